What follows belongs to an exercise in optimizing a design on an open flow for small area, a short achievable clock period and few clock cycles per item; a production flow would make more cautious choices.
Where RTL was checked, it was by simulation tests only, not by an equivalence proof against the original.
Runs are listed by start time; runs that overlapped did not see each other's results, and the first one shown may already differ from the original design.
Some runs may be left out. An edit can pass the tests and still lose a function that they never use.
No functional check of the RTL was part of runs 2 to 6.
No activity file was given, so power comes from the tool's default toggle rates.

==> run.sh <==
#!/bin/bash
# synth_recipe.tcl (not shown) runs the flow's synth.tcl, then flattens the netlist and writes it again
# the make line also repeats each setting of config.mk as NAME=value (left out here)
make -C /OpenROAD-flow-scripts/flow DESIGN_CONFIG=/design/flow/config.mk WORK_HOME=/design/flow/orfs CLKGATE_MAP_FILE= SYNTH_SCRIPT=/design/flow/synth_recipe.tcl finish
==> design.v <==
package des_pkg;
    localparam int BLOCK_W    = 64;
    localparam int HALF_W     = 32;
    localparam int SUBKEY_W   = 48;
    localparam int CD_W       = 28;
    localparam int SBOX_IN_W  = 6;
    localparam int SBOX_OUT_W = 4;
    localparam int ROUNDS       = 16;
    localparam int PIPE_LATENCY = ROUNDS + 2;
    typedef logic [BLOCK_W-1:0]  block_t;
    typedef logic [HALF_W-1:0]   half_t;
    typedef logic [SUBKEY_W-1:0] subkey_t;
    typedef logic [CD_W-1:0]     cd_t;
    typedef struct packed {
        half_t left;
        half_t right;
    } half_pair_t;
    typedef logic [ROUNDS:1][SUBKEY_W-1:0] subkey_array_t;
    localparam logic [511:0] IP_TABLE = {
        8'd58, 8'd50, 8'd42, 8'd34, 8'd26, 8'd18, 8'd10, 8'd 2,
        8'd60, 8'd52, 8'd44, 8'd36, 8'd28, 8'd20, 8'd12, 8'd 4,
        8'd62, 8'd54, 8'd46, 8'd38, 8'd30, 8'd22, 8'd14, 8'd 6,
        8'd64, 8'd56, 8'd48, 8'd40, 8'd32, 8'd24, 8'd16, 8'd 8,
        8'd57, 8'd49, 8'd41, 8'd33, 8'd25, 8'd17, 8'd 9, 8'd 1,
        8'd59, 8'd51, 8'd43, 8'd35, 8'd27, 8'd19, 8'd11, 8'd 3,
        8'd61, 8'd53, 8'd45, 8'd37, 8'd29, 8'd21, 8'd13, 8'd 5,
        8'd63, 8'd55, 8'd47, 8'd39, 8'd31, 8'd23, 8'd15, 8'd 7
    };
    localparam logic [511:0] FP_TABLE = {
        8'd40, 8'd 8, 8'd48, 8'd16, 8'd56, 8'd24, 8'd64, 8'd32,
        8'd39, 8'd 7, 8'd47, 8'd15, 8'd55, 8'd23, 8'd63, 8'd31,
        8'd38, 8'd 6, 8'd46, 8'd14, 8'd54, 8'd22, 8'd62, 8'd30,
        8'd37, 8'd 5, 8'd45, 8'd13, 8'd53, 8'd21, 8'd61, 8'd29,
        8'd36, 8'd 4, 8'd44, 8'd12, 8'd52, 8'd20, 8'd60, 8'd28,
        8'd35, 8'd 3, 8'd43, 8'd11, 8'd51, 8'd19, 8'd59, 8'd27,
        8'd34, 8'd 2, 8'd42, 8'd10, 8'd50, 8'd18, 8'd58, 8'd26,
        8'd33, 8'd 1, 8'd41, 8'd 9, 8'd49, 8'd17, 8'd57, 8'd25
    };
    localparam logic [383:0] E_TABLE = {
        8'd32, 8'd 1, 8'd 2, 8'd 3, 8'd 4, 8'd 5,
        8'd 4, 8'd 5, 8'd 6, 8'd 7, 8'd 8, 8'd 9,
        8'd 8, 8'd 9, 8'd10, 8'd11, 8'd12, 8'd13,
        8'd12, 8'd13, 8'd14, 8'd15, 8'd16, 8'd17,
        8'd16, 8'd17, 8'd18, 8'd19, 8'd20, 8'd21,
        8'd20, 8'd21, 8'd22, 8'd23, 8'd24, 8'd25,
        8'd24, 8'd25, 8'd26, 8'd27, 8'd28, 8'd29,
        8'd28, 8'd29, 8'd30, 8'd31, 8'd32, 8'd 1
    };
    localparam logic [255:0] P_TABLE = {
        8'd16, 8'd 7, 8'd20, 8'd21, 8'd29, 8'd12, 8'd28, 8'd17,
        8'd 1, 8'd15, 8'd23, 8'd26, 8'd 5, 8'd18, 8'd31, 8'd10,
        8'd 2, 8'd 8, 8'd24, 8'd14, 8'd32, 8'd27, 8'd 3, 8'd 9,
        8'd19, 8'd13, 8'd30, 8'd 6, 8'd22, 8'd11, 8'd 4, 8'd25
    };
    localparam logic [447:0] PC1_TABLE = {
        8'd57, 8'd49, 8'd41, 8'd33, 8'd25, 8'd17, 8'd 9,
        8'd 1, 8'd58, 8'd50, 8'd42, 8'd34, 8'd26, 8'd18,
        8'd10, 8'd 2, 8'd59, 8'd51, 8'd43, 8'd35, 8'd27,
        8'd19, 8'd11, 8'd 3, 8'd60, 8'd52, 8'd44, 8'd36,
        8'd63, 8'd55, 8'd47, 8'd39, 8'd31, 8'd23, 8'd15,
        8'd 7, 8'd62, 8'd54, 8'd46, 8'd38, 8'd30, 8'd22,
        8'd14, 8'd 6, 8'd61, 8'd53, 8'd45, 8'd37, 8'd29,
        8'd21, 8'd13, 8'd 5, 8'd28, 8'd20, 8'd12, 8'd 4
    };
    localparam logic [383:0] PC2_TABLE = {
        8'd14, 8'd17, 8'd11, 8'd24, 8'd 1, 8'd 5,
        8'd 3, 8'd28, 8'd15, 8'd 6, 8'd21, 8'd10,
        8'd23, 8'd19, 8'd12, 8'd 4, 8'd26, 8'd 8,
        8'd16, 8'd 7, 8'd27, 8'd20, 8'd13, 8'd 2,
        8'd41, 8'd52, 8'd31, 8'd37, 8'd47, 8'd55,
        8'd30, 8'd40, 8'd51, 8'd45, 8'd33, 8'd48,
        8'd44, 8'd49, 8'd39, 8'd56, 8'd34, 8'd53,
        8'd46, 8'd42, 8'd50, 8'd36, 8'd29, 8'd32
    };
    localparam logic [127:0] SHIFT_TABLE = {
        8'd 1, 8'd 1, 8'd 2, 8'd 2, 8'd 2, 8'd 2, 8'd 2, 8'd 2,
        8'd 1, 8'd 2, 8'd 2, 8'd 2, 8'd 2, 8'd 2, 8'd 2, 8'd 1
    };
endpackage
import des_pkg::*;
module des_key_schedule
(
    input  des_pkg::block_t        key,
    output logic [ROUNDS:1][SUBKEY_W-1:0] subkeys
);
    logic [2*CD_W-1:0] pc1_out;
    logic [ROUNDS:0][CD_W-1:0] c;
    logic [ROUNDS:0][CD_W-1:0] d;
    always_comb begin
        for (int i = 0; i < 2*CD_W; i++) begin
            pc1_out[2*CD_W-1-i] = key[BLOCK_W-PC1_TABLE[(2*CD_W-1-(i))*8 +: 8]];
        end
    end
    assign c[0] = pc1_out[2*CD_W-1 -: CD_W];
    assign d[0] = pc1_out[CD_W-1:0];
    for (genvar r = 1; r <= ROUNDS; r++) begin : g_round_key
        logic [2*CD_W-1:0] cd;
        logic [SUBKEY_W-1:0] pc2_out;
        assign c[r] = (c[r-1] << SHIFT_TABLE[(ROUNDS-1-(r-1))*8 +: 8]) | (c[r-1] >> (CD_W-SHIFT_TABLE[(ROUNDS-1-(r-1))*8 +: 8]));
        assign d[r] = (d[r-1] << SHIFT_TABLE[(ROUNDS-1-(r-1))*8 +: 8]) | (d[r-1] >> (CD_W-SHIFT_TABLE[(ROUNDS-1-(r-1))*8 +: 8]));
        assign cd = {c[r], d[r]};
        always_comb begin
            for (int i = 0; i < SUBKEY_W; i++) begin
                pc2_out[SUBKEY_W-1-i] = cd[2*CD_W-PC2_TABLE[(SUBKEY_W-1-(i))*8 +: 8]];
            end
        end
        assign subkeys[r] = pc2_out;
    end
endmodule
import des_pkg::*;
module des_sbox #(
    parameter int S = 0
) (
    input  logic [SBOX_IN_W-1:0]  idx,
    output logic [SBOX_OUT_W-1:0] q
);
    always_comb begin
        case ({3'(S), idx})
            9'd0: q = 4'd14;
            9'd1: q = 4'd4;
            9'd2: q = 4'd13;
            9'd3: q = 4'd1;
            9'd4: q = 4'd2;
            9'd5: q = 4'd15;
            9'd6: q = 4'd11;
            9'd7: q = 4'd8;
            9'd8: q = 4'd3;
            9'd9: q = 4'd10;
            9'd10: q = 4'd6;
            9'd11: q = 4'd12;
            9'd12: q = 4'd5;
            9'd13: q = 4'd9;
            9'd14: q = 4'd0;
            9'd15: q = 4'd7;
            9'd16: q = 4'd0;
            9'd17: q = 4'd15;
            9'd18: q = 4'd7;
            9'd19: q = 4'd4;
            9'd20: q = 4'd14;
            9'd21: q = 4'd2;
            9'd22: q = 4'd13;
            9'd23: q = 4'd1;
            9'd24: q = 4'd10;
            9'd25: q = 4'd6;
            9'd26: q = 4'd12;
            9'd27: q = 4'd11;
            9'd28: q = 4'd9;
            9'd29: q = 4'd5;
            9'd30: q = 4'd3;
            9'd31: q = 4'd8;
            9'd32: q = 4'd4;
            9'd33: q = 4'd1;
            9'd34: q = 4'd14;
            9'd35: q = 4'd8;
            9'd36: q = 4'd13;
            9'd37: q = 4'd6;
            9'd38: q = 4'd2;
            9'd39: q = 4'd11;
            9'd40: q = 4'd15;
            9'd41: q = 4'd12;
            9'd42: q = 4'd9;
            9'd43: q = 4'd7;
            9'd44: q = 4'd3;
            9'd45: q = 4'd10;
            9'd46: q = 4'd5;
            9'd47: q = 4'd0;
            9'd48: q = 4'd15;
            9'd49: q = 4'd12;
            9'd50: q = 4'd8;
            9'd51: q = 4'd2;
            9'd52: q = 4'd4;
            9'd53: q = 4'd9;
            9'd54: q = 4'd1;
            9'd55: q = 4'd7;
            9'd56: q = 4'd5;
            9'd57: q = 4'd11;
            9'd58: q = 4'd3;
            9'd59: q = 4'd14;
            9'd60: q = 4'd10;
            9'd61: q = 4'd0;
            9'd62: q = 4'd6;
            9'd63: q = 4'd13;
            9'd64: q = 4'd15;
            9'd65: q = 4'd1;
            9'd66: q = 4'd8;
            9'd67: q = 4'd14;
            9'd68: q = 4'd6;
            9'd69: q = 4'd11;
            9'd70: q = 4'd3;
            9'd71: q = 4'd4;
            9'd72: q = 4'd9;
            9'd73: q = 4'd7;
            9'd74: q = 4'd2;
            9'd75: q = 4'd13;
            9'd76: q = 4'd12;
            9'd77: q = 4'd0;
            9'd78: q = 4'd5;
            9'd79: q = 4'd10;
            9'd80: q = 4'd3;
            9'd81: q = 4'd13;
            9'd82: q = 4'd4;
            9'd83: q = 4'd7;
            9'd84: q = 4'd15;
            9'd85: q = 4'd2;
            9'd86: q = 4'd8;
            9'd87: q = 4'd14;
            9'd88: q = 4'd12;
            9'd89: q = 4'd0;
            9'd90: q = 4'd1;
            9'd91: q = 4'd10;
            9'd92: q = 4'd6;
            9'd93: q = 4'd9;
            9'd94: q = 4'd11;
            9'd95: q = 4'd5;
            9'd96: q = 4'd0;
            9'd97: q = 4'd14;
            9'd98: q = 4'd7;
            9'd99: q = 4'd11;
            9'd100: q = 4'd10;
            9'd101: q = 4'd4;
            9'd102: q = 4'd13;
            9'd103: q = 4'd1;
            9'd104: q = 4'd5;
            9'd105: q = 4'd8;
            9'd106: q = 4'd12;
            9'd107: q = 4'd6;
            9'd108: q = 4'd9;
            9'd109: q = 4'd3;
            9'd110: q = 4'd2;
            9'd111: q = 4'd15;
            9'd112: q = 4'd13;
            9'd113: q = 4'd8;
            9'd114: q = 4'd10;
            9'd115: q = 4'd1;
            9'd116: q = 4'd3;
            9'd117: q = 4'd15;
            9'd118: q = 4'd4;
            9'd119: q = 4'd2;
            9'd120: q = 4'd11;
            9'd121: q = 4'd6;
            9'd122: q = 4'd7;
            9'd123: q = 4'd12;
            9'd124: q = 4'd0;
            9'd125: q = 4'd5;
            9'd126: q = 4'd14;
            9'd127: q = 4'd9;
            9'd128: q = 4'd10;
            9'd129: q = 4'd0;
            9'd130: q = 4'd9;
            9'd131: q = 4'd14;
            9'd132: q = 4'd6;
            9'd133: q = 4'd3;
            9'd134: q = 4'd15;
            9'd135: q = 4'd5;
            9'd136: q = 4'd1;
            9'd137: q = 4'd13;
            9'd138: q = 4'd12;
            9'd139: q = 4'd7;
            9'd140: q = 4'd11;
            9'd141: q = 4'd4;
            9'd142: q = 4'd2;
            9'd143: q = 4'd8;
            9'd144: q = 4'd13;
            9'd145: q = 4'd7;
            9'd146: q = 4'd0;
            9'd147: q = 4'd9;
            9'd148: q = 4'd3;
            9'd149: q = 4'd4;
            9'd150: q = 4'd6;
            9'd151: q = 4'd10;
            9'd152: q = 4'd2;
            9'd153: q = 4'd8;
            9'd154: q = 4'd5;
            9'd155: q = 4'd14;
            9'd156: q = 4'd12;
            9'd157: q = 4'd11;
            9'd158: q = 4'd15;
            9'd159: q = 4'd1;
            9'd160: q = 4'd13;
            9'd161: q = 4'd6;
            9'd162: q = 4'd4;
            9'd163: q = 4'd9;
            9'd164: q = 4'd8;
            9'd165: q = 4'd15;
            9'd166: q = 4'd3;
            9'd167: q = 4'd0;
            9'd168: q = 4'd11;
            9'd169: q = 4'd1;
            9'd170: q = 4'd2;
            9'd171: q = 4'd12;
            9'd172: q = 4'd5;
            9'd173: q = 4'd10;
            9'd174: q = 4'd14;
            9'd175: q = 4'd7;
            9'd176: q = 4'd1;
            9'd177: q = 4'd10;
            9'd178: q = 4'd13;
            9'd179: q = 4'd0;
            9'd180: q = 4'd6;
            9'd181: q = 4'd9;
            9'd182: q = 4'd8;
            9'd183: q = 4'd7;
            9'd184: q = 4'd4;
            9'd185: q = 4'd15;
            9'd186: q = 4'd14;
            9'd187: q = 4'd3;
            9'd188: q = 4'd11;
            9'd189: q = 4'd5;
            9'd190: q = 4'd2;
            9'd191: q = 4'd12;
            9'd192: q = 4'd7;
            9'd193: q = 4'd13;
            9'd194: q = 4'd14;
            9'd195: q = 4'd3;
            9'd196: q = 4'd0;
            9'd197: q = 4'd6;
            9'd198: q = 4'd9;
            9'd199: q = 4'd10;
            9'd200: q = 4'd1;
            9'd201: q = 4'd2;
            9'd202: q = 4'd8;
            9'd203: q = 4'd5;
            9'd204: q = 4'd11;
            9'd205: q = 4'd12;
            9'd206: q = 4'd4;
            9'd207: q = 4'd15;
            9'd208: q = 4'd13;
            9'd209: q = 4'd8;
            9'd210: q = 4'd11;
            9'd211: q = 4'd5;
            9'd212: q = 4'd6;
            9'd213: q = 4'd15;
            9'd214: q = 4'd0;
            9'd215: q = 4'd3;
            9'd216: q = 4'd4;
            9'd217: q = 4'd7;
            9'd218: q = 4'd2;
            9'd219: q = 4'd12;
            9'd220: q = 4'd1;
            9'd221: q = 4'd10;
            9'd222: q = 4'd14;
            9'd223: q = 4'd9;
            9'd224: q = 4'd10;
            9'd225: q = 4'd6;
            9'd226: q = 4'd9;
            9'd227: q = 4'd0;
            9'd228: q = 4'd12;
            9'd229: q = 4'd11;
            9'd230: q = 4'd7;
            9'd231: q = 4'd13;
            9'd232: q = 4'd15;
            9'd233: q = 4'd1;
            9'd234: q = 4'd3;
            9'd235: q = 4'd14;
            9'd236: q = 4'd5;
            9'd237: q = 4'd2;
            9'd238: q = 4'd8;
            9'd239: q = 4'd4;
            9'd240: q = 4'd3;
            9'd241: q = 4'd15;
            9'd242: q = 4'd0;
            9'd243: q = 4'd6;
            9'd244: q = 4'd10;
            9'd245: q = 4'd1;
            9'd246: q = 4'd13;
            9'd247: q = 4'd8;
            9'd248: q = 4'd9;
            9'd249: q = 4'd4;
            9'd250: q = 4'd5;
            9'd251: q = 4'd11;
            9'd252: q = 4'd12;
            9'd253: q = 4'd7;
            9'd254: q = 4'd2;
            9'd255: q = 4'd14;
            9'd256: q = 4'd2;
            9'd257: q = 4'd12;
            9'd258: q = 4'd4;
            9'd259: q = 4'd1;
            9'd260: q = 4'd7;
            9'd261: q = 4'd10;
            9'd262: q = 4'd11;
            9'd263: q = 4'd6;
            9'd264: q = 4'd8;
            9'd265: q = 4'd5;
            9'd266: q = 4'd3;
            9'd267: q = 4'd15;
            9'd268: q = 4'd13;
            9'd269: q = 4'd0;
            9'd270: q = 4'd14;
            9'd271: q = 4'd9;
            9'd272: q = 4'd14;
            9'd273: q = 4'd11;
            9'd274: q = 4'd2;
            9'd275: q = 4'd12;
            9'd276: q = 4'd4;
            9'd277: q = 4'd7;
            9'd278: q = 4'd13;
            9'd279: q = 4'd1;
            9'd280: q = 4'd5;
            9'd281: q = 4'd0;
            9'd282: q = 4'd15;
            9'd283: q = 4'd10;
            9'd284: q = 4'd3;
            9'd285: q = 4'd9;
            9'd286: q = 4'd8;
            9'd287: q = 4'd6;
            9'd288: q = 4'd4;
            9'd289: q = 4'd2;
            9'd290: q = 4'd1;
            9'd291: q = 4'd11;
            9'd292: q = 4'd10;
            9'd293: q = 4'd13;
            9'd294: q = 4'd7;
            9'd295: q = 4'd8;
            9'd296: q = 4'd15;
            9'd297: q = 4'd9;
            9'd298: q = 4'd12;
            9'd299: q = 4'd5;
            9'd300: q = 4'd6;
            9'd301: q = 4'd3;
            9'd302: q = 4'd0;
            9'd303: q = 4'd14;
            9'd304: q = 4'd11;
            9'd305: q = 4'd8;
            9'd306: q = 4'd12;
            9'd307: q = 4'd7;
            9'd308: q = 4'd1;
            9'd309: q = 4'd14;
            9'd310: q = 4'd2;
            9'd311: q = 4'd13;
            9'd312: q = 4'd6;
            9'd313: q = 4'd15;
            9'd314: q = 4'd0;
            9'd315: q = 4'd9;
            9'd316: q = 4'd10;
            9'd317: q = 4'd4;
            9'd318: q = 4'd5;
            9'd319: q = 4'd3;
            9'd320: q = 4'd12;
            9'd321: q = 4'd1;
            9'd322: q = 4'd10;
            9'd323: q = 4'd15;
            9'd324: q = 4'd9;
            9'd325: q = 4'd2;
            9'd326: q = 4'd6;
            9'd327: q = 4'd8;
            9'd328: q = 4'd0;
            9'd329: q = 4'd13;
            9'd330: q = 4'd3;
            9'd331: q = 4'd4;
            9'd332: q = 4'd14;
            9'd333: q = 4'd7;
            9'd334: q = 4'd5;
            9'd335: q = 4'd11;
            9'd336: q = 4'd10;
            9'd337: q = 4'd15;
            9'd338: q = 4'd4;
            9'd339: q = 4'd2;
            9'd340: q = 4'd7;
            9'd341: q = 4'd12;
            9'd342: q = 4'd9;
            9'd343: q = 4'd5;
            9'd344: q = 4'd6;
            9'd345: q = 4'd1;
            9'd346: q = 4'd13;
            9'd347: q = 4'd14;
            9'd348: q = 4'd0;
            9'd349: q = 4'd11;
            9'd350: q = 4'd3;
            9'd351: q = 4'd8;
            9'd352: q = 4'd9;
            9'd353: q = 4'd14;
            9'd354: q = 4'd15;
            9'd355: q = 4'd5;
            9'd356: q = 4'd2;
            9'd357: q = 4'd8;
            9'd358: q = 4'd12;
            9'd359: q = 4'd3;
            9'd360: q = 4'd7;
            9'd361: q = 4'd0;
            9'd362: q = 4'd4;
            9'd363: q = 4'd10;
            9'd364: q = 4'd1;
            9'd365: q = 4'd13;
            9'd366: q = 4'd11;
            9'd367: q = 4'd6;
            9'd368: q = 4'd4;
            9'd369: q = 4'd3;
            9'd370: q = 4'd2;
            9'd371: q = 4'd12;
            9'd372: q = 4'd9;
            9'd373: q = 4'd5;
            9'd374: q = 4'd15;
            9'd375: q = 4'd10;
            9'd376: q = 4'd11;
            9'd377: q = 4'd14;
            9'd378: q = 4'd1;
            9'd379: q = 4'd7;
            9'd380: q = 4'd6;
            9'd381: q = 4'd0;
            9'd382: q = 4'd8;
            9'd383: q = 4'd13;
            9'd384: q = 4'd4;
            9'd385: q = 4'd11;
            9'd386: q = 4'd2;
            9'd387: q = 4'd14;
            9'd388: q = 4'd15;
            9'd389: q = 4'd0;
            9'd390: q = 4'd8;
            9'd391: q = 4'd13;
            9'd392: q = 4'd3;
            9'd393: q = 4'd12;
            9'd394: q = 4'd9;
            9'd395: q = 4'd7;
            9'd396: q = 4'd5;
            9'd397: q = 4'd10;
            9'd398: q = 4'd6;
            9'd399: q = 4'd1;
            9'd400: q = 4'd13;
            9'd401: q = 4'd0;
            9'd402: q = 4'd11;
            9'd403: q = 4'd7;
            9'd404: q = 4'd4;
            9'd405: q = 4'd9;
            9'd406: q = 4'd1;
            9'd407: q = 4'd10;
            9'd408: q = 4'd14;
            9'd409: q = 4'd3;
            9'd410: q = 4'd5;
            9'd411: q = 4'd12;
            9'd412: q = 4'd2;
            9'd413: q = 4'd15;
            9'd414: q = 4'd8;
            9'd415: q = 4'd6;
            9'd416: q = 4'd1;
            9'd417: q = 4'd4;
            9'd418: q = 4'd11;
            9'd419: q = 4'd13;
            9'd420: q = 4'd12;
            9'd421: q = 4'd3;
            9'd422: q = 4'd7;
            9'd423: q = 4'd14;
            9'd424: q = 4'd10;
            9'd425: q = 4'd15;
            9'd426: q = 4'd6;
            9'd427: q = 4'd8;
            9'd428: q = 4'd0;
            9'd429: q = 4'd5;
            9'd430: q = 4'd9;
            9'd431: q = 4'd2;
            9'd432: q = 4'd6;
            9'd433: q = 4'd11;
            9'd434: q = 4'd13;
            9'd435: q = 4'd8;
            9'd436: q = 4'd1;
            9'd437: q = 4'd4;
            9'd438: q = 4'd10;
            9'd439: q = 4'd7;
            9'd440: q = 4'd9;
            9'd441: q = 4'd5;
            9'd442: q = 4'd0;
            9'd443: q = 4'd15;
            9'd444: q = 4'd14;
            9'd445: q = 4'd2;
            9'd446: q = 4'd3;
            9'd447: q = 4'd12;
            9'd448: q = 4'd13;
            9'd449: q = 4'd2;
            9'd450: q = 4'd8;
            9'd451: q = 4'd4;
            9'd452: q = 4'd6;
            9'd453: q = 4'd15;
            9'd454: q = 4'd11;
            9'd455: q = 4'd1;
            9'd456: q = 4'd10;
            9'd457: q = 4'd9;
            9'd458: q = 4'd3;
            9'd459: q = 4'd14;
            9'd460: q = 4'd5;
            9'd461: q = 4'd0;
            9'd462: q = 4'd12;
            9'd463: q = 4'd7;
            9'd464: q = 4'd1;
            9'd465: q = 4'd15;
            9'd466: q = 4'd13;
            9'd467: q = 4'd8;
            9'd468: q = 4'd10;
            9'd469: q = 4'd3;
            9'd470: q = 4'd7;
            9'd471: q = 4'd4;
            9'd472: q = 4'd12;
            9'd473: q = 4'd5;
            9'd474: q = 4'd6;
            9'd475: q = 4'd11;
            9'd476: q = 4'd0;
            9'd477: q = 4'd14;
            9'd478: q = 4'd9;
            9'd479: q = 4'd2;
            9'd480: q = 4'd7;
            9'd481: q = 4'd11;
            9'd482: q = 4'd4;
            9'd483: q = 4'd1;
            9'd484: q = 4'd9;
            9'd485: q = 4'd12;
            9'd486: q = 4'd14;
            9'd487: q = 4'd2;
            9'd488: q = 4'd0;
            9'd489: q = 4'd6;
            9'd490: q = 4'd10;
            9'd491: q = 4'd13;
            9'd492: q = 4'd15;
            9'd493: q = 4'd3;
            9'd494: q = 4'd5;
            9'd495: q = 4'd8;
            9'd496: q = 4'd2;
            9'd497: q = 4'd1;
            9'd498: q = 4'd14;
            9'd499: q = 4'd7;
            9'd500: q = 4'd4;
            9'd501: q = 4'd10;
            9'd502: q = 4'd8;
            9'd503: q = 4'd13;
            9'd504: q = 4'd15;
            9'd505: q = 4'd12;
            9'd506: q = 4'd9;
            9'd507: q = 4'd0;
            9'd508: q = 4'd3;
            9'd509: q = 4'd5;
            9'd510: q = 4'd6;
            9'd511: q = 4'd11;
            default: q = 4'd0;
        endcase
    end
endmodule
import des_pkg::*;
module des_feistel
(
    input  des_pkg::half_t   right,
    input  des_pkg::subkey_t subkey,
    output des_pkg::half_t   f_out
);
    logic [SUBKEY_W-1:0] expanded;
    logic [SUBKEY_W-1:0] mixed;
    logic [HALF_W-1:0] sbox_out;
    always_comb begin
        for (int i = 0; i < SUBKEY_W; i++) begin
            expanded[SUBKEY_W-1-i] = right[HALF_W-E_TABLE[(SUBKEY_W-1-(i))*8 +: 8]];
        end
    end
    assign mixed = expanded ^ subkey;
    for (genvar s = 0; s < SUBKEY_W/SBOX_IN_W; s++) begin : g_sbox
        logic [SBOX_IN_W-1:0] group;
        assign group = mixed[SUBKEY_W-1-SBOX_IN_W*s -: SBOX_IN_W];
        des_sbox #(.S(s)) u_sbox (
            .idx ({group[SBOX_IN_W-1], group[0], group[SBOX_IN_W-2:1]}),
            .q   (sbox_out[HALF_W-1-SBOX_OUT_W*s -: SBOX_OUT_W])
        );
    end
    always_comb begin
        for (int i = 0; i < HALF_W; i++) begin
            f_out[HALF_W-1-i] = sbox_out[HALF_W-P_TABLE[(HALF_W-1-(i))*8 +: 8]];
        end
    end
endmodule
import des_pkg::*;
module des_round
(
    input  logic       clock,
    input  logic       rst,
    input  logic       in_valid,
    input  des_pkg::half_pair_t in_state,
    input  des_pkg::subkey_t    subkey,
    output logic       out_valid,
    output des_pkg::half_pair_t out_state
);
    logic [HALF_W-1:0] f_out;
    des_feistel u_feistel (
        .right  (in_state.right),
        .subkey (subkey),
        .f_out  (f_out)
    );
    always_ff @(posedge clock) begin
        if (rst) begin
            out_valid <= 1'b0;
            out_state <= '0;
        end else begin
            out_valid       <= in_valid;
            out_state.left  <= in_state.right;
            out_state.right <= in_state.left ^ f_out;
        end
    end
endmodule
import des_pkg::*;
module des_input_stage
(
    input  logic       clock,
    input  logic       rst,
    input  logic       iv,
    input  des_pkg::block_t     plaintext,
    output logic       out_valid,
    output des_pkg::half_pair_t out_state
);
    logic [BLOCK_W-1:0] ip_out;
    always_comb begin
        for (int i = 0; i < BLOCK_W; i++) begin
            ip_out[BLOCK_W-1-i] = plaintext[BLOCK_W-IP_TABLE[(BLOCK_W-1-(i))*8 +: 8]];
        end
    end
    always_ff @(posedge clock) begin
        if (rst) begin
            out_valid <= 1'b0;
            out_state <= '0;
        end else begin
            out_valid       <= iv;
            out_state.left  <= ip_out[BLOCK_W-1 -: HALF_W];
            out_state.right <= ip_out[HALF_W-1:0];
        end
    end
endmodule
import des_pkg::*;
module des_output_stage
(
    input  logic       clock,
    input  logic       rst,
    input  logic       in_valid,
    input  des_pkg::half_pair_t in_state,
    output des_pkg::block_t     ciphertext,
    output logic       ov
);
    logic [BLOCK_W-1:0] preoutput;
    logic [BLOCK_W-1:0] fp_out;
    assign preoutput = {in_state.right, in_state.left};
    always_comb begin
        for (int i = 0; i < BLOCK_W; i++) begin
            fp_out[BLOCK_W-1-i] = preoutput[BLOCK_W-FP_TABLE[(BLOCK_W-1-(i))*8 +: 8]];
        end
    end
    always_ff @(posedge clock) begin
        if (rst) begin
            ov         <= 1'b0;
            ciphertext <= '0;
        end else begin
            ov         <= in_valid;
            ciphertext <= fp_out;
        end
    end
endmodule
import des_pkg::*;
module des
(
    input  logic   clock,
    input  logic   rst,
    input  des_pkg::block_t key,
    input  des_pkg::block_t plaintext,
    input  logic   iv,
    output des_pkg::block_t ciphertext,
    output logic   ov
);
    logic [ROUNDS:1][SUBKEY_W-1:0] subkeys;
    logic [ROUNDS:0][BLOCK_W-1:0] state;
    logic [ROUNDS:0]       v;
    des_key_schedule u_key_schedule (
        .key     (key),
        .subkeys (subkeys)
    );
    des_input_stage u_input_stage (
        .clock     (clock),
        .rst       (rst),
        .iv        (iv),
        .plaintext (plaintext),
        .out_valid (v[0]),
        .out_state (state[0])
    );
    for (genvar i = 1; i <= ROUNDS; i++) begin : g_round
        des_round u_round (
            .clock     (clock),
            .rst       (rst),
            .in_valid  (v[i-1]),
            .in_state  (state[i-1]),
            .subkey    (subkeys[i]),
            .out_valid (v[i]),
            .out_state (state[i])
        );
    end
    des_output_stage u_output_stage (
        .clock      (clock),
        .rst        (rst),
        .in_valid   (v[ROUNDS]),
        .in_state   (state[ROUNDS]),
        .ciphertext (ciphertext),
        .ov         (ov)
    );
endmodule
==> config.mk <==
export PLATFORM = sky130hd
export DESIGN_NAME = des
export DESIGN_NICKNAME = des
export VERILOG_FILES = /design/flow/design.v
export SDC_FILE = /design/flow/constraint.sdc
export NUM_CORES = 4
export LEC_CHECK = 0
export CAP_MARGIN = 20
export CORE_MARGIN = 2
export CORE_UTILIZATION = 30
export SLEW_MARGIN = 20
==> constraint.sdc <==
create_clock -name core_clock -period 3.5 [get_ports {clock}]
set_input_delay 0.7000 -clock core_clock [delete_from_list [all_inputs] [get_ports {clock}]]
set_output_delay 0.7000 -clock core_clock [all_outputs]
set_load 0.01 [all_outputs]
==> flow_summary.html, run 1 <==
<table>
<tr><th>Metric</th><th>Value</th></tr>
<tr><th colspan="2">Clocking</th></tr>
<tr><td>Worst-Skew Late Latency</td><td>880 ps</td></tr>
<tr><td>H-tree lvl count</td><td>4</td></tr>
<tr><td>Maximum buffer depth of the clock tree</td><td>4</td></tr>
<tr><td>Clock tree from TritonCTS</td><td>done</td></tr>
<tr><td>Clock-pin slew reported for the worst setup and hold paths after clock tree synthesis</td><td>approximately 60 ps</td></tr>
<tr><td>Total of cells resized after clock tree synthesis</td><td>0</td></tr>
<tr><td>Number of buffers added to fix hold violations after cts</td><td>0</td></tr>
<tr><td>Clock tree root buffer cell</td><td>sky130_fd_sc_hd__clkbuf_16</td></tr>
<tr><td>Postcts setup bufs</td><td>0</td></tr>
<tr><td>Cts bufs inserted</td><td>about 140</td></tr>
<tr><td>Clock sink count</td><td>around 1.2k</td></tr>
<tr><th colspan="2">Yosys</th></tr>
<tr><td>EDFF count, synth</td><td>0</td></tr>
<tr><td>Flip-flop and latch count after synthesis</td><td>between 1k and 1.5k</td></tr>
<tr><td>Cell Area, Synth</td><td>between 100000 and 150000 um^2</td></tr>
<tr><td>Most frequently used flop master after synthesis</td><td>sky130_fd_sc_hd__dfxtp_1</td></tr>
<tr><td>Gate Count Post-Synth</td><td>between 15k and 20k</td></tr>
<tr><td>FFs w/ async S/R, synth</td><td>0</td></tr>
<tr><td>Mapped Avg Cell Area</td><td>between 7 and 8 um^2</td></tr>
<tr><td>Synthesized Nets</td><td>between 15k and 20k</td></tr>
<tr><td>Post-synthesis cell type count</td><td>92</td></tr>
<tr><td>Sequential area share after synthesis</td><td>0.1982</td></tr>
<tr><td>Ys Warns</td><td>13</td></tr>
<tr><th colspan="2">Timing</th></tr>
<tr><td>Slew @ Worst Pin</td><td>between 1000 and 1500 ps</td></tr>
<tr><td>Fin. max-slew vios</td><td>0</td></tr>
<tr><td>Clock Skew</td><td>between 50 and 60 ps</td></tr>
<tr><td>Count of final setup violators</td><td>0</td></tr>
<tr><td>Setup repair after global routing missed its margin</td><td>false</td></tr>
<tr><td>Share of the clock period used by the worst path</td><td>0.8809</td></tr>
<tr><td>Worst hold slack</td><td>approximately 250 ps</td></tr>
<tr><td>Final-report hold violation count</td><td>0</td></tr>
<tr><td>Highest Clock Rate</td><td>between 300 and 400 MHz</td></tr>
<tr><td>Shortest clock period the worst path allows after layout</td><td>3083 ps</td></tr>
<tr><td>Slew Limit Headroom</td><td>0.2665</td></tr>
<tr><th colspan="2">GRT</th></tr>
<tr><td>First-pass GRT wire length</td><td>~700000 um</td></tr>
<tr><td>Total Routing Usage GR</td><td>0.2184</td></tr>
<tr><td>Antenna violations before repair</td><td>31</td></tr>
<tr><td>GRT Residual Overflow</td><td>0</td></tr>
<tr><td>Maximum number of pins on one net before global-route repair</td><td>87</td></tr>
<tr><td>Via count of the first global-routing pass</td><td>about 110k</td></tr>
<tr><th colspan="2">Placed design</th></tr>
<tr><td>Post-detailed-placement cell area</td><td>135400 um^2</td></tr>
<tr><td>Gp weighted congestion</td><td>between 0.9 and 1</td></tr>
<tr><td>Post-DP HPWL</td><td>346200 um</td></tr>
<tr><td>IO Port Bufs</td><td>187</td></tr>
<tr><th colspan="2">Critical path</th></tr>
<tr><td>Destination of the worst register-to-register timing path</td><td>g_round[15].u_round.out_state[21]$_SDFF_PP0_</td></tr>
<tr><td>Maximum fanout encountered on the critical timing path</td><td>9</td></tr>
<tr><td>Worst R2R Path Depth</td><td>7</td></tr>
<tr><td>Reg2reg setup slack</td><td>about 420 ps</td></tr>
<tr><td>Crit. End Element</td><td>flip-flop</td></tr>
<tr><td>Worst Path Arrival</td><td>3790 ps</td></tr>
<tr><td>Kind of critical path</td><td>reg2reg</td></tr>
<tr><td>Cells along the critical path</td><td>xor2_1, nor2_1, a2111oi_0, a311oi_1, a211oi_1, xnor2_1, nor2_1</td></tr>
<tr><td>Launch point of the worst path</td><td>g_round[14].u_round.out_state[8]$_SDFF_PP0_</td></tr>
<tr><td>End of the critical path</td><td>g_round[15].u_round.out_state[21]$_SDFF_PP0_</td></tr>
<tr><td>Worst path slowest cell</td><td>sky130_fd_sc_hd__dfxtp_1</td></tr>
<tr><td>Cell occurring most often along the worst timing path</td><td>sky130_fd_sc_hd__nor2_1</td></tr>
<tr><td>Worst endpoint required time</td><td>around 4200 ps</td></tr>
<tr><td>Longest individual stage delay on the worst path</td><td>a little under 800 ps</td></tr>
<tr><td>Worst reg2reg path startpoint</td><td>g_round[14].u_round.out_state[8]$_SDFF_PP0_</td></tr>
<tr><td>Category of the worst setup path launch point</td><td>flip-flop</td></tr>
<tr><th colspan="2">Worst hold path</th></tr>
<tr><td>Hold Crit Class</td><td>in2reg</td></tr>
<tr><th colspan="2">Route</th></tr>
<tr><td>WL/cell</td><td>between 20 and 25 um</td></tr>
<tr><td>Routed vias/inst</td><td>a little under 6</td></tr>
<tr><td>Overall routed net length</td><td>around 460000 um</td></tr>
<tr><td>Detailed Route Iter0 Violations</td><td>about 15k</td></tr>
<tr><td>Via total after detailed routing</td><td>128.9k</td></tr>
<tr><td>First-pass DRT Iterations</td><td>7</td></tr>
<tr><td>Post-route ant nets</td><td>0</td></tr>
<tr><td>Residual DRC count</td><td>0</td></tr>
<tr><th colspan="2">Finish</th></tr>
<tr><td>Fraction of final layout cells sized beyond drive strength 1</td><td>0.1601</td></tr>
<tr><td>Layout Nets</td><td>17.17k</td></tr>
<tr><td>Area Overhead vs Synth</td><td>18.76%</td></tr>
<tr><td>Final std cell area, no fill</td><td>about 140000 um^2</td></tr>
<tr><th colspan="2">Die</th></tr>
<tr><td>Total die area</td><td>between 300000 and 400000 um^2</td></tr>
<tr><td>Width of the chip</td><td>~630 um</td></tr>
<tr><td>Total number of placement rows</td><td>230</td></tr>
<tr><td>Starting Density</td><td>0.3013</td></tr>
<tr><td>Core region area</td><td>slightly below 400000 um^2</td></tr>
<tr><td>Y dimension of the die</td><td>around 630 um</td></tr>
<tr><td>Number of top-level design ports</td><td>approximately 200</td></tr>
<tr><th colspan="2">Power and ir drop</th></tr>
<tr><td>Max rail drop VDD</td><td>about 0.5 mV</td></tr>
<tr><td>Leakage power</td><td>approximately 51 nW</td></tr>
<tr><td>Pwr Density</td><td>about 1000 nW/um^2</td></tr>
<tr><td>Sum of internal, switching and leakage power</td><td>~140 mW</td></tr>
<tr><th colspan="2">Job</th></tr>
<tr><td>Max-cap violation count</td><td>0</td></tr>
<tr><th colspan="2">Run status</th></tr>
<tr><td>Outcome</td><td>complete, no violations</td></tr>
</table>
==> cell usage after synthesis (60+ instances only) <==
master | instances | share of area
sky130_fd_sc_hd__o22ai_1 | 239 | 0.013
sky130_fd_sc_hd__mux2_2 | 136 | 0.013
sky130_fd_sc_hd__nand4_1 | 108 | 0.0057
sky130_fd_sc_hd__maj3_1 | 60 | 0.0051
sky130_fd_sc_hd__a31oi_1 | 300 | 0.016
sky130_fd_sc_hd__clkbuf_1 | 1084 | 0.034
sky130_fd_sc_hd__nor3_1 | 805 | 0.034
sky130_fd_sc_hd__mux2i_1 | 129 | 0.011
sky130_fd_sc_hd__xor2_1 | 862 | 0.064
sky130_fd_sc_hd__a2111oi_0 | 109 | 0.0081
sky130_fd_sc_hd__a32oi_1 | 121 | 0.0090
sky130_fd_sc_hd__o311ai_0 | 136 | 0.010
sky130_fd_sc_hd__nor4_1 | 164 | 0.0087
sky130_fd_sc_hd__nand3_1 | 532 | 0.023
sky130_fd_sc_hd__o211ai_1 | 311 | 0.020
sky130_fd_sc_hd__a21oi_1 | 1100 | 0.047
sky130_fd_sc_hd__nand2_1 | 1151 | 0.037
sky130_fd_sc_hd__mux4_2 | 95 | 0.018
sky130_fd_sc_hd__inv_1 | 74 | 0.0024
sky130_fd_sc_hd__o221ai_1 | 179 | 0.013
sky130_fd_sc_hd__o2111ai_1 | 108 | 0.0080
sky130_fd_sc_hd__a221oi_1 | 173 | 0.013
sky130_fd_sc_hd__dfxtp_1 | 1170 | 0.20
sky130_fd_sc_hd__ha_1 | 128 | 0.014
sky130_fd_sc_hd__buf_4 | 114 | 0.0072
sky130_fd_sc_hd__buf_2 | 374 | 0.016
sky130_fd_sc_hd__o21ai_0 | 1156 | 0.049
sky130_fd_sc_hd__a211oi_1 | 442 | 0.028
sky130_fd_sc_hd__a311oi_1 | 122 | 0.0090
sky130_fd_sc_hd__nor2_1 | 1620 | 0.051
sky130_fd_sc_hd__nor2b_1 | 804 | 0.043
sky130_fd_sc_hd__a22oi_1 | 72 | 0.0046
sky130_fd_sc_hd__o32ai_1 | 103 | 0.0076
sky130_fd_sc_hd__o31ai_1 | 115 | 0.0073
sky130_fd_sc_hd__xnor2_1 | 1152 | 0.085
==> through the flow <==
| step | cells | util | setup TNS (ps) | setup slack [ps] |
|---|---|---|---|---|
| final | 22247 | 0.3578 | 0 | 416.9 |
| after detailed placement | 21990 | 0.3453 | -46.00 | -28.93 |
| after global placement | 21990 | 0.3452 | 0 | 6.116 |
| after global routing | 22241 | 0.3577 | 0 | 296.0 |
| after CTS | 22239 | 0.3575 | 0 | 417.8 |
| after floorplan | 16207 | - | 0 | 334.0 |
==> cell type report <==
cell class / count / area (um^2)
Multi-Input combinational cell: 13292 / 86920
Inverter: 91 / 341.6
Tap cell: 5220 / 6531
Clock inverter: 73 / 810.8
Sequential cell: 1170 / 23420
Clock buffer: 176 / 3988
Timing Repair Buffer: 2217 / 18310
Fill cell: 40964 / 251900
Antenna cell: 8 / 20.02
==> sequential cells by signal (all words and copies together) (netlist names) <==
name and flops:
u_input_stage.out_state 64, g_round.u_round.out_state 1024, u_output_stage.ciphertext 64, g_round.u_round.out_valid 16, u_input_stage.out_valid 1, u_output_stage.ov 1
==> per-layer routing <==
| metal | GRT usage | share of wire |
|---|---|---|
| met1 | 0.2792 | 0.40 |
| met2 | 0.3338 | 0.43 |
| met3 | 0.02881 | 0.076 |
| met4 | 0.1657 | 0.090 |
| met5 | 0 | 0.000028 |
==> cells in the final DEF (no fill, tap or decap), drive strengths merged, types with 98 or more instances in the layout <==
| cell type | instances |
|---|---|
| a221oi | 177 |
| o32ai | 103 |
| o221ai | 179 |
| clkdlybuf4s50 | 130 |
| nand4 | 108 |
| nor2 | 1620 |
| xnor2 | 1193 |
| a2111oi | 113 |
| mux2 | 139 |
| nor2b | 804 |
| a32oi | 121 |
| o21ai | 1170 |
| ha | 128 |
| inv | 98 |
| o211ai | 311 |
| o2111ai | 108 |
| a31oi | 300 |
| nand2 | 1151 |
| a21oi | 1100 |
| a311oi | 122 |
| xor2 | 921 |
| a211oi | 442 |
| nand3 | 532 |
| mux2i | 129 |
| nor4 | 164 |
| o311ai | 148 |
| o31ai | 115 |
| dfxtp | 1170 |
| nor3 | 805 |
| buf | 2087 |
| clkbuf | 176 |
| o22ai | 239 |
==> how the worst min path moves through the flow <==
stage / start / end / slack (ps) / cells past startpoint
final: rst / u_input_stage.out_state[47]$_SDFF_PP0_ / 250 / 2
after global routing: rst / u_input_stage.out_state[47]$_SDFF_PP0_ / 240 / 2
after CTS: rst / u_input_stage.out_state[47]$_SDFF_PP0_ / 210 / 2
after detailed placement: g_round[3].u_round.out_valid$_SDFF_PP0_ / g_round[4].u_round.out_valid$_SDFF_PP0_ / 420 / 1
after global placement: g_round[10].u_round.out_valid$_SDFF_PP0_ / g_round[11].u_round.out_valid$_SDFF_PP0_ / 420 / 1
after floorplan: g_round[9].u_round.out_valid$_SDFF_PP0_ / g_round[10].u_round.out_valid$_SDFF_PP0_ / 410 / 1
==> where the power goes <==
part | total (mW) | leakage [nW] | internal [mW] | switching (mW)
clock network | 15.8 | 2.33 | 8.95 | 6.86
logic | 102 | 38.7 | 43.9 | 58.2
registers | 24.2 | 9.67 | 17.1 | 7.14
total | 142 | 50.7 | 70.0 | 72.2
==> critical path: cells and delay by family (launching register included) <==
kind             cells  cell delay, ps
AO/OA/AOI/OAI        3            1110
flip-flops           1             790
XOR/XNOR             2             820
AND/OR/NAND/NOR      2             210
==> cells by family (layout without fill, tap and decap cells) <==
kind of cell / count (synthesis) / in the layout / synth area share
AOI/OAI and AO/OA: 5309 / 5309 / 0.3010
xor gates and xnor gates: 2115 / 2115 / 0.1634
adders and majority gates: 189 / 189 / 0.01873
buffers and inverters: 1745 / 2557 / 0.06709
DFF: 1170 / 1170 / 0.1982
muxes: 363 / 363 / 0.04228
other: 0 / 8 / 0
and+or+nand+nor: 5316 / 5316 / 0.2093
Testbench counts, summed over its fixed seeds: cycles 8,760, items 8,192.
==> run 2: changes to the inputs <==
--- a/design.v
+++ b/design.v
@@ -682,10 +682,8 @@
     always_ff @(posedge clock) begin
-        if (rst) begin
-            out_valid <= 1'b0;
-            out_state <= '0;
-        end else begin
-            out_valid       <= in_valid;
-            out_state.left  <= in_state.right;
-            out_state.right <= in_state.left ^ f_out;
-        end
+        if (rst) out_valid <= 1'b0;
+        else     out_valid <= in_valid;
+    end
+    always_ff @(posedge clock) begin
+        out_state.left  <= in_state.right;
+        out_state.right <= in_state.left ^ f_out;
     end
@@ -709,10 +707,8 @@
     always_ff @(posedge clock) begin
-        if (rst) begin
-            out_valid <= 1'b0;
-            out_state <= '0;
-        end else begin
-            out_valid       <= iv;
-            out_state.left  <= ip_out[BLOCK_W-1 -: HALF_W];
-            out_state.right <= ip_out[HALF_W-1:0];
-        end
+        if (rst) out_valid <= 1'b0;
+        else     out_valid <= iv;
+    end
+    always_ff @(posedge clock) begin
+        out_state.left  <= ip_out[BLOCK_W-1 -: HALF_W];
+        out_state.right <= ip_out[HALF_W-1:0];
     end
@@ -722,4 +718,2 @@
 (
-    input  logic       clock,
-    input  logic       rst,
     input  logic       in_valid,
@@ -730,3 +724,2 @@
     logic [BLOCK_W-1:0] preoutput;
-    logic [BLOCK_W-1:0] fp_out;
     assign preoutput = {in_state.right, in_state.left};
@@ -734,14 +727,6 @@
         for (int i = 0; i < BLOCK_W; i++) begin
-            fp_out[BLOCK_W-1-i] = preoutput[BLOCK_W-FP_TABLE[(BLOCK_W-1-(i))*8 +: 8]];
-        end
-    end
-    always_ff @(posedge clock) begin
-        if (rst) begin
-            ov         <= 1'b0;
-            ciphertext <= '0;
-        end else begin
-            ov         <= in_valid;
-            ciphertext <= fp_out;
+            ciphertext[BLOCK_W-1-i] = preoutput[BLOCK_W-FP_TABLE[(BLOCK_W-1-(i))*8 +: 8]];
         end
     end
+    assign ov = in_valid;
 endmodule
@@ -759,6 +744,8 @@
     logic [ROUNDS:1][SUBKEY_W-1:0] subkeys;
+    logic [BLOCK_W-1:0]  key_q;
     logic [ROUNDS:0][BLOCK_W-1:0] state;
     logic [ROUNDS:0]       v;
+    always_ff @(posedge clock) key_q <= key;
     des_key_schedule u_key_schedule (
-        .key     (key),
+        .key     (key_q),
         .subkeys (subkeys)
@@ -785,4 +772,2 @@
     des_output_stage u_output_stage (
-        .clock      (clock),
-        .rst        (rst),
         .in_valid   (v[ROUNDS]),
--- a/config.mk
+++ b/config.mk
@@ -9,3 +9,3 @@
 export CORE_MARGIN = 2
-export CORE_UTILIZATION = 30
+export CORE_UTILIZATION = 45
 export SLEW_MARGIN = 20
==> flow_summary.html, run 2 <==
<table>
<tr><th>Metric</th><th>Value</th></tr>
<tr><th colspan="2">Clocking</th></tr>
<tr><td>Clock tree root buffer cell</td><td>sky130_fd_sc_hd__clkbuf_16</td></tr>
<tr><td>Cts bufs inserted</td><td>roughly 150</td></tr>
<tr><td>Postcts setup bufs</td><td>0</td></tr>
<tr><td>Clock-pin slew reported for the worst setup and hold paths after clock tree synthesis</td><td>70 ps</td></tr>
<tr><td>Worst-Skew Late Latency</td><td>830 ps</td></tr>
<tr><td>Maximum buffer depth of the clock tree</td><td>3</td></tr>
<tr><td>Clock sink count</td><td>~1.2k</td></tr>
<tr><td>Number of buffers added to fix hold violations after cts</td><td>0</td></tr>
<tr><td>H-tree lvl count</td><td>4</td></tr>
<tr><td>Clock tree from TritonCTS</td><td>done</td></tr>
<tr><td>Total of cells resized after clock tree synthesis</td><td>0</td></tr>
<tr><th colspan="2">Placed design</th></tr>
<tr><td>Post-DP HPWL</td><td>329100 um</td></tr>
<tr><td>Gp weighted congestion</td><td>approximately 1.0</td></tr>
<tr><td>IO Port Bufs</td><td>approximately 190</td></tr>
<tr><th colspan="2">Timing</th></tr>
<tr><td>Slew @ Worst Pin</td><td>1136 ps</td></tr>
<tr><td>Slew Limit Headroom</td><td>0.2369</td></tr>
<tr><td>Setup repair after global routing missed its margin</td><td>false</td></tr>
<tr><td>Fin. max-slew vios</td><td>0</td></tr>
<tr><td>Final total negative setup slack</td><td>0 ps</td></tr>
<tr><td>Share of the clock period used by the worst path</td><td>0.9207</td></tr>
<tr><td>Shortest clock period the worst path allows after layout</td><td>3222 ps</td></tr>
<tr><td>Final-report hold violation count</td><td>0</td></tr>
<tr><td>Highest Clock Rate</td><td>roughly 310 MHz</td></tr>
<tr><td>Clock Skew</td><td>~27 ps</td></tr>
<tr><td>Count of final setup violators</td><td>0</td></tr>
<tr><th colspan="2">Critical path</th></tr>
<tr><td>Worst endpoint required time</td><td>approximately 4300 ps</td></tr>
<tr><td>Critical path buffer and inverter count</td><td>1</td></tr>
<tr><td>Worst R2R Path Depth</td><td>8</td></tr>
<tr><td>Maximum fanout encountered on the critical timing path</td><td>13</td></tr>
<tr><td>Cells along the critical path</td><td>xor2_1, nor2_1, o2bb2ai_1, o21ai_0, nand3_1, a32oi_1, buf_4, xnor2_1</td></tr>
<tr><td>Worst Path Arrival</td><td>between 3000 and 4000 ps</td></tr>
<tr><td>Longest individual stage delay on the worst path</td><td>1000 ps</td></tr>
<tr><td>Depth of the critical timing path with buffers and inverters included</td><td>8</td></tr>
<tr><td>Crit. End Element</td><td>flip-flop</td></tr>
<tr><td>Category of the worst setup path launch point</td><td>flip-flop</td></tr>
<tr><td>Worst path slowest cell</td><td>sky130_fd_sc_hd__dfxtp_2</td></tr>
<tr><td>Cell family contributing the most delay on the critical path</td><td>flip-flops</td></tr>
<tr><td>Kind of critical path</td><td>reg2reg</td></tr>
<tr><th colspan="2">Route</th></tr>
<tr><td>Routed vias/inst</td><td>approximately 6.6</td></tr>
<tr><td>Post-route ant nets</td><td>0</td></tr>
<tr><td>Detailed Route Iter0 Violations</td><td>around 15k</td></tr>
<tr><td>Via total after detailed routing</td><td>119.4k</td></tr>
<tr><td>First-pass DRT Iterations</td><td>10</td></tr>
<tr><td>WL/cell</td><td>24.46 um</td></tr>
<tr><td>Residual DRC count</td><td>0</td></tr>
<tr><td>Overall routed net length</td><td>around 450000 um</td></tr>
<tr><th colspan="2">GRT</th></tr>
<tr><td>Total Routing Usage GR</td><td>0.3445</td></tr>
<tr><td>First-pass GRT wire length</td><td>~660000 um</td></tr>
<tr><td>Via count of the first global-routing pass</td><td>roughly 110k</td></tr>
<tr><td>Antenna violations before repair</td><td>9</td></tr>
<tr><td>Maximum number of pins on one net before global-route repair</td><td>27</td></tr>
<tr><td>GRT Residual Overflow</td><td>0</td></tr>
<tr><th colspan="2">Die</th></tr>
<tr><td>Width of the chip</td><td>494.3 um</td></tr>
<tr><td>Number of top-level design ports</td><td>196</td></tr>
<tr><td>Total number of placement rows</td><td>around 180</td></tr>
<tr><td>Core region area</td><td>238500 um^2</td></tr>
<tr><td>Total die area</td><td>approximately 240000 um^2</td></tr>
<tr><td>Y dimension of the die</td><td>494.3 um</td></tr>
<tr><td>Starting Density</td><td>0.4535</td></tr>
<tr><th colspan="2">Yosys</th></tr>
<tr><td>Mapped Avg Cell Area</td><td>between 7 and 8 um^2</td></tr>
<tr><td>Flip-flop and latch count after synthesis</td><td>1161</td></tr>
<tr><td>Synthesized Nets</td><td>about 15k</td></tr>
<tr><td>Ys Warns</td><td>14</td></tr>
<tr><td>Sequential area share after synthesis</td><td>0.2149</td></tr>
<tr><td>Most frequent cell after synthesis</td><td>sky130_fd_sc_hd__nand2_1</td></tr>
<tr><td>Cell taking the most area after synthesis</td><td>sky130_fd_sc_hd__dfxtp_1</td></tr>
<tr><td>Cell Area, Synth</td><td>about 110000 um^2</td></tr>
<tr><td>EDFF count, synth</td><td>0</td></tr>
<tr><td>Most frequently used flop master after synthesis</td><td>sky130_fd_sc_hd__dfxtp_1</td></tr>
<tr><td>Proportion of netlist area held by the largest area contributor</td><td>0.2149</td></tr>
<tr><td>List of most frequent post-synthesis cells</td><td>sky130_fd_sc_hd__nand2_1 (1458), sky130_fd_sc_hd__o21ai_0 (1362), sky130_fd_sc_hd__nor2_1 (1340)</td></tr>
<tr><td>FFs w/ async S/R, synth</td><td>0</td></tr>
<tr><td>Synth area leaders</td><td>sky130_fd_sc_hd__dfxtp_1 (21%), sky130_fd_sc_hd__xnor2_1 (10%), sky130_fd_sc_hd__xor2_1 (6.7%)</td></tr>
<tr><td>Post-synthesis cell type count</td><td>95</td></tr>
<tr><td>Gate Count Post-Synth</td><td>about 15k</td></tr>
<tr><th colspan="2">Finish</th></tr>
<tr><td>Most used cells in the layout excluding fill and tap cells</td><td>sky130_fd_sc_hd__nand2_1 (1458), sky130_fd_sc_hd__o21ai_0 (1362), sky130_fd_sc_hd__nor2_1 (1340)</td></tr>
<tr><td>Fraction of final layout cells sized beyond drive strength 1</td><td>0.1162</td></tr>
<tr><td>Top Registers</td><td>g_round.u_round.out_state: 1024 flops, u_input_stage.out_state: 64 flops, key_q: 56 flops</td></tr>
<tr><td>Register area</td><td>roughly 23000 um^2</td></tr>
<tr><td>Area Overhead vs Synth</td><td>12.86%</td></tr>
<tr><td>Most common cell after layout, fill and taps aside</td><td>sky130_fd_sc_hd__nand2_1</td></tr>
<tr><td>Register with the highest flop count</td><td>g_round.u_round.out_state</td></tr>
<tr><td>FILL cells</td><td>between 20k and 25k</td></tr>
<tr><td>Flip-flop count of the largest register, all copies and words added</td><td>1024</td></tr>
<tr><td>Multi-input gate area</td><td>~79000 um^2</td></tr>
<tr><td>Layout Nets</td><td>15.17k</td></tr>
<tr><th colspan="2">Worst hold path</th></tr>
<tr><td>Hold Crit Class</td><td>in2reg</td></tr>
<tr><td>Instance count along the most critical hold path</td><td>1</td></tr>
<tr><th colspan="2">Run status</th></tr>
<tr><td>Outcome</td><td>complete, no violations</td></tr>
<tr><th colspan="2">Job</th></tr>
<tr><td>Max-cap violation count</td><td>0</td></tr>
</table>
[run 2: metrics by stage]
stage / instance area (um^2) / utilization / instances / setup WS, ps / hold slack (ps)
after global placement: 116500 / 0.4883 / 17922 / 298.7 / 377.7
final: 122100 / 0.5118 / 18204 / 277.7 / 300.6
after floorplan: 108200 / - / 14659 / 809.7 / 348.7
after detailed placement: 116500 / 0.4885 / 17924 / 310.4 / 383.8
after CTS: 121700 / 0.5103 / 18196 / 300.8 / 255.8
after global routing: 122100 / 0.5118 / 18201 / 102.0 / 280.9
[run 2: worst paths after layout]
kind	startpoint	to	slack (ps)
hold reg to reg	g_round[8].u_round.out_state[29]$_DFF_P_	g_round[9].u_round.out_state[61]$_DFF_P_	380
setup reg to reg	key_q[50]$_DFF_P_	g_round[4].u_round.out_state[24]$_DFF_P_	280
setup / recovery	key_q[50]$_DFF_P_	g_round[4].u_round.out_state[24]$_DFF_P_	280
hold / removal	key[46]	key_q[46]$_DFF_P_	300
[run 2: final cells by class]
cell class,count,area share
clock inverters,83,0.008588
clock buffers,189,0.03402
well taps,3167,0.03246
flip-flops and latches,1161,0.1911
multi-input cells,12275,0.6469
repair buffers,1272,0.08519
inverters,52,0.001599
diodes,5,0.0001025
[run 2: cells by family after synthesis]
kind of cell / after synthesis / synth area share
AOI/OAI and AO/OA: 5500 / 0.3275
and+or+nand+nor: 4219 / 0.1670
adders and majority gates: 161 / 0.01787
buffers and inverters: 1223 / 0.05861
xor gates and xnor gates: 2342 / 0.2068
muxes: 53 / 0.007380
DFF: 1161 / 0.2149
[run 2: layer usage]
layer / share of wire / GRT usage / up-vias
li1: - / - / 55159
met1: 0.37 / 0.4029 / 55879
met2: 0.44 / 0.5360 / 6933
met3: 0.076 / 0.04648 / 1386
met4: 0.12 / 0.3408 / 0
met5: 0 / 0 / -
Power of run 2 is not shown: the default activity estimate is doubtful for this run.
==> run 3: changes to the inputs <==
==> design.v (replaced) <==
package des_pkg;
    localparam int BLOCK_W    = 64;
    localparam int HALF_W     = 32;
    localparam int SUBKEY_W   = 48;
    localparam int CD_W       = 28;
    localparam int SBOX_IN_W  = 6;
    localparam int SBOX_OUT_W = 4;
    localparam int ROUNDS       = 16;
    localparam int PIPE_LATENCY = ROUNDS + 2;
    typedef logic [BLOCK_W-1:0]  block_t;
    typedef logic [HALF_W-1:0]   half_t;
    typedef logic [SUBKEY_W-1:0] subkey_t;
    typedef logic [CD_W-1:0]     cd_t;
    typedef struct packed {
        half_t left;
        half_t right;
    } half_pair_t;
    typedef logic [ROUNDS:1][SUBKEY_W-1:0] subkey_array_t;
    localparam logic [511:0] IP_TABLE = {
        8'd58, 8'd50, 8'd42, 8'd34, 8'd26, 8'd18, 8'd10, 8'd 2,
        8'd60, 8'd52, 8'd44, 8'd36, 8'd28, 8'd20, 8'd12, 8'd 4,
        8'd62, 8'd54, 8'd46, 8'd38, 8'd30, 8'd22, 8'd14, 8'd 6,
        8'd64, 8'd56, 8'd48, 8'd40, 8'd32, 8'd24, 8'd16, 8'd 8,
        8'd57, 8'd49, 8'd41, 8'd33, 8'd25, 8'd17, 8'd 9, 8'd 1,
        8'd59, 8'd51, 8'd43, 8'd35, 8'd27, 8'd19, 8'd11, 8'd 3,
        8'd61, 8'd53, 8'd45, 8'd37, 8'd29, 8'd21, 8'd13, 8'd 5,
        8'd63, 8'd55, 8'd47, 8'd39, 8'd31, 8'd23, 8'd15, 8'd 7
    };
    localparam logic [511:0] FP_TABLE = {
        8'd40, 8'd 8, 8'd48, 8'd16, 8'd56, 8'd24, 8'd64, 8'd32,
        8'd39, 8'd 7, 8'd47, 8'd15, 8'd55, 8'd23, 8'd63, 8'd31,
        8'd38, 8'd 6, 8'd46, 8'd14, 8'd54, 8'd22, 8'd62, 8'd30,
        8'd37, 8'd 5, 8'd45, 8'd13, 8'd53, 8'd21, 8'd61, 8'd29,
        8'd36, 8'd 4, 8'd44, 8'd12, 8'd52, 8'd20, 8'd60, 8'd28,
        8'd35, 8'd 3, 8'd43, 8'd11, 8'd51, 8'd19, 8'd59, 8'd27,
        8'd34, 8'd 2, 8'd42, 8'd10, 8'd50, 8'd18, 8'd58, 8'd26,
        8'd33, 8'd 1, 8'd41, 8'd 9, 8'd49, 8'd17, 8'd57, 8'd25
    };
    localparam logic [383:0] E_TABLE = {
        8'd32, 8'd 1, 8'd 2, 8'd 3, 8'd 4, 8'd 5,
        8'd 4, 8'd 5, 8'd 6, 8'd 7, 8'd 8, 8'd 9,
        8'd 8, 8'd 9, 8'd10, 8'd11, 8'd12, 8'd13,
        8'd12, 8'd13, 8'd14, 8'd15, 8'd16, 8'd17,
        8'd16, 8'd17, 8'd18, 8'd19, 8'd20, 8'd21,
        8'd20, 8'd21, 8'd22, 8'd23, 8'd24, 8'd25,
        8'd24, 8'd25, 8'd26, 8'd27, 8'd28, 8'd29,
        8'd28, 8'd29, 8'd30, 8'd31, 8'd32, 8'd 1
    };
    localparam logic [255:0] P_TABLE = {
        8'd16, 8'd 7, 8'd20, 8'd21, 8'd29, 8'd12, 8'd28, 8'd17,
        8'd 1, 8'd15, 8'd23, 8'd26, 8'd 5, 8'd18, 8'd31, 8'd10,
        8'd 2, 8'd 8, 8'd24, 8'd14, 8'd32, 8'd27, 8'd 3, 8'd 9,
        8'd19, 8'd13, 8'd30, 8'd 6, 8'd22, 8'd11, 8'd 4, 8'd25
    };
    localparam logic [447:0] PC1_TABLE = {
        8'd57, 8'd49, 8'd41, 8'd33, 8'd25, 8'd17, 8'd 9,
        8'd 1, 8'd58, 8'd50, 8'd42, 8'd34, 8'd26, 8'd18,
        8'd10, 8'd 2, 8'd59, 8'd51, 8'd43, 8'd35, 8'd27,
        8'd19, 8'd11, 8'd 3, 8'd60, 8'd52, 8'd44, 8'd36,
        8'd63, 8'd55, 8'd47, 8'd39, 8'd31, 8'd23, 8'd15,
        8'd 7, 8'd62, 8'd54, 8'd46, 8'd38, 8'd30, 8'd22,
        8'd14, 8'd 6, 8'd61, 8'd53, 8'd45, 8'd37, 8'd29,
        8'd21, 8'd13, 8'd 5, 8'd28, 8'd20, 8'd12, 8'd 4
    };
    localparam logic [383:0] PC2_TABLE = {
        8'd14, 8'd17, 8'd11, 8'd24, 8'd 1, 8'd 5,
        8'd 3, 8'd28, 8'd15, 8'd 6, 8'd21, 8'd10,
        8'd23, 8'd19, 8'd12, 8'd 4, 8'd26, 8'd 8,
        8'd16, 8'd 7, 8'd27, 8'd20, 8'd13, 8'd 2,
        8'd41, 8'd52, 8'd31, 8'd37, 8'd47, 8'd55,
        8'd30, 8'd40, 8'd51, 8'd45, 8'd33, 8'd48,
        8'd44, 8'd49, 8'd39, 8'd56, 8'd34, 8'd53,
        8'd46, 8'd42, 8'd50, 8'd36, 8'd29, 8'd32
    };
    localparam logic [127:0] SHIFT_TABLE = {
        8'd 1, 8'd 1, 8'd 2, 8'd 2, 8'd 2, 8'd 2, 8'd 2, 8'd 2,
        8'd 1, 8'd 2, 8'd 2, 8'd 2, 8'd 2, 8'd 2, 8'd 2, 8'd 1
    };
endpackage
import des_pkg::*;
module des_key_schedule
(
    input  des_pkg::block_t        key,
    output logic [ROUNDS:1][SUBKEY_W-1:0] subkeys
);
    logic [2*CD_W-1:0] pc1_out;
    logic [ROUNDS:0][CD_W-1:0] c;
    logic [ROUNDS:0][CD_W-1:0] d;
    always_comb begin
        for (int i = 0; i < 2*CD_W; i++) begin
            pc1_out[2*CD_W-1-i] = key[BLOCK_W-PC1_TABLE[(2*CD_W-1-(i))*8 +: 8]];
        end
    end
    assign c[0] = pc1_out[2*CD_W-1 -: CD_W];
    assign d[0] = pc1_out[CD_W-1:0];
    for (genvar r = 1; r <= ROUNDS; r++) begin : g_round_key
        logic [2*CD_W-1:0] cd;
        logic [SUBKEY_W-1:0] pc2_out;
        assign c[r] = (c[r-1] << SHIFT_TABLE[(ROUNDS-1-(r-1))*8 +: 8]) | (c[r-1] >> (CD_W-SHIFT_TABLE[(ROUNDS-1-(r-1))*8 +: 8]));
        assign d[r] = (d[r-1] << SHIFT_TABLE[(ROUNDS-1-(r-1))*8 +: 8]) | (d[r-1] >> (CD_W-SHIFT_TABLE[(ROUNDS-1-(r-1))*8 +: 8]));
        assign cd = {c[r], d[r]};
        always_comb begin
            for (int i = 0; i < SUBKEY_W; i++) begin
                pc2_out[SUBKEY_W-1-i] = cd[2*CD_W-PC2_TABLE[(SUBKEY_W-1-(i))*8 +: 8]];
            end
        end
        assign subkeys[r] = pc2_out;
    end
endmodule
import des_pkg::*;
module des_sbox #(
    parameter int S = 0
) (
    input  logic [SBOX_IN_W-1:0]  idx,
    output logic [SBOX_OUT_W-1:0] q
);
    if (S == 0) begin : g_s1
        des_sbox1 u_s (.idx(idx), .q(q));
    end
    else if (S == 1) begin : g_s2
        des_sbox2 u_s (.idx(idx), .q(q));
    end
    else if (S == 2) begin : g_s3
        des_sbox3 u_s (.idx(idx), .q(q));
    end
    else if (S == 3) begin : g_s4
        des_sbox4 u_s (.idx(idx), .q(q));
    end
    else if (S == 4) begin : g_s5
        des_sbox5 u_s (.idx(idx), .q(q));
    end
    else if (S == 5) begin : g_s6
        des_sbox6 u_s (.idx(idx), .q(q));
    end
    else if (S == 6) begin : g_s7
        des_sbox7 u_s (.idx(idx), .q(q));
    end
    else if (S == 7) begin : g_s8
        des_sbox8 u_s (.idx(idx), .q(q));
    end
endmodule
module des_sbox1(idx, q);
  input [5:0] idx;
  wire [5:0] idx;
  output [3:0] q;
  wire [3:0] q;
  wire _000_;
  wire _001_;
  wire _002_;
  wire _003_;
  wire _004_;
  wire _005_;
  wire _006_;
  wire _007_;
  wire _008_;
  wire _009_;
  wire _010_;
  wire _011_;
  wire _012_;
  wire _013_;
  wire _014_;
  wire _015_;
  wire _016_;
  wire _017_;
  wire _018_;
  wire _019_;
  wire _020_;
  wire _021_;
  wire _022_;
  wire _023_;
  wire _024_;
  wire _025_;
  wire _026_;
  wire _027_;
  wire _028_;
  wire _029_;
  wire _030_;
  wire _031_;
  wire _032_;
  wire _033_;
  wire _034_;
  wire _035_;
  wire _036_;
  wire _037_;
  wire _038_;
  wire _039_;
  wire _040_;
  wire _041_;
  wire _042_;
  wire _043_;
  wire _044_;
  wire _045_;
  wire _046_;
  wire _047_;
  wire _048_;
  wire _049_;
  wire _050_;
  wire _051_;
  wire _052_;
  wire _053_;
  wire _054_;
  wire _055_;
  wire _056_;
  wire _057_;
  wire _058_;
  wire _059_;
  wire _060_;
  wire _061_;
  wire _062_;
  wire _063_;
  wire _064_;
  wire _065_;
  wire _066_;
  wire _067_;
  wire _068_;
  wire _069_;
  wire _070_;
  wire _071_;
  wire _072_;
  wire _073_;
  wire _074_;
  wire _075_;
  wire _076_;
  wire _077_;
  wire _078_;
  wire _079_;
  wire _080_;
  wire _081_;
  wire _082_;
  wire _083_;
  wire _084_;
  wire _085_;
  wire _086_;
  wire _087_;
  wire _088_;
  wire _089_;
  wire _090_;
  wire _091_;
  wire _092_;
  wire _093_;
  wire _094_;
  wire _095_;
  wire _096_;
  wire _097_;
  wire _098_;
  wire _099_;
  wire _100_;
  wire _101_;
  wire _102_;
  wire _103_;
  wire _104_;
  wire [5:0] \u.idx ;
  wire [3:0] \u.q ;
  assign _009_ = ~idx[4];
  assign _019_ = ~idx[5];
  assign _020_ = ~(idx[0] | idx[2]);
  assign _021_ = idx[0] & ~(idx[1]);
  assign _022_ = _021_ | _020_;
  assign _023_ = idx[3] & ~(_022_);
  assign _024_ = ~idx[2];
  assign _025_ = idx[0] | idx[1];
  assign _026_ = _024_ & ~(_025_);
  assign _027_ = idx[0] & idx[2];
  assign _028_ = _027_ | _026_;
  assign _029_ = ~(_028_ | _023_);
  assign _030_ = idx[0] & ~(idx[3]);
  assign _031_ = _021_ & ~(_030_);
  assign _032_ = ~(_031_ | _029_);
  assign _033_ = ~(_032_ & _019_);
  assign _034_ = idx[2] & ~(idx[1]);
  assign _035_ = _034_ | _029_;
  assign _036_ = ~idx[3];
  assign _037_ = _036_ & ~(_025_);
  assign _038_ = _034_ | idx[3];
  assign _039_ = ~(_027_ | _021_);
  assign _040_ = ~(_039_ | _038_);
  assign _041_ = _040_ | _037_;
  assign _042_ = _041_ | _019_;
  assign _043_ = _035_ & ~(_042_);
  assign _044_ = _033_ & ~(_043_);
  assign _045_ = _044_ | _009_;
  assign _046_ = idx[1] & idx[2];
  assign _047_ = _046_ & ~(idx[0]);
  assign _048_ = _047_ | _021_;
  assign _049_ = ~(_048_ | _026_);
  assign _050_ = idx[3] & ~(_049_);
  assign _051_ = _036_ & ~(_022_);
  assign _052_ = ~(_051_ | _050_);
  assign _053_ = ~(_052_ & _019_);
  assign _054_ = idx[0] | ~(idx[3]);
  assign _055_ = idx[1] & ~(_054_);
  assign _056_ = ~(idx[3] | idx[1]);
  assign _057_ = ~_056_;
  assign _058_ = _057_ & ~(_055_);
  assign _059_ = idx[2] & ~(_058_);
  assign _060_ = _024_ & ~(_055_);
  assign _061_ = _030_ | ~(_060_);
  assign _062_ = _061_ & ~(_059_);
  assign _063_ = idx[5] & ~(_062_);
  assign _064_ = _063_ | idx[4];
  assign _065_ = _053_ & ~(_064_);
  assign q[2] = _045_ & ~(_065_);
  assign _066_ = _048_ & ~(_038_);
  assign _067_ = _030_ & ~(idx[2]);
  assign _068_ = _057_ & ~(_067_);
  assign _069_ = ~(_068_ | _066_);
  assign _070_ = _060_ & ~(_069_);
  assign _071_ = _070_ | _059_;
  assign _072_ = _071_ | _009_;
  assign _073_ = _009_ & ~(_037_);
  assign _074_ = ~(_030_ | idx[1]);
  assign _075_ = _054_ & ~(_074_);
  assign _076_ = _075_ ^ idx[2];
  assign _077_ = ~(_076_ | _040_);
  assign _078_ = _073_ & ~(_077_);
  assign _079_ = _072_ & ~(_078_);
  assign _080_ = _079_ | idx[5];
  assign _081_ = _028_ | _036_;
  assign _082_ = _036_ & ~(_071_);
  assign _083_ = _082_ | ~(_081_);
  assign _084_ = idx[4] & ~(_066_);
  assign _085_ = ~(_084_ & _083_);
  assign _086_ = _076_ | _036_;
  assign _087_ = _054_ & ~(_067_);
  assign _088_ = _087_ & _086_;
  assign _089_ = _025_ & ~(_088_);
  assign _090_ = _073_ & ~(_089_);
  assign _091_ = _090_ | _019_;
  assign _092_ = _085_ & ~(_091_);
  assign q[1] = _080_ & ~(_092_);
  assign _093_ = _039_ ^ _038_;
  assign _094_ = _093_ | _019_;
  assign _095_ = _081_ | ~(_025_);
  assign _096_ = _041_ | idx[5];
  assign _097_ = _095_ & ~(_096_);
  assign _098_ = _094_ & ~(_097_);
  assign _099_ = _009_ & ~(_098_);
  assign _100_ = _076_ | _019_;
  assign _101_ = _069_ | idx[5];
  assign _102_ = _086_ & ~(_101_);
  assign _103_ = _100_ & ~(_102_);
  assign _104_ = idx[4] & ~(_103_);
  assign q[0] = _104_ | _099_;
  assign _000_ = idx[1] & ~(_052_);
  assign _001_ = idx[2] & ~(_032_);
  assign _002_ = _024_ & ~(_054_);
  assign _003_ = _002_ | _009_;
  assign _004_ = _003_ | _001_;
  assign _005_ = _004_ | _000_;
  assign _006_ = _049_ | idx[3];
  assign _007_ = _023_ | idx[4];
  assign _008_ = _006_ & ~(_007_);
  assign _010_ = _005_ & ~(_008_);
  assign _011_ = idx[5] & ~(_010_);
  assign _012_ = _038_ & ~(_048_);
  assign _013_ = _012_ & ~(_024_);
  assign _014_ = _087_ & ~(_013_);
  assign _015_ = _014_ | idx[4];
  assign _016_ = _084_ & ~(_012_);
  assign _017_ = _016_ | idx[5];
  assign _018_ = _015_ & ~(_017_);
  assign q[3] = _018_ | _011_;
  assign \u.q  = q;
  assign \u.idx  = idx;
endmodule
module des_sbox2(idx, q);
  input [5:0] idx;
  wire [5:0] idx;
  output [3:0] q;
  wire [3:0] q;
  wire _000_;
  wire _001_;
  wire _002_;
  wire _003_;
  wire _004_;
  wire _005_;
  wire _006_;
  wire _007_;
  wire _008_;
  wire _009_;
  wire _010_;
  wire _011_;
  wire _012_;
  wire _013_;
  wire _014_;
  wire _015_;
  wire _016_;
  wire _017_;
  wire _018_;
  wire _019_;
  wire _020_;
  wire _021_;
  wire _022_;
  wire _023_;
  wire _024_;
  wire _025_;
  wire _026_;
  wire _027_;
  wire _028_;
  wire _029_;
  wire _030_;
  wire _031_;
  wire _032_;
  wire _033_;
  wire _034_;
  wire _035_;
  wire _036_;
  wire _037_;
  wire _038_;
  wire _039_;
  wire _040_;
  wire _041_;
  wire _042_;
  wire _043_;
  wire _044_;
  wire _045_;
  wire _046_;
  wire _047_;
  wire _048_;
  wire _049_;
  wire _050_;
  wire _051_;
  wire _052_;
  wire _053_;
  wire _054_;
  wire _055_;
  wire _056_;
  wire _057_;
  wire _058_;
  wire _059_;
  wire _060_;
  wire _061_;
  wire _062_;
  wire _063_;
  wire _064_;
  wire _065_;
  wire _066_;
  wire _067_;
  wire _068_;
  wire _069_;
  wire _070_;
  wire _071_;
  wire _072_;
  wire _073_;
  wire _074_;
  wire _075_;
  wire _076_;
  wire _077_;
  wire _078_;
  wire _079_;
  wire _080_;
  wire _081_;
  wire _082_;
  wire _083_;
  wire _084_;
  wire _085_;
  wire _086_;
  wire _087_;
  wire _088_;
  wire _089_;
  wire _090_;
  wire _091_;
  wire _092_;
  wire _093_;
  wire _094_;
  wire _095_;
  wire _096_;
  wire _097_;
  wire _098_;
  wire _099_;
  wire _100_;
  wire _101_;
  wire [5:0] \u.idx ;
  wire [3:0] \u.q ;
  assign _010_ = idx[4] & ~(idx[2]);
  assign _017_ = _010_ & idx[0];
  assign _018_ = idx[3] | idx[1];
  assign _019_ = ~(idx[5] | idx[0]);
  assign _020_ = idx[5] & idx[0];
  assign _021_ = idx[2] & ~(_020_);
  assign _022_ = ~(_021_ | _019_);
  assign _023_ = _018_ | ~(_022_);
  assign _024_ = idx[4] & ~(_023_);
  assign _025_ = _024_ | _017_;
  assign _026_ = idx[5] & idx[3];
  assign _027_ = idx[0] & ~(_026_);
  assign _028_ = _025_ & ~(_027_);
  assign _029_ = idx[3] & ~(idx[4]);
  assign _030_ = ~(idx[0] | idx[1]);
  assign _031_ = idx[0] & idx[1];
  assign _032_ = _031_ | _030_;
  assign _033_ = _032_ | _010_;
  assign _034_ = _033_ | _029_;
  assign _035_ = idx[4] & idx[0];
  assign _036_ = ~(idx[3] & idx[1]);
  assign _037_ = _036_ | _019_;
  assign _038_ = ~(_037_ | _035_);
  assign _039_ = _038_ & _033_;
  assign _040_ = _034_ & ~(_039_);
  assign _041_ = idx[5] & ~(_040_);
  assign _042_ = idx[1] & ~(idx[3]);
  assign _043_ = idx[4] & idx[2];
  assign _044_ = ~(_043_ | _042_);
  assign _045_ = _044_ | idx[5];
  assign _046_ = idx[2] & ~(idx[5]);
  assign _047_ = idx[4] | idx[2];
  assign _048_ = idx[5] & ~(_047_);
  assign _049_ = ~(_048_ | _046_);
  assign _050_ = idx[3] & ~(idx[0]);
  assign _051_ = _050_ & ~(_049_);
  assign _052_ = _045_ & ~(_051_);
  assign _053_ = _034_ & ~(_052_);
  assign _054_ = idx[4] & ~(idx[3]);
  assign _055_ = ~(_054_ | _029_);
  assign _056_ = _055_ & _019_;
  assign _057_ = _056_ & ~(idx[1]);
  assign _058_ = _055_ | idx[5];
  assign _059_ = _022_ & ~(_058_);
  assign _060_ = _059_ | _057_;
  assign _061_ = _060_ | _053_;
  assign _062_ = _061_ | _041_;
  assign q[2] = _062_ | _028_;
  assign _063_ = ~idx[5];
  assign _064_ = _063_ & ~(_034_);
  assign _065_ = _031_ ^ _063_;
  assign _066_ = idx[3] & ~(_065_);
  assign _067_ = _047_ | _030_;
  assign _068_ = ~(_067_ | _066_);
  assign _069_ = _068_ & ~(_064_);
  assign _070_ = _010_ & ~(_065_);
  assign _071_ = _018_ & ~(_070_);
  assign _072_ = _023_ & ~(_071_);
  assign _073_ = ~(_035_ | _020_);
  assign _074_ = _073_ | _055_;
  assign _075_ = _056_ | _038_;
  assign _076_ = _074_ & ~(_075_);
  assign _077_ = idx[2] & ~(_076_);
  assign _078_ = _077_ | _072_;
  assign q[1] = _078_ | _069_;
  assign _079_ = idx[5] & ~(idx[0]);
  assign _080_ = _079_ | idx[2];
  assign _081_ = _073_ & ~(_010_);
  assign _082_ = _081_ | ~(idx[3]);
  assign _083_ = idx[4] | ~(idx[5]);
  assign _084_ = _083_ & ~(_017_);
  assign _085_ = _018_ | _063_;
  assign _086_ = _084_ & ~(_085_);
  assign _087_ = _082_ & ~(_086_);
  assign _088_ = _080_ & ~(_087_);
  assign _089_ = _047_ & ~(_054_);
  assign _090_ = ~(_089_ ^ idx[1]);
  assign _091_ = _090_ & _019_;
  assign _092_ = _042_ & ~(_084_);
  assign _093_ = ~(idx[5] | idx[3]);
  assign _094_ = _093_ | _050_;
  assign _095_ = idx[4] | idx[1];
  assign _096_ = _095_ | _019_;
  assign _097_ = _094_ & ~(_096_);
  assign _098_ = _097_ | _059_;
  assign _099_ = _098_ | _092_;
  assign _100_ = _099_ | _091_;
  assign q[0] = _100_ | _088_;
  assign _101_ = _064_ & ~(_090_);
  assign _000_ = _047_ | idx[5];
  assign _001_ = _032_ & ~(_000_);
  assign _002_ = _042_ | ~(_027_);
  assign _003_ = _093_ | ~(_036_);
  assign _004_ = ~(_003_ & _043_);
  assign _005_ = _002_ & ~(_004_);
  assign _006_ = _005_ | _001_;
  assign _007_ = _006_ | _024_;
  assign _008_ = _079_ | idx[3];
  assign _009_ = idx[3] & ~(_032_);
  assign _011_ = _008_ & ~(_009_);
  assign _012_ = _048_ & ~(_011_);
  assign _013_ = _043_ | ~(_047_);
  assign _014_ = _011_ & ~(_013_);
  assign _015_ = _014_ | _012_;
  assign _016_ = _015_ | _007_;
  assign q[3] = _016_ | _101_;
  assign \u.q  = q;
  assign \u.idx  = idx;
endmodule
module des_sbox3(idx, q);
  input [5:0] idx;
  wire [5:0] idx;
  output [3:0] q;
  wire [3:0] q;
  wire _000_;
  wire _001_;
  wire _002_;
  wire _003_;
  wire _004_;
  wire _005_;
  wire _006_;
  wire _007_;
  wire _008_;
  wire _009_;
  wire _010_;
  wire _011_;
  wire _012_;
  wire _013_;
  wire _014_;
  wire _015_;
  wire _016_;
  wire _017_;
  wire _018_;
  wire _019_;
  wire _020_;
  wire _021_;
  wire _022_;
  wire _023_;
  wire _024_;
  wire _025_;
  wire _026_;
  wire _027_;
  wire _028_;
  wire _029_;
  wire _030_;
  wire _031_;
  wire _032_;
  wire _033_;
  wire _034_;
  wire _035_;
  wire _036_;
  wire _037_;
  wire _038_;
  wire _039_;
  wire _040_;
  wire _041_;
  wire _042_;
  wire _043_;
  wire _044_;
  wire _045_;
  wire _046_;
  wire _047_;
  wire _048_;
  wire _049_;
  wire _050_;
  wire _051_;
  wire _052_;
  wire _053_;
  wire _054_;
  wire _055_;
  wire _056_;
  wire _057_;
  wire _058_;
  wire _059_;
  wire _060_;
  wire _061_;
  wire _062_;
  wire _063_;
  wire _064_;
  wire _065_;
  wire _066_;
  wire _067_;
  wire _068_;
  wire _069_;
  wire _070_;
  wire _071_;
  wire _072_;
  wire _073_;
  wire _074_;
  wire _075_;
  wire _076_;
  wire _077_;
  wire _078_;
  wire _079_;
  wire _080_;
  wire _081_;
  wire _082_;
  wire _083_;
  wire _084_;
  wire _085_;
  wire _086_;
  wire _087_;
  wire _088_;
  wire _089_;
  wire _090_;
  wire _091_;
  wire _092_;
  wire _093_;
  wire _094_;
  wire _095_;
  wire _096_;
  wire _097_;
  wire [5:0] \u.idx ;
  wire [3:0] \u.q ;
  assign _010_ = idx[5] | ~(idx[2]);
  assign _013_ = ~idx[2];
  assign _014_ = ~(idx[4] ^ idx[0]);
  assign _015_ = _014_ & ~(_013_);
  assign _016_ = _010_ & ~(_015_);
  assign _017_ = idx[5] & ~(idx[2]);
  assign _018_ = _010_ & ~(_017_);
  assign _019_ = idx[0] & ~(_018_);
  assign _020_ = ~(idx[5] | idx[4]);
  assign _021_ = _020_ | _019_;
  assign _022_ = _021_ | _016_;
  assign _023_ = ~idx[3];
  assign _024_ = _023_ & ~(_020_);
  assign _025_ = idx[5] & ~(idx[1]);
  assign _026_ = idx[1] & ~(idx[5]);
  assign _027_ = ~(_026_ | _025_);
  assign _028_ = idx[5] & ~(idx[4]);
  assign _029_ = ~(_028_ | _027_);
  assign _030_ = ~(_029_ | _024_);
  assign _031_ = _013_ & ~(_030_);
  assign _032_ = _022_ & ~(_031_);
  assign _033_ = idx[3] & ~(_032_);
  assign _034_ = ~idx[1];
  assign _035_ = idx[4] & ~(idx[3]);
  assign _036_ = _035_ & ~(_034_);
  assign _037_ = _022_ & ~(_036_);
  assign _038_ = _017_ | ~(_035_);
  assign _039_ = _037_ & ~(_038_);
  assign _040_ = idx[0] & ~(idx[4]);
  assign _041_ = idx[3] & ~(_027_);
  assign _042_ = _040_ & ~(_041_);
  assign _043_ = _027_ & ~(idx[3]);
  assign _044_ = _042_ & ~(_043_);
  assign _045_ = ~(_014_ & idx[5]);
  assign _046_ = _036_ & ~(_045_);
  assign _047_ = _046_ & ~(_013_);
  assign _048_ = _014_ | idx[1];
  assign _049_ = ~idx[0];
  assign _050_ = idx[3] & ~(idx[4]);
  assign _051_ = _049_ & ~(_050_);
  assign _052_ = _018_ | ~(_051_);
  assign _053_ = _048_ & ~(_052_);
  assign _054_ = _053_ | _047_;
  assign _055_ = _054_ | _044_;
  assign _056_ = _055_ | _039_;
  assign q[2] = _056_ | _033_;
  assign _057_ = idx[2] & ~(_025_);
  assign _058_ = _057_ | _037_;
  assign _059_ = ~(idx[5] | idx[1]);
  assign _060_ = _059_ | _017_;
  assign _061_ = _049_ & ~(_060_);
  assign _062_ = _061_ | _019_;
  assign _063_ = _062_ | _023_;
  assign _064_ = ~(_063_ | _022_);
  assign _065_ = _035_ | _026_;
  assign _066_ = ~(idx[2] & idx[0]);
  assign _067_ = _066_ | _036_;
  assign _068_ = _065_ & ~(_067_);
  assign _069_ = _014_ | _034_;
  assign _070_ = _043_ & ~(_069_);
  assign _071_ = _050_ & _019_;
  assign _072_ = _071_ | _070_;
  assign _073_ = _072_ | _068_;
  assign _074_ = ~(idx[2] | idx[0]);
  assign _075_ = _074_ & ~(_030_);
  assign _076_ = idx[5] | idx[2];
  assign _077_ = _076_ | _051_;
  assign _078_ = _030_ & ~(_077_);
  assign _079_ = _078_ | _075_;
  assign _080_ = _079_ | _073_;
  assign _081_ = _080_ | _064_;
  assign q[1] = _058_ & ~(_081_);
  assign _082_ = idx[4] & ~(_060_);
  assign _083_ = ~(_082_ & _030_);
  assign _084_ = ~(_025_ | idx[4]);
  assign _085_ = _045_ & ~(_062_);
  assign _086_ = _085_ | _023_;
  assign _087_ = _023_ & ~(_062_);
  assign _088_ = _086_ & ~(_087_);
  assign _089_ = _088_ ^ _084_;
  assign q[0] = _083_ & ~(_089_);
  assign _090_ = _035_ & ~(_027_);
  assign _091_ = _083_ & ~(_090_);
  assign _092_ = _091_ | idx[0];
  assign _093_ = ~(_014_ & idx[1]);
  assign _094_ = _059_ & ~(_074_);
  assign _095_ = _076_ | _023_;
  assign _096_ = _095_ | _094_;
  assign _097_ = _093_ & ~(_096_);
  assign _000_ = _041_ & _015_;
  assign _001_ = _000_ | _046_;
  assign _002_ = _001_ | _097_;
  assign _003_ = ~(_057_ & _042_);
  assign _004_ = ~(_057_ & _028_);
  assign _005_ = _004_ & ~(_094_);
  assign _006_ = _023_ & ~(_005_);
  assign _007_ = _093_ & _048_;
  assign _008_ = _017_ & ~(_007_);
  assign _009_ = ~(_008_ | _006_);
  assign _011_ = ~(_009_ & _003_);
  assign _012_ = _011_ | _002_;
  assign q[3] = _092_ & ~(_012_);
  assign \u.q  = q;
  assign \u.idx  = idx;
endmodule
module des_sbox4(idx, q);
  input [5:0] idx;
  wire [5:0] idx;
  output [3:0] q;
  wire [3:0] q;
  wire _000_;
  wire _001_;
  wire _002_;
  wire _003_;
  wire _004_;
  wire _005_;
  wire _006_;
  wire _007_;
  wire _008_;
  wire _009_;
  wire _010_;
  wire _011_;
  wire _012_;
  wire _013_;
  wire _014_;
  wire _015_;
  wire _016_;
  wire _017_;
  wire _018_;
  wire _019_;
  wire _020_;
  wire _021_;
  wire _022_;
  wire _023_;
  wire _024_;
  wire _025_;
  wire _026_;
  wire _027_;
  wire _028_;
  wire _029_;
  wire _030_;
  wire _031_;
  wire _032_;
  wire _033_;
  wire _034_;
  wire _035_;
  wire _036_;
  wire _037_;
  wire _038_;
  wire _039_;
  wire _040_;
  wire _041_;
  wire _042_;
  wire _043_;
  wire _044_;
  wire _045_;
  wire _046_;
  wire _047_;
  wire _048_;
  wire _049_;
  wire _050_;
  wire _051_;
  wire _052_;
  wire _053_;
  wire _054_;
  wire _055_;
  wire _056_;
  wire _057_;
  wire _058_;
  wire _059_;
  wire _060_;
  wire _061_;
  wire _062_;
  wire _063_;
  wire _064_;
  wire _065_;
  wire _066_;
  wire _067_;
  wire _068_;
  wire _069_;
  wire _070_;
  wire _071_;
  wire _072_;
  wire _073_;
  wire _074_;
  wire _075_;
  wire _076_;
  wire _077_;
  wire _078_;
  wire _079_;
  wire _080_;
  wire _081_;
  wire _082_;
  wire _083_;
  wire _084_;
  wire _085_;
  wire _086_;
  wire _087_;
  wire _088_;
  wire _089_;
  wire _090_;
  wire _091_;
  wire _092_;
  wire _093_;
  wire _094_;
  wire _095_;
  wire _096_;
  wire _097_;
  wire _098_;
  wire _099_;
  wire _100_;
  wire _101_;
  wire _102_;
  wire _103_;
  wire _104_;
  wire _105_;
  wire _106_;
  wire _107_;
  wire _108_;
  wire _109_;
  wire _110_;
  wire _111_;
  wire _112_;
  wire [5:0] \u.idx ;
  wire [3:0] \u.q ;
  assign _009_ = idx[1] & ~(idx[0]);
  assign _020_ = ~(idx[5] & idx[2]);
  assign _028_ = idx[5] | idx[2];
  assign _029_ = ~(_028_ & _020_);
  assign _030_ = ~(_029_ | _009_);
  assign _031_ = ~(idx[2] | idx[1]);
  assign _032_ = _031_ | idx[0];
  assign _033_ = _029_ & ~(_032_);
  assign _034_ = _033_ | _030_;
  assign _035_ = ~(idx[3] | idx[0]);
  assign _036_ = idx[4] & ~(idx[1]);
  assign _037_ = _036_ & ~(_035_);
  assign _038_ = idx[1] & ~(idx[4]);
  assign _039_ = idx[0] & ~(idx[3]);
  assign _040_ = _038_ & ~(_039_);
  assign _041_ = ~(_040_ | _037_);
  assign _042_ = ~idx[0];
  assign _043_ = idx[5] & idx[3];
  assign _044_ = _043_ ^ _042_;
  assign _045_ = _044_ | _041_;
  assign _046_ = _034_ & ~(_045_);
  assign _047_ = ~idx[2];
  assign _048_ = ~(idx[5] | idx[3]);
  assign _049_ = ~(_048_ | _043_);
  assign _050_ = _049_ & ~(_047_);
  assign _051_ = _050_ & _041_;
  assign _052_ = idx[2] & ~(idx[4]);
  assign _053_ = idx[0] & ~(idx[1]);
  assign _054_ = _052_ | ~(_053_);
  assign _055_ = _038_ & ~(_047_);
  assign _056_ = _054_ & ~(_055_);
  assign _057_ = _048_ & ~(_056_);
  assign _058_ = _057_ | _051_;
  assign _059_ = _058_ | _046_;
  assign _060_ = ~_052_;
  assign _061_ = idx[3] & ~(idx[0]);
  assign _062_ = ~(_061_ | _039_);
  assign _063_ = ~(_062_ & _060_);
  assign _064_ = ~(idx[3] & idx[1]);
  assign _065_ = _064_ | _063_;
  assign _066_ = _045_ & ~(_065_);
  assign _067_ = _043_ & ~(_041_);
  assign _068_ = ~(_048_ & idx[4]);
  assign _069_ = idx[5] & ~(idx[4]);
  assign _070_ = _069_ | _038_;
  assign _071_ = _068_ & ~(_070_);
  assign _072_ = idx[2] | idx[0];
  assign _073_ = ~(_072_ | _071_);
  assign _074_ = _073_ & ~(_067_);
  assign _075_ = _074_ | _066_;
  assign q[3] = _075_ | _059_;
  assign _076_ = ~idx[5];
  assign _077_ = _076_ & ~(_062_);
  assign _078_ = _049_ & idx[1];
  assign _079_ = _053_ & ~(_076_);
  assign _080_ = _079_ | _060_;
  assign _081_ = _080_ | _078_;
  assign _082_ = ~(_081_ | _077_);
  assign _083_ = ~idx[4];
  assign _084_ = _083_ & ~(_062_);
  assign _085_ = _063_ & ~(_084_);
  assign _086_ = _078_ & ~(_085_);
  assign _087_ = idx[4] & ~(idx[2]);
  assign _088_ = ~(_087_ & idx[5]);
  assign _089_ = _083_ & ~(_028_);
  assign _090_ = _089_ | _036_;
  assign _091_ = _088_ & ~(_090_);
  assign _092_ = _061_ & ~(_091_);
  assign _093_ = _092_ | _086_;
  assign _094_ = ~(_093_ | _082_);
  assign _095_ = _047_ & ~(_049_);
  assign _096_ = _095_ & _053_;
  assign _097_ = _034_ | _083_;
  assign _098_ = ~(_097_ | idx[3]);
  assign _099_ = _098_ | _096_;
  assign q[1] = _094_ & ~(_099_);
  assign _100_ = idx[1] | ~(_087_);
  assign _101_ = q[1] & ~(_100_);
  assign _102_ = _078_ | _061_;
  assign _103_ = _042_ & ~(_064_);
  assign _104_ = _087_ | _039_;
  assign _105_ = _104_ | _103_;
  assign _106_ = _105_ | _067_;
  assign _107_ = _102_ & ~(_106_);
  assign _108_ = ~(_039_ & _076_);
  assign _109_ = _108_ & ~(_079_);
  assign _110_ = _109_ | _083_;
  assign _111_ = _069_ & _039_;
  assign _112_ = _038_ & _035_;
  assign _000_ = _112_ | _111_;
  assign _001_ = _110_ & ~(_000_);
  assign _002_ = idx[2] & ~(_001_);
  assign _003_ = ~(_061_ | _041_);
  assign _004_ = _095_ & ~(_003_);
  assign _005_ = _004_ | _002_;
  assign _006_ = _005_ | _107_;
  assign q[0] = _006_ | _101_;
  assign _007_ = ~(_094_ & idx[2]);
  assign _008_ = _020_ & ~(_079_);
  assign _010_ = _008_ | idx[3];
  assign _011_ = _007_ & ~(_010_);
  assign _012_ = _050_ | idx[1];
  assign _013_ = _062_ | ~(_087_);
  assign _014_ = _062_ & ~(idx[4]);
  assign _015_ = _013_ & ~(_014_);
  assign _016_ = _015_ | _042_;
  assign _017_ = _012_ & ~(_016_);
  assign _018_ = idx[3] & ~(_097_);
  assign _019_ = _049_ | idx[1];
  assign _021_ = _015_ & ~(_019_);
  assign _022_ = _089_ & _035_;
  assign _023_ = _050_ & _009_;
  assign _024_ = _023_ | _022_;
  assign _025_ = _024_ | _021_;
  assign _026_ = _025_ | _018_;
  assign _027_ = _026_ | _017_;
  assign q[2] = _027_ | _011_;
  assign \u.q  = q;
  assign \u.idx  = idx;
endmodule
module des_sbox5(idx, q);
  input [5:0] idx;
  wire [5:0] idx;
  output [3:0] q;
  wire [3:0] q;
  wire _000_;
  wire _001_;
  wire _002_;
  wire _003_;
  wire _004_;
  wire _005_;
  wire _006_;
  wire _007_;
  wire _008_;
  wire _009_;
  wire _010_;
  wire _011_;
  wire _012_;
  wire _013_;
  wire _014_;
  wire _015_;
  wire _016_;
  wire _017_;
  wire _018_;
  wire _019_;
  wire _020_;
  wire _021_;
  wire _022_;
  wire _023_;
  wire _024_;
  wire _025_;
  wire _026_;
  wire _027_;
  wire _028_;
  wire _029_;
  wire _030_;
  wire _031_;
  wire _032_;
  wire _033_;
  wire _034_;
  wire _035_;
  wire _036_;
  wire _037_;
  wire _038_;
  wire _039_;
  wire _040_;
  wire _041_;
  wire _042_;
  wire _043_;
  wire _044_;
  wire _045_;
  wire _046_;
  wire _047_;
  wire _048_;
  wire _049_;
  wire _050_;
  wire _051_;
  wire _052_;
  wire _053_;
  wire _054_;
  wire _055_;
  wire _056_;
  wire _057_;
  wire _058_;
  wire _059_;
  wire _060_;
  wire _061_;
  wire _062_;
  wire _063_;
  wire _064_;
  wire _065_;
  wire _066_;
  wire _067_;
  wire _068_;
  wire _069_;
  wire _070_;
  wire _071_;
  wire _072_;
  wire _073_;
  wire _074_;
  wire _075_;
  wire _076_;
  wire _077_;
  wire _078_;
  wire _079_;
  wire _080_;
  wire _081_;
  wire _082_;
  wire _083_;
  wire _084_;
  wire _085_;
  wire _086_;
  wire _087_;
  wire _088_;
  wire _089_;
  wire _090_;
  wire _091_;
  wire _092_;
  wire _093_;
  wire _094_;
  wire _095_;
  wire _096_;
  wire _097_;
  wire _098_;
  wire _099_;
  wire _100_;
  wire _101_;
  wire _102_;
  wire _103_;
  wire _104_;
  wire _105_;
  wire _106_;
  wire _107_;
  wire _108_;
  wire _109_;
  wire _110_;
  wire _111_;
  wire _112_;
  wire [5:0] \u.idx ;
  wire [3:0] \u.q ;
  assign _009_ = idx[0] & ~(idx[2]);
  assign _020_ = ~(_009_ | idx[5]);
  assign _028_ = ~(idx[4] | idx[5]);
  assign _029_ = _028_ | idx[1];
  assign _030_ = idx[4] ^ idx[3];
  assign _031_ = idx[1] & ~(_030_);
  assign _032_ = _029_ & ~(_031_);
  assign _033_ = _020_ & ~(_032_);
  assign _034_ = _031_ | _020_;
  assign _035_ = _034_ & ~(_033_);
  assign _036_ = ~idx[1];
  assign _037_ = idx[3] & ~(idx[5]);
  assign _038_ = idx[4] ^ idx[1];
  assign _039_ = _038_ & _037_;
  assign _040_ = _036_ & ~(_039_);
  assign _041_ = ~idx[2];
  assign _042_ = idx[0] & idx[1];
  assign _043_ = _042_ | _041_;
  assign _044_ = _043_ | _040_;
  assign _045_ = _044_ | _035_;
  assign _046_ = idx[2] & ~(idx[0]);
  assign _047_ = _035_ & ~(_046_);
  assign _048_ = idx[5] & ~(idx[3]);
  assign _049_ = ~(_046_ | _009_);
  assign _050_ = _048_ & ~(_049_);
  assign _051_ = ~idx[0];
  assign _052_ = idx[5] & ~(idx[4]);
  assign _053_ = ~(_052_ & _051_);
  assign _054_ = _053_ | _050_;
  assign _055_ = idx[4] & ~(_037_);
  assign _056_ = idx[3] & ~(idx[2]);
  assign _057_ = _056_ & _055_;
  assign _058_ = idx[3] & ~(idx[4]);
  assign _059_ = idx[2] & idx[0];
  assign _060_ = _059_ & ~(_058_);
  assign _061_ = _029_ | _020_;
  assign _062_ = _061_ | _060_;
  assign _063_ = _062_ | _057_;
  assign _064_ = _054_ & ~(_063_);
  assign _065_ = _064_ | _047_;
  assign q[2] = _045_ & ~(_065_);
  assign _066_ = idx[4] & ~(idx[0]);
  assign _067_ = idx[2] & ~(_066_);
  assign _068_ = ~(q[2] | _038_);
  assign _069_ = _068_ | _067_;
  assign _070_ = ~(idx[4] & idx[1]);
  assign _071_ = _070_ & ~(_052_);
  assign _072_ = _059_ & ~(_071_);
  assign _073_ = _072_ | idx[3];
  assign _074_ = _069_ & ~(_073_);
  assign _075_ = _072_ & idx[3];
  assign _076_ = idx[4] & ~(idx[5]);
  assign _077_ = _076_ & ~(idx[2]);
  assign _078_ = ~(idx[3] | idx[2]);
  assign _079_ = _036_ & ~(_078_);
  assign _080_ = _077_ & ~(_079_);
  assign _081_ = _080_ | _057_;
  assign _082_ = idx[4] & idx[2];
  assign _083_ = ~(_082_ | _052_);
  assign _084_ = _083_ | idx[3];
  assign _085_ = _037_ & ~(_082_);
  assign _086_ = _085_ | idx[0];
  assign _087_ = _084_ & ~(_086_);
  assign _088_ = _087_ | idx[1];
  assign _089_ = _088_ | _081_;
  assign _090_ = _059_ | ~(_085_);
  assign _091_ = _050_ | _036_;
  assign _092_ = _090_ & ~(_091_);
  assign _093_ = _089_ & ~(_092_);
  assign _094_ = _093_ | _075_;
  assign q[1] = _094_ | _074_;
  assign _095_ = _039_ & ~(_077_);
  assign _096_ = _079_ & _052_;
  assign _097_ = _096_ | _095_;
  assign _098_ = ~(idx[5] | idx[1]);
  assign _099_ = _046_ & ~(_098_);
  assign _100_ = _097_ & ~(_099_);
  assign _101_ = _009_ & ~(_076_);
  assign _102_ = _055_ & ~(_041_);
  assign _103_ = _102_ | _101_;
  assign _104_ = _048_ & ~(idx[0]);
  assign _105_ = _036_ & ~(_056_);
  assign _106_ = _105_ | _104_;
  assign _107_ = _103_ & ~(_106_);
  assign _108_ = _046_ & _028_;
  assign _109_ = _108_ & ~(_039_);
  assign _110_ = _104_ & _038_;
  assign _111_ = ~(idx[3] | idx[1]);
  assign _112_ = _111_ | _051_;
  assign _000_ = ~(_112_ & _076_);
  assign _001_ = _086_ & ~(_000_);
  assign _002_ = _001_ | _110_;
  assign _003_ = _002_ | _109_;
  assign _004_ = _003_ | _107_;
  assign q[0] = _004_ | _100_;
  assign _005_ = ~(_052_ & idx[1]);
  assign _006_ = _005_ | _056_;
  assign _007_ = _006_ & ~(_095_);
  assign _008_ = idx[0] & ~(_007_);
  assign _010_ = ~(_098_ & _051_);
  assign _011_ = idx[5] & ~(idx[2]);
  assign _012_ = _011_ & ~(_042_);
  assign _013_ = _010_ & ~(_012_);
  assign _014_ = _013_ | idx[4];
  assign _015_ = idx[3] & ~(_014_);
  assign _016_ = ~(_049_ & _048_);
  assign _017_ = _111_ & _083_;
  assign _018_ = _016_ & ~(_017_);
  assign _019_ = _014_ & ~(_018_);
  assign _021_ = _019_ | _015_;
  assign _022_ = _081_ & ~(_087_);
  assign _023_ = _036_ & ~(_030_);
  assign _024_ = idx[5] & ~(_023_);
  assign _025_ = _099_ & ~(_024_);
  assign _026_ = _025_ | _022_;
  assign _027_ = _026_ | _021_;
  assign q[3] = _027_ | _008_;
  assign \u.q  = q;
  assign \u.idx  = idx;
endmodule
module des_sbox6(idx, q);
  input [5:0] idx;
  wire [5:0] idx;
  output [3:0] q;
  wire [3:0] q;
  wire _000_;
  wire _001_;
  wire _002_;
  wire _003_;
  wire _004_;
  wire _005_;
  wire _006_;
  wire _007_;
  wire _008_;
  wire _009_;
  wire _010_;
  wire _011_;
  wire _012_;
  wire _013_;
  wire _014_;
  wire _015_;
  wire _016_;
  wire _017_;
  wire _018_;
  wire _019_;
  wire _020_;
  wire _021_;
  wire _022_;
  wire _023_;
  wire _024_;
  wire _025_;
  wire _026_;
  wire _027_;
  wire _028_;
  wire _029_;
  wire _030_;
  wire _031_;
  wire _032_;
  wire _033_;
  wire _034_;
  wire _035_;
  wire _036_;
  wire _037_;
  wire _038_;
  wire _039_;
  wire _040_;
  wire _041_;
  wire _042_;
  wire _043_;
  wire _044_;
  wire _045_;
  wire _046_;
  wire _047_;
  wire _048_;
  wire _049_;
  wire _050_;
  wire _051_;
  wire _052_;
  wire _053_;
  wire _054_;
  wire _055_;
  wire _056_;
  wire _057_;
  wire _058_;
  wire _059_;
  wire _060_;
  wire _061_;
  wire _062_;
  wire _063_;
  wire _064_;
  wire _065_;
  wire _066_;
  wire _067_;
  wire _068_;
  wire _069_;
  wire _070_;
  wire _071_;
  wire _072_;
  wire _073_;
  wire _074_;
  wire _075_;
  wire _076_;
  wire _077_;
  wire _078_;
  wire _079_;
  wire _080_;
  wire _081_;
  wire _082_;
  wire _083_;
  wire _084_;
  wire _085_;
  wire _086_;
  wire _087_;
  wire _088_;
  wire _089_;
  wire _090_;
  wire _091_;
  wire _092_;
  wire _093_;
  wire _094_;
  wire _095_;
  wire _096_;
  wire _097_;
  wire _098_;
  wire _099_;
  wire _100_;
  wire _101_;
  wire _102_;
  wire _103_;
  wire _104_;
  wire _105_;
  wire _106_;
  wire _107_;
  wire _108_;
  wire _109_;
  wire _110_;
  wire _111_;
  wire [5:0] \u.idx ;
  wire [3:0] \u.q ;
  assign _008_ = ~(idx[2] | idx[0]);
  assign _019_ = idx[3] | idx[1];
  assign _026_ = idx[3] & idx[1];
  assign _027_ = _019_ & ~(_026_);
  assign _028_ = _027_ | ~(_008_);
  assign _029_ = idx[2] & ~(idx[4]);
  assign _030_ = ~(idx[3] | idx[0]);
  assign _031_ = _030_ & ~(_029_);
  assign _032_ = idx[2] & idx[0];
  assign _033_ = _032_ | idx[3];
  assign _034_ = idx[1] & ~(_033_);
  assign _035_ = _034_ & ~(_031_);
  assign _036_ = _028_ & ~(_035_);
  assign _037_ = idx[5] & ~(_036_);
  assign _038_ = ~idx[4];
  assign _039_ = idx[1] & ~(idx[5]);
  assign _040_ = _027_ & ~(_039_);
  assign _041_ = _040_ | _038_;
  assign _042_ = ~idx[2];
  assign _043_ = ~idx[0];
  assign _044_ = idx[1] & ~(idx[3]);
  assign _045_ = _044_ | idx[5];
  assign _046_ = _043_ & ~(_045_);
  assign _047_ = _046_ | _042_;
  assign _048_ = ~(_047_ | _041_);
  assign _049_ = idx[5] & idx[1];
  assign _050_ = _049_ | ~(_032_);
  assign _051_ = _045_ & ~(_050_);
  assign _052_ = _008_ & idx[1];
  assign _053_ = idx[4] & ~(idx[5]);
  assign _054_ = ~_053_;
  assign _055_ = _052_ & ~(_054_);
  assign _056_ = _055_ | _051_;
  assign _057_ = _056_ | _048_;
  assign _058_ = ~(_057_ | _037_);
  assign _059_ = idx[3] & ~(_008_);
  assign _060_ = ~(idx[5] | idx[1]);
  assign _061_ = _060_ | _049_;
  assign _062_ = _041_ & ~(_061_);
  assign _063_ = _054_ & ~(_062_);
  assign _064_ = _063_ | _059_;
  assign _065_ = _029_ & idx[3];
  assign _066_ = _065_ & _060_;
  assign _067_ = idx[4] & ~(_060_);
  assign _068_ = _049_ | _032_;
  assign _069_ = _068_ | _067_;
  assign _070_ = _069_ | _066_;
  assign _071_ = _064_ & ~(_070_);
  assign q[1] = _058_ & ~(_071_);
  assign _072_ = idx[3] & idx[0];
  assign _073_ = _072_ & ~(_053_);
  assign _074_ = idx[3] & ~(idx[2]);
  assign _075_ = ~(_074_ | _052_);
  assign _076_ = idx[5] & ~(idx[4]);
  assign _077_ = ~(_076_ | _053_);
  assign _078_ = _077_ & ~(_075_);
  assign _079_ = _077_ | idx[2];
  assign _080_ = _075_ & ~(_079_);
  assign _081_ = ~(_080_ | _078_);
  assign _082_ = _081_ & ~(_048_);
  assign _083_ = _082_ | idx[0];
  assign _084_ = _074_ & ~(idx[4]);
  assign _085_ = idx[2] & ~(idx[0]);
  assign _086_ = ~(_085_ | _084_);
  assign _087_ = _044_ & ~(_038_);
  assign _088_ = _087_ | ~(_086_);
  assign _089_ = _074_ & _060_;
  assign _090_ = idx[5] & idx[4];
  assign _091_ = _090_ & ~(_042_);
  assign _092_ = _091_ | _089_;
  assign _093_ = _092_ | _088_;
  assign _094_ = ~(_093_ | _063_);
  assign _095_ = _058_ & ~(_043_);
  assign _096_ = _095_ & ~(_094_);
  assign _097_ = _083_ & ~(_096_);
  assign _098_ = _097_ | _073_;
  assign _099_ = _072_ | _029_;
  assign _100_ = _065_ | _061_;
  assign _101_ = _099_ & ~(_100_);
  assign _102_ = _101_ | _053_;
  assign _103_ = ~(idx[2] & idx[3]);
  assign _104_ = _102_ & ~(_103_);
  assign _105_ = _039_ & ~(_043_);
  assign _106_ = _019_ & ~(_105_);
  assign _107_ = _029_ & ~(_106_);
  assign _108_ = _032_ | ~(_076_);
  assign _109_ = _059_ & ~(_108_);
  assign _110_ = _109_ | _107_;
  assign _111_ = _110_ | _104_;
  assign q[2] = _098_ & ~(_111_);
  assign _000_ = _086_ | _008_;
  assign _001_ = _063_ & ~(_000_);
  assign _002_ = _090_ | _031_;
  assign _003_ = _075_ & idx[1];
  assign _004_ = idx[4] & ~(_003_);
  assign _005_ = _002_ & ~(_004_);
  assign _006_ = _005_ | _094_;
  assign q[3] = _006_ | _001_;
  assign _007_ = _026_ & ~(_085_);
  assign _009_ = _085_ & ~(idx[3]);
  assign _010_ = ~(_009_ | _007_);
  assign _011_ = _010_ | ~(_076_);
  assign _012_ = _072_ | ~(_060_);
  assign _013_ = _033_ & ~(_012_);
  assign _014_ = _013_ | _101_;
  assign _015_ = _011_ & ~(_014_);
  assign _016_ = idx[0] & ~(idx[1]);
  assign _017_ = ~(_016_ & _076_);
  assign _018_ = _030_ & ~(_076_);
  assign _020_ = _018_ | _087_;
  assign _021_ = _017_ & ~(_020_);
  assign _022_ = _042_ & ~(_021_);
  assign _023_ = ~(_010_ & _090_);
  assign _024_ = _088_ & ~(_023_);
  assign _025_ = _024_ | _022_;
  assign q[0] = _015_ & ~(_025_);
  assign \u.q  = q;
  assign \u.idx  = idx;
endmodule
module des_sbox7(idx, q);
  input [5:0] idx;
  wire [5:0] idx;
  output [3:0] q;
  wire [3:0] q;
  wire _000_;
  wire _001_;
  wire _002_;
  wire _003_;
  wire _004_;
  wire _005_;
  wire _006_;
  wire _007_;
  wire _008_;
  wire _009_;
  wire _010_;
  wire _011_;
  wire _012_;
  wire _013_;
  wire _014_;
  wire _015_;
  wire _016_;
  wire _017_;
  wire _018_;
  wire _019_;
  wire _020_;
  wire _021_;
  wire _022_;
  wire _023_;
  wire _024_;
  wire _025_;
  wire _026_;
  wire _027_;
  wire _028_;
  wire _029_;
  wire _030_;
  wire _031_;
  wire _032_;
  wire _033_;
  wire _034_;
  wire _035_;
  wire _036_;
  wire _037_;
  wire _038_;
  wire _039_;
  wire _040_;
  wire _041_;
  wire _042_;
  wire _043_;
  wire _044_;
  wire _045_;
  wire _046_;
  wire _047_;
  wire _048_;
  wire _049_;
  wire _050_;
  wire _051_;
  wire _052_;
  wire _053_;
  wire _054_;
  wire _055_;
  wire _056_;
  wire _057_;
  wire _058_;
  wire _059_;
  wire _060_;
  wire _061_;
  wire _062_;
  wire _063_;
  wire _064_;
  wire _065_;
  wire _066_;
  wire _067_;
  wire _068_;
  wire _069_;
  wire _070_;
  wire _071_;
  wire _072_;
  wire _073_;
  wire _074_;
  wire _075_;
  wire _076_;
  wire _077_;
  wire _078_;
  wire _079_;
  wire _080_;
  wire _081_;
  wire _082_;
  wire _083_;
  wire _084_;
  wire _085_;
  wire _086_;
  wire _087_;
  wire _088_;
  wire _089_;
  wire _090_;
  wire _091_;
  wire _092_;
  wire _093_;
  wire _094_;
  wire _095_;
  wire _096_;
  wire _097_;
  wire _098_;
  wire _099_;
  wire _100_;
  wire _101_;
  wire _102_;
  wire [5:0] \u.idx ;
  wire [3:0] \u.q ;
  assign _010_ = idx[5] & idx[2];
  assign _018_ = idx[5] | idx[2];
  assign _019_ = _018_ & ~(_010_);
  assign _020_ = ~idx[2];
  assign _021_ = idx[4] | idx[0];
  assign _022_ = _020_ & ~(_021_);
  assign _023_ = _022_ | ~(_019_);
  assign _024_ = idx[4] & ~(idx[0]);
  assign _025_ = _024_ | _022_;
  assign _026_ = _023_ & ~(_025_);
  assign _027_ = _024_ & ~(_010_);
  assign _028_ = idx[0] & ~(idx[4]);
  assign _029_ = _018_ & ~(_028_);
  assign _030_ = idx[1] & ~(_029_);
  assign _031_ = _030_ | _027_;
  assign _032_ = _031_ | _026_;
  assign _033_ = idx[3] & ~(_032_);
  assign _034_ = ~(idx[0] | idx[1]);
  assign _035_ = _034_ | idx[2];
  assign _036_ = _033_ & ~(_035_);
  assign _037_ = idx[1] & ~(idx[3]);
  assign _038_ = ~_037_;
  assign _039_ = _038_ | ~(_032_);
  assign _040_ = idx[0] & ~(_039_);
  assign _041_ = idx[5] ^ idx[3];
  assign _042_ = idx[4] & idx[0];
  assign _043_ = _021_ & ~(_042_);
  assign _044_ = _043_ ^ _020_;
  assign _045_ = _041_ & ~(_044_);
  assign _046_ = idx[5] | idx[3];
  assign _047_ = _034_ & ~(_046_);
  assign _048_ = idx[5] | ~(idx[1]);
  assign _049_ = _048_ | _020_;
  assign _050_ = ~idx[5];
  assign _051_ = idx[3] & ~(idx[1]);
  assign _052_ = _051_ & ~(_050_);
  assign _053_ = _049_ & ~(_052_);
  assign _054_ = _043_ & ~(_053_);
  assign _055_ = _054_ & _010_;
  assign _056_ = _055_ | _047_;
  assign _057_ = _056_ | _045_;
  assign _058_ = _057_ | _040_;
  assign _059_ = ~(_058_ | _036_);
  assign _060_ = _059_ | idx[4];
  assign _061_ = idx[5] & ~(idx[2]);
  assign _062_ = _061_ | ~(_042_);
  assign _063_ = _023_ & ~(_051_);
  assign _064_ = _062_ & ~(_063_);
  assign _065_ = _037_ | idx[0];
  assign _066_ = _065_ & ~(_040_);
  assign _067_ = _066_ | _064_;
  assign _068_ = _060_ & ~(_067_);
  assign _069_ = _041_ | idx[4];
  assign _070_ = ~(idx[4] | idx[2]);
  assign _071_ = idx[1] | ~(idx[0]);
  assign _072_ = ~(_071_ & _070_);
  assign _073_ = ~(_039_ | idx[0]);
  assign _074_ = _072_ & ~(_073_);
  assign _075_ = _069_ & ~(_074_);
  assign _076_ = ~idx[1];
  assign _077_ = ~(_037_ | _028_);
  assign _078_ = ~(_077_ | _064_);
  assign _079_ = ~(_070_ | _043_);
  assign _080_ = ~(_079_ & _019_);
  assign _081_ = _080_ & ~(_078_);
  assign _082_ = _076_ & ~(_081_);
  assign _083_ = _054_ | _042_;
  assign _084_ = _010_ | ~(idx[3]);
  assign _085_ = _048_ & ~(_084_);
  assign _086_ = idx[4] & ~(_085_);
  assign _087_ = _083_ & ~(_086_);
  assign _088_ = _087_ | _082_;
  assign _089_ = _088_ | _075_;
  assign q[0] = _089_ | _068_;
  assign _090_ = ~(idx[3] & idx[1]);
  assign _091_ = _042_ & ~(_090_);
  assign q[2] = _091_ | ~(_059_);
  assign _092_ = _033_ & ~(_082_);
  assign _093_ = _061_ ^ idx[3];
  assign _094_ = idx[1] | ~(idx[4]);
  assign _095_ = _093_ & ~(_094_);
  assign _096_ = _079_ & _047_;
  assign _097_ = _096_ | _095_;
  assign _098_ = _097_ | _078_;
  assign q[1] = _098_ | _092_;
  assign _099_ = _041_ & ~(_076_);
  assign _100_ = _044_ | ~(_099_);
  assign _101_ = _051_ | _021_;
  assign _102_ = idx[3] & ~(idx[4]);
  assign _000_ = _050_ & ~(_102_);
  assign _001_ = _101_ & ~(_000_);
  assign _002_ = _044_ & ~(_099_);
  assign _003_ = _002_ | _001_;
  assign _004_ = _100_ & ~(_003_);
  assign _005_ = _070_ | _024_;
  assign _006_ = ~(_005_ & _051_);
  assign _007_ = _037_ & _024_;
  assign _008_ = _007_ | _091_;
  assign _009_ = _006_ & ~(_008_);
  assign _011_ = idx[5] & ~(_009_);
  assign _012_ = idx[3] | ~(_061_);
  assign _013_ = _079_ & ~(_012_);
  assign _014_ = _038_ & ~(_085_);
  assign _015_ = _028_ & ~(_014_);
  assign _016_ = _015_ | _013_;
  assign _017_ = _016_ | _011_;
  assign q[3] = _017_ | _004_;
  assign \u.q  = q;
  assign \u.idx  = idx;
endmodule
module des_sbox8(idx, q);
  input [5:0] idx;
  wire [5:0] idx;
  output [3:0] q;
  wire [3:0] q;
  wire _000_;
  wire _001_;
  wire _002_;
  wire _003_;
  wire _004_;
  wire _005_;
  wire _006_;
  wire _007_;
  wire _008_;
  wire _009_;
  wire _010_;
  wire _011_;
  wire _012_;
  wire _013_;
  wire _014_;
  wire _015_;
  wire _016_;
  wire _017_;
  wire _018_;
  wire _019_;
  wire _020_;
  wire _021_;
  wire _022_;
  wire _023_;
  wire _024_;
  wire _025_;
  wire _026_;
  wire _027_;
  wire _028_;
  wire _029_;
  wire _030_;
  wire _031_;
  wire _032_;
  wire _033_;
  wire _034_;
  wire _035_;
  wire _036_;
  wire _037_;
  wire _038_;
  wire _039_;
  wire _040_;
  wire _041_;
  wire _042_;
  wire _043_;
  wire _044_;
  wire _045_;
  wire _046_;
  wire _047_;
  wire _048_;
  wire _049_;
  wire _050_;
  wire _051_;
  wire _052_;
  wire _053_;
  wire _054_;
  wire _055_;
  wire _056_;
  wire _057_;
  wire _058_;
  wire _059_;
  wire _060_;
  wire _061_;
  wire _062_;
  wire _063_;
  wire _064_;
  wire _065_;
  wire _066_;
  wire _067_;
  wire _068_;
  wire _069_;
  wire _070_;
  wire _071_;
  wire _072_;
  wire _073_;
  wire _074_;
  wire _075_;
  wire _076_;
  wire _077_;
  wire _078_;
  wire _079_;
  wire _080_;
  wire _081_;
  wire _082_;
  wire _083_;
  wire _084_;
  wire _085_;
  wire _086_;
  wire _087_;
  wire _088_;
  wire _089_;
  wire _090_;
  wire _091_;
  wire _092_;
  wire _093_;
  wire _094_;
  wire _095_;
  wire _096_;
  wire _097_;
  wire _098_;
  wire _099_;
  wire _100_;
  wire _101_;
  wire _102_;
  wire _103_;
  wire _104_;
  wire _105_;
  wire _106_;
  wire _107_;
  wire _108_;
  wire _109_;
  wire _110_;
  wire _111_;
  wire [5:0] \u.idx ;
  wire [3:0] \u.q ;
  assign _010_ = idx[0] & ~(idx[2]);
  assign _020_ = idx[5] & ~(idx[2]);
  assign _027_ = _020_ & ~(idx[0]);
  assign _028_ = ~(idx[4] | idx[2]);
  assign _029_ = idx[2] & idx[0];
  assign _030_ = ~(_029_ | _028_);
  assign _031_ = _030_ | idx[3];
  assign _032_ = _027_ & ~(_031_);
  assign _033_ = idx[5] ^ idx[1];
  assign _034_ = ~idx[3];
  assign _035_ = idx[2] & ~(idx[0]);
  assign _036_ = _035_ & ~(_034_);
  assign _037_ = _036_ & ~(_033_);
  assign _038_ = ~(_037_ | _032_);
  assign _039_ = _038_ & ~(_010_);
  assign _040_ = idx[4] | idx[3];
  assign _041_ = _033_ | idx[3];
  assign _042_ = idx[5] & ~(idx[4]);
  assign _043_ = idx[3] & ~(idx[2]);
  assign _044_ = _043_ | idx[0];
  assign _045_ = _044_ | ~(_042_);
  assign _046_ = _041_ & ~(_045_);
  assign _047_ = _043_ & ~(_042_);
  assign _048_ = _047_ | idx[1];
  assign _049_ = ~(_048_ | _046_);
  assign _050_ = _040_ | ~(_049_);
  assign _051_ = _039_ & ~(_050_);
  assign _052_ = ~idx[5];
  assign _053_ = idx[2] & ~(idx[3]);
  assign _054_ = idx[4] ^ idx[1];
  assign _055_ = ~(_054_ | _053_);
  assign _056_ = idx[0] & ~(_053_);
  assign _057_ = _054_ & ~(_056_);
  assign _058_ = ~(_057_ | _055_);
  assign _059_ = ~(_058_ & _052_);
  assign _060_ = idx[5] & ~(_038_);
  assign _061_ = _010_ & ~(idx[5]);
  assign _062_ = idx[3] | ~(idx[5]);
  assign _063_ = _035_ & ~(_062_);
  assign _064_ = ~(_063_ | _061_);
  assign _065_ = _054_ & ~(_064_);
  assign _066_ = ~idx[4];
  assign _067_ = ~(_035_ | _010_);
  assign _068_ = _066_ & ~(_067_);
  assign _069_ = idx[3] & ~(_061_);
  assign _070_ = _069_ & _068_;
  assign _071_ = ~idx[1];
  assign _072_ = idx[5] | ~(idx[0]);
  assign _073_ = idx[5] & idx[3];
  assign _074_ = _072_ & ~(_073_);
  assign _075_ = _074_ | _071_;
  assign _076_ = ~(idx[3] | idx[1]);
  assign _077_ = _035_ | _066_;
  assign _078_ = _077_ | _076_;
  assign _079_ = _075_ & ~(_078_);
  assign _080_ = _079_ | _070_;
  assign _081_ = _080_ | _065_;
  assign _082_ = ~(_081_ | _060_);
  assign _083_ = ~(_082_ & _059_);
  assign q[2] = _083_ | _051_;
  assign _084_ = idx[1] & ~(idx[4]);
  assign _085_ = _039_ | ~(_084_);
  assign _086_ = _054_ | ~(_043_);
  assign _087_ = ~(_086_ | _068_);
  assign _088_ = _087_ | _058_;
  assign _089_ = _085_ & ~(_088_);
  assign _090_ = _089_ | _052_;
  assign _091_ = _053_ | _044_;
  assign _092_ = _052_ & ~(_091_);
  assign _093_ = idx[5] | idx[1];
  assign _094_ = ~(_093_ | _028_);
  assign _095_ = _094_ & _043_;
  assign _096_ = ~(idx[4] | idx[1]);
  assign _097_ = _096_ | _034_;
  assign _098_ = _076_ | _072_;
  assign _099_ = _097_ & ~(_098_);
  assign _100_ = ~(_099_ | _095_);
  assign _101_ = ~(_063_ & idx[4]);
  assign _102_ = ~(_101_ & _100_);
  assign _103_ = _102_ | _092_;
  assign q[1] = _090_ & ~(_103_);
  assign _104_ = _040_ & ~(_054_);
  assign _105_ = _082_ & ~(_104_);
  assign _106_ = _105_ | _052_;
  assign _107_ = _029_ & ~(_106_);
  assign _108_ = _104_ | idx[5];
  assign _109_ = ~(_108_ & _035_);
  assign _110_ = _106_ & ~(_109_);
  assign _111_ = _092_ | idx[3];
  assign _000_ = _069_ | _084_;
  assign _001_ = _111_ & ~(_000_);
  assign _002_ = _010_ ^ idx[5];
  assign _003_ = _091_ & ~(_002_);
  assign _004_ = _003_ & _084_;
  assign _005_ = _094_ | _020_;
  assign _006_ = idx[3] | ~(idx[0]);
  assign _007_ = _005_ & ~(_006_);
  assign _008_ = _047_ & _027_;
  assign _009_ = _008_ | _046_;
  assign _011_ = _009_ | _007_;
  assign _012_ = _011_ | _004_;
  assign _013_ = _012_ | _001_;
  assign _014_ = _013_ | _110_;
  assign q[0] = _014_ | _107_;
  assign _015_ = _041_ | _035_;
  assign _016_ = _015_ | q[2];
  assign _017_ = idx[4] & ~(idx[5]);
  assign _018_ = _017_ | ~(_031_);
  assign _019_ = _049_ & ~(_018_);
  assign _021_ = _068_ | _071_;
  assign _022_ = _003_ & ~(_021_);
  assign _023_ = _100_ | ~(_065_);
  assign _024_ = ~(_023_ & _038_);
  assign _025_ = _024_ | _022_;
  assign _026_ = _025_ | _019_;
  assign q[3] = _016_ & ~(_026_);
  assign \u.q  = q;
  assign \u.idx  = idx;
endmodule
import des_pkg::*;
module des_feistel
(
    input  des_pkg::half_t   right,
    input  des_pkg::subkey_t subkey,
    output des_pkg::half_t   f_out
);
    logic [SUBKEY_W-1:0] expanded;
    logic [SUBKEY_W-1:0] mixed;
    logic [HALF_W-1:0] sbox_out;
    always_comb begin
        for (int i = 0; i < SUBKEY_W; i++) begin
            expanded[SUBKEY_W-1-i] = right[HALF_W-E_TABLE[(SUBKEY_W-1-(i))*8 +: 8]];
        end
    end
    assign mixed = expanded ^ subkey;
    for (genvar s = 0; s < SUBKEY_W/SBOX_IN_W; s++) begin : g_sbox
        logic [SBOX_IN_W-1:0] group;
        assign group = mixed[SUBKEY_W-1-SBOX_IN_W*s -: SBOX_IN_W];
        des_sbox #(.S(s)) u_sbox (
            .idx ({group[SBOX_IN_W-1], group[0], group[SBOX_IN_W-2:1]}),
            .q   (sbox_out[HALF_W-1-SBOX_OUT_W*s -: SBOX_OUT_W])
        );
    end
    always_comb begin
        for (int i = 0; i < HALF_W; i++) begin
            f_out[HALF_W-1-i] = sbox_out[HALF_W-P_TABLE[(HALF_W-1-(i))*8 +: 8]];
        end
    end
endmodule
import des_pkg::*;
module des_round
(
    input  logic       clock,
    input  logic       rst,
    input  logic       in_valid,
    input  des_pkg::half_pair_t in_state,
    input  des_pkg::subkey_t    subkey,
    output logic       out_valid,
    output des_pkg::half_pair_t out_state
);
    logic [HALF_W-1:0] f_out;
    des_feistel u_feistel (
        .right  (in_state.right),
        .subkey (subkey),
        .f_out  (f_out)
    );
    always_ff @(posedge clock) begin
        if (rst) out_valid <= 1'b0;
        else     out_valid <= in_valid;
    end
    always_ff @(posedge clock) begin
        out_state.left  <= in_state.right;
        out_state.right <= in_state.left ^ f_out;
    end
endmodule
import des_pkg::*;
module des_input_stage
(
    input  logic       clock,
    input  logic       rst,
    input  logic       iv,
    input  des_pkg::block_t     plaintext,
    output logic       out_valid,
    output des_pkg::half_pair_t out_state
);
    logic [BLOCK_W-1:0] ip_out;
    always_comb begin
        for (int i = 0; i < BLOCK_W; i++) begin
            ip_out[BLOCK_W-1-i] = plaintext[BLOCK_W-IP_TABLE[(BLOCK_W-1-(i))*8 +: 8]];
        end
    end
    always_ff @(posedge clock) begin
        if (rst) out_valid <= 1'b0;
        else     out_valid <= iv;
    end
    always_ff @(posedge clock) begin
        out_state.left  <= ip_out[BLOCK_W-1 -: HALF_W];
        out_state.right <= ip_out[HALF_W-1:0];
    end
endmodule
import des_pkg::*;
module des_output_stage
(
    input  logic       in_valid,
    input  des_pkg::half_pair_t in_state,
    output des_pkg::block_t     ciphertext,
    output logic       ov
);
    logic [BLOCK_W-1:0] preoutput;
    assign preoutput = {in_state.right, in_state.left};
    always_comb begin
        for (int i = 0; i < BLOCK_W; i++) begin
            ciphertext[BLOCK_W-1-i] = preoutput[BLOCK_W-FP_TABLE[(BLOCK_W-1-(i))*8 +: 8]];
        end
    end
    assign ov = in_valid;
endmodule
import des_pkg::*;
module des
(
    input  logic   clock,
    input  logic   rst,
    input  des_pkg::block_t key,
    input  des_pkg::block_t plaintext,
    input  logic   iv,
    output des_pkg::block_t ciphertext,
    output logic   ov
);
    logic [ROUNDS:1][SUBKEY_W-1:0] subkeys;
    logic [BLOCK_W-1:0]  key_q;
    logic [ROUNDS:0][BLOCK_W-1:0] state;
    logic [ROUNDS:0]       v;
    always_ff @(posedge clock) key_q <= key;
    des_key_schedule u_key_schedule (
        .key     (key_q),
        .subkeys (subkeys)
    );
    des_input_stage u_input_stage (
        .clock     (clock),
        .rst       (rst),
        .iv        (iv),
        .plaintext (plaintext),
        .out_valid (v[0]),
        .out_state (state[0])
    );
    for (genvar i = 1; i <= ROUNDS; i++) begin : g_round
        des_round u_round (
            .clock     (clock),
            .rst       (rst),
            .in_valid  (v[i-1]),
            .in_state  (state[i-1]),
            .subkey    (subkeys[i]),
            .out_valid (v[i]),
            .out_state (state[i])
        );
    end
    des_output_stage u_output_stage (
        .in_valid   (v[ROUNDS]),
        .in_state   (state[ROUNDS]),
        .ciphertext (ciphertext),
        .ov         (ov)
    );
endmodule
--- a/config.mk
+++ b/config.mk
@@ -7,5 +7,6 @@
 export LEC_CHECK = 0
+export ABC_AREA = 1
 export CAP_MARGIN = 20
 export CORE_MARGIN = 2
-export CORE_UTILIZATION = 45
+export CORE_UTILIZATION = 40
 export SLEW_MARGIN = 20
==> flow_summary.html, run 3 <==
<table>
<tr><th>Metric</th><th>Value</th></tr>
<tr><th colspan="2">Timing</th></tr>
<tr><td>Setup repair after global routing missed its margin</td><td>false</td></tr>
<tr><td>Slew Limit Headroom</td><td>0.3122</td></tr>
<tr><td>Share of the clock period used by the worst path</td><td>0.8876</td></tr>
<tr><td>Shortest clock period the worst path allows after layout</td><td>about 3100 ps</td></tr>
<tr><td>Final total negative setup slack</td><td>0 ps</td></tr>
<tr><td>Worst hold slack</td><td>approximately 300 ps</td></tr>
<tr><td>Fin. max-slew vios</td><td>0</td></tr>
<tr><td>Highest Clock Rate</td><td>between 300 and 400 MHz</td></tr>
<tr><td>Slew @ Worst Pin</td><td>just over 1000 ps</td></tr>
<tr><td>Clock Skew</td><td>30.49 ps</td></tr>
<tr><td>Final-report hold violation count</td><td>0</td></tr>
<tr><td>Count of final setup violators</td><td>0</td></tr>
<tr><th colspan="2">Worst hold path</th></tr>
<tr><td>Hold endpoint</td><td>key_q[63]$_DFF_P_</td></tr>
<tr><td>Hold Crit Class</td><td>in2reg</td></tr>
<tr><td>Critical hold path startpoint</td><td>key[63]</td></tr>
<tr><td>Instance count along the most critical hold path</td><td>1</td></tr>
<tr><th colspan="2">Critical path</th></tr>
<tr><td>Maximum fanout encountered on the critical timing path</td><td>11</td></tr>
<tr><td>Cells along the critical path</td><td>buf_4, xor2_1, a21oi_1, ha_1, inv_1, o21ai_0, inv_1, nand3_1, o211ai_1, nand2_1, xnor2_1</td></tr>
<tr><td>Worst R2R Path Depth</td><td>11</td></tr>
<tr><td>Longest individual stage delay on the worst path</td><td>770 ps</td></tr>
<tr><td>Category of the worst setup path launch point</td><td>flip-flop</td></tr>
<tr><td>Crit. End Element</td><td>flip-flop</td></tr>
<tr><td>Reg2reg setup slack</td><td>390 ps</td></tr>
<tr><td>Worst Path Arrival</td><td>3800 ps</td></tr>
<tr><td>Destination of the worst register-to-register timing path</td><td>g_round[6].u_round.out_state[1]$_DFF_P_</td></tr>
<tr><td>Worst endpoint required time</td><td>4200 ps</td></tr>
<tr><td>Kind of critical path</td><td>reg2reg</td></tr>
<tr><td>Cell occurring most often along the worst timing path</td><td>sky130_fd_sc_hd__inv_1</td></tr>
<tr><td>Worst reg2reg path startpoint</td><td>key_q[47]$_DFF_P_</td></tr>
<tr><td>Worst path slowest cell</td><td>sky130_fd_sc_hd__dfxtp_2</td></tr>
<tr><th colspan="2">Finish</th></tr>
<tr><td>Flip-flop count of the largest register, all copies and words added</td><td>approximately 1.0k</td></tr>
<tr><td>Fraction of final layout cells sized beyond drive strength 1</td><td>0.05762</td></tr>
<tr><td>Most used cells in the layout excluding fill and tap cells</td><td>sky130_fd_sc_hd__nand2_1 (5492), sky130_fd_sc_hd__inv_1 (1800), sky130_fd_sc_hd__nand3_1 (1576)</td></tr>
<tr><td>Final std cell area, no fill</td><td>approximately 110000 um^2</td></tr>
<tr><td>Final non-filler cell total</td><td>around 20k</td></tr>
<tr><td>Most common cell after layout, fill and taps aside</td><td>sky130_fd_sc_hd__nand2_1</td></tr>
<tr><td>Top Registers</td><td>g_round.u_round.out_state: 1024 flops, u_input_stage.out_state: 64 flops, key_q: 56 flops</td></tr>
<tr><td>Register with the highest flop count</td><td>g_round.u_round.out_state</td></tr>
<tr><td>Area Overhead vs Synth</td><td>13.77%</td></tr>
<tr><td>Layout Nets</td><td>roughly 17k</td></tr>
<tr><th colspan="2">Die</th></tr>
<tr><td>Total die area</td><td>between 200000 and 300000 um^2</td></tr>
<tr><td>Total number of placement rows</td><td>between 150 and 200</td></tr>
<tr><td>Core region area</td><td>around 250000 um^2</td></tr>
<tr><td>Y dimension of the die</td><td>503.5 um</td></tr>
<tr><td>Width of the chip</td><td>roughly 500 um</td></tr>
<tr><td>Number of top-level design ports</td><td>between 150 and 200</td></tr>
<tr><td>Starting Density</td><td>0.4017</td></tr>
<tr><th colspan="2">Yosys</th></tr>
<tr><td>Proportion of netlist area held by the largest area contributor</td><td>0.2329</td></tr>
<tr><td>Most frequently used flop master after synthesis</td><td>sky130_fd_sc_hd__dfxtp_1</td></tr>
<tr><td>List of most frequent post-synthesis cells</td><td>sky130_fd_sc_hd__nand2_1 (5492), sky130_fd_sc_hd__inv_1 (1800), sky130_fd_sc_hd__nand3_1 (1576)</td></tr>
<tr><td>Post-synthesis cell type count</td><td>59</td></tr>
<tr><td>Cell Area, Synth</td><td>between 90000 and 100000 um^2</td></tr>
<tr><td>Cell taking the most area after synthesis</td><td>sky130_fd_sc_hd__dfxtp_1</td></tr>
<tr><td>EDFF count, synth</td><td>0</td></tr>
<tr><td>Synthesized Nets</td><td>16.87k</td></tr>
<tr><td>Flip-flop and latch count after synthesis</td><td>between 1k and 1.5k</td></tr>
<tr><td>Gate Count Post-Synth</td><td>roughly 16k</td></tr>
<tr><td>FFs w/ async S/R, synth</td><td>0</td></tr>
<tr><td>Mapped Avg Cell Area</td><td>between 6 and 7 um^2</td></tr>
<tr><td>Most frequent cell after synthesis</td><td>sky130_fd_sc_hd__nand2_1</td></tr>
<tr><td>Sequential area share after synthesis</td><td>0.2329</td></tr>
<tr><td>Ys Warns</td><td>6</td></tr>
<tr><td>Synth area leaders</td><td>sky130_fd_sc_hd__dfxtp_1 (23%), sky130_fd_sc_hd__nand2_1 (21%), sky130_fd_sc_hd__nand3_1 (7.9%)</td></tr>
<tr><th colspan="2">Route</th></tr>
<tr><td>Post-route ant nets</td><td>0</td></tr>
<tr><td>Overall routed net length</td><td>around 420000 um</td></tr>
<tr><td>WL/cell</td><td>20.87 um</td></tr>
<tr><td>Detailed Route Iter0 Violations</td><td>roughly 11k</td></tr>
<tr><td>Residual DRC count</td><td>0</td></tr>
<tr><td>Routed vias/inst</td><td>between 5 and 6</td></tr>
<tr><td>Via total after detailed routing</td><td>about 110k</td></tr>
<tr><td>First-pass DRT Iterations</td><td>9</td></tr>
<tr><th colspan="2">GRT</th></tr>
<tr><td>Maximum number of pins on one net before global-route repair</td><td>25</td></tr>
<tr><td>Antenna violations before repair</td><td>17</td></tr>
<tr><td>Via count of the first global-routing pass</td><td>99.16k</td></tr>
<tr><td>Total Routing Usage GR</td><td>0.3229</td></tr>
<tr><td>GRT Residual Overflow</td><td>0</td></tr>
<tr><td>First-pass GRT wire length</td><td>roughly 620000 um</td></tr>
<tr><th colspan="2">Clocking</th></tr>
<tr><td>Clock sink count</td><td>1161</td></tr>
<tr><td>Clock tree root buffer cell</td><td>sky130_fd_sc_hd__clkbuf_16</td></tr>
<tr><td>Clock-pin slew reported for the worst setup and hold paths after clock tree synthesis</td><td>~70 ps</td></tr>
<tr><td>Maximum buffer depth of the clock tree</td><td>3</td></tr>
<tr><td>H-tree lvl count</td><td>4</td></tr>
<tr><td>Total of cells resized after clock tree synthesis</td><td>0</td></tr>
<tr><td>Clock tree from TritonCTS</td><td>done</td></tr>
<tr><td>Cts bufs inserted</td><td>between 150 and 200</td></tr>
<tr><td>Number of buffers added to fix hold violations after cts</td><td>0</td></tr>
<tr><td>Worst-Skew Late Latency</td><td>~840 ps</td></tr>
<tr><td>Postcts setup bufs</td><td>0</td></tr>
<tr><th colspan="2">Placed design</th></tr>
<tr><td>Gp weighted congestion</td><td>roughly 1.0</td></tr>
<tr><td>Number of placed instances, taps included</td><td>19.89k</td></tr>
<tr><td>IO Port Bufs</td><td>about 190</td></tr>
<tr><td>Post-DP HPWL</td><td>around 340000 um</td></tr>
<tr><td>Post-detailed-placement cell area</td><td>about 110000 um^2</td></tr>
<tr><th colspan="2">Run status</th></tr>
<tr><td>Outcome</td><td>complete, no violations</td></tr>
<tr><th colspan="2">Job</th></tr>
<tr><td>Max-cap violation count</td><td>0</td></tr>
</table>
run 3: cell count changes after synthesis, moves of 460 or more:
cell and delta:
sky130_fd_sc_hd__nand2_1 +4034, sky130_fd_sc_hd__inv_1 +1757, sky130_fd_sc_hd__nand3_1 +1019, sky130_fd_sc_hd__a21oi_1 -843
sky130_fd_sc_hd__xnor2_1 -765, sky130_fd_sc_hd__clkbuf_1 -517, sky130_fd_sc_hd__ha_1 +500, sky130_fd_sc_hd__o21ai_0 -460
run 3: worst max path at each step:
stage | startpoint | depth (start not counted) | to | slack, ps
detailed placement | key_q[6]$_DFF_P_ | 14 | g_round[14].u_round.out_state[26]$_DFF_P_ | 480
floorplan | key_q[25]$_DFF_P_ | 14 | g_round[9].u_round.out_state[3]$_DFF_P_ | 960
CTS | key_q[6]$_DFF_P_ | 14 | g_round[14].u_round.out_state[26]$_DFF_P_ | 480
global route | key_q[29]$_DFF_P_ | 13 | g_round[14].u_round.out_state[26]$_DFF_P_ | 210
finish | key_q[47]$_DFF_P_ | 11 | g_round[6].u_round.out_state[1]$_DFF_P_ | 390
global placement | key_q[19]$_DFF_P_ | 13 | g_round[13].u_round.out_state[24]$_DFF_P_ | 450
run 3: metrics by stage:
step / worst slack (ps) / utilization
6_report: 393.3 / 0.4570
2_1_floorplan: 959.6 / -
4_1_cts: 482.1 / 0.4569
3_3_place_gp: 450.3 / 0.4346
3_5_place_dp: 477.9 / 0.4346
5_1_grt: 208.8 / 0.4570
run 3: routing by layer:
layer	vias to the layer above	global-route usage	wire length, um
met2	5337	0.4847	173200
li1	53368	-	-
met1	48360	0.3746	160200
met3	1289	0.05019	31740
met4	2	0.3546	55950
met5	-	0	11
run 3: cell type report:
cell class	instances	area, um^2
clock buffer	195	4304
timing repair buffer	610	5248
tap	3330	4167
multi-input combinational	12951	68360
antenna	7	17.52
inverter	1834	6884
clock inverter	84	1249
fill	25981	134900
sequential	1161	23310
run 3: cell families (layout without fill, tap and decap cells):
kind of cell,Yosys count,after routing,synth area share
AOI/OAI and AO/OA,1895,1895,0.1083
xor gates and xnor gates,1138,1138,0.1100
muxes,12,12,0.001204
adders and majority gates,628,628,0.07873
DFF,1161,1161,0.2329
other,0,7,0
buffers and inverters,2002,2723,0.08224
and+or+nand+nor,9278,9278,0.3867
run 3: critical path, delay by kind of cell (launching register included):
kind            cells  cell delay [ps]
fa+ha+maj           1              210
buf+inv             3              580
flops               1              770
xor+xnor            2              660
compound gates      3              340
simple gates        2              370
Power of run 3 is not shown: the default activity estimate is doubtful for this run.
==> run 4: changes to the inputs <==
==> design.v: back to that of run 2 <==
--- a/config.mk
+++ b/config.mk
@@ -7,3 +7,2 @@
 export LEC_CHECK = 0
-export ABC_AREA = 1
 export CAP_MARGIN = 20
@@ -11,2 +10,3 @@
 export CORE_UTILIZATION = 40
+export SETUP_SLACK_MARGIN = 0.8
 export SLEW_MARGIN = 20
==> flow_summary.html, run 4 <==
<table>
<tr><th>Metric</th><th>Value</th></tr>
<tr><th colspan="2">Yosys</th></tr>
<tr><td>Post-synthesis cell type count</td><td>95</td></tr>
<tr><td>EDFF count, synth</td><td>0</td></tr>
<tr><td>List of most frequent post-synthesis cells</td><td>sky130_fd_sc_hd__nand2_1 (1458), sky130_fd_sc_hd__o21ai_0 (1362), sky130_fd_sc_hd__nor2_1 (1340)</td></tr>
<tr><td>Cell taking the most area after synthesis</td><td>sky130_fd_sc_hd__dfxtp_1</td></tr>
<tr><td>Proportion of netlist area held by the largest area contributor</td><td>0.2149</td></tr>
<tr><td>Cell Area, Synth</td><td>108200 um^2</td></tr>
<tr><td>Gate Count Post-Synth</td><td>between 10k and 15k</td></tr>
<tr><td>Synth area leaders</td><td>sky130_fd_sc_hd__dfxtp_1 (21%), sky130_fd_sc_hd__xnor2_1 (10%), sky130_fd_sc_hd__xor2_1 (6.7%)</td></tr>
<tr><td>Ys Warns</td><td>14</td></tr>
<tr><td>FFs w/ async S/R, synth</td><td>0</td></tr>
<tr><td>Most frequently used flop master after synthesis</td><td>sky130_fd_sc_hd__dfxtp_1</td></tr>
<tr><td>Synthesized Nets</td><td>roughly 15k</td></tr>
<tr><td>Most frequent cell after synthesis</td><td>sky130_fd_sc_hd__nand2_1</td></tr>
<tr><td>Flip-flop and latch count after synthesis</td><td>between 1k and 1.5k</td></tr>
<tr><td>Mapped Avg Cell Area</td><td>~7.4 um^2</td></tr>
<tr><td>Sequential area share after synthesis</td><td>0.2149</td></tr>
<tr><th colspan="2">Timing</th></tr>
<tr><td>Shortest clock period the worst path allows after layout</td><td>around 2700 ps</td></tr>
<tr><td>Clock Skew</td><td>between 40 and 50 ps</td></tr>
<tr><td>Final total negative setup slack</td><td>0 ps</td></tr>
<tr><td>Setup repair after global routing missed its margin</td><td>true</td></tr>
<tr><td>Highest Clock Rate</td><td>approximately 360 MHz</td></tr>
<tr><td>Share of the clock period used by the worst path</td><td>0.7846</td></tr>
<tr><td>Slew Limit Headroom</td><td>0.3004</td></tr>
<tr><td>Final-report hold violation count</td><td>0</td></tr>
<tr><td>Count of final setup violators</td><td>0</td></tr>
<tr><td>Slew @ Worst Pin</td><td>~1000 ps</td></tr>
<tr><td>Fin. max-slew vios</td><td>0</td></tr>
<tr><th colspan="2">Critical path</th></tr>
<tr><td>Worst endpoint required time</td><td>4290 ps</td></tr>
<tr><td>Maximum fanout encountered on the critical timing path</td><td>9</td></tr>
<tr><td>Cell occurring most often along the worst timing path</td><td>sky130_fd_sc_hd__xnor2_1</td></tr>
<tr><td>Kind of critical path</td><td>reg2reg</td></tr>
<tr><td>Crit. End Element</td><td>flip-flop</td></tr>
<tr><td>Cells along the critical path</td><td>xnor2_1, o21ai_0, a222oi_1, o22ai_1, a311oi_1, buf_4, xnor2_1</td></tr>
<tr><td>Category of the worst setup path launch point</td><td>flip-flop</td></tr>
<tr><td>Worst Path Arrival</td><td>between 3000 and 4000 ps</td></tr>
<tr><td>Longest individual stage delay on the worst path</td><td>just under 800 ps</td></tr>
<tr><td>Worst path slowest cell</td><td>sky130_fd_sc_hd__xnor2_1</td></tr>
<tr><th colspan="2">GRT</th></tr>
<tr><td>Global-route layer with the greatest usage</td><td>met2</td></tr>
<tr><td>GRT Residual Overflow</td><td>0</td></tr>
<tr><td>Via count of the first global-routing pass</td><td>101.3k</td></tr>
<tr><td>Antenna violations before repair</td><td>6</td></tr>
<tr><td>First-pass GRT wire length</td><td>630300 um</td></tr>
<tr><td>Met2 Usage GRT</td><td>0.4302</td></tr>
<tr><td>Global-route track usage on met3</td><td>0.04331</td></tr>
<tr><td>Maximum number of pins on one net before global-route repair</td><td>27</td></tr>
<tr><td>Total Routing Usage GR</td><td>0.2920</td></tr>
<tr><td>Routing usage on met1</td><td>0.3647</td></tr>
<tr><th colspan="2">Die</th></tr>
<tr><td>Starting Density</td><td>0.4030</td></tr>
<tr><td>Total die area</td><td>274600 um^2</td></tr>
<tr><td>Y dimension of the die</td><td>524.0 um</td></tr>
<tr><td>Core region area</td><td>between 200000 and 300000 um^2</td></tr>
<tr><td>Number of top-level design ports</td><td>between 150 and 200</td></tr>
<tr><td>Width of the chip</td><td>between 500 and 600 um</td></tr>
<tr><td>Total number of placement rows</td><td>190</td></tr>
<tr><th colspan="2">Route</th></tr>
<tr><td>WL/cell</td><td>22.68 um</td></tr>
<tr><td>Overall routed net length</td><td>around 430000 um</td></tr>
<tr><td>Detailed Route Iter0 Violations</td><td>approximately 16k</td></tr>
<tr><td>Post-route ant nets</td><td>0</td></tr>
<tr><td>Routed vias/inst</td><td>just over 6</td></tr>
<tr><td>First-pass DRT Iterations</td><td>7</td></tr>
<tr><td>Residual DRC count</td><td>0</td></tr>
<tr><td>Via total after detailed routing</td><td>117.1k</td></tr>
<tr><th colspan="2">Clocking</th></tr>
<tr><td>Number of buffers added to fix hold violations after cts</td><td>0</td></tr>
<tr><td>Clock tree from TritonCTS</td><td>done</td></tr>
<tr><td>Clock sink count</td><td>1161</td></tr>
<tr><td>H-tree lvl count</td><td>4</td></tr>
<tr><td>Maximum buffer depth of the clock tree</td><td>4</td></tr>
<tr><td>Clock tree root buffer cell</td><td>sky130_fd_sc_hd__clkbuf_16</td></tr>
<tr><td>Clock-pin slew reported for the worst setup and hold paths after clock tree synthesis</td><td>70 ps</td></tr>
<tr><td>Cts bufs inserted</td><td>between 150 and 200</td></tr>
<tr><td>Worst-Skew Late Latency</td><td>870 ps</td></tr>
<tr><th colspan="2">Placed design</th></tr>
<tr><td>Post-DP HPWL</td><td>roughly 300000 um</td></tr>
<tr><td>Gp weighted congestion</td><td>0.9997</td></tr>
<tr><td>Post-detailed-placement cell area</td><td>around 120000 um^2</td></tr>
<tr><td>IO Port Bufs</td><td>roughly 190</td></tr>
<tr><th colspan="2">Finish</th></tr>
<tr><td>Fraction of final layout cells sized beyond drive strength 1</td><td>0.1437</td></tr>
<tr><td>Top Registers</td><td>g_round.u_round.out_state: 1024 flops, u_input_stage.out_state: 64 flops, key_q: 56 flops</td></tr>
<tr><td>Area Overhead vs Synth</td><td>17.45%</td></tr>
<tr><td>Flip-flop count of the largest register, all copies and words added</td><td>slightly above 1k</td></tr>
<tr><td>Most used cells in the layout excluding fill and tap cells</td><td>sky130_fd_sc_hd__nand2_1 (1457), sky130_fd_sc_hd__o21ai_0 (1358), sky130_fd_sc_hd__nor2_1 (1333)</td></tr>
<tr><td>Most common cell after layout, fill and taps aside</td><td>sky130_fd_sc_hd__nand2_1</td></tr>
<tr><td>Final std cell area, no fill</td><td>about 130000 um^2</td></tr>
<tr><td>Layout Nets</td><td>roughly 15k</td></tr>
<tr><td>Register with the highest flop count</td><td>g_round.u_round.out_state</td></tr>
<tr><td>Core utilization of the finished layout</td><td>0.4734</td></tr>
<tr><th colspan="2">Worst hold path</th></tr>
<tr><td>Hold Crit Class</td><td>in2reg</td></tr>
<tr><th colspan="2">Run status</th></tr>
<tr><td>Outcome</td><td>complete, no violations</td></tr>
<tr><th colspan="2">Job</th></tr>
<tr><td>Max-cap violation count</td><td>0</td></tr>
</table>
## run 4: cells by family after synthesis
logic type | share of synthesized area
adders and majority gates | 0.01787
DFF | 0.2149
and+or+nand+nor | 0.1670
xor gates and xnor gates | 0.2068
buffers and inverters | 0.05861
muxes | 0.007380
AOI/OAI and AO/OA | 0.3275
## run 4: what timing repair did
action	4_1_cts	5_1_grt
gates resized for setup	115	308
endpoints found under the setup margin	270	334
setup buffers	53	97
pin swaps	0	8
gates cloned	0	2
## run 4: per-stage QoR
step | setup slack [ps] | hold slack (ps) | instances
2_1_floorplan | 809.7 | 348.7 | 14659
3_3_place_gp | 474.8 | 371.1 | 18351
3_5_place_dp | 490.4 | 373.9 | 18354
4_1_cts | 722.0 | 225.7 | 18666
5_1_grt | 680.7 | 231.1 | 18765
6_report | 754.0 | 266.4 | 18768
## run 4: path summary, 6_finish.rpt
kind | start | to | slack (ps) | cells after the start
worst max-delay path | g_round[3].u_round.out_state[4]$_DFF_P_ | g_round[4].u_round.out_state[25]$_DFF_P_ | 750 | 7
worst min-delay path | key[39] | key_q[39]$_DFF_P_ | 270 | 1
worst max register to register | g_round[3].u_round.out_state[4]$_DFF_P_ | g_round[4].u_round.out_state[25]$_DFF_P_ | 750 | 7
worst min register to register | g_round[8].u_round.out_state[29]$_DFF_P_ | g_round[9].u_round.out_state[61]$_DFF_P_ | 370 | 0
## run 4: cell type report
cell class / instances / area, um^2
inverters: 52 / 206.4
clock buffers: 188 / 4161
diodes: 3 / 7.507
clock inverters: 71 / 893.4
well taps: 3552 / 4444
flip-flops and latches: 1161 / 23480
multi-input cells: 12275 / 81310
repair buffers: 1466 / 12550
fillers: 26599 / 141300
## run 4: critical path, delay by kind of cell, from the launching register on
| family | cells | cell delay (ps) |
|---|---|---|
| buffers and inverters | 1 | 240 |
| AOI/OAI and AO/OA | 4 | 920 |
| DFF | 1 | 580 |
| xor gates and xnor gates | 2 | 910 |
## run 4: routing by layer
layer / wire length (um) / part of all wire
met3: 35620 / 0.084
met2: 181100 / 0.43
met5: 0 / 0
met1: 164600 / 0.39
met4: 44360 / 0.10
Power of run 4 is not shown: the default activity estimate is doubtful for this run.
==> run 5: changes to the inputs <==
==> design.v: back to that of run 3 <==
--- a/config.mk
+++ b/config.mk
@@ -7,2 +7,3 @@
 export LEC_CHECK = 0
+export ABC_AREA = 1
 export CAP_MARGIN = 20
@@ -10,3 +11,3 @@
 export CORE_UTILIZATION = 40
-export SETUP_SLACK_MARGIN = 0.8
+export SETUP_SLACK_MARGIN = 1.2
 export SLEW_MARGIN = 20
==> flow_summary.html, run 5 <==
<table>
<tr><th>Metric</th><th>Value</th></tr>
<tr><th colspan="2">Finish</th></tr>
<tr><td>Register area</td><td>~24000 um^2</td></tr>
<tr><td>Layout Nets</td><td>about 19k</td></tr>
<tr><td>Area Overhead vs Synth</td><td>44.72%</td></tr>
<tr><td>Final non-filler cell total</td><td>roughly 21k</td></tr>
<tr><td>Multi-input gate area</td><td>approximately 84000 um^2</td></tr>
<tr><td>Top Registers</td><td>g_round.u_round.out_state: 1024 flops, u_input_stage.out_state: 64 flops, key_q: 56 flops</td></tr>
<tr><td>Register with the highest flop count</td><td>g_round.u_round.out_state</td></tr>
<tr><td>Most used cells in the layout excluding fill and tap cells</td><td>sky130_fd_sc_hd__nand2_1 (4828), sky130_fd_sc_hd__inv_1 (1402), sky130_fd_sc_hd__nand3_1 (1399)</td></tr>
<tr><td>Final std cell area, no fill</td><td>approximately 140000 um^2</td></tr>
<tr><td>Most common cell after layout, fill and taps aside</td><td>sky130_fd_sc_hd__nand2_1</td></tr>
<tr><td>Fraction of final layout cells sized beyond drive strength 1</td><td>0.2720</td></tr>
<tr><td>Flip-flop count of the largest register, all copies and words added</td><td>between 1k and 1.5k</td></tr>
<tr><td>FILL cells</td><td>22.58k</td></tr>
<tr><th colspan="2">Route</th></tr>
<tr><td>Via total after detailed routing</td><td>between 100k and 150k</td></tr>
<tr><td>Detailed Route Iter0 Violations</td><td>13.90k</td></tr>
<tr><td>First-pass DRT Iterations</td><td>18</td></tr>
<tr><td>Residual DRC count</td><td>0</td></tr>
<tr><td>WL/cell</td><td>~22 um</td></tr>
<tr><td>Overall routed net length</td><td>about 470000 um</td></tr>
<tr><td>Routed vias/inst</td><td>around 5.5</td></tr>
<tr><td>Post-route ant nets</td><td>0</td></tr>
<tr><th colspan="2">Die</th></tr>
<tr><td>Total die area</td><td>253500 um^2</td></tr>
<tr><td>Total number of placement rows</td><td>around 180</td></tr>
<tr><td>Starting Density</td><td>0.4017</td></tr>
<tr><td>Core region area</td><td>about 250000 um^2</td></tr>
<tr><td>Number of top-level design ports</td><td>196</td></tr>
<tr><td>Width of the chip</td><td>503.5 um</td></tr>
<tr><td>Y dimension of the die</td><td>~500 um</td></tr>
<tr><th colspan="2">Timing</th></tr>
<tr><td>Highest Clock Rate</td><td>410.0 MHz</td></tr>
<tr><td>Clock Skew</td><td>around 40 ps</td></tr>
<tr><td>Setup repair after global routing missed its margin</td><td>true</td></tr>
<tr><td>Final-report hold violation count</td><td>0</td></tr>
<tr><td>Fin. max-slew vios</td><td>0</td></tr>
<tr><td>Slew @ Worst Pin</td><td>~850 ps</td></tr>
<tr><td>Count of final setup violators</td><td>0</td></tr>
<tr><td>Shortest clock period the worst path allows after layout</td><td>~2400 ps</td></tr>
<tr><td>Slew Limit Headroom</td><td>0.4304</td></tr>
<tr><td>Worst hold slack</td><td>about 280 ps</td></tr>
<tr><td>Share of the clock period used by the worst path</td><td>0.6969</td></tr>
<tr><td>Final total negative setup slack</td><td>0 ps</td></tr>
<tr><th colspan="2">Clocking</th></tr>
<tr><td>Clock-pin slew reported for the worst setup and hold paths after clock tree synthesis</td><td>roughly 60 ps</td></tr>
<tr><td>Maximum buffer depth of the clock tree</td><td>3</td></tr>
<tr><td>H-tree lvl count</td><td>4</td></tr>
<tr><td>Clock tree from TritonCTS</td><td>done</td></tr>
<tr><td>Worst-Skew Late Latency</td><td>around 860 ps</td></tr>
<tr><td>Clock tree root buffer cell</td><td>sky130_fd_sc_hd__clkbuf_16</td></tr>
<tr><td>Cts bufs inserted</td><td>152</td></tr>
<tr><td>Clock sink count</td><td>about 1.2k</td></tr>
<tr><th colspan="2">Critical path</th></tr>
<tr><td>Worst reg2reg path startpoint</td><td>key_q[30]$_DFF_P_</td></tr>
<tr><td>Reg2reg setup slack</td><td>approximately 1100 ps</td></tr>
<tr><td>Kind of critical path</td><td>reg2reg</td></tr>
<tr><td>Maximum fanout encountered on the critical timing path</td><td>4</td></tr>
<tr><td>Crit. End Element</td><td>flip-flop</td></tr>
<tr><td>Launch point of the worst path</td><td>key_q[30]$_DFF_P_</td></tr>
<tr><td>Worst Path Arrival</td><td>between 3000 and 4000 ps</td></tr>
<tr><td>Category of the worst setup path launch point</td><td>flip-flop</td></tr>
<tr><td>Worst endpoint required time</td><td>between 4000 and 5000 ps</td></tr>
<tr><td>Worst R2R Path Depth</td><td>13</td></tr>
<tr><th colspan="2">Placed design</th></tr>
<tr><td>Post-detailed-placement cell area</td><td>about 110000 um^2</td></tr>
<tr><td>Gp weighted congestion</td><td>roughly 1.0</td></tr>
<tr><td>Number of placed instances, taps included</td><td>19.87k</td></tr>
<tr><td>Post-DP HPWL</td><td>around 340000 um</td></tr>
<tr><td>IO Port Bufs</td><td>187</td></tr>
<tr><th colspan="2">Yosys</th></tr>
<tr><td>Most frequent cell after synthesis</td><td>sky130_fd_sc_hd__nand2_1</td></tr>
<tr><td>Ys Warns</td><td>6</td></tr>
<tr><td>Gate Count Post-Synth</td><td>16.11k</td></tr>
<tr><td>FFs w/ async S/R, synth</td><td>0</td></tr>
<tr><td>Cell Area, Synth</td><td>99810 um^2</td></tr>
<tr><td>EDFF count, synth</td><td>0</td></tr>
<tr><td>Mapped Avg Cell Area</td><td>about 6.2 um^2</td></tr>
<tr><td>Synth area leaders</td><td>sky130_fd_sc_hd__dfxtp_1 (23%), sky130_fd_sc_hd__nand2_1 (21%), sky130_fd_sc_hd__nand3_1 (7.9%)</td></tr>
<tr><td>Post-synthesis cell type count</td><td>just under 60</td></tr>
<tr><td>Cell taking the most area after synthesis</td><td>sky130_fd_sc_hd__dfxtp_1</td></tr>
<tr><td>Most frequently used flop master after synthesis</td><td>sky130_fd_sc_hd__dfxtp_1</td></tr>
<tr><td>Proportion of netlist area held by the largest area contributor</td><td>0.2329</td></tr>
<tr><td>Sequential area share after synthesis</td><td>0.2329</td></tr>
<tr><td>Synthesized Nets</td><td>16.87k</td></tr>
<tr><td>List of most frequent post-synthesis cells</td><td>sky130_fd_sc_hd__nand2_1 (5492), sky130_fd_sc_hd__inv_1 (1800), sky130_fd_sc_hd__nand3_1 (1576)</td></tr>
<tr><td>Flip-flop and latch count after synthesis</td><td>1161</td></tr>
<tr><th colspan="2">Worst hold path</th></tr>
<tr><td>Instance count along the most critical hold path</td><td>1</td></tr>
<tr><td>Hold Crit Class</td><td>in2reg</td></tr>
<tr><td>Critical hold path startpoint</td><td>key[13]</td></tr>
<tr><th colspan="2">GRT</th></tr>
<tr><td>Via count of the first global-routing pass</td><td>approximately 100k</td></tr>
<tr><td>Total Routing Usage GR</td><td>0.3381</td></tr>
<tr><td>First-pass GRT wire length</td><td>644900 um</td></tr>
<tr><td>Antenna violations before repair</td><td>12</td></tr>
<tr><td>GRT Residual Overflow</td><td>0</td></tr>
<tr><td>Maximum number of pins on one net before global-route repair</td><td>18</td></tr>
<tr><th colspan="2">Run status</th></tr>
<tr><td>Outcome</td><td>complete, no violations</td></tr>
<tr><th colspan="2">Job</th></tr>
<tr><td>Max-cap violation count</td><td>0</td></tr>
</table>
==> run 5: kinds of logic after synthesis <==
family | share of synthesized area
compound gates | 0.1083
buf+inv | 0.08224
simple gates | 0.3867
xor+xnor | 0.1100
mux | 0.001204
flops | 0.2329
fa+ha+maj | 0.07873
==> run 5: final cells by class <==
type / instances / share of cell area
clock inverters: 103 / 0.009538
multi-input cells: 12953 / 0.5834
clock buffers: 178 / 0.02827
inverters: 1834 / 0.05087
well taps: 3330 / 0.02885
flip-flops and latches: 1161 / 0.1641
diodes: 8 / 0.0001386
repair buffers: 1923 / 0.1348
==> run 5: stage by stage <==
stage | worst slack [ps] | util
final | 1061 | 0.5814
after detailed placement | 497.4 | 0.4354
after global routing | 997.4 | 0.5813
after global placement | 460.5 | 0.4354
after CTS | 1088 | 0.5012
after floorplan | 1128 | -
==> run 5: what timing repair did <==
action                                  4_1_cts  5_1_grt
hold buffers                                  0        0
gates resized for setup                    1395     2811
endpoints found under the setup margin      576      480
pin swaps                                   149      913
setup buffers                               404      895
cloned                                       19       13
==> run 5: critical path: stages, from the launching register on <==
cell                       delay (ps)
sky130_fd_sc_hd__dfxtp_4          380
sky130_fd_sc_hd__buf_12           160
sky130_fd_sc_hd__buf_12           150
sky130_fd_sc_hd__buf_6            140
sky130_fd_sc_hd__xnor2_4          160
sky130_fd_sc_hd__ha_4             310
sky130_fd_sc_hd__inv_4             40
sky130_fd_sc_hd__o21bai_1         150
sky130_fd_sc_hd__nand3_1          140
sky130_fd_sc_hd__nand2_1          120
sky130_fd_sc_hd__nor3_1            50
sky130_fd_sc_hd__nor3_1           240
sky130_fd_sc_hd__nand2_1          120
sky130_fd_sc_hd__xor2_1           160
==> run 5: path summary, 6_finish.rpt <==
| check | to |
|---|---|
| setup / recovery | g_round[3].u_round.out_state[16]$_DFF_P_ |
| hold / removal | key_q[13]$_DFF_P_ |
| setup reg to reg | g_round[3].u_round.out_state[16]$_DFF_P_ |
| hold reg to reg | g_round[8].u_round.out_state[37]$_DFF_P_ |
==> run 5: layer usage <==
| metal | part of all wire | vias up | wire, um | track usage |
|---|---|---|---|---|
| li1 | - | 56071 | - | - |
| met1 | 0.36 | 53982 | 170000 | 0.3968 |
| met2 | 0.43 | 6809 | 201800 | 0.5115 |
| met3 | 0.087 | 1786 | 40840 | 0.05153 |
| met4 | 0.12 | 0 | 58060 | 0.3531 |
| met5 | 0 | - | 0 | 0 |
Power of run 5 is not shown: the default activity estimate is doubtful for this run.
==> run 6: changes to the inputs <==
==> design.v (replaced) <==
package des_pkg;
    localparam int BLOCK_W    = 64;
    localparam int HALF_W     = 32;
    localparam int SUBKEY_W   = 48;
    localparam int CD_W       = 28;
    localparam int SBOX_IN_W  = 6;
    localparam int SBOX_OUT_W = 4;
    localparam int ROUNDS       = 16;
    localparam int PIPE_LATENCY = ROUNDS + 2;
    typedef logic [BLOCK_W-1:0]  block_t;
    typedef logic [HALF_W-1:0]   half_t;
    typedef logic [SUBKEY_W-1:0] subkey_t;
    typedef logic [CD_W-1:0]     cd_t;
    typedef struct packed {
        half_t left;
        half_t right;
    } half_pair_t;
    typedef logic [ROUNDS:1][SUBKEY_W-1:0] subkey_array_t;
    localparam logic [511:0] IP_TABLE = {
        8'd58, 8'd50, 8'd42, 8'd34, 8'd26, 8'd18, 8'd10, 8'd 2,
        8'd60, 8'd52, 8'd44, 8'd36, 8'd28, 8'd20, 8'd12, 8'd 4,
        8'd62, 8'd54, 8'd46, 8'd38, 8'd30, 8'd22, 8'd14, 8'd 6,
        8'd64, 8'd56, 8'd48, 8'd40, 8'd32, 8'd24, 8'd16, 8'd 8,
        8'd57, 8'd49, 8'd41, 8'd33, 8'd25, 8'd17, 8'd 9, 8'd 1,
        8'd59, 8'd51, 8'd43, 8'd35, 8'd27, 8'd19, 8'd11, 8'd 3,
        8'd61, 8'd53, 8'd45, 8'd37, 8'd29, 8'd21, 8'd13, 8'd 5,
        8'd63, 8'd55, 8'd47, 8'd39, 8'd31, 8'd23, 8'd15, 8'd 7
    };
    localparam logic [511:0] FP_TABLE = {
        8'd40, 8'd 8, 8'd48, 8'd16, 8'd56, 8'd24, 8'd64, 8'd32,
        8'd39, 8'd 7, 8'd47, 8'd15, 8'd55, 8'd23, 8'd63, 8'd31,
        8'd38, 8'd 6, 8'd46, 8'd14, 8'd54, 8'd22, 8'd62, 8'd30,
        8'd37, 8'd 5, 8'd45, 8'd13, 8'd53, 8'd21, 8'd61, 8'd29,
        8'd36, 8'd 4, 8'd44, 8'd12, 8'd52, 8'd20, 8'd60, 8'd28,
        8'd35, 8'd 3, 8'd43, 8'd11, 8'd51, 8'd19, 8'd59, 8'd27,
        8'd34, 8'd 2, 8'd42, 8'd10, 8'd50, 8'd18, 8'd58, 8'd26,
        8'd33, 8'd 1, 8'd41, 8'd 9, 8'd49, 8'd17, 8'd57, 8'd25
    };
    localparam logic [383:0] E_TABLE = {
        8'd32, 8'd 1, 8'd 2, 8'd 3, 8'd 4, 8'd 5,
        8'd 4, 8'd 5, 8'd 6, 8'd 7, 8'd 8, 8'd 9,
        8'd 8, 8'd 9, 8'd10, 8'd11, 8'd12, 8'd13,
        8'd12, 8'd13, 8'd14, 8'd15, 8'd16, 8'd17,
        8'd16, 8'd17, 8'd18, 8'd19, 8'd20, 8'd21,
        8'd20, 8'd21, 8'd22, 8'd23, 8'd24, 8'd25,
        8'd24, 8'd25, 8'd26, 8'd27, 8'd28, 8'd29,
        8'd28, 8'd29, 8'd30, 8'd31, 8'd32, 8'd 1
    };
    localparam logic [255:0] P_TABLE = {
        8'd16, 8'd 7, 8'd20, 8'd21, 8'd29, 8'd12, 8'd28, 8'd17,
        8'd 1, 8'd15, 8'd23, 8'd26, 8'd 5, 8'd18, 8'd31, 8'd10,
        8'd 2, 8'd 8, 8'd24, 8'd14, 8'd32, 8'd27, 8'd 3, 8'd 9,
        8'd19, 8'd13, 8'd30, 8'd 6, 8'd22, 8'd11, 8'd 4, 8'd25
    };
    localparam logic [447:0] PC1_TABLE = {
        8'd57, 8'd49, 8'd41, 8'd33, 8'd25, 8'd17, 8'd 9,
        8'd 1, 8'd58, 8'd50, 8'd42, 8'd34, 8'd26, 8'd18,
        8'd10, 8'd 2, 8'd59, 8'd51, 8'd43, 8'd35, 8'd27,
        8'd19, 8'd11, 8'd 3, 8'd60, 8'd52, 8'd44, 8'd36,
        8'd63, 8'd55, 8'd47, 8'd39, 8'd31, 8'd23, 8'd15,
        8'd 7, 8'd62, 8'd54, 8'd46, 8'd38, 8'd30, 8'd22,
        8'd14, 8'd 6, 8'd61, 8'd53, 8'd45, 8'd37, 8'd29,
        8'd21, 8'd13, 8'd 5, 8'd28, 8'd20, 8'd12, 8'd 4
    };
    localparam logic [383:0] PC2_TABLE = {
        8'd14, 8'd17, 8'd11, 8'd24, 8'd 1, 8'd 5,
        8'd 3, 8'd28, 8'd15, 8'd 6, 8'd21, 8'd10,
        8'd23, 8'd19, 8'd12, 8'd 4, 8'd26, 8'd 8,
        8'd16, 8'd 7, 8'd27, 8'd20, 8'd13, 8'd 2,
        8'd41, 8'd52, 8'd31, 8'd37, 8'd47, 8'd55,
        8'd30, 8'd40, 8'd51, 8'd45, 8'd33, 8'd48,
        8'd44, 8'd49, 8'd39, 8'd56, 8'd34, 8'd53,
        8'd46, 8'd42, 8'd50, 8'd36, 8'd29, 8'd32
    };
    localparam logic [127:0] SHIFT_TABLE = {
        8'd 1, 8'd 1, 8'd 2, 8'd 2, 8'd 2, 8'd 2, 8'd 2, 8'd 2,
        8'd 1, 8'd 2, 8'd 2, 8'd 2, 8'd 2, 8'd 2, 8'd 2, 8'd 1
    };
endpackage
import des_pkg::*;
module des_key_schedule
(
    input  des_pkg::block_t        key,
    output logic [ROUNDS:1][SUBKEY_W-1:0] subkeys
);
    logic [2*CD_W-1:0] pc1_out;
    logic [ROUNDS:0][CD_W-1:0] c;
    logic [ROUNDS:0][CD_W-1:0] d;
    always_comb begin
        for (int i = 0; i < 2*CD_W; i++) begin
            pc1_out[2*CD_W-1-i] = key[BLOCK_W-PC1_TABLE[(2*CD_W-1-(i))*8 +: 8]];
        end
    end
    assign c[0] = pc1_out[2*CD_W-1 -: CD_W];
    assign d[0] = pc1_out[CD_W-1:0];
    for (genvar r = 1; r <= ROUNDS; r++) begin : g_round_key
        logic [2*CD_W-1:0] cd;
        logic [SUBKEY_W-1:0] pc2_out;
        assign c[r] = (c[r-1] << SHIFT_TABLE[(ROUNDS-1-(r-1))*8 +: 8]) | (c[r-1] >> (CD_W-SHIFT_TABLE[(ROUNDS-1-(r-1))*8 +: 8]));
        assign d[r] = (d[r-1] << SHIFT_TABLE[(ROUNDS-1-(r-1))*8 +: 8]) | (d[r-1] >> (CD_W-SHIFT_TABLE[(ROUNDS-1-(r-1))*8 +: 8]));
        assign cd = {c[r], d[r]};
        always_comb begin
            for (int i = 0; i < SUBKEY_W; i++) begin
                pc2_out[SUBKEY_W-1-i] = cd[2*CD_W-PC2_TABLE[(SUBKEY_W-1-(i))*8 +: 8]];
            end
        end
        assign subkeys[r] = pc2_out;
    end
endmodule
import des_pkg::*;
module des_sbox #(
    parameter int S = 0
) (
    input  logic [SBOX_IN_W-1:0]  idx,
    output logic [SBOX_OUT_W-1:0] q
);
    if (S == 0) begin : g_s1
        des_sbox1 u_s (.idx(idx), .q(q));
    end
    else if (S == 1) begin : g_s2
        des_sbox2 u_s (.idx(idx), .q(q));
    end
    else if (S == 2) begin : g_s3
        des_sbox3 u_s (.idx(idx), .q(q));
    end
    else if (S == 3) begin : g_s4
        des_sbox4 u_s (.idx(idx), .q(q));
    end
    else if (S == 4) begin : g_s5
        des_sbox5 u_s (.idx(idx), .q(q));
    end
    else if (S == 5) begin : g_s6
        des_sbox6 u_s (.idx(idx), .q(q));
    end
    else if (S == 6) begin : g_s7
        des_sbox7 u_s (.idx(idx), .q(q));
    end
    else if (S == 7) begin : g_s8
        des_sbox8 u_s (.idx(idx), .q(q));
    end
endmodule
module des_sbox1(idx, q);
  input [5:0] idx ;
  wire [5:0] idx ;
  output [3:0] q ;
  wire [3:0] q ;
  wire _000_ ;
  wire _001_ ;
  wire _002_ ;
  wire _003_ ;
  wire _004_ ;
  wire _005_ ;
  wire _006_ ;
  wire _007_ ;
  wire _008_ ;
  wire _009_ ;
  wire _010_ ;
  wire _011_ ;
  wire _012_ ;
  wire _013_ ;
  wire _014_ ;
  wire _015_ ;
  wire _016_ ;
  wire _017_ ;
  wire _018_ ;
  wire _019_ ;
  wire _020_ ;
  wire _021_ ;
  wire _022_ ;
  wire _023_ ;
  wire _024_ ;
  wire _025_ ;
  wire _026_ ;
  wire _027_ ;
  wire _028_ ;
  wire _029_ ;
  wire _030_ ;
  wire _031_ ;
  wire _032_ ;
  wire _033_ ;
  wire _034_ ;
  wire _035_ ;
  wire _036_ ;
  wire _037_ ;
  wire _038_ ;
  wire _039_ ;
  wire _040_ ;
  wire _041_ ;
  wire _042_ ;
  wire _043_ ;
  wire _044_ ;
  wire _045_ ;
  wire _046_ ;
  wire _047_ ;
  wire _048_ ;
  wire _049_ ;
  wire _050_ ;
  wire _051_ ;
  wire _052_ ;
  wire _053_ ;
  wire _054_ ;
  wire _055_ ;
  wire _056_ ;
  wire _057_ ;
  wire _058_ ;
  wire _059_ ;
  wire _060_ ;
  wire _061_ ;
  wire _062_ ;
  wire _063_ ;
  wire _064_ ;
  wire _065_ ;
  wire _066_ ;
  wire _067_ ;
  wire _068_ ;
  wire _069_ ;
  wire [5:0] \u.idx ;
  wire [3:0] \u.q ;
  assign _000_ = (~(idx[4]));
  assign _001_ = (~(idx[3]));
  assign _002_ = (~(idx[2]));
  assign _003_ = (~(idx[1])&~(_002_));
  assign _004_ = (~(idx[0]));
  assign _005_ = (~(idx[1]));
  assign _006_ = (~(idx[2])&~(_005_));
  assign _007_ = (~(_004_)&~(_006_));
  assign _008_ = (~(_007_));
  assign _009_ = (~(_003_)&~(_008_));
  assign _010_ = (~(idx[2])&~(idx[0]));
  assign _011_ = (~(_001_)&~(_010_)&~(_009_));
  assign _012_ = (~(_011_));
  assign _013_ = (~(_004_)) | (~(idx[1]));
  assign _014_ = (~(_013_)) | (~(idx[3]));
  assign _015_ = (~(idx[2])&~(_012_)) | (~(idx[2])&~(_014_)) | (~(_013_)&~(_012_)) | (~(_013_)&~(_014_));
  assign _016_ = (~(idx[2])&~(_004_));
  assign _017_ = (~(_002_)&~(_005_)) | (~(_001_));
  assign _018_ = (~(_016_)&~(_017_)) | (~(idx[5]));
  assign _019_ = (~(_006_));
  assign _020_ = (~(_005_)&~(_004_));
  assign _021_ = (~(idx[1])&~(idx[0]));
  assign _022_ = (~(_021_)&~(_020_));
  assign _023_ = (~(_022_));
  assign _024_ = (~(idx[2])&~(idx[0])) | (~(_023_));
  assign _025_ = (~(_024_)&~(_001_)) | (~(_019_)&~(_001_));
  assign _026_ = (~(_002_)&~(_005_)) | (~(_024_));
  assign _027_ = (~(idx[3])&~(_026_));
  assign _028_ = (~(idx[5])&~(_025_)&~(_027_)) | (~(_018_)&~(_015_));
  assign _029_ = (~(_021_)) | (~(_002_));
  assign _030_ = (~(_005_)&~(_010_)) | (~(idx[3])) | (~(_029_));
  assign _031_ = (~(_009_));
  assign _032_ = (~(idx[3])&~(_021_));
  assign _033_ = (~(_031_)) | (~(_032_));
  assign _034_ = (~(_033_)) | (~(idx[5])) | (~(_030_));
  assign _035_ = (~(_026_)) | (~(idx[3]));
  assign _036_ = (~(_002_)&~(_004_)) | (~(_029_));
  assign _037_ = (~(_012_)&~(idx[5])) | (~(_036_)&~(idx[5]));
  assign _038_ = (~(_037_)&~(_000_)) | (~(_035_)&~(_000_));
  assign q[2] = (~(_028_)&~(_034_)) | (~(_028_)&~(_038_)) | (~(_000_)&~(_034_)) | (~(_000_)&~(_038_));
  assign _039_ = (~(idx[5]));
  assign _040_ = (~(idx[3])&~(_021_)&~(_016_));
  assign _041_ = (~(_031_)&~(_040_)) | (~(idx[3])&~(_040_)) | (~(_013_)&~(_040_));
  assign _042_ = (~(idx[4])&~(_041_));
  assign _043_ = (~(_010_)&~(_023_));
  assign _044_ = (~(idx[3])&~(_003_));
  assign _045_ = (~(_043_)&~(_000_)) | (~(_044_)&~(_000_));
  assign _046_ = (~(_023_)&~(_017_)) | (~(_002_)&~(_017_));
  assign _047_ = (~(idx[3])&~(_046_)) | (~(_036_)&~(_046_));
  assign _048_ = (~(_045_)&~(_042_)) | (~(_047_)&~(_042_));
  assign _049_ = (~(_044_));
  assign _050_ = (~(_004_)&~(_049_)) | (~(_019_)&~(_049_));
  assign _051_ = (~(_050_)&~(_011_)) | (~(_000_));
  assign _052_ = (~(_000_)&~(_046_)&~(_015_)) | (~(_039_)) | (~(_051_));
  assign q[1] = (~(_039_)&~(_048_)) | (~(_052_));
  assign _053_ = (~(_017_)&~(_036_));
  assign _054_ = (~(_049_)&~(idx[4])) | (~(_007_)&~(idx[4]));
  assign _055_ = (~(_007_)&~(_049_)) | (~(_054_));
  assign _056_ = (~(_000_)&~(_053_)&~(_011_)) | (~(_055_));
  assign _057_ = (~(_056_)) | (~(idx[5]));
  assign _058_ = (~(_031_)&~(idx[3])) | (~(_013_)&~(idx[3]));
  assign _059_ = (~(_014_)&~(_016_)) | (~(_000_)) | (~(_033_));
  assign _060_ = (~(_000_)&~(_011_)&~(_058_)) | (~(_059_));
  assign q[0] = (~(idx[5])&~(_060_)) | (~(_057_));
  assign _061_ = (~(_022_)&~(_001_)&~(_010_)) | (~(idx[2])&~(_001_)&~(_010_));
  assign _062_ = (~(_061_)&~(_027_)) | (~(idx[4]));
  assign _063_ = (~(_024_)&~(idx[4])) | (~(_001_)&~(idx[4])) | (~(_019_)&~(idx[4]));
  assign _064_ = (~(_035_)&~(_039_)) | (~(_063_)&~(_039_));
  assign _065_ = (~(_043_)) | (~(idx[4]));
  assign _066_ = (~(_002_)&~(_005_)) | (~(idx[0]));
  assign _067_ = (~(_066_)) | (~(_000_));
  assign _068_ = (~(_065_)) | (~(_067_));
  assign _069_ = ((_044_)&~(_068_)) | (~(_044_)&(_068_));
  assign q[3] = (~(_062_)&~(_069_)) | (~(_062_)&~(_039_)) | (~(_064_)&~(_069_)) | (~(_064_)&~(_039_));
  assign \u.q  = q ;
  assign \u.idx  = idx ;
endmodule
module des_sbox2(idx, q);
  input [5:0] idx ;
  wire [5:0] idx ;
  output [3:0] q ;
  wire [3:0] q ;
  wire _000_ ;
  wire _001_ ;
  wire _002_ ;
  wire _003_ ;
  wire _004_ ;
  wire _005_ ;
  wire _006_ ;
  wire _007_ ;
  wire _008_ ;
  wire _009_ ;
  wire _010_ ;
  wire _011_ ;
  wire _012_ ;
  wire _013_ ;
  wire _014_ ;
  wire _015_ ;
  wire _016_ ;
  wire _017_ ;
  wire _018_ ;
  wire _019_ ;
  wire _020_ ;
  wire _021_ ;
  wire _022_ ;
  wire _023_ ;
  wire _024_ ;
  wire _025_ ;
  wire _026_ ;
  wire _027_ ;
  wire _028_ ;
  wire _029_ ;
  wire _030_ ;
  wire _031_ ;
  wire _032_ ;
  wire _033_ ;
  wire _034_ ;
  wire _035_ ;
  wire _036_ ;
  wire _037_ ;
  wire _038_ ;
  wire _039_ ;
  wire _040_ ;
  wire _041_ ;
  wire _042_ ;
  wire _043_ ;
  wire _044_ ;
  wire _045_ ;
  wire _046_ ;
  wire _047_ ;
  wire _048_ ;
  wire _049_ ;
  wire _050_ ;
  wire _051_ ;
  wire _052_ ;
  wire _053_ ;
  wire _054_ ;
  wire _055_ ;
  wire _056_ ;
  wire _057_ ;
  wire _058_ ;
  wire _059_ ;
  wire _060_ ;
  wire _061_ ;
  wire _062_ ;
  wire _063_ ;
  wire _064_ ;
  wire _065_ ;
  wire [5:0] \u.idx ;
  wire [3:0] \u.q ;
  assign _000_ = (~(idx[0])&~(idx[5]));
  assign _001_ = (~(idx[0]));
  assign _002_ = (~(idx[5]));
  assign _003_ = (~(_001_)&~(_002_));
  assign _004_ = (~(_000_)&~(_003_));
  assign _005_ = ((idx[1])&~(_004_)) | (~(idx[1])&(_004_));
  assign _006_ = (~(idx[3])&~(_002_));
  assign _007_ = (~(idx[3]));
  assign _008_ = (~(idx[5])&~(_007_));
  assign _009_ = (~(_006_)&~(_008_));
  assign _010_ = (~(idx[2])&~(_002_));
  assign _011_ = (~(idx[1]));
  assign _012_ = (~(idx[3])&~(_011_));
  assign _013_ = (~(_008_)&~(_012_));
  assign _014_ = (~(_001_)&~(_005_)) | (~(_001_)&~(_013_)) | (~(_006_)&~(_005_)) | (~(_006_)&~(_013_));
  assign _015_ = (~(idx[2])&~(idx[4]));
  assign _016_ = (~(idx[2]));
  assign _017_ = (~(idx[4]));
  assign _018_ = (~(_016_)&~(_017_));
  assign _019_ = (~(_015_)&~(_018_)&~(_014_));
  assign _020_ = (~(_010_)&~(_019_)) | (~(idx[1])) | (~(_009_));
  assign _021_ = (~(_016_)) | (~(idx[4]));
  assign _022_ = (~(_008_)&~(_021_)) | (~(_001_)&~(_021_));
  assign _023_ = (~(idx[4])&~(_007_));
  assign _024_ = (~(_009_)) | (~(_016_)) | (~(idx[4]));
  assign _025_ = (~(idx[2])&~(_001_)) | (~(idx[4]));
  assign _026_ = ((_011_)&~(_025_)) | (~(_011_)&(_025_));
  assign _027_ = (~(_023_));
  assign _028_ = (~(_007_)) | (~(idx[4]));
  assign _029_ = (~(_027_)) | (~(_028_));
  assign _030_ = (~(_029_)) | (~(_016_)) | (~(_004_));
  assign _031_ = (~(idx[1])&~(_030_)) | (~(_001_)&~(_030_));
  assign _032_ = (~(idx[2])&~(_031_)) | (~(_000_)&~(_031_)) | (~(_023_)&~(_031_));
  assign _033_ = ((_024_)&(_032_)) | ((_026_)&(_032_));
  assign q[2] = (~(_005_)&~(_022_)&~(_023_)) | (~(_033_)) | (~(_020_));
  assign _034_ = (~(_011_)) | (~(_001_));
  assign _035_ = (~(_018_));
  assign _036_ = (~(_024_)&~(_008_)) | (~(_024_)&~(_035_)) | (~(_016_)&~(_008_)) | (~(_029_)&~(_008_)) | (~(_016_)&~(_035_)) | (~(_029_)&~(_035_));
  assign _037_ = ((_005_)) | ((_036_));
  assign _038_ = (~(_009_));
  assign _039_ = (~(idx[1])&~(_038_)) | (~(idx[0])&~(_038_));
  assign _040_ = (~(_039_));
  assign _041_ = (~(_037_)) | (~(_015_)) | (~(_034_)) | (~(_040_));
  assign _042_ = (~(_025_)) | (~(_011_));
  assign _043_ = (~(_003_)) | (~(idx[2]));
  assign _044_ = (~(_001_)&~(_035_));
  assign _045_ = (~(_001_)&~(_044_)) | (~(idx[4])&~(_044_)) | (~(_010_)&~(_044_));
  assign _046_ = (~(_045_)&~(_007_)) | (~(_043_)&~(_007_));
  assign _047_ = (~(idx[1])&~(_007_)) | (~(_000_));
  assign _048_ = (~(_012_)&~(_015_)&~(_047_)) | (~(idx[4])&~(_015_)&~(_047_));
  assign _049_ = (~(_042_)&~(_046_)) | (~(_048_)&~(_046_));
  assign _050_ = (~(idx[1])&~(_007_));
  assign _051_ = (~(_016_)&~(_012_)&~(_003_)&~(_050_));
  assign _052_ = (~(_049_)) | (~(_051_));
  assign _053_ = (~(idx[5])&~(_004_)) | (~(idx[5])&~(idx[1])) | (~(_050_)&~(_004_)) | (~(_050_)&~(idx[1]));
  assign _054_ = (~(_021_)&~(_053_));
  assign _055_ = (~(idx[0])&~(_016_)&~(idx[5])&~(_029_));
  assign _056_ = (~(idx[5])&~(_034_));
  assign _057_ = (~(_056_)&~(_044_));
  assign _058_ = (~(idx[3])&~(_057_)) | (~(_027_)&~(_043_));
  assign _059_ = (~(_054_)&~(_055_)&~(_058_));
  assign q[1] = (~(_041_)) | (~(_052_)) | (~(_059_));
  assign _060_ = (~(_005_)) | (~(_039_)) | (~(_017_)) | (~(_013_));
  assign _061_ = (~(_006_)&~(_015_)&~(_031_)) | (~(_006_)&~(_056_)&~(_031_)) | (~(_026_)&~(_015_)&~(_031_)) | (~(_026_)&~(_056_)&~(_031_));
  assign q[0] = (~(_049_)) | (~(_060_)) | (~(_061_));
  assign _062_ = (~(_019_));
  assign _063_ = (~(_014_)) | (~(_007_)) | (~(_015_));
  assign _064_ = (~(_011_)&~(_038_)) | (~(_047_));
  assign _065_ = (~(_011_)&~(_064_)) | (~(_011_)&~(_018_)) | (~(_038_)&~(_064_)) | (~(_044_)&~(_064_)) | (~(_038_)&~(_018_)) | (~(_044_)&~(_018_));
  assign q[3] = (~(_062_)) | (~(_037_)) | (~(_063_)) | (~(_065_));
  assign \u.q  = q ;
  assign \u.idx  = idx ;
endmodule
module des_sbox3(idx, q);
  input [5:0] idx ;
  wire [5:0] idx ;
  output [3:0] q ;
  wire [3:0] q ;
  wire _000_ ;
  wire _001_ ;
  wire _002_ ;
  wire _003_ ;
  wire _004_ ;
  wire _005_ ;
  wire _006_ ;
  wire _007_ ;
  wire _008_ ;
  wire _009_ ;
  wire _010_ ;
  wire _011_ ;
  wire _012_ ;
  wire _013_ ;
  wire _014_ ;
  wire _015_ ;
  wire _016_ ;
  wire _017_ ;
  wire _018_ ;
  wire _019_ ;
  wire _020_ ;
  wire _021_ ;
  wire _022_ ;
  wire _023_ ;
  wire _024_ ;
  wire _025_ ;
  wire _026_ ;
  wire _027_ ;
  wire _028_ ;
  wire _029_ ;
  wire _030_ ;
  wire _031_ ;
  wire _032_ ;
  wire _033_ ;
  wire _034_ ;
  wire _035_ ;
  wire _036_ ;
  wire _037_ ;
  wire _038_ ;
  wire _039_ ;
  wire _040_ ;
  wire _041_ ;
  wire _042_ ;
  wire _043_ ;
  wire _044_ ;
  wire _045_ ;
  wire _046_ ;
  wire _047_ ;
  wire _048_ ;
  wire _049_ ;
  wire _050_ ;
  wire _051_ ;
  wire _052_ ;
  wire _053_ ;
  wire _054_ ;
  wire _055_ ;
  wire _056_ ;
  wire _057_ ;
  wire _058_ ;
  wire _059_ ;
  wire _060_ ;
  wire _061_ ;
  wire _062_ ;
  wire [5:0] \u.idx ;
  wire [3:0] \u.q ;
  assign _000_ = (~(idx[4]));
  assign _001_ = (~(idx[0])&~(_000_));
  assign _002_ = (~(_001_));
  assign _003_ = (~(idx[2]));
  assign _004_ = (~(idx[3]));
  assign _005_ = (~(_003_)&~(_004_));
  assign _006_ = (~(idx[0]));
  assign _007_ = (~(idx[4])&~(_006_));
  assign _008_ = (~(_007_));
  assign _009_ = (~(idx[5]));
  assign _010_ = (~(_003_)) | (~(_009_));
  assign _011_ = (~(idx[2])) | (~(idx[5]));
  assign _012_ = (~(_010_)) | (~(_011_));
  assign _013_ = (~(idx[4])&~(_004_));
  assign _014_ = (~(_013_));
  assign _015_ = (~(_006_)&~(idx[2])&~(_014_));
  assign _016_ = (~(idx[3])&~(_000_));
  assign _017_ = (~(_006_)&~(_003_)&~(_016_));
  assign _018_ = (~(idx[4])&~(_015_)) | (~(_017_)&~(_015_));
  assign _019_ = (~(_005_));
  assign _020_ = (~(_013_)&~(_019_)) | (~(_013_)&~(_001_)) | (~(_006_)&~(_019_)) | (~(idx[2])&~(_019_)) | (~(_006_)&~(_001_)) | (~(idx[2])&~(_001_));
  assign _021_ = (~(_005_)&~(_008_)&~(_012_)) | (~(_020_)) | (~(_018_));
  assign _022_ = (~(idx[1])&~(idx[5]));
  assign _023_ = (~(idx[1]));
  assign _024_ = (~(_023_)&~(_009_));
  assign _025_ = (~(_022_)&~(_024_));
  assign _026_ = (~(_023_)) | (~(_000_)) | (~(idx[3]));
  assign _027_ = (~(_008_)) | (~(_004_));
  assign _028_ = (~(idx[1])&~(_000_)) | (~(_006_)) | (~(_014_));
  assign _029_ = (~(_004_)&~(_008_)&~(_025_)) | (~(_012_)&~(_028_));
  assign _030_ = (~(_019_)&~(_029_)) | (~(_025_)&~(_029_)) | (~(_026_)&~(_029_)) | (~(_027_)&~(_029_));
  assign _031_ = (~(idx[0])&~(idx[2]));
  assign _032_ = (~(_006_)&~(_003_));
  assign _033_ = (~(idx[1])&~(_032_));
  assign _034_ = (~(idx[1])&~(_033_)) | (~(idx[2])&~(_033_));
  assign _035_ = (~(_031_)&~(_034_)) | (~(_016_));
  assign _036_ = (~(_022_));
  assign _037_ = (~(_036_)&~(_035_));
  assign _038_ = (~(idx[1])&~(_003_));
  assign _039_ = (~(_008_)&~(_038_)) | (~(_002_)&~(_038_));
  assign _040_ = (~(_009_)&~(_039_));
  assign _041_ = (~(_012_)) | (~(idx[0]));
  assign _042_ = (~(_016_)&~(_015_));
  assign _043_ = (~(_041_)&~(_042_));
  assign _044_ = (~(_043_)&~(_021_)&~(_037_)) | (~(_043_)&~(_040_)&~(_037_)) | (~(_035_)&~(_021_)&~(_037_)) | (~(_035_)&~(_040_)&~(_037_));
  assign q[2] = (~(idx[5])&~(_002_)&~(_021_)) | (~(_030_)) | (~(_044_));
  assign _045_ = (~(_038_)) | (~(_006_)) | (~(_000_));
  assign _046_ = ((idx[1])&~(idx[3])) | (~(idx[1])&(idx[3]));
  assign _047_ = (~(idx[0])&~(idx[2])&~(idx[3]));
  assign _048_ = (~(_039_)&~(_047_)) | (~(_046_)&~(_047_));
  assign _049_ = (~(_048_)&~(_009_)) | (~(_018_)&~(_009_)) | (~(_045_)&~(_009_));
  assign _050_ = (~(_031_)&~(_017_)) | (~(idx[1])&~(_013_));
  assign _051_ = (~(_020_)) | (~(_027_)) | (~(_033_));
  assign _052_ = (~(_051_)&~(idx[5])) | (~(_050_)&~(idx[5]));
  assign q[1] = (~(_052_)&~(_049_)&(_035_));
  assign _053_ = (~(_047_)&~(_013_)) | (~(idx[5])&~(_013_));
  assign _054_ = (~(idx[4])&~(_033_)) | (~(_006_)&~(_004_));
  assign _055_ = (~(_054_)) | (~(_041_)) | (~(_053_));
  assign _056_ = (~(idx[5])&~(_046_)&~(_002_));
  assign _057_ = (~(_056_)&~(_043_));
  assign _058_ = (~(_024_)&~(idx[4])&~(_033_)) | (~(_032_)&~(idx[4])&~(_033_));
  assign _059_ = (~(_027_)) | (~(_025_)) | (~(_026_)) | (~(_038_));
  assign q[0] = (~(_053_)&~(_058_)) | (~(_055_)) | (~(_059_)) | (~(_057_));
  assign _060_ = (~(_023_)&~(_025_)&~(_021_)) | (~(_014_)&~(_025_)&~(_021_));
  assign _061_ = (~(_004_)&~(_031_)) | (~(_022_));
  assign _062_ = (~(_047_)&~(_061_));
  assign q[3] = (~(_025_)&~(_062_)&~(_060_)) | (~(_021_)&~(_062_)&~(_060_));
  assign \u.idx  = idx ;
  assign \u.q  = q ;
endmodule
module des_sbox4(idx, q);
  input [5:0] idx ;
  wire [5:0] idx ;
  output [3:0] q ;
  wire [3:0] q ;
  wire _000_ ;
  wire _001_ ;
  wire _002_ ;
  wire _003_ ;
  wire _004_ ;
  wire _005_ ;
  wire _006_ ;
  wire _007_ ;
  wire _008_ ;
  wire _009_ ;
  wire _010_ ;
  wire _011_ ;
  wire _012_ ;
  wire _013_ ;
  wire _014_ ;
  wire _015_ ;
  wire _016_ ;
  wire _017_ ;
  wire _018_ ;
  wire _019_ ;
  wire _020_ ;
  wire _021_ ;
  wire _022_ ;
  wire _023_ ;
  wire _024_ ;
  wire _025_ ;
  wire _026_ ;
  wire _027_ ;
  wire _028_ ;
  wire _029_ ;
  wire _030_ ;
  wire _031_ ;
  wire _032_ ;
  wire _033_ ;
  wire _034_ ;
  wire _035_ ;
  wire _036_ ;
  wire _037_ ;
  wire _038_ ;
  wire _039_ ;
  wire _040_ ;
  wire _041_ ;
  wire _042_ ;
  wire _043_ ;
  wire _044_ ;
  wire _045_ ;
  wire _046_ ;
  wire _047_ ;
  wire _048_ ;
  wire _049_ ;
  wire _050_ ;
  wire _051_ ;
  wire _052_ ;
  wire _053_ ;
  wire _054_ ;
  wire _055_ ;
  wire _056_ ;
  wire _057_ ;
  wire _058_ ;
  wire _059_ ;
  wire _060_ ;
  wire _061_ ;
  wire _062_ ;
  wire _063_ ;
  wire _064_ ;
  wire _065_ ;
  wire _066_ ;
  wire _067_ ;
  wire _068_ ;
  wire _069_ ;
  wire _070_ ;
  wire _071_ ;
  wire [5:0] \u.idx ;
  wire [3:0] \u.q ;
  assign _000_ = (~(idx[0]));
  assign _001_ = (~(idx[3]));
  assign _002_ = (~(_000_)&~(_001_));
  assign _003_ = (~(idx[0])&~(idx[3]));
  assign _004_ = (~(_003_)&~(_002_));
  assign _005_ = (~(idx[2]));
  assign _006_ = (~(idx[4])&~(_005_));
  assign _007_ = (~(_006_));
  assign _008_ = (~(idx[4]));
  assign _009_ = (~(idx[5])&~(_000_));
  assign _010_ = (~(idx[5]));
  assign _011_ = (~(idx[0])&~(_010_));
  assign _012_ = (~(_009_)&~(_011_));
  assign _013_ = (~(_012_));
  assign _014_ = (~(_008_)&~(_013_));
  assign _015_ = (~(_014_));
  assign _016_ = (~(idx[5])&~(_001_));
  assign _017_ = (~(idx[3])&~(_010_));
  assign _018_ = ((_016_)) | ((_017_));
  assign _019_ = (~(_004_)&~(_007_)) | (~(idx[1])) | (~(_018_)) | (~(_015_));
  assign _020_ = (~(_011_)&~(idx[3])) | (~(_008_)&~(idx[3]));
  assign _021_ = (~(_019_)) | (~(_020_));
  assign _022_ = (~(idx[0])&~(idx[1]));
  assign _023_ = (~(_010_)&~(_014_)) | (~(_008_)&~(_014_));
  assign _024_ = (~(_022_)&~(_023_)) | (~(idx[3]));
  assign _025_ = (~(_021_)) | (~(idx[2])) | (~(_024_));
  assign _026_ = (~(idx[1]));
  assign _027_ = (~(idx[4])&~(_026_));
  assign _028_ = (~(idx[2])&~(_008_));
  assign _029_ = (~(_013_)) | (~(_004_));
  assign _030_ = (~(_028_)&~(_029_));
  assign _031_ = (~(_014_)&~(_030_)) | (~(_026_));
  assign _032_ = (~(idx[2])&~(_031_)) | (~(_018_)&~(_031_));
  assign _033_ = (~(_027_));
  assign _034_ = (~(_000_)&~(_033_)) | (~(idx[5])&~(_008_));
  assign _035_ = (~(idx[2])&~(_011_)&~(_034_));
  assign _036_ = (~(_028_));
  assign _037_ = (~(_026_)&~(_036_)&~(_012_));
  assign _038_ = (~(_037_));
  assign _039_ = (~(idx[5])&~(_036_)) | (~(_033_));
  assign _040_ = (~(_039_)) | (~(_002_));
  assign _041_ = (~(_017_)&~(_038_)) | (~(_040_));
  assign _042_ = (~(_001_)&~(_041_)&~(_032_)) | (~(_035_)&~(_041_)&~(_032_));
  assign _043_ = (~(_042_)) | (~(_025_)) | (~(idx[2])) | (~(_027_));
  assign _044_ = (~(idx[2])&~(_018_));
  assign _045_ = (~(_026_)) | (~(idx[0])) | (~(idx[4]));
  assign _046_ = (~(_033_)&~(_013_)) | (~(_045_)) | (~(_044_));
  assign _047_ = (~(_000_)&~(_028_)) | (~(idx[1])&~(_028_));
  assign _048_ = (~(_010_)&~(_008_)) | (~(_000_)) | (~(idx[3])) | (~(_047_));
  assign _049_ = (~(_046_)) | (~(_048_));
  assign _050_ = (~(idx[3])&~(_022_)&~(_009_));
  assign _051_ = (~(_026_)&~(_036_)) | (~(_017_));
  assign _052_ = (~(_047_)&~(_051_));
  assign _053_ = (~(_016_)) | (~(_026_));
  assign _054_ = (~(_026_)&~(_010_)) | (~(_053_));
  assign _055_ = (~(_000_)&~(_005_)&~(_008_)&~(_054_));
  assign _056_ = (~(_006_)&~(_052_)&~(_055_)&~(_049_)) | (~(_050_)&~(_052_)&~(_055_)&~(_049_));
  assign _057_ = (~(_012_)) | (~(_028_));
  assign _058_ = (~(idx[0])&~(_033_)) | (~(idx[2])) | (~(_018_)) | (~(_031_));
  assign _059_ = (~(idx[0])&~(idx[2])&~(idx[4])&~(_049_));
  assign _060_ = (~(idx[1])&~(_006_)&~(_029_));
  assign _061_ = (~(_038_)) | (~(_010_));
  assign _062_ = (~(_000_)&~(_026_)&~(_001_)&~(_006_));
  assign _063_ = (~(_061_)&~(_060_)&~(_059_)) | (~(_062_)&~(_060_)&~(_059_));
  assign q[3] = (~(_056_)&~(_057_)) | (~(_058_)) | (~(_063_)) | (~(_043_));
  assign q[0] = (~(_040_)&~(_061_)) | (~(_056_));
  assign q[2] = (~(_042_)) | (~(_025_));
  assign _064_ = (~(idx[4])&~(_054_));
  assign _065_ = (~(idx[0])&~(idx[1])&~(_007_));
  assign _066_ = (~(_022_)&~(_006_));
  assign _067_ = (~(_001_)&~(_065_)&~(_066_)&~(_064_)) | (~(_019_));
  assign _068_ = (~(_028_)) | (~(_010_)) | (~(_022_));
  assign _069_ = (~(_050_)) | (~(idx[2])) | (~(idx[4]));
  assign _070_ = (~(_044_)) | (~(idx[0])) | (~(_026_));
  assign _071_ = (~(_070_)) | (~(_038_)) | (~(_068_)) | (~(_069_));
  assign q[1] = (~(_000_)&~(_071_)&~(_067_)) | (~(idx[2])&~(_071_)&~(_067_)) | (~(_064_)&~(_071_)&~(_067_));
  assign \u.q  = q ;
  assign \u.idx  = idx ;
endmodule
module des_sbox5(idx, q);
  input [5:0] idx ;
  wire [5:0] idx ;
  output [3:0] q ;
  wire [3:0] q ;
  wire _000_ ;
  wire _001_ ;
  wire _002_ ;
  wire _003_ ;
  wire _004_ ;
  wire _005_ ;
  wire _006_ ;
  wire _007_ ;
  wire _008_ ;
  wire _009_ ;
  wire _010_ ;
  wire _011_ ;
  wire _012_ ;
  wire _013_ ;
  wire _014_ ;
  wire _015_ ;
  wire _016_ ;
  wire _017_ ;
  wire _018_ ;
  wire _019_ ;
  wire _020_ ;
  wire _021_ ;
  wire _022_ ;
  wire _023_ ;
  wire _024_ ;
  wire _025_ ;
  wire _026_ ;
  wire _027_ ;
  wire _028_ ;
  wire _029_ ;
  wire _030_ ;
  wire _031_ ;
  wire _032_ ;
  wire _033_ ;
  wire _034_ ;
  wire _035_ ;
  wire _036_ ;
  wire _037_ ;
  wire _038_ ;
  wire _039_ ;
  wire _040_ ;
  wire _041_ ;
  wire _042_ ;
  wire _043_ ;
  wire _044_ ;
  wire _045_ ;
  wire _046_ ;
  wire _047_ ;
  wire _048_ ;
  wire _049_ ;
  wire _050_ ;
  wire _051_ ;
  wire _052_ ;
  wire _053_ ;
  wire _054_ ;
  wire _055_ ;
  wire _056_ ;
  wire _057_ ;
  wire _058_ ;
  wire _059_ ;
  wire _060_ ;
  wire _061_ ;
  wire _062_ ;
  wire _063_ ;
  wire _064_ ;
  wire _065_ ;
  wire _066_ ;
  wire _067_ ;
  wire _068_ ;
  wire _069_ ;
  wire _070_ ;
  wire _071_ ;
  wire _072_ ;
  wire _073_ ;
  wire _074_ ;
  wire _075_ ;
  wire [5:0] \u.idx ;
  wire [3:0] \u.q ;
  assign _000_ = (~(idx[4]));
  assign _001_ = (~(idx[1])&~(idx[3]));
  assign _002_ = (~(_001_));
  assign _003_ = (~(_002_)) | (~(_000_));
  assign _004_ = (~(idx[3]));
  assign _005_ = (~(idx[5]));
  assign _006_ = (~(_004_)&~(_005_));
  assign _007_ = (~(_006_)) | (~(idx[1]));
  assign _008_ = (~(idx[3])&~(idx[5])) | (~(_007_));
  assign _009_ = ((_003_)&~(_008_)) | (~(_003_)&(_008_));
  assign _010_ = (~(idx[2]));
  assign _011_ = (~(idx[0])&~(_010_));
  assign _012_ = (~(idx[1])&~(_000_));
  assign _013_ = (~(idx[0]));
  assign _014_ = (~(_013_)&~(_005_));
  assign _015_ = (~(_012_)&~(_014_));
  assign _016_ = (~(_015_));
  assign _017_ = (~(_016_)&~(_010_)) | (~(_002_)&~(_010_));
  assign _018_ = (~(idx[1]));
  assign _019_ = (~(_018_)&~(_004_));
  assign _020_ = (~(idx[3])&~(_018_)) | (~(idx[4]));
  assign _021_ = (~(idx[4])&~(_019_)) | (~(_020_));
  assign _022_ = (~(idx[0])&~(idx[5]));
  assign _023_ = (~(_022_));
  assign _024_ = (~(idx[2])&~(_023_));
  assign _025_ = (~(_024_));
  assign _026_ = (~(_006_)) | (~(_012_));
  assign _027_ = (~(idx[1])&~(_016_)) | (~(_025_)) | (~(_021_)) | (~(_026_));
  assign _028_ = (~(_009_));
  assign _029_ = (~(_013_)&~(_010_));
  assign _030_ = (~(_024_)&~(_029_)) | (~(_015_)) | (~(_028_));
  assign _031_ = (~(_017_)&~(_027_)) | (~(_030_));
  assign q[2] = (~(_009_)&~(_031_)) | (~(_011_)&~(_031_));
  assign _032_ = (~(idx[3])&~(idx[5]));
  assign _033_ = (~(_032_)&~(_006_));
  assign _034_ = (~(idx[4])&~(_033_));
  assign _035_ = (~(idx[1])&~(idx[5])&~(_004_));
  assign _036_ = (~(_013_)) | (~(_004_));
  assign _037_ = (~(_005_)&~(_036_));
  assign _038_ = (~(_018_)) | (~(_013_));
  assign _039_ = (~(_000_)&~(_034_)&~(_035_)) | (~(_000_)&~(_038_)&~(_035_)) | (~(_037_)&~(_034_)&~(_035_)) | (~(_037_)&~(_038_)&~(_035_));
  assign _040_ = (~(_025_)) | (~(idx[1])) | (~(_013_));
  assign _041_ = (~(_039_)&~(idx[2])) | (~(_040_)&~(idx[2]));
  assign _042_ = (~(_018_)&~(_020_)) | (~(idx[3])&~(_020_));
  assign _043_ = (~(_011_)&~(_014_)) | (~(_042_));
  assign _044_ = (~(_043_)&~(_029_)) | (~(_007_)&~(_029_));
  assign _045_ = (~(idx[3])&~(_018_));
  assign _046_ = (~(idx[5])&~(_000_));
  assign _047_ = (~(_025_)&~(_000_)) | (~(_025_)&~(_035_)) | (~(_045_)&~(_000_)) | (~(_046_)&~(_000_)) | (~(_045_)&~(_035_)) | (~(_046_)&~(_035_));
  assign _048_ = (~(_013_)&~(_010_)&~(_042_)&~(_034_)) | (~(_047_));
  assign q[1] = (~(_044_)&~(_048_)&~(_041_));
  assign _049_ = (~(_019_));
  assign _050_ = (~(_014_));
  assign _051_ = (~(_033_));
  assign _052_ = (~(_051_)) | (~(idx[2]));
  assign _053_ = (~(_052_)&~(_018_)) | (~(_050_)&~(_018_));
  assign _054_ = (~(_010_)) | (~(idx[5]));
  assign _055_ = (~(_004_)&~(idx[4])&~(_054_)&~(_053_));
  assign _056_ = (~(_037_)&~(_055_)) | (~(_028_));
  assign _057_ = (~(_018_)&~(_051_));
  assign _058_ = (~(_022_)&~(_014_)) | (~(idx[2])) | (~(_000_)) | (~(_049_));
  assign _059_ = (~(_025_)) | (~(idx[1]));
  assign _060_ = (~(_002_)) | (~(idx[0])) | (~(_010_));
  assign _061_ = (~(_037_)) | (~(_012_));
  assign _062_ = (~(_046_)&~(_060_)) | (~(_061_));
  assign _063_ = (~(_059_)&~(_062_)) | (~(_036_)&~(_062_)) | (~(_046_)&~(_062_)) | (~(_060_)&~(_062_));
  assign _064_ = (~(_057_)&~(_058_)) | (~(_063_));
  assign _065_ = (~(idx[4])&~(_064_)) | (~(_053_)&~(_064_));
  assign q[0] = (~(_049_)&~(_030_)) | (~(_065_)) | (~(_056_));
  assign _066_ = (~(_054_)) | (~(_001_));
  assign _067_ = (~(_005_)) | (~(idx[1]));
  assign _068_ = (~(_026_)&(_011_)) | (~(_067_)&(_011_));
  assign _069_ = (~(_022_)&~(_014_)) | (~(_045_));
  assign _070_ = (~(_006_)&~(idx[2])&~(_000_)&~(_035_)) | (~(_013_)&~(idx[2])&~(_000_)&~(_035_));
  assign _071_ = (~(_013_)&~(_057_));
  assign _072_ = (~(idx[0])&~(_035_)) | (~(_000_));
  assign _073_ = (~(_009_)) | (~(_026_)) | (~(_029_)) | (~(_067_));
  assign _074_ = (~(_071_)&~(_072_)) | (~(_073_));
  assign _075_ = (~(_069_)&~(_068_)&~(_055_)&~(_074_)) | (~(_070_)&~(_068_)&~(_055_)&~(_074_));
  assign q[3] = (~(_039_)&~(_066_)) | (~(_075_));
  assign \u.q  = q ;
  assign \u.idx  = idx ;
endmodule
module des_sbox6(idx, q);
  input [5:0] idx ;
  wire [5:0] idx ;
  output [3:0] q ;
  wire [3:0] q ;
  wire _000_ ;
  wire _001_ ;
  wire _002_ ;
  wire _003_ ;
  wire _004_ ;
  wire _005_ ;
  wire _006_ ;
  wire _007_ ;
  wire _008_ ;
  wire _009_ ;
  wire _010_ ;
  wire _011_ ;
  wire _012_ ;
  wire _013_ ;
  wire _014_ ;
  wire _015_ ;
  wire _016_ ;
  wire _017_ ;
  wire _018_ ;
  wire _019_ ;
  wire _020_ ;
  wire _021_ ;
  wire _022_ ;
  wire _023_ ;
  wire _024_ ;
  wire _025_ ;
  wire _026_ ;
  wire _027_ ;
  wire _028_ ;
  wire _029_ ;
  wire _030_ ;
  wire _031_ ;
  wire _032_ ;
  wire _033_ ;
  wire _034_ ;
  wire _035_ ;
  wire _036_ ;
  wire _037_ ;
  wire _038_ ;
  wire _039_ ;
  wire _040_ ;
  wire _041_ ;
  wire _042_ ;
  wire _043_ ;
  wire _044_ ;
  wire _045_ ;
  wire _046_ ;
  wire _047_ ;
  wire _048_ ;
  wire _049_ ;
  wire _050_ ;
  wire _051_ ;
  wire _052_ ;
  wire _053_ ;
  wire _054_ ;
  wire _055_ ;
  wire _056_ ;
  wire _057_ ;
  wire _058_ ;
  wire _059_ ;
  wire _060_ ;
  wire _061_ ;
  wire _062_ ;
  wire _063_ ;
  wire _064_ ;
  wire _065_ ;
  wire _066_ ;
  wire _067_ ;
  wire _068_ ;
  wire _069_ ;
  wire _070_ ;
  wire [5:0] \u.idx ;
  wire [3:0] \u.q ;
  assign _000_ = (~(idx[1]));
  assign _001_ = (~(idx[4]));
  assign _002_ = (~(_000_)&~(_001_));
  assign _003_ = (~(idx[5]));
  assign _004_ = (~(_000_)&~(_003_));
  assign _005_ = (~(idx[1])&~(idx[5]));
  assign _006_ = (~(_005_)&~(_004_));
  assign _007_ = (~(_006_)) | (~(idx[4]));
  assign _008_ = (~(_007_)) | (~(idx[3]));
  assign _009_ = (~(_008_));
  assign _010_ = (~(idx[4])&~(_006_));
  assign _011_ = (~(_010_));
  assign _012_ = (~(idx[2]));
  assign _013_ = (~(idx[0]));
  assign _014_ = (~(idx[5])&~(_013_));
  assign _015_ = (~(_012_)&~(_014_));
  assign _016_ = (~(idx[3])&~(idx[2]));
  assign _017_ = (~(idx[0])&~(_000_));
  assign _018_ = (~(idx[1])&~(_013_));
  assign _019_ = (~(_003_)&~(_017_)&~(_018_));
  assign _020_ = (~(_009_)&~(_016_)) | (~(_009_)&~(_019_)) | (~(_011_)&~(_016_)) | (~(_015_)&~(_016_)) | (~(_011_)&~(_019_)) | (~(_015_)&~(_019_));
  assign _021_ = (~(idx[3])&~(_012_));
  assign _022_ = (~(_021_));
  assign _023_ = (~(_003_)&~(_022_));
  assign _024_ = (~(_023_));
  assign _025_ = (~(_020_)) | (~(_024_));
  assign _026_ = (~(_025_)) | (~(_002_));
  assign _027_ = (~(idx[0])&~(_012_));
  assign _028_ = (~(idx[2])&~(_013_));
  assign _029_ = (~(_027_)&~(_028_));
  assign _030_ = (~(_029_)&~(_009_));
  assign _031_ = (~(idx[3]));
  assign _032_ = (~(idx[4])&~(_031_));
  assign _033_ = (~(idx[3])&~(_001_));
  assign _034_ = (~(_032_)&~(_033_));
  assign _035_ = (~(_012_)&~(_005_)&~(_034_));
  assign _036_ = (~(_011_)) | (~(_027_));
  assign _037_ = (~(_010_)) | (~(idx[0]));
  assign _038_ = (~(_001_)&~(_005_));
  assign _039_ = (~(idx[2])&~(_031_));
  assign _040_ = (~(_039_)&~(_038_));
  assign _041_ = (~(_037_)&~(_030_)) | (~(_037_)&~(_035_)) | (~(_036_)&~(_030_)) | (~(_040_)&~(_030_)) | (~(_036_)&~(_035_)) | (~(_040_)&~(_035_));
  assign _042_ = (~(_022_)&~(_041_));
  assign _043_ = (~(_003_)&~(_018_));
  assign _044_ = (~(_028_)&~(_002_));
  assign _045_ = (~(_044_)&~(_043_)) | (~(_003_)&~(_043_));
  assign _046_ = (~(_029_)&~(_009_)) | (~(_045_));
  assign _047_ = (~(_017_)) | (~(_039_)) | (~(idx[5]));
  assign _048_ = (~(idx[2])&~(idx[5]));
  assign _049_ = (~(_048_));
  assign _050_ = (~(_011_)&~(_049_)) | (~(_046_)) | (~(_047_)) | (~(_020_));
  assign q[1] = (~(_042_)&~(_050_)) | (~(_026_)&~(_050_));
  assign _051_ = (~(idx[0])&~(_048_));
  assign _052_ = (~(_024_)&~(_019_)) | (~(_024_)&~(_021_)) | (~(_002_)&~(_019_)) | (~(_051_)&~(_019_)) | (~(_002_)&~(_021_)) | (~(_051_)&~(_021_));
  assign _053_ = (~(_017_)&~(_018_)) | (~(_003_));
  assign _054_ = (~(_053_)) | (~(idx[4]));
  assign _055_ = (~(_043_)&~(_021_)&~(_039_)&~(_054_)) | (~(_052_));
  assign _056_ = (~(_004_)&~(_005_)&~(_051_)&~(_045_));
  assign _057_ = (~(_003_)&~(_029_)) | (~(idx[0])&~(_049_));
  assign _058_ = (~(idx[1])&~(_032_)&~(_033_)&~(_057_));
  assign q[2] = (~(_032_)&~(_056_)&~(_058_)&~(_055_)) | (~(_057_)&~(_056_)&~(_058_)&~(_055_));
  assign _059_ = (~(_010_)&(_007_)) | (~(_028_)&(_007_));
  assign q[3] = (~(_031_)&~(_015_)&~(_059_)) | (~(_041_)) | (~(_026_));
  assign _060_ = (~(_039_)) | (~(idx[5]));
  assign _061_ = (~(_022_)&~(idx[5])) | (~(_000_)&~(idx[5]));
  assign _062_ = (~(_000_)&~(idx[3])) | (~(_061_));
  assign _063_ = (~(_060_)&~(_010_)) | (~(_062_));
  assign _064_ = (~(_063_)) | (~(_013_));
  assign _065_ = (~(_034_)) | (~(idx[0])) | (~(_004_));
  assign _066_ = (~(_016_)) | (~(_001_));
  assign _067_ = (~(_004_)) | (~(idx[0]));
  assign _068_ = (~(_018_)&~(_014_)) | (~(_033_)&~(_014_));
  assign _069_ = (~(_068_)&~(_061_));
  assign _070_ = (~(_035_)&~(_069_)) | (~(_067_)&~(_069_));
  assign q[0] = (~(_057_)&~(_066_)) | (~(_065_)) | (~(_070_)) | (~(_064_));
  assign \u.q  = q ;
  assign \u.idx  = idx ;
endmodule
module des_sbox7(idx, q);
  input [5:0] idx ;
  wire [5:0] idx ;
  output [3:0] q ;
  wire [3:0] q ;
  wire _000_ ;
  wire _001_ ;
  wire _002_ ;
  wire _003_ ;
  wire _004_ ;
  wire _005_ ;
  wire _006_ ;
  wire _007_ ;
  wire _008_ ;
  wire _009_ ;
  wire _010_ ;
  wire _011_ ;
  wire _012_ ;
  wire _013_ ;
  wire _014_ ;
  wire _015_ ;
  wire _016_ ;
  wire _017_ ;
  wire _018_ ;
  wire _019_ ;
  wire _020_ ;
  wire _021_ ;
  wire _022_ ;
  wire _023_ ;
  wire _024_ ;
  wire _025_ ;
  wire _026_ ;
  wire _027_ ;
  wire _028_ ;
  wire _029_ ;
  wire _030_ ;
  wire _031_ ;
  wire _032_ ;
  wire _033_ ;
  wire _034_ ;
  wire _035_ ;
  wire _036_ ;
  wire _037_ ;
  wire _038_ ;
  wire _039_ ;
  wire _040_ ;
  wire _041_ ;
  wire _042_ ;
  wire _043_ ;
  wire _044_ ;
  wire _045_ ;
  wire _046_ ;
  wire _047_ ;
  wire _048_ ;
  wire _049_ ;
  wire _050_ ;
  wire _051_ ;
  wire _052_ ;
  wire _053_ ;
  wire _054_ ;
  wire _055_ ;
  wire _056_ ;
  wire _057_ ;
  wire _058_ ;
  wire _059_ ;
  wire _060_ ;
  wire _061_ ;
  wire _062_ ;
  wire _063_ ;
  wire [5:0] \u.idx ;
  wire [3:0] \u.q ;
  assign _000_ = (~(idx[1]));
  assign _001_ = (~(idx[3])&~(_000_));
  assign _002_ = (~(_001_));
  assign _003_ = (~(idx[3]));
  assign _004_ = (~(idx[5])&~(_003_));
  assign _005_ = (~(idx[5]));
  assign _006_ = (~(idx[3])&~(_005_));
  assign _007_ = (~(_004_)&~(_006_));
  assign _008_ = (~(idx[0]));
  assign _009_ = (~(idx[2]));
  assign _010_ = (~(idx[4])&~(_009_));
  assign _011_ = (~(idx[4]));
  assign _012_ = (~(idx[2])&~(_011_));
  assign _013_ = (~(_010_)&~(_012_));
  assign _014_ = ((_008_)&~(_013_)) | (~(_008_)&(_013_));
  assign _015_ = (~(_014_));
  assign _016_ = (~(_007_)&~(_015_));
  assign _017_ = (~(idx[1])&~(_008_));
  assign _018_ = (~(_017_));
  assign _019_ = ((idx[3])&~(idx[4])) | (~(idx[3])&(idx[4]));
  assign _020_ = (~(idx[5])&~(_010_));
  assign _021_ = (~(_019_)&~(_018_)&~(_020_));
  assign _022_ = (~(_004_)&~(_021_)) | (~(_010_)&~(_021_)) | (~(_018_)&~(_021_));
  assign _023_ = (~(_000_)&~(_003_)) | (~(_020_));
  assign _024_ = (~(idx[1])&~(_003_)) | (~(idx[0])&~(idx[5]));
  assign _025_ = (~(idx[0])&~(_001_)&~(_024_));
  assign _026_ = (~(_010_)) | (~(idx[3])) | (~(idx[5]));
  assign _027_ = (~(_026_)&~(_025_)) | (~(_010_)&(_025_));
  assign _028_ = (~(idx[0])&~(_000_));
  assign _029_ = (~(idx[4])&~(_028_)) | (~(idx[2]));
  assign _030_ = (~(idx[4])&~(_029_)) | (~(_028_)&~(_029_));
  assign _031_ = (~(_006_)&~(_027_)) | (~(_030_)&~(_027_));
  assign _032_ = (~(_014_)&~(_023_)) | (~(_022_)) | (~(_031_));
  assign _033_ = (~(_032_)&~(_016_)) | (~(idx[4])&~(_016_));
  assign _034_ = (~(idx[2])&~(_005_));
  assign _035_ = (~(_005_)&~(_013_));
  assign _036_ = (~(idx[1])&~(_034_));
  assign _037_ = (~(_007_)) | (~(_036_));
  assign _038_ = (~(_037_)&~(_035_));
  assign _039_ = (~(idx[1])&~(_038_)) | (~(_019_)&~(_038_)) | (~(_034_)&~(_038_));
  assign _040_ = (~(idx[2])&~(idx[5])) | (~(_019_));
  assign _041_ = (~(_008_)&~(_036_));
  assign _042_ = (~(idx[4])&~(_018_));
  assign _043_ = (~(_042_));
  assign _044_ = (~(_003_)&~(_005_)&~(_043_));
  assign _045_ = (~(_040_)&~(_044_)&~(_016_)) | (~(_041_)&~(_044_)&~(_016_));
  assign q[2] = (~(idx[0])&~(_039_)) | (~(_045_));
  assign _046_ = (~(_008_)&~(idx[2])&~(_005_)) | (~(_011_)&~(idx[2])&~(_005_));
  assign _047_ = (~(idx[5])&~(_009_));
  assign _048_ = (~(_047_));
  assign _049_ = (~(idx[2])&~(_007_)) | (~(_028_)&~(_048_));
  assign _050_ = (~(_018_)) | (~(idx[4]));
  assign _051_ = (~(_043_)) | (~(_049_)) | (~(_050_));
  assign _052_ = (~(idx[1])&~(_003_));
  assign _053_ = (~(_052_)) | (~(_008_)) | (~(_005_));
  assign _054_ = (~(_053_)) | (~(_012_)) | (~(_024_));
  assign _055_ = (~(_043_)&~(_049_)) | (~(_054_)) | (~(_051_));
  assign _056_ = (~(q[2])&~(_055_)) | (~(idx[3])&~(_055_)) | (~(_046_)&~(_055_));
  assign _057_ = (~(_025_)) | (~(idx[2]));
  assign q[0] = (~(_002_)&~(_033_)) | (~(_016_)&~(_057_)) | (~(_056_));
  assign _058_ = (~(_014_)&~(_035_)) | (~(_011_)&~(_035_)) | (~(_005_)&~(_035_));
  assign _059_ = (~(_030_)) | (~(_004_));
  assign _060_ = ((idx[1])&~(_012_)) | (~(idx[1])&(_012_));
  assign _061_ = (~(idx[0])&~(_048_)) | (~(idx[4])&~(_048_));
  assign _062_ = (~(_002_)&~(_046_)&~(_061_));
  assign _063_ = (~(_027_)&~(_058_)&~(_062_)) | (~(_027_)&~(_052_)&~(_062_)) | (~(_060_)&~(_058_)&~(_062_)) | (~(_060_)&~(_052_)&~(_062_));
  assign q[1] = (~(_052_)&~(_058_)&~(_056_)) | (~(_059_)) | (~(_063_));
  assign q[3] = (~(idx[1])&~(_032_)) | (~(idx[3])&~(_032_)) | (~(_016_)&~(_032_));
  assign \u.q  = q ;
  assign \u.idx  = idx ;
endmodule
module des_sbox8(idx, q);
  input [5:0] idx ;
  wire [5:0] idx ;
  output [3:0] q ;
  wire [3:0] q ;
  wire _000_ ;
  wire _001_ ;
  wire _002_ ;
  wire _003_ ;
  wire _004_ ;
  wire _005_ ;
  wire _006_ ;
  wire _007_ ;
  wire _008_ ;
  wire _009_ ;
  wire _010_ ;
  wire _011_ ;
  wire _012_ ;
  wire _013_ ;
  wire _014_ ;
  wire _015_ ;
  wire _016_ ;
  wire _017_ ;
  wire _018_ ;
  wire _019_ ;
  wire _020_ ;
  wire _021_ ;
  wire _022_ ;
  wire _023_ ;
  wire _024_ ;
  wire _025_ ;
  wire _026_ ;
  wire _027_ ;
  wire _028_ ;
  wire _029_ ;
  wire _030_ ;
  wire _031_ ;
  wire _032_ ;
  wire _033_ ;
  wire _034_ ;
  wire _035_ ;
  wire _036_ ;
  wire _037_ ;
  wire _038_ ;
  wire _039_ ;
  wire _040_ ;
  wire _041_ ;
  wire _042_ ;
  wire _043_ ;
  wire _044_ ;
  wire _045_ ;
  wire _046_ ;
  wire _047_ ;
  wire _048_ ;
  wire _049_ ;
  wire _050_ ;
  wire _051_ ;
  wire _052_ ;
  wire _053_ ;
  wire _054_ ;
  wire _055_ ;
  wire _056_ ;
  wire _057_ ;
  wire _058_ ;
  wire _059_ ;
  wire _060_ ;
  wire _061_ ;
  wire _062_ ;
  wire _063_ ;
  wire _064_ ;
  wire _065_ ;
  wire _066_ ;
  wire _067_ ;
  wire _068_ ;
  wire _069_ ;
  wire _070_ ;
  wire _071_ ;
  wire _072_ ;
  wire _073_ ;
  wire [5:0] \u.idx ;
  wire [3:0] \u.q ;
  assign _000_ = (~(idx[0]));
  assign _001_ = (~(_000_)) | (~(idx[5]));
  assign _002_ = (~(idx[5]));
  assign _003_ = (~(idx[2]));
  assign _004_ = (~(idx[3])&~(_003_));
  assign _005_ = (~(_004_));
  assign _006_ = (~(idx[1]));
  assign _007_ = (~(idx[4])&~(_006_));
  assign _008_ = (~(idx[4]));
  assign _009_ = (~(idx[1])&~(_008_));
  assign _010_ = (~(_007_)&~(_009_));
  assign _011_ = (~(_005_)&~(_010_));
  assign _012_ = (~(_010_));
  assign _013_ = (~(_006_)&~(_003_)) | (~(idx[3])&~(idx[4]));
  assign _014_ = (~(idx[0])&~(_013_)) | (~(_012_));
  assign _015_ = (~(_014_)&~(_011_)) | (~(_005_)&~(_011_));
  assign _016_ = (~(idx[2])&~(idx[5]));
  assign _017_ = (~(_003_)&~(_002_));
  assign _018_ = (~(_016_)&~(_017_));
  assign _019_ = (~(_018_));
  assign _020_ = (~(_000_)&~(_019_)) | (~(_005_)&~(_019_));
  assign _021_ = (~(idx[3]));
  assign _022_ = (~(idx[0])&~(_021_));
  assign _023_ = (~(_019_)&~(_020_)) | (~(_022_)&~(_020_));
  assign _024_ = (~(_021_)) | (~(_002_));
  assign _025_ = (~(_024_)) | (~(_003_));
  assign _026_ = (~(idx[4])&~(_001_));
  assign _027_ = (~(_026_));
  assign _028_ = (~(_023_)) | (~(_000_)) | (~(_025_)) | (~(_027_));
  assign _029_ = (~(_008_)) | (~(idx[3]));
  assign _030_ = (~(_029_)) | (~(_006_));
  assign _031_ = (~(idx[2])&~(idx[4]));
  assign _032_ = (~(idx[0])&~(_021_)&~(_030_)) | (~(idx[0])&~(idx[4])&~(_030_)) | (~(_031_)&~(_021_)&~(_030_)) | (~(_031_)&~(idx[4])&~(_030_));
  assign _033_ = (~(_032_)) | (~(_016_));
  assign _034_ = (~(_028_)) | (~(_002_)) | (~(_015_)) | (~(_033_));
  assign _035_ = (~(_021_)&~(_002_));
  assign _036_ = (~(idx[0])&~(_003_));
  assign _037_ = (~(_036_));
  assign _038_ = (~(_037_)) | (~(idx[1])) | (~(idx[4]));
  assign _039_ = (~(_035_)&~(_038_));
  assign _040_ = (~(_031_)) | (~(idx[0]));
  assign _041_ = (~(_037_)&~(_029_)) | (~(_040_)&~(_029_));
  assign _042_ = (~(idx[5])&~(_000_));
  assign _043_ = (~(_042_));
  assign _044_ = (~(_041_)&~(_039_)) | (~(_043_));
  assign _045_ = (~(_005_)&~(_011_)) | (~(_013_)&~(_011_));
  assign _046_ = (~(_032_)) | (~(_037_));
  assign q[2] = (~(_001_)&~(_045_)) | (~(_044_)) | (~(_046_)) | (~(_034_));
  assign _047_ = (~(_015_)) | (~(idx[5]));
  assign _048_ = (~(_028_)) | (~(_047_)) | (~(_033_));
  assign _049_ = (~(_027_)&~(idx[1])) | (~(_043_)&~(idx[1]));
  assign _050_ = (~(_049_)) | (~(idx[3]));
  assign _051_ = (~(_050_)&~(q[2]));
  assign _052_ = (~(_022_)&~(_035_)) | (~(_003_)) | (~(idx[4]));
  assign _053_ = (~(idx[3])&~(_000_));
  assign _054_ = (~(_031_)&~(_053_));
  assign _055_ = (~(_003_)&~(_027_)) | (~(_035_)&~(_054_)) | (~(_052_));
  assign _056_ = (~(_035_));
  assign _057_ = (~(_056_)&~(_006_)) | (~(_024_)&~(_006_));
  assign q[1] = (~(_055_)&~(_048_)&~(_051_)) | (~(_057_)&~(_048_)&~(_051_));
  assign _058_ = (~(_025_)&~(_043_));
  assign _059_ = (~(_002_)) | (~(idx[1]));
  assign _060_ = (~(_029_)) | (~(_059_)) | (~(idx[2]));
  assign _061_ = (~(_000_)&~(_058_)) | (~(_025_)&~(_058_)) | (~(_060_)&~(_058_));
  assign _062_ = (~(idx[0])&~(_021_)&~(_008_));
  assign _063_ = (~(idx[1])&~(_021_)) | (~(idx[2])) | (~(_038_));
  assign _064_ = (~(idx[2])&~(_053_)&~(_062_)) | (~(idx[5])) | (~(_063_));
  assign _065_ = (~(_049_)) | (~(_021_)) | (~(_040_));
  assign _066_ = (~(_023_));
  assign _067_ = (~(_066_)) | (~(_007_));
  assign q[0] = (~(_007_)&~(_061_)) | (~(_064_)) | (~(_065_)) | (~(_067_));
  assign _068_ = (~(_005_)) | (~(_013_));
  assign _069_ = (~(_001_)&~(_068_)) | (~(_043_)&~(_068_));
  assign _070_ = (~(_019_)) | (~(idx[4]));
  assign _071_ = (~(_020_)&~(_055_)) | (~(idx[4])&~(_055_)) | (~(_002_)&~(_055_));
  assign _072_ = (~(_066_)&~(_071_)) | (~(idx[1])&~(_071_));
  assign _073_ = (~(idx[1])&~(_072_)) | (~(_071_)&~(_072_));
  assign q[3] = (~(_012_)&~(_069_)&~(_073_)) | (~(_053_)&~(_069_)&~(_073_)) | (~(_070_)&~(_069_)&~(_073_));
  assign \u.q  = q ;
  assign \u.idx  = idx ;
endmodule
import des_pkg::*;
module des_feistel
(
    input  des_pkg::half_t   right,
    input  des_pkg::subkey_t subkey,
    output des_pkg::half_t   f_out
);
    logic [SUBKEY_W-1:0] expanded;
    logic [SUBKEY_W-1:0] mixed;
    logic [HALF_W-1:0] sbox_out;
    always_comb begin
        for (int i = 0; i < SUBKEY_W; i++) begin
            expanded[SUBKEY_W-1-i] = right[HALF_W-E_TABLE[(SUBKEY_W-1-(i))*8 +: 8]];
        end
    end
    assign mixed = expanded ^ subkey;
    for (genvar s = 0; s < SUBKEY_W/SBOX_IN_W; s++) begin : g_sbox
        logic [SBOX_IN_W-1:0] group;
        assign group = mixed[SUBKEY_W-1-SBOX_IN_W*s -: SBOX_IN_W];
        des_sbox #(.S(s)) u_sbox (
            .idx ({group[SBOX_IN_W-1], group[0], group[SBOX_IN_W-2:1]}),
            .q   (sbox_out[HALF_W-1-SBOX_OUT_W*s -: SBOX_OUT_W])
        );
    end
    always_comb begin
        for (int i = 0; i < HALF_W; i++) begin
            f_out[HALF_W-1-i] = sbox_out[HALF_W-P_TABLE[(HALF_W-1-(i))*8 +: 8]];
        end
    end
endmodule
import des_pkg::*;
module des_round
(
    input  logic       clock,
    input  logic       rst,
    input  logic       in_valid,
    input  des_pkg::half_pair_t in_state,
    input  des_pkg::subkey_t    subkey,
    output logic       out_valid,
    output des_pkg::half_pair_t out_state
);
    logic [HALF_W-1:0] f_out;
    des_feistel u_feistel (
        .right  (in_state.right),
        .subkey (subkey),
        .f_out  (f_out)
    );
    always_ff @(posedge clock) begin
        if (rst) out_valid <= 1'b0;
        else     out_valid <= in_valid;
    end
    always_ff @(posedge clock) begin
        out_state.left  <= in_state.right;
        out_state.right <= in_state.left ^ f_out;
    end
endmodule
import des_pkg::*;
module des_input_stage
(
    input  logic       clock,
    input  logic       rst,
    input  logic       iv,
    input  des_pkg::block_t     plaintext,
    output logic       out_valid,
    output des_pkg::half_pair_t out_state
);
    logic [BLOCK_W-1:0] ip_out;
    always_comb begin
        for (int i = 0; i < BLOCK_W; i++) begin
            ip_out[BLOCK_W-1-i] = plaintext[BLOCK_W-IP_TABLE[(BLOCK_W-1-(i))*8 +: 8]];
        end
    end
    always_ff @(posedge clock) begin
        if (rst) out_valid <= 1'b0;
        else     out_valid <= iv;
    end
    always_ff @(posedge clock) begin
        out_state.left  <= ip_out[BLOCK_W-1 -: HALF_W];
        out_state.right <= ip_out[HALF_W-1:0];
    end
endmodule
import des_pkg::*;
module des_output_stage
(
    input  logic       in_valid,
    input  des_pkg::half_pair_t in_state,
    output des_pkg::block_t     ciphertext,
    output logic       ov
);
    logic [BLOCK_W-1:0] preoutput;
    assign preoutput = {in_state.right, in_state.left};
    always_comb begin
        for (int i = 0; i < BLOCK_W; i++) begin
            ciphertext[BLOCK_W-1-i] = preoutput[BLOCK_W-FP_TABLE[(BLOCK_W-1-(i))*8 +: 8]];
        end
    end
    assign ov = in_valid;
endmodule
import des_pkg::*;
module des
(
    input  logic   clock,
    input  logic   rst,
    input  des_pkg::block_t key,
    input  des_pkg::block_t plaintext,
    input  logic   iv,
    output des_pkg::block_t ciphertext,
    output logic   ov
);
    logic [ROUNDS:1][SUBKEY_W-1:0] subkeys;
    logic [BLOCK_W-1:0]  key_q;
    logic [ROUNDS:0][BLOCK_W-1:0] state;
    logic [ROUNDS:0]       v;
    always_ff @(posedge clock) key_q <= key;
    des_key_schedule u_key_schedule (
        .key     (key_q),
        .subkeys (subkeys)
    );
    des_input_stage u_input_stage (
        .clock     (clock),
        .rst       (rst),
        .iv        (iv),
        .plaintext (plaintext),
        .out_valid (v[0]),
        .out_state (state[0])
    );
    for (genvar i = 1; i <= ROUNDS; i++) begin : g_round
        des_round u_round (
            .clock     (clock),
            .rst       (rst),
            .in_valid  (v[i-1]),
            .in_state  (state[i-1]),
            .subkey    (subkeys[i]),
            .out_valid (v[i]),
            .out_state (state[i])
        );
    end
    des_output_stage u_output_stage (
        .in_valid   (v[ROUNDS]),
        .in_state   (state[ROUNDS]),
        .ciphertext (ciphertext),
        .ov         (ov)
    );
endmodule
==> flow/run.sh (new file) <==
#!/bin/bash
# Own flow: the standard layout (standard.sh) with its synthesis run through
# flow/synth.tcl: every module is mapped on its own (SYNTH_HIERARCHICAL with no
# size threshold, flattened before the layout as usual, no pass-through buffers,
# no half-adder extraction)
# with an area-oriented abc script. Each tool's output is in orfs/logs; make's
# own output goes to flow_make.log.
set -euo pipefail
W=$(pwd)
export FLOW_ABC_SCRIPT=$W/flow/abc_map.script
bash standard.sh finish SYNTH_SCRIPT=$W/flow/synth.tcl SYNTH_HIERARCHICAL=1 \
  SYNTH_MINIMUM_KEEP_SIZE=0 SYNTH_INSBUF=0 ADDER_MAP_FILE= > $W/flow_make.log 2>&1
==> flow/abc_map.script (new file) <==
strash
dch
map -a
==> flow/synth.tcl (new file) <==
# The standard synthesis script (synth_recipe.tcl) with two changes, neither of
# which touches a register: Yosys's synth runs without its generic abc pass
# (-noabc), so the gate structure written in the RTL reaches technology mapping
# as it is; and the mapping abc call uses flow/abc_map.script (area-oriented
# mapping) in place of ORFS's abc_speed.script.
proc synth {args} { yosys synth -nofsm -noshare -noabc {*}$args }
proc abc {args} {
  set i [lsearch -exact $args -script]
  if { $i >= 0 } {
    lset args [expr { $i + 1 }] $::env(FLOW_ABC_SCRIPT)
  }
  yosys abc {*}$args
}
source $::env(SCRIPTS_DIR)/synth.tcl
# left out here: clear keep_hierarchy, flatten, clean up, hide names made inside functions, write 1_2_yosys.v
==> standard.sh (new file) <==
#!/bin/bash
# synth_recipe.tcl (not shown) runs the flow's synth.tcl, then flattens the netlist and writes it again
# the make line also repeats each setting of config.mk as NAME=value (left out here)
make -C /OpenROAD-flow-scripts/flow DESIGN_CONFIG=/design/flow/config.mk WORK_HOME=/design/flow/orfs CLKGATE_MAP_FILE= SYNTH_SCRIPT=/design/flow/synth_recipe.tcl "${@:-finish}"
--- a/config.mk
+++ b/config.mk
@@ -7,3 +7,2 @@
 export LEC_CHECK = 0
-export ABC_AREA = 1
 export CAP_MARGIN = 20
@@ -11,3 +10,3 @@
 export CORE_UTILIZATION = 40
-export SETUP_SLACK_MARGIN = 1.2
+export SETUP_SLACK_MARGIN = 1.0
 export SLEW_MARGIN = 20
removed: run.sh
==> flow_summary.html, run 6 <==
<table>
<tr><th>Metric</th><th>Value</th></tr>
<tr><th colspan="2">Run status</th></tr>
<tr><td>Outcome</td><td>complete, no violations</td></tr>
<tr><th colspan="2">Critical path</th></tr>
<tr><td>Worst endpoint required time</td><td>approximately 4200 ps</td></tr>
<tr><td>Crit. End Element</td><td>flip-flop</td></tr>
<tr><td>Worst Path Arrival</td><td>between 3000 and 4000 ps</td></tr>
<tr><td>Category of the worst setup path launch point</td><td>flip-flop</td></tr>
<tr><td>Kind of critical path</td><td>reg2reg</td></tr>
<tr><td>Maximum fanout encountered on the critical timing path</td><td>5</td></tr>
<tr><th colspan="2">GRT</th></tr>
<tr><td>Via count of the first global-routing pass</td><td>just under 100k</td></tr>
<tr><td>Antenna violations before repair</td><td>2</td></tr>
<tr><td>GRT Residual Overflow</td><td>0</td></tr>
<tr><td>Total Routing Usage GR</td><td>0.3697</td></tr>
<tr><td>First-pass GRT wire length</td><td>584100 um</td></tr>
<tr><td>Maximum number of pins on one net before global-route repair</td><td>18</td></tr>
<tr><th colspan="2">Finish</th></tr>
<tr><td>Area Overhead vs Synth</td><td>66.15%</td></tr>
<tr><td>Top Registers</td><td>g_round.u_round.out_state: 1024 flops, u_input_stage.out_state: 64 flops, key_q: 56 flops</td></tr>
<tr><td>Final non-filler cell total</td><td>18.08k</td></tr>
<tr><td>FILL cells</td><td>15.78k</td></tr>
<tr><td>Final std cell area, no fill</td><td>roughly 140000 um^2</td></tr>
<tr><td>Most used cells in the layout excluding fill and tap cells</td><td>sky130_fd_sc_hd__buf_4 (2014), sky130_fd_sc_hd__nor2_1 (1588), sky130_fd_sc_hd__nand2_1 (1049)</td></tr>
<tr><td>Layout Nets</td><td>15.43k</td></tr>
<tr><td>Register with the highest flop count</td><td>g_round.u_round.out_state</td></tr>
<tr><td>Most common cell after layout, fill and taps aside</td><td>sky130_fd_sc_hd__buf_4</td></tr>
<tr><td>Fraction of final layout cells sized beyond drive strength 1</td><td>0.4088</td></tr>
<tr><td>Flip-flop count of the largest register, all copies and words added</td><td>1024</td></tr>
<tr><th colspan="2">Yosys</th></tr>
<tr><td>Mapped Avg Cell Area</td><td>about 6.6 um^2</td></tr>
<tr><td>Ys Warns</td><td>12</td></tr>
<tr><td>Synthesized Nets</td><td>between 10k and 15k</td></tr>
<tr><td>Cell Area, Synth</td><td>roughly 81000 um^2</td></tr>
<tr><td>Gate Count Post-Synth</td><td>~12k</td></tr>
<tr><th colspan="2">Placed design</th></tr>
<tr><td>Post-detailed-placement cell area</td><td>roughly 97000 um^2</td></tr>
<tr><td>Number of placed instances, taps included</td><td>16.40k</td></tr>
<tr><td>Gp weighted congestion</td><td>between 1 and 1.5</td></tr>
<tr><td>Post-DP HPWL</td><td>291700 um</td></tr>
<tr><td>IO Port Bufs</td><td>about 190</td></tr>
<tr><th colspan="2">Timing</th></tr>
<tr><td>Final-report hold violation count</td><td>0</td></tr>
<tr><td>Highest Clock Rate</td><td>roughly 350 MHz</td></tr>
<tr><td>Clock Skew</td><td>~28 ps</td></tr>
<tr><td>Count of final setup violators</td><td>0</td></tr>
<tr><td>Slew Limit Headroom</td><td>0.4284</td></tr>
<tr><td>Slew @ Worst Pin</td><td>853.6 ps</td></tr>
<tr><td>Shortest clock period the worst path allows after layout</td><td>2851 ps</td></tr>
<tr><td>Fin. max-slew vios</td><td>0</td></tr>
<tr><td>Share of the clock period used by the worst path</td><td>0.8146</td></tr>
<tr><td>Setup repair after global routing missed its margin</td><td>true</td></tr>
<tr><td>Final total negative setup slack</td><td>0 ps</td></tr>
<tr><th colspan="2">Clocking</th></tr>
<tr><td>H-tree lvl count</td><td>4</td></tr>
<tr><td>Clock sink count</td><td>~1.2k</td></tr>
<tr><td>Clock tree root buffer cell</td><td>sky130_fd_sc_hd__clkbuf_16</td></tr>
<tr><td>Cts bufs inserted</td><td>143</td></tr>
<tr><td>Worst-Skew Late Latency</td><td>~830 ps</td></tr>
<tr><td>Clock tree from TritonCTS</td><td>done</td></tr>
<tr><td>Clock-pin slew reported for the worst setup and hold paths after clock tree synthesis</td><td>approximately 60 ps</td></tr>
<tr><td>Maximum buffer depth of the clock tree</td><td>3</td></tr>
<tr><th colspan="2">Route</th></tr>
<tr><td>Overall routed net length</td><td>between 400000 and 500000 um</td></tr>
<tr><td>Via total after detailed routing</td><td>107.6k</td></tr>
<tr><td>Detailed Route Iter0 Violations</td><td>between 10k and 15k</td></tr>
<tr><td>Residual DRC count</td><td>0</td></tr>
<tr><td>Post-route ant nets</td><td>0</td></tr>
<tr><td>WL/cell</td><td>between 20 and 25 um</td></tr>
<tr><td>Routed vias/inst</td><td>around 5.9</td></tr>
<tr><td>First-pass DRT Iterations</td><td>9</td></tr>
<tr><th colspan="2">Die</th></tr>
<tr><td>Total number of placement rows</td><td>roughly 170</td></tr>
<tr><td>Width of the chip</td><td>455.2 um</td></tr>
<tr><td>Total die area</td><td>207200 um^2</td></tr>
<tr><td>Core region area</td><td>202300 um^2</td></tr>
<tr><td>Starting Density</td><td>0.4026</td></tr>
<tr><td>Y dimension of the die</td><td>around 460 um</td></tr>
<tr><td>Number of top-level design ports</td><td>between 150 and 200</td></tr>
<tr><th colspan="2">Job</th></tr>
<tr><td>Max-cap violation count</td><td>0</td></tr>
<tr><th colspan="2">Worst hold path</th></tr>
<tr><td>Hold Crit Class</td><td>in2reg</td></tr>
</table>
[run 6: repair_timing]
item / in CTS / in global routing
hold buffers: 0 / 0
setup buffers: 613 / 802
resized for setup: 1956 / 3223
endpoints found under the hold margin: 0 / 0
setup endpoints to repair: 486 / 459
gates cloned: 9 / 3
pin swaps: 295 / 845
[run 6: through the flow]
step                      utilization  hold WS, ps  setup WS [ps]
final                          0.6689        307.0          648.9
after global routing           0.6688        278.4          583.2
after CTS                      0.5771        251.5          816.9
after detailed placement       0.4793        339.9          275.8
after global placement         0.4793        336.2          283.1
after floorplan                     -        348.9          986.7
[run 6: worst paths after layout]
path / cells after the start / startpoint / to / slack, ps
hold reg to reg: 0 / g_round[12].u_round.out_state[10]$_DFF_P_ / g_round[13].u_round.out_state[42]$_DFF_P_ / 350
setup / recovery: 12 / key_q[2]$_DFF_P_ / g_round[12].u_round.out_state[10]$_DFF_P_ / 650
hold / removal: 1 / key[18] / key_q[18]$_DFF_P_ / 310
setup reg to reg: 12 / key_q[2]$_DFF_P_ / g_round[12].u_round.out_state[10]$_DFF_P_ / 650
[run 6: layer usage]
| metal | GRT usage | vias to the layer above | share of wire |
|---|---|---|---|
| li1 | - | 48043 | - |
| met1 | 0.3929 | 49760 | 0.33 |
| met2 | 0.6105 | 7540 | 0.46 |
| met3 | 0.06069 | 2219 | 0.080 |
| met4 | 0.3768 | 0 | 0.13 |
| met5 | 0 | - | 0 |
[run 6: cell type report]
cell class                 count  area [um^2]  area share
clock inverter                65        882.1    0.006518
inverter                    1729         7380     0.05453
tap                         2672         3343     0.02471
timing repair buffer        2807        26000      0.1921
multi-input combinational   9457        69970      0.5171
sequential                  1161        23660      0.1748
clock buffer                 186         4079     0.03014
antenna                        4        10.01  0.00007397
[run 6: worst max-delay path, cell delays in order, from the launching register on]
cell	delay (ps)
sky130_fd_sc_hd__dfxtp_4	470
sky130_fd_sc_hd__buf_6	140
sky130_fd_sc_hd__buf_12	150
sky130_fd_sc_hd__xor2_1	220
sky130_fd_sc_hd__buf_4	220
sky130_fd_sc_hd__buf_12	120
sky130_fd_sc_hd__nor2_4	40
sky130_fd_sc_hd__nor4_2	310
sky130_fd_sc_hd__a31oi_1	90
sky130_fd_sc_hd__o2111ai_2	310
sky130_fd_sc_hd__a31oi_2	210
sky130_fd_sc_hd__o31ai_2	270
sky130_fd_sc_hd__xor2_1	220
Power of run 6 is not shown: the default activity estimate is doubtful for this run.
--- run 7: outline of the changes from run 6 ---
design.v: 1509 -> 2124 lines; modules unchanged: 6
  des_sbox1: edited, 154 -> 224 lines
  des_sbox2: edited, 146 -> 218 lines
  des_sbox3: edited, 140 -> 210 lines
  des_sbox4: edited, 158 -> 240 lines, not shown
  des_sbox5: edited, 166 -> 240 lines, shown in part
  des_sbox6: edited, 156 -> 238 lines, not shown
  des_sbox7: edited, 142 -> 220 lines
  des_sbox8: edited, 162 -> 238 lines
  des: edited, 45 -> 56 lines
==> module des_sbox1 as of run 7 <==
module des_sbox1(idx, q);
  input [5:0] idx;
  wire [5:0] idx;
  output [3:0] q;
  wire [3:0] q;
  wire _000_;
  wire _001_;
  wire _002_;
  wire _003_;
  wire _004_;
  wire _005_;
  wire _006_;
  wire _007_;
  wire _008_;
  wire _009_;
  wire _010_;
  wire _011_;
  wire _012_;
  wire _013_;
  wire _014_;
  wire _015_;
  wire _016_;
  wire _017_;
  wire _018_;
  wire _019_;
  wire _020_;
  wire _021_;
  wire _022_;
  wire _023_;
  wire _024_;
  wire _025_;
  wire _026_;
  wire _027_;
  wire _028_;
  wire _029_;
  wire _030_;
  wire _031_;
  wire _032_;
  wire _033_;
  wire _034_;
  wire _035_;
  wire _036_;
  wire _037_;
  wire _038_;
  wire _039_;
  wire _040_;
  wire _041_;
  wire _042_;
  wire _043_;
  wire _044_;
  wire _045_;
  wire _046_;
  wire _047_;
  wire _048_;
  wire _049_;
  wire _050_;
  wire _051_;
  wire _052_;
  wire _053_;
  wire _054_;
  wire _055_;
  wire _056_;
  wire _057_;
  wire _058_;
  wire _059_;
  wire _060_;
  wire _061_;
  wire _062_;
  wire _063_;
  wire _064_;
  wire _065_;
  wire _066_;
  wire _067_;
  wire _068_;
  wire _069_;
  wire _070_;
  wire _071_;
  wire _072_;
  wire _073_;
  wire _074_;
  wire _075_;
  wire _076_;
  wire _077_;
  wire _078_;
  wire _079_;
  wire _080_;
  wire _081_;
  wire _082_;
  wire _083_;
  wire _084_;
  wire _085_;
  wire _086_;
  wire _087_;
  wire _088_;
  wire _089_;
  wire _090_;
  wire _091_;
  wire _092_;
  wire _093_;
  wire _094_;
  wire _095_;
  wire _096_;
  wire _097_;
  wire _098_;
  wire _099_;
  wire _100_;
  wire _101_;
  wire _102_;
  wire _103_;
  wire _104_;
  wire [5:0] \u.idx ;
  wire [3:0] \u.q ;
  assign _009_ = ~idx[4];
  assign _019_ = ~idx[5];
  assign _020_ = ~(idx[0] | idx[2]);
  assign _021_ = idx[0] & ~(idx[1]);
  assign _022_ = _021_ | _020_;
  assign _023_ = idx[3] & ~(_022_);
  assign _024_ = ~idx[2];
  assign _025_ = idx[0] | idx[1];
  assign _026_ = _024_ & ~(_025_);
  assign _027_ = idx[0] & idx[2];
  assign _028_ = _027_ | _026_;
  assign _029_ = ~(_028_ | _023_);
  assign _030_ = idx[0] & ~(idx[3]);
  assign _031_ = _021_ & ~(_030_);
  assign _032_ = ~(_031_ | _029_);
  assign _033_ = ~(_032_ & _019_);
  assign _034_ = idx[2] & ~(idx[1]);
  assign _035_ = _034_ | _029_;
  assign _036_ = ~idx[3];
  assign _037_ = _036_ & ~(_025_);
  assign _038_ = _034_ | idx[3];
  assign _039_ = ~(_027_ | _021_);
  assign _040_ = ~(_039_ | _038_);
  assign _041_ = _040_ | _037_;
  assign _042_ = _041_ | _019_;
  assign _043_ = _035_ & ~(_042_);
  assign _044_ = _033_ & ~(_043_);
  assign _045_ = _044_ | _009_;
  assign _046_ = idx[1] & idx[2];
  assign _047_ = _046_ & ~(idx[0]);
  assign _048_ = _047_ | _021_;
  assign _049_ = ~(_048_ | _026_);
  assign _050_ = idx[3] & ~(_049_);
  assign _051_ = _036_ & ~(_022_);
  assign _052_ = ~(_051_ | _050_);
  assign _053_ = ~(_052_ & _019_);
  assign _054_ = idx[0] | ~(idx[3]);
  assign _055_ = idx[1] & ~(_054_);
  assign _056_ = ~(idx[3] | idx[1]);
  assign _057_ = ~_056_;
  assign _058_ = _057_ & ~(_055_);
  assign _059_ = idx[2] & ~(_058_);
  assign _060_ = _024_ & ~(_055_);
  assign _061_ = _030_ | ~(_060_);
  assign _062_ = _061_ & ~(_059_);
  assign _063_ = idx[5] & ~(_062_);
  assign _064_ = _063_ | idx[4];
  assign _065_ = _053_ & ~(_064_);
  assign q[2] = _045_ & ~(_065_);
  assign _066_ = _048_ & ~(_038_);
  assign _067_ = _030_ & ~(idx[2]);
  assign _068_ = _057_ & ~(_067_);
  assign _069_ = ~(_068_ | _066_);
  assign _070_ = _060_ & ~(_069_);
  assign _071_ = _070_ | _059_;
  assign _072_ = _071_ | _009_;
  assign _073_ = _009_ & ~(_037_);
  assign _074_ = ~(_030_ | idx[1]);
  assign _075_ = _054_ & ~(_074_);
  assign _076_ = _075_ ^ idx[2];
  assign _077_ = ~(_076_ | _040_);
  assign _078_ = _073_ & ~(_077_);
  assign _079_ = _072_ & ~(_078_);
  assign _080_ = _079_ | idx[5];
  assign _081_ = _028_ | _036_;
  assign _082_ = _036_ & ~(_071_);
  assign _083_ = _082_ | ~(_081_);
  assign _084_ = idx[4] & ~(_066_);
  assign _085_ = ~(_084_ & _083_);
  assign _086_ = _076_ | _036_;
  assign _087_ = _054_ & ~(_067_);
  assign _088_ = _087_ & _086_;
  assign _089_ = _025_ & ~(_088_);
  assign _090_ = _073_ & ~(_089_);
  assign _091_ = _090_ | _019_;
  assign _092_ = _085_ & ~(_091_);
  assign q[1] = _080_ & ~(_092_);
  assign _093_ = _039_ ^ _038_;
  assign _094_ = _093_ | _019_;
  assign _095_ = _081_ | ~(_025_);
  assign _096_ = _041_ | idx[5];
  assign _097_ = _095_ & ~(_096_);
  assign _098_ = _094_ & ~(_097_);
  assign _099_ = _009_ & ~(_098_);
  assign _100_ = _076_ | _019_;
  assign _101_ = _069_ | idx[5];
  assign _102_ = _086_ & ~(_101_);
  assign _103_ = _100_ & ~(_102_);
  assign _104_ = idx[4] & ~(_103_);
  assign q[0] = _104_ | _099_;
  assign _000_ = idx[1] & ~(_052_);
  assign _001_ = idx[2] & ~(_032_);
  assign _002_ = _024_ & ~(_054_);
  assign _003_ = _002_ | _009_;
  assign _004_ = _003_ | _001_;
  assign _005_ = _004_ | _000_;
  assign _006_ = _049_ | idx[3];
  assign _007_ = _023_ | idx[4];
  assign _008_ = _006_ & ~(_007_);
  assign _010_ = _005_ & ~(_008_);
  assign _011_ = idx[5] & ~(_010_);
  assign _012_ = _038_ & ~(_048_);
  assign _013_ = _012_ & ~(_024_);
  assign _014_ = _087_ & ~(_013_);
  assign _015_ = _014_ | idx[4];
  assign _016_ = _084_ & ~(_012_);
  assign _017_ = _016_ | idx[5];
  assign _018_ = _015_ & ~(_017_);
  assign q[3] = _018_ | _011_;
  assign \u.q  = q;
  assign \u.idx  = idx;
endmodule
==> module des_sbox2 as of run 7 <==
module des_sbox2(idx, q);
  input [5:0] idx;
  wire [5:0] idx;
  output [3:0] q;
  wire [3:0] q;
  wire _000_;
  wire _001_;
  wire _002_;
  wire _003_;
  wire _004_;
  wire _005_;
  wire _006_;
  wire _007_;
  wire _008_;
  wire _009_;
  wire _010_;
  wire _011_;
  wire _012_;
  wire _013_;
  wire _014_;
  wire _015_;
  wire _016_;
  wire _017_;
  wire _018_;
  wire _019_;
  wire _020_;
  wire _021_;
  wire _022_;
  wire _023_;
  wire _024_;
  wire _025_;
  wire _026_;
  wire _027_;
  wire _028_;
  wire _029_;
  wire _030_;
  wire _031_;
  wire _032_;
  wire _033_;
  wire _034_;
  wire _035_;
  wire _036_;
  wire _037_;
  wire _038_;
  wire _039_;
  wire _040_;
  wire _041_;
  wire _042_;
  wire _043_;
  wire _044_;
  wire _045_;
  wire _046_;
  wire _047_;
  wire _048_;
  wire _049_;
  wire _050_;
  wire _051_;
  wire _052_;
  wire _053_;
  wire _054_;
  wire _055_;
  wire _056_;
  wire _057_;
  wire _058_;
  wire _059_;
  wire _060_;
  wire _061_;
  wire _062_;
  wire _063_;
  wire _064_;
  wire _065_;
  wire _066_;
  wire _067_;
  wire _068_;
  wire _069_;
  wire _070_;
  wire _071_;
  wire _072_;
  wire _073_;
  wire _074_;
  wire _075_;
  wire _076_;
  wire _077_;
  wire _078_;
  wire _079_;
  wire _080_;
  wire _081_;
  wire _082_;
  wire _083_;
  wire _084_;
  wire _085_;
  wire _086_;
  wire _087_;
  wire _088_;
  wire _089_;
  wire _090_;
  wire _091_;
  wire _092_;
  wire _093_;
  wire _094_;
  wire _095_;
  wire _096_;
  wire _097_;
  wire _098_;
  wire _099_;
  wire _100_;
  wire _101_;
  wire [5:0] \u.idx ;
  wire [3:0] \u.q ;
  assign _010_ = idx[4] & ~(idx[2]);
  assign _017_ = _010_ & idx[0];
  assign _018_ = idx[3] | idx[1];
  assign _019_ = ~(idx[5] | idx[0]);
  assign _020_ = idx[5] & idx[0];
  assign _021_ = idx[2] & ~(_020_);
  assign _022_ = ~(_021_ | _019_);
  assign _023_ = _018_ | ~(_022_);
  assign _024_ = idx[4] & ~(_023_);
  assign _025_ = _024_ | _017_;
  assign _026_ = idx[5] & idx[3];
  assign _027_ = idx[0] & ~(_026_);
  assign _028_ = _025_ & ~(_027_);
  assign _029_ = idx[3] & ~(idx[4]);
  assign _030_ = ~(idx[0] | idx[1]);
  assign _031_ = idx[0] & idx[1];
  assign _032_ = _031_ | _030_;
  assign _033_ = _032_ | _010_;
  assign _034_ = _033_ | _029_;
  assign _035_ = idx[4] & idx[0];
  assign _036_ = ~(idx[3] & idx[1]);
  assign _037_ = _036_ | _019_;
  assign _038_ = ~(_037_ | _035_);
  assign _039_ = _038_ & _033_;
  assign _040_ = _034_ & ~(_039_);
  assign _041_ = idx[5] & ~(_040_);
  assign _042_ = idx[1] & ~(idx[3]);
  assign _043_ = idx[4] & idx[2];
  assign _044_ = ~(_043_ | _042_);
  assign _045_ = _044_ | idx[5];
  assign _046_ = idx[2] & ~(idx[5]);
  assign _047_ = idx[4] | idx[2];
  assign _048_ = idx[5] & ~(_047_);
  assign _049_ = ~(_048_ | _046_);
  assign _050_ = idx[3] & ~(idx[0]);
  assign _051_ = _050_ & ~(_049_);
  assign _052_ = _045_ & ~(_051_);
  assign _053_ = _034_ & ~(_052_);
  assign _054_ = idx[4] & ~(idx[3]);
  assign _055_ = ~(_054_ | _029_);
  assign _056_ = _055_ & _019_;
  assign _057_ = _056_ & ~(idx[1]);
  assign _058_ = _055_ | idx[5];
  assign _059_ = _022_ & ~(_058_);
  assign _060_ = _059_ | _057_;
  assign _061_ = _060_ | _053_;
  assign _062_ = _061_ | _041_;
  assign q[2] = _062_ | _028_;
  assign _063_ = ~idx[5];
  assign _064_ = _063_ & ~(_034_);
  assign _065_ = _031_ ^ _063_;
  assign _066_ = idx[3] & ~(_065_);
  assign _067_ = _047_ | _030_;
  assign _068_ = ~(_067_ | _066_);
  assign _069_ = _068_ & ~(_064_);
  assign _070_ = _010_ & ~(_065_);
  assign _071_ = _018_ & ~(_070_);
  assign _072_ = _023_ & ~(_071_);
  assign _073_ = ~(_035_ | _020_);
  assign _074_ = _073_ | _055_;
  assign _075_ = _056_ | _038_;
  assign _076_ = _074_ & ~(_075_);
  assign _077_ = idx[2] & ~(_076_);
  assign _078_ = _077_ | _072_;
  assign q[1] = _078_ | _069_;
  assign _079_ = idx[5] & ~(idx[0]);
  assign _080_ = _079_ | idx[2];
  assign _081_ = _073_ & ~(_010_);
  assign _082_ = _081_ | ~(idx[3]);
  assign _083_ = idx[4] | ~(idx[5]);
  assign _084_ = _083_ & ~(_017_);
  assign _085_ = _018_ | _063_;
  assign _086_ = _084_ & ~(_085_);
  assign _087_ = _082_ & ~(_086_);
  assign _088_ = _080_ & ~(_087_);
  assign _089_ = _047_ & ~(_054_);
  assign _090_ = ~(_089_ ^ idx[1]);
  assign _091_ = _090_ & _019_;
  assign _092_ = _042_ & ~(_084_);
  assign _093_ = ~(idx[5] | idx[3]);
  assign _094_ = _093_ | _050_;
  assign _095_ = idx[4] | idx[1];
  assign _096_ = _095_ | _019_;
  assign _097_ = _094_ & ~(_096_);
  assign _098_ = _097_ | _059_;
  assign _099_ = _098_ | _092_;
  assign _100_ = _099_ | _091_;
  assign q[0] = _100_ | _088_;
  assign _101_ = _064_ & ~(_090_);
  assign _000_ = _047_ | idx[5];
  assign _001_ = _032_ & ~(_000_);
  assign _002_ = _042_ | ~(_027_);
  assign _003_ = _093_ | ~(_036_);
  assign _004_ = ~(_003_ & _043_);
  assign _005_ = _002_ & ~(_004_);
  assign _006_ = _005_ | _001_;
  assign _007_ = _006_ | _024_;
  assign _008_ = _079_ | idx[3];
  assign _009_ = idx[3] & ~(_032_);
  assign _011_ = _008_ & ~(_009_);
  assign _012_ = _048_ & ~(_011_);
  assign _013_ = _043_ | ~(_047_);
  assign _014_ = _011_ & ~(_013_);
  assign _015_ = _014_ | _012_;
  assign _016_ = _015_ | _007_;
  assign q[3] = _016_ | _101_;
  assign \u.q  = q;
  assign \u.idx  = idx;
endmodule
==> module des_sbox3 as of run 7 <==
module des_sbox3(idx, q);
  input [5:0] idx;
  wire [5:0] idx;
  output [3:0] q;
  wire [3:0] q;
  wire _000_;
  wire _001_;
  wire _002_;
  wire _003_;
  wire _004_;
  wire _005_;
  wire _006_;
  wire _007_;
  wire _008_;
  wire _009_;
  wire _010_;
  wire _011_;
  wire _012_;
  wire _013_;
  wire _014_;
  wire _015_;
  wire _016_;
  wire _017_;
  wire _018_;
  wire _019_;
  wire _020_;
  wire _021_;
  wire _022_;
  wire _023_;
  wire _024_;
  wire _025_;
  wire _026_;
  wire _027_;
  wire _028_;
  wire _029_;
  wire _030_;
  wire _031_;
  wire _032_;
  wire _033_;
  wire _034_;
  wire _035_;
  wire _036_;
  wire _037_;
  wire _038_;
  wire _039_;
  wire _040_;
  wire _041_;
  wire _042_;
  wire _043_;
  wire _044_;
  wire _045_;
  wire _046_;
  wire _047_;
  wire _048_;
  wire _049_;
  wire _050_;
  wire _051_;
  wire _052_;
  wire _053_;
  wire _054_;
  wire _055_;
  wire _056_;
  wire _057_;
  wire _058_;
  wire _059_;
  wire _060_;
  wire _061_;
  wire _062_;
  wire _063_;
  wire _064_;
  wire _065_;
  wire _066_;
  wire _067_;
  wire _068_;
  wire _069_;
  wire _070_;
  wire _071_;
  wire _072_;
  wire _073_;
  wire _074_;
  wire _075_;
  wire _076_;
  wire _077_;
  wire _078_;
  wire _079_;
  wire _080_;
  wire _081_;
  wire _082_;
  wire _083_;
  wire _084_;
  wire _085_;
  wire _086_;
  wire _087_;
  wire _088_;
  wire _089_;
  wire _090_;
  wire _091_;
  wire _092_;
  wire _093_;
  wire _094_;
  wire _095_;
  wire _096_;
  wire _097_;
  wire [5:0] \u.idx ;
  wire [3:0] \u.q ;
  assign _010_ = idx[5] | ~(idx[2]);
  assign _013_ = ~idx[2];
  assign _014_ = ~(idx[4] ^ idx[0]);
  assign _015_ = _014_ & ~(_013_);
  assign _016_ = _010_ & ~(_015_);
  assign _017_ = idx[5] & ~(idx[2]);
  assign _018_ = _010_ & ~(_017_);
  assign _019_ = idx[0] & ~(_018_);
  assign _020_ = ~(idx[5] | idx[4]);
  assign _021_ = _020_ | _019_;
  assign _022_ = _021_ | _016_;
  assign _023_ = ~idx[3];
  assign _024_ = _023_ & ~(_020_);
  assign _025_ = idx[5] & ~(idx[1]);
  assign _026_ = idx[1] & ~(idx[5]);
  assign _027_ = ~(_026_ | _025_);
  assign _028_ = idx[5] & ~(idx[4]);
  assign _029_ = ~(_028_ | _027_);
  assign _030_ = ~(_029_ | _024_);
  assign _031_ = _013_ & ~(_030_);
  assign _032_ = _022_ & ~(_031_);
  assign _033_ = idx[3] & ~(_032_);
  assign _034_ = ~idx[1];
  assign _035_ = idx[4] & ~(idx[3]);
  assign _036_ = _035_ & ~(_034_);
  assign _037_ = _022_ & ~(_036_);
  assign _038_ = _017_ | ~(_035_);
  assign _039_ = _037_ & ~(_038_);
  assign _040_ = idx[0] & ~(idx[4]);
  assign _041_ = idx[3] & ~(_027_);
  assign _042_ = _040_ & ~(_041_);
  assign _043_ = _027_ & ~(idx[3]);
  assign _044_ = _042_ & ~(_043_);
  assign _045_ = ~(_014_ & idx[5]);
  assign _046_ = _036_ & ~(_045_);
  assign _047_ = _046_ & ~(_013_);
  assign _048_ = _014_ | idx[1];
  assign _049_ = ~idx[0];
  assign _050_ = idx[3] & ~(idx[4]);
  assign _051_ = _049_ & ~(_050_);
  assign _052_ = _018_ | ~(_051_);
  assign _053_ = _048_ & ~(_052_);
  assign _054_ = _053_ | _047_;
  assign _055_ = _054_ | _044_;
  assign _056_ = _055_ | _039_;
  assign q[2] = _056_ | _033_;
  assign _057_ = idx[2] & ~(_025_);
  assign _058_ = _057_ | _037_;
  assign _059_ = ~(idx[5] | idx[1]);
  assign _060_ = _059_ | _017_;
  assign _061_ = _049_ & ~(_060_);
  assign _062_ = _061_ | _019_;
  assign _063_ = _062_ | _023_;
  assign _064_ = ~(_063_ | _022_);
  assign _065_ = _035_ | _026_;
  assign _066_ = ~(idx[2] & idx[0]);
  assign _067_ = _066_ | _036_;
  assign _068_ = _065_ & ~(_067_);
  assign _069_ = _014_ | _034_;
  assign _070_ = _043_ & ~(_069_);
  assign _071_ = _050_ & _019_;
  assign _072_ = _071_ | _070_;
  assign _073_ = _072_ | _068_;
  assign _074_ = ~(idx[2] | idx[0]);
  assign _075_ = _074_ & ~(_030_);
  assign _076_ = idx[5] | idx[2];
  assign _077_ = _076_ | _051_;
  assign _078_ = _030_ & ~(_077_);
  assign _079_ = _078_ | _075_;
  assign _080_ = _079_ | _073_;
  assign _081_ = _080_ | _064_;
  assign q[1] = _058_ & ~(_081_);
  assign _082_ = idx[4] & ~(_060_);
  assign _083_ = ~(_082_ & _030_);
  assign _084_ = ~(_025_ | idx[4]);
  assign _085_ = _045_ & ~(_062_);
  assign _086_ = _085_ | _023_;
  assign _087_ = _023_ & ~(_062_);
  assign _088_ = _086_ & ~(_087_);
  assign _089_ = _088_ ^ _084_;
  assign q[0] = _083_ & ~(_089_);
  assign _090_ = _035_ & ~(_027_);
  assign _091_ = _083_ & ~(_090_);
  assign _092_ = _091_ | idx[0];
  assign _093_ = ~(_014_ & idx[1]);
  assign _094_ = _059_ & ~(_074_);
  assign _095_ = _076_ | _023_;
  assign _096_ = _095_ | _094_;
  assign _097_ = _093_ & ~(_096_);
  assign _000_ = _041_ & _015_;
  assign _001_ = _000_ | _046_;
  assign _002_ = _001_ | _097_;
  assign _003_ = ~(_057_ & _042_);
  assign _004_ = ~(_057_ & _028_);
  assign _005_ = _004_ & ~(_094_);
  assign _006_ = _023_ & ~(_005_);
  assign _007_ = _093_ & _048_;
  assign _008_ = _017_ & ~(_007_);
  assign _009_ = ~(_008_ | _006_);
  assign _011_ = ~(_009_ & _003_);
  assign _012_ = _011_ | _002_;
  assign q[3] = _092_ & ~(_012_);
  assign \u.q  = q;
  assign \u.idx  = idx;
endmodule
==> module des_sbox5, changes in run 7, first 111 of 403 lines <==
@@ -1,166 +1,240 @@
 module des_sbox5(idx, q);
-  input [5:0] idx ;
-  wire [5:0] idx ;
-  output [3:0] q ;
-  wire [3:0] q ;
-  wire _000_ ;
-  wire _001_ ;
-  wire _002_ ;
-  wire _003_ ;
-  wire _004_ ;
-  wire _005_ ;
-  wire _006_ ;
-  wire _007_ ;
-  wire _008_ ;
-  wire _009_ ;
-  wire _010_ ;
-  wire _011_ ;
-  wire _012_ ;
-  wire _013_ ;
-  wire _014_ ;
-  wire _015_ ;
-  wire _016_ ;
-  wire _017_ ;
-  wire _018_ ;
-  wire _019_ ;
-  wire _020_ ;
-  wire _021_ ;
-  wire _022_ ;
-  wire _023_ ;
-  wire _024_ ;
-  wire _025_ ;
-  wire _026_ ;
-  wire _027_ ;
-  wire _028_ ;
-  wire _029_ ;
-  wire _030_ ;
-  wire _031_ ;
-  wire _032_ ;
-  wire _033_ ;
-  wire _034_ ;
-  wire _035_ ;
-  wire _036_ ;
-  wire _037_ ;
-  wire _038_ ;
-  wire _039_ ;
-  wire _040_ ;
-  wire _041_ ;
-  wire _042_ ;
-  wire _043_ ;
-  wire _044_ ;
-  wire _045_ ;
-  wire _046_ ;
-  wire _047_ ;
-  wire _048_ ;
-  wire _049_ ;
-  wire _050_ ;
-  wire _051_ ;
-  wire _052_ ;
-  wire _053_ ;
-  wire _054_ ;
-  wire _055_ ;
-  wire _056_ ;
-  wire _057_ ;
-  wire _058_ ;
-  wire _059_ ;
-  wire _060_ ;
-  wire _061_ ;
-  wire _062_ ;
-  wire _063_ ;
-  wire _064_ ;
-  wire _065_ ;
-  wire _066_ ;
-  wire _067_ ;
-  wire _068_ ;
-  wire _069_ ;
-  wire _070_ ;
-  wire _071_ ;
-  wire _072_ ;
-  wire _073_ ;
-  wire _074_ ;
-  wire _075_ ;
+  input [5:0] idx;
+  wire [5:0] idx;
+  output [3:0] q;
+  wire [3:0] q;
+  wire _000_;
+  wire _001_;
+  wire _002_;
+  wire _003_;
+  wire _004_;
+  wire _005_;
+  wire _006_;
+  wire _007_;
+  wire _008_;
+  wire _009_;
+  wire _010_;
+  wire _011_;
+  wire _012_;
+  wire _013_;
+  wire _014_;
+  wire _015_;
+  wire _016_;
+  wire _017_;
+  wire _018_;
+  wire _019_;
+  wire _020_;
+  wire _021_;
+  wire _022_;
+  wire _023_;
+  wire _024_;
==> module des_sbox7 as of run 7 <==
module des_sbox7(idx, q);
  input [5:0] idx;
  wire [5:0] idx;
  output [3:0] q;
  wire [3:0] q;
  wire _000_;
  wire _001_;
  wire _002_;
  wire _003_;
  wire _004_;
  wire _005_;
  wire _006_;
  wire _007_;
  wire _008_;
  wire _009_;
  wire _010_;
  wire _011_;
  wire _012_;
  wire _013_;
  wire _014_;
  wire _015_;
  wire _016_;
  wire _017_;
  wire _018_;
  wire _019_;
  wire _020_;
  wire _021_;
  wire _022_;
  wire _023_;
  wire _024_;
  wire _025_;
  wire _026_;
  wire _027_;
  wire _028_;
  wire _029_;
  wire _030_;
  wire _031_;
  wire _032_;
  wire _033_;
  wire _034_;
  wire _035_;
  wire _036_;
  wire _037_;
  wire _038_;
  wire _039_;
  wire _040_;
  wire _041_;
  wire _042_;
  wire _043_;
  wire _044_;
  wire _045_;
  wire _046_;
  wire _047_;
  wire _048_;
  wire _049_;
  wire _050_;
  wire _051_;
  wire _052_;
  wire _053_;
  wire _054_;
  wire _055_;
  wire _056_;
  wire _057_;
  wire _058_;
  wire _059_;
  wire _060_;
  wire _061_;
  wire _062_;
  wire _063_;
  wire _064_;
  wire _065_;
  wire _066_;
  wire _067_;
  wire _068_;
  wire _069_;
  wire _070_;
  wire _071_;
  wire _072_;
  wire _073_;
  wire _074_;
  wire _075_;
  wire _076_;
  wire _077_;
  wire _078_;
  wire _079_;
  wire _080_;
  wire _081_;
  wire _082_;
  wire _083_;
  wire _084_;
  wire _085_;
  wire _086_;
  wire _087_;
  wire _088_;
  wire _089_;
  wire _090_;
  wire _091_;
  wire _092_;
  wire _093_;
  wire _094_;
  wire _095_;
  wire _096_;
  wire _097_;
  wire _098_;
  wire _099_;
  wire _100_;
  wire _101_;
  wire _102_;
  wire [5:0] \u.idx ;
  wire [3:0] \u.q ;
  assign _010_ = idx[5] & idx[2];
  assign _018_ = idx[5] | idx[2];
  assign _019_ = _018_ & ~(_010_);
  assign _020_ = ~idx[2];
  assign _021_ = idx[4] | idx[0];
  assign _022_ = _020_ & ~(_021_);
  assign _023_ = _022_ | ~(_019_);
  assign _024_ = idx[4] & ~(idx[0]);
  assign _025_ = _024_ | _022_;
  assign _026_ = _023_ & ~(_025_);
  assign _027_ = _024_ & ~(_010_);
  assign _028_ = idx[0] & ~(idx[4]);
  assign _029_ = _018_ & ~(_028_);
  assign _030_ = idx[1] & ~(_029_);
  assign _031_ = _030_ | _027_;
  assign _032_ = _031_ | _026_;
  assign _033_ = idx[3] & ~(_032_);
  assign _034_ = ~(idx[0] | idx[1]);
  assign _035_ = _034_ | idx[2];
  assign _036_ = _033_ & ~(_035_);
  assign _037_ = idx[1] & ~(idx[3]);
  assign _038_ = ~_037_;
  assign _039_ = _038_ | ~(_032_);
  assign _040_ = idx[0] & ~(_039_);
  assign _041_ = idx[5] ^ idx[3];
  assign _042_ = idx[4] & idx[0];
  assign _043_ = _021_ & ~(_042_);
  assign _044_ = _043_ ^ _020_;
  assign _045_ = _041_ & ~(_044_);
  assign _046_ = idx[5] | idx[3];
  assign _047_ = _034_ & ~(_046_);
  assign _048_ = idx[5] | ~(idx[1]);
  assign _049_ = _048_ | _020_;
  assign _050_ = ~idx[5];
  assign _051_ = idx[3] & ~(idx[1]);
  assign _052_ = _051_ & ~(_050_);
  assign _053_ = _049_ & ~(_052_);
  assign _054_ = _043_ & ~(_053_);
  assign _055_ = _054_ & _010_;
  assign _056_ = _055_ | _047_;
  assign _057_ = _056_ | _045_;
  assign _058_ = _057_ | _040_;
  assign _059_ = ~(_058_ | _036_);
  assign _060_ = _059_ | idx[4];
  assign _061_ = idx[5] & ~(idx[2]);
  assign _062_ = _061_ | ~(_042_);
  assign _063_ = _023_ & ~(_051_);
  assign _064_ = _062_ & ~(_063_);
  assign _065_ = _037_ | idx[0];
  assign _066_ = _065_ & ~(_040_);
  assign _067_ = _066_ | _064_;
  assign _068_ = _060_ & ~(_067_);
  assign _069_ = _041_ | idx[4];
  assign _070_ = ~(idx[4] | idx[2]);
  assign _071_ = idx[1] | ~(idx[0]);
  assign _072_ = ~(_071_ & _070_);
  assign _073_ = ~(_039_ | idx[0]);
  assign _074_ = _072_ & ~(_073_);
  assign _075_ = _069_ & ~(_074_);
  assign _076_ = ~idx[1];
  assign _077_ = ~(_037_ | _028_);
  assign _078_ = ~(_077_ | _064_);
  assign _079_ = ~(_070_ | _043_);
  assign _080_ = ~(_079_ & _019_);
  assign _081_ = _080_ & ~(_078_);
  assign _082_ = _076_ & ~(_081_);
  assign _083_ = _054_ | _042_;
  assign _084_ = _010_ | ~(idx[3]);
  assign _085_ = _048_ & ~(_084_);
  assign _086_ = idx[4] & ~(_085_);
  assign _087_ = _083_ & ~(_086_);
  assign _088_ = _087_ | _082_;
  assign _089_ = _088_ | _075_;
  assign q[0] = _089_ | _068_;
  assign _090_ = ~(idx[3] & idx[1]);
  assign _091_ = _042_ & ~(_090_);
  assign q[2] = _091_ | ~(_059_);
  assign _092_ = _033_ & ~(_082_);
  assign _093_ = _061_ ^ idx[3];
  assign _094_ = idx[1] | ~(idx[4]);
  assign _095_ = _093_ & ~(_094_);
  assign _096_ = _079_ & _047_;
  assign _097_ = _096_ | _095_;
  assign _098_ = _097_ | _078_;
  assign q[1] = _098_ | _092_;
  assign _099_ = _041_ & ~(_076_);
  assign _100_ = _044_ | ~(_099_);
  assign _101_ = _051_ | _021_;
  assign _102_ = idx[3] & ~(idx[4]);
  assign _000_ = _050_ & ~(_102_);
  assign _001_ = _101_ & ~(_000_);
  assign _002_ = _044_ & ~(_099_);
  assign _003_ = _002_ | _001_;
  assign _004_ = _100_ & ~(_003_);
  assign _005_ = _070_ | _024_;
  assign _006_ = ~(_005_ & _051_);
  assign _007_ = _037_ & _024_;
  assign _008_ = _007_ | _091_;
  assign _009_ = _006_ & ~(_008_);
  assign _011_ = idx[5] & ~(_009_);
  assign _012_ = idx[3] | ~(_061_);
  assign _013_ = _079_ & ~(_012_);
  assign _014_ = _038_ & ~(_085_);
  assign _015_ = _028_ & ~(_014_);
  assign _016_ = _015_ | _013_;
  assign _017_ = _016_ | _011_;
  assign q[3] = _017_ | _004_;
  assign \u.q  = q;
  assign \u.idx  = idx;
endmodule
==> module des_sbox8 as of run 7 <==
module des_sbox8(idx, q);
  input [5:0] idx;
  wire [5:0] idx;
  output [3:0] q;
  wire [3:0] q;
  wire _000_;
  wire _001_;
  wire _002_;
  wire _003_;
  wire _004_;
  wire _005_;
  wire _006_;
  wire _007_;
  wire _008_;
  wire _009_;
  wire _010_;
  wire _011_;
  wire _012_;
  wire _013_;
  wire _014_;
  wire _015_;
  wire _016_;
  wire _017_;
  wire _018_;
  wire _019_;
  wire _020_;
  wire _021_;
  wire _022_;
  wire _023_;
  wire _024_;
  wire _025_;
  wire _026_;
  wire _027_;
  wire _028_;
  wire _029_;
  wire _030_;
  wire _031_;
  wire _032_;
  wire _033_;
  wire _034_;
  wire _035_;
  wire _036_;
  wire _037_;
  wire _038_;
  wire _039_;
  wire _040_;
  wire _041_;
  wire _042_;
  wire _043_;
  wire _044_;
  wire _045_;
  wire _046_;
  wire _047_;
  wire _048_;
  wire _049_;
  wire _050_;
  wire _051_;
  wire _052_;
  wire _053_;
  wire _054_;
  wire _055_;
  wire _056_;
  wire _057_;
  wire _058_;
  wire _059_;
  wire _060_;
  wire _061_;
  wire _062_;
  wire _063_;
  wire _064_;
  wire _065_;
  wire _066_;
  wire _067_;
  wire _068_;
  wire _069_;
  wire _070_;
  wire _071_;
  wire _072_;
  wire _073_;
  wire _074_;
  wire _075_;
  wire _076_;
  wire _077_;
  wire _078_;
  wire _079_;
  wire _080_;
  wire _081_;
  wire _082_;
  wire _083_;
  wire _084_;
  wire _085_;
  wire _086_;
  wire _087_;
  wire _088_;
  wire _089_;
  wire _090_;
  wire _091_;
  wire _092_;
  wire _093_;
  wire _094_;
  wire _095_;
  wire _096_;
  wire _097_;
  wire _098_;
  wire _099_;
  wire _100_;
  wire _101_;
  wire _102_;
  wire _103_;
  wire _104_;
  wire _105_;
  wire _106_;
  wire _107_;
  wire _108_;
  wire _109_;
  wire _110_;
  wire _111_;
  wire [5:0] \u.idx ;
  wire [3:0] \u.q ;
  assign _010_ = idx[0] & ~(idx[2]);
  assign _020_ = idx[5] & ~(idx[2]);
  assign _027_ = _020_ & ~(idx[0]);
  assign _028_ = ~(idx[4] | idx[2]);
  assign _029_ = idx[2] & idx[0];
  assign _030_ = ~(_029_ | _028_);
  assign _031_ = _030_ | idx[3];
  assign _032_ = _027_ & ~(_031_);
  assign _033_ = idx[5] ^ idx[1];
  assign _034_ = ~idx[3];
  assign _035_ = idx[2] & ~(idx[0]);
  assign _036_ = _035_ & ~(_034_);
  assign _037_ = _036_ & ~(_033_);
  assign _038_ = ~(_037_ | _032_);
  assign _039_ = _038_ & ~(_010_);
  assign _040_ = idx[4] | idx[3];
  assign _041_ = _033_ | idx[3];
  assign _042_ = idx[5] & ~(idx[4]);
  assign _043_ = idx[3] & ~(idx[2]);
  assign _044_ = _043_ | idx[0];
  assign _045_ = _044_ | ~(_042_);
  assign _046_ = _041_ & ~(_045_);
  assign _047_ = _043_ & ~(_042_);
  assign _048_ = _047_ | idx[1];
  assign _049_ = ~(_048_ | _046_);
  assign _050_ = _040_ | ~(_049_);
  assign _051_ = _039_ & ~(_050_);
  assign _052_ = ~idx[5];
  assign _053_ = idx[2] & ~(idx[3]);
  assign _054_ = idx[4] ^ idx[1];
  assign _055_ = ~(_054_ | _053_);
  assign _056_ = idx[0] & ~(_053_);
  assign _057_ = _054_ & ~(_056_);
  assign _058_ = ~(_057_ | _055_);
  assign _059_ = ~(_058_ & _052_);
  assign _060_ = idx[5] & ~(_038_);
  assign _061_ = _010_ & ~(idx[5]);
  assign _062_ = idx[3] | ~(idx[5]);
  assign _063_ = _035_ & ~(_062_);
  assign _064_ = ~(_063_ | _061_);
  assign _065_ = _054_ & ~(_064_);
  assign _066_ = ~idx[4];
  assign _067_ = ~(_035_ | _010_);
  assign _068_ = _066_ & ~(_067_);
  assign _069_ = idx[3] & ~(_061_);
  assign _070_ = _069_ & _068_;
  assign _071_ = ~idx[1];
  assign _072_ = idx[5] | ~(idx[0]);
  assign _073_ = idx[5] & idx[3];
  assign _074_ = _072_ & ~(_073_);
  assign _075_ = _074_ | _071_;
  assign _076_ = ~(idx[3] | idx[1]);
  assign _077_ = _035_ | _066_;
  assign _078_ = _077_ | _076_;
  assign _079_ = _075_ & ~(_078_);
  assign _080_ = _079_ | _070_;
  assign _081_ = _080_ | _065_;
  assign _082_ = ~(_081_ | _060_);
  assign _083_ = ~(_082_ & _059_);
  assign q[2] = _083_ | _051_;
  assign _084_ = idx[1] & ~(idx[4]);
  assign _085_ = _039_ | ~(_084_);
  assign _086_ = _054_ | ~(_043_);
  assign _087_ = ~(_086_ | _068_);
  assign _088_ = _087_ | _058_;
  assign _089_ = _085_ & ~(_088_);
  assign _090_ = _089_ | _052_;
  assign _091_ = _053_ | _044_;
  assign _092_ = _052_ & ~(_091_);
  assign _093_ = idx[5] | idx[1];
  assign _094_ = ~(_093_ | _028_);
  assign _095_ = _094_ & _043_;
  assign _096_ = ~(idx[4] | idx[1]);
  assign _097_ = _096_ | _034_;
  assign _098_ = _076_ | _072_;
  assign _099_ = _097_ & ~(_098_);
  assign _100_ = ~(_099_ | _095_);
  assign _101_ = ~(_063_ & idx[4]);
  assign _102_ = ~(_101_ & _100_);
  assign _103_ = _102_ | _092_;
  assign q[1] = _090_ & ~(_103_);
  assign _104_ = _040_ & ~(_054_);
  assign _105_ = _082_ & ~(_104_);
  assign _106_ = _105_ | _052_;
  assign _107_ = _029_ & ~(_106_);
  assign _108_ = _104_ | idx[5];
  assign _109_ = ~(_108_ & _035_);
  assign _110_ = _106_ & ~(_109_);
  assign _111_ = _092_ | idx[3];
  assign _000_ = _069_ | _084_;
  assign _001_ = _111_ & ~(_000_);
  assign _002_ = _010_ ^ idx[5];
  assign _003_ = _091_ & ~(_002_);
  assign _004_ = _003_ & _084_;
  assign _005_ = _094_ | _020_;
  assign _006_ = idx[3] | ~(idx[0]);
  assign _007_ = _005_ & ~(_006_);
  assign _008_ = _047_ & _027_;
  assign _009_ = _008_ | _046_;
  assign _011_ = _009_ | _007_;
  assign _012_ = _011_ | _004_;
  assign _013_ = _012_ | _001_;
  assign _014_ = _013_ | _110_;
  assign q[0] = _014_ | _107_;
  assign _015_ = _041_ | _035_;
  assign _016_ = _015_ | q[2];
  assign _017_ = idx[4] & ~(idx[5]);
  assign _018_ = _017_ | ~(_031_);
  assign _019_ = _049_ & ~(_018_);
  assign _021_ = _068_ | _071_;
  assign _022_ = _003_ & ~(_021_);
  assign _023_ = _100_ | ~(_065_);
  assign _024_ = ~(_023_ & _038_);
  assign _025_ = _024_ | _022_;
  assign _026_ = _025_ | _019_;
  assign q[3] = _016_ & ~(_026_);
  assign \u.q  = q;
  assign \u.idx  = idx;
endmodule
==> module des, changes in run 7 <==
@@ -10,11 +10,22 @@
 );
+    localparam int KEY_COPIES = 4;
+    localparam int ROUNDS_PER_COPY = ROUNDS / KEY_COPIES;
     logic [ROUNDS:1][SUBKEY_W-1:0] subkeys;
-    logic [BLOCK_W-1:0]  key_q;
+    logic [KEY_COPIES-1:0][BLOCK_W-1:0] key_q;
+    logic [KEY_COPIES-1:0][ROUNDS:1][SUBKEY_W-1:0] copy_subkeys;
     logic [ROUNDS:0][BLOCK_W-1:0] state;
     logic [ROUNDS:0]       v;
-    always_ff @(posedge clock) key_q <= key;
-    des_key_schedule u_key_schedule (
-        .key     (key_q),
-        .subkeys (subkeys)
-    );
+    always_ff @(posedge clock) begin
+        key_q[0] <= key;
+        for (int c = 1; c < KEY_COPIES; c++) key_q[c] <= key_q[c-1];
+    end
+    for (genvar c = 0; c < KEY_COPIES; c++) begin : g_key
+        des_key_schedule u_key_schedule (
+            .key     (key_q[c]),
+            .subkeys (copy_subkeys[c])
+        );
+        for (genvar r = c * ROUNDS_PER_COPY + 1; r <= (c + 1) * ROUNDS_PER_COPY; r++) begin : g_sel
+            assign subkeys[r] = copy_subkeys[c][r];
+        end
+    end
     des_input_stage u_input_stage (
removed: flow/run.sh
removed: flow/abc_map.script
removed: flow/synth.tcl
removed: standard.sh
==> run.sh (new file) <==
#!/bin/bash
# synth_recipe.tcl (not shown) runs the flow's synth.tcl, then flattens the netlist and writes it again
# the make line also repeats each setting of config.mk as NAME=value (left out here)
make -C /OpenROAD-flow-scripts/flow DESIGN_CONFIG=/design/flow/config.mk WORK_HOME=/design/flow/orfs CLKGATE_MAP_FILE= SYNTH_SCRIPT=/design/flow/synth_recipe.tcl finish
--- a/config.mk
+++ b/config.mk
@@ -7,2 +7,3 @@
 export LEC_CHECK = 0
+export ABC_AREA = 1
 export CAP_MARGIN = 20
@@ -10,3 +11,5 @@
 export CORE_UTILIZATION = 40
-export SETUP_SLACK_MARGIN = 1.0
+export CTS_CLUSTER_DIAMETER = 100
+export CTS_CLUSTER_SIZE = 30
+export SETUP_SLACK_MARGIN = 0.6
 export SLEW_MARGIN = 20
==> flow_summary.html, run 7 <==
<table>
<tr><th>Metric</th><th>Value</th></tr>
<tr><th colspan="2">Run status</th></tr>
<tr><td>Outcome</td><td>complete, no violations</td></tr>
<tr><th colspan="2">Finish</th></tr>
<tr><td>Most used cells in the layout excluding fill and tap cells</td><td>sky130_fd_sc_hd__nand2_1 (5450), sky130_fd_sc_hd__inv_1 (1849), sky130_fd_sc_hd__nand3_1 (1593)</td></tr>
<tr><td>Area Overhead vs Synth</td><td>10.22%</td></tr>
<tr><td>Most common cell after layout, fill and taps aside</td><td>sky130_fd_sc_hd__nand2_1</td></tr>
<tr><td>Register area</td><td>~27000 um^2</td></tr>
<tr><td>Flip-flop count of the largest register, all copies and words added</td><td>between 1k and 1.5k</td></tr>
<tr><td>Top Registers</td><td>g_round.u_round.out_state: 1024 flops, key_q: 224 flops, u_input_stage.out_state: 64 flops</td></tr>
<tr><td>Fraction of final layout cells sized beyond drive strength 1</td><td>0.03358</td></tr>
<tr><td>Layout Nets</td><td>17.35k</td></tr>
<tr><td>FILL cells</td><td>around 27k</td></tr>
<tr><td>Register with the highest flop count</td><td>g_round.u_round.out_state</td></tr>
<tr><td>Multi-input gate area</td><td>67190 um^2</td></tr>
<tr><td>Final non-filler cell total</td><td>20.07k</td></tr>
<tr><th colspan="2">Clocking</th></tr>
<tr><td>Cts bufs inserted</td><td>79</td></tr>
<tr><td>H-tree lvl count</td><td>3</td></tr>
<tr><td>Worst-Skew Late Latency</td><td>around 800 ps</td></tr>
<tr><td>Clock sink count</td><td>around 1.3k</td></tr>
<tr><td>Maximum buffer depth of the clock tree</td><td>3</td></tr>
<tr><td>Postcts setup bufs</td><td>0</td></tr>
<tr><td>Clock tree root buffer cell</td><td>sky130_fd_sc_hd__clkbuf_16</td></tr>
<tr><td>Clock-pin slew reported for the worst setup and hold paths after clock tree synthesis</td><td>around 110 ps</td></tr>
<tr><td>Clock tree from TritonCTS</td><td>done</td></tr>
<tr><th colspan="2">Critical path</th></tr>
<tr><td>Worst endpoint required time</td><td>around 4200 ps</td></tr>
<tr><td>Kind of critical path</td><td>reg2reg</td></tr>
<tr><td>Worst Path Arrival</td><td>~3500 ps</td></tr>
<tr><td>Worst reg2reg path startpoint</td><td>key_q[44]$_DFF_P_</td></tr>
<tr><td>Worst R2R Path Depth</td><td>8</td></tr>
<tr><td>Maximum fanout encountered on the critical timing path</td><td>8</td></tr>
<tr><td>Launch point of the worst path</td><td>key_q[44]$_DFF_P_</td></tr>
<tr><td>Category of the worst setup path launch point</td><td>flip-flop</td></tr>
<tr><td>Crit. End Element</td><td>flip-flop</td></tr>
<tr><th colspan="2">Yosys</th></tr>
<tr><td>Gate Count Post-Synth</td><td>16.28k</td></tr>
<tr><td>List of most frequent post-synthesis cells</td><td>sky130_fd_sc_hd__nand2_1 (5450), sky130_fd_sc_hd__inv_1 (1849), sky130_fd_sc_hd__nand3_1 (1594)</td></tr>
<tr><td>Most frequently used flop master after synthesis</td><td>sky130_fd_sc_hd__dfxtp_1</td></tr>
<tr><td>Synthesized Nets</td><td>between 15k and 20k</td></tr>
<tr><td>Synth area leaders</td><td>sky130_fd_sc_hd__dfxtp_1 (26%), sky130_fd_sc_hd__nand2_1 (20%), sky130_fd_sc_hd__nand3_1 (7.8%)</td></tr>
<tr><td>FFs w/ async S/R, synth</td><td>0</td></tr>
<tr><td>EDFF count, synth</td><td>0</td></tr>
<tr><td>Flip-flop and latch count after synthesis</td><td>1329</td></tr>
<tr><td>Most frequent cell after synthesis</td><td>sky130_fd_sc_hd__nand2_1</td></tr>
<tr><td>Cell Area, Synth</td><td>101700 um^2</td></tr>
<tr><td>Sequential area share after synthesis</td><td>0.2616</td></tr>
<tr><td>Proportion of netlist area held by the largest area contributor</td><td>0.2616</td></tr>
<tr><td>Post-synthesis cell type count</td><td>61</td></tr>
<tr><td>Ys Warns</td><td>6</td></tr>
<tr><td>Mapped Avg Cell Area</td><td>between 6 and 7 um^2</td></tr>
<tr><td>Cell taking the most area after synthesis</td><td>sky130_fd_sc_hd__dfxtp_1</td></tr>
<tr><th colspan="2">Placed design</th></tr>
<tr><td>Post-DP HPWL</td><td>about 310000 um</td></tr>
<tr><td>IO Port Bufs</td><td>around 190</td></tr>
<tr><td>Gp weighted congestion</td><td>1.030</td></tr>
<tr><td>Number of placed instances, taps included</td><td>between 15k and 20k</td></tr>
<tr><th colspan="2">GRT</th></tr>
<tr><td>First-pass GRT wire length</td><td>between 500000 and 600000 um</td></tr>
<tr><td>GRT Residual Overflow</td><td>0</td></tr>
<tr><td>Total Routing Usage GR</td><td>0.2870</td></tr>
<tr><td>Antenna violations before repair</td><td>6</td></tr>
<tr><td>Via count of the first global-routing pass</td><td>96.61k</td></tr>
<tr><td>Maximum number of pins on one net before global-route repair</td><td>31</td></tr>
<tr><th colspan="2">Worst hold path</th></tr>
<tr><td>Hold Crit Class</td><td>in2reg</td></tr>
<tr><td>Critical hold path startpoint</td><td>key[28]</td></tr>
<tr><td>Instance count along the most critical hold path</td><td>1</td></tr>
<tr><th colspan="2">Route</th></tr>
<tr><td>Met1 Wirelength</td><td>between 100000 and 150000 um</td></tr>
<tr><td>WL/cell</td><td>19.13 um</td></tr>
<tr><td>Uppermost routed layer</td><td>met4</td></tr>
<tr><td>Via total after detailed routing</td><td>~110k</td></tr>
<tr><td>Routed vias/inst</td><td>about 5.3</td></tr>
<tr><td>Total length of routed met3 wires</td><td>21700 um</td></tr>
<tr><td>Overall routed net length</td><td>roughly 380000 um</td></tr>
<tr><td>Met2 WL post-DR</td><td>165800 um</td></tr>
<tr><td>Residual DRC count</td><td>0</td></tr>
<tr><td>First-pass DRT Iterations</td><td>7</td></tr>
<tr><td>Post-route ant nets</td><td>0</td></tr>
<tr><td>Detailed Route Iter0 Violations</td><td>10.59k</td></tr>
<tr><th colspan="2">Die</th></tr>
<tr><td>Total die area</td><td>258300 um^2</td></tr>
<tr><td>Starting Density</td><td>0.4013</td></tr>
<tr><td>Width of the chip</td><td>508.2 um</td></tr>
<tr><td>Core region area</td><td>roughly 250000 um^2</td></tr>
<tr><td>Y dimension of the die</td><td>508.2 um</td></tr>
<tr><td>Number of top-level design ports</td><td>196</td></tr>
<tr><td>Total number of placement rows</td><td>185</td></tr>
<tr><th colspan="2">Timing</th></tr>
<tr><td>Final-report hold violation count</td><td>0</td></tr>
<tr><td>Slew Limit Headroom</td><td>0.3718</td></tr>
<tr><td>Fin. max-slew vios</td><td>0</td></tr>
<tr><td>Clock Skew</td><td>56.98 ps</td></tr>
<tr><td>Slew @ Worst Pin</td><td>935.5 ps</td></tr>
<tr><td>Shortest clock period the worst path allows after layout</td><td>roughly 2800 ps</td></tr>
<tr><td>Highest Clock Rate</td><td>around 360 MHz</td></tr>
<tr><td>Share of the clock period used by the worst path</td><td>0.8027</td></tr>
<tr><td>Setup repair after global routing missed its margin</td><td>false</td></tr>
<tr><td>Count of final setup violators</td><td>0</td></tr>
<tr><td>Final total negative setup slack</td><td>0 ps</td></tr>
<tr><th colspan="2">Job</th></tr>
<tr><td>Max-cap violation count</td><td>0</td></tr>
</table>
## run 7: timing repair
action | CTS | global route
pin swaps | 0 | 0
endpoints found under the setup margin | 1 | 43
gates resized for setup | 1 | 23
hold buffers | 0 | 0
## run 7: worst max-delay path: stages (launching register included)
cell	delay [ps]
sky130_fd_sc_hd__dfxtp_1	890
sky130_fd_sc_hd__xnor2_1	350
sky130_fd_sc_hd__inv_1	210
sky130_fd_sc_hd__ha_1	260
sky130_fd_sc_hd__nand3_1	80
sky130_fd_sc_hd__nand2_1	50
sky130_fd_sc_hd__nor2_1	160
sky130_fd_sc_hd__nand3_1	430
sky130_fd_sc_hd__xnor2_1	260
## run 7: kinds of logic after synthesis
logic type | after synthesis | synth area share
xor gates and xnor gates | 1191 | 0.1053
and+or+nand+nor | 9269 | 0.3790
buffers and inverters | 2072 | 0.07881
AOI/OAI and AO/OA | 1830 | 0.1037
adders and majority gates | 577 | 0.07098
muxes | 7 | 0.0006890
DFF | 1329 | 0.2616
## run 7: final cells by class
type,instances,share of cell area
clock inverter,62,0.007813
multi-input combinational,12874,0.5993
sequential,1329,0.2374
antenna,2,0.00004464
timing repair buffer,488,0.03697
tap,3366,0.03757
clock buffer,84,0.01826
inverter,1869,0.06258
## run 7: path summary, 6_finish.rpt
| check | to | slack, ps |
|---|---|---|
| worst min register to register | g_round[3].u_round.out_state[54]$_DFF_P_ | 350 |
| worst max register to register | g_round[4].u_round.out_state[21]$_DFF_P_ | 690 |
| worst min-delay path | key_q[28]$_DFF_P_ | 320 |
| worst max-delay path | g_round[4].u_round.out_state[21]$_DFF_P_ | 690 |
## run 7: layer usage
metal  vias to the layer above  track usage
met3                      1230      0.02618
met2                      5023       0.4553
li1                      53277            -
met1                     47298       0.3208
met4                         0       0.3250
met5                         -            0
## run 7: stage by stage
stage,area [um^2],utilization,hold WS (ps),setup WS [ps]
after detailed placement,109100,0.4303,356.7,594.4
after CTS,112000,0.4418,259.8,643.6
after global placement,109100,0.4303,350.2,572.7
final,112100,0.4423,319.5,690.5
after global routing,112100,0.4423,280.4,600.3
after floorplan,101700,-,325.8,1119
Testbench counts for the RTL of run 7, summed over its fixed seeds: cycles 8,728, items 8,192.
Power of run 7 is not shown: the default activity estimate is doubtful for this run.
==> run 8: changes to the inputs <==
==> flow/run.sh (new file) <==
#!/bin/bash
# Own flow: the standard layout (standard.sh) with two changes.
# - Synthesis runs through flow/synth.tcl, which maps with flow/abc_map.script,
#   and without ORFS's half-adder extraction (ADDER_MAP_FILE empty).
# - The buffers ORFS puts on every input and output port are buf_4 cells
#   instead of the slow delay buffer ORFS picks by default.
# Each tool's output is in orfs/logs; make's own output goes to flow_make.log.
set -euo pipefail
W=$(pwd)
export FLOW_ABC_SCRIPT=$W/flow/abc_map.script
bash standard.sh finish SYNTH_SCRIPT=$W/flow/synth.tcl ADDER_MAP_FILE= \
  "BUFFER_PORTS_ARGS=-buffer_cell sky130_fd_sc_hd__buf_4" > $W/flow_make.log 2>&1
==> flow/abc_map.script (new file) <==
strash
dch
map -D 1500
topo
stime -c
buffer -c
upsize -c
dnsize -c
stime -c
==> flow/synth.tcl (new file) <==
# The standard synthesis script (synth_recipe.tcl), with one change: the
# technology-mapping abc call uses flow/abc_map.script (delay-targeted mapping
# with area recovery, then ABC's buffering and gate sizing) in place of ORFS's
# abc_speed.script. Registers are untouched, so they keep the standard
# synthesis's names and cells.
proc synth {args} { yosys synth -nofsm -noshare {*}$args }
proc abc {args} {
  set i [lsearch -exact $args -script]
  if { $i >= 0 } {
    lset args [expr { $i + 1 }] $::env(FLOW_ABC_SCRIPT)
  }
  yosys abc {*}$args
}
source $::env(SCRIPTS_DIR)/synth.tcl
# left out here: clear keep_hierarchy, flatten, clean up, hide names made inside functions, write 1_2_yosys.v
==> standard.sh (new file) <==
#!/bin/bash
# synth_recipe.tcl (not shown) runs the flow's synth.tcl, then flattens the netlist and writes it again
# the make line also repeats each setting of config.mk as NAME=value (left out here)
make -C /OpenROAD-flow-scripts/flow DESIGN_CONFIG=/design/flow/config.mk WORK_HOME=/design/flow/orfs CLKGATE_MAP_FILE= SYNTH_SCRIPT=/design/flow/synth_recipe.tcl "${@:-finish}"
--- a/config.mk
+++ b/config.mk
@@ -7,3 +7,2 @@
 export LEC_CHECK = 0
-export ABC_AREA = 1
 export CAP_MARGIN = 20
@@ -13,3 +12,3 @@
 export CTS_CLUSTER_SIZE = 30
-export SETUP_SLACK_MARGIN = 0.6
+export SETUP_SLACK_MARGIN = 0.9
 export SLEW_MARGIN = 20
removed: run.sh
==> flow_summary.html, run 8 <==
<table>
<tr><th>Metric</th><th>Value</th></tr>
<tr><th colspan="2">Run status</th></tr>
<tr><td>Outcome</td><td>complete, no violations</td></tr>
<tr><th colspan="2">Job</th></tr>
<tr><td>Max-cap violation count</td><td>0</td></tr>
<tr><th colspan="2">Clocking</th></tr>
<tr><td>Clock tree root buffer cell</td><td>sky130_fd_sc_hd__clkbuf_16</td></tr>
<tr><td>Worst-Skew Late Latency</td><td>780 ps</td></tr>
<tr><td>Clock tree from TritonCTS</td><td>done</td></tr>
<tr><td>H-tree lvl count</td><td>3</td></tr>
<tr><td>Maximum buffer depth of the clock tree</td><td>3</td></tr>
<tr><td>Clock sink count</td><td>~1.3k</td></tr>
<tr><td>Cts bufs inserted</td><td>78</td></tr>
<tr><td>Clock-pin slew reported for the worst setup and hold paths after clock tree synthesis</td><td>around 110 ps</td></tr>
<tr><th colspan="2">Critical path</th></tr>
<tr><td>Kind of critical path</td><td>reg2reg</td></tr>
<tr><td>Category of the worst setup path launch point</td><td>flip-flop</td></tr>
<tr><td>Reg2reg setup slack</td><td>~950 ps</td></tr>
<tr><td>Crit. End Element</td><td>flip-flop</td></tr>
<tr><td>Maximum fanout encountered on the critical timing path</td><td>8</td></tr>
<tr><td>Worst Path Arrival</td><td>3220 ps</td></tr>
<tr><td>Worst endpoint required time</td><td>about 4200 ps</td></tr>
<tr><th colspan="2">Timing</th></tr>
<tr><td>Slew Limit Headroom</td><td>0.4405</td></tr>
<tr><td>Clock Skew</td><td>40.33 ps</td></tr>
<tr><td>Highest Clock Rate</td><td>around 390 MHz</td></tr>
<tr><td>Count of final setup violators</td><td>0</td></tr>
<tr><td>Slew @ Worst Pin</td><td>roughly 830 ps</td></tr>
<tr><td>Share of the clock period used by the worst path</td><td>0.7294</td></tr>
<tr><td>Final total negative setup slack</td><td>0 ps</td></tr>
<tr><td>Setup ws final</td><td>between 900 and 1000 ps</td></tr>
<tr><td>Final-report hold violation count</td><td>0</td></tr>
<tr><td>Fin. max-slew vios</td><td>0</td></tr>
<tr><td>Setup repair after global routing missed its margin</td><td>true</td></tr>
<tr><td>Shortest clock period the worst path allows after layout</td><td>2553 ps</td></tr>
<tr><th colspan="2">Yosys</th></tr>
<tr><td>Mapped Avg Cell Area</td><td>6.256 um^2</td></tr>
<tr><td>List of most frequent post-synthesis cells</td><td>sky130_fd_sc_hd__nand2_1 (4086), sky130_fd_sc_hd__nor2_1 (1722), sky130_fd_sc_hd__inv_1 (1699)</td></tr>
<tr><td>Cell taking the most area after synthesis</td><td>sky130_fd_sc_hd__dfxtp_1</td></tr>
<tr><td>Cell Area, Synth</td><td>91020 um^2</td></tr>
<tr><td>Post-synthesis cell type count</td><td>91</td></tr>
<tr><td>EDFF count, synth</td><td>0</td></tr>
<tr><td>Most frequently used flop master after synthesis</td><td>sky130_fd_sc_hd__dfxtp_1</td></tr>
<tr><td>Ys Warns</td><td>6</td></tr>
<tr><td>Gate Count Post-Synth</td><td>14.55k</td></tr>
<tr><td>Synth area leaders</td><td>sky130_fd_sc_hd__dfxtp_1 (29%), sky130_fd_sc_hd__nand2_1 (17%), sky130_fd_sc_hd__nor2_1 (7.1%)</td></tr>
<tr><td>Most frequent cell after synthesis</td><td>sky130_fd_sc_hd__nand2_1</td></tr>
<tr><td>Sequential area share after synthesis</td><td>0.2923</td></tr>
<tr><td>FFs w/ async S/R, synth</td><td>0</td></tr>
<tr><td>Flip-flop and latch count after synthesis</td><td>around 1.3k</td></tr>
<tr><td>Proportion of netlist area held by the largest area contributor</td><td>0.2923</td></tr>
<tr><td>Synthesized Nets</td><td>roughly 15k</td></tr>
<tr><th colspan="2">Finish</th></tr>
<tr><td>Layout Nets</td><td>about 15k</td></tr>
<tr><td>Area Overhead vs Synth</td><td>14.58%</td></tr>
<tr><td>Top Registers</td><td>g_round.u_round.out_state: 1024 flops, key_q: 224 flops, u_input_stage.out_state: 64 flops</td></tr>
<tr><td>Flip-flop count of the largest register, all copies and words added</td><td>between 1k and 1.5k</td></tr>
<tr><td>FILL cells</td><td>around 23k</td></tr>
<tr><td>Fraction of final layout cells sized beyond drive strength 1</td><td>0.1212</td></tr>
<tr><td>Final std cell area, no fill</td><td>104300 um^2</td></tr>
<tr><td>Register with the highest flop count</td><td>g_round.u_round.out_state</td></tr>
<tr><td>Final non-filler cell total</td><td>18.13k</td></tr>
<tr><td>Most common cell after layout, fill and taps aside</td><td>sky130_fd_sc_hd__nand2_1</td></tr>
<tr><td>Most used cells in the layout excluding fill and tap cells</td><td>sky130_fd_sc_hd__nand2_1 (3894), sky130_fd_sc_hd__inv_1 (1638), sky130_fd_sc_hd__nor2_1 (1636)</td></tr>
<tr><th colspan="2">Route</th></tr>
<tr><td>Via total after detailed routing</td><td>between 100k and 150k</td></tr>
<tr><td>Post-route ant nets</td><td>0</td></tr>
<tr><td>First-pass DRT Iterations</td><td>9</td></tr>
<tr><td>WL/cell</td><td>slightly above 20 um</td></tr>
<tr><td>Overall routed net length</td><td>377100 um</td></tr>
<tr><td>Residual DRC count</td><td>0</td></tr>
<tr><td>Detailed Route Iter0 Violations</td><td>11.57k</td></tr>
<tr><td>Routed vias/inst</td><td>approximately 5.7</td></tr>
<tr><th colspan="2">GRT</th></tr>
<tr><td>Via count of the first global-routing pass</td><td>91.51k</td></tr>
<tr><td>Antenna violations before repair</td><td>6</td></tr>
<tr><td>First-pass GRT wire length</td><td>between 500000 and 600000 um</td></tr>
<tr><td>GRT Residual Overflow</td><td>0</td></tr>
<tr><td>Total Routing Usage GR</td><td>0.3102</td></tr>
<tr><td>Maximum number of pins on one net before global-route repair</td><td>31</td></tr>
<tr><th colspan="2">Die</th></tr>
<tr><td>Number of top-level design ports</td><td>around 200</td></tr>
<tr><td>Core region area</td><td>around 230000 um^2</td></tr>
<tr><td>Starting Density</td><td>0.4012</td></tr>
<tr><td>Y dimension of the die</td><td>around 480 um</td></tr>
<tr><td>Total die area</td><td>about 230000 um^2</td></tr>
<tr><td>Width of the chip</td><td>about 480 um</td></tr>
<tr><td>Total number of placement rows</td><td>between 150 and 200</td></tr>
<tr><th colspan="2">Placed design</th></tr>
<tr><td>Worst slack at placement</td><td>roughly 550 ps</td></tr>
<tr><td>Gp weighted congestion</td><td>roughly 1.0</td></tr>
<tr><td>Number of placed instances, taps included</td><td>~18k</td></tr>
<tr><td>IO Port Bufs</td><td>roughly 190</td></tr>
<tr><td>Post-DP HPWL</td><td>301900 um</td></tr>
<tr><td>Post-detailed-placement cell area</td><td>96930 um^2</td></tr>
<tr><th colspan="2">Worst hold path</th></tr>
<tr><td>Hold Crit Class</td><td>in2reg</td></tr>
</table>
run 8: changes by cell type after synthesis, moves of 123 or more:
cell,delta
sky130_fd_sc_hd__a21oi_1,+492
sky130_fd_sc_hd__a31oi_1,+144
sky130_fd_sc_hd__ha_1,-577
sky130_fd_sc_hd__inv_1,-150
sky130_fd_sc_hd__inv_2,+154
sky130_fd_sc_hd__nand2_1,-1364
sky130_fd_sc_hd__nand3_1,-1001
sky130_fd_sc_hd__nor2_1,+243
sky130_fd_sc_hd__o2111ai_1,+141
sky130_fd_sc_hd__or2_2,+123
sky130_fd_sc_hd__xnor2_1,-220
sky130_fd_sc_hd__xor2_1,-227
run 8: worst paths after layout:
check | from | endpoint | depth (start not counted)
worst max-delay path | g_round[14].u_round.out_state[16]$_DFF_P_ | g_round[15].u_round.out_state[31]$_DFF_P_ | 11
worst min-delay path | key[53] | key_q[53]$_DFF_P_ | 1
worst min register to register | u_input_stage.out_state[14]$_DFF_P_ | g_round[1].u_round.out_state[46]$_DFF_P_ | 0
worst max register to register | g_round[14].u_round.out_state[16]$_DFF_P_ | g_round[15].u_round.out_state[31]$_DFF_P_ | 11
run 8: layout make-up:
| class | count | area (um^2) | area share |
|---|---|---|---|
| repair buffers | 500 | 4063 | 0.03895 |
| well taps | 3009 | 3765 | 0.03610 |
| flip-flops and latches | 1329 | 27210 | 0.2609 |
| clock inverters | 51 | 895.9 | 0.008590 |
| inverters | 1879 | 7113 | 0.06820 |
| multi-input cells | 11265 | 59110 | 0.5668 |
| diodes | 11 | 27.53 | 0.0002639 |
| clock buffers | 89 | 2107 | 0.02020 |
run 8: routing by layer:
layer / share of wire / GRT usage
met1: 0.37 / 0.3447
met2: 0.45 / 0.5066
met3: 0.064 / 0.03253
met4: 0.13 / 0.3178
met5: 0 / 0
run 8: kinds of logic (layout without fill, tap and decap cells):
group / count (synthesis) / in the layout / share of synthesized area
compound gates: 3239 / 3239 / 0.2231
other cells: 0 / 11 / 0
xor+xnor: 727 / 727 / 0.07144
mux: 1 / 1 / 0.0001237
flops: 1329 / 1329 / 0.2923
simple gates: 7298 / 7298 / 0.3314
buf+inv: 1956 / 2519 / 0.08164
run 8: worst max-delay path, stage by stage (launching register included):
cell,delay [ps]
sky130_fd_sc_hd__dfxtp_2,510
sky130_fd_sc_hd__nand2_1,90
sky130_fd_sc_hd__nand2_1,290
sky130_fd_sc_hd__inv_2,130
sky130_fd_sc_hd__nor2_1,220
sky130_fd_sc_hd__nor2_1,130
sky130_fd_sc_hd__o211ai_1,180
sky130_fd_sc_hd__o311a_1,240
sky130_fd_sc_hd__nand2_1,80
sky130_fd_sc_hd__a31oi_2,240
sky130_fd_sc_hd__a31oi_1,180
sky130_fd_sc_hd__xnor2_1,150
run 8: stage by stage:
step | hold WS (ps) | utilization
floorplan | 325.8 | -
global placement | 349.9 | 0.4273
detailed placement | 355.1 | 0.4273
CTS | 4.051 | 0.4486
global route | 25.83 | 0.4597
finish | 52.81 | 0.4598
run 8: what timing repair did:
action,CTS,global route
endpoints found under the setup margin,194,305
hold endpoints to repair,119,0
hold buffers,119,0
setup buffers,0,48
pin swaps,3,39
gates resized for setup,281,758
Power of run 8 is not shown: the default activity estimate is doubtful for this run.
==> run 9: changes to the inputs <==
==> flow/abc_map.script (replaced) <==
strash
dch
map -D 1200
topo
stime -c
buffer -c
upsize -c
dnsize -c
stime -c
==> flow_summary.html, run 9 <==
<table>
<tr><th>Metric</th><th>Value</th></tr>
<tr><th colspan="2">Run status</th></tr>
<tr><td>Outcome</td><td>complete, no violations</td></tr>
<tr><th colspan="2">Yosys</th></tr>
<tr><td>List of most frequent post-synthesis cells</td><td>sky130_fd_sc_hd__nand2_1 (3887), sky130_fd_sc_hd__nor2_1 (1582), sky130_fd_sc_hd__dfxtp_1 (1329)</td></tr>
<tr><td>Proportion of netlist area held by the largest area contributor</td><td>0.2795</td></tr>
<tr><td>Mapped Avg Cell Area</td><td>6.585 um^2</td></tr>
<tr><td>Cell Area, Synth</td><td>~95000 um^2</td></tr>
<tr><td>Most frequent cell after synthesis</td><td>sky130_fd_sc_hd__nand2_1</td></tr>
<tr><td>Synth area leaders</td><td>sky130_fd_sc_hd__dfxtp_1 (28%), sky130_fd_sc_hd__nand2_1 (15%), sky130_fd_sc_hd__nor2_1 (6.2%)</td></tr>
<tr><td>FFs w/ async S/R, synth</td><td>0</td></tr>
<tr><td>Flip-flop and latch count after synthesis</td><td>1329</td></tr>
<tr><td>Post-synthesis cell type count</td><td>97</td></tr>
<tr><td>Sequential area share after synthesis</td><td>0.2795</td></tr>
<tr><td>Synthesized Nets</td><td>between 10k and 15k</td></tr>
<tr><td>Cell taking the most area after synthesis</td><td>sky130_fd_sc_hd__dfxtp_1</td></tr>
<tr><td>Ys Warns</td><td>6</td></tr>
<tr><td>EDFF count, synth</td><td>0</td></tr>
<tr><td>Gate Count Post-Synth</td><td>14.46k</td></tr>
<tr><td>Most frequently used flop master after synthesis</td><td>sky130_fd_sc_hd__dfxtp_1</td></tr>
<tr><th colspan="2">Clocking</th></tr>
<tr><td>Worst-Skew Late Latency</td><td>about 800 ps</td></tr>
<tr><td>H-tree lvl count</td><td>3</td></tr>
<tr><td>Clock tree root buffer cell</td><td>sky130_fd_sc_hd__clkbuf_16</td></tr>
<tr><td>Clock sink count</td><td>~1.3k</td></tr>
<tr><td>Cts bufs inserted</td><td>between 80 and 90</td></tr>
<tr><td>Maximum buffer depth of the clock tree</td><td>3</td></tr>
<tr><td>Clock tree from TritonCTS</td><td>done</td></tr>
<tr><td>Clock-pin slew reported for the worst setup and hold paths after clock tree synthesis</td><td>110 ps</td></tr>
<tr><th colspan="2">Finish</th></tr>
<tr><td>Register area</td><td>27010 um^2</td></tr>
<tr><td>Flip-flop count of the largest register, all copies and words added</td><td>around 1.0k</td></tr>
<tr><td>Top Registers</td><td>g_round.u_round.out_state: 1024 flops, key_q: 224 flops, u_input_stage.out_state: 64 flops</td></tr>
<tr><td>Layout Nets</td><td>between 15k and 20k</td></tr>
<tr><td>Most used cells in the layout excluding fill and tap cells</td><td>sky130_fd_sc_hd__nand2_1 (3865), sky130_fd_sc_hd__nor2_1 (1561), sky130_fd_sc_hd__dfxtp_1 (1053)</td></tr>
<tr><td>Final non-filler cell total</td><td>approximately 18k</td></tr>
<tr><td>Register with the highest flop count</td><td>g_round.u_round.out_state</td></tr>
<tr><td>Area Overhead vs Synth</td><td>13.55%</td></tr>
<tr><td>Fraction of final layout cells sized beyond drive strength 1</td><td>0.1009</td></tr>
<tr><td>Final std cell area, no fill</td><td>108100 um^2</td></tr>
<tr><td>FILL cells</td><td>23.90k</td></tr>
<tr><td>Most common cell after layout, fill and taps aside</td><td>sky130_fd_sc_hd__nand2_1</td></tr>
<tr><td>Multi-input gate area</td><td>~65000 um^2</td></tr>
<tr><th colspan="2">Timing</th></tr>
<tr><td>Shortest clock period the worst path allows after layout</td><td>about 2600 ps</td></tr>
<tr><td>Share of the clock period used by the worst path</td><td>0.7446</td></tr>
<tr><td>Final-report hold violation count</td><td>0</td></tr>
<tr><td>Setup repair after global routing missed its margin</td><td>true</td></tr>
<tr><td>Slew Limit Headroom</td><td>0.3951</td></tr>
<tr><td>Final total negative setup slack</td><td>0 ps</td></tr>
<tr><td>Fin. max-slew vios</td><td>0</td></tr>
<tr><td>Clock Skew</td><td>between 30 and 40 ps</td></tr>
<tr><td>Highest Clock Rate</td><td>383.7 MHz</td></tr>
<tr><td>Slew @ Worst Pin</td><td>between 900 and 1000 ps</td></tr>
<tr><td>Count of final setup violators</td><td>0</td></tr>
<tr><th colspan="2">Critical path</th></tr>
<tr><td>Worst Path Arrival</td><td>3330 ps</td></tr>
<tr><td>Worst R2R Path Depth</td><td>9</td></tr>
<tr><td>Maximum fanout encountered on the critical timing path</td><td>6</td></tr>
<tr><td>Kind of critical path</td><td>reg2reg</td></tr>
<tr><td>Category of the worst setup path launch point</td><td>flip-flop</td></tr>
<tr><td>Crit. End Element</td><td>flip-flop</td></tr>
<tr><td>Worst endpoint required time</td><td>between 4000 and 5000 ps</td></tr>
<tr><th colspan="2">GRT</th></tr>
<tr><td>GRT Residual Overflow</td><td>0</td></tr>
<tr><td>Total Routing Usage GR</td><td>0.3037</td></tr>
<tr><td>Antenna violations before repair</td><td>11</td></tr>
<tr><td>Via count of the first global-routing pass</td><td>94.01k</td></tr>
<tr><td>Maximum number of pins on one net before global-route repair</td><td>31</td></tr>
<tr><td>First-pass GRT wire length</td><td>roughly 570000 um</td></tr>
<tr><th colspan="2">Route</th></tr>
<tr><td>Total length of routed met3 wires</td><td>24320 um</td></tr>
<tr><td>Met1 Wirelength</td><td>roughly 140000 um</td></tr>
<tr><td>First-pass DRT Iterations</td><td>9</td></tr>
<tr><td>Residual DRC count</td><td>0</td></tr>
<tr><td>Post-route ant nets</td><td>0</td></tr>
<tr><td>Routed vias/inst</td><td>roughly 5.8</td></tr>
<tr><td>WL/cell</td><td>roughly 21 um</td></tr>
<tr><td>Uppermost routed layer</td><td>met5</td></tr>
<tr><td>Via total after detailed routing</td><td>104.4k</td></tr>
<tr><td>Detailed Route Iter0 Violations</td><td>around 12k</td></tr>
<tr><td>Met2 WL post-DR</td><td>~170000 um</td></tr>
<tr><td>Overall routed net length</td><td>386000 um</td></tr>
<tr><th colspan="2">Placed design</th></tr>
<tr><td>Post-DP HPWL</td><td>a little over 300000 um</td></tr>
<tr><td>Gp weighted congestion</td><td>about 1.0</td></tr>
<tr><td>IO Port Bufs</td><td>between 150 and 200</td></tr>
<tr><td>Post-detailed-placement cell area</td><td>roughly 100000 um^2</td></tr>
<tr><td>Number of placed instances, taps included</td><td>17.83k</td></tr>
<tr><th colspan="2">Die</th></tr>
<tr><td>Total die area</td><td>~240000 um^2</td></tr>
<tr><td>Y dimension of the die</td><td>just under 500 um</td></tr>
<tr><td>Width of the chip</td><td>about 500 um</td></tr>
<tr><td>Core region area</td><td>237200 um^2</td></tr>
<tr><td>Total number of placement rows</td><td>between 150 and 200</td></tr>
<tr><td>Starting Density</td><td>0.4014</td></tr>
<tr><td>Number of top-level design ports</td><td>approximately 200</td></tr>
<tr><th colspan="2">Worst hold path</th></tr>
<tr><td>Hold Crit Class</td><td>in2reg</td></tr>
<tr><td>Instance count along the most critical hold path</td><td>3</td></tr>
<tr><th colspan="2">Job</th></tr>
<tr><td>Max-cap violation count</td><td>0</td></tr>
</table>
[run 9: critical path, stage by stage, from the launching register on]
cell	delay, ps
sky130_fd_sc_hd__dfxtp_1	750
sky130_fd_sc_hd__or2_2	220
sky130_fd_sc_hd__nand2_1	190
sky130_fd_sc_hd__inv_1	200
sky130_fd_sc_hd__nand2_1	140
sky130_fd_sc_hd__nand4_1	150
sky130_fd_sc_hd__a21oi_1	110
sky130_fd_sc_hd__a2111oi_2	350
sky130_fd_sc_hd__buf_4	260
sky130_fd_sc_hd__xnor2_1	150
[run 9: timing repair]
action | 4_1_cts | 5_1_grt
hold buffers | 120 | 0
endpoints found under the hold margin | 120 | 0
gates resized for setup | 113 | 490
endpoints found under the setup margin | 133 | 332
setup buffers | 0 | 4
pin swaps | 2 | 6
[run 9: layer usage]
layer	vias up	track usage
met5	-	0
met2	6025	0.4933
met4	2	0.3223
li1	50328	-
met3	1280	0.03090
met1	46814	0.3359
[run 9: per-stage QoR]
stage	utilization	hold slack [ps]	worst slack (ps)
final	0.4558	108.5	893.8
after global routing	0.4558	92.34	761.2
after CTS	0.4469	57.43	872.4
after detailed placement	0.4265	359.6	672.3
after global placement	0.4265	352.1	613.0
after floorplan	-	325.8	1504
[run 9: path summary, 6_finish.rpt]
| path | from | to | slack, ps |
|---|---|---|---|
| hold / removal | iv | u_input_stage.out_valid$_SDFF_PP0_ | 110 |
| setup / recovery | g_round[12].u_round.out_state[25]$_DFF_P_ | g_round[13].u_round.out_state[4]$_DFF_P_ | 890 |
| hold reg to reg | g_round[2].u_round.out_state[10]$_DFF_P_ | g_round[3].u_round.out_state[42]$_DFF_P_ | 360 |
| setup reg to reg | g_round[12].u_round.out_state[25]$_DFF_P_ | g_round[13].u_round.out_state[4]$_DFF_P_ | 890 |
[run 9: kinds of logic after synthesis]
group / synth area share
AND/OR/NAND/NOR: 0.3155
flip-flops: 0.2795
AO/OA/AOI/OAI: 0.2220
XOR/XNOR: 0.1266
buffers and inverters: 0.05641
[run 9: area by class of cell]
class	count	area share
tap	3167	0.03665
inverter	1036	0.03623
clock buffer	95	0.02169
clock inverter	70	0.009340
antenna	4	0.00009259
sequential	1329	0.2499
multi-input combinational	11830	0.6026
timing repair buffer	587	0.04358
Power of run 9 is not shown: the default activity estimate is doubtful for this run.
==> run 10: changes to the inputs <==
==> design.v (replaced) <==
package des_pkg;
    localparam int BLOCK_W    = 64;
    localparam int HALF_W     = 32;
    localparam int SUBKEY_W   = 48;
    localparam int CD_W       = 28;
    localparam int SBOX_IN_W  = 6;
    localparam int SBOX_OUT_W = 4;
    localparam int ROUNDS       = 16;
    localparam int PIPE_LATENCY = ROUNDS + 2;
    typedef logic [BLOCK_W-1:0]  block_t;
    typedef logic [HALF_W-1:0]   half_t;
    typedef logic [SUBKEY_W-1:0] subkey_t;
    typedef logic [CD_W-1:0]     cd_t;
    typedef struct packed {
        half_t left;
        half_t right;
    } half_pair_t;
    typedef logic [ROUNDS:1][SUBKEY_W-1:0] subkey_array_t;
    localparam logic [511:0] IP_TABLE = {
        8'd58, 8'd50, 8'd42, 8'd34, 8'd26, 8'd18, 8'd10, 8'd 2,
        8'd60, 8'd52, 8'd44, 8'd36, 8'd28, 8'd20, 8'd12, 8'd 4,
        8'd62, 8'd54, 8'd46, 8'd38, 8'd30, 8'd22, 8'd14, 8'd 6,
        8'd64, 8'd56, 8'd48, 8'd40, 8'd32, 8'd24, 8'd16, 8'd 8,
        8'd57, 8'd49, 8'd41, 8'd33, 8'd25, 8'd17, 8'd 9, 8'd 1,
        8'd59, 8'd51, 8'd43, 8'd35, 8'd27, 8'd19, 8'd11, 8'd 3,
        8'd61, 8'd53, 8'd45, 8'd37, 8'd29, 8'd21, 8'd13, 8'd 5,
        8'd63, 8'd55, 8'd47, 8'd39, 8'd31, 8'd23, 8'd15, 8'd 7
    };
    localparam logic [511:0] FP_TABLE = {
        8'd40, 8'd 8, 8'd48, 8'd16, 8'd56, 8'd24, 8'd64, 8'd32,
        8'd39, 8'd 7, 8'd47, 8'd15, 8'd55, 8'd23, 8'd63, 8'd31,
        8'd38, 8'd 6, 8'd46, 8'd14, 8'd54, 8'd22, 8'd62, 8'd30,
        8'd37, 8'd 5, 8'd45, 8'd13, 8'd53, 8'd21, 8'd61, 8'd29,
        8'd36, 8'd 4, 8'd44, 8'd12, 8'd52, 8'd20, 8'd60, 8'd28,
        8'd35, 8'd 3, 8'd43, 8'd11, 8'd51, 8'd19, 8'd59, 8'd27,
        8'd34, 8'd 2, 8'd42, 8'd10, 8'd50, 8'd18, 8'd58, 8'd26,
        8'd33, 8'd 1, 8'd41, 8'd 9, 8'd49, 8'd17, 8'd57, 8'd25
    };
    localparam logic [383:0] E_TABLE = {
        8'd32, 8'd 1, 8'd 2, 8'd 3, 8'd 4, 8'd 5,
        8'd 4, 8'd 5, 8'd 6, 8'd 7, 8'd 8, 8'd 9,
        8'd 8, 8'd 9, 8'd10, 8'd11, 8'd12, 8'd13,
        8'd12, 8'd13, 8'd14, 8'd15, 8'd16, 8'd17,
        8'd16, 8'd17, 8'd18, 8'd19, 8'd20, 8'd21,
        8'd20, 8'd21, 8'd22, 8'd23, 8'd24, 8'd25,
        8'd24, 8'd25, 8'd26, 8'd27, 8'd28, 8'd29,
        8'd28, 8'd29, 8'd30, 8'd31, 8'd32, 8'd 1
    };
    localparam logic [255:0] P_TABLE = {
        8'd16, 8'd 7, 8'd20, 8'd21, 8'd29, 8'd12, 8'd28, 8'd17,
        8'd 1, 8'd15, 8'd23, 8'd26, 8'd 5, 8'd18, 8'd31, 8'd10,
        8'd 2, 8'd 8, 8'd24, 8'd14, 8'd32, 8'd27, 8'd 3, 8'd 9,
        8'd19, 8'd13, 8'd30, 8'd 6, 8'd22, 8'd11, 8'd 4, 8'd25
    };
    localparam logic [447:0] PC1_TABLE = {
        8'd57, 8'd49, 8'd41, 8'd33, 8'd25, 8'd17, 8'd 9,
        8'd 1, 8'd58, 8'd50, 8'd42, 8'd34, 8'd26, 8'd18,
        8'd10, 8'd 2, 8'd59, 8'd51, 8'd43, 8'd35, 8'd27,
        8'd19, 8'd11, 8'd 3, 8'd60, 8'd52, 8'd44, 8'd36,
        8'd63, 8'd55, 8'd47, 8'd39, 8'd31, 8'd23, 8'd15,
        8'd 7, 8'd62, 8'd54, 8'd46, 8'd38, 8'd30, 8'd22,
        8'd14, 8'd 6, 8'd61, 8'd53, 8'd45, 8'd37, 8'd29,
        8'd21, 8'd13, 8'd 5, 8'd28, 8'd20, 8'd12, 8'd 4
    };
    localparam logic [383:0] PC2_TABLE = {
        8'd14, 8'd17, 8'd11, 8'd24, 8'd 1, 8'd 5,
        8'd 3, 8'd28, 8'd15, 8'd 6, 8'd21, 8'd10,
        8'd23, 8'd19, 8'd12, 8'd 4, 8'd26, 8'd 8,
        8'd16, 8'd 7, 8'd27, 8'd20, 8'd13, 8'd 2,
        8'd41, 8'd52, 8'd31, 8'd37, 8'd47, 8'd55,
        8'd30, 8'd40, 8'd51, 8'd45, 8'd33, 8'd48,
        8'd44, 8'd49, 8'd39, 8'd56, 8'd34, 8'd53,
        8'd46, 8'd42, 8'd50, 8'd36, 8'd29, 8'd32
    };
    localparam logic [127:0] SHIFT_TABLE = {
        8'd 1, 8'd 1, 8'd 2, 8'd 2, 8'd 2, 8'd 2, 8'd 2, 8'd 2,
        8'd 1, 8'd 2, 8'd 2, 8'd 2, 8'd 2, 8'd 2, 8'd 2, 8'd 1
    };
endpackage
import des_pkg::*;
module des_key_schedule
(
    input  des_pkg::block_t        key,
    output logic [ROUNDS:1][SUBKEY_W-1:0] subkeys
);
    logic [2*CD_W-1:0] pc1_out;
    logic [ROUNDS:0][CD_W-1:0] c;
    logic [ROUNDS:0][CD_W-1:0] d;
    always_comb begin
        for (int i = 0; i < 2*CD_W; i++) begin
            pc1_out[2*CD_W-1-i] = key[BLOCK_W-PC1_TABLE[(2*CD_W-1-(i))*8 +: 8]];
        end
    end
    assign c[0] = pc1_out[2*CD_W-1 -: CD_W];
    assign d[0] = pc1_out[CD_W-1:0];
    for (genvar r = 1; r <= ROUNDS; r++) begin : g_round_key
        logic [2*CD_W-1:0] cd;
        logic [SUBKEY_W-1:0] pc2_out;
        assign c[r] = (c[r-1] << SHIFT_TABLE[(ROUNDS-1-(r-1))*8 +: 8]) | (c[r-1] >> (CD_W-SHIFT_TABLE[(ROUNDS-1-(r-1))*8 +: 8]));
        assign d[r] = (d[r-1] << SHIFT_TABLE[(ROUNDS-1-(r-1))*8 +: 8]) | (d[r-1] >> (CD_W-SHIFT_TABLE[(ROUNDS-1-(r-1))*8 +: 8]));
        assign cd = {c[r], d[r]};
        always_comb begin
            for (int i = 0; i < SUBKEY_W; i++) begin
                pc2_out[SUBKEY_W-1-i] = cd[2*CD_W-PC2_TABLE[(SUBKEY_W-1-(i))*8 +: 8]];
            end
        end
        assign subkeys[r] = pc2_out;
    end
endmodule
import des_pkg::*;
module des_sbox #(
    parameter int S = 0
) (
    input  logic [SBOX_IN_W-1:0]  idx,
    output logic [SBOX_OUT_W-1:0] q
);
    if (S == 0) begin : g_s1
        des_sbox1 u_s (.idx(idx), .q(q));
    end
    else if (S == 1) begin : g_s2
        des_sbox2 u_s (.idx(idx), .q(q));
    end
    else if (S == 2) begin : g_s3
        des_sbox3 u_s (.idx(idx), .q(q));
    end
    else if (S == 3) begin : g_s4
        des_sbox4 u_s (.idx(idx), .q(q));
    end
    else if (S == 4) begin : g_s5
        des_sbox5 u_s (.idx(idx), .q(q));
    end
    else if (S == 5) begin : g_s6
        des_sbox6 u_s (.idx(idx), .q(q));
    end
    else if (S == 6) begin : g_s7
        des_sbox7 u_s (.idx(idx), .q(q));
    end
    else if (S == 7) begin : g_s8
        des_sbox8 u_s (.idx(idx), .q(q));
    end
endmodule
module des_sbox1(idx, q);
  input [5:0] idx ;
  wire [5:0] idx ;
  output [3:0] q ;
  wire [3:0] q ;
  wire _000_ ;
  wire _001_ ;
  wire _002_ ;
  wire _003_ ;
  wire _004_ ;
  wire _005_ ;
  wire _006_ ;
  wire _007_ ;
  wire _008_ ;
  wire _009_ ;
  wire _010_ ;
  wire _011_ ;
  wire _012_ ;
  wire _013_ ;
  wire _014_ ;
  wire _015_ ;
  wire _016_ ;
  wire _017_ ;
  wire _018_ ;
  wire _019_ ;
  wire _020_ ;
  wire _021_ ;
  wire _022_ ;
  wire _023_ ;
  wire _024_ ;
  wire _025_ ;
  wire _026_ ;
  wire _027_ ;
  wire _028_ ;
  wire _029_ ;
  wire _030_ ;
  wire _031_ ;
  wire _032_ ;
  wire _033_ ;
  wire _034_ ;
  wire _035_ ;
  wire _036_ ;
  wire _037_ ;
  wire _038_ ;
  wire _039_ ;
  wire _040_ ;
  wire _041_ ;
  wire _042_ ;
  wire _043_ ;
  wire _044_ ;
  wire _045_ ;
  wire _046_ ;
  wire _047_ ;
  wire _048_ ;
  wire _049_ ;
  wire _050_ ;
  wire _051_ ;
  wire _052_ ;
  wire _053_ ;
  wire _054_ ;
  wire _055_ ;
  wire _056_ ;
  wire _057_ ;
  wire _058_ ;
  wire _059_ ;
  wire _060_ ;
  wire _061_ ;
  wire _062_ ;
  wire _063_ ;
  wire _064_ ;
  wire _065_ ;
  wire _066_ ;
  wire _067_ ;
  wire _068_ ;
  wire _069_ ;
  wire [5:0] \u.idx ;
  wire [3:0] \u.q ;
  assign _000_ = (~(idx[4]));
  assign _001_ = (~(idx[3]));
  assign _002_ = (~(idx[2]));
  assign _003_ = (~(idx[1])&~(_002_));
  assign _004_ = (~(idx[0]));
  assign _005_ = (~(idx[1]));
  assign _006_ = (~(idx[2])&~(_005_));
  assign _007_ = (~(_004_)&~(_006_));
  assign _008_ = (~(_007_));
  assign _009_ = (~(_003_)&~(_008_));
  assign _010_ = (~(idx[2])&~(idx[0]));
  assign _011_ = (~(_001_)&~(_010_)&~(_009_));
  assign _012_ = (~(_011_));
  assign _013_ = (~(_004_)) | (~(idx[1]));
  assign _014_ = (~(_013_)) | (~(idx[3]));
  assign _015_ = (~(idx[2])&~(_012_)) | (~(idx[2])&~(_014_)) | (~(_013_)&~(_012_)) | (~(_013_)&~(_014_));
  assign _016_ = (~(idx[2])&~(_004_));
  assign _017_ = (~(_002_)&~(_005_)) | (~(_001_));
  assign _018_ = (~(_016_)&~(_017_)) | (~(idx[5]));
  assign _019_ = (~(_006_));
  assign _020_ = (~(_005_)&~(_004_));
  assign _021_ = (~(idx[1])&~(idx[0]));
  assign _022_ = (~(_021_)&~(_020_));
  assign _023_ = (~(_022_));
  assign _024_ = (~(idx[2])&~(idx[0])) | (~(_023_));
  assign _025_ = (~(_024_)&~(_001_)) | (~(_019_)&~(_001_));
  assign _026_ = (~(_002_)&~(_005_)) | (~(_024_));
  assign _027_ = (~(idx[3])&~(_026_));
  assign _028_ = (~(idx[5])&~(_025_)&~(_027_)) | (~(_018_)&~(_015_));
  assign _029_ = (~(_021_)) | (~(_002_));
  assign _030_ = (~(_005_)&~(_010_)) | (~(idx[3])) | (~(_029_));
  assign _031_ = (~(_009_));
  assign _032_ = (~(idx[3])&~(_021_));
  assign _033_ = (~(_031_)) | (~(_032_));
  assign _034_ = (~(_033_)) | (~(idx[5])) | (~(_030_));
  assign _035_ = (~(_026_)) | (~(idx[3]));
  assign _036_ = (~(_002_)&~(_004_)) | (~(_029_));
  assign _037_ = (~(_012_)&~(idx[5])) | (~(_036_)&~(idx[5]));
  assign _038_ = (~(_037_)&~(_000_)) | (~(_035_)&~(_000_));
  assign q[2] = (~(_028_)&~(_034_)) | (~(_028_)&~(_038_)) | (~(_000_)&~(_034_)) | (~(_000_)&~(_038_));
  assign _039_ = (~(idx[5]));
  assign _040_ = (~(idx[3])&~(_021_)&~(_016_));
  assign _041_ = (~(_031_)&~(_040_)) | (~(idx[3])&~(_040_)) | (~(_013_)&~(_040_));
  assign _042_ = (~(idx[4])&~(_041_));
  assign _043_ = (~(_010_)&~(_023_));
  assign _044_ = (~(idx[3])&~(_003_));
  assign _045_ = (~(_043_)&~(_000_)) | (~(_044_)&~(_000_));
  assign _046_ = (~(_023_)&~(_017_)) | (~(_002_)&~(_017_));
  assign _047_ = (~(idx[3])&~(_046_)) | (~(_036_)&~(_046_));
  assign _048_ = (~(_045_)&~(_042_)) | (~(_047_)&~(_042_));
  assign _049_ = (~(_044_));
  assign _050_ = (~(_004_)&~(_049_)) | (~(_019_)&~(_049_));
  assign _051_ = (~(_050_)&~(_011_)) | (~(_000_));
  assign _052_ = (~(_000_)&~(_046_)&~(_015_)) | (~(_039_)) | (~(_051_));
  assign q[1] = (~(_039_)&~(_048_)) | (~(_052_));
  assign _053_ = (~(_017_)&~(_036_));
  assign _054_ = (~(_049_)&~(idx[4])) | (~(_007_)&~(idx[4]));
  assign _055_ = (~(_007_)&~(_049_)) | (~(_054_));
  assign _056_ = (~(_000_)&~(_053_)&~(_011_)) | (~(_055_));
  assign _057_ = (~(_056_)) | (~(idx[5]));
  assign _058_ = (~(_031_)&~(idx[3])) | (~(_013_)&~(idx[3]));
  assign _059_ = (~(_014_)&~(_016_)) | (~(_000_)) | (~(_033_));
  assign _060_ = (~(_000_)&~(_011_)&~(_058_)) | (~(_059_));
  assign q[0] = (~(idx[5])&~(_060_)) | (~(_057_));
  assign _061_ = (~(_022_)&~(_001_)&~(_010_)) | (~(idx[2])&~(_001_)&~(_010_));
  assign _062_ = (~(_061_)&~(_027_)) | (~(idx[4]));
  assign _063_ = (~(_024_)&~(idx[4])) | (~(_001_)&~(idx[4])) | (~(_019_)&~(idx[4]));
  assign _064_ = (~(_035_)&~(_039_)) | (~(_063_)&~(_039_));
  assign _065_ = (~(_043_)) | (~(idx[4]));
  assign _066_ = (~(_002_)&~(_005_)) | (~(idx[0]));
  assign _067_ = (~(_066_)) | (~(_000_));
  assign _068_ = (~(_065_)) | (~(_067_));
  assign _069_ = ((_044_)&~(_068_)) | (~(_044_)&(_068_));
  assign q[3] = (~(_062_)&~(_069_)) | (~(_062_)&~(_039_)) | (~(_064_)&~(_069_)) | (~(_064_)&~(_039_));
  assign \u.q  = q ;
  assign \u.idx  = idx ;
endmodule
module des_sbox2(idx, q);
  input [5:0] idx ;
  wire [5:0] idx ;
  output [3:0] q ;
  wire [3:0] q ;
  wire _000_ ;
  wire _001_ ;
  wire _002_ ;
  wire _003_ ;
  wire _004_ ;
  wire _005_ ;
  wire _006_ ;
  wire _007_ ;
  wire _008_ ;
  wire _009_ ;
  wire _010_ ;
  wire _011_ ;
  wire _012_ ;
  wire _013_ ;
  wire _014_ ;
  wire _015_ ;
  wire _016_ ;
  wire _017_ ;
  wire _018_ ;
  wire _019_ ;
  wire _020_ ;
  wire _021_ ;
  wire _022_ ;
  wire _023_ ;
  wire _024_ ;
  wire _025_ ;
  wire _026_ ;
  wire _027_ ;
  wire _028_ ;
  wire _029_ ;
  wire _030_ ;
  wire _031_ ;
  wire _032_ ;
  wire _033_ ;
  wire _034_ ;
  wire _035_ ;
  wire _036_ ;
  wire _037_ ;
  wire _038_ ;
  wire _039_ ;
  wire _040_ ;
  wire _041_ ;
  wire _042_ ;
  wire _043_ ;
  wire _044_ ;
  wire _045_ ;
  wire _046_ ;
  wire _047_ ;
  wire _048_ ;
  wire _049_ ;
  wire _050_ ;
  wire _051_ ;
  wire _052_ ;
  wire _053_ ;
  wire _054_ ;
  wire _055_ ;
  wire _056_ ;
  wire _057_ ;
  wire _058_ ;
  wire _059_ ;
  wire _060_ ;
  wire _061_ ;
  wire _062_ ;
  wire _063_ ;
  wire _064_ ;
  wire _065_ ;
  wire [5:0] \u.idx ;
  wire [3:0] \u.q ;
  assign _000_ = (~(idx[0])&~(idx[5]));
  assign _001_ = (~(idx[0]));
  assign _002_ = (~(idx[5]));
  assign _003_ = (~(_001_)&~(_002_));
  assign _004_ = (~(_000_)&~(_003_));
  assign _005_ = ((idx[1])&~(_004_)) | (~(idx[1])&(_004_));
  assign _006_ = (~(idx[3])&~(_002_));
  assign _007_ = (~(idx[3]));
  assign _008_ = (~(idx[5])&~(_007_));
  assign _009_ = (~(_006_)&~(_008_));
  assign _010_ = (~(idx[2])&~(_002_));
  assign _011_ = (~(idx[1]));
  assign _012_ = (~(idx[3])&~(_011_));
  assign _013_ = (~(_008_)&~(_012_));
  assign _014_ = (~(_001_)&~(_005_)) | (~(_001_)&~(_013_)) | (~(_006_)&~(_005_)) | (~(_006_)&~(_013_));
  assign _015_ = (~(idx[2])&~(idx[4]));
  assign _016_ = (~(idx[2]));
  assign _017_ = (~(idx[4]));
  assign _018_ = (~(_016_)&~(_017_));
  assign _019_ = (~(_015_)&~(_018_)&~(_014_));
  assign _020_ = (~(_010_)&~(_019_)) | (~(idx[1])) | (~(_009_));
  assign _021_ = (~(_016_)) | (~(idx[4]));
  assign _022_ = (~(_008_)&~(_021_)) | (~(_001_)&~(_021_));
  assign _023_ = (~(idx[4])&~(_007_));
  assign _024_ = (~(_009_)) | (~(_016_)) | (~(idx[4]));
  assign _025_ = (~(idx[2])&~(_001_)) | (~(idx[4]));
  assign _026_ = ((_011_)&~(_025_)) | (~(_011_)&(_025_));
  assign _027_ = (~(_023_));
  assign _028_ = (~(_007_)) | (~(idx[4]));
  assign _029_ = (~(_027_)) | (~(_028_));
  assign _030_ = (~(_029_)) | (~(_016_)) | (~(_004_));
  assign _031_ = (~(idx[1])&~(_030_)) | (~(_001_)&~(_030_));
  assign _032_ = (~(idx[2])&~(_031_)) | (~(_000_)&~(_031_)) | (~(_023_)&~(_031_));
  assign _033_ = ((_024_)&(_032_)) | ((_026_)&(_032_));
  assign q[2] = (~(_005_)&~(_022_)&~(_023_)) | (~(_033_)) | (~(_020_));
  assign _034_ = (~(_011_)) | (~(_001_));
  assign _035_ = (~(_018_));
  assign _036_ = (~(_024_)&~(_008_)) | (~(_024_)&~(_035_)) | (~(_016_)&~(_008_)) | (~(_029_)&~(_008_)) | (~(_016_)&~(_035_)) | (~(_029_)&~(_035_));
  assign _037_ = ((_005_)) | ((_036_));
  assign _038_ = (~(_009_));
  assign _039_ = (~(idx[1])&~(_038_)) | (~(idx[0])&~(_038_));
  assign _040_ = (~(_039_));
  assign _041_ = (~(_037_)) | (~(_015_)) | (~(_034_)) | (~(_040_));
  assign _042_ = (~(_025_)) | (~(_011_));
  assign _043_ = (~(_003_)) | (~(idx[2]));
  assign _044_ = (~(_001_)&~(_035_));
  assign _045_ = (~(_001_)&~(_044_)) | (~(idx[4])&~(_044_)) | (~(_010_)&~(_044_));
  assign _046_ = (~(_045_)&~(_007_)) | (~(_043_)&~(_007_));
  assign _047_ = (~(idx[1])&~(_007_)) | (~(_000_));
  assign _048_ = (~(_012_)&~(_015_)&~(_047_)) | (~(idx[4])&~(_015_)&~(_047_));
  assign _049_ = (~(_042_)&~(_046_)) | (~(_048_)&~(_046_));
  assign _050_ = (~(idx[1])&~(_007_));
  assign _051_ = (~(_016_)&~(_012_)&~(_003_)&~(_050_));
  assign _052_ = (~(_049_)) | (~(_051_));
  assign _053_ = (~(idx[5])&~(_004_)) | (~(idx[5])&~(idx[1])) | (~(_050_)&~(_004_)) | (~(_050_)&~(idx[1]));
  assign _054_ = (~(_021_)&~(_053_));
  assign _055_ = (~(idx[0])&~(_016_)&~(idx[5])&~(_029_));
  assign _056_ = (~(idx[5])&~(_034_));
  assign _057_ = (~(_056_)&~(_044_));
  assign _058_ = (~(idx[3])&~(_057_)) | (~(_027_)&~(_043_));
  assign _059_ = (~(_054_)&~(_055_)&~(_058_));
  assign q[1] = (~(_041_)) | (~(_052_)) | (~(_059_));
  assign _060_ = (~(_005_)) | (~(_039_)) | (~(_017_)) | (~(_013_));
  assign _061_ = (~(_006_)&~(_015_)&~(_031_)) | (~(_006_)&~(_056_)&~(_031_)) | (~(_026_)&~(_015_)&~(_031_)) | (~(_026_)&~(_056_)&~(_031_));
  assign q[0] = (~(_049_)) | (~(_060_)) | (~(_061_));
  assign _062_ = (~(_019_));
  assign _063_ = (~(_014_)) | (~(_007_)) | (~(_015_));
  assign _064_ = (~(_011_)&~(_038_)) | (~(_047_));
  assign _065_ = (~(_011_)&~(_064_)) | (~(_011_)&~(_018_)) | (~(_038_)&~(_064_)) | (~(_044_)&~(_064_)) | (~(_038_)&~(_018_)) | (~(_044_)&~(_018_));
  assign q[3] = (~(_062_)) | (~(_037_)) | (~(_063_)) | (~(_065_));
  assign \u.q  = q ;
  assign \u.idx  = idx ;
endmodule
module des_sbox3(idx, q);
  input [5:0] idx ;
  wire [5:0] idx ;
  output [3:0] q ;
  wire [3:0] q ;
  wire _000_ ;
  wire _001_ ;
  wire _002_ ;
  wire _003_ ;
  wire _004_ ;
  wire _005_ ;
  wire _006_ ;
  wire _007_ ;
  wire _008_ ;
  wire _009_ ;
  wire _010_ ;
  wire _011_ ;
  wire _012_ ;
  wire _013_ ;
  wire _014_ ;
  wire _015_ ;
  wire _016_ ;
  wire _017_ ;
  wire _018_ ;
  wire _019_ ;
  wire _020_ ;
  wire _021_ ;
  wire _022_ ;
  wire _023_ ;
  wire _024_ ;
  wire _025_ ;
  wire _026_ ;
  wire _027_ ;
  wire _028_ ;
  wire _029_ ;
  wire _030_ ;
  wire _031_ ;
  wire _032_ ;
  wire _033_ ;
  wire _034_ ;
  wire _035_ ;
  wire _036_ ;
  wire _037_ ;
  wire _038_ ;
  wire _039_ ;
  wire _040_ ;
  wire _041_ ;
  wire _042_ ;
  wire _043_ ;
  wire _044_ ;
  wire _045_ ;
  wire _046_ ;
  wire _047_ ;
  wire _048_ ;
  wire _049_ ;
  wire _050_ ;
  wire _051_ ;
  wire _052_ ;
  wire _053_ ;
  wire _054_ ;
  wire _055_ ;
  wire _056_ ;
  wire _057_ ;
  wire _058_ ;
  wire _059_ ;
  wire _060_ ;
  wire _061_ ;
  wire _062_ ;
  wire [5:0] \u.idx ;
  wire [3:0] \u.q ;
  assign _000_ = (~(idx[4]));
  assign _001_ = (~(idx[0])&~(_000_));
  assign _002_ = (~(_001_));
  assign _003_ = (~(idx[2]));
  assign _004_ = (~(idx[3]));
  assign _005_ = (~(_003_)&~(_004_));
  assign _006_ = (~(idx[0]));
  assign _007_ = (~(idx[4])&~(_006_));
  assign _008_ = (~(_007_));
  assign _009_ = (~(idx[5]));
  assign _010_ = (~(_003_)) | (~(_009_));
  assign _011_ = (~(idx[2])) | (~(idx[5]));
  assign _012_ = (~(_010_)) | (~(_011_));
  assign _013_ = (~(idx[4])&~(_004_));
  assign _014_ = (~(_013_));
  assign _015_ = (~(_006_)&~(idx[2])&~(_014_));
  assign _016_ = (~(idx[3])&~(_000_));
  assign _017_ = (~(_006_)&~(_003_)&~(_016_));
  assign _018_ = (~(idx[4])&~(_015_)) | (~(_017_)&~(_015_));
  assign _019_ = (~(_005_));
  assign _020_ = (~(_013_)&~(_019_)) | (~(_013_)&~(_001_)) | (~(_006_)&~(_019_)) | (~(idx[2])&~(_019_)) | (~(_006_)&~(_001_)) | (~(idx[2])&~(_001_));
  assign _021_ = (~(_005_)&~(_008_)&~(_012_)) | (~(_020_)) | (~(_018_));
  assign _022_ = (~(idx[1])&~(idx[5]));
  assign _023_ = (~(idx[1]));
  assign _024_ = (~(_023_)&~(_009_));
  assign _025_ = (~(_022_)&~(_024_));
  assign _026_ = (~(_023_)) | (~(_000_)) | (~(idx[3]));
  assign _027_ = (~(_008_)) | (~(_004_));
  assign _028_ = (~(idx[1])&~(_000_)) | (~(_006_)) | (~(_014_));
  assign _029_ = (~(_004_)&~(_008_)&~(_025_)) | (~(_012_)&~(_028_));
  assign _030_ = (~(_019_)&~(_029_)) | (~(_025_)&~(_029_)) | (~(_026_)&~(_029_)) | (~(_027_)&~(_029_));
  assign _031_ = (~(idx[0])&~(idx[2]));
  assign _032_ = (~(_006_)&~(_003_));
  assign _033_ = (~(idx[1])&~(_032_));
  assign _034_ = (~(idx[1])&~(_033_)) | (~(idx[2])&~(_033_));
  assign _035_ = (~(_031_)&~(_034_)) | (~(_016_));
  assign _036_ = (~(_022_));
  assign _037_ = (~(_036_)&~(_035_));
  assign _038_ = (~(idx[1])&~(_003_));
  assign _039_ = (~(_008_)&~(_038_)) | (~(_002_)&~(_038_));
  assign _040_ = (~(_009_)&~(_039_));
  assign _041_ = (~(_012_)) | (~(idx[0]));
  assign _042_ = (~(_016_)&~(_015_));
  assign _043_ = (~(_041_)&~(_042_));
  assign _044_ = (~(_043_)&~(_021_)&~(_037_)) | (~(_043_)&~(_040_)&~(_037_)) | (~(_035_)&~(_021_)&~(_037_)) | (~(_035_)&~(_040_)&~(_037_));
  assign q[2] = (~(idx[5])&~(_002_)&~(_021_)) | (~(_030_)) | (~(_044_));
  assign _045_ = (~(_038_)) | (~(_006_)) | (~(_000_));
  assign _046_ = ((idx[1])&~(idx[3])) | (~(idx[1])&(idx[3]));
  assign _047_ = (~(idx[0])&~(idx[2])&~(idx[3]));
  assign _048_ = (~(_039_)&~(_047_)) | (~(_046_)&~(_047_));
  assign _049_ = (~(_048_)&~(_009_)) | (~(_018_)&~(_009_)) | (~(_045_)&~(_009_));
  assign _050_ = (~(_031_)&~(_017_)) | (~(idx[1])&~(_013_));
  assign _051_ = (~(_020_)) | (~(_027_)) | (~(_033_));
  assign _052_ = (~(_051_)&~(idx[5])) | (~(_050_)&~(idx[5]));
  assign q[1] = (~(_052_)&~(_049_)&(_035_));
  assign _053_ = (~(_047_)&~(_013_)) | (~(idx[5])&~(_013_));
  assign _054_ = (~(idx[4])&~(_033_)) | (~(_006_)&~(_004_));
  assign _055_ = (~(_054_)) | (~(_041_)) | (~(_053_));
  assign _056_ = (~(idx[5])&~(_046_)&~(_002_));
  assign _057_ = (~(_056_)&~(_043_));
  assign _058_ = (~(_024_)&~(idx[4])&~(_033_)) | (~(_032_)&~(idx[4])&~(_033_));
  assign _059_ = (~(_027_)) | (~(_025_)) | (~(_026_)) | (~(_038_));
  assign q[0] = (~(_053_)&~(_058_)) | (~(_055_)) | (~(_059_)) | (~(_057_));
  assign _060_ = (~(_023_)&~(_025_)&~(_021_)) | (~(_014_)&~(_025_)&~(_021_));
  assign _061_ = (~(_004_)&~(_031_)) | (~(_022_));
  assign _062_ = (~(_047_)&~(_061_));
  assign q[3] = (~(_025_)&~(_062_)&~(_060_)) | (~(_021_)&~(_062_)&~(_060_));
  assign \u.idx  = idx ;
  assign \u.q  = q ;
endmodule
module des_sbox4(idx, q);
  input [5:0] idx ;
  wire [5:0] idx ;
  output [3:0] q ;
  wire [3:0] q ;
  wire _000_ ;
  wire _001_ ;
  wire _002_ ;
  wire _003_ ;
  wire _004_ ;
  wire _005_ ;
  wire _006_ ;
  wire _007_ ;
  wire _008_ ;
  wire _009_ ;
  wire _010_ ;
  wire _011_ ;
  wire _012_ ;
  wire _013_ ;
  wire _014_ ;
  wire _015_ ;
  wire _016_ ;
  wire _017_ ;
  wire _018_ ;
  wire _019_ ;
  wire _020_ ;
  wire _021_ ;
  wire _022_ ;
  wire _023_ ;
  wire _024_ ;
  wire _025_ ;
  wire _026_ ;
  wire _027_ ;
  wire _028_ ;
  wire _029_ ;
  wire _030_ ;
  wire _031_ ;
  wire _032_ ;
  wire _033_ ;
  wire _034_ ;
  wire _035_ ;
  wire _036_ ;
  wire _037_ ;
  wire _038_ ;
  wire _039_ ;
  wire _040_ ;
  wire _041_ ;
  wire _042_ ;
  wire _043_ ;
  wire _044_ ;
  wire _045_ ;
  wire _046_ ;
  wire _047_ ;
  wire _048_ ;
  wire _049_ ;
  wire _050_ ;
  wire _051_ ;
  wire _052_ ;
  wire _053_ ;
  wire _054_ ;
  wire _055_ ;
  wire _056_ ;
  wire _057_ ;
  wire _058_ ;
  wire _059_ ;
  wire _060_ ;
  wire _061_ ;
  wire _062_ ;
  wire _063_ ;
  wire _064_ ;
  wire _065_ ;
  wire _066_ ;
  wire _067_ ;
  wire _068_ ;
  wire _069_ ;
  wire _070_ ;
  wire _071_ ;
  wire [5:0] \u.idx ;
  wire [3:0] \u.q ;
  assign _000_ = (~(idx[0]));
  assign _001_ = (~(idx[3]));
  assign _002_ = (~(_000_)&~(_001_));
  assign _003_ = (~(idx[0])&~(idx[3]));
  assign _004_ = (~(_003_)&~(_002_));
  assign _005_ = (~(idx[2]));
  assign _006_ = (~(idx[4])&~(_005_));
  assign _007_ = (~(_006_));
  assign _008_ = (~(idx[4]));
  assign _009_ = (~(idx[5])&~(_000_));
  assign _010_ = (~(idx[5]));
  assign _011_ = (~(idx[0])&~(_010_));
  assign _012_ = (~(_009_)&~(_011_));
  assign _013_ = (~(_012_));
  assign _014_ = (~(_008_)&~(_013_));
  assign _015_ = (~(_014_));
  assign _016_ = (~(idx[5])&~(_001_));
  assign _017_ = (~(idx[3])&~(_010_));
  assign _018_ = ((_016_)) | ((_017_));
  assign _019_ = (~(_004_)&~(_007_)) | (~(idx[1])) | (~(_018_)) | (~(_015_));
  assign _020_ = (~(_011_)&~(idx[3])) | (~(_008_)&~(idx[3]));
  assign _021_ = (~(_019_)) | (~(_020_));
  assign _022_ = (~(idx[0])&~(idx[1]));
  assign _023_ = (~(_010_)&~(_014_)) | (~(_008_)&~(_014_));
  assign _024_ = (~(_022_)&~(_023_)) | (~(idx[3]));
  assign _025_ = (~(_021_)) | (~(idx[2])) | (~(_024_));
  assign _026_ = (~(idx[1]));
  assign _027_ = (~(idx[4])&~(_026_));
  assign _028_ = (~(idx[2])&~(_008_));
  assign _029_ = (~(_013_)) | (~(_004_));
  assign _030_ = (~(_028_)&~(_029_));
  assign _031_ = (~(_014_)&~(_030_)) | (~(_026_));
  assign _032_ = (~(idx[2])&~(_031_)) | (~(_018_)&~(_031_));
  assign _033_ = (~(_027_));
  assign _034_ = (~(_000_)&~(_033_)) | (~(idx[5])&~(_008_));
  assign _035_ = (~(idx[2])&~(_011_)&~(_034_));
  assign _036_ = (~(_028_));
  assign _037_ = (~(_026_)&~(_036_)&~(_012_));
  assign _038_ = (~(_037_));
  assign _039_ = (~(idx[5])&~(_036_)) | (~(_033_));
  assign _040_ = (~(_039_)) | (~(_002_));
  assign _041_ = (~(_017_)&~(_038_)) | (~(_040_));
  assign _042_ = (~(_001_)&~(_041_)&~(_032_)) | (~(_035_)&~(_041_)&~(_032_));
  assign _043_ = (~(_042_)) | (~(_025_)) | (~(idx[2])) | (~(_027_));
  assign _044_ = (~(idx[2])&~(_018_));
  assign _045_ = (~(_026_)) | (~(idx[0])) | (~(idx[4]));
  assign _046_ = (~(_033_)&~(_013_)) | (~(_045_)) | (~(_044_));
  assign _047_ = (~(_000_)&~(_028_)) | (~(idx[1])&~(_028_));
  assign _048_ = (~(_010_)&~(_008_)) | (~(_000_)) | (~(idx[3])) | (~(_047_));
  assign _049_ = (~(_046_)) | (~(_048_));
  assign _050_ = (~(idx[3])&~(_022_)&~(_009_));
  assign _051_ = (~(_026_)&~(_036_)) | (~(_017_));
  assign _052_ = (~(_047_)&~(_051_));
  assign _053_ = (~(_016_)) | (~(_026_));
  assign _054_ = (~(_026_)&~(_010_)) | (~(_053_));
  assign _055_ = (~(_000_)&~(_005_)&~(_008_)&~(_054_));
  assign _056_ = (~(_006_)&~(_052_)&~(_055_)&~(_049_)) | (~(_050_)&~(_052_)&~(_055_)&~(_049_));
  assign _057_ = (~(_012_)) | (~(_028_));
  assign _058_ = (~(idx[0])&~(_033_)) | (~(idx[2])) | (~(_018_)) | (~(_031_));
  assign _059_ = (~(idx[0])&~(idx[2])&~(idx[4])&~(_049_));
  assign _060_ = (~(idx[1])&~(_006_)&~(_029_));
  assign _061_ = (~(_038_)) | (~(_010_));
  assign _062_ = (~(_000_)&~(_026_)&~(_001_)&~(_006_));
  assign _063_ = (~(_061_)&~(_060_)&~(_059_)) | (~(_062_)&~(_060_)&~(_059_));
  assign q[3] = (~(_056_)&~(_057_)) | (~(_058_)) | (~(_063_)) | (~(_043_));
  assign q[0] = (~(_040_)&~(_061_)) | (~(_056_));
  assign q[2] = (~(_042_)) | (~(_025_));
  assign _064_ = (~(idx[4])&~(_054_));
  assign _065_ = (~(idx[0])&~(idx[1])&~(_007_));
  assign _066_ = (~(_022_)&~(_006_));
  assign _067_ = (~(_001_)&~(_065_)&~(_066_)&~(_064_)) | (~(_019_));
  assign _068_ = (~(_028_)) | (~(_010_)) | (~(_022_));
  assign _069_ = (~(_050_)) | (~(idx[2])) | (~(idx[4]));
  assign _070_ = (~(_044_)) | (~(idx[0])) | (~(_026_));
  assign _071_ = (~(_070_)) | (~(_038_)) | (~(_068_)) | (~(_069_));
  assign q[1] = (~(_000_)&~(_071_)&~(_067_)) | (~(idx[2])&~(_071_)&~(_067_)) | (~(_064_)&~(_071_)&~(_067_));
  assign \u.q  = q ;
  assign \u.idx  = idx ;
endmodule
module des_sbox5(idx, q);
  input [5:0] idx ;
  wire [5:0] idx ;
  output [3:0] q ;
  wire [3:0] q ;
  wire _000_ ;
  wire _001_ ;
  wire _002_ ;
  wire _003_ ;
  wire _004_ ;
  wire _005_ ;
  wire _006_ ;
  wire _007_ ;
  wire _008_ ;
  wire _009_ ;
  wire _010_ ;
  wire _011_ ;
  wire _012_ ;
  wire _013_ ;
  wire _014_ ;
  wire _015_ ;
  wire _016_ ;
  wire _017_ ;
  wire _018_ ;
  wire _019_ ;
  wire _020_ ;
  wire _021_ ;
  wire _022_ ;
  wire _023_ ;
  wire _024_ ;
  wire _025_ ;
  wire _026_ ;
  wire _027_ ;
  wire _028_ ;
  wire _029_ ;
  wire _030_ ;
  wire _031_ ;
  wire _032_ ;
  wire _033_ ;
  wire _034_ ;
  wire _035_ ;
  wire _036_ ;
  wire _037_ ;
  wire _038_ ;
  wire _039_ ;
  wire _040_ ;
  wire _041_ ;
  wire _042_ ;
  wire _043_ ;
  wire _044_ ;
  wire _045_ ;
  wire _046_ ;
  wire _047_ ;
  wire _048_ ;
  wire _049_ ;
  wire _050_ ;
  wire _051_ ;
  wire _052_ ;
  wire _053_ ;
  wire _054_ ;
  wire _055_ ;
  wire _056_ ;
  wire _057_ ;
  wire _058_ ;
  wire _059_ ;
  wire _060_ ;
  wire _061_ ;
  wire _062_ ;
  wire _063_ ;
  wire _064_ ;
  wire _065_ ;
  wire _066_ ;
  wire _067_ ;
  wire _068_ ;
  wire _069_ ;
  wire _070_ ;
  wire _071_ ;
  wire _072_ ;
  wire _073_ ;
  wire _074_ ;
  wire _075_ ;
  wire [5:0] \u.idx ;
  wire [3:0] \u.q ;
  assign _000_ = (~(idx[4]));
  assign _001_ = (~(idx[1])&~(idx[3]));
  assign _002_ = (~(_001_));
  assign _003_ = (~(_002_)) | (~(_000_));
  assign _004_ = (~(idx[3]));
  assign _005_ = (~(idx[5]));
  assign _006_ = (~(_004_)&~(_005_));
  assign _007_ = (~(_006_)) | (~(idx[1]));
  assign _008_ = (~(idx[3])&~(idx[5])) | (~(_007_));
  assign _009_ = ((_003_)&~(_008_)) | (~(_003_)&(_008_));
  assign _010_ = (~(idx[2]));
  assign _011_ = (~(idx[0])&~(_010_));
  assign _012_ = (~(idx[1])&~(_000_));
  assign _013_ = (~(idx[0]));
  assign _014_ = (~(_013_)&~(_005_));
  assign _015_ = (~(_012_)&~(_014_));
  assign _016_ = (~(_015_));
  assign _017_ = (~(_016_)&~(_010_)) | (~(_002_)&~(_010_));
  assign _018_ = (~(idx[1]));
  assign _019_ = (~(_018_)&~(_004_));
  assign _020_ = (~(idx[3])&~(_018_)) | (~(idx[4]));
  assign _021_ = (~(idx[4])&~(_019_)) | (~(_020_));
  assign _022_ = (~(idx[0])&~(idx[5]));
  assign _023_ = (~(_022_));
  assign _024_ = (~(idx[2])&~(_023_));
  assign _025_ = (~(_024_));
  assign _026_ = (~(_006_)) | (~(_012_));
  assign _027_ = (~(idx[1])&~(_016_)) | (~(_025_)) | (~(_021_)) | (~(_026_));
  assign _028_ = (~(_009_));
  assign _029_ = (~(_013_)&~(_010_));
  assign _030_ = (~(_024_)&~(_029_)) | (~(_015_)) | (~(_028_));
  assign _031_ = (~(_017_)&~(_027_)) | (~(_030_));
  assign q[2] = (~(_009_)&~(_031_)) | (~(_011_)&~(_031_));
  assign _032_ = (~(idx[3])&~(idx[5]));
  assign _033_ = (~(_032_)&~(_006_));
  assign _034_ = (~(idx[4])&~(_033_));
  assign _035_ = (~(idx[1])&~(idx[5])&~(_004_));
  assign _036_ = (~(_013_)) | (~(_004_));
  assign _037_ = (~(_005_)&~(_036_));
  assign _038_ = (~(_018_)) | (~(_013_));
  assign _039_ = (~(_000_)&~(_034_)&~(_035_)) | (~(_000_)&~(_038_)&~(_035_)) | (~(_037_)&~(_034_)&~(_035_)) | (~(_037_)&~(_038_)&~(_035_));
  assign _040_ = (~(_025_)) | (~(idx[1])) | (~(_013_));
  assign _041_ = (~(_039_)&~(idx[2])) | (~(_040_)&~(idx[2]));
  assign _042_ = (~(_018_)&~(_020_)) | (~(idx[3])&~(_020_));
  assign _043_ = (~(_011_)&~(_014_)) | (~(_042_));
  assign _044_ = (~(_043_)&~(_029_)) | (~(_007_)&~(_029_));
  assign _045_ = (~(idx[3])&~(_018_));
  assign _046_ = (~(idx[5])&~(_000_));
  assign _047_ = (~(_025_)&~(_000_)) | (~(_025_)&~(_035_)) | (~(_045_)&~(_000_)) | (~(_046_)&~(_000_)) | (~(_045_)&~(_035_)) | (~(_046_)&~(_035_));
  assign _048_ = (~(_013_)&~(_010_)&~(_042_)&~(_034_)) | (~(_047_));
  assign q[1] = (~(_044_)&~(_048_)&~(_041_));
  assign _049_ = (~(_019_));
  assign _050_ = (~(_014_));
  assign _051_ = (~(_033_));
  assign _052_ = (~(_051_)) | (~(idx[2]));
  assign _053_ = (~(_052_)&~(_018_)) | (~(_050_)&~(_018_));
  assign _054_ = (~(_010_)) | (~(idx[5]));
  assign _055_ = (~(_004_)&~(idx[4])&~(_054_)&~(_053_));
  assign _056_ = (~(_037_)&~(_055_)) | (~(_028_));
  assign _057_ = (~(_018_)&~(_051_));
  assign _058_ = (~(_022_)&~(_014_)) | (~(idx[2])) | (~(_000_)) | (~(_049_));
  assign _059_ = (~(_025_)) | (~(idx[1]));
  assign _060_ = (~(_002_)) | (~(idx[0])) | (~(_010_));
  assign _061_ = (~(_037_)) | (~(_012_));
  assign _062_ = (~(_046_)&~(_060_)) | (~(_061_));
  assign _063_ = (~(_059_)&~(_062_)) | (~(_036_)&~(_062_)) | (~(_046_)&~(_062_)) | (~(_060_)&~(_062_));
  assign _064_ = (~(_057_)&~(_058_)) | (~(_063_));
  assign _065_ = (~(idx[4])&~(_064_)) | (~(_053_)&~(_064_));
  assign q[0] = (~(_049_)&~(_030_)) | (~(_065_)) | (~(_056_));
  assign _066_ = (~(_054_)) | (~(_001_));
  assign _067_ = (~(_005_)) | (~(idx[1]));
  assign _068_ = (~(_026_)&(_011_)) | (~(_067_)&(_011_));
  assign _069_ = (~(_022_)&~(_014_)) | (~(_045_));
  assign _070_ = (~(_006_)&~(idx[2])&~(_000_)&~(_035_)) | (~(_013_)&~(idx[2])&~(_000_)&~(_035_));
  assign _071_ = (~(_013_)&~(_057_));
  assign _072_ = (~(idx[0])&~(_035_)) | (~(_000_));
  assign _073_ = (~(_009_)) | (~(_026_)) | (~(_029_)) | (~(_067_));
  assign _074_ = (~(_071_)&~(_072_)) | (~(_073_));
  assign _075_ = (~(_069_)&~(_068_)&~(_055_)&~(_074_)) | (~(_070_)&~(_068_)&~(_055_)&~(_074_));
  assign q[3] = (~(_039_)&~(_066_)) | (~(_075_));
  assign \u.q  = q ;
  assign \u.idx  = idx ;
endmodule
module des_sbox6(idx, q);
  input [5:0] idx ;
  wire [5:0] idx ;
  output [3:0] q ;
  wire [3:0] q ;
  wire _000_ ;
  wire _001_ ;
  wire _002_ ;
  wire _003_ ;
  wire _004_ ;
  wire _005_ ;
  wire _006_ ;
  wire _007_ ;
  wire _008_ ;
  wire _009_ ;
  wire _010_ ;
  wire _011_ ;
  wire _012_ ;
  wire _013_ ;
  wire _014_ ;
  wire _015_ ;
  wire _016_ ;
  wire _017_ ;
  wire _018_ ;
  wire _019_ ;
  wire _020_ ;
  wire _021_ ;
  wire _022_ ;
  wire _023_ ;
  wire _024_ ;
  wire _025_ ;
  wire _026_ ;
  wire _027_ ;
  wire _028_ ;
  wire _029_ ;
  wire _030_ ;
  wire _031_ ;
  wire _032_ ;
  wire _033_ ;
  wire _034_ ;
  wire _035_ ;
  wire _036_ ;
  wire _037_ ;
  wire _038_ ;
  wire _039_ ;
  wire _040_ ;
  wire _041_ ;
  wire _042_ ;
  wire _043_ ;
  wire _044_ ;
  wire _045_ ;
  wire _046_ ;
  wire _047_ ;
  wire _048_ ;
  wire _049_ ;
  wire _050_ ;
  wire _051_ ;
  wire _052_ ;
  wire _053_ ;
  wire _054_ ;
  wire _055_ ;
  wire _056_ ;
  wire _057_ ;
  wire _058_ ;
  wire _059_ ;
  wire _060_ ;
  wire _061_ ;
  wire _062_ ;
  wire _063_ ;
  wire _064_ ;
  wire _065_ ;
  wire _066_ ;
  wire _067_ ;
  wire _068_ ;
  wire _069_ ;
  wire _070_ ;
  wire [5:0] \u.idx ;
  wire [3:0] \u.q ;
  assign _000_ = (~(idx[1]));
  assign _001_ = (~(idx[4]));
  assign _002_ = (~(_000_)&~(_001_));
  assign _003_ = (~(idx[5]));
  assign _004_ = (~(_000_)&~(_003_));
  assign _005_ = (~(idx[1])&~(idx[5]));
  assign _006_ = (~(_005_)&~(_004_));
  assign _007_ = (~(_006_)) | (~(idx[4]));
  assign _008_ = (~(_007_)) | (~(idx[3]));
  assign _009_ = (~(_008_));
  assign _010_ = (~(idx[4])&~(_006_));
  assign _011_ = (~(_010_));
  assign _012_ = (~(idx[2]));
  assign _013_ = (~(idx[0]));
  assign _014_ = (~(idx[5])&~(_013_));
  assign _015_ = (~(_012_)&~(_014_));
  assign _016_ = (~(idx[3])&~(idx[2]));
  assign _017_ = (~(idx[0])&~(_000_));
  assign _018_ = (~(idx[1])&~(_013_));
  assign _019_ = (~(_003_)&~(_017_)&~(_018_));
  assign _020_ = (~(_009_)&~(_016_)) | (~(_009_)&~(_019_)) | (~(_011_)&~(_016_)) | (~(_015_)&~(_016_)) | (~(_011_)&~(_019_)) | (~(_015_)&~(_019_));
  assign _021_ = (~(idx[3])&~(_012_));
  assign _022_ = (~(_021_));
  assign _023_ = (~(_003_)&~(_022_));
  assign _024_ = (~(_023_));
  assign _025_ = (~(_020_)) | (~(_024_));
  assign _026_ = (~(_025_)) | (~(_002_));
  assign _027_ = (~(idx[0])&~(_012_));
  assign _028_ = (~(idx[2])&~(_013_));
  assign _029_ = (~(_027_)&~(_028_));
  assign _030_ = (~(_029_)&~(_009_));
  assign _031_ = (~(idx[3]));
  assign _032_ = (~(idx[4])&~(_031_));
  assign _033_ = (~(idx[3])&~(_001_));
  assign _034_ = (~(_032_)&~(_033_));
  assign _035_ = (~(_012_)&~(_005_)&~(_034_));
  assign _036_ = (~(_011_)) | (~(_027_));
  assign _037_ = (~(_010_)) | (~(idx[0]));
  assign _038_ = (~(_001_)&~(_005_));
  assign _039_ = (~(idx[2])&~(_031_));
  assign _040_ = (~(_039_)&~(_038_));
  assign _041_ = (~(_037_)&~(_030_)) | (~(_037_)&~(_035_)) | (~(_036_)&~(_030_)) | (~(_040_)&~(_030_)) | (~(_036_)&~(_035_)) | (~(_040_)&~(_035_));
  assign _042_ = (~(_022_)&~(_041_));
  assign _043_ = (~(_003_)&~(_018_));
  assign _044_ = (~(_028_)&~(_002_));
  assign _045_ = (~(_044_)&~(_043_)) | (~(_003_)&~(_043_));
  assign _046_ = (~(_029_)&~(_009_)) | (~(_045_));
  assign _047_ = (~(_017_)) | (~(_039_)) | (~(idx[5]));
  assign _048_ = (~(idx[2])&~(idx[5]));
  assign _049_ = (~(_048_));
  assign _050_ = (~(_011_)&~(_049_)) | (~(_046_)) | (~(_047_)) | (~(_020_));
  assign q[1] = (~(_042_)&~(_050_)) | (~(_026_)&~(_050_));
  assign _051_ = (~(idx[0])&~(_048_));
  assign _052_ = (~(_024_)&~(_019_)) | (~(_024_)&~(_021_)) | (~(_002_)&~(_019_)) | (~(_051_)&~(_019_)) | (~(_002_)&~(_021_)) | (~(_051_)&~(_021_));
  assign _053_ = (~(_017_)&~(_018_)) | (~(_003_));
  assign _054_ = (~(_053_)) | (~(idx[4]));
  assign _055_ = (~(_043_)&~(_021_)&~(_039_)&~(_054_)) | (~(_052_));
  assign _056_ = (~(_004_)&~(_005_)&~(_051_)&~(_045_));
  assign _057_ = (~(_003_)&~(_029_)) | (~(idx[0])&~(_049_));
  assign _058_ = (~(idx[1])&~(_032_)&~(_033_)&~(_057_));
  assign q[2] = (~(_032_)&~(_056_)&~(_058_)&~(_055_)) | (~(_057_)&~(_056_)&~(_058_)&~(_055_));
  assign _059_ = (~(_010_)&(_007_)) | (~(_028_)&(_007_));
  assign q[3] = (~(_031_)&~(_015_)&~(_059_)) | (~(_041_)) | (~(_026_));
  assign _060_ = (~(_039_)) | (~(idx[5]));
  assign _061_ = (~(_022_)&~(idx[5])) | (~(_000_)&~(idx[5]));
  assign _062_ = (~(_000_)&~(idx[3])) | (~(_061_));
  assign _063_ = (~(_060_)&~(_010_)) | (~(_062_));
  assign _064_ = (~(_063_)) | (~(_013_));
  assign _065_ = (~(_034_)) | (~(idx[0])) | (~(_004_));
  assign _066_ = (~(_016_)) | (~(_001_));
  assign _067_ = (~(_004_)) | (~(idx[0]));
  assign _068_ = (~(_018_)&~(_014_)) | (~(_033_)&~(_014_));
  assign _069_ = (~(_068_)&~(_061_));
  assign _070_ = (~(_035_)&~(_069_)) | (~(_067_)&~(_069_));
  assign q[0] = (~(_057_)&~(_066_)) | (~(_065_)) | (~(_070_)) | (~(_064_));
  assign \u.q  = q ;
  assign \u.idx  = idx ;
endmodule
module des_sbox7(idx, q);
  input [5:0] idx ;
  wire [5:0] idx ;
  output [3:0] q ;
  wire [3:0] q ;
  wire _000_ ;
  wire _001_ ;
  wire _002_ ;
  wire _003_ ;
  wire _004_ ;
  wire _005_ ;
  wire _006_ ;
  wire _007_ ;
  wire _008_ ;
  wire _009_ ;
  wire _010_ ;
  wire _011_ ;
  wire _012_ ;
  wire _013_ ;
  wire _014_ ;
  wire _015_ ;
  wire _016_ ;
  wire _017_ ;
  wire _018_ ;
  wire _019_ ;
  wire _020_ ;
  wire _021_ ;
  wire _022_ ;
  wire _023_ ;
  wire _024_ ;
  wire _025_ ;
  wire _026_ ;
  wire _027_ ;
  wire _028_ ;
  wire _029_ ;
  wire _030_ ;
  wire _031_ ;
  wire _032_ ;
  wire _033_ ;
  wire _034_ ;
  wire _035_ ;
  wire _036_ ;
  wire _037_ ;
  wire _038_ ;
  wire _039_ ;
  wire _040_ ;
  wire _041_ ;
  wire _042_ ;
  wire _043_ ;
  wire _044_ ;
  wire _045_ ;
  wire _046_ ;
  wire _047_ ;
  wire _048_ ;
  wire _049_ ;
  wire _050_ ;
  wire _051_ ;
  wire _052_ ;
  wire _053_ ;
  wire _054_ ;
  wire _055_ ;
  wire _056_ ;
  wire _057_ ;
  wire _058_ ;
  wire _059_ ;
  wire _060_ ;
  wire _061_ ;
  wire _062_ ;
  wire _063_ ;
  wire [5:0] \u.idx ;
  wire [3:0] \u.q ;
  assign _000_ = (~(idx[1]));
  assign _001_ = (~(idx[3])&~(_000_));
  assign _002_ = (~(_001_));
  assign _003_ = (~(idx[3]));
  assign _004_ = (~(idx[5])&~(_003_));
  assign _005_ = (~(idx[5]));
  assign _006_ = (~(idx[3])&~(_005_));
  assign _007_ = (~(_004_)&~(_006_));
  assign _008_ = (~(idx[0]));
  assign _009_ = (~(idx[2]));
  assign _010_ = (~(idx[4])&~(_009_));
  assign _011_ = (~(idx[4]));
  assign _012_ = (~(idx[2])&~(_011_));
  assign _013_ = (~(_010_)&~(_012_));
  assign _014_ = ((_008_)&~(_013_)) | (~(_008_)&(_013_));
  assign _015_ = (~(_014_));
  assign _016_ = (~(_007_)&~(_015_));
  assign _017_ = (~(idx[1])&~(_008_));
  assign _018_ = (~(_017_));
  assign _019_ = ((idx[3])&~(idx[4])) | (~(idx[3])&(idx[4]));
  assign _020_ = (~(idx[5])&~(_010_));
  assign _021_ = (~(_019_)&~(_018_)&~(_020_));
  assign _022_ = (~(_004_)&~(_021_)) | (~(_010_)&~(_021_)) | (~(_018_)&~(_021_));
  assign _023_ = (~(_000_)&~(_003_)) | (~(_020_));
  assign _024_ = (~(idx[1])&~(_003_)) | (~(idx[0])&~(idx[5]));
  assign _025_ = (~(idx[0])&~(_001_)&~(_024_));
  assign _026_ = (~(_010_)) | (~(idx[3])) | (~(idx[5]));
  assign _027_ = (~(_026_)&~(_025_)) | (~(_010_)&(_025_));
  assign _028_ = (~(idx[0])&~(_000_));
  assign _029_ = (~(idx[4])&~(_028_)) | (~(idx[2]));
  assign _030_ = (~(idx[4])&~(_029_)) | (~(_028_)&~(_029_));
  assign _031_ = (~(_006_)&~(_027_)) | (~(_030_)&~(_027_));
  assign _032_ = (~(_014_)&~(_023_)) | (~(_022_)) | (~(_031_));
  assign _033_ = (~(_032_)&~(_016_)) | (~(idx[4])&~(_016_));
  assign _034_ = (~(idx[2])&~(_005_));
  assign _035_ = (~(_005_)&~(_013_));
  assign _036_ = (~(idx[1])&~(_034_));
  assign _037_ = (~(_007_)) | (~(_036_));
  assign _038_ = (~(_037_)&~(_035_));
  assign _039_ = (~(idx[1])&~(_038_)) | (~(_019_)&~(_038_)) | (~(_034_)&~(_038_));
  assign _040_ = (~(idx[2])&~(idx[5])) | (~(_019_));
  assign _041_ = (~(_008_)&~(_036_));
  assign _042_ = (~(idx[4])&~(_018_));
  assign _043_ = (~(_042_));
  assign _044_ = (~(_003_)&~(_005_)&~(_043_));
  assign _045_ = (~(_040_)&~(_044_)&~(_016_)) | (~(_041_)&~(_044_)&~(_016_));
  assign q[2] = (~(idx[0])&~(_039_)) | (~(_045_));
  assign _046_ = (~(_008_)&~(idx[2])&~(_005_)) | (~(_011_)&~(idx[2])&~(_005_));
  assign _047_ = (~(idx[5])&~(_009_));
  assign _048_ = (~(_047_));
  assign _049_ = (~(idx[2])&~(_007_)) | (~(_028_)&~(_048_));
  assign _050_ = (~(_018_)) | (~(idx[4]));
  assign _051_ = (~(_043_)) | (~(_049_)) | (~(_050_));
  assign _052_ = (~(idx[1])&~(_003_));
  assign _053_ = (~(_052_)) | (~(_008_)) | (~(_005_));
  assign _054_ = (~(_053_)) | (~(_012_)) | (~(_024_));
  assign _055_ = (~(_043_)&~(_049_)) | (~(_054_)) | (~(_051_));
  assign _056_ = (~(q[2])&~(_055_)) | (~(idx[3])&~(_055_)) | (~(_046_)&~(_055_));
  assign _057_ = (~(_025_)) | (~(idx[2]));
  assign q[0] = (~(_002_)&~(_033_)) | (~(_016_)&~(_057_)) | (~(_056_));
  assign _058_ = (~(_014_)&~(_035_)) | (~(_011_)&~(_035_)) | (~(_005_)&~(_035_));
  assign _059_ = (~(_030_)) | (~(_004_));
  assign _060_ = ((idx[1])&~(_012_)) | (~(idx[1])&(_012_));
  assign _061_ = (~(idx[0])&~(_048_)) | (~(idx[4])&~(_048_));
  assign _062_ = (~(_002_)&~(_046_)&~(_061_));
  assign _063_ = (~(_027_)&~(_058_)&~(_062_)) | (~(_027_)&~(_052_)&~(_062_)) | (~(_060_)&~(_058_)&~(_062_)) | (~(_060_)&~(_052_)&~(_062_));
  assign q[1] = (~(_052_)&~(_058_)&~(_056_)) | (~(_059_)) | (~(_063_));
  assign q[3] = (~(idx[1])&~(_032_)) | (~(idx[3])&~(_032_)) | (~(_016_)&~(_032_));
  assign \u.q  = q ;
  assign \u.idx  = idx ;
endmodule
module des_sbox8(idx, q);
  input [5:0] idx ;
  wire [5:0] idx ;
  output [3:0] q ;
  wire [3:0] q ;
  wire _000_ ;
  wire _001_ ;
  wire _002_ ;
  wire _003_ ;
  wire _004_ ;
  wire _005_ ;
  wire _006_ ;
  wire _007_ ;
  wire _008_ ;
  wire _009_ ;
  wire _010_ ;
  wire _011_ ;
  wire _012_ ;
  wire _013_ ;
  wire _014_ ;
  wire _015_ ;
  wire _016_ ;
  wire _017_ ;
  wire _018_ ;
  wire _019_ ;
  wire _020_ ;
  wire _021_ ;
  wire _022_ ;
  wire _023_ ;
  wire _024_ ;
  wire _025_ ;
  wire _026_ ;
  wire _027_ ;
  wire _028_ ;
  wire _029_ ;
  wire _030_ ;
  wire _031_ ;
  wire _032_ ;
  wire _033_ ;
  wire _034_ ;
  wire _035_ ;
  wire _036_ ;
  wire _037_ ;
  wire _038_ ;
  wire _039_ ;
  wire _040_ ;
  wire _041_ ;
  wire _042_ ;
  wire _043_ ;
  wire _044_ ;
  wire _045_ ;
  wire _046_ ;
  wire _047_ ;
  wire _048_ ;
  wire _049_ ;
  wire _050_ ;
  wire _051_ ;
  wire _052_ ;
  wire _053_ ;
  wire _054_ ;
  wire _055_ ;
  wire _056_ ;
  wire _057_ ;
  wire _058_ ;
  wire _059_ ;
  wire _060_ ;
  wire _061_ ;
  wire _062_ ;
  wire _063_ ;
  wire _064_ ;
  wire _065_ ;
  wire _066_ ;
  wire _067_ ;
  wire _068_ ;
  wire _069_ ;
  wire _070_ ;
  wire _071_ ;
  wire _072_ ;
  wire _073_ ;
  wire [5:0] \u.idx ;
  wire [3:0] \u.q ;
  assign _000_ = (~(idx[0]));
  assign _001_ = (~(_000_)) | (~(idx[5]));
  assign _002_ = (~(idx[5]));
  assign _003_ = (~(idx[2]));
  assign _004_ = (~(idx[3])&~(_003_));
  assign _005_ = (~(_004_));
  assign _006_ = (~(idx[1]));
  assign _007_ = (~(idx[4])&~(_006_));
  assign _008_ = (~(idx[4]));
  assign _009_ = (~(idx[1])&~(_008_));
  assign _010_ = (~(_007_)&~(_009_));
  assign _011_ = (~(_005_)&~(_010_));
  assign _012_ = (~(_010_));
  assign _013_ = (~(_006_)&~(_003_)) | (~(idx[3])&~(idx[4]));
  assign _014_ = (~(idx[0])&~(_013_)) | (~(_012_));
  assign _015_ = (~(_014_)&~(_011_)) | (~(_005_)&~(_011_));
  assign _016_ = (~(idx[2])&~(idx[5]));
  assign _017_ = (~(_003_)&~(_002_));
  assign _018_ = (~(_016_)&~(_017_));
  assign _019_ = (~(_018_));
  assign _020_ = (~(_000_)&~(_019_)) | (~(_005_)&~(_019_));
  assign _021_ = (~(idx[3]));
  assign _022_ = (~(idx[0])&~(_021_));
  assign _023_ = (~(_019_)&~(_020_)) | (~(_022_)&~(_020_));
  assign _024_ = (~(_021_)) | (~(_002_));
  assign _025_ = (~(_024_)) | (~(_003_));
  assign _026_ = (~(idx[4])&~(_001_));
  assign _027_ = (~(_026_));
  assign _028_ = (~(_023_)) | (~(_000_)) | (~(_025_)) | (~(_027_));
  assign _029_ = (~(_008_)) | (~(idx[3]));
  assign _030_ = (~(_029_)) | (~(_006_));
  assign _031_ = (~(idx[2])&~(idx[4]));
  assign _032_ = (~(idx[0])&~(_021_)&~(_030_)) | (~(idx[0])&~(idx[4])&~(_030_)) | (~(_031_)&~(_021_)&~(_030_)) | (~(_031_)&~(idx[4])&~(_030_));
  assign _033_ = (~(_032_)) | (~(_016_));
  assign _034_ = (~(_028_)) | (~(_002_)) | (~(_015_)) | (~(_033_));
  assign _035_ = (~(_021_)&~(_002_));
  assign _036_ = (~(idx[0])&~(_003_));
  assign _037_ = (~(_036_));
  assign _038_ = (~(_037_)) | (~(idx[1])) | (~(idx[4]));
  assign _039_ = (~(_035_)&~(_038_));
  assign _040_ = (~(_031_)) | (~(idx[0]));
  assign _041_ = (~(_037_)&~(_029_)) | (~(_040_)&~(_029_));
  assign _042_ = (~(idx[5])&~(_000_));
  assign _043_ = (~(_042_));
  assign _044_ = (~(_041_)&~(_039_)) | (~(_043_));
  assign _045_ = (~(_005_)&~(_011_)) | (~(_013_)&~(_011_));
  assign _046_ = (~(_032_)) | (~(_037_));
  assign q[2] = (~(_001_)&~(_045_)) | (~(_044_)) | (~(_046_)) | (~(_034_));
  assign _047_ = (~(_015_)) | (~(idx[5]));
  assign _048_ = (~(_028_)) | (~(_047_)) | (~(_033_));
  assign _049_ = (~(_027_)&~(idx[1])) | (~(_043_)&~(idx[1]));
  assign _050_ = (~(_049_)) | (~(idx[3]));
  assign _051_ = (~(_050_)&~(q[2]));
  assign _052_ = (~(_022_)&~(_035_)) | (~(_003_)) | (~(idx[4]));
  assign _053_ = (~(idx[3])&~(_000_));
  assign _054_ = (~(_031_)&~(_053_));
  assign _055_ = (~(_003_)&~(_027_)) | (~(_035_)&~(_054_)) | (~(_052_));
  assign _056_ = (~(_035_));
  assign _057_ = (~(_056_)&~(_006_)) | (~(_024_)&~(_006_));
  assign q[1] = (~(_055_)&~(_048_)&~(_051_)) | (~(_057_)&~(_048_)&~(_051_));
  assign _058_ = (~(_025_)&~(_043_));
  assign _059_ = (~(_002_)) | (~(idx[1]));
  assign _060_ = (~(_029_)) | (~(_059_)) | (~(idx[2]));
  assign _061_ = (~(_000_)&~(_058_)) | (~(_025_)&~(_058_)) | (~(_060_)&~(_058_));
  assign _062_ = (~(idx[0])&~(_021_)&~(_008_));
  assign _063_ = (~(idx[1])&~(_021_)) | (~(idx[2])) | (~(_038_));
  assign _064_ = (~(idx[2])&~(_053_)&~(_062_)) | (~(idx[5])) | (~(_063_));
  assign _065_ = (~(_049_)) | (~(_021_)) | (~(_040_));
  assign _066_ = (~(_023_));
  assign _067_ = (~(_066_)) | (~(_007_));
  assign q[0] = (~(_007_)&~(_061_)) | (~(_064_)) | (~(_065_)) | (~(_067_));
  assign _068_ = (~(_005_)) | (~(_013_));
  assign _069_ = (~(_001_)&~(_068_)) | (~(_043_)&~(_068_));
  assign _070_ = (~(_019_)) | (~(idx[4]));
  assign _071_ = (~(_020_)&~(_055_)) | (~(idx[4])&~(_055_)) | (~(_002_)&~(_055_));
  assign _072_ = (~(_066_)&~(_071_)) | (~(idx[1])&~(_071_));
  assign _073_ = (~(idx[1])&~(_072_)) | (~(_071_)&~(_072_));
  assign q[3] = (~(_012_)&~(_069_)&~(_073_)) | (~(_053_)&~(_069_)&~(_073_)) | (~(_070_)&~(_069_)&~(_073_));
  assign \u.q  = q ;
  assign \u.idx  = idx ;
endmodule
import des_pkg::*;
module des_feistel
(
    input  des_pkg::half_t   right,
    input  des_pkg::subkey_t subkey,
    output des_pkg::half_t   f_out
);
    logic [SUBKEY_W-1:0] expanded;
    logic [SUBKEY_W-1:0] mixed;
    logic [HALF_W-1:0] sbox_out;
    always_comb begin
        for (int i = 0; i < SUBKEY_W; i++) begin
            expanded[SUBKEY_W-1-i] = right[HALF_W-E_TABLE[(SUBKEY_W-1-(i))*8 +: 8]];
        end
    end
    assign mixed = expanded ^ subkey;
    for (genvar s = 0; s < SUBKEY_W/SBOX_IN_W; s++) begin : g_sbox
        logic [SBOX_IN_W-1:0] group;
        assign group = mixed[SUBKEY_W-1-SBOX_IN_W*s -: SBOX_IN_W];
        des_sbox #(.S(s)) u_sbox (
            .idx ({group[SBOX_IN_W-1], group[0], group[SBOX_IN_W-2:1]}),
            .q   (sbox_out[HALF_W-1-SBOX_OUT_W*s -: SBOX_OUT_W])
        );
    end
    always_comb begin
        for (int i = 0; i < HALF_W; i++) begin
            f_out[HALF_W-1-i] = sbox_out[HALF_W-P_TABLE[(HALF_W-1-(i))*8 +: 8]];
        end
    end
endmodule
import des_pkg::*;
module des_round
(
    input  logic       clock,
    input  logic       rst,
    input  logic       in_valid,
    input  des_pkg::half_pair_t in_state,
    input  des_pkg::subkey_t    subkey,
    output logic       out_valid,
    output des_pkg::half_pair_t out_state
);
    logic [HALF_W-1:0] f_out;
    des_feistel u_feistel (
        .right  (in_state.right),
        .subkey (subkey),
        .f_out  (f_out)
    );
    always_ff @(posedge clock) begin
        if (rst) out_valid <= 1'b0;
        else     out_valid <= in_valid;
    end
    always_ff @(posedge clock) begin
        out_state.left  <= in_state.right;
        out_state.right <= in_state.left ^ f_out;
    end
endmodule
import des_pkg::*;
module des_input_stage
(
    input  logic       clock,
    input  logic       rst,
    input  logic       iv,
    input  des_pkg::block_t     plaintext,
    output logic       out_valid,
    output des_pkg::half_pair_t out_state
);
    logic [BLOCK_W-1:0] ip_out;
    always_comb begin
        for (int i = 0; i < BLOCK_W; i++) begin
            ip_out[BLOCK_W-1-i] = plaintext[BLOCK_W-IP_TABLE[(BLOCK_W-1-(i))*8 +: 8]];
        end
    end
    always_ff @(posedge clock) begin
        if (rst) out_valid <= 1'b0;
        else     out_valid <= iv;
    end
    always_ff @(posedge clock) begin
        out_state.left  <= ip_out[BLOCK_W-1 -: HALF_W];
        out_state.right <= ip_out[HALF_W-1:0];
    end
endmodule
import des_pkg::*;
module des_output_stage
(
    input  logic       in_valid,
    input  des_pkg::half_pair_t in_state,
    output des_pkg::block_t     ciphertext,
    output logic       ov
);
    logic [BLOCK_W-1:0] preoutput;
    assign preoutput = {in_state.right, in_state.left};
    always_comb begin
        for (int i = 0; i < BLOCK_W; i++) begin
            ciphertext[BLOCK_W-1-i] = preoutput[BLOCK_W-FP_TABLE[(BLOCK_W-1-(i))*8 +: 8]];
        end
    end
    assign ov = in_valid;
endmodule
import des_pkg::*;
module des
(
    input  logic   clock,
    input  logic   rst,
    input  des_pkg::block_t key,
    input  des_pkg::block_t plaintext,
    input  logic   iv,
    output des_pkg::block_t ciphertext,
    output logic   ov
);
    localparam int KEY_COPIES = 4;
    localparam int ROUNDS_PER_COPY = ROUNDS / KEY_COPIES;
    logic [ROUNDS:1][SUBKEY_W-1:0] subkeys;
    logic [KEY_COPIES-1:0][BLOCK_W-1:0] key_q;
    logic [KEY_COPIES-1:0][ROUNDS:1][SUBKEY_W-1:0] copy_subkeys;
    logic [ROUNDS:0][BLOCK_W-1:0] state;
    logic [ROUNDS:0]       v;
    always_ff @(posedge clock) begin
        key_q[0] <= key;
        for (int c = 1; c < KEY_COPIES; c++) key_q[c] <= key_q[c-1];
    end
    for (genvar c = 0; c < KEY_COPIES; c++) begin : g_key
        des_key_schedule u_key_schedule (
            .key     (key_q[c]),
            .subkeys (copy_subkeys[c])
        );
        for (genvar r = c * ROUNDS_PER_COPY + 1; r <= (c + 1) * ROUNDS_PER_COPY; r++) begin : g_sel
            assign subkeys[r] = copy_subkeys[c][r];
        end
    end
    des_input_stage u_input_stage (
        .clock     (clock),
        .rst       (rst),
        .iv        (iv),
        .plaintext (plaintext),
        .out_valid (v[0]),
        .out_state (state[0])
    );
    for (genvar i = 1; i <= ROUNDS; i++) begin : g_round
        des_round u_round (
            .clock     (clock),
            .rst       (rst),
            .in_valid  (v[i-1]),
            .in_state  (state[i-1]),
            .subkey    (subkeys[i]),
            .out_valid (v[i]),
            .out_state (state[i])
        );
    end
    des_output_stage u_output_stage (
        .in_valid   (v[ROUNDS]),
        .in_state   (state[ROUNDS]),
        .ciphertext (ciphertext),
        .ov         (ov)
    );
endmodule
==> flow/abc_map.script (replaced) <==
strash
dch
map -D 1500
topo
stime -c
buffer -c
upsize -c
dnsize -c
stime -c
--- a/config.mk
+++ b/config.mk
@@ -9,3 +9,3 @@
 export CORE_MARGIN = 2
-export CORE_UTILIZATION = 40
+export CORE_UTILIZATION = 50
 export CTS_CLUSTER_DIAMETER = 100
==> flow_summary.html, run 10 <==
<table>
<tr><th>Metric</th><th>Value</th></tr>
<tr><th colspan="2">GRT</th></tr>
<tr><td>Via count of the first global-routing pass</td><td>between 90k and 100k</td></tr>
<tr><td>Maximum number of pins on one net before global-route repair</td><td>31</td></tr>
<tr><td>First-pass GRT wire length</td><td>approximately 540000 um</td></tr>
<tr><td>Antenna violations before repair</td><td>5</td></tr>
<tr><td>Total Routing Usage GR</td><td>0.3830</td></tr>
<tr><td>GRT Residual Overflow</td><td>0</td></tr>
<tr><th colspan="2">Yosys</th></tr>
<tr><td>Synthesized Nets</td><td>14.29k</td></tr>
<tr><td>Share of synthesized cell area in full adder, half adder and majority cells</td><td>0</td></tr>
<tr><td>EDFF count, synth</td><td>0</td></tr>
<tr><td>Compound-gate portion of the synthesized area</td><td>0.2152</td></tr>
<tr><td>Xor and xnor area share after synthesis</td><td>0.07734</td></tr>
<tr><td>Post-synthesis cell type count</td><td>93</td></tr>
<tr><td>Most frequent cell after synthesis</td><td>sky130_fd_sc_hd__nand2_1</td></tr>
<tr><td>Simple-gate area share of the yosys netlist</td><td>0.3299</td></tr>
<tr><td>List of most frequent post-synthesis cells</td><td>sky130_fd_sc_hd__nand2_1 (3545), sky130_fd_sc_hd__nor2_1 (1970), sky130_fd_sc_hd__inv_1 (1788)</td></tr>
<tr><td>Proportion of netlist area held by the largest area contributor</td><td>0.2966</td></tr>
<tr><td>Cell Area, Synth</td><td>89690 um^2</td></tr>
<tr><td>FFs w/ async S/R, synth</td><td>0</td></tr>
<tr><td>Cell taking the most area after synthesis</td><td>sky130_fd_sc_hd__dfxtp_1</td></tr>
<tr><td>Flip-flop and latch count after synthesis</td><td>1329</td></tr>
<tr><td>Ys Warns</td><td>6</td></tr>
<tr><td>Sequential area share after synthesis</td><td>0.2966</td></tr>
<tr><td>Proportion of synthesized area in mux cells</td><td>0</td></tr>
<tr><td>Main combinational cell family by area after synthesis</td><td>simple AND/OR/NAND/NOR gates</td></tr>
<tr><td>Gate Count Post-Synth</td><td>about 14k</td></tr>
<tr><td>Most frequently used flop master after synthesis</td><td>sky130_fd_sc_hd__dfxtp_1</td></tr>
<tr><td>Mapped Avg Cell Area</td><td>6.336 um^2</td></tr>
<tr><td>Synth area leaders</td><td>sky130_fd_sc_hd__dfxtp_1 (30%), sky130_fd_sc_hd__nand2_1 (15%), sky130_fd_sc_hd__nor2_1 (8.2%)</td></tr>
<tr><th colspan="2">Clocking</th></tr>
<tr><td>Clock tree from TritonCTS</td><td>done</td></tr>
<tr><td>Cts bufs inserted</td><td>61</td></tr>
<tr><td>Clock-pin slew reported for the worst setup and hold paths after clock tree synthesis</td><td>110 ps</td></tr>
<tr><td>Maximum buffer depth of the clock tree</td><td>3</td></tr>
<tr><td>H-tree lvl count</td><td>2</td></tr>
<tr><td>Clock tree root buffer cell</td><td>sky130_fd_sc_hd__clkbuf_16</td></tr>
<tr><td>Worst-Skew Late Latency</td><td>820 ps</td></tr>
<tr><td>Clock sink count</td><td>about 1.3k</td></tr>
<tr><th colspan="2">Critical path</th></tr>
<tr><td>Longest individual stage delay on the worst path</td><td>~600 ps</td></tr>
<tr><td>Worst Path Arrival</td><td>3400 ps</td></tr>
<tr><td>Category of the worst setup path launch point</td><td>flip-flop</td></tr>
<tr><td>End of the critical path</td><td>g_round[5].u_round.out_state[17]$_DFF_P_</td></tr>
<tr><td>Worst path slowest cell</td><td>sky130_fd_sc_hd__dfxtp_1</td></tr>
<tr><td>Worst endpoint required time</td><td>4250 ps</td></tr>
<tr><td>Destination of the worst register-to-register timing path</td><td>g_round[5].u_round.out_state[17]$_DFF_P_</td></tr>
<tr><td>Worst R2R Path Depth</td><td>12</td></tr>
<tr><td>Critical path buffer and inverter count</td><td>1</td></tr>
<tr><td>Launch point of the worst path</td><td>g_round[4].u_round.out_state[2]$_DFF_P_</td></tr>
<tr><td>Crit. End Element</td><td>flip-flop</td></tr>
<tr><td>Cells along the critical path</td><td>or2_0, nand2_2, inv_2, nor2_2, o21ai_1, o21ai_1, nor3_1, a32oi_1, nand3_1, nand4_1, o21ai_4, xnor2_1</td></tr>
<tr><td>Worst reg2reg path startpoint</td><td>g_round[4].u_round.out_state[2]$_DFF_P_</td></tr>
<tr><td>Depth of the critical timing path with buffers and inverters included</td><td>12</td></tr>
<tr><td>Kind of critical path</td><td>reg2reg</td></tr>
<tr><td>Maximum fanout encountered on the critical timing path</td><td>7</td></tr>
<tr><td>Reg2reg setup slack</td><td>840 ps</td></tr>
<tr><td>Cell occurring most often along the worst timing path</td><td>sky130_fd_sc_hd__o21ai_1</td></tr>
<tr><td>Cell family contributing the most delay on the critical path</td><td>simple AND/OR/NAND/NOR gates</td></tr>
<tr><th colspan="2">Finish</th></tr>
<tr><td>Fraction of final layout cells sized beyond drive strength 1</td><td>0.1300</td></tr>
<tr><td>FILL cells</td><td>16.81k</td></tr>
<tr><td>Final non-filler cell total</td><td>~17k</td></tr>
<tr><td>Layout Nets</td><td>about 15k</td></tr>
<tr><td>Top Registers</td><td>g_round.u_round.out_state: 1024 flops, key_q: 224 flops, u_input_stage.out_state: 64 flops</td></tr>
<tr><td>Area Overhead vs Synth</td><td>13.77%</td></tr>
<tr><td>Most common cell after layout, fill and taps aside</td><td>sky130_fd_sc_hd__nand2_1</td></tr>
<tr><td>Register with the highest flop count</td><td>g_round.u_round.out_state</td></tr>
<tr><td>Most used cells in the layout excluding fill and tap cells</td><td>sky130_fd_sc_hd__nand2_1 (3363), sky130_fd_sc_hd__nor2_1 (1856), sky130_fd_sc_hd__inv_1 (1708)</td></tr>
<tr><td>Flip-flop count of the largest register, all copies and words added</td><td>roughly 1k</td></tr>
<tr><th colspan="2">Timing</th></tr>
<tr><td>Fin. max-slew vios</td><td>0</td></tr>
<tr><td>Clock Skew</td><td>about 31 ps</td></tr>
<tr><td>Share of the clock period used by the worst path</td><td>0.7590</td></tr>
<tr><td>Final-report hold violation count</td><td>0</td></tr>
<tr><td>Final total negative setup slack</td><td>0 ps</td></tr>
<tr><td>Highest Clock Rate</td><td>376.4 MHz</td></tr>
<tr><td>Count of final setup violators</td><td>0</td></tr>
<tr><td>Setup repair after global routing missed its margin</td><td>true</td></tr>
<tr><td>Slew Limit Headroom</td><td>0.3610</td></tr>
<tr><td>Shortest clock period the worst path allows after layout</td><td>2656 ps</td></tr>
<tr><td>Slew @ Worst Pin</td><td>approximately 950 ps</td></tr>
<tr><th colspan="2">Run status</th></tr>
<tr><td>Outcome</td><td>complete, no violations</td></tr>
<tr><th colspan="2">Placed design</th></tr>
<tr><td>Post-DP HPWL</td><td>291800 um</td></tr>
<tr><td>IO Port Bufs</td><td>around 190</td></tr>
<tr><td>Gp weighted congestion</td><td>approximately 1.1</td></tr>
<tr><td>Number of placed instances, taps included</td><td>around 17k</td></tr>
<tr><th colspan="2">Route</th></tr>
<tr><td>WL/cell</td><td>21.67 um</td></tr>
<tr><td>Detailed Route Iter0 Violations</td><td>between 10k and 15k</td></tr>
<tr><td>Overall routed net length</td><td>approximately 370000 um</td></tr>
<tr><td>Routed vias/inst</td><td>roughly 6</td></tr>
<tr><td>Via total after detailed routing</td><td>about 100k</td></tr>
<tr><td>First-pass DRT Iterations</td><td>12</td></tr>
<tr><td>Residual DRC count</td><td>0</td></tr>
<tr><td>Post-route ant nets</td><td>0</td></tr>
<tr><th colspan="2">Worst hold path</th></tr>
<tr><td>Critical hold path startpoint</td><td>key[12]</td></tr>
<tr><td>Hold Crit Class</td><td>in2reg</td></tr>
<tr><th colspan="2">Job</th></tr>
<tr><td>Max-cap violation count</td><td>0</td></tr>
<tr><th colspan="2">Die</th></tr>
<tr><td>Starting Density</td><td>0.5027</td></tr>
<tr><td>Total die area</td><td>around 180000 um^2</td></tr>
<tr><td>Total number of placement rows</td><td>around 160</td></tr>
<tr><td>Core region area</td><td>178400 um^2</td></tr>
<tr><td>Number of top-level design ports</td><td>196</td></tr>
<tr><td>Y dimension of the die</td><td>between 400 and 500 um</td></tr>
<tr><td>Width of the chip</td><td>around 430 um</td></tr>
</table>
-- run 10: cell types whose count changed in the layout (fill, tap and decap cells not counted), moves of 184 or more --
| cell | before | now |
|---|---|---|
| sky130_fd_sc_hd__xnor2_1 | 525 | 320 |
| sky130_fd_sc_hd__inv_1 | 1011 | 1708 |
| sky130_fd_sc_hd__o21ai_0 | 1017 | 833 |
| sky130_fd_sc_hd__nand2_1 | 3865 | 3363 |
| sky130_fd_sc_hd__nor2_1 | 1561 | 1856 |
| sky130_fd_sc_hd__nand3_1 | 805 | 558 |
-- run 10: kinds of logic after synthesis --
kind of cell / Yosys count
buf+inv: 1924
simple gates: 7096
flops: 1329
xor+xnor: 756
compound gates: 3050
-- run 10: area by class of cell --
type	instances	area (um^2)	area share
Clock inverter	39	566.8	0.005555
Timing Repair inverter	1	5.005	0.00004905
Sequential cell	1329	27280	0.2673
Tap cell	2355	2947	0.02888
Antenna cell	6	15.01	0.0001471
Inverter	1857	7056	0.06915
Timing Repair Buffer	518	4200	0.04116
Clock buffer	66	1565	0.01534
Multi-Input combinational cell	10902	58410	0.5724
-- run 10: worst min path at each step --
stage / end / slack [ps] / cells after the start
2_1_floorplan: key_q[115]$_DFF_P_ / 330 / 0
3_3_place_gp: g_round[1].u_round.out_state[54]$_DFF_P_ / 350 / 0
3_5_place_dp: g_round[16].u_round.out_state[57]$_DFF_P_ / 350 / 0
4_1_cts: key_q[12]$_DFF_P_ / 0.7 / 1
5_1_grt: key_q[12]$_DFF_P_ / 10 / 1
6_report: key_q[12]$_DFF_P_ / 40 / 1
-- run 10: per-layer routing --
metal,track usage,share of wire,vias up
met1,0.4029,0.34,46520
li1,-,-,48391
met4,0.4117,0.13,0
met2,0.6298,0.45,6956
met3,0.06071,0.081,1710
met5,0,0,-
-- run 10: repair_timing --
item                                    4_1_cts  5_1_grt
hold buffers                                118        0
hold endpoints to repair                    118        0
gates cloned                                  0        1
gates resized for setup                     280      876
setup buffers                                 3       69
endpoints found under the setup margin      200      309
pin swaps                                    15       67
-- run 10: through the flow --
stage | cell area, um^2 | setup WS [ps] | hold slack, ps | utilization
2_1_floorplan | 89690 | 1345 | 325.8 | -
5_1_grt | 102000 | 755.2 | 12.05 | 0.5718
3_5_place_dp | 94810 | 586.8 | 351.4 | 0.5314
3_3_place_gp | 94810 | 607.8 | 347.4 | 0.5314
4_1_cts | 98820 | 859.4 | 0.7459 | 0.5539
6_report | 102000 | 843.6 | 40.96 | 0.5719
Testbench counts for the RTL of run 10, summed over its fixed seeds: cycles 8,728, items 8,192.
Power of run 10 is not shown: the default activity estimate is doubtful for this run.
==> run 11: changes to the inputs <==
--- a/design.v
+++ b/design.v
@@ -1474,3 +1474,3 @@
 );
-    localparam int KEY_COPIES = 4;
+    localparam int KEY_COPIES = 2;
     localparam int ROUNDS_PER_COPY = ROUNDS / KEY_COPIES;
--- a/config.mk
+++ b/config.mk
@@ -9,3 +9,3 @@
 export CORE_MARGIN = 2
-export CORE_UTILIZATION = 50
+export CORE_UTILIZATION = 40
 export CTS_CLUSTER_DIAMETER = 100
==> flow_summary.html, run 11 <==
<table>
<tr><th>Metric</th><th>Value</th></tr>
<tr><th colspan="2">Yosys</th></tr>
<tr><td>Cell Area, Synth</td><td>about 90000 um^2</td></tr>
<tr><td>Cell taking the most area after synthesis</td><td>sky130_fd_sc_hd__dfxtp_1</td></tr>
<tr><td>FFs w/ async S/R, synth</td><td>0</td></tr>
<tr><td>Ys Warns</td><td>6</td></tr>
<tr><td>Share of synthesized cell area in full adder, half adder and majority cells</td><td>0</td></tr>
<tr><td>Simple-gate area share of the yosys netlist</td><td>0.3406</td></tr>
<tr><td>Flip-flop and latch count after synthesis</td><td>~1.2k</td></tr>
<tr><td>Gate Count Post-Synth</td><td>roughly 14k</td></tr>
<tr><td>Xor and xnor area share after synthesis</td><td>0.08045</td></tr>
<tr><td>Mapped Avg Cell Area</td><td>between 6 and 7 um^2</td></tr>
<tr><td>Post-synthesis cell type count</td><td>approximately 110</td></tr>
<tr><td>Most frequently used flop master after synthesis</td><td>sky130_fd_sc_hd__dfxtp_1</td></tr>
<tr><td>Synthesized Nets</td><td>14.21k</td></tr>
<tr><td>Proportion of netlist area held by the largest area contributor</td><td>0.2766</td></tr>
<tr><td>Compound-gate portion of the synthesized area</td><td>0.2172</td></tr>
<tr><td>EDFF count, synth</td><td>0</td></tr>
<tr><td>Proportion of synthesized area in mux cells</td><td>0.0001137</td></tr>
<tr><td>Synth area leaders</td><td>sky130_fd_sc_hd__dfxtp_1 (28%), sky130_fd_sc_hd__nand2_1 (15%), sky130_fd_sc_hd__nor2_1 (8.5%)</td></tr>
<tr><td>Most frequent cell after synthesis</td><td>sky130_fd_sc_hd__nand2_1</td></tr>
<tr><td>Main combinational cell family by area after synthesis</td><td>simple AND/OR/NAND/NOR gates</td></tr>
<tr><td>Sequential area share after synthesis</td><td>0.2766</td></tr>
<tr><td>List of most frequent post-synthesis cells</td><td>sky130_fd_sc_hd__nand2_1 (3536), sky130_fd_sc_hd__nor2_1 (1983), sky130_fd_sc_hd__inv_1 (1602)</td></tr>
<tr><th colspan="2">Clocking</th></tr>
<tr><td>Clock-pin slew reported for the worst setup and hold paths after clock tree synthesis</td><td>between 100 and 150 ps</td></tr>
<tr><td>Maximum buffer depth of the clock tree</td><td>3</td></tr>
<tr><td>Cts bufs inserted</td><td>75</td></tr>
<tr><td>Clock tree from TritonCTS</td><td>done</td></tr>
<tr><td>Clock tree root buffer cell</td><td>sky130_fd_sc_hd__clkbuf_16</td></tr>
<tr><td>H-tree lvl count</td><td>3</td></tr>
<tr><td>Clock sink count</td><td>around 1.2k</td></tr>
<tr><td>Worst-Skew Late Latency</td><td>around 790 ps</td></tr>
<tr><th colspan="2">Die</th></tr>
<tr><td>Starting Density</td><td>0.4016</td></tr>
<tr><td>Width of the chip</td><td>473.2 um</td></tr>
<tr><td>Y dimension of the die</td><td>between 400 and 500 um</td></tr>
<tr><td>Total die area</td><td>224000 um^2</td></tr>
<tr><td>Total number of placement rows</td><td>172</td></tr>
<tr><td>Number of top-level design ports</td><td>between 150 and 200</td></tr>
<tr><td>Core region area</td><td>~220000 um^2</td></tr>
<tr><th colspan="2">Critical path</th></tr>
<tr><td>Reg2reg setup slack</td><td>roughly 850 ps</td></tr>
<tr><td>Cell family contributing the most delay on the critical path</td><td>simple AND/OR/NAND/NOR gates</td></tr>
<tr><td>Category of the worst setup path launch point</td><td>flip-flop</td></tr>
<tr><td>Worst endpoint required time</td><td>4110 ps</td></tr>
<tr><td>Cells along the critical path</td><td>inv_1, nand2_1, nand2_4, inv_2, nor2_4, nor2_4, nand2_1, nand2_1, nor4_1, a31oi_1, nand2_1, nand2_2, o211ai_1, xor2_1</td></tr>
<tr><td>Crit. End Element</td><td>flip-flop</td></tr>
<tr><td>Worst path slowest cell</td><td>sky130_fd_sc_hd__o211ai_1</td></tr>
<tr><td>Critical path buffer and inverter count</td><td>2</td></tr>
<tr><td>Maximum fanout encountered on the critical timing path</td><td>6</td></tr>
<tr><td>Worst reg2reg path startpoint</td><td>g_round[3].u_round.out_state[12]$_DFF_P_</td></tr>
<tr><td>Longest individual stage delay on the worst path</td><td>around 460 ps</td></tr>
<tr><td>Worst Path Arrival</td><td>between 3000 and 4000 ps</td></tr>
<tr><td>Kind of critical path</td><td>reg2reg</td></tr>
<tr><td>Launch point of the worst path</td><td>g_round[3].u_round.out_state[12]$_DFF_P_</td></tr>
<tr><td>Cell occurring most often along the worst timing path</td><td>sky130_fd_sc_hd__nand2_1</td></tr>
<tr><th colspan="2">Timing</th></tr>
<tr><td>Count of final setup violators</td><td>0</td></tr>
<tr><td>Clock Skew</td><td>approximately 53 ps</td></tr>
<tr><td>Highest Clock Rate</td><td>about 380 MHz</td></tr>
<tr><td>Share of the clock period used by the worst path</td><td>0.7581</td></tr>
<tr><td>Final-report hold violation count</td><td>0</td></tr>
<tr><td>Shortest clock period the worst path allows after layout</td><td>2653 ps</td></tr>
<tr><td>Fin. max-slew vios</td><td>0</td></tr>
<tr><td>Slew Limit Headroom</td><td>0.2271</td></tr>
<tr><td>Slew @ Worst Pin</td><td>between 1000 and 1500 ps</td></tr>
<tr><td>Final total negative setup slack</td><td>0 ps</td></tr>
<tr><td>Setup repair after global routing missed its margin</td><td>true</td></tr>
<tr><th colspan="2">GRT</th></tr>
<tr><td>First-pass GRT wire length</td><td>around 570000 um</td></tr>
<tr><td>Total Routing Usage GR</td><td>0.3354</td></tr>
<tr><td>Via count of the first global-routing pass</td><td>90.48k</td></tr>
<tr><td>Antenna violations before repair</td><td>10</td></tr>
<tr><td>GRT Residual Overflow</td><td>0</td></tr>
<tr><td>Maximum number of pins on one net before global-route repair</td><td>31</td></tr>
<tr><th colspan="2">Route</th></tr>
<tr><td>Detailed Route Iter0 Violations</td><td>12.18k</td></tr>
<tr><td>Via total after detailed routing</td><td>101.8k</td></tr>
<tr><td>Residual DRC count</td><td>0</td></tr>
<tr><td>WL/cell</td><td>22.51 um</td></tr>
<tr><td>Routed vias/inst</td><td>roughly 5.8</td></tr>
<tr><td>First-pass DRT Iterations</td><td>10</td></tr>
<tr><td>Post-route ant nets</td><td>0</td></tr>
<tr><td>Overall routed net length</td><td>between 300000 and 400000 um</td></tr>
<tr><th colspan="2">Worst hold path</th></tr>
<tr><td>Critical hold path startpoint</td><td>key[33]</td></tr>
<tr><td>Hold Crit Class</td><td>in2reg</td></tr>
<tr><th colspan="2">Finish</th></tr>
<tr><td>Register with the highest flop count</td><td>g_round.u_round.out_state</td></tr>
<tr><td>Flip-flop count of the largest register, all copies and words added</td><td>about 1k</td></tr>
<tr><td>Layout Nets</td><td>between 10k and 15k</td></tr>
<tr><td>Most common cell after layout, fill and taps aside</td><td>sky130_fd_sc_hd__nand2_1</td></tr>
<tr><td>Top Registers</td><td>g_round.u_round.out_state: 1024 flops, key_q: 112 flops, u_input_stage.out_state: 64 flops</td></tr>
<tr><td>Area Overhead vs Synth</td><td>17.31%</td></tr>
<tr><td>Fraction of final layout cells sized beyond drive strength 1</td><td>0.1493</td></tr>
<tr><td>Most used cells in the layout excluding fill and tap cells</td><td>sky130_fd_sc_hd__nand2_1 (3332), sky130_fd_sc_hd__nor2_1 (1878), sky130_fd_sc_hd__inv_1 (1508)</td></tr>
<tr><th colspan="2">Run status</th></tr>
<tr><td>Outcome</td><td>complete, no violations</td></tr>
<tr><th colspan="2">Placed design</th></tr>
<tr><td>Post-DP HPWL</td><td>315500 um</td></tr>
<tr><td>IO Port Bufs</td><td>approximately 190</td></tr>
<tr><td>Gp weighted congestion</td><td>approximately 1.1</td></tr>
<tr><th colspan="2">Job</th></tr>
<tr><td>Max-cap violation count</td><td>0</td></tr>
</table>
==> run 11: changes by cell type after synthesis, sizes merged, moves of 37 or more <==
cell,change
dfxtp,-112
inv,-78
nor2,+37
nor3,-40
buf,+102
nand2,+62
==> run 11: final timing paths <==
path	endpoint	cells after the start
setup / recovery	g_round[4].u_round.out_state[28]$_DFF_P_	14
hold / removal	key_q[33]$_DFF_P_	1
setup reg to reg	g_round[4].u_round.out_state[28]$_DFF_P_	14
hold reg to reg	g_round[13].u_round.out_state[46]$_DFF_P_	0
==> run 11: metrics by stage <==
step / cells / hold WS (ps) / setup WS, ps / instance area [um^2] / util
2_1_floorplan: 14076 / 325.8 / 1396 / 88070 / -
3_3_place_gp: 17274 / 351.3 / 412.3 / 94420 / 0.4305
3_5_place_dp: 17274 / 352.5 / 461.5 / 94420 / 0.4305
4_1_cts: 17529 / 0.3694 / 805.2 / 99160 / 0.4522
5_1_grt: 17630 / 11.96 / 771.6 / 103300 / 0.4711
6_report: 17638 / 45.82 / 846.5 / 103300 / 0.4711
==> run 11: logic make-up (layout without fill, tap and decap cells) <==
kind of cell | after synthesis | after routing
compound gates | 3021 | 3021
xor+xnor | 761 | 761
buf+inv | 1918 | 2600
flops | 1217 | 1217
mux | 1 | 1
other cells | 0 | 9
simple gates | 7158 | 7158
==> run 11: layout make-up <==
class | count | area, um^2
fillers | 22101 | 116000
well taps | 2871 | 3592
clock buffers | 79 | 1944
multi-input cells | 10941 | 59170
clock inverters | 61 | 970.9
inverters | 1774 | 6885
repair buffers | 686 | 5928
flip-flops and latches | 1217 | 24810
diodes | 9 | 22.52
==> run 11: worst register-to-register path, cell delays in order (launching register included) <==
cell	delay, ps
sky130_fd_sc_hd__dfxtp_2	440
sky130_fd_sc_hd__inv_1	110
sky130_fd_sc_hd__nand2_1	110
sky130_fd_sc_hd__nand2_4	100
sky130_fd_sc_hd__inv_2	110
sky130_fd_sc_hd__nor2_4	60
sky130_fd_sc_hd__nor2_4	150
sky130_fd_sc_hd__nand2_1	100
sky130_fd_sc_hd__nand2_1	100
sky130_fd_sc_hd__nor4_1	50
sky130_fd_sc_hd__a31oi_1	200
sky130_fd_sc_hd__nand2_1	100
sky130_fd_sc_hd__nand2_2	70
sky130_fd_sc_hd__o211ai_1	460
sky130_fd_sc_hd__xor2_1	330
==> run 11: what timing repair did <==
item | 4_1_cts | 5_1_grt
endpoints found under the setup margin | 314 | 346
gates cloned | 0 | 1
pin swaps | 9 | 90
gates resized for setup | 266 | 972
endpoints found under the hold margin | 104 | 0
hold buffers | 104 | 0
setup buffers | 11 | 99
==> run 11: metal layers <==
layer | global-route usage | up-vias | wire length, um
li1 | - | 48422 | -
met3 | 0.04524 | 1436 | 31580
met5 | 0 | - | 31
met4 | 0.3534 | 4 | 51760
met1 | 0.3745 | 45646 | 140300
met2 | 0.5336 | 6294 | 173300
Testbench counts for the RTL of run 11, summed over its fixed seeds: cycles 8,728, items 8,192.
Power of run 11 is not shown: the default activity estimate is doubtful for this run.
==> run 12: changes to the inputs <==
--- a/design.v
+++ b/design.v
@@ -1474,3 +1474,3 @@
 );
-    localparam int KEY_COPIES = 2;
+    localparam int KEY_COPIES = 4;
     localparam int ROUNDS_PER_COPY = ROUNDS / KEY_COPIES;
--- a/config.mk
+++ b/config.mk
@@ -10,4 +10,5 @@
 export CORE_UTILIZATION = 40
-export CTS_CLUSTER_DIAMETER = 100
-export CTS_CLUSTER_SIZE = 30
+export CTS_CLUSTER_DIAMETER = 60
+export CTS_CLUSTER_SIZE = 20
+export PLACE_DENSITY = 0.8
 export SETUP_SLACK_MARGIN = 0.9
==> flow_summary.html, run 12 <==
<table>
<tr><th>Metric</th><th>Value</th></tr>
<tr><th colspan="2">Yosys</th></tr>
<tr><td>Cell Area, Synth</td><td>approximately 90000 um^2</td></tr>
<tr><td>Proportion of netlist area held by the largest area contributor</td><td>0.2966</td></tr>
<tr><td>Mapped Avg Cell Area</td><td>about 6.3 um^2</td></tr>
<tr><td>Cell taking the most area after synthesis</td><td>sky130_fd_sc_hd__dfxtp_1</td></tr>
<tr><td>FFs w/ async S/R, synth</td><td>0</td></tr>
<tr><td>Synthesized Nets</td><td>between 10k and 15k</td></tr>
<tr><td>EDFF count, synth</td><td>0</td></tr>
<tr><td>Most frequently used flop master after synthesis</td><td>sky130_fd_sc_hd__dfxtp_1</td></tr>
<tr><td>Sequential area share after synthesis</td><td>0.2966</td></tr>
<tr><td>Post-synthesis cell type count</td><td>between 90 and 100</td></tr>
<tr><td>Gate Count Post-Synth</td><td>roughly 14k</td></tr>
<tr><td>Synth area leaders</td><td>sky130_fd_sc_hd__dfxtp_1 (30%), sky130_fd_sc_hd__nand2_1 (15%), sky130_fd_sc_hd__nor2_1 (8.2%)</td></tr>
<tr><td>Flip-flop and latch count after synthesis</td><td>about 1.3k</td></tr>
<tr><td>Ys Warns</td><td>6</td></tr>
<tr><td>Most frequent cell after synthesis</td><td>sky130_fd_sc_hd__nand2_1</td></tr>
<tr><td>List of most frequent post-synthesis cells</td><td>sky130_fd_sc_hd__nand2_1 (3545), sky130_fd_sc_hd__nor2_1 (1970), sky130_fd_sc_hd__inv_1 (1788)</td></tr>
<tr><th colspan="2">Run status</th></tr>
<tr><td>Outcome</td><td>complete, no violations</td></tr>
<tr><th colspan="2">Finish</th></tr>
<tr><td>FILL cells</td><td>21.96k</td></tr>
<tr><td>Most used cells in the layout excluding fill and tap cells</td><td>sky130_fd_sc_hd__nand2_1 (3422), sky130_fd_sc_hd__nor2_1 (1865), sky130_fd_sc_hd__inv_1 (1725)</td></tr>
<tr><td>Multi-input gate area</td><td>around 58000 um^2</td></tr>
<tr><td>Flip-flop count of the largest register, all copies and words added</td><td>just over 1k</td></tr>
<tr><td>Register area</td><td>between 20000 and 30000 um^2</td></tr>
<tr><td>Layout Nets</td><td>14.78k</td></tr>
<tr><td>Most common cell after layout, fill and taps aside</td><td>sky130_fd_sc_hd__nand2_1</td></tr>
<tr><td>Fraction of final layout cells sized beyond drive strength 1</td><td>0.1176</td></tr>
<tr><td>Area Overhead vs Synth</td><td>15.13%</td></tr>
<tr><td>Register with the highest flop count</td><td>g_round.u_round.out_state</td></tr>
<tr><td>Top Registers</td><td>g_round.u_round.out_state: 1024 flops, key_q: 224 flops, u_input_stage.out_state: 64 flops</td></tr>
<tr><th colspan="2">Timing</th></tr>
<tr><td>Count of final setup violators</td><td>0</td></tr>
<tr><td>Final total negative setup slack</td><td>0 ps</td></tr>
<tr><td>Fin. max-slew vios</td><td>0</td></tr>
<tr><td>Shortest clock period the worst path allows after layout</td><td>about 2600 ps</td></tr>
<tr><td>Slew Limit Headroom</td><td>0.4017</td></tr>
<tr><td>Slew @ Worst Pin</td><td>between 800 and 900 ps</td></tr>
<tr><td>Clock Skew</td><td>58.02 ps</td></tr>
<tr><td>Highest Clock Rate</td><td>approximately 390 MHz</td></tr>
<tr><td>Setup repair after global routing missed its margin</td><td>true</td></tr>
<tr><td>Setup ws final</td><td>908.5 ps</td></tr>
<tr><td>Final-report hold violation count</td><td>0</td></tr>
<tr><td>Share of the clock period used by the worst path</td><td>0.7404</td></tr>
<tr><th colspan="2">Route</th></tr>
<tr><td>WL/cell</td><td>19.28 um</td></tr>
<tr><td>First-pass DRT Iterations</td><td>9</td></tr>
<tr><td>Post-route ant nets</td><td>0</td></tr>
<tr><td>Detailed Route Iter0 Violations</td><td>13.74k</td></tr>
<tr><td>Routed vias/inst</td><td>a little under 6</td></tr>
<tr><td>Residual DRC count</td><td>0</td></tr>
<tr><td>Overall routed net length</td><td>341500 um</td></tr>
<tr><td>Via total after detailed routing</td><td>between 100k and 150k</td></tr>
<tr><th colspan="2">Critical path</th></tr>
<tr><td>Maximum fanout encountered on the critical timing path</td><td>8</td></tr>
<tr><td>Cell family contributing the most delay on the critical path</td><td>compound AO/OA/AOI/OAI gates</td></tr>
<tr><td>Worst Path Arrival</td><td>~3300 ps</td></tr>
<tr><td>Category of the worst setup path launch point</td><td>flip-flop</td></tr>
<tr><td>Cells along the critical path</td><td>or2_2, nand2_1, inv_1, nor2_1, nor3_1, o21ai_0, o21ai_0, o311ai_0, xor2_1</td></tr>
<tr><td>Worst path slowest cell</td><td>sky130_fd_sc_hd__dfxtp_1</td></tr>
<tr><td>Critical path buffer and inverter count</td><td>1</td></tr>
<tr><td>Longest individual stage delay on the worst path</td><td>just under 700 ps</td></tr>
<tr><td>Kind of critical path</td><td>reg2reg</td></tr>
<tr><td>Crit. End Element</td><td>flip-flop</td></tr>
<tr><td>Cell occurring most often along the worst timing path</td><td>sky130_fd_sc_hd__o21ai_0</td></tr>
<tr><td>Worst endpoint required time</td><td>between 4000 and 5000 ps</td></tr>
<tr><th colspan="2">Clocking</th></tr>
<tr><td>Clock-pin slew reported for the worst setup and hold paths after clock tree synthesis</td><td>about 80 ps</td></tr>
<tr><td>Worst-Skew Late Latency</td><td>820 ps</td></tr>
<tr><td>Clock tree root buffer cell</td><td>sky130_fd_sc_hd__clkbuf_16</td></tr>
<tr><td>Cts bufs inserted</td><td>112</td></tr>
<tr><td>H-tree lvl count</td><td>3</td></tr>
<tr><td>Clock sink count</td><td>roughly 1.3k</td></tr>
<tr><td>Maximum buffer depth of the clock tree</td><td>3</td></tr>
<tr><td>Clock tree from TritonCTS</td><td>done</td></tr>
<tr><th colspan="2">Die</th></tr>
<tr><td>Core region area</td><td>222500 um^2</td></tr>
<tr><td>Number of top-level design ports</td><td>just under 200</td></tr>
<tr><td>Y dimension of the die</td><td>477.5 um</td></tr>
<tr><td>Total number of placement rows</td><td>173</td></tr>
<tr><td>Width of the chip</td><td>477.5 um</td></tr>
<tr><td>Starting Density</td><td>0.4031</td></tr>
<tr><td>Total die area</td><td>between 200000 and 250000 um^2</td></tr>
<tr><th colspan="2">Worst hold path</th></tr>
<tr><td>Hold Crit Class</td><td>in2reg</td></tr>
<tr><th colspan="2">Placed design</th></tr>
<tr><td>Gp weighted congestion</td><td>1.077</td></tr>
<tr><td>Worst slack at placement</td><td>525.0 ps</td></tr>
<tr><td>Post-DP HPWL</td><td>around 270000 um</td></tr>
<tr><td>IO Port Bufs</td><td>~190</td></tr>
<tr><th colspan="2">GRT</th></tr>
<tr><td>First-pass GRT wire length</td><td>507800 um</td></tr>
<tr><td>GRT Residual Overflow</td><td>0</td></tr>
<tr><td>Maximum number of pins on one net before global-route repair</td><td>21</td></tr>
<tr><td>Via count of the first global-routing pass</td><td>about 90k</td></tr>
<tr><td>Total Routing Usage GR</td><td>0.2797</td></tr>
<tr><td>Antenna violations before repair</td><td>5</td></tr>
<tr><th colspan="2">Job</th></tr>
<tr><td>Max-cap violation count</td><td>0</td></tr>
</table>
-- run 12: cell types whose count changed after synthesis, sizes merged, moves of 21 or more --
| cell | previous run | this run |
|---|---|---|
| dfxtp | 1217 | 1329 |
| buf | 123 | 21 |
| inv | 1754 | 1832 |
| nand2 | 3657 | 3595 |
| nor3 | 275 | 315 |
| nor2 | 2033 | 1996 |
| nand3 | 598 | 562 |
| xnor2 | 407 | 372 |
| or2 | 294 | 328 |
| xor2 | 354 | 384 |
| clkbuf | 21 | 46 |
| a21oi | 787 | 808 |
-- run 12: timing repair --
action / CTS / global route
resized for setup: 151 / 714
endpoints found under the setup margin: 124 / 324
hold buffers: 114 / 1
hold endpoints to repair: 114 / 1
pin swaps: 11 / 45
setup buffers: 0 / 46
-- run 12: final cells by class --
cell class                 count  area share
antenna                        2  0.00004847
sequential                  1329      0.2623
timing repair buffer         444     0.03510
clock inverter                79     0.01097
multi-input combinational  10902      0.5589
inverter                    1857     0.06794
tap                         2975     0.03605
clock buffer                 127     0.02867
-- run 12: kinds of logic (layout without fill, tap and decap cells) --
logic type             Yosys count  after routing  synth area share
other                            0              2                 0
AO/OA/AOI/OAI                 3050           3050            0.2152
XOR/XNOR                       756            756           0.07734
AND/OR/NAND/NOR               7096           7096            0.3299
flip-flops                    1329           1329            0.2966
buffers and inverters         1924           2507           0.08100
-- run 12: final timing paths --
path / startpoint / end / slack [ps] / cells past startpoint
max: g_round[2].u_round.out_state[25]$_DFF_P_ / g_round[3].u_round.out_state[30]$_DFF_P_ / 910 / 9
min: plaintext[33] / u_input_stage.out_state[3]$_DFF_P_ / 30 / 1
max reg2reg: g_round[2].u_round.out_state[25]$_DFF_P_ / g_round[3].u_round.out_state[30]$_DFF_P_ / 910 / 9
min reg2reg: g_round[13].u_round.out_state[26]$_DFF_P_ / g_round[14].u_round.out_state[58]$_DFF_P_ / 350 / 0
-- run 12: worst register-to-register path, cell delays in order (launching register included) --
cell                       delay (ps)
sky130_fd_sc_hd__dfxtp_1          690
sky130_fd_sc_hd__or2_2            220
sky130_fd_sc_hd__nand2_1          140
sky130_fd_sc_hd__inv_1            250
sky130_fd_sc_hd__nor2_1           120
sky130_fd_sc_hd__nor3_1           180
sky130_fd_sc_hd__o21ai_0          140
sky130_fd_sc_hd__o21ai_0          340
sky130_fd_sc_hd__o311ai_0         220
sky130_fd_sc_hd__xor2_1           190
-- run 12: layer usage --
metal  vias up  part of all wire  track usage
met5         -          0.000026            0
met4         2              0.12       0.2688
met3      1463             0.093      0.04208
met2      6981              0.43       0.4372
met1     45295              0.36       0.3256
li1      48401                 -            -
-- run 12: per-stage QoR --
step	instance area [um^2]	cells	util	hold WS [ps]
after detailed placement	95250	17346	0.4280	350.7
after global placement	95250	17346	0.4280	346.0
after floorplan	89690	14155	-	325.8
after CTS	100800	17666	0.4531	0.6476
after global routing	103300	17714	0.4640	0.9519
final	103300	17715	0.4640	32.36
Testbench counts for the RTL of run 12, summed over its fixed seeds: cycles 8,728, items 8,192.
Power of run 12 is not shown: the default activity estimate is doubtful for this run.
==> run 13: changes to the inputs <==
--- a/config.mk
+++ b/config.mk
@@ -10,4 +10,4 @@
 export CORE_UTILIZATION = 40
-export CTS_CLUSTER_DIAMETER = 60
-export CTS_CLUSTER_SIZE = 20
+export CTS_CLUSTER_DIAMETER = 80
+export CTS_CLUSTER_SIZE = 24
 export PLACE_DENSITY = 0.8
==> flow_summary.html, run 13 <==
<table>
<tr><th>Metric</th><th>Value</th></tr>
<tr><th colspan="2">Run status</th></tr>
<tr><td>Outcome</td><td>complete, no violations</td></tr>
<tr><th colspan="2">Die</th></tr>
<tr><td>Total die area</td><td>roughly 230000 um^2</td></tr>
<tr><td>Width of the chip</td><td>approximately 480 um</td></tr>
<tr><td>Number of top-level design ports</td><td>between 150 and 200</td></tr>
<tr><td>Core region area</td><td>around 220000 um^2</td></tr>
<tr><td>Y dimension of the die</td><td>around 480 um</td></tr>
<tr><td>Total number of placement rows</td><td>173</td></tr>
<tr><td>Starting Density</td><td>0.4031</td></tr>
<tr><th colspan="2">Route</th></tr>
<tr><td>WL/cell</td><td>approximately 19 um</td></tr>
<tr><td>Overall routed net length</td><td>~340000 um</td></tr>
<tr><td>Routed vias/inst</td><td>approximately 5.8</td></tr>
<tr><td>Detailed Route Iter0 Violations</td><td>13.50k</td></tr>
<tr><td>Via total after detailed routing</td><td>slightly above 100k</td></tr>
<tr><td>First-pass DRT Iterations</td><td>12</td></tr>
<tr><td>Post-route ant nets</td><td>0</td></tr>
<tr><td>Residual DRC count</td><td>0</td></tr>
<tr><th colspan="2">Timing</th></tr>
<tr><td>Setup ws final</td><td>between 800 and 900 ps</td></tr>
<tr><td>Clock Skew</td><td>50.64 ps</td></tr>
<tr><td>Share of the clock period used by the worst path</td><td>0.7462</td></tr>
<tr><td>Setup repair after global routing missed its margin</td><td>true</td></tr>
<tr><td>Final total negative setup slack</td><td>0 ps</td></tr>
<tr><td>Final-report hold violation count</td><td>0</td></tr>
<tr><td>Fin. max-slew vios</td><td>0</td></tr>
<tr><td>Count of final setup violators</td><td>0</td></tr>
<tr><td>Highest Clock Rate</td><td>382.9 MHz</td></tr>
<tr><td>Slew @ Worst Pin</td><td>roughly 890 ps</td></tr>
<tr><td>Shortest clock period the worst path allows after layout</td><td>2612 ps</td></tr>
<tr><td>Slew Limit Headroom</td><td>0.4025</td></tr>
<tr><th colspan="2">Yosys</th></tr>
<tr><td>Most frequent cell after synthesis</td><td>sky130_fd_sc_hd__nand2_1</td></tr>
<tr><td>Main combinational cell family by area after synthesis</td><td>simple AND/OR/NAND/NOR gates</td></tr>
<tr><td>Xor and xnor area share after synthesis</td><td>0.07734</td></tr>
<tr><td>Synth area leaders</td><td>sky130_fd_sc_hd__dfxtp_1 (30%), sky130_fd_sc_hd__nand2_1 (15%), sky130_fd_sc_hd__nor2_1 (8.2%)</td></tr>
<tr><td>Cell Area, Synth</td><td>89690 um^2</td></tr>
<tr><td>Ys Warns</td><td>6</td></tr>
<tr><td>Most frequently used flop master after synthesis</td><td>sky130_fd_sc_hd__dfxtp_1</td></tr>
<tr><td>Proportion of synthesized area in mux cells</td><td>0</td></tr>
<tr><td>List of most frequent post-synthesis cells</td><td>sky130_fd_sc_hd__nand2_1 (3545), sky130_fd_sc_hd__nor2_1 (1970), sky130_fd_sc_hd__inv_1 (1788)</td></tr>
<tr><td>Sequential area share after synthesis</td><td>0.2966</td></tr>
<tr><td>Compound-gate portion of the synthesized area</td><td>0.2152</td></tr>
<tr><td>Post-synthesis cell type count</td><td>93</td></tr>
<tr><td>Flip-flop and latch count after synthesis</td><td>1329</td></tr>
<tr><td>FFs w/ async S/R, synth</td><td>0</td></tr>
<tr><td>Synthesized Nets</td><td>~14k</td></tr>
<tr><td>EDFF count, synth</td><td>0</td></tr>
<tr><td>Simple-gate area share of the yosys netlist</td><td>0.3299</td></tr>
<tr><td>Proportion of netlist area held by the largest area contributor</td><td>0.2966</td></tr>
<tr><td>Share of synthesized cell area in full adder, half adder and majority cells</td><td>0</td></tr>
<tr><td>Mapped Avg Cell Area</td><td>around 6.3 um^2</td></tr>
<tr><td>Cell taking the most area after synthesis</td><td>sky130_fd_sc_hd__dfxtp_1</td></tr>
<tr><td>Gate Count Post-Synth</td><td>about 14k</td></tr>
<tr><th colspan="2">Worst hold path</th></tr>
<tr><td>Instance count along the most critical hold path</td><td>1</td></tr>
<tr><td>Critical hold path startpoint</td><td>plaintext[37]</td></tr>
<tr><td>Hold endpoint</td><td>u_input_stage.out_state[19]$_DFF_P_</td></tr>
<tr><td>Hold Crit Class</td><td>in2reg</td></tr>
<tr><th colspan="2">GRT</th></tr>
<tr><td>Via count of the first global-routing pass</td><td>between 80k and 90k</td></tr>
<tr><td>First-pass GRT wire length</td><td>about 500000 um</td></tr>
<tr><td>Maximum number of pins on one net before global-route repair</td><td>25</td></tr>
<tr><td>Antenna violations before repair</td><td>2</td></tr>
<tr><td>Total Routing Usage GR</td><td>0.2750</td></tr>
<tr><td>GRT Residual Overflow</td><td>0</td></tr>
<tr><th colspan="2">Critical path</th></tr>
<tr><td>Kind of critical path</td><td>reg2reg</td></tr>
<tr><td>Worst R2R Path Depth</td><td>11</td></tr>
<tr><td>Reg2reg setup slack</td><td>890 ps</td></tr>
<tr><td>Worst Path Arrival</td><td>3220 ps</td></tr>
<tr><td>Maximum fanout encountered on the critical timing path</td><td>10</td></tr>
<tr><td>Crit. End Element</td><td>flip-flop</td></tr>
<tr><td>Category of the worst setup path launch point</td><td>flip-flop</td></tr>
<tr><td>Worst endpoint required time</td><td>4110 ps</td></tr>
<tr><td>Destination of the worst register-to-register timing path</td><td>g_round[13].u_round.out_state[28]$_DFF_P_</td></tr>
<tr><td>Worst reg2reg path startpoint</td><td>g_round[12].u_round.out_state[12]$_DFF_P_</td></tr>
<tr><th colspan="2">Finish</th></tr>
<tr><td>Most common cell after layout, fill and taps aside</td><td>sky130_fd_sc_hd__nand2_1</td></tr>
<tr><td>Top Registers</td><td>g_round.u_round.out_state: 1024 flops, key_q: 224 flops, u_input_stage.out_state: 64 flops</td></tr>
<tr><td>Flip-flop count of the largest register, all copies and words added</td><td>slightly above 1k</td></tr>
<tr><td>Fraction of final layout cells sized beyond drive strength 1</td><td>0.1116</td></tr>
<tr><td>Layout Nets</td><td>about 15k</td></tr>
<tr><td>Register with the highest flop count</td><td>g_round.u_round.out_state</td></tr>
<tr><td>Most used cells in the layout excluding fill and tap cells</td><td>sky130_fd_sc_hd__nand2_1 (3429), sky130_fd_sc_hd__nor2_1 (1875), sky130_fd_sc_hd__inv_1 (1729)</td></tr>
<tr><td>Area Overhead vs Synth</td><td>12.17%</td></tr>
<tr><th colspan="2">Clocking</th></tr>
<tr><td>Cts bufs inserted</td><td>81</td></tr>
<tr><td>Maximum buffer depth of the clock tree</td><td>3</td></tr>
<tr><td>Clock-pin slew reported for the worst setup and hold paths after clock tree synthesis</td><td>about 100 ps</td></tr>
<tr><td>Clock sink count</td><td>between 1k and 1.5k</td></tr>
<tr><td>Clock tree from TritonCTS</td><td>done</td></tr>
<tr><td>Clock tree root buffer cell</td><td>sky130_fd_sc_hd__clkbuf_16</td></tr>
<tr><td>Worst-Skew Late Latency</td><td>just under 800 ps</td></tr>
<tr><td>H-tree lvl count</td><td>3</td></tr>
<tr><th colspan="2">Placed design</th></tr>
<tr><td>Gp weighted congestion</td><td>roughly 1.1</td></tr>
<tr><td>Post-DP HPWL</td><td>between 200000 and 300000 um</td></tr>
<tr><td>Worst slack at placement</td><td>about 530 ps</td></tr>
<tr><td>IO Port Bufs</td><td>between 150 and 200</td></tr>
<tr><th colspan="2">Job</th></tr>
<tr><td>Max-cap violation count</td><td>0</td></tr>
</table>
run 13: cell counts after synthesis:
Identical to the previous run, type by type.
run 13: how the worst max path moves through the flow:
stage                                                    from                                        end  cells past startpoint
finish              g_round[12].u_round.out_state[12]$_DFF_P_  g_round[13].u_round.out_state[28]$_DFF_P_                     11
floorplan                                  key_q[154]$_DFF_P_   g_round[9].u_round.out_state[10]$_DFF_P_                     10
detailed placement                          key_q[74]$_DFF_P_   g_round[5].u_round.out_state[21]$_DFF_P_                     11
global route          g_round[1].u_round.out_state[1]$_DFF_P_   g_round[2].u_round.out_state[17]$_DFF_P_                     11
CTS                                        key_q[250]$_DFF_P_  g_round[13].u_round.out_state[25]$_DFF_P_                     14
global placement                            key_q[74]$_DFF_P_   g_round[5].u_round.out_state[21]$_DFF_P_                     11
run 13: final cells by class:
type	instances	area (um^2)
fillers	22364	121900
clock buffers	84	2069
repair buffers	317	2397
flip-flops and latches	1329	27110
well taps	2975	3722
inverters	1857	7010
diodes	3	7.507
multi-input cells	10902	57610
clock inverters	49	679.4
run 13: per-stage QoR:
step                hold WS (ps)  std cells  area, um^2  utilization
global route               14.73      17513      100600       0.4521
floorplan                  325.8      14155       89690            -
detailed placement         350.7      17346       95250       0.4280
CTS                       0.7636      17486       98400       0.4422
global placement           346.0      17346       95250       0.4280
finish                     23.42      17516      100600       0.4521
run 13: cells by family after synthesis:
family / after synthesis
XOR/XNOR: 756
buffers and inverters: 1924
AND/OR/NAND/NOR: 7096
AO/OA/AOI/OAI: 3050
flip-flops: 1329
run 13: critical path, cell delays in order, from the launching register on:
cell	delay, ps
sky130_fd_sc_hd__dfxtp_2	460
sky130_fd_sc_hd__inv_1	90
sky130_fd_sc_hd__nand2_1	110
sky130_fd_sc_hd__nand2_4	90
sky130_fd_sc_hd__nor2_1	230
sky130_fd_sc_hd__nor2_2	110
sky130_fd_sc_hd__nor2_1	170
sky130_fd_sc_hd__inv_1	130
sky130_fd_sc_hd__o21ai_0	180
sky130_fd_sc_hd__nand2_1	70
sky130_fd_sc_hd__o211ai_1	610
sky130_fd_sc_hd__xor2_1	190
run 13: metal layers:
layer | vias up | GRT usage | part of all wire
met5 | - | 0 | 0
met4 | 0 | 0.2729 | 0.12
met3 | 1379 | 0.03629 | 0.090
met2 | 6884 | 0.4270 | 0.43
met1 | 44649 | 0.3224 | 0.36
li1 | 48005 | - | -
run 13: repair_timing:
action | in CTS | in global routing
gates cloned | 0 | 0
setup endpoints to repair | 131 | 322
setup buffers | 0 | 27
endpoints found under the hold margin | 7 | 0
pin swaps | 10 | 31
gates resized for setup | 154 | 685
hold buffers | 7 | 0
Power of run 13 is not shown: the default activity estimate is doubtful for this run.

separate check: timing with driven ports:
How much do the figures lean on ideal ports? The routed layouts below were timed once more, with nothing changed but the port constraints.
Step 1 sets driving cells, clkbuf_16 on the clock port and buf_2 on the other inputs (assumed; they add their load-dependent delay and slew).
Step 2, shift: input delay + t, output delay - t, t = (earliest + latest rising clock arrival at the registers) / 2. This alone moves slack from input paths to output paths.
Three values: no drivers, after step 1, after step 2; two values: the first two.
| run | t (ns) | setup WS [ns] | hold slack, ns | worst setup path at the end | worst data-port slew with drivers (ns) |
|---|---|---|---|---|---|
| run 1 | 0.934 | 0.417 / 0.417 / -0.249 | 0.247 / 0.197 / 0.434 | input to register | 0.16 |
| run 2 | 0.913 | 0.278 / 0.278 / 0.278 | 0.301 / 0.226 / 0.378 | register to register | 0.05 |
| run 3 | 0.923 | 0.393 / 0.393 / 0.393 | 0.304 / 0.225 / 0.349 | register to register | 0.05 |
| run 4 | 0.945 | 0.754 / 0.754 / 0.754 | 0.266 / 0.190 / 0.374 | register to register | 0.05 |
| run 5 | 0.934 | 1.061 / 1.061 / 1.061 | 0.276 / 0.199 / 0.367 | register to register | 0.05 |
| run 6 | 0.915 | 0.649 / 0.649 / 0.649 | 0.307 / 0.230 / 0.353 | register to register | 0.05 |
| run 7 | 0.871 | 0.690 / 0.690 / 0.690 | 0.320 / 0.243 / 0.355 | register to register | 0.05 |
| run 8 | 0.853 | 0.947 / 0.947 / 0.947 | 0.053 / -0.006 / 0.348 | register to register | 0.04 |
| run 9 | 0.876 | 0.894 / 0.894 / 0.894 | 0.109 / 0.038 / 0.361 | register to register | 0.04 |
| run 10 | 0.894 | 0.844 / 0.844 / 0.844 | 0.041 / -0.030 / 0.356 | register to register | 0.05 |
| run 11 | 0.865 | 0.847 / 0.847 / 0.847 | 0.046 / -0.025 / 0.362 | register to register | 0.09 |
| run 12 | 0.885 | 0.909 / 0.909 / 0.909 | 0.032 / -0.028 / 0.353 | register to register | 0.05 |
| run 13 | 0.841 | 0.888 / 0.888 / 0.888 | 0.023 / -0.038 / 0.356 | register to register | 0.05 |
Met with ideal ports but missed after step 2: setup timing in run 1. The setup slack of run 1, which loses most, moves by 0.000 ns with the drivers and by -0.666 ns with both steps.
